This design comes from an exercise in tuning for small area and a short achievable clock period on the open sky130 flow, not from production work. At most, simulation tests tie the RTL to the original design; equivalence was not proved. The runs stand in the order in which they began. Some may have run side by side, so a run need not build on the results above it, and the first need not be the original design. Some runs may be left out. An edit can pass the tests and still lose a function that they never use. Function not checked in runs 5 to 12, 16, 26, 30 and 31: the RTL went through the layout flow alone. Power figures rest on the tool's default switching activity, not on a simulated workload.

### config.mk
export PLATFORM = sky130hd
export DESIGN_NAME = wav_riff_header_parser
export DESIGN_NICKNAME = wav_riff_header_parser
export VERILOG_FILES = /design/flow/design.v
export SDC_FILE = /design/flow/constraint.sdc
export NUM_CORES = 4
export LEC_CHECK = 0
export CAP_MARGIN = 20
export CORE_MARGIN = 2
export CORE_UTILIZATION = 40
export SLEW_MARGIN = 20
### run.sh
#!/bin/bash
# synth_recipe.tcl (not shown) runs the flow's synth.tcl, then flattens the netlist and writes it again
# the make line also repeats each setting of config.mk as NAME=value (left out here)
make -C /OpenROAD-flow-scripts/flow DESIGN_CONFIG=/design/flow/config.mk WORK_HOME=/design/flow/orfs CLKGATE_MAP_FILE= SYNTH_SCRIPT=/design/flow/synth_recipe.tcl finish
### design.v
package wavp_pkg;
    typedef enum logic [2:0] {
        PH_HEADER    = 3'd0,
        PH_CHUNK_HDR = 3'd1,
        PH_FMT       = 3'd2,
        PH_DATA      = 3'd3,
        PH_SKIP      = 3'd4,
        PH_PAD       = 3'd5,
        PH_DONE      = 3'd6,
        PH_ERROR     = 3'd7
    } phase_t;
    localparam logic [31:0] TAG_RIFF = 32'h5249_4646;
    localparam logic [31:0] TAG_WAVE = 32'h5741_5645;
    localparam logic [31:0] TAG_FMT  = 32'h666D_7420;
    localparam logic [31:0] TAG_DATA = 32'h6461_7461;
    localparam logic [2:0] ST_PARSING    = 3'd0;
    localparam logic [2:0] ST_OK         = 3'd1;
    localparam logic [2:0] ST_NOT_WAVE   = 3'd2;
    localparam logic [2:0] ST_MISSING    = 3'd3;
    localparam logic [2:0] ST_BAD_FORMAT = 3'd4;
    localparam logic [2:0] ST_TRUNCATED  = 3'd5;
    localparam logic [15:0] WANT_FORMAT   = 16'd1;
    localparam logic [15:0] WANT_CHANNELS = 16'd2;
    localparam logic [31:0] WANT_RATE     = 32'd44100;
    localparam logic [15:0] WANT_BITS     = 16'd16;
    localparam logic [31:0] FMT_MIN_LEN   = 32'd16;
    localparam logic [31:0] FMT_CHECK_LEN = 32'd40;
    localparam logic [31:0] HEADER_LEN    = 32'd12;
    localparam logic [31:0] CHUNK_HDR_LEN = 32'd8;
    localparam int OUT_BITS = 8 + 3 + 32;
    localparam int OUT_TDATA_W = ((OUT_BITS + 7) / 8) * 8;
endpackage
import wavp_pkg::*;
module wav_riff_header_parser (
    input  logic                             aclk,
    input  logic                             aresetn,
    input  logic                             s_axis_tvalid,
    output logic                             s_axis_tready,
    input  logic [7:0]                       s_axis_tdata,    
    input  logic                             s_axis_tlast,    
    output logic                             m_axis_tvalid,
    input  logic                             m_axis_tready,
    output logic [wavp_pkg::OUT_TDATA_W-1:0] m_axis_tdata,
    output logic                             m_axis_tuser     
);
    wavp_pkg::phase_t phase_reg, phase_next;
    logic [31:0] pos_reg, pos_next, pos_inc;
    logic [31:0] tag_reg, tag_next;
    logic [31:0] len_reg, len_next;
    logic [15:0] format_reg, format_next;
    logic [15:0] chans_reg, chans_next;
    logic [31:0] rate_reg, rate_next;
    logic [15:0] bits_reg, bits_next;
    logic        seen_fmt_reg, seen_fmt_next;
    logic        seen_data_reg, seen_data_next;
    logic [31:0] data_len_reg, data_len_next;
    logic        not_riff_reg, not_riff_next;
    logic        m_valid_reg;
    logic [OUT_TDATA_W-1:0] m_data_reg;
    logic        m_user_reg;
    logic        accept;
    logic        hdr_done;
    logic        chunk_end;
    logic        audio;
    logic [31:0] fmt_need;
    logic [2:0]  verdict;
    assign s_axis_tready = !m_valid_reg || m_axis_tready;
    assign accept        = s_axis_tvalid && s_axis_tready;
    assign pos_inc       = pos_reg + 32'd1;
    always_comb begin
        phase_next     = phase_reg;
        pos_next       = pos_reg;
        tag_next       = tag_reg;
        len_next       = len_reg;
        format_next    = format_reg;
        chans_next     = chans_reg;
        rate_next      = rate_reg;
        bits_next      = bits_reg;
        seen_fmt_next  = seen_fmt_reg;
        seen_data_next = seen_data_reg;
        data_len_next  = data_len_reg;
        not_riff_next  = not_riff_reg;
        hdr_done       = 1'b0;
        chunk_end      = 1'b0;
        audio          = 1'b0;
        case (phase_reg)
            PH_HEADER: begin
                if (pos_reg < 32'd4 || pos_reg >= 32'd8) begin
                    tag_next = {tag_reg[23:0], s_axis_tdata};
                end
                if (pos_reg == 32'd3 && tag_next != TAG_RIFF) begin
                    not_riff_next = 1'b1;
                end
                pos_next = pos_inc;
                if (pos_inc == HEADER_LEN) begin
                    if (tag_next != TAG_WAVE || not_riff_next) begin
                        not_riff_next = 1'b1;
                        phase_next    = PH_ERROR;
                    end else begin
                        phase_next = PH_CHUNK_HDR;
                    end
                    pos_next = '0;
                    tag_next = '0;
                end
            end
            PH_CHUNK_HDR: begin
                if (pos_reg < 32'd4) begin
                    tag_next = {tag_reg[23:0], s_axis_tdata};
                end else begin
                    case (pos_reg[1:0])
                        2'd0:    len_next = {24'd0, s_axis_tdata};
                        2'd1:    len_next[15:8] = s_axis_tdata;
                        2'd2:    len_next[23:16] = s_axis_tdata;
                        default: len_next[31:24] = s_axis_tdata;
                    endcase
                end
                pos_next = pos_inc;
                if (pos_inc == CHUNK_HDR_LEN) begin
                    hdr_done = 1'b1;
                end
            end
            PH_FMT: begin
                if (len_reg >= FMT_MIN_LEN && pos_reg < FMT_MIN_LEN) begin
                    case (pos_reg[3:0])
                        4'd0:    format_next = {8'd0, s_axis_tdata};
                        4'd1:    format_next[15:8] = s_axis_tdata;
                        4'd2:    chans_next = {8'd0, s_axis_tdata};
                        4'd3:    chans_next[15:8] = s_axis_tdata;
                        4'd4:    rate_next = {24'd0, s_axis_tdata};
                        4'd5:    rate_next[15:8] = s_axis_tdata;
                        4'd6:    rate_next[23:16] = s_axis_tdata;
                        4'd7:    rate_next[31:24] = s_axis_tdata;
                        4'd14:   bits_next = {8'd0, s_axis_tdata};
                        4'd15:   bits_next[15:8] = s_axis_tdata;
                        default: ;
                    endcase
                end
                pos_next = pos_inc;
                if (len_reg >= FMT_MIN_LEN && pos_inc == FMT_MIN_LEN) begin
                    seen_fmt_next = 1'b1;
                end
                if (pos_inc == len_reg) begin
                    chunk_end = 1'b1;
                end
            end
            PH_DATA: begin
                audio    = 1'b1;
                pos_next = pos_inc;
                if (pos_inc == len_reg) begin
                    chunk_end = 1'b1;
                end
            end
            PH_SKIP: begin
                pos_next = pos_inc;
                if (pos_inc == len_reg) begin
                    chunk_end = 1'b1;
                end
            end
            PH_PAD: begin
                phase_next = PH_CHUNK_HDR;
                pos_next   = '0;
                tag_next   = '0;
            end
            default: ;
        endcase
        if (hdr_done) begin
            pos_next = '0;
            if (tag_next == TAG_FMT) begin
                phase_next = PH_FMT;
            end else if (tag_next == TAG_DATA && !seen_data_reg) begin
                seen_data_next = 1'b1;
                data_len_next  = len_next;
                phase_next     = PH_DATA;
            end else begin
                phase_next = PH_SKIP;
            end
            if (len_next == '0) begin
                chunk_end = 1'b1;
            end
        end
        if (chunk_end) begin
            if (seen_fmt_next && seen_data_next) begin
                phase_next = PH_DONE;
            end else if (len_next[0]) begin
                phase_next = PH_PAD;
            end else begin
                phase_next = PH_CHUNK_HDR;
            end
            pos_next = '0;
            tag_next = '0;
        end
        fmt_need = (len_next < FMT_CHECK_LEN) ? len_next : FMT_CHECK_LEN;
        if (phase_next == PH_ERROR) begin
            verdict = ST_NOT_WAVE;
        end else if (phase_next == PH_HEADER || phase_next == PH_DATA) begin
            verdict = ST_TRUNCATED;
        end else if (phase_next == PH_FMT && pos_next < fmt_need) begin
            verdict = ST_TRUNCATED;
        end else if (!seen_fmt_next || !seen_data_next) begin
            verdict = ST_MISSING;
        end else if (format_next != WANT_FORMAT || chans_next != WANT_CHANNELS ||
                     rate_next != WANT_RATE || bits_next != WANT_BITS) begin
            verdict = ST_BAD_FORMAT;
        end else begin
            verdict = ST_OK;
        end
    end
    always_ff @(posedge aclk) begin
        if (!aresetn || (accept && s_axis_tlast)) begin
            phase_reg     <= PH_HEADER;
            pos_reg       <= '0;
            tag_reg       <= '0;
            len_reg       <= '0;
            format_reg    <= '0;
            chans_reg     <= '0;
            rate_reg      <= '0;
            bits_reg      <= '0;
            seen_fmt_reg  <= 1'b0;
            seen_data_reg <= 1'b0;
            data_len_reg  <= '0;
            not_riff_reg  <= 1'b0;
        end else if (accept) begin
            phase_reg     <= phase_next;
            pos_reg       <= pos_next;
            tag_reg       <= tag_next;
            len_reg       <= len_next;
            format_reg    <= format_next;
            chans_reg     <= chans_next;
            rate_reg      <= rate_next;
            bits_reg      <= bits_next;
            seen_fmt_reg  <= seen_fmt_next;
            seen_data_reg <= seen_data_next;
            data_len_reg  <= data_len_next;
            not_riff_reg  <= not_riff_next;
        end
    end
    always_ff @(posedge aclk) begin
        if (!aresetn) begin
            m_valid_reg <= 1'b0;
        end else if (accept) begin
            m_valid_reg <= 1'b1;
        end else if (m_axis_tready) begin
            m_valid_reg <= 1'b0;
        end
    end
    always_ff @(posedge aclk) begin
        if (accept) begin
            m_user_reg <= audio;
            m_data_reg <= {{(OUT_TDATA_W - OUT_BITS){1'b0}}, data_len_next,
                           (s_axis_tlast ? verdict : ST_PARSING),
                           (audio ? s_axis_tdata : 8'd0)};
        end
    end
    assign m_axis_tvalid = m_valid_reg;
    assign m_axis_tdata  = m_data_reg;
    assign m_axis_tuser  = m_user_reg;
endmodule
### constraint.sdc
create_clock -name core_clock -period 6.5 [get_ports {aclk}]
set_input_delay 1.3000 -clock core_clock [delete_from_list [all_inputs] [get_ports {aclk}]]
set_output_delay 1.3000 -clock core_clock [all_outputs]
set_load 0.01 [all_outputs]
==> impl_metrics.csv, run 1 <==
group,metric,value,unit
synthesis,synth_compound_area_share,21.5,%
synthesis,ys_ff_latch,259,
global_routing,antenna_found_initial,1,
die,core,37600,µm²
synthesis,synth_mux_area_share,1.68,%
worst_setup_path,cp.depth,26,
sta,slew_headroom,30.5,%
placement,dp.final_hpwl,38200,µm
worst_setup_path,critical_path_required,6.86,ns
placement,port_buffers,58,
die,die_w,199,µm
synthesis,synth_top_area_share,28.3,%
drt,dr_total_vias,15294,
synthesis,async_flop_share,0,%
clocking,path_clk_slew,0.06,ns
power,power.total,3.70,mW
sta,finalHoldViolCount,0,
sta,post-route-period-util,93.4,%
sta,drv_slew,0,
run_status,status,"no timing/DRC/antenna violations",
die,fp.dieH,199,µm
clocking,numCtsBuffers,31,
synthesis,synth_xor_area_share,2.88,%
power,combPwrFrac,7.8,%
die,io_pins,64,
worst_setup_path,cp_slowest_cell,"nor4bb_2",
synthesis,synth_flop_cell,"dfxtp_1",
synthesis,synth_comb_area_leader,"simple AND/OR/NAND/NOR gates",
power,power.density,210,nW/µm²
worst_setup_path,crit_path_max_incr_delay,0.50,ns
worst_setup_path,critPathKind,"reg2reg",
worst_setup_path,reg2reg_depth,26,
die,dieArea,39600,µm²
power,internal_power,2.73,mW
worst_setup_path,crit_fanout,21,
job,maxCapViolCount,0,
drt,routed_via_density,6.03,
synthesis,netlist_area,15200,µm²
power,seqPwrFrac,45.1,%
synthesis,yosysSeqAreaShare,37.0,%
synthesis,synth-simple-area-share,28.6,%
synthesis,syn-instance-count,1964,
min_path,hp-class,"reg2reg",
drt,route.detailed.drc,0,
power,netSwitchingPower,0.971,mW
sta,tns,0,ns
drt,wl,54800,µm
die,placementRows,71,
finish,post-route-util,47.0,%
sta,fin_crit,6.07,ns
worst_setup_path,crit_path_frequent_cell,"a21oi_1",
clocking,root_buffer,"clkbuf_16",
synthesis,ys_top_cells_by_area,"dfxtp_1 28%, edfxtp_1 8.7%, nand2_1 7.7%, a21oi_1 5.9%, nor2_1 5.1%",
power,clkPwrFrac,47.1,%
worst_setup_path,start_kind,"flop",
placement,place_inst,2480,
worst_setup_path,worstReg2RegEnd,"m_axis_tdata[9]$_SDFFCE_PN0P_",
finish,drive_above_1_share,10.1,%
power,irDropWorstVdd,0.207,mV
finish,fin_cells,2538,
drt,drt_iter0_drc,1515,
drt,routedWlPerCell,21.6,µm
worst_setup_path,path_delay_family,"simple AND/OR/NAND/NOR gates",
worst_setup_path,arrival,6.43,ns
synthesis,yosysMostFrequentCell,"nand2_1",
drt,dr.pass1.iters,5,
clocking,insertion_delay,0.60,ns
sta,fmax,165,MHz
power,power_leakage,6.09,nW
clocking,cts_tree,"built",
clocking,cts.htree.levels,1,
synthesis,synthAdderAreaFrac,3.02,%
power,sw_frac_of_total,26.3,%
sta,finalClockSkew,0.0199,ns
min_path,hp-start,"rate_reg[13]$_SDFFE_PP0P_",
global_routing,grt_pass1_vias,13992,
sta,worst-slew-pin-transition,1.04,ns
finish,nets,2051,
drt,final_antenna_net_count,0,
clocking,cts.sinks,259,
global_routing,grt_max_degree,121,
synthesis,synth_top_cell_by_area,"dfxtp_1",
clocking,cts_buffer_depth,3,
worst_setup_path,r2r_start,"pos_reg[5]$_SDFFE_PP0P_",
die,floorplan.initialDensity,40.5,%
sta,setup_violations,0,
synthesis,yosysWarningCount,1,
synthesis,ys_types,87,
global_routing,grt_pass1_wl,83900,µm
worst_setup_path,crit_end,"m_axis_tdata[9]$_SDFFCE_PN0P_",
worst_setup_path,startpoint,"pos_reg[5]$_SDFFE_PP0P_",
worst_setup_path,cp-end-kind,"flop",
synthesis,netlist_top_cells_count,"312 x nand2_1, 215 x dfxtp_1, 205 x nor2_1",
worst_setup_path,worst-path-buf-inv,2,
finish,diodes,0,
worst_setup_path,rrSetupSlack,0.43,ns
finish,largest_reg_flops,43,
global_routing,gr-total-overflow,0,
clocking,cts_setup_buffers,0,
synthesis,synth-edff-count,44,
sta,rsz0062_at_grt,"no",
synthesis,synth_area_per_cell,7.75,µm²
placement,gp_congestion,0.969,
global_routing,grt.total_usage,27.3,%
finish,syn2layout_area_growth,15.9,%
[cell families after synthesis]
logic type	Yosys count
DFF	259
muxes	25
xor gates and xnor gates	50
and+or+nand+nor	892
buffers and inverters	196
AOI/OAI and AO/OA	503
other	2
adders and majority gates	37
[per-stage QoR]
step	worst slack [ns]	hold slack (ns)	cell area, µm²
2_1_floorplan	0.437	0.427	15300
6_report	0.427	0.451	17600
3_5_place_dp	0.158	0.443	16600
3_3_place_gp	0.159	0.436	16600
4_1_cts	0.181	0.452	17600
5_1_grt	0.0445	0.469	17600
[how the worst min path moves through the flow]
stage	to	slack, ns	cells after the start
floorplan	rate_reg[10]$_SDFFE_PP0P_	0.43	2
global placement	rate_reg[12]$_SDFFE_PP0P_	0.44	2
detailed placement	rate_reg[12]$_SDFFE_PP0P_	0.44	2
CTS	rate_reg[12]$_SDFFE_PP0P_	0.45	2
global route	data_len_reg[14]$_SDFFE_PP0P_	0.47	2
finish	rate_reg[13]$_SDFFE_PP0P_	0.45	2
[cells in the final DEF (no fill, tap or decap), drive strengths merged, types with 6 or more instances in the layout]
master and count:
a21oi 178, a22o 8, a22oi 79, a31oi 10
a32oi 44, and2 17, and3 23, and4 9
buf 98, clkbuf 41, clkdlybuf4s50 58, clkinv 8
conb 31, dfxtp 215, edfxtp 44, ha 36
inv 22, mux2i 21, nand2 312, nand2b 18
nand3 71, nand4 37, nand4b 6, nor2 205
nor2b 14, nor3 61, nor4 44, nor4b 8
nor4bb 8, o21a 8, o21ai 106, o22ai 6
o31ai 8, or2 6, or3 21, or4 12
xnor2 31, xor2 19
[power groups by stage]
| stage | clock (mW) | combinational (mW) | sequential [mW] |
|---|---|---|---|
| finish | 1.74 | 0.287 | 1.67 |
| global route | 1.84 | 0.310 | 1.67 |
| CTS | 1.77 | 0.283 | 1.67 |
| detailed placement | 0 | 0.282 | 1.70 |
| global placement | 0 | 0.281 | 1.70 |
| floorplan | 0 | 0.162 | 1.70 |
[cell type report]
class	count	area (µm²)
fill	3740	19900
multi-input combinational	1538	8970
sequential	259	5630
timing repair buffer	156	1340
clock buffer	41	833
tap	511	639
clock inverter	17	176
inverter	16	62.6
[routing by layer]
| layer | routed length (µm) | share of wire (%) | GRT usage [%] | vias to the layer above |
|---|---|---|---|---|
| met3 | 4240 | 7.7 | 3.93 | 118 |
| li1 | - | - | - | 7172 |
| met2 | 24700 | 45 | 43.8 | 680 |
| met1 | 24000 | 44 | 37.6 | 7322 |
| met5 | 13 | 0.024 | 0 | - |
| met4 | 1840 | 3.4 | 9.07 | 2 |
[worst min-delay path, stage by stage, from the launching register on]
cell and delay, ns:
dfxtp_1 0.31, nand2_1 0.05, a21oi_1 0.05
[repair_timing]
action,in CTS,in global routing
hold endpoints to repair,0,0
setup endpoints to repair,0,3
hold buffers,0,0
resized for setup,0,6
==> run 2, diff against run 1 <==
==> design.v (replaced) <==
package wavp_pkg;
    localparam logic [2:0] ST_PARSING    = 3'd0;
    localparam logic [2:0] ST_OK         = 3'd1;
    localparam logic [2:0] ST_NOT_WAVE   = 3'd2;
    localparam logic [2:0] ST_MISSING    = 3'd3;
    localparam logic [2:0] ST_BAD_FORMAT = 3'd4;
    localparam logic [2:0] ST_TRUNCATED  = 3'd5;
    localparam int OUT_BITS = 8 + 3 + 32;
    localparam int OUT_TDATA_W = ((OUT_BITS + 7) / 8) * 8;
endpackage
module wav_riff_header_parser (
    input  logic                             aclk,
    input  logic                             aresetn,
    input  logic                             s_axis_tvalid,
    output logic                             s_axis_tready,
    input  logic [7:0]                       s_axis_tdata,    
    input  logic                             s_axis_tlast,    
    output logic                             m_axis_tvalid,
    input  logic                             m_axis_tready,
    output logic [wavp_pkg::OUT_TDATA_W-1:0] m_axis_tdata,
    output logic                             m_axis_tuser     
);
    localparam logic [2:0] P_HDR  = 3'd0;
    localparam logic [2:0] P_CHDR = 3'd1;
    localparam logic [2:0] P_FMT  = 3'd2;
    localparam logic [2:0] P_DATA = 3'd3;
    localparam logic [2:0] P_SKIP = 3'd4;
    localparam logic [2:0] P_PAD  = 3'd5;
    localparam logic [2:0] P_DONE = 3'd6;
    localparam logic [2:0] P_ERR  = 3'd7;
    logic [2:0]  ph, ph_n;
    logic [5:0]  pos, pos_n, pos_inc;
    logic [31:0] cnt, cnt_n, cnt_dec;
    logic        odd, odd_n;       
    logic        flong, flong_n;   
    logic        hok, hok_n;       
    logic        mf, mf_n;         
    logic        md, md_n;         
    logic        fgood, fgood_n;   
    logic        sfmt, sfmt_n;
    logic        sdata, sdata_n;
    logic        m_valid_reg;
    logic        m_user_reg;
    logic [7:0]  m_byte_reg;
    logic [2:0]  m_stat_reg;
    logic [31:0] m_dlen_reg, dlen_n;
    logic        accept;
    logic        hdr_done;
    logic        chunk_end;
    logic        audio;
    logic [31:0] L;
    logic [7:0]  b;
    logic [7:0]  exp_hdr, exp_fmt;
    logic        fld;
    logic [2:0]  verdict;
    assign s_axis_tready = !m_valid_reg || m_axis_tready;
    assign accept        = s_axis_tvalid && s_axis_tready;
    assign b             = s_axis_tdata;
    assign pos_inc       = pos + 6'd1;
    assign cnt_dec       = cnt - 32'd1;
    assign L             = {b, cnt[31:8]};
    always_comb begin
        case ({pos[3], pos[1:0]})
            3'd0:    exp_hdr = 8'h52;   
            3'd1:    exp_hdr = 8'h49;   
            3'd2:    exp_hdr = 8'h46;   
            3'd3:    exp_hdr = 8'h46;   
            3'd4:    exp_hdr = 8'h57;   
            3'd5:    exp_hdr = 8'h41;   
            3'd6:    exp_hdr = 8'h56;   
            default: exp_hdr = 8'h45;   
        endcase
        fld = 1'b1;
        case (pos[3:0])
            4'd0:    exp_fmt = 8'h01;
            4'd2:    exp_fmt = 8'h02;
            4'd4:    exp_fmt = 8'h44;
            4'd5:    exp_fmt = 8'hAC;
            4'd14:   exp_fmt = 8'h10;
            4'd1, 4'd3, 4'd6, 4'd7, 4'd15: exp_fmt = 8'h00;
            default: begin
                exp_fmt = 8'h00;
                fld     = 1'b0;
            end
        endcase
    end
    always_comb begin
        ph_n      = ph;
        pos_n     = pos;
        cnt_n     = cnt;
        odd_n     = odd;
        flong_n   = flong;
        hok_n     = hok;
        mf_n      = mf;
        md_n      = md;
        fgood_n   = fgood;
        sfmt_n    = sfmt;
        sdata_n   = sdata;
        dlen_n    = sdata ? m_dlen_reg : 32'd0;
        hdr_done  = 1'b0;
        chunk_end = 1'b0;
        audio     = 1'b0;
        case (ph)
            P_HDR: begin
                if (!pos[2] && b != exp_hdr) begin
                    hok_n = 1'b0;
                end
                pos_n = pos_inc;
                if (pos[3] && pos[1:0] == 2'd3) begin
                    ph_n  = hok_n ? P_CHDR : P_ERR;
                    pos_n = '0;
                end
            end
            P_CHDR: begin
                if (!pos[2]) begin
                    case (pos[1:0])
                        2'd0: begin
                            mf_n = (b == 8'h66);
                            md_n = (b == 8'h64);
                        end
                        2'd1: begin
                            mf_n = mf && (b == 8'h6D);
                            md_n = md && (b == 8'h61);
                        end
                        2'd2: begin
                            mf_n = mf && (b == 8'h74);
                            md_n = md && (b == 8'h74);
                        end
                        default: begin
                            mf_n = mf && (b == 8'h20);
                            md_n = md && (b == 8'h61);
                        end
                    endcase
                end else begin
                    cnt_n = L;
                end
                pos_n = pos_inc;
                if (pos[2:0] == 3'd7) begin
                    hdr_done = 1'b1;
                end
            end
            P_FMT: begin
                if (flong && !pos[5] && !pos[4] && fld) begin
                    fgood_n = (fgood || pos[3:0] == 4'd0) && (b == exp_fmt);
                end
                if (flong && pos == 6'd15) begin
                    sfmt_n = 1'b1;
                end
                if (!(pos[5] && (pos[4] || pos[3]))) begin
                    pos_n = pos_inc;
                end
                cnt_n = cnt_dec;
                if (cnt == 32'd1) begin
                    chunk_end = 1'b1;
                end
            end
            P_DATA: begin
                audio = 1'b1;
                cnt_n = cnt_dec;
                if (cnt == 32'd1) begin
                    chunk_end = 1'b1;
                end
            end
            P_SKIP: begin
                cnt_n = cnt_dec;
                if (cnt == 32'd1) begin
                    chunk_end = 1'b1;
                end
            end
            P_PAD: begin
                ph_n  = P_CHDR;
                pos_n = '0;
            end
            default: ;
        endcase
        if (hdr_done) begin
            pos_n = '0;
            odd_n = L[0];
            if (mf) begin
                ph_n    = P_FMT;
                flong_n = |L[31:4];
            end else if (md && !sdata) begin
                sdata_n = 1'b1;
                dlen_n  = L;
                ph_n    = P_DATA;
            end else begin
                ph_n = P_SKIP;
            end
            if (L == 32'd0) begin
                chunk_end = 1'b1;
            end
        end
        if (chunk_end) begin
            if (sfmt_n && sdata_n) begin
                ph_n = P_DONE;
            end else if (odd_n) begin
                ph_n = P_PAD;
            end else begin
                ph_n = P_CHDR;
            end
            pos_n = '0;
        end
        if (ph_n == P_ERR) begin
            verdict = wavp_pkg::ST_NOT_WAVE;
        end else if (ph_n == P_HDR || ph_n == P_DATA) begin
            verdict = wavp_pkg::ST_TRUNCATED;
        end else if (ph_n == P_FMT && (!flong_n || !(pos_n[5] && (pos_n[4] || pos_n[3])))) begin
            verdict = wavp_pkg::ST_TRUNCATED;
        end else if (!sfmt_n || !sdata_n) begin
            verdict = wavp_pkg::ST_MISSING;
        end else if (!fgood_n) begin
            verdict = wavp_pkg::ST_BAD_FORMAT;
        end else begin
            verdict = wavp_pkg::ST_OK;
        end
    end
    always_ff @(posedge aclk) begin
        if (!aresetn || (accept && s_axis_tlast)) begin
            ph    <= P_HDR;
            pos   <= '0;
            hok   <= 1'b1;
            sfmt  <= 1'b0;
            sdata <= 1'b0;
        end else if (accept) begin
            ph    <= ph_n;
            pos   <= pos_n;
            hok   <= hok_n;
            sfmt  <= sfmt_n;
            sdata <= sdata_n;
        end
    end
    always_ff @(posedge aclk) begin
        if (accept) begin
            cnt   <= cnt_n;
            odd   <= odd_n;
            flong <= flong_n;
            mf    <= mf_n;
            md    <= md_n;
            fgood <= fgood_n;
        end
    end
    always_ff @(posedge aclk) begin
        if (!aresetn) begin
            m_valid_reg <= 1'b0;
        end else if (accept) begin
            m_valid_reg <= 1'b1;
        end else if (m_axis_tready) begin
            m_valid_reg <= 1'b0;
        end
    end
    always_ff @(posedge aclk) begin
        if (accept) begin
            m_user_reg <= audio;
            m_byte_reg <= audio ? b : 8'd0;
            m_stat_reg <= s_axis_tlast ? verdict : wavp_pkg::ST_PARSING;
            m_dlen_reg <= dlen_n;
        end
    end
    assign m_axis_tvalid = m_valid_reg;
    assign m_axis_tdata  = {{(wavp_pkg::OUT_TDATA_W - wavp_pkg::OUT_BITS){1'b0}},
                            m_dlen_reg, m_stat_reg, m_byte_reg};
    assign m_axis_tuser  = m_user_reg;
endmodule
==> run 2 against run 1 <==
Effect of this change: still clean; die area fell by 64%; synthesized area fell by 65%; register-to-register slack improved by 2.9 ns; global-route usage fell by 8.8 points; critical path depth fell by 23; total power fell by 66%; largest cell class is now sequential cells.
==> impl_metrics.csv, run 2 <==
group,metric,value,unit
finish,syn2layout_area_growth,18.0,%
drt,routedWlPerCell,16.9,µm
sta,rsz0062_at_grt,"no",
global_routing,gr-total-overflow,0,
synthesis,async_flop_share,0,%
drt,dr.pass1.iters,4,
placement,port_buffers,58,
global_routing,grt_pass1_vias,4133,
clocking,cts_setup_buffers,0,
sta,drv_slew,0,
worst_setup_path,critPathKind,"in2out",
synthesis,yosysMostFrequentCell,"edfxtp_1",
min_path,hp-start,"sfmt$_SDFFE_PP0P_",
finish,diodes,0,
min_path,min_to,"sfmt$_SDFFE_PP0P_",
finish,mostFrequentLayoutCells,"81 x edfxtp_1, 60 x nand2_1, 58 x clkdlybuf4s50_1",
synthesis,synth-edff-count,81,
clocking,cts_resized,0,
global_routing,grtUsageMet3,4.13,%
job,maxCapViolCount,0,
placement,place_inst,742,
clocking,cts_buffer_depth,2,
sta,setup_violations,0,
sta,tns,0,ns
worst_setup_path,crit_path_frequent_cell,"clkdlybuf4s50_1",
worst_setup_path,reg2reg_depth,9,
clocking,insertion_delay,0.35,ns
placement,dpl_cell_area,6090,µm²
worst_setup_path,crit_path_max_incr_delay,0.55,ns
power,irDropWorstVdd,0.106,mV
worst_setup_path,worst-path-buf-inv,2,
drt,wl,12800,µm
die,floorplan.initialDensity,40.8,%
sta,finalHoldViolCount,0,
worst_setup_path,r2r_start,"ph[2]$_SDFFE_PP0P_",
synthesis,synth_top_cell_by_area,"edfxtp_1",
finish,seq_area,2690,µm²
power,seqPwrFrac,54.2,%
global_routing,antenna_found_initial,0,
power,power.total,1.25,mW
die,core,13200,µm²
sta,fmax,269,MHz
power,power.density,196,nW/µm²
global_routing,grt_max_degree,66,
worst_setup_path,path_delay_family,"buffers and inverters",
global_routing,grt.total_usage,18.5,%
power,power_leakage,2.19,nW
finish,post-route-util,48.2,%
die,io_pins,64,
worst_setup_path,cp-end-kind,"output pin",
clocking,cts_hold_buf,0,
finish,drive_above_1_share,7.40,%
worst_setup_path,rrSetupSlack,3.37,ns
drt,routed_via_density,5.48,
die,fp.dieH,120,µm
clocking,numCtsBuffers,9,
min_path,hold_depth,2,
worst_setup_path,worstReg2RegEnd,"m_stat_reg[1]$_SDFFCE_PN0P_",
power,netSwitchingPower,0.280,mW
finish,final_common_cell,"edfxtp_1",
finish,multi_input_area,2490,µm²
clocking,cts.htree.levels,3,
die,die_w,120,µm
finish,nets,597,
synthesis,synth_top_area_share,45.2,%
power,internal_power,0.967,mW
power,sw_frac_of_total,22.4,%
synthesis,netlist_area,5380,µm²
worst_setup_path,arrival,2.42,ns
power,clkPwrFrac,38.5,%
placement,dp.final_hpwl,8820,µm
sta,timing.hold.ws,0.474,ns
synthesis,ys_types,70,
worst_setup_path,critical_path_required,5.20,ns
synthesis,synth_area_per_cell,10.0,µm²
synthesis,ys_top_cells_by_area,"edfxtp_1 45%, a22o_1 5.4%, dfxtp_1 4.8%, o21ai_0 4.5%, xnor2_1 4.2%",
drt,dr_total_vias,4150,
die,placementRows,42,
finish,fin_cells,757,
drt,drt_iter0_drc,268,
clocking,path_clk_slew,0.06,ns
synthesis,yosysWarningCount,1,
worst_setup_path,crit_fanout,3,
drt,final_antenna_net_count,0,
worst_setup_path,cp_slowest_cell,"clkdlybuf4s50_1",
sta,worst-slew-pin-transition,1.05,ns
placement,place_ws,2.46,ns
global_routing,top_usage_layer,"met2",
finish,stdcell_area,6350,µm²
run_status,status,"no timing/DRC/antenna violations",
global_routing,grt_pass1_wl,21000,µm
worst_setup_path,start_kind,"input pin",
clocking,root_buffer,"clkbuf_16",
sta,fin_crit,3.72,ns
synthesis,yosysSeqAreaShare,50.0,%
synthesis,syn-instance-count,537,
synthesis,synth_flop_cell,"edfxtp_1",
clocking,cts_tree,"built",
power,combPwrFrac,7.3,%
sta,layout_setup_ws,2.78,ns
sta,slew_headroom,29.8,%
min_path,hp-class,"reg2reg",
clocking,cts.sinks,94,
synthesis,ys_ff_latch,94,
finish,fillCellCount,1251,
worst_setup_path,startpoint,"m_axis_tready",
global_routing,use_met2,31.5,%
worst_setup_path,path_cells,"clkdlybuf4s50_1, nand2b_1, clkdlybuf4s50_1",
placement,gp_congestion,0.828,
sta,finalClockSkew,0.0122,ns
drt,route.detailed.drc,0,
die,dieArea,14400,µm²
sta,post-route-period-util,57.2,%
synthesis,netlist_top_cells_count,"81 x edfxtp_1, 60 x nand2_1, 48 x o21ai_0",
global_routing,use_met1,23.8,%
run 2: changes by cell type after synthesis, sizes merged, moves of 33 or more:
cell	previous run	this run
o21ai	106	54
nor2	205	38
nor3	61	17
a32oi	44	0
a22oi	79	2
nand3	71	14
nand4	37	4
nor4	44	10
dfxtp	215	13
clkbuf	141	31
edfxtp	44	81
nand2	312	61
a21oi	178	21
run 2: how the worst max path moves through the flow:
stage	endpoint	depth (start not counted)
after floorplan	cnt[0]$_DFFE_PP_	4
after global placement	cnt[2]$_DFFE_PP_	7
after detailed placement	cnt[0]$_DFFE_PP_	7
after CTS	s_axis_tready	3
after global routing	cnt[8]$_DFFE_PP_	7
final	s_axis_tready	3
run 2: final cells by class:
cell class,instances,area share [%]
Clock inverter,5,0.571
Clock buffer,10,3.60
Multi-Input combinational cell,393,39.2
Inverter,15,0.886
Tap cell,176,3.47
Timing Repair Buffer,64,9.85
Sequential cell,94,42.4
run 2: worst min-delay path, delay by kind of cell, from the launching register on:
family          cells  cell delay (ns)
simple gates        1             0.07
compound gates      1             0.04
flops               1             0.33
run 2: layer usage:
metal	wire length (µm)	up-vias
li1	-	2042
met1	5570	1999
met2	6490	96
met3	607	13
met4	136	0
met5	0	-
run 2: cell families after synthesis:
kind of cell             synth area share, %
flip-flops                              50.0
AND/OR/NAND/NOR                         21.4
other                                 0.0697
adder cells (fa/ha/maj)                 1.63
XOR/XNOR                                5.37
multiplexers                           0.372
buffers and inverters                   4.16
AO/OA/AOI/OAI                           17.0
run 2: power groups by stage:
stage	clock, mW	sequential, mW	combinational [mW]
after floorplan	0	0.694	0.0419
after global placement	0	0.689	0.0908
after detailed placement	0	0.689	0.0918
after CTS	0.493	0.676	0.0919
after global routing	0.512	0.678	0.100
final	0.480	0.676	0.0916
==> run 3, diff against run 2 <==
--- a/design.v
+++ b/design.v
@@ -31,11 +31,8 @@
     logic [2:0]  ph, ph_n;
     logic [5:0]  pos, pos_n, pos_inc;
     logic [31:0] cnt, cnt_n, cnt_dec;
-    logic        odd, odd_n;       
-    logic        flong, flong_n;   
-    logic        hok, hok_n;       
-    logic        mf, mf_n;         
-    logic        md, md_n;         
+    logic        f1, f1_n;
+    logic        f2, f2_n;
     logic        fgood, fgood_n;   
     logic        sfmt, sfmt_n;
     logic        sdata, sdata_n;
@@ -43,14 +40,15 @@
     logic        m_user_reg;
     logic [7:0]  m_byte_reg;
     logic [2:0]  m_stat_reg;
-    logic [31:0] m_dlen_reg, dlen_n;
+    logic [31:0] m_dlen_reg;
     logic        accept;
     logic        hdr_done;
     logic        chunk_end;
+    logic        dload;
     logic        audio;
     logic [31:0] L;
     logic [7:0]  b;
-    logic [7:0]  exp_hdr, exp_fmt;
+    logic [7:0]  exp_hdr, exp_fmt, exp_tf, exp_td;
     logic        fld;
     logic [2:0]  verdict;
     assign s_axis_tready = !m_valid_reg || m_axis_tready;
@@ -70,6 +68,12 @@
             3'd6:    exp_hdr = 8'h56;   
             default: exp_hdr = 8'h45;   
         endcase
+        case (pos[1:0])
+            2'd0:    begin exp_tf = 8'h66; exp_td = 8'h64; end
+            2'd1:    begin exp_tf = 8'h6D; exp_td = 8'h61; end
+            2'd2:    begin exp_tf = 8'h74; exp_td = 8'h74; end
+            default: begin exp_tf = 8'h20; exp_td = 8'h61; end
+        endcase
         fld = 1'b1;
         case (pos[3:0])
             4'd0:    exp_fmt = 8'h01;
@@ -87,52 +91,28 @@
     always_comb begin
         ph_n      = ph;
         pos_n     = pos;
-        cnt_n     = cnt;
-        odd_n     = odd;
-        flong_n   = flong;
-        hok_n     = hok;
-        mf_n      = mf;
-        md_n      = md;
+        f1_n      = f1;
+        f2_n      = f2;
         fgood_n   = fgood;
         sfmt_n    = sfmt;
         sdata_n   = sdata;
-        dlen_n    = sdata ? m_dlen_reg : 32'd0;
         hdr_done  = 1'b0;
         chunk_end = 1'b0;
+        dload     = 1'b0;
         audio     = 1'b0;
         case (ph)
             P_HDR: begin
-                if (!pos[2] && b != exp_hdr) begin
-                    hok_n = 1'b0;
-                end
+                f1_n  = (f1 || pos == 6'd0) && (pos[2] || b == exp_hdr);
                 pos_n = pos_inc;
                 if (pos[3] && pos[1:0] == 2'd3) begin
-                    ph_n  = hok_n ? P_CHDR : P_ERR;
+                    ph_n  = f1_n ? P_CHDR : P_ERR;
                     pos_n = '0;
                 end
             end
             P_CHDR: begin
                 if (!pos[2]) begin
-                    case (pos[1:0])
-                        2'd0: begin
-                            mf_n = (b == 8'h66);
-                            md_n = (b == 8'h64);
-                        end
-                        2'd1: begin
-                            mf_n = mf && (b == 8'h6D);
-                            md_n = md && (b == 8'h61);
-                        end
-                        2'd2: begin
-                            mf_n = mf && (b == 8'h74);
-                            md_n = md && (b == 8'h74);
-                        end
-                        default: begin
-                            mf_n = mf && (b == 8'h20);
-                            md_n = md && (b == 8'h61);
-                        end
-                    endcase
-                end else begin
-                    cnt_n = L;
+                    f1_n = (f1 || pos[1:0] == 2'd0) && (b == exp_tf);
+                    f2_n = (f2 || pos[1:0] == 2'd0) && (b == exp_td);
                 end
                 pos_n = pos_inc;
                 if (pos[2:0] == 3'd7) begin
@@ -140,29 +120,26 @@
                 end
             end
             P_FMT: begin
-                if (flong && !pos[5] && !pos[4] && fld) begin
+                if (f1 && !pos[5] && !pos[4] && fld) begin
                     fgood_n = (fgood || pos[3:0] == 4'd0) && (b == exp_fmt);
                 end
-                if (flong && pos == 6'd15) begin
+                if (f1 && pos == 6'd15) begin
                     sfmt_n = 1'b1;
                 end
                 if (!(pos[5] && (pos[4] || pos[3]))) begin
                     pos_n = pos_inc;
                 end
-                cnt_n = cnt_dec;
                 if (cnt == 32'd1) begin
                     chunk_end = 1'b1;
                 end
             end
             P_DATA: begin
                 audio = 1'b1;
-                cnt_n = cnt_dec;
                 if (cnt == 32'd1) begin
                     chunk_end = 1'b1;
                 end
             end
             P_SKIP: begin
-                cnt_n = cnt_dec;
                 if (cnt == 32'd1) begin
                     chunk_end = 1'b1;
                 end
@@ -175,13 +152,13 @@
         endcase
         if (hdr_done) begin
             pos_n = '0;
-            odd_n = L[0];
-            if (mf) begin
-                ph_n    = P_FMT;
-                flong_n = |L[31:4];
-            end else if (md && !sdata) begin
+            f1_n  = |L[31:4];
+            f2_n  = L[0];
+            if (f1) begin
+                ph_n = P_FMT;
+            end else if (f2 && !sdata) begin
                 sdata_n = 1'b1;
-                dlen_n  = L;
+                dload   = 1'b1;
                 ph_n    = P_DATA;
             end else begin
                 ph_n = P_SKIP;
@@ -193,7 +170,7 @@
         if (chunk_end) begin
             if (sfmt_n && sdata_n) begin
                 ph_n = P_DONE;
-            end else if (odd_n) begin
+            end else if (f2_n) begin
                 ph_n = P_PAD;
             end else begin
                 ph_n = P_CHDR;
@@ -204,7 +181,7 @@
             verdict = wavp_pkg::ST_NOT_WAVE;
         end else if (ph_n == P_HDR || ph_n == P_DATA) begin
             verdict = wavp_pkg::ST_TRUNCATED;
-        end else if (ph_n == P_FMT && (!flong_n || !(pos_n[5] && (pos_n[4] || pos_n[3])))) begin
+        end else if (ph_n == P_FMT && (!f1_n || !(pos_n[5] && (pos_n[4] || pos_n[3])))) begin
             verdict = wavp_pkg::ST_TRUNCATED;
         end else if (!sfmt_n || !sdata_n) begin
             verdict = wavp_pkg::ST_MISSING;
@@ -214,17 +191,16 @@
             verdict = wavp_pkg::ST_OK;
         end
     end
+    assign cnt_n = (ph == P_CHDR) ? L : cnt_dec;
     always_ff @(posedge aclk) begin
         if (!aresetn || (accept && s_axis_tlast)) begin
             ph    <= P_HDR;
             pos   <= '0;
-            hok   <= 1'b1;
             sfmt  <= 1'b0;
             sdata <= 1'b0;
         end else if (accept) begin
             ph    <= ph_n;
             pos   <= pos_n;
-            hok   <= hok_n;
             sfmt  <= sfmt_n;
             sdata <= sdata_n;
         end
@@ -232,10 +208,8 @@
     always_ff @(posedge aclk) begin
         if (accept) begin
             cnt   <= cnt_n;
-            odd   <= odd_n;
-            flong <= flong_n;
-            mf    <= mf_n;
-            md    <= md_n;
+            f1    <= f1_n;
+            f2    <= f2_n;
             fgood <= fgood_n;
         end
     end
@@ -253,7 +227,11 @@
             m_user_reg <= audio;
             m_byte_reg <= audio ? b : 8'd0;
             m_stat_reg <= s_axis_tlast ? verdict : wavp_pkg::ST_PARSING;
-            m_dlen_reg <= dlen_n;
+        end
+    end
+    always_ff @(posedge aclk) begin
+        if (accept && !sdata) begin
+            m_dlen_reg <= dload ? L : 32'd0;
         end
     end
     assign m_axis_tvalid = m_valid_reg;
==> run 3 against run 2 <==
Effect of this change: synthesized area shrank 0.23%; cell count grew 1.1%; hold slack gained 0.020 ns; clock power grew 12%; flip-flop and latch count shrank 3; cell area grew 0.18%; synthesized cell count grew 1.1%; global-route usage shrank 0.31 points; routed wire length shrank 1.5%; combinational power grew 38%; first-iteration DRC count grew 31%; count of clock-buffer cells in the layout shrank 1; critical endpoint is now m_stat_reg[2]$_SDFFCE_PP0P_.
==> impl_metrics.csv, run 3 <==
group,metric,value,unit
placement,port_buffers,58,
synthesis,ys_top_cells_by_area,"edfxtp_1 44%, and2_1 4.9%, dfxtp_1 4.5%, nand2_1 4.1%, xnor2_1 3.9%",
synthesis,synth_compound_area_share,13.9,%
clocking,cts_tree,"built",
min_path,hp-class,"reg2reg",
worst_setup_path,cp_slowest_cell,"clkdlybuf4s50_1",
finish,drive_above_1_share,8.66,%
die,fp.dieH,120,µm
synthesis,netlist_top_cells_count,"79 x edfxtp_1, 58 x nand2_1, 42 x and2_1",
finish,diodes,0,
finish,mostFrequentLayoutCells,"79 x edfxtp_1, 58 x nand2_1, 58 x clkdlybuf4s50_1",
placement,gp_congestion,0.916,
sta,worst-slew-pin-transition,0.894,ns
clocking,cts_setup_buffers,0,
global_routing,gr-total-overflow,0,
synthesis,synth_flop_cell,"edfxtp_1",
worst_setup_path,path_delay_family,"compound AO/OA/AOI/OAI gates",
drt,drt_iter0_drc,350,
drt,dr_total_vias,4140,
synthesis,synth_top_area_share,44.2,%
placement,dp.final_hpwl,8540,µm
finish,stdcell_area,6360,µm²
clocking,insertion_delay,0.35,ns
worst_setup_path,cp.depth,8,
synthesis,yosysSeqAreaShare,48.7,%
finish,syn2layout_area_growth,18.5,%
worst_setup_path,start_kind,"input pin",
die,io_pins,64,
drt,routed_via_density,5.41,
synthesis,synth_xor_area_share,5.06,%
worst_setup_path,critical_path_required,6.58,ns
worst_setup_path,worst-path-buf-inv,1,
global_routing,grt_pass1_wl,20600,µm
clocking,cts.sinks,91,
synthesis,ys_types,75,
sta,layout_setup_ws,2.69,ns
drt,routedWlPerCell,16.5,µm
worst_setup_path,crit_path_max_incr_delay,0.80,ns
synthesis,synth_top_cell_by_area,"edfxtp_1",
clocking,cts.htree.levels,3,
drt,wl,12600,µm
drt,route.detailed.drc,0,
power,power_leakage,2.14,nW
sta,finalClockSkew,0.0115,ns
die,dieArea,14400,µm²
sta,finalHoldViolCount,0,
clocking,root_buffer,"clkbuf_16",
worst_setup_path,reg2reg_depth,9,
sta,post-route-period-util,58.7,%
sta,slew_headroom,40.3,%
sta,setup_violations,0,
synthesis,syn-instance-count,543,
power,power.density,213,nW/µm²
clocking,cts_buffer_depth,2,
run_status,status,"no timing/DRC/antenna violations",
placement,place_ws,2.42,ns
worst_setup_path,arrival,3.90,ns
power,irDropWorstVdd,0.0977,mV
synthesis,synth_area_per_cell,9.89,µm²
global_routing,antenna_found_initial,0,
die,placementRows,42,
worst_setup_path,crit_end,"m_stat_reg[2]$_SDFFCE_PP0P_",
power,power.total,1.36,mW
worst_setup_path,critPathKind,"in2reg",
sta,rsz0062_at_grt,"no",
sta,tns,0,ns
global_routing,grt_max_degree,57,
die,floorplan.initialDensity,40.7,%
sta,fin_crit,3.81,ns
worst_setup_path,path_cells,"clkdlybuf4s50_1, nor2b_1, nor3_1, a2111oi_0, a31oi_1, o211a_1, o31ai_2, a21oi_1",
synthesis,synth-simple-area-share,25.4,%
worst_setup_path,worstReg2RegEnd,"m_stat_reg[2]$_SDFFCE_PP0P_",
clocking,cts_resized,0,
global_routing,grt.total_usage,18.2,%
synthesis,synth_mux_area_share,0.606,%
finish,nets,607,
sta,drv_slew,0,
sta,fmax,262,MHz
synthesis,yosysMostFrequentCell,"edfxtp_1",
die,core,13200,µm²
worst_setup_path,rrSetupSlack,2.90,ns
drt,dr.pass1.iters,5,
synthesis,yosysWarningCount,1,
clocking,numCtsBuffers,9,
drt,final_antenna_net_count,0,
synthesis,async_flop_share,0,%
worst_setup_path,cp-end-kind,"flop",
synthesis,ys_ff_latch,91,
placement,dpl_cell_area,6060,µm²
die,die_w,120,µm
worst_setup_path,startpoint,"s_axis_tdata[2]",
synthesis,synth-edff-count,79,
synthesis,synth_comb_area_leader,"simple AND/OR/NAND/NOR gates",
finish,final_common_cell,"edfxtp_1",
worst_setup_path,crit_fanout,14,
synthesis,synthAdderAreaFrac,2.33,%
clocking,cts_hold_buf,0,
synthesis,netlist_area,5370,µm²
global_routing,grt_pass1_vias,3865,
clocking,path_clk_slew,0.07,ns
job,maxCapViolCount,0,
worst_setup_path,r2r_start,"pos[1]$_SDFFE_PP0P_",
## run 3: worst min-delay path by stage
stage,slack (ns),start,to,cells past startpoint
after floorplan,0.44,sfmt$_SDFFE_PP0P_,sfmt$_SDFFE_PP0P_,2
after global placement,0.46,sfmt$_SDFFE_PP0P_,sfmt$_SDFFE_PP0P_,2
after detailed placement,0.47,sfmt$_SDFFE_PP0P_,sfmt$_SDFFE_PP0P_,2
after CTS,0.49,sfmt$_SDFFE_PP0P_,sfmt$_SDFFE_PP0P_,2
after global routing,0.52,sfmt$_SDFFE_PP0P_,sfmt$_SDFFE_PP0P_,2
final,0.49,sfmt$_SDFFE_PP0P_,sfmt$_SDFFE_PP0P_,2
## run 3: power by group
part	total [mW]	internal, mW	switching (mW)
Sequential	0.696	0.668	0.0284
Combinational	0.126	0.0584	0.0678
Clock	0.536	0.301	0.235
Total	1.36	1.03	0.331
## run 3: layout make-up
| class | instances | area (µm²) |
|---|---|---|
| multi-input cells | 408 | 2570 |
| well taps | 176 | 220 |
| clock buffers | 9 | 225 |
| fillers | 1213 | 6830 |
| clock inverters | 7 | 76.3 |
| inverters | 11 | 41.3 |
| flip-flops and latches | 91 | 2610 |
| repair buffers | 63 | 618 |
## run 3: metal layers
| metal | wire [µm] | vias to the layer above | track usage [%] |
|---|---|---|---|
| li1 | - | 2037 | - |
| met1 | 5960 | 1949 | 25.4 |
| met2 | 5750 | 136 | 27.8 |
| met3 | 619 | 18 | 3.28 |
| met4 | 278 | 0 | 7.87 |
| met5 | 0 | - | 0 |
## run 3: tightest hold or removal path: stages, from the launching register on
cell and delay, ns:
dfxtp_1 0.33, a21oi_1 0.04, nor2_1 0.08
## run 3: metrics by stage
stage                     hold WS (ns)  instances  util (%)
after floorplan                  0.438        547         -
after global placement           0.457        749      46.0
after detailed placement         0.473        749      46.0
after CTS                        0.489        765      48.2
after global routing             0.517        765      48.2
final                            0.494        765      48.2
## run 3: kinds of logic (layout without fill, tap and decap cells)
group / count (synthesis) / after routing
buf+inv: 48 / 90
simple gates: 244 / 244
fa+ha+maj: 10 / 10
flops: 91 / 91
compound gates: 115 / 115
xor+xnor: 31 / 31
mux: 3 / 3
other cells: 1 / 5
==> run 4, diff against run 3 <==
--- a/config.mk
+++ b/config.mk
@@ -8,4 +8,5 @@
 export CAP_MARGIN = 20
 export CORE_MARGIN = 2
 export CORE_UTILIZATION = 40
+export SETUP_SLACK_MARGIN = 3.3
 export SLEW_MARGIN = 20
==> run 4 against run 3 <==
Effect of this change: clock power is 2% lower; sequential share of layout area is 0.52 points lower; cell count is 0.78% higher; cell area is 1.4% higher; utilization is 0.66 points higher; routed wire length is 4.3% higher; synthesized area stayed put; count of clock-buffer cells in the layout stayed put; global-route usage is 0.68 points higher; flip-flop and latch count stayed put; via count is 1.9% higher; critical path type is now in2out.
==> impl_metrics.csv, run 4 <==
group,metric,value,unit
synthesis,ys_top_cells_by_area,"edfxtp_1 44%, and2_1 4.9%, dfxtp_1 4.5%, nand2_1 4.1%, xnor2_1 3.9%",
finish,final_common_cell,"edfxtp_1",
worst_setup_path,crit_fanout,2,
synthesis,yosysSeqAreaShare,48.7,%
global_routing,grt_max_degree,57,
sta,fin_crit,3.08,ns
synthesis,netlist_top_cells_count,"79 x edfxtp_1, 58 x nand2_1, 42 x and2_1",
synthesis,synth_area_per_cell,9.89,µm²
sta,finalHoldViolCount,0,
sta,setup_violations,0,
power,power_leakage,2.18,nW
global_routing,grt_pass1_vias,4035,
finish,mostFrequentLayoutCells,"79 x edfxtp_1, 58 x nand2_1, 48 x clkdlybuf4s50_1",
synthesis,synth_top_area_share,44.2,%
sta,fmax,325,MHz
drt,wl,13100,µm
die,io_pins,64,
clocking,path_clk_slew,0.06,ns
finish,seq_area,2620,µm²
job,maxCapViolCount,0,
die,fp.dieH,120,µm
finish,syn2layout_area_growth,20.2,%
finish,fillCellCount,1201,
run_status,status,"no timing/DRC/antenna violations",
drt,drt_iter0_drc,284,
drt,routed_via_density,5.47,
sta,post-route-period-util,47.3,%
clocking,numCtsBuffers,9,
synthesis,yosysWarningCount,1,
die,core,13200,µm²
sta,rsz0062_at_grt,"no",
clocking,cts_tree,"built",
worst_setup_path,critPathKind,"in2out",
sta,worst-slew-pin-transition,0.886,ns
clocking,insertion_delay,0.35,ns
clocking,root_buffer,"clkbuf_16",
global_routing,antenna_found_initial,0,
finish,post-route-util,48.9,%
die,floorplan.initialDensity,40.7,%
die,dieArea,14400,µm²
synthesis,netlist_area,5370,µm²
min_path,hp-class,"reg2reg",
synthesis,synth_top_cell_by_area,"edfxtp_1",
finish,drive_above_1_share,11.9,%
power,irDropWorstVdd,0.0962,mV
die,placementRows,42,
synthesis,ys_types,75,
placement,gp_congestion,0.850,
sta,drv_slew,0,
clocking,cts.htree.levels,3,
clocking,cts.sinks,91,
synthesis,yosysMostFrequentCell,"edfxtp_1",
power,power.density,209,nW/µm²
synthesis,ys_ff_latch,91,
worst_setup_path,cp-end-kind,"output pin",
finish,nets,613,
clocking,cts_hold_buf,0,
worst_setup_path,critical_path_required,5.20,ns
finish,diodes,0,
drt,dr_total_vias,4218,
sta,finalClockSkew,0.00860,ns
worst_setup_path,start_kind,"input pin",
drt,route.detailed.drc,0,
synthesis,synth_flop_cell,"edfxtp_1",
placement,dp.final_hpwl,8600,µm
drt,dr.pass1.iters,5,
clocking,cts_buffer_depth,2,
sta,slew_headroom,40.9,%
synthesis,synth-edff-count,79,
global_routing,grt.total_usage,18.9,%
global_routing,gr-total-overflow,0,
synthesis,syn-instance-count,543,
die,die_w,120,µm
placement,port_buffers,58,
finish,multi_input_area,2640,µm²
drt,routedWlPerCell,17.1,µm
synthesis,async_flop_share,0,%
drt,final_antenna_net_count,0,
worst_setup_path,arrival,1.78,ns
global_routing,grt_pass1_wl,21300,µm
sta,tns,0,ns
-- run 4: layout make-up --
cell class / instances / share of cell area, %
clock buffers: 9 / 3.49
clock inverters: 7 / 1.05
inverters: 11 / 0.698
multi-input cells: 409 / 41.0
flip-flops and latches: 91 / 40.5
well taps: 176 / 3.41
repair buffers: 68 / 9.85
-- run 4: repair_timing --
action | 4_1_cts | 5_1_grt
gates resized for setup | 27 | 9
setup buffers | 4 | 2
gates cloned | 1 | 0
setup endpoints to repair | 8 | 5
pin swaps | 1 | 0
-- run 4: per-stage QoR --
| stage | area (µm²) | power [mW] | instances | worst slack (ns) | hold WS [ns] |
|---|---|---|---|---|---|
| finish | 6450 | 1.35 | 771 | 3.42 | 0.479 |
| CTS | 6440 | 1.36 | 769 | 3.33 | 0.481 |
| global placement | 6060 | 0.832 | 748 | 2.56 | 0.454 |
| global route | 6450 | 1.40 | 771 | 3.31 | 0.520 |
| detailed placement | 6060 | 0.835 | 748 | 2.49 | 0.465 |
| floorplan | 5390 | 0.778 | 547 | 3.36 | 0.438 |
-- run 4: path summary, 6_finish.rpt --
| kind | startpoint | end | slack [ns] | cells after the start |
|---|---|---|---|---|
| min reg2reg | sfmt$_SDFFE_PP0P_ | sfmt$_SDFFE_PP0P_ | 0.48 | 2 |
| min | sfmt$_SDFFE_PP0P_ | sfmt$_SDFFE_PP0P_ | 0.48 | 2 |
| max reg2reg | pos[1]$_SDFFE_PP0P_ | m_stat_reg[0]$_SDFFCE_PP0P_ | 3.50 | 10 |
| max | m_axis_tready | s_axis_tready | 3.42 | 3 |
-- run 4: logic make-up (layout without fill, tap and decap cells) --
| family | after synthesis | in the layout | share of synthesized area [%] |
|---|---|---|---|
| mux | 3 | 3 | 0.606 |
| compound gates | 115 | 115 | 13.9 |
| buf+inv | 48 | 95 | 3.94 |
| fa+ha+maj | 10 | 10 | 2.33 |
| other cells | 1 | 5 | 0.0698 |
| simple gates | 244 | 245 | 25.4 |
| xor+xnor | 31 | 31 | 5.06 |
| flops | 91 | 91 | 48.7 |
-- run 4: power by group --
| group | internal, mW | switching [mW] | total (mW) |
|---|---|---|---|
| Sequential | 0.668 | 0.0293 | 0.697 |
| Combinational | 0.0577 | 0.0698 | 0.128 |
| Clock | 0.297 | 0.227 | 0.525 |
| Total | 1.02 | 0.326 | 1.35 |
-- run 4: critical path, cell delays in order --
cell	delay [ns]
dlygate4sd2_1	0.23
nand2b_4	0.14
buf_6	0.11
-- run 4: routing by layer --
metal | global-route usage, % | routed length, µm | up-vias | part of all wire [%]
li1 | - | - | 2055 | -
met1 | 26.4 | 6170 | 2004 | 47
met2 | 28.9 | 5910 | 135 | 45
met3 | 3.85 | 785 | 24 | 6.0
met4 | 6.99 | 283 | 0 | 2.2
met5 | 0 | 0 | - | 0
==> run 5, diff against run 4 <==
--- a/design.v
+++ b/design.v
@@ -48,8 +48,7 @@
     logic        audio;
     logic [31:0] L;
     logic [7:0]  b;
-    logic [7:0]  exp_hdr, exp_fmt, exp_tf, exp_td;
-    logic        fld;
+    logic        m_hdr, m_tf, m_td, m_fmt;
     logic [2:0]  verdict;
     assign s_axis_tready = !m_valid_reg || m_axis_tready;
     assign accept        = s_axis_tvalid && s_axis_tready;
@@ -59,33 +58,28 @@
     assign L             = {b, cnt[31:8]};
     always_comb begin
         case ({pos[3], pos[1:0]})
-            3'd0:    exp_hdr = 8'h52;   
-            3'd1:    exp_hdr = 8'h49;   
-            3'd2:    exp_hdr = 8'h46;   
-            3'd3:    exp_hdr = 8'h46;   
-            3'd4:    exp_hdr = 8'h57;   
-            3'd5:    exp_hdr = 8'h41;   
-            3'd6:    exp_hdr = 8'h56;   
-            default: exp_hdr = 8'h45;   
+            3'd0:       m_hdr = (b == 8'h52);   
+            3'd1:       m_hdr = (b == 8'h49);   
+            3'd2, 3'd3: m_hdr = (b == 8'h46);   
+            3'd4:       m_hdr = (b == 8'h57);   
+            3'd5:       m_hdr = (b == 8'h41);   
+            3'd6:       m_hdr = (b == 8'h56);   
+            default:    m_hdr = (b == 8'h45);   
         endcase
         case (pos[1:0])
-            2'd0:    begin exp_tf = 8'h66; exp_td = 8'h64; end
-            2'd1:    begin exp_tf = 8'h6D; exp_td = 8'h61; end
-            2'd2:    begin exp_tf = 8'h74; exp_td = 8'h74; end
-            default: begin exp_tf = 8'h20; exp_td = 8'h61; end
-        endcase
-        fld = 1'b1;
+            2'd0:    begin m_tf = (b == 8'h66); m_td = (b == 8'h64); end
+            2'd1:    begin m_tf = (b == 8'h6D); m_td = (b == 8'h61); end
+            2'd2:    begin m_tf = (b == 8'h74); m_td = (b == 8'h74); end
+            default: begin m_tf = (b == 8'h20); m_td = (b == 8'h61); end
+        endcase
         case (pos[3:0])
-            4'd0:    exp_fmt = 8'h01;
-            4'd2:    exp_fmt = 8'h02;
-            4'd4:    exp_fmt = 8'h44;
-            4'd5:    exp_fmt = 8'hAC;
-            4'd14:   exp_fmt = 8'h10;
-            4'd1, 4'd3, 4'd6, 4'd7, 4'd15: exp_fmt = 8'h00;
-            default: begin
-                exp_fmt = 8'h00;
-                fld     = 1'b0;
-            end
+            4'd0:    m_fmt = (b == 8'h01);
+            4'd2:    m_fmt = (b == 8'h02);
+            4'd4:    m_fmt = (b == 8'h44);
+            4'd5:    m_fmt = (b == 8'hAC);
+            4'd14:   m_fmt = (b == 8'h10);
+            4'd1, 4'd3, 4'd6, 4'd7, 4'd15: m_fmt = (b == 8'h00);
+            default: m_fmt = 1'b1;
         endcase
     end
     always_comb begin
@@ -102,7 +96,7 @@
         audio     = 1'b0;
         case (ph)
             P_HDR: begin
-                f1_n  = (f1 || pos == 6'd0) && (pos[2] || b == exp_hdr);
+                f1_n  = (f1 || pos == 6'd0) && (pos[2] || m_hdr);
                 pos_n = pos_inc;
                 if (pos[3] && pos[1:0] == 2'd3) begin
                     ph_n  = f1_n ? P_CHDR : P_ERR;
@@ -111,8 +105,8 @@
             end
             P_CHDR: begin
                 if (!pos[2]) begin
-                    f1_n = (f1 || pos[1:0] == 2'd0) && (b == exp_tf);
-                    f2_n = (f2 || pos[1:0] == 2'd0) && (b == exp_td);
+                    f1_n = (f1 || pos[1:0] == 2'd0) && m_tf;
+                    f2_n = (f2 || pos[1:0] == 2'd0) && m_td;
                 end
                 pos_n = pos_inc;
                 if (pos[2:0] == 3'd7) begin
@@ -120,8 +114,8 @@
                 end
             end
             P_FMT: begin
-                if (f1 && !pos[5] && !pos[4] && fld) begin
-                    fgood_n = (fgood || pos[3:0] == 4'd0) && (b == exp_fmt);
+                if (f1 && !pos[5] && !pos[4]) begin
+                    fgood_n = (fgood || pos[3:0] == 4'd0) && m_fmt;
                 end
                 if (f1 && pos == 6'd15) begin
                     sfmt_n = 1'b1;
@@ -191,27 +185,23 @@
             verdict = wavp_pkg::ST_OK;
         end
     end
-    assign cnt_n = (ph == P_CHDR) ? L : cnt_dec;
-    always_ff @(posedge aclk) begin
-        if (!aresetn || (accept && s_axis_tlast)) begin
-            ph    <= P_HDR;
-            pos   <= '0;
-            sfmt  <= 1'b0;
-            sdata <= 1'b0;
-        end else if (accept) begin
-            ph    <= ph_n;
-            pos   <= pos_n;
-            sfmt  <= sfmt_n;
-            sdata <= sdata_n;
-        end
-    end
-    always_ff @(posedge aclk) begin
-        if (accept) begin
-            cnt   <= cnt_n;
-            f1    <= f1_n;
-            f2    <= f2_n;
-            fgood <= fgood_n;
-        end
+    logic take, keep, take_st, keep_st;
+    assign take    = accept;
+    assign keep    = !accept;
+    assign take_st = accept && aresetn && !s_axis_tlast;   
+    assign keep_st = aresetn && !accept;
+    assign cnt_n = (accept && ph == P_CHDR) ? L : (cnt - {31'd0, accept});
+    always_ff @(posedge aclk) begin
+        ph    <= ({3{take_st}} & ph_n)  | ({3{keep_st}} & ph);
+        pos   <= ({6{take_st}} & pos_n) | ({6{keep_st}} & pos);
+        sfmt  <= (take_st & sfmt_n)     | (keep_st & sfmt);
+        sdata <= (take_st & sdata_n)    | (keep_st & sdata);
+    end
+    always_ff @(posedge aclk) begin
+        cnt   <= cnt_n;
+        f1    <= (take & f1_n)    | (keep & f1);
+        f2    <= (take & f2_n)    | (keep & f2);
+        fgood <= (take & fgood_n) | (keep & fgood);
     end
     always_ff @(posedge aclk) begin
         if (!aresetn) begin
@@ -222,17 +212,16 @@
             m_valid_reg <= 1'b0;
         end
     end
-    always_ff @(posedge aclk) begin
-        if (accept) begin
-            m_user_reg <= audio;
-            m_byte_reg <= audio ? b : 8'd0;
-            m_stat_reg <= s_axis_tlast ? verdict : wavp_pkg::ST_PARSING;
-        end
-    end
-    always_ff @(posedge aclk) begin
-        if (accept && !sdata) begin
-            m_dlen_reg <= dload ? L : 32'd0;
-        end
+    logic take_audio, take_last, take_dlen, keep_dlen;
+    assign take_audio = accept && audio;
+    assign take_last  = accept && s_axis_tlast;
+    assign take_dlen  = accept && dload;
+    assign keep_dlen  = !accept || sdata;
+    always_ff @(posedge aclk) begin
+        m_user_reg <= take_audio | (keep & m_user_reg);
+        m_byte_reg <= ({8{take_audio}} & b) | ({8{keep}} & m_byte_reg);
+        m_stat_reg <= ({3{take_last}} & verdict) | ({3{keep}} & m_stat_reg);
+        m_dlen_reg <= ({32{take_dlen}} & L) | ({32{keep_dlen}} & m_dlen_reg);
     end
     assign m_axis_tvalid = m_valid_reg;
     assign m_axis_tdata  = {{(wavp_pkg::OUT_TDATA_W - wavp_pkg::OUT_BITS){1'b0}},
==> flow/run.sh (new file) <==
#!/bin/bash
set -euo pipefail
bash standard.sh BUFFER_PORTS_ARGS="-buffer_cell sky130_fd_sc_hd__buf_1" finish > standard_flow.log 2>&1
==> standard.sh (new file) <==
#!/bin/bash
# synth_recipe.tcl (not shown) runs the flow's synth.tcl, then flattens the netlist and writes it again
# the make line also repeats each setting of config.mk as NAME=value (left out here)
make -C /OpenROAD-flow-scripts/flow DESIGN_CONFIG=/design/flow/config.mk WORK_HOME=/design/flow/orfs CLKGATE_MAP_FILE= SYNTH_SCRIPT=/design/flow/synth_recipe.tcl "${@:-finish}"
removed: run.sh
==> run 5 against run 4 <==
Effect of this change: via count is 9.1% higher; non-clock buffer count is 1 lower; clock power is 3% higher; die area is 6.2% lower; first-iteration DRC count is 18% higher; worst setup slack worse by 0.023 ns; register-to-register slack hardly changed; combinational power grew to 2.7 times the previous value; fmax is 0.74% lower; synthesized cell count is 15% higher; largest cell class unchanged; largest power group unchanged.
==> impl_metrics.csv, run 5 <==
group,metric,value,unit
drt,dr_total_vias,4600,
sta,tns,0,ns
clocking,cts_buffer_depth,2,
die,floorplan.initialDensity,41.5,%
global_routing,grt_max_degree,65,
synthesis,yosysSeqAreaShare,37.1,%
die,core,12100,µm²
synthesis,ys_types,88,
sta,rsz0062_at_grt,"yes",
finish,post-route-util,46.6,%
sta,finalClockSkew,0.00868,ns
finish,syn2layout_area_growth,12.3,%
sta,fmax,323,MHz
global_routing,grt.total_usage,19.9,%
global_routing,gr-total-overflow,0,
synthesis,yosysWarningCount,1,
finish,final_common_cell,"nand2_1",
clocking,root_buffer,"clkbuf_16",
worst_setup_path,worstReg2RegEnd,"m_stat_reg[0]$_DFF_P_",
die,fp.dieH,116,µm
die,placementRows,40,
min_path,hold_depth,2,
worst_setup_path,cp-end-kind,"output pin",
synthesis,synth-edff-count,4,
drt,routedWlPerCell,15.7,µm
global_routing,antenna_found_initial,0,
power,power.density,296,nW/µm²
worst_setup_path,crit_fanout,4,
job,maxCapViolCount,0,
worst_setup_path,arrival,1.80,ns
synthesis,async_flop_share,0,%
clocking,numCtsBuffers,9,
sta,drv_slew,0,
sta,slew_headroom,37.0,%
synthesis,ys_top_cells_by_area,"dfxtp_1 35%, nand2_1 6.6%, nor2_1 5.5%, a21oi_1 5.0%, nand3_1 4.3%",
finish,seq_area,1860,µm²
placement,gp_congestion,0.847,
power,netSwitchingPower,0.549,mW
drt,drt_iter0_drc,334,
global_routing,grt_pass1_vias,4233,
worst_setup_path,reg2reg_depth,8,
worst_setup_path,rrSetupSlack,3.51,ns
drt,dr.pass1.iters,5,
min_path,min_to,"m_dlen_reg[25]$_DFF_P_",
sta,timing.hold.ws,0.433,ns
placement,port_buffers,58,
worst_setup_path,critical_path_required,5.20,ns
placement,dpl_cell_area,5220,µm²
min_path,hp-start,"m_dlen_reg[25]$_DFF_P_",
clocking,cts.sinks,91,
die,dieArea,13500,µm²
synthesis,synth_top_cell_by_area,"dfxtp_1",
power,irDropWorstVdd,0.154,mV
die,io_pins,64,
power,internal_power,1.12,mW
worst_setup_path,critPathKind,"in2out",
sta,post-route-period-util,47.7,%
power,combPwrFrac,20.5,%
drt,routed_via_density,5.53,
worst_setup_path,start_kind,"input pin",
power,sw_frac_of_total,32.9,%
power,seqPwrFrac,47.0,%
clocking,cts.htree.levels,3,
sta,worst-slew-pin-transition,0.944,ns
global_routing,grt_pass1_wl,21300,µm
synthesis,netlist_top_cells_count,"88 x nand2_1, 87 x dfxtp_1, 74 x nor2_1",
finish,stdcell_area,5640,µm²
synthesis,synth_top_area_share,34.7,%
synthesis,syn-instance-count,626,
finish,multi_input_area,2910,µm²
drt,final_antenna_net_count,0,
synthesis,synth_area_per_cell,8.02,µm²
worst_setup_path,r2r_start,"pos[3]$_DFF_P_",
finish,drive_above_1_share,11.4,%
drt,route.detailed.drc,0,
finish,mostFrequentLayoutCells,"86 x nand2_1, 85 x dfxtp_1, 71 x nor2_1",
clocking,insertion_delay,0.35,ns
power,power_leakage,2.18,nW
clocking,path_clk_slew,0.06,ns
synthesis,synth_flop_cell,"dfxtp_1",
synthesis,yosysMostFrequentCell,"nand2_1",
finish,diodes,0,
finish,fillCellCount,1237,
die,die_w,116,µm
placement,dp.final_hpwl,8870,µm
synthesis,ys_ff_latch,91,
synthesis,netlist_area,5020,µm²
drt,wl,13000,µm
run_status,status,"no timing/DRC/antenna violations",
finish,nets,680,
clocking,cts_tree,"built",
min_path,hp-class,"reg2reg",
placement,place_ws,2.05,ns
power,clkPwrFrac,32.4,%
sta,layout_setup_ws,3.40,ns
sta,finalHoldViolCount,0,
sta,setup_violations,0,
sta,fin_crit,3.10,ns
run 5: cell count changes after synthesis, moves of 8 or more:
cell / delta
o21ai_0: -21
edfxtp_1: -75
nor2_1: +35
dfxtp_1: +75
clkbuf_1: +8
a21oi_1: +30
a22o_1: +11
and2_1: -39
nand2_1: +30
nand3_1: +34
run 5: how the worst max path moves through the flow:
stage          cells past startpoint                    end  slack (ns)             from
2_1_floorplan                     12        cnt[31]$_DFF_P_        3.30    m_axis_tready
3_3_place_gp                      11        cnt[26]$_DFF_P_        2.33    m_axis_tready
3_5_place_dp                      11        cnt[28]$_DFF_P_        2.05    m_axis_tready
4_1_cts                            9  m_stat_reg[0]$_DFF_P_        3.33  s_axis_tdata[5]
5_1_grt                            9  m_stat_reg[0]$_DFF_P_        3.29  s_axis_tdata[5]
6_report                           3          s_axis_tready        3.40    m_axis_tready
run 5: power groups by stage:
stage | clock, mW | sequential [mW] | combinational, mW
global route | 0.574 | 0.806 | 0.383
global placement | 0 | 0.796 | 0.319
finish | 0.542 | 0.786 | 0.343
detailed placement | 0 | 0.798 | 0.326
floorplan | 0 | 0.750 | 0.296
CTS | 0.555 | 0.786 | 0.333
run 5: stage by stage:
stage	instances	total power [mW]
after floorplan	630	1.05
after global placement	809	1.11
after detailed placement	809	1.12
after CTS	828	1.67
after global routing	832	1.76
final	832	1.67
run 5: final cells by class:
cell class,count,share of cell area [%]
multi-input combinational,475,51.5
sequential,91,33.0
timing repair buffer,67,5.19
clock buffer,9,3.99
tap,168,3.73
clock inverter,7,1.44
inverter,15,1.06
run 5: cells by family (layout without fill, tap and decap cells):
family	Yosys count	in the layout	share of synthesized area (%)
adder cells (fa/ha/maj)	8	8	1.99
buffers and inverters	65	98	6.70
multiplexers	4	4	0.946
AND/OR/NAND/NOR	290	291	29.4
XOR/XNOR	32	32	5.58
other	1	5	0.0746
AO/OA/AOI/OAI	135	135	18.3
flip-flops	91	91	37.1
run 5: per-layer routing:
metal,track usage (%),up-vias,wire length [µm]
li1,-,2262,-
met3,3.24,24,593
met5,0,-,0
met2,31.2,126,6140
met1,26.8,2188,6020
met4,9.21,0,287
run 5: critical path: stages:
cell and delay [ns]:
buf_1 0.07, nand2b_2 0.26, buf_1 0.17
run 5: what timing repair did:
item,in CTS,in global routing
hold endpoints to repair,0,0
gates cloned,0,1
hold buffers,0,0
setup endpoints to repair,58,14
resized for setup,7,14
setup buffers,3,3
pin swaps,0,3
==> run 6, diff against run 5 <==
==> run.sh (new file) <==
#!/bin/bash
# synth_recipe.tcl (not shown) runs the flow's synth.tcl, then flattens the netlist and writes it again
# the make line also repeats each setting of config.mk as NAME=value (left out here)
make -C /OpenROAD-flow-scripts/flow DESIGN_CONFIG=/design/flow/config.mk WORK_HOME=/design/flow/orfs CLKGATE_MAP_FILE= SYNTH_SCRIPT=/design/flow/synth_recipe.tcl finish
removed: flow/run.sh
removed: standard.sh
==> run 6 against run 5 <==
Effect of this change: still clean on timing, DRC and antenna; cell count decreased by 0.48%; worst setup slack got worse by 0.038 ns; fmax decreased by 1.2%; non-clock buffer count decreased by 2; sequential share of layout area decreased by 1.8 points; hold slack improved by 0.0022 ns.
==> impl_metrics.csv, run 6 <==
group,metric,value,unit
sta,timing.hold.ws,0.435,ns
global_routing,gr-total-overflow,0,
die,io_pins,64,
power,clkPwrFrac,30.7,%
clocking,cts_buffer_depth,2,
run_status,status,"no timing/DRC/antenna violations",
sta,finalHoldViolCount,0,
synthesis,synth_area_per_cell,8.02,µm²
finish,drive_above_1_share,10.9,%
sta,finalClockSkew,0.00782,ns
global_routing,grt_pass1_vias,4221,
drt,wl_met2,6000,µm
synthesis,netlist_top_cells_count,"88 x nand2_1, 87 x dfxtp_1, 74 x nor2_1",
die,placementRows,40,
min_path,hp-class,"reg2reg",
synthesis,syn-instance-count,626,
worst_setup_path,arrival,3.37,ns
global_routing,grt_max_degree,39,
sta,rsz0062_at_grt,"yes",
die,floorplan.initialDensity,41.5,%
sta,drv_slew,0,
synthesis,synth_top_cell_by_area,"dfxtp_1",
global_routing,antenna_found_initial,0,
clocking,cts_hold_buf,0,
min_path,min_to,"m_dlen_reg[12]$_DFF_P_",
die,core,12100,µm²
placement,dp.final_hpwl,8980,µm
finish,diodes,0,
finish,multi_input_area,2940,µm²
synthesis,yosysMostFrequentCell,"nand2_1",
worst_setup_path,crit_fanout,13,
drt,wl,12900,µm
clocking,path_clk_slew,0.07,ns
placement,place_inst,810,
clocking,cts_tree,"built",
sta,tns,0,ns
sta,post-route-period-util,48.2,%
synthesis,ys_ff_latch,91,
drt,route.detailed.drc,0,
drt,routed_via_density,5.50,
drt,top_layer_used,"met4",
finish,nets,677,
power,seqPwrFrac,47.9,%
worst_setup_path,rrSetupSlack,3.55,ns
clocking,root_buffer,"clkbuf_16",
synthesis,synth-edff-count,4,
sta,slew_headroom,35.6,%
placement,gp_congestion,0.848,
synthesis,ys_top_cells_by_area,"dfxtp_1 35%, nand2_1 6.6%, nor2_1 5.5%, a21oi_1 5.0%, nand3_1 4.3%",
drt,wl_met3,659,µm
power,power.total,1.64,mW
job,maxCapViolCount,0,
worst_setup_path,critical_path_required,6.73,ns
sta,layout_setup_ws,3.36,ns
global_routing,grt_pass1_wl,21200,µm
synthesis,ys_types,88,
finish,syn2layout_area_growth,18.7,%
worst_setup_path,cp-end-kind,"flop",
worst_setup_path,worstReg2RegEnd,"m_stat_reg[0]$_DFF_P_",
finish,fillCellCount,1238,
drt,dr_total_vias,4551,
finish,fin_cells,828,
sta,setup_violations,0,
clocking,numCtsBuffers,9,
sta,worst-slew-pin-transition,0.964,ns
power,netSwitchingPower,0.545,mW
power,internal_power,1.09,mW
die,fp.dieH,116,µm
synthesis,async_flop_share,0,%
drt,routedWlPerCell,15.6,µm
drt,final_antenna_net_count,0,
min_path,hp-start,"m_dlen_reg[12]$_DFF_P_",
power,power_leakage,2.28,nW
drt,dr.pass1.iters,5,
power,sw_frac_of_total,33.3,%
power,irDropWorstVdd,0.123,mV
synthesis,synth_top_area_share,34.7,%
die,dieArea,13500,µm²
synthesis,yosysWarningCount,1,
finish,seq_area,1860,µm²
drt,wl_met1,6000,µm
worst_setup_path,r2r_start,"pos[3]$_DFF_P_",
synthesis,yosysSeqAreaShare,37.1,%
clocking,cts.htree.levels,3,
finish,mostFrequentLayoutCells,"86 x nand2_1, 86 x dfxtp_1, 70 x nor2_1",
global_routing,grt.total_usage,20.0,%
worst_setup_path,reg2reg_depth,8,
min_path,hold_depth,2,
sta,fmax,319,MHz
sta,fin_crit,3.14,ns
synthesis,netlist_area,5020,µm²
power,combPwrFrac,21.4,%
die,die_w,116,µm
power,power.density,275,nW/µm²
synthesis,synth_flop_cell,"dfxtp_1",
worst_setup_path,startpoint,"s_axis_tdata[0]",
drt,drt_iter0_drc,346,
clocking,cts.sinks,91,
placement,port_buffers,58,
worst_setup_path,critPathKind,"in2reg",
placement,place_ws,1.82,ns
worst_setup_path,start_kind,"input pin",
clocking,insertion_delay,0.35,ns
-- run 6: how the worst max path moves through the flow --
stage / endpoint / slack (ns) / cells past startpoint
2_1_floorplan: cnt[31]$_DFF_P_ / 3.30 / 12
3_3_place_gp: cnt[26]$_DFF_P_ / 1.96 / 11
3_5_place_dp: cnt[26]$_DFF_P_ / 1.82 / 11
4_1_cts: m_stat_reg[0]$_DFF_P_ / 3.31 / 9
5_1_grt: m_stat_reg[0]$_DFF_P_ / 3.26 / 9
6_report: m_stat_reg[0]$_DFF_P_ / 3.36 / 8
-- run 6: stage by stage --
stage	util [%]	area [µm²]
final	49.2	5960
after global routing	49.2	5960
after CTS	49.0	5930
after detailed placement	46.1	5590
after global placement	46.1	5590
after floorplan	-	5040
-- run 6: area by class of cell --
class / count / share of cell area (%)
inverters: 15 / 1.01
clock inverters: 4 / 0.567
clock buffers: 11 / 4.07
repair buffers: 65 / 10.2
flip-flops and latches: 91 / 31.3
well taps: 168 / 3.53
multi-input cells: 474 / 49.3
-- run 6: power by group through the flow --
stage / combinational (mW) / clock [mW] / sequential (mW)
floorplan: 0.296 / 0 / 0.750
detailed placement: 0.334 / 0 / 0.795
CTS: 0.346 / 0.514 / 0.785
global route: 0.386 / 0.540 / 0.803
finish: 0.350 / 0.504 / 0.785
global placement: 0.327 / 0 / 0.794
-- run 6: cells by family (layout without fill, tap and decap cells) --
logic type / Yosys count / count (layout) / share of synthesized area, %
AO/OA/AOI/OAI: 135 / 135 / 18.3
XOR/XNOR: 32 / 32 / 5.58
adder cells (fa/ha/maj): 8 / 8 / 1.99
buffers and inverters: 65 / 95 / 6.70
flip-flops: 91 / 91 / 37.1
multiplexers: 4 / 4 / 0.946
other: 1 / 5 / 0.0746
AND/OR/NAND/NOR: 290 / 290 / 29.4
-- run 6: critical path, cell delays in order --
cell and delay [ns]:
dlygate4sd2_1 0.39, or3_1 0.43, a2111oi_0 0.51, a21oi_1 0.19, o22ai_2 0.22, nand3_2 0.09, o211ai_2 0.11, a311oi_2 0.12
-- run 6: repair_timing --
action,4_1_cts,5_1_grt
gates resized for setup,29,17
setup buffers,3,0
hold endpoints to repair,0,0
setup endpoints to repair,84,7
-- run 6: per-layer routing --
metal	track usage (%)	vias up
li1	-	2250
met1	26.6	2155
met2	31.7	129
met3	4.03	17
met4	8.41	0
met5	0	-
==> run 7, diff against run 6 <==
--- a/design.v
+++ b/design.v
@@ -49,7 +49,7 @@
     logic [31:0] L;
     logic [7:0]  b;
     logic        m_hdr, m_tf, m_td, m_fmt;
-    logic [2:0]  verdict;
+    logic [2:0]  verdict, ok_bad;
     assign s_axis_tready = !m_valid_reg || m_axis_tready;
     assign accept        = s_axis_tvalid && s_axis_tready;
     assign b             = s_axis_tdata;
@@ -171,19 +171,44 @@
             end
             pos_n = '0;
         end
-        if (ph_n == P_ERR) begin
-            verdict = wavp_pkg::ST_NOT_WAVE;
-        end else if (ph_n == P_HDR || ph_n == P_DATA) begin
-            verdict = wavp_pkg::ST_TRUNCATED;
-        end else if (ph_n == P_FMT && (!f1_n || !(pos_n[5] && (pos_n[4] || pos_n[3])))) begin
-            verdict = wavp_pkg::ST_TRUNCATED;
-        end else if (!sfmt_n || !sdata_n) begin
-            verdict = wavp_pkg::ST_MISSING;
-        end else if (!fgood_n) begin
-            verdict = wavp_pkg::ST_BAD_FORMAT;
-        end else begin
-            verdict = wavp_pkg::ST_OK;
-        end
+        ok_bad = fgood_n ? wavp_pkg::ST_OK : wavp_pkg::ST_BAD_FORMAT;
+        case (ph)
+            P_HDR: begin
+                if (pos[3] && pos[1:0] == 2'd3) begin
+                    verdict = f1_n ? wavp_pkg::ST_MISSING : wavp_pkg::ST_NOT_WAVE;
+                end else begin
+                    verdict = wavp_pkg::ST_TRUNCATED;
+                end
+            end
+            P_CHDR: begin
+                if (pos[2:0] != 3'd7) begin
+                    verdict = wavp_pkg::ST_MISSING;
+                end else if (L == 32'd0) begin
+                    verdict = (!f1 && f2 && !sdata && sfmt) ? ok_bad : wavp_pkg::ST_MISSING;
+                end else if (f1 || (f2 && !sdata)) begin
+                    verdict = wavp_pkg::ST_TRUNCATED;
+                end else begin
+                    verdict = wavp_pkg::ST_MISSING;
+                end
+            end
+            P_FMT: begin
+                if (cnt == 32'd1 || (f1 && pos[5] && (pos[4] || pos[3] || pos[2:0] == 3'd7))) begin
+                    verdict = (sfmt_n && sdata) ? ok_bad : wavp_pkg::ST_MISSING;
+                end else begin
+                    verdict = wavp_pkg::ST_TRUNCATED;
+                end
+            end
+            P_DATA: begin
+                if (cnt == 32'd1) begin
+                    verdict = sfmt ? ok_bad : wavp_pkg::ST_MISSING;
+                end else begin
+                    verdict = wavp_pkg::ST_TRUNCATED;
+                end
+            end
+            P_DONE:  verdict = ok_bad;
+            P_ERR:   verdict = wavp_pkg::ST_NOT_WAVE;
+            default: verdict = wavp_pkg::ST_MISSING;
+        endcase
     end
     logic take, keep, take_st, keep_st;
     assign take    = accept;
==> flow/run.sh (new file) <==
#!/bin/bash
set -euo pipefail
bash standard.sh BUFFER_PORTS_ARGS="-buffer_cell sky130_fd_sc_hd__buf_1" finish > standard_flow.log 2>&1
==> standard.sh (new file) <==
#!/bin/bash
# synth_recipe.tcl (not shown) runs the flow's synth.tcl, then flattens the netlist and writes it again
# the make line also repeats each setting of config.mk as NAME=value (left out here)
make -C /OpenROAD-flow-scripts/flow DESIGN_CONFIG=/design/flow/config.mk WORK_HOME=/design/flow/orfs CLKGATE_MAP_FILE= SYNTH_SCRIPT=/design/flow/synth_recipe.tcl "${@:-finish}"
--- a/config.mk
+++ b/config.mk
@@ -8,5 +8,5 @@
 export CAP_MARGIN = 20
 export CORE_MARGIN = 2
 export CORE_UTILIZATION = 40
-export SETUP_SLACK_MARGIN = 3.3
+export SETUP_SLACK_MARGIN = 3.6
 export SLEW_MARGIN = 20
removed: run.sh
==> run 7 against run 6 <==
Effect of this change: critical path type is now in2out; critical path depth decreased by 5; die area decreased by 3.7%; critical endpoint is now s_axis_tready; still clean; non-clock buffer count increased by 10; hold slack improved by 0.0016 ns; global-route usage increased by 1.1 points; worst setup slack improved by 0.17 ns; first-iteration DRC count increased by 4.3%.
==> impl_metrics.csv, run 7 <==
group,metric,value,unit
drt,routed_via_density,5.66,
finish,mostFrequentLayoutCells,"94 x nand2_1, 81 x dfxtp_1, 61 x nor2_1",
min_path,hp-class,"reg2reg",
drt,drt_iter0_drc,361,
worst_setup_path,critical_path_required,5.20,ns
placement,place_inst,791,
min_path,min_to,"m_dlen_reg[0]$_DFF_P_",
drt,wl,13400,µm
run_status,status,"no timing/DRC/antenna violations",
clocking,cts.htree.levels,3,
synthesis,syn-instance-count,623,
die,core,11900,µm²
clocking,root_buffer,"clkbuf_16",
synthesis,yosysWarningCount,1,
synthesis,ys_ff_latch,91,
synthesis,synth_flop_cell,"dfxtp_1",
worst_setup_path,cp_slowest_cell,"nand2b_4",
drt,routedWlPerCell,16.4,µm
finish,fillCellCount,1171,
finish,syn2layout_area_growth,18.4,%
synthesis,synth_top_cell_by_area,"dfxtp_1",
drt,route.detailed.drc,0,
placement,dp.final_hpwl,8900,µm
sta,finalHoldViolCount,0,
sta,tns,0,ns
synthesis,async_flop_share,0,%
clocking,cts.sinks,91,
die,fp.dieH,114,µm
finish,nets,690,
placement,gp_congestion,0.900,
worst_setup_path,cp-end-kind,"output pin",
power,power_leakage,2.20,nW
drt,dr.pass1.iters,5,
die,dieArea,13000,µm²
drt,dr_total_vias,4643,
global_routing,antenna_found_initial,0,
synthesis,yosysMostFrequentCell,"nand2_1",
drt,final_antenna_net_count,0,
global_routing,gr-total-overflow,0,
worst_setup_path,worstReg2RegEnd,"m_stat_reg[0]$_DFF_P_",
job,maxCapViolCount,0,
clocking,cts_buffer_depth,2,
synthesis,synth_top_area_share,36.0,%
worst_setup_path,crit_path_max_incr_delay,0.16,ns
finish,seq_area,1870,µm²
sta,layout_setup_ws,3.54,ns
sta,rsz0062_at_grt,"yes",
power,seqPwrFrac,47.7,%
power,internal_power,1.10,mW
die,floorplan.initialDensity,40.6,%
power,clkPwrFrac,29.7,%
finish,drive_above_1_share,13.4,%
synthesis,ys_types,62,
clocking,path_clk_slew,0.06,ns
global_routing,grt_pass1_vias,4389,
worst_setup_path,start_kind,"input pin",
worst_setup_path,critPathKind,"in2out",
clocking,cts_hold_buf,0,
worst_setup_path,r2r_start,"cnt[26]$_DFF_P_",
finish,fin_cells,820,
finish,multi_input_area,2960,µm²
min_path,hp-start,"m_dlen_reg[0]$_DFF_P_",
power,power.total,1.67,mW
worst_setup_path,arrival,1.66,ns
synthesis,ys_top_cells_by_area,"dfxtp_1 36%, nand2_1 7.5%, a21oi_1 5.0%, nor2_1 5.0%, xnor2_1 4.9%",
power,power.density,292,nW/µm²
power,irDropWorstVdd,0.159,mV
sta,drv_slew,0,
sta,worst-slew-pin-transition,0.848,ns
synthesis,netlist_area,4830,µm²
sta,post-route-period-util,45.6,%
synthesis,synth-edff-count,4,
worst_setup_path,reg2reg_depth,7,
power,sw_frac_of_total,34.0,%
sta,setup_violations,0,
power,netSwitchingPower,0.569,mW
finish,final_common_cell,"nand2_1",
min_path,hold_depth,2,
worst_setup_path,path_cells,"buf_1, nand2b_4, buf_6",
sta,slew_headroom,43.3,%
sta,finalClockSkew,0.0116,ns
power,combPwrFrac,22.7,%
worst_setup_path,rrSetupSlack,3.58,ns
global_routing,grt_pass1_wl,22000,µm
die,die_w,114,µm
global_routing,grt.total_usage,21.1,%
global_routing,grt_max_degree,65,
die,placementRows,40,
worst_setup_path,worst-path-buf-inv,2,
clocking,numCtsBuffers,9,
placement,port_buffers,58,
worst_setup_path,path_delay_family,"buffers and inverters",
finish,diodes,0,
synthesis,netlist_top_cells_count,"97 x nand2_1, 87 x dfxtp_1, 64 x nor2_1",
clocking,insertion_delay,0.35,ns
die,io_pins,64,
placement,place_ws,2.95,ns
synthesis,synth_area_per_cell,7.76,µm²
sta,fmax,337,MHz
sta,fin_crit,2.96,ns
clocking,cts_tree,"built",
worst_setup_path,crit_fanout,3,
synthesis,yosysSeqAreaShare,38.5,%
[run 7: changes by cell type in the layout (fill, tap and decap cells not counted), moves of 5 or more]
cell / change
buf_4: +9
nor2_1: -9
dlygate4sd2_1: -5
dfxtp_1: -5
buf_2: +8
buf_1: +48
nor2b_1: +7
nand2_1: +8
clkdlybuf4s50_1: -47
[run 7: metrics by stage]
| step | hold slack, ns | area [µm²] | utilization (%) |
|---|---|---|---|
| floorplan | 0.457 | 4930 | - |
| global placement | 0.424 | 5180 | 43.5 |
| detailed placement | 0.430 | 5180 | 43.5 |
| CTS | 0.440 | 5590 | 47.0 |
| global route | 0.460 | 5720 | 48.0 |
| finish | 0.437 | 5720 | 48.0 |
[run 7: cells by family after synthesis]
logic type	Yosys count	share of synthesized area, %
muxes	4	0.932
buffers and inverters	59	4.97
adders and majority gates	9	2.33
xor gates and xnor gates	35	6.34
other	1	0.0776
and+or+nand+nor	297	29.8
AOI/OAI and AO/OA	127	17.1
DFF	91	38.5
[run 7: how the worst max path moves through the flow]
stage | cells past startpoint | end | start | slack, ns
global route | 7 | m_stat_reg[0]$_DFF_P_ | cnt[26]$_DFF_P_ | 3.52
finish | 3 | s_axis_tready | m_axis_tready | 3.54
floorplan | 10 | cnt[29]$_DFF_P_ | m_axis_tready | 3.46
global placement | 9 | ph[1]$_DFF_P_ | s_axis_tdata[1] | 2.99
CTS | 3 | s_axis_tready | m_axis_tready | 3.53
detailed placement | 12 | cnt[30]$_DFF_P_ | m_axis_tready | 2.95
[run 7: power groups by stage]
stage               combinational [mW]  clock [mW]  sequential, mW
finish                           0.379       0.496           0.796
global route                     0.419       0.527           0.814
global placement                 0.320           0           0.804
detailed placement               0.328           0           0.805
CTS                              0.361       0.508           0.793
floorplan                        0.294           0           0.746
[run 7: layout make-up]
class                      instances  share of cell area [%]
timing repair buffer              75                    6.43
multi-input combinational        478                    51.7
clock buffer                      10                    4.00
sequential                        91                    32.7
inverter                          13                    1.07
tap                              147                    3.21
clock inverter                     6                   0.875
[run 7: worst register-to-register path, stage by stage (launching register included)]
cell	delay, ns
dfxtp_4	0.34
or4_4	0.53
or4_4	0.43
or4_4	0.49
or3_4	0.37
or3_4	0.39
a21oi_2	0.15
a32oi_1	0.10
[run 7: routing by layer]
| metal | routed length [µm] | vias to the layer above | part of all wire (%) | GRT usage (%) |
|---|---|---|---|---|
| met5 | 0 | - | 0 | 0 |
| met4 | 266 | 0 | 2.0 | 8.05 |
| met3 | 902 | 20 | 6.7 | 4.84 |
| met2 | 6220 | 167 | 46 | 34.0 |
| met1 | 6040 | 2179 | 45 | 27.5 |
| li1 | - | 2277 | - | - |
[run 7: what timing repair did]
action,4_1_cts,5_1_grt
setup buffers,5,7
gates cloned,1,0
resized for setup,25,21
pin swaps,6,2
setup endpoints to repair,17,18
==> run 8, diff against run 7 <==
--- a/config.mk
+++ b/config.mk
@@ -8,5 +8,5 @@
 export CAP_MARGIN = 20
 export CORE_MARGIN = 2
 export CORE_UTILIZATION = 40
-export SETUP_SLACK_MARGIN = 3.6
+export SETUP_SLACK_MARGIN = 3.4
 export SLEW_MARGIN = 20
==> run 8 against run 7 <==
Effect of this change: utilization down 0.79 points; count of clock-buffer cells in the layout up 2; combinational power down 2%; critical path depth up 4; largest cell class unchanged; worst setup slack worse by 0.063 ns; hold slack worse by 0.0027 ns; still clean on timing, DRC and antenna.
==> impl_metrics.csv, run 8 <==
group,metric,value,unit
placement,dpl_cell_area,5150,µm²
power,combPwrFrac,22.2,%
worst_setup_path,start_kind,"flop",
drt,routed_via_density,5.70,
synthesis,synth_flop_cell,"dfxtp_1",
placement,port_buffers,58,
clocking,cts.sinks,91,
finish,drive_above_1_share,10.7,%
synthesis,syn-instance-count,623,
finish,seq_area,1870,µm²
sta,fmax,330,MHz
sta,post-route-period-util,46.6,%
finish,mostFrequentLayoutCells,"95 x nand2_1, 82 x dfxtp_1, 62 x nor2_1",
power,internal_power,1.10,mW
worst_setup_path,worstReg2RegEnd,"m_stat_reg[0]$_DFF_P_",
worst_setup_path,crit_path_frequent_cell,"or4_4",
synthesis,yosysMostFrequentCell,"nand2_1",
power,power_leakage,2.16,nW
global_routing,grt_max_degree,65,
die,die_w,114,µm
synthesis,netlist_top_cells_count,"97 x nand2_1, 87 x dfxtp_1, 64 x nor2_1",
drt,dr_total_vias,4628,
global_routing,top_usage_layer,"met2",
synthesis,synth_area_per_cell,7.76,µm²
run_status,status,"no timing/DRC/antenna violations",
clocking,cts.htree.levels,3,
synthesis,ys_ff_latch,91,
synthesis,netlist_area,4830,µm²
global_routing,grt_pass1_vias,4293,
worst_setup_path,rrSetupSlack,3.47,ns
finish,final_common_cell,"nand2_1",
drt,final_antenna_net_count,0,
synthesis,yosysWarningCount,1,
power,seqPwrFrac,48.2,%
power,clkPwrFrac,29.5,%
placement,place_ws,2.73,ns
sta,finalClockSkew,0.00750,ns
synthesis,synth-edff-count,4,
synthesis,async_flop_share,0,%
die,io_pins,64,
placement,dp.final_hpwl,9330,µm
die,placementRows,40,
worst_setup_path,crit_fanout,5,
min_path,hp-class,"reg2reg",
min_path,min_to,"m_dlen_reg[25]$_DFF_P_",
synthesis,ys_types,62,
worst_setup_path,cp.depth,7,
sta,layout_setup_ws,3.47,ns
die,fp.dieH,114,µm
synthesis,synth_top_cell_by_area,"dfxtp_1",
power,netSwitchingPower,0.559,mW
global_routing,grt_pass1_wl,21900,µm
sta,setup_violations,0,
drt,routedWlPerCell,16.7,µm
clocking,numCtsBuffers,9,
min_path,hold_depth,2,
placement,gp_congestion,0.882,
drt,wl,13600,µm
sta,worst-slew-pin-transition,1.02,ns
clocking,cts_buffer_depth,2,
sta,fin_crit,3.03,ns
clocking,insertion_delay,0.35,ns
worst_setup_path,path_delay_family,"simple AND/OR/NAND/NOR gates",
power,irDropWorstVdd,0.187,mV
synthesis,synth_top_area_share,36.0,%
sta,drv_slew,0,
job,maxCapViolCount,0,
sta,slew_headroom,31.5,%
worst_setup_path,crit_path_max_incr_delay,0.55,ns
finish,multi_input_area,2930,µm²
drt,drt_iter0_drc,309,
min_path,hp-start,"m_dlen_reg[25]$_DFF_P_",
drt,dr.pass1.iters,5,
clocking,path_clk_slew,0.06,ns
worst_setup_path,critical_path_required,6.72,ns
clocking,cts_tree,"built",
global_routing,use_met1,28.8,%
worst_setup_path,arrival,3.25,ns
finish,diodes,0,
worst_setup_path,cp_slowest_cell,"or4_4",
synthesis,ys_top_cells_by_area,"dfxtp_1 36%, nand2_1 7.5%, a21oi_1 5.0%, nor2_1 5.0%, xnor2_1 4.9%",
sta,finalHoldViolCount,0,
sta,tns,0,ns
global_routing,antenna_found_initial,0,
worst_setup_path,worst-path-buf-inv,0,
power,sw_frac_of_total,33.6,%
finish,nets,683,
worst_setup_path,cp-end-kind,"flop",
finish,stdcell_area,5630,µm²
die,core,11900,µm²
worst_setup_path,r2r_start,"cnt[27]$_DFF_P_",
die,floorplan.initialDensity,40.6,%
worst_setup_path,startpoint,"cnt[27]$_DFF_P_",
finish,syn2layout_area_growth,16.5,%
global_routing,grtUsageMet3,4.62,%
worst_setup_path,reg2reg_depth,7,
worst_setup_path,critPathKind,"reg2reg",
global_routing,use_met2,33.5,%
drt,route.detailed.drc,0,
synthesis,yosysSeqAreaShare,38.5,%
worst_setup_path,path_cells,"or4_4, or4_4, or4_4, or3_4, or3_4, a21oi_2, a32oi_1",
power,power.density,295,nW/µm²
die,dieArea,13000,µm²
finish,fillCellCount,1206,
global_routing,grt.total_usage,21.0,%
clocking,root_buffer,"clkbuf_16",
global_routing,gr-total-overflow,0,
sta,rsz0062_at_grt,"yes",
==> run 8: cell counts after synthesis <==
No cell type changed its count.
==> run 8: worst max-delay path by stage <==
stage / endpoint
floorplan: cnt[27]$_DFF_P_
global placement: cnt[30]$_DFF_P_
detailed placement: cnt[26]$_DFF_P_
CTS: ph[1]$_DFF_P_
global route: pos[0]$_DFF_P_
finish: m_stat_reg[0]$_DFF_P_
==> run 8: repair_timing <==
item                                    in CTS  in global routing
pin swaps                                    1                  5
endpoints found under the hold margin        0                  0
endpoints found under the setup margin      14                 11
setup buffers                                1                  6
hold buffers                                 0                  0
resized for setup                           14                 22
==> run 8: cell families (layout without fill, tap and decap cells) <==
kind of cell	after synthesis	after routing	share of synthesized area [%]
simple gates	297	297	29.8
compound gates	127	127	17.1
flops	91	91	38.5
buf+inv	59	97	4.97
xor+xnor	35	35	6.34
fa+ha+maj	9	9	2.33
mux	4	4	0.932
other cells	1	5	0.0776
==> run 8: final cells by class <==
| cell class | instances | share of cell area (%) |
|---|---|---|
| Sequential cell | 91 | 33.3 |
| Timing Repair Buffer | 69 | 5.49 |
| Clock inverter | 3 | 0.400 |
| Multi-Input combinational cell | 477 | 52.1 |
| Tap cell | 147 | 3.27 |
| Clock buffer | 12 | 4.38 |
| Inverter | 13 | 1.09 |
==> run 8: through the flow <==
stage | instances | util, % | power [mW] | hold WS (ns)
final | 812 | 47.3 | 1.66 | 0.434
after global routing | 812 | 47.3 | 1.75 | 0.457
after CTS | 806 | 46.0 | 1.64 | 0.437
after detailed placement | 790 | 43.2 | 1.14 | 0.428
after global placement | 790 | 43.2 | 1.13 | 0.424
after floorplan | 627 | - | 1.03 | 0.457
==> run 8: power by group through the flow <==
| stage | sequential (mW) | clock (mW) | combinational, mW |
|---|---|---|---|
| floorplan | 0.744 | 0 | 0.289 |
| global placement | 0.811 | 0 | 0.319 |
| detailed placement | 0.810 | 0 | 0.326 |
| CTS | 0.802 | 0.503 | 0.333 |
| global route | 0.814 | 0.523 | 0.410 |
| finish | 0.801 | 0.491 | 0.370 |
==> run 8: worst min-delay path: cells and delay by family (launching register included) <==
family / cells / cell delay, ns
DFF: 1 / 0.31
and+or+nand+nor: 2 / 0.09
==> run 8: metal layers <==
layer | vias to the layer above | wire (µm)
met5 | - | 0
met4 | 0 | 140
met3 | 18 | 664
met2 | 139 | 6420
met1 | 2211 | 6370
li1 | 2260 | -
==> run 9, diff against run 8 <==
==> flow/run.sh (replaced) <==
#!/bin/bash
set -euo pipefail
RES=$PWD/orfs/results/$FLOW_PLATFORM/wav_riff_header_parser/base
bash standard.sh "$RES/1_2_yosys.v" > synth_standard.log 2>&1
cp "$RES/1_2_yosys.v" "$RES/1_2_yosys_standard.v"
DU=$(sed -n '/DONT_USE_CELLS/,/^$/p' $FLOW_HOME/platforms/$FLOW_PLATFORM/config.mk | grep -o "sky130_fd_sc_hd__[a-z0-9_]*" | sed 's/^/-dont_use /' | tr '\n' ' ')
IN="$RES/1_2_yosys_standard.v" OUT="$RES/1_2_yosys_remap.v" ABCSCRIPT=$PWD/flow/area.abc DONTUSE="$DU" \
  yosys -c flow/remap.tcl > remap.log 2>&1
cp "$RES/1_2_yosys_remap.v" "$RES/1_2_yosys.v"
bash standard.sh BUFFER_PORTS_ARGS="-buffer_cell sky130_fd_sc_hd__buf_1" finish > standard_flow.log 2>&1
==> flow/area.abc (new file) <==
strash
balance; rewrite; refactor; balance; rewrite; rewrite -z; balance; refactor -z; rewrite -z; balance
dch -f
amap
topo
==> flow/remap.tcl (new file) <==
# Map the combinational logic of the standard synthesis netlist again.
# Flip-flops and tie cells stay black boxes, so they keep name and cell type.
yosys -import
set lib $::env(FLOW_HOME)/platforms/sky130hd/lib/sky130_fd_sc_hd__tt_025C_1v80.lib
read_liberty -ignore_miss_func $lib
foreach m {sky130_fd_sc_hd__dfxtp_1 sky130_fd_sc_hd__dfxtp_2 sky130_fd_sc_hd__dfxtp_4
           sky130_fd_sc_hd__edfxtp_1 sky130_fd_sc_hd__dfrtp_1 sky130_fd_sc_hd__dfstp_1
           sky130_fd_sc_hd__conb_1} {
  catch {blackbox $m}
}
read_verilog $::env(IN)
hierarchy -top wav_riff_header_parser
flatten
# wires inside the flattened cells get internal names, so ports and the
# standard netlist's net names are the ones kept
yosys rename -hide w:*.*
opt_clean -purge
stat -liberty $lib
abc -liberty $lib -script $::env(ABCSCRIPT) {*}$::env(DONTUSE)
opt_clean -purge
setundef -zero
splitnets
opt_clean -purge
hilomap -hicell sky130_fd_sc_hd__conb_1 HI -locell sky130_fd_sc_hd__conb_1 LO
opt_clean -purge
insbuf -buf sky130_fd_sc_hd__buf_1 A X
opt_clean -purge
stat -liberty $lib
write_verilog -noattr -nohex -nodec $::env(OUT)
# read the result back against the cell library and check it
design -reset
read_liberty -lib $lib
read_verilog $::env(OUT)
hierarchy -check -top wav_riff_header_parser
check -assert
stat -liberty $lib
==> run 9 against run 8 <==
Effect of this change: synthesized cell count fell by 14%; utilization rose by 4.6 points; global-route usage up 1.5 points; via count is 4.8% lower; worst setup slack lost 0.19 ns; cell area fell by 4.8%; synthesized area shrank 12%; clock skew increased by 0.00052 ns; non-clock buffer count grew 14; combinational power shrank 15%; die area down 12%.
==> impl_metrics.csv, run 9 <==
group,metric,value,unit
drt,wl_met3,694,µm
placement,dp.final_hpwl,8860,µm
worst_setup_path,crit_fanout,3,
die,io_pins,64,
placement,dpl_cell_area,4780,µm²
synthesis,yosysWarningCount,1,
power,power.total,1.44,mW
worst_setup_path,r2r_start,"cnt[19]$_DFF_P_",
clocking,numCtsBuffers,9,
die,dieArea,11400,µm²
drt,final_antenna_net_count,0,
drt,drt_iter0_drc,246,
worst_setup_path,start_kind,"flop",
global_routing,antenna_found_initial,0,
clocking,cts_hold_buf,0,
min_path,hp-class,"reg2reg",
clocking,cts.sinks,91,
sta,drv_slew,0,
die,floorplan.initialDensity,41.1,%
run_status,status,"no timing/DRC/antenna violations",
sta,slew_headroom,61.4,%
clocking,cts.htree.levels,3,
placement,place_inst,730,
min_path,hp-start,"m_dlen_reg[9]$_DFF_P_",
clocking,path_clk_slew,0.10,ns
drt,wl_met1,5700,µm
die,fp.dieH,107,µm
finish,final_common_cell,"dfxtp_1",
drt,wl_met2,6010,µm
sta,finalClockSkew,0.00801,ns
worst_setup_path,cp_slowest_cell,"or4_4",
worst_setup_path,critPathKind,"reg2reg",
min_path,hold_depth,1,
worst_setup_path,critical_path_required,6.75,ns
drt,wl,12800,µm
placement,gp_congestion,0.941,
worst_setup_path,cp-end-kind,"flop",
synthesis,synth_area_per_cell,7.96,µm²
finish,fin_cells,767,
drt,dr_total_vias,4404,
finish,mostFrequentLayoutCells,"86 x dfxtp_1, 81 x nor2_1, 60 x clkinv_1",
worst_setup_path,arrival,3.46,ns
power,power.density,268,nW/µm²
clocking,cts_tree,"built",
sta,rsz0062_at_grt,"yes",
clocking,insertion_delay,0.36,ns
worst_setup_path,crit_path_max_incr_delay,0.48,ns
sta,setup_violations,0,
finish,diodes,0,
finish,fillCellCount,1007,
clocking,cts_buffer_depth,2,
power,power_leakage,1.87,nW
drt,route.detailed.drc,0,
sta,post-route-period-util,49.5,%
drt,routedWlPerCell,16.7,µm
worst_setup_path,worstReg2RegEnd,"ph[2]$_DFF_P_",
sta,fmax,311,MHz
power,irDropWorstVdd,0.115,mV
sta,finalHoldViolCount,0,
finish,nets,640,
sta,tns,0,ns
global_routing,grt_pass1_wl,20500,µm
drt,top_layer_used,"met4",
sta,worst-slew-pin-transition,0.574,ns
die,die_w,107,µm
worst_setup_path,worst-path-buf-inv,4,
global_routing,grt.total_usage,22.6,%
job,maxCapViolCount,0,
global_routing,grt_max_degree,34,
die,placementRows,37,
finish,syn2layout_area_growth,26.2,%
finish,drive_above_1_share,16.5,%
clocking,root_buffer,"clkbuf_8",
finish,stdcell_area,5360,µm²
global_routing,gr-total-overflow,0,
global_routing,grt_pass1_vias,4074,
worst_setup_path,rrSetupSlack,3.28,ns
min_path,min_to,"m_dlen_reg[9]$_DFF_P_",
synthesis,netlist_area,4240,µm²
synthesis,syn-instance-count,533,
drt,routed_via_density,5.74,
worst_setup_path,path_delay_family,"simple AND/OR/NAND/NOR gates",
worst_setup_path,reg2reg_depth,14,
drt,dr.pass1.iters,4,
die,core,10300,µm²
placement,port_buffers,58,
sta,fin_crit,3.22,ns
worst_setup_path,path_cells,"inv_2, nand2_2, or4_4, nand4b_1, nor4_4, clkinv_2, nor4_4, inv_2, a211oi_4, a21oi_2, buf_4, o221ai_1, nor2_1, a2111oi_1",
[run 9: cell type report]
| cell class | count | area (µm²) | area share (%) |
|---|---|---|---|
| clock buffer | 10 | 149 | 2.78 |
| clock inverter | 5 | 41.3 | 0.771 |
| inverter | 77 | 317 | 5.91 |
| multi-input combinational | 365 | 2390 | 44.6 |
| sequential | 91 | 1860 | 34.8 |
| tap | 136 | 170 | 3.18 |
| timing repair buffer | 83 | 425 | 7.94 |
[run 9: repair_timing]
item | 4_1_cts | 5_1_grt
resized for setup | 22 | 39
setup buffers | 10 | 11
setup endpoints to repair | 23 | 20
pin swaps | 8 | 21
hold endpoints to repair | 0 | 0
cloned | 1 | 0
[run 9: metrics by stage]
step                      setup WS (ns)  hold slack, ns  util, %
after floorplan                    3.18           0.449        -
after global placement             2.74           0.443     46.3
after detailed placement           2.67           0.454     46.3
after CTS                          3.37           0.478     49.8
after global routing               3.09           0.492     51.9
final                              3.28           0.472     51.9
[run 9: worst max path at each step]
stage                    startpoint               to  cells past startpoint
global placement      s_axis_tvalid  cnt[30]$_DFF_P_                     17
finish              cnt[19]$_DFF_P_    ph[2]$_DFF_P_                     14
detailed placement  s_axis_tdata[5]    ph[2]$_DFF_P_                     10
floorplan             m_axis_tready  cnt[30]$_DFF_P_                     18
CTS                 cnt[22]$_DFF_P_    ph[2]$_DFF_P_                     12
global route        cnt[20]$_DFF_P_    ph[2]$_DFF_P_                     14
[run 9: routing by layer]
metal	global-route usage [%]	vias to the layer above
met3	3.71	28
met4	9.46	0
met5	0	-
met2	37.3	149
li1	-	2158
met1	29.3	2069
[run 9: power by group]
group / switching, mW / total (mW) / internal, mW
Combinational: 0.198 / 0.315 / 0.117
Clock: 0.215 / 0.380 / 0.164
Sequential: 0.0892 / 0.741 / 0.652
==> run 10, diff against run 9 <==
--- a/config.mk
+++ b/config.mk
@@ -8,5 +8,5 @@
 export CAP_MARGIN = 20
 export CORE_MARGIN = 2
 export CORE_UTILIZATION = 40
-export SETUP_SLACK_MARGIN = 3.4
+export SETUP_SLACK_MARGIN = 3.6
 export SLEW_MARGIN = 20
==> run 10 against run 9 <==
Effect of this change: via count rose by 5.3%; sequential share of layout area fell by 1.1 points; fmax rose by 5.1%; cell count rose by 2.1%; worst setup slack improved by 0.16 ns; global-route usage rose by 1.4 points; hold slack got worse by 0.00096 ns; still clean; largest power group unchanged; flip-flop and latch count did not move; total power rose by 3.8%; largest cell class unchanged; routed wire length rose by 7.5%.
==> impl_metrics.csv, run 10 <==
group,metric,value,unit
sta,post-route-period-util,47.1,%
global_routing,grt.total_usage,23.9,%
worst_setup_path,rrSetupSlack,3.46,ns
die,die_w,107,µm
global_routing,grt_pass1_vias,4374,
sta,fin_crit,3.06,ns
min_path,hp-start,"m_dlen_reg[3]$_DFF_P_",
finish,diodes,0,
drt,final_antenna_net_count,0,
die,placementRows,37,
power,power.density,269,nW/µm²
sta,finalClockSkew,0.00993,ns
worst_setup_path,worst-path-buf-inv,3,
sta,layout_setup_ws,3.44,ns
synthesis,syn-instance-count,533,
worst_setup_path,arrival,1.76,ns
clocking,insertion_delay,0.38,ns
sta,fmax,327,MHz
run_status,status,"no timing/DRC/antenna violations",
sta,worst-slew-pin-transition,0.722,ns
sta,timing.hold.ws,0.471,ns
sta,rsz0062_at_grt,"yes",
drt,route.detailed.drc,0,
placement,port_buffers,58,
sta,finalHoldViolCount,0,
placement,place_inst,730,
power,internal_power,0.961,mW
min_path,hold_depth,1,
sta,slew_headroom,51.5,%
global_routing,gr-total-overflow,0,
clocking,cts.htree.levels,3,
worst_setup_path,critical_path_required,5.20,ns
die,io_pins,64,
synthesis,synth_area_per_cell,7.96,µm²
sta,tns,0,ns
power,clkPwrFrac,27.1,%
clocking,path_clk_slew,0.09,ns
placement,gp_congestion,0.914,
worst_setup_path,critPathKind,"in2out",
die,fp.dieH,107,µm
global_routing,grt_pass1_wl,21700,µm
sta,drv_slew,0,
finish,drive_above_1_share,19.9,%
clocking,cts_buffer_depth,2,
placement,dpl_cell_area,4780,µm²
power,sw_frac_of_total,35.5,%
worst_setup_path,crit_path_max_incr_delay,0.14,ns
finish,stdcell_area,5540,µm²
worst_setup_path,r2r_start,"cnt[21]$_DFF_P_",
job,maxCapViolCount,0,
power,seqPwrFrac,50.5,%
worst_setup_path,path_delay_family,"buffers and inverters",
drt,routedWlPerCell,17.6,µm
placement,place_ws,2.65,ns
worst_setup_path,crit_path_frequent_cell,"buf_6",
sta,setup_violations,0,
finish,fin_cells,783,
drt,dr.pass1.iters,6,
drt,wl,13800,µm
clocking,cts.sinks,91,
die,dieArea,11400,µm²
clocking,cts_tree,"built",
worst_setup_path,cp_slowest_cell,"nor2b_4",
die,floorplan.initialDensity,41.1,%
synthesis,yosysWarningCount,1,
worst_setup_path,cp-end-kind,"output pin",
finish,syn2layout_area_growth,30.6,%
min_path,min_to,"m_dlen_reg[3]$_DFF_P_",
finish,final_common_cell,"dfxtp_1",
placement,dp.final_hpwl,9150,µm
worst_setup_path,path_cells,"buf_6, nor2b_4, clkinv_4, buf_6",
clocking,root_buffer,"clkbuf_8",
worst_setup_path,worstReg2RegEnd,"ph[2]$_DFF_P_",
drt,dr_total_vias,4638,
finish,nets,655,
min_path,hp-class,"reg2reg",
finish,post-route-util,53.7,%
drt,drt_iter0_drc,340,
power,combPwrFrac,22.4,%
synthesis,netlist_area,4240,µm²
clocking,numCtsBuffers,9,
global_routing,antenna_found_initial,0,
clocking,cts_hold_buf,0,
power,power.total,1.49,mW
drt,routed_via_density,5.92,
power,netSwitchingPower,0.529,mW
worst_setup_path,reg2reg_depth,12,
finish,mostFrequentLayoutCells,"84 x dfxtp_1, 79 x nor2_1, 59 x clkinv_1",
worst_setup_path,crit_fanout,3,
power,power_leakage,1.98,nW
die,core,10300,µm²
global_routing,grt_max_degree,34,
worst_setup_path,start_kind,"input pin",
power,irDropWorstVdd,0.156,mV
==> run 10: area by class of cell <==
| class | count | area [µm²] |
|---|---|---|
| clock buffers | 10 | 128 |
| multi-input cells | 365 | 2410 |
| fillers | 1009 | 4780 |
| inverters | 77 | 327 |
| repair buffers | 98 | 571 |
| well taps | 136 | 170 |
| flip-flops and latches | 91 | 1870 |
| clock inverters | 6 | 70.1 |
==> run 10: what timing repair did <==
item / CTS / global route
setup buffers: 23 / 13
gates cloned: 1 / 0
resized for setup: 44 / 37
setup endpoints to repair: 35 / 74
pin swaps: 13 / 14
==> run 10: routing by layer <==
metal | wire length, µm | vias up | GRT usage [%]
li1 | - | 2189 | -
met1 | 6000 | 2218 | 30.7
met2 | 6480 | 191 | 39.0
met3 | 788 | 40 | 4.44
met4 | 508 | 0 | 11.0
met5 | 0 | - | 0
==> run 10: worst max path at each step <==
stage,start,to,slack [ns],cells after the start
5_1_grt,cnt[19]$_DFF_P_,ph[2]$_DFF_P_,3.30,14
4_1_cts,m_axis_tready,s_axis_tready,3.46,4
2_1_floorplan,m_axis_tready,cnt[30]$_DFF_P_,3.18,18
3_5_place_dp,s_axis_tdata[5],ph[2]$_DFF_P_,2.65,10
6_report,m_axis_tready,s_axis_tready,3.44,4
3_3_place_gp,s_axis_tvalid,cnt[30]$_DFF_P_,2.76,17
==> run 10: power by group through the flow <==
stage                     clock (mW)  sequential [mW]  combinational, mW
after floorplan                    0            0.727              0.212
after global placement             0            0.750              0.279
after detailed placement           0            0.753              0.284
after CTS                      0.407            0.747              0.309
after global routing           0.432            0.764              0.370
final                          0.404            0.752              0.334
==> run 11, diff against run 10 <==
--- a/design.v
+++ b/design.v
@@ -49,7 +49,13 @@
     logic [31:0] L;
     logic [7:0]  b;
     logic        m_hdr, m_tf, m_td, m_fmt;
-    logic [2:0]  verdict, ok_bad;
+    logic [2:0]  verdict;
+    logic        v_notwave, v_trunc, v_fin;
+    logic        hdr_last, lzero, cnt_one, pos_39;
+    assign hdr_last = pos[3] && pos[1:0] == 2'd3;        
+    assign lzero    = (L == 32'd0);
+    assign cnt_one  = (cnt == 32'd1);
+    assign pos_39   = pos[5] && (pos[4] || pos[3] || pos[2:0] == 3'd7);
     assign s_axis_tready = !m_valid_reg || m_axis_tready;
     assign accept        = s_axis_tvalid && s_axis_tready;
     assign b             = s_axis_tdata;
@@ -98,7 +104,7 @@
             P_HDR: begin
                 f1_n  = (f1 || pos == 6'd0) && (pos[2] || m_hdr);
                 pos_n = pos_inc;
-                if (pos[3] && pos[1:0] == 2'd3) begin
+                if (hdr_last) begin
                     ph_n  = f1_n ? P_CHDR : P_ERR;
                     pos_n = '0;
                 end
@@ -123,18 +129,18 @@
                 if (!(pos[5] && (pos[4] || pos[3]))) begin
                     pos_n = pos_inc;
                 end
-                if (cnt == 32'd1) begin
+                if (cnt_one) begin
                     chunk_end = 1'b1;
                 end
             end
             P_DATA: begin
                 audio = 1'b1;
-                if (cnt == 32'd1) begin
+                if (cnt_one) begin
                     chunk_end = 1'b1;
                 end
             end
             P_SKIP: begin
-                if (cnt == 32'd1) begin
+                if (cnt_one) begin
                     chunk_end = 1'b1;
                 end
             end
@@ -157,7 +163,7 @@
             end else begin
                 ph_n = P_SKIP;
             end
-            if (L == 32'd0) begin
+            if (lzero) begin
                 chunk_end = 1'b1;
             end
         end
@@ -171,44 +177,24 @@
             end
             pos_n = '0;
         end
-        ok_bad = fgood_n ? wavp_pkg::ST_OK : wavp_pkg::ST_BAD_FORMAT;
-        case (ph)
-            P_HDR: begin
-                if (pos[3] && pos[1:0] == 2'd3) begin
-                    verdict = f1_n ? wavp_pkg::ST_MISSING : wavp_pkg::ST_NOT_WAVE;
-                end else begin
-                    verdict = wavp_pkg::ST_TRUNCATED;
-                end
-            end
-            P_CHDR: begin
-                if (pos[2:0] != 3'd7) begin
-                    verdict = wavp_pkg::ST_MISSING;
-                end else if (L == 32'd0) begin
-                    verdict = (!f1 && f2 && !sdata && sfmt) ? ok_bad : wavp_pkg::ST_MISSING;
-                end else if (f1 || (f2 && !sdata)) begin
-                    verdict = wavp_pkg::ST_TRUNCATED;
-                end else begin
-                    verdict = wavp_pkg::ST_MISSING;
-                end
-            end
-            P_FMT: begin
-                if (cnt == 32'd1 || (f1 && pos[5] && (pos[4] || pos[3] || pos[2:0] == 3'd7))) begin
-                    verdict = (sfmt_n && sdata) ? ok_bad : wavp_pkg::ST_MISSING;
-                end else begin
-                    verdict = wavp_pkg::ST_TRUNCATED;
-                end
-            end
-            P_DATA: begin
-                if (cnt == 32'd1) begin
-                    verdict = sfmt ? ok_bad : wavp_pkg::ST_MISSING;
-                end else begin
-                    verdict = wavp_pkg::ST_TRUNCATED;
-                end
-            end
-            P_DONE:  verdict = ok_bad;
-            P_ERR:   verdict = wavp_pkg::ST_NOT_WAVE;
-            default: verdict = wavp_pkg::ST_MISSING;
-        endcase
+        v_notwave = (ph == P_ERR) || (ph == P_HDR && hdr_last && !f1_n);
+        v_trunc   = (ph == P_HDR && !hdr_last) ||
+                    (ph == P_CHDR && pos[2:0] == 3'd7 && !lzero && (f1 || (f2 && !sdata))) ||
+                    (ph == P_FMT && !(cnt_one || (f1 && pos_39))) ||
+                    (ph == P_DATA && !cnt_one);
+        v_fin     = (ph == P_DONE) ||
+                    (ph == P_CHDR && pos[2:0] == 3'd7 && lzero && !f1 && f2 && !sdata && sfmt) ||
+                    (ph == P_FMT && sdata && sfmt_n) ||
+                    (ph == P_DATA && sfmt);
+        if (v_notwave) begin
+            verdict = wavp_pkg::ST_NOT_WAVE;
+        end else if (v_trunc) begin
+            verdict = wavp_pkg::ST_TRUNCATED;
+        end else if (v_fin) begin
+            verdict = fgood_n ? wavp_pkg::ST_OK : wavp_pkg::ST_BAD_FORMAT;
+        end else begin
+            verdict = wavp_pkg::ST_MISSING;
+        end
     end
     logic take, keep, take_st, keep_st;
     assign take    = accept;
--- a/flow/run.sh
+++ b/flow/run.sh
@@ -6,5 +6,5 @@
 DU=$(sed -n '/DONT_USE_CELLS/,/^$/p' $FLOW_HOME/platforms/$FLOW_PLATFORM/config.mk | grep -o "sky130_fd_sc_hd__[a-z0-9_]*" | sed 's/^/-dont_use /' | tr '\n' ' ')
 IN="$RES/1_2_yosys_standard.v" OUT="$RES/1_2_yosys_remap.v" ABCSCRIPT=$PWD/flow/area.abc DONTUSE="$DU" \
   yosys -c flow/remap.tcl > remap.log 2>&1
-cp "$RES/1_2_yosys_remap.v" "$RES/1_2_yosys.v"
+python3 flow/tready.py "$RES/1_2_yosys_remap.v" "$RES/1_2_yosys.v" > tready.log 2>&1
 bash standard.sh BUFFER_PORTS_ARGS="-buffer_cell sky130_fd_sc_hd__buf_1" finish > standard_flow.log 2>&1
==> flow/area.abc (replaced) <==
strash
&get -n
&deepsyn -T 20
&put
dch -f
amap -m
topo
==> flow/tready.py (new file) <==
#!/usr/bin/env python3
"""Give s_axis_tready a driver of its own in a mapped netlist.

s_axis_tready = m_axis_tready | !m_axis_tvalid is a path from an input port
straight to an output port.  After mapping, its gate also drives the logic
that accepts a byte, which slows the port path.  This moves every existing
use of the net onto an internal net and drives the port from a new nand2b
gate (Y = A_N | !B) fed by the two ports.
usage: tready.py IN.v OUT.v
"""
import re
import sys

src = open(sys.argv[1]).read()
OUTS = {"X", "Y", "Q", "Q_N", "COUT", "SUM", "HI", "LO"}
n_drv = 0

def fix_cell(m):
    global n_drv
    body = m.group(0)
    def pin(p):
        global n_drv
        if p.group(1) in OUTS:
            n_drv += 1
        return ".%s(tready_int)" % p.group(1)
    return re.sub(r"\.(\w+)\(s_axis_tready\)", pin, body)

head, sep, rest = src.partition("  wire s_axis_tready;\n")
assert sep, "no s_axis_tready wire"
rest = re.sub(r"  sky130_fd_sc_hd__\w+ \S+ \(.*?\);\n", fix_cell, rest, flags=re.S)
assert n_drv == 1, "expected exactly one driver of s_axis_tready, found %d" % n_drv
cell = ("  sky130_fd_sc_hd__nand2b_1 tready_port (\n"
        "    .A_N(m_axis_tready),\n    .B(m_axis_tvalid),\n    .Y(s_axis_tready)\n  );\n")
i = rest.rindex("endmodule")
out = head + sep + "  wire tready_int;\n" + rest[:i] + cell + rest[i:]
open(sys.argv[2], "w").write(out)
==> run 11 against run 10 <==
Effect of this change: still clean on timing, DRC and antenna; worst setup slack worse by 0.19 ns; cell area is 5.6% lower; critical endpoint is now cnt[31]$_DFF_P_; clock skew rose by 0.0030 ns; synthesized cell count decreased by 5.3%; hold slack got worse by 0.016 ns; synthesized area shrank 6.8%; non-clock buffer count is 3 higher; first-iteration DRC count is 45% lower.
==> impl_metrics.csv, run 11 <==
group,metric,value,unit
power,power.density,244,nW/µm²
worst_setup_path,arrival,3.54,ns
finish,mostFrequentLayoutCells,"83 x clkinv_1, 82 x dfxtp_1, 59 x nor2_1",
drt,dr_total_vias,4039,
global_routing,grt_max_degree,36,
power,power_leakage,1.87,nW
global_routing,gr-total-overflow,0,
die,fp.dieH,103,µm
min_path,hp-class,"reg2reg",
min_path,hp-start,"m_stat_reg[2]$_DFF_P_",
die,io_pins,64,
placement,gp_congestion,0.964,
global_routing,grt_pass1_vias,3593,
drt,routed_via_density,5.36,
power,seqPwrFrac,52.5,%
clocking,numCtsBuffers,9,
worst_setup_path,cp-end-kind,"flop",
worst_setup_path,critical_path_required,6.79,ns
worst_setup_path,path_cells,"buf_8, nor2b_4, inv_4, nand2_8, nor2_4, inv_4, nor2_4, clkinv_4, nor2_4, clkinv_4, nor2_4, inv_4, nor2_4, nand2_1, or4_4, or2_4, nor2_4, nor2_1, o32ai_2",
worst_setup_path,critPathKind,"in2reg",
worst_setup_path,rrSetupSlack,3.57,ns
clocking,cts.sinks,91,
synthesis,syn-instance-count,505,
power,sw_frac_of_total,29.9,%
worst_setup_path,cp_slowest_cell,"or4_4",
finish,nets,629,
min_path,min_to,"m_stat_reg[2]$_DFF_P_",
power,irDropWorstVdd,0.103,mV
drt,final_antenna_net_count,0,
power,clkPwrFrac,31.2,%
power,internal_power,0.892,mW
clocking,cts_hold_buf,0,
synthesis,synth_area_per_cell,7.83,µm²
power,netSwitchingPower,0.381,mW
clocking,cts.htree.levels,3,
die,placementRows,36,
sta,finalClockSkew,0.0129,ns
global_routing,grt_pass1_wl,17100,µm
worst_setup_path,startpoint,"m_axis_tready",
clocking,cts_tree,"built",
die,die_w,103,µm
clocking,insertion_delay,0.36,ns
worst_setup_path,crit_path_max_incr_delay,0.48,ns
sta,worst-slew-pin-transition,0.606,ns
worst_setup_path,start_kind,"input pin",
die,dieArea,10700,µm²
job,maxCapViolCount,0,
die,floorplan.initialDensity,40.8,%
clocking,cts_buffer_depth,2,
sta,rsz0062_at_grt,"yes",
placement,place_inst,697,
placement,dp.final_hpwl,7260,µm
sta,drv_slew,0,
sta,finalHoldViolCount,0,
synthesis,netlist_area,3960,µm²
synthesis,yosysWarningCount,1,
sta,fin_crit,3.25,ns
die,core,9680,µm²
drt,routedWlPerCell,14.9,µm
finish,fin_cells,753,
drt,drt_iter0_drc,186,
sta,post-route-period-util,50.1,%
drt,wl,11200,µm
min_path,hold_depth,2,
worst_setup_path,crit_fanout,4,
sta,slew_headroom,59.4,%
drt,route.detailed.drc,0,
worst_setup_path,crit_path_frequent_cell,"nor2_4",
worst_setup_path,reg2reg_depth,12,
worst_setup_path,worstReg2RegEnd,"ph[2]$_DFF_P_",
sta,tns,0,ns
finish,diodes,0,
clocking,path_clk_slew,0.10,ns
worst_setup_path,r2r_start,"cnt[15]$_DFF_P_",
finish,syn2layout_area_growth,32.2,%
sta,setup_violations,0,
placement,port_buffers,58,
power,combPwrFrac,16.3,%
finish,drive_above_1_share,20.2,%
drt,dr.pass1.iters,4,
finish,final_common_cell,"clkinv_1",
clocking,root_buffer,"clkbuf_8",
global_routing,grt.total_usage,20.4,%
global_routing,antenna_found_initial,0,
run_status,status,"no timing/DRC/antenna violations",
sta,fmax,307,MHz
[run 11: changes by cell type in the layout (fill, tap and decap cells not counted), sizes merged, moves of 10 or more]
cell,previous run,this run
o22ai,11,54
a32o,40,8
o21ai,39,26
nor2,93,76
nor3,26,16
clkinv,67,90
[run 11: layer usage]
layer / vias to the layer above / GRT usage, % / part of all wire [%]
met5: - / 0 / 0
met2: 124 / 32.5 / 47
met1: 1876 / 27.6 / 46
met4: 0 / 6.28 / 1.5
met3: 16 / 4.77 / 5.0
li1: 2023 / - / -
[run 11: critical path: cells and delay by family]
family                 cells  cell delay (ns)
buffers and inverters      6             0.37
AOI/OAI and AO/OA          1             0.23
and+or+nand+nor           12             1.62
[run 11: power by group through the flow]
stage / sequential [mW] / clock (mW) / combinational (mW)
after global placement: 0.672 / 0 / 0.170
after CTS: 0.664 / 0.406 / 0.184
after global routing: 0.677 / 0.431 / 0.231
after floorplan: 0.664 / 0 / 0.128
after detailed placement: 0.672 / 0 / 0.174
final: 0.669 / 0.397 / 0.207
[run 11: per-stage QoR]
stage          setup WS, ns  utilization (%)  hold WS (ns)  area, µm²  total power, mW
5_1_grt                3.13             54.0         0.478       5230             1.34
2_1_floorplan          2.86                -         0.439       4060            0.793
4_1_cts                3.20             50.8         0.456       4920             1.25
6_report               3.25             54.0         0.454       5230             1.27
3_3_place_gp           2.55             45.9         0.443       4450            0.841
3_5_place_dp           2.36             45.9         0.445       4450            0.846
[run 11: cell type report]
| cell class | count | area [µm²] |
|---|---|---|
| inverters | 97 | 392 |
| fillers | 919 | 4460 |
| clock buffers | 10 | 138 |
| flip-flops and latches | 91 | 1870 |
| multi-input cells | 316 | 2000 |
| repair buffers | 101 | 607 |
| clock inverters | 5 | 61.3 |
| well taps | 133 | 166 |
[run 11: worst max path at each step]
stage,end,slack (ns),depth (start not counted)
global placement,pos[1]$_DFF_P_,2.55,12
floorplan,cnt[31]$_DFF_P_,2.86,18
finish,cnt[31]$_DFF_P_,3.25,19
CTS,cnt[31]$_DFF_P_,3.20,19
global route,cnt[31]$_DFF_P_,3.13,19
detailed placement,pos[4]$_DFF_P_,2.36,12
[run 11: repair_timing]
item                                    in CTS  in global routing
pin swaps                                   19                 16
endpoints found under the setup margin      59                 47
setup buffers                               25                 16
gates resized for setup                     29                 56
==> run 12, diff against run 11 <==
--- a/config.mk
+++ b/config.mk
@@ -8,5 +8,5 @@
 export CAP_MARGIN = 20
 export CORE_MARGIN = 2
 export CORE_UTILIZATION = 40
-export SETUP_SLACK_MARGIN = 3.6
+export SETUP_SLACK_MARGIN = 3.8
 export SLEW_MARGIN = 20
==> run 12 against run 11 <==
Effect of this change: cell count grew 0.53%; critical path depth is the same; clock power shrank about 10%; die area is the same; global-route usage grew 0.39 points; cell area shrank 0.29%; fmax shrank 1.6%.
==> impl_metrics.csv, run 12 <==
group,metric,value,unit
clocking,cts_buffer_depth,2,
clocking,insertion_delay,0.36,ns
sta,tns,0,ns
clocking,cts.sinks,91,
die,die_w,103,µm
drt,final_antenna_net_count,0,
drt,dr_total_vias,4055,
die,fp.dieH,103,µm
sta,worst-slew-pin-transition,0.735,ns
sta,finalClockSkew,0.0151,ns
clocking,numCtsBuffers,9,
power,irDropWorstVdd,0.108,mV
synthesis,netlist_area,3960,µm²
clocking,root_buffer,"clkbuf_8",
die,placementRows,36,
drt,wl,10900,µm
global_routing,antenna_found_initial,0,
worst_setup_path,arrival,3.58,ns
worst_setup_path,crit_end,"cnt[31]$_DFF_P_",
worst_setup_path,reg2reg_depth,12,
global_routing,grt.total_usage,20.8,%
worst_setup_path,critPathKind,"in2reg",
worst_setup_path,crit_fanout,4,
die,core,9680,µm²
sta,setup_violations,0,
global_routing,gr-total-overflow,0,
sta,rsz0062_at_grt,"yes",
clocking,cts_tree,"built",
global_routing,grt_pass1_vias,3780,
global_routing,grt_max_degree,36,
synthesis,yosysWarningCount,1,
worst_setup_path,r2r_start,"cnt[15]$_DFF_P_",
sta,finalHoldViolCount,0,
finish,drive_above_1_share,21.0,%
sta,drv_slew,0,
worst_setup_path,rrSetupSlack,3.38,ns
finish,diodes,0,
synthesis,syn-instance-count,505,
worst_setup_path,critical_path_required,6.78,ns
drt,routedWlPerCell,14.5,µm
die,dieArea,10700,µm²
global_routing,grt_pass1_wl,17600,µm
clocking,path_clk_slew,0.09,ns
sta,fmax,302,MHz
finish,syn2layout_area_growth,31.8,%
min_path,hp-class,"reg2reg",
drt,routed_via_density,5.36,
drt,route.detailed.drc,0,
clocking,cts.htree.levels,3,
finish,mostFrequentLayoutCells,"86 x dfxtp_1, 84 x clkinv_1, 58 x nor2_1",
worst_setup_path,startpoint,"m_axis_tready",
die,io_pins,64,
placement,port_buffers,58,
synthesis,synth_area_per_cell,7.83,µm²
finish,final_common_cell,"dfxtp_1",
worst_setup_path,cp-end-kind,"flop",
drt,drt_iter0_drc,140,
sta,fin_crit,3.31,ns
power,power.density,235,nW/µm²
placement,gp_congestion,0.945,
placement,dp.final_hpwl,7170,µm
drt,dr.pass1.iters,4,
worst_setup_path,start_kind,"input pin",
sta,post-route-period-util,50.9,%
job,maxCapViolCount,0,
power,power.total,1.23,mW
finish,fillCellCount,932,
power,power_leakage,1.85,nW
die,floorplan.initialDensity,40.8,%
sta,slew_headroom,50.9,%
worst_setup_path,worstReg2RegEnd,"ph[2]$_DFF_P_",
run_status,status,"no timing/DRC/antenna violations",
finish,nets,632,
[run 12: how the worst min path moves through the flow]
stage                                 from                endpoint  cells past startpoint
floorplan                  cnt[22]$_DFF_P_         cnt[14]$_DFF_P_                      2
CTS                  m_dlen_reg[0]$_DFF_P_   m_dlen_reg[0]$_DFF_P_                      2
finish               m_dlen_reg[0]$_DFF_P_   m_dlen_reg[0]$_DFF_P_                      2
detailed placement   m_stat_reg[1]$_DFF_P_   m_stat_reg[1]$_DFF_P_                      2
global route        m_dlen_reg[18]$_DFF_P_  m_dlen_reg[18]$_DFF_P_                      2
global placement     m_stat_reg[1]$_DFF_P_   m_stat_reg[1]$_DFF_P_                      2
[run 12: layout make-up]
cell class              instances  area (µm²)  share of cell area, %
well taps                     133         166                   3.19
clock inverters                 5        37.5                  0.720
repair buffers                104         609                   11.7
clock buffers                  11         141                   2.71
inverters                      97         397                   7.61
flip-flops and latches         91        1870                   35.8
multi-input cells             316        2000                   38.3
[run 12: per-stage QoR]
step	cell area (µm²)	util, %	std cells	hold WS, ns	worst slack [ns]
final	5210	53.8	757	0.460	3.19
after global routing	5210	53.8	757	0.478	3.08
after CTS	5000	51.7	745	0.463	3.16
after detailed placement	4460	46.1	697	0.446	2.47
after global placement	4460	46.0	697	0.441	2.55
after floorplan	4070	-	509	0.439	2.86
[run 12: metal layers]
metal / global-route usage, % / wire [µm] / vias up
li1: - / - / 2032
met4: 8.30 / 149 / 0
met5: 0 / 0 / -
met3: 3.97 / 563 / 14
met1: 27.7 / 5100 / 1900
met2: 33.3 / 5130 / 109
[run 12: critical path, cell delays in order]
cell and delay, ns:
buf_8 0.07, nor2b_4 0.04, inv_4 0.06, nand2_8 0.05
nor2_4 0.13, inv_4 0.05, nor2_4 0.11, clkinv_4 0.07
nor2_4 0.12, clkinv_4 0.08, nor2_4 0.14, inv_4 0.05
nor2_4 0.07, nand2_1 0.05, or4_4 0.48, or2_4 0.29
nor2_4 0.12, nor2_2 0.05, o32ai_2 0.24
[run 12: what timing repair did]
item / in CTS / in global routing
setup buffers: 32 / 12
gates resized for setup: 40 / 38
hold buffers: 0 / 0
setup endpoints to repair: 64 / 72
pin swaps: 30 / 20
[run 12: where the power goes]
part / total (mW) / switching (mW) / leakage [nW] / internal [mW]
sequential: 0.670 / 0.0523 / 0.754 / 0.618
combinational: 0.201 / 0.120 / 1.01 / 0.0812
clock: 0.357 / 0.205 / 0.0859 / 0.151
total: 1.23 / 0.378 / 1.85 / 0.850
==> run 13, diff against run 12 <==
--- a/design.v
+++ b/design.v
@@ -30,7 +30,7 @@
     localparam logic [2:0] P_ERR  = 3'd7;
     logic [2:0]  ph, ph_n;
     logic [5:0]  pos, pos_n, pos_inc;
-    logic [31:0] cnt, cnt_n, cnt_dec;
+    logic [31:0] cnt, cnt_n, borrow;
     logic        f1, f1_n;
     logic        f2, f2_n;
     logic        fgood, fgood_n;   
@@ -60,7 +60,12 @@
     assign accept        = s_axis_tvalid && s_axis_tready;
     assign b             = s_axis_tdata;
     assign pos_inc       = pos + 6'd1;
-    assign cnt_dec       = cnt - 32'd1;
+    always_comb begin
+        borrow[0] = 1'b1;
+        for (int i = 1; i < 32; i++) begin
+            borrow[i] = borrow[i-1] && !cnt[i-1];
+        end
+    end
     assign L             = {b, cnt[31:8]};
     always_comb begin
         case ({pos[3], pos[1:0]})
@@ -201,7 +206,7 @@
     assign keep    = !accept;
     assign take_st = accept && aresetn && !s_axis_tlast;   
     assign keep_st = aresetn && !accept;
-    assign cnt_n = (accept && ph == P_CHDR) ? L : (cnt - {31'd0, accept});
+    assign cnt_n = (accept && ph == P_CHDR) ? L : (cnt ^ ({32{accept}} & borrow));
     always_ff @(posedge aclk) begin
         ph    <= ({3{take_st}} & ph_n)  | ({3{keep_st}} & ph);
         pos   <= ({6{take_st}} & pos_n) | ({6{keep_st}} & pos);
--- a/config.mk
+++ b/config.mk
@@ -8,5 +8,5 @@
 export CAP_MARGIN = 20
 export CORE_MARGIN = 2
 export CORE_UTILIZATION = 40
-export SETUP_SLACK_MARGIN = 3.8
+export SETUP_SLACK_MARGIN = 3.6
 export SLEW_MARGIN = 20
==> run 13 against run 12 <==
Effect of this change: still clean on timing, DRC and antenna; sequential power is 4.0% lower; fmax decreased by 12%; worst setup slack worse by 0.46 ns; count of clock-buffer cells in the layout down 2; clock skew fell by 0.0018 ns; first-iteration DRC count up 5.0%; register-to-register slack got worse by 0.16 ns; clock power up 17%; flip-flop and latch count stayed put; cell count is 2.1% higher; combinational power decreased by 9%; utilization increased by 1.1 points.
==> impl_metrics.csv, run 13 <==
group,metric,value,unit
clocking,insertion_delay,0.37,ns
clocking,cts_tree,"built",
power,irDropWorstVdd,0.114,mV
die,dieArea,10700,µm²
sta,fmax,266,MHz
worst_setup_path,critPathKind,"in2reg",
worst_setup_path,crit_path_max_incr_delay,0.26,ns
sta,drv_slew,0,
placement,dp.final_hpwl,7300,µm
finish,drive_above_1_share,20.6,%
clocking,path_clk_slew,0.10,ns
die,fp.dieH,104,µm
worst_setup_path,cp_slowest_cell,"or2_4",
worst_setup_path,crit_fanout,3,
drt,dr.pass1.iters,4,
global_routing,antenna_found_initial,0,
job,maxCapViolCount,0,
placement,port_buffers,58,
clocking,root_buffer,"clkbuf_8",
placement,gp_congestion,0.923,
worst_setup_path,arrival,4.04,ns
min_path,hp-class,"reg2reg",
global_routing,grt.total_usage,21.3,%
sta,worst-slew-pin-transition,0.982,ns
sta,layout_setup_ws,2.73,ns
global_routing,grt_pass1_wl,18800,µm
sta,fin_crit,3.77,ns
placement,place_ws,1.96,ns
die,io_pins,64,
finish,mostFrequentLayoutCells,"87 x clkinv_1, 87 x dfxtp_1, 55 x nor2_1",
global_routing,grt_pass1_vias,3943,
synthesis,netlist_area,3970,µm²
finish,diodes,0,
sta,finalHoldViolCount,0,
clocking,cts_hold_buf,0,
synthesis,synth_area_per_cell,7.55,µm²
power,power_leakage,1.88,nW
drt,final_antenna_net_count,0,
clocking,numCtsBuffers,9,
drt,wl,11900,µm
worst_setup_path,start_kind,"input pin",
clocking,cts.htree.levels,3,
drt,drt_iter0_drc,147,
drt,routed_via_density,5.42,
die,die_w,104,µm
sta,slew_headroom,34.5,%
clocking,cts.sinks,91,
drt,route.detailed.drc,0,
sta,rsz0062_at_grt,"yes",
drt,dr_total_vias,4190,
synthesis,syn-instance-count,526,
finish,syn2layout_area_growth,34.1,%
worst_setup_path,crit_path_frequent_cell,"nor2_4",
die,core,9680,µm²
sta,tns,0,ns
die,placementRows,36,
worst_setup_path,critical_path_required,6.77,ns
run_status,status,"no timing/DRC/antenna violations",
worst_setup_path,path_delay_family,"simple AND/OR/NAND/NOR gates",
worst_setup_path,cp-end-kind,"flop",
sta,setup_violations,0,
worst_setup_path,worst-path-buf-inv,7,
clocking,cts_buffer_depth,2,
sta,timing.hold.ws,0.458,ns
finish,nets,648,
die,floorplan.initialDensity,41.0,%
drt,routedWlPerCell,15.4,µm
global_routing,grt_max_degree,34,
sta,post-route-period-util,57.9,%
power,power.density,233,nW/µm²
global_routing,gr-total-overflow,0,
synthesis,yosysWarningCount,1,
sta,finalClockSkew,0.0134,ns
## run 13: changes by cell type in the layout (fill, tap and decap cells not counted), moves of 4 or more
cell | previous run | this run
nand4_1 | 3 | 7
a21oi_2 | 3 | 9
a32o_1 | 8 | 0
o21ai_0 | 19 | 32
nand2_1 | 29 | 33
o22ai_1 | 54 | 50
buf_4 | 39 | 30
nor2_4 | 10 | 16
or4_1 | 4 | 0
nor3_1 | 11 | 17
a21oi_1 | 22 | 27
clkinv_2 | 2 | 6
## run 13: routing by layer
metal / wire (µm) / vias to the layer above / part of all wire (%) / GRT usage, %
met2: 6060 / 129 / 51 / 36.7
met5: 0 / - / 0 / 0
met1: 5100 / 1984 / 43 / 26.4
li1: - / 2056 / - / -
met4: 183 / 0 / 1.5 / 8.40
met3: 561 / 21 / 4.7 / 3.71
## run 13: repair_timing
action	in CTS	in global routing
gates resized for setup	59	37
gates cloned	1	0
endpoints found under the setup margin	74	71
pin swaps	22	24
setup buffers	28	11
## run 13: layout make-up
| cell class | instances | area, µm² |
|---|---|---|
| inverters | 100 | 400 |
| clock inverters | 7 | 90.1 |
| well taps | 133 | 166 |
| multi-input cells | 335 | 2110 |
| fillers | 934 | 4360 |
| repair buffers | 98 | 572 |
| clock buffers | 9 | 124 |
| flip-flops and latches | 91 | 1860 |
## run 13: per-stage QoR
stage	cells	cell area (µm²)	utilization (%)	power, mW
floorplan	530	4090	-	0.752
global placement	717	4470	46.1	0.792
detailed placement	717	4470	46.1	0.795
CTS	762	5110	52.8	1.22
global route	773	5320	55.0	1.29
finish	773	5320	55.0	1.24
## run 13: power breakdown
part | internal, mW | switching, mW
Clock | 0.189 | 0.229
Combinational | 0.0666 | 0.115
Sequential | 0.605 | 0.0377
## run 13: worst reg2reg max path, delay by kind of cell, from the launching register on
| family | cells | cell delay [ns] |
|---|---|---|
| buf+inv | 5 | 0.37 |
| compound gates | 2 | 0.23 |
| simple gates | 15 | 2.26 |
| flops | 1 | 0.33 |
## run 13: worst paths after layout
kind	slack [ns]	cells after the start	to	from
worst max-delay path	2.73	25	cnt[31]$_DFF_P_	m_axis_tready
worst min-delay path	0.46	2	m_byte_reg[2]$_DFF_P_	m_byte_reg[2]$_DFF_P_
worst max register to register	3.22	22	cnt[31]$_DFF_P_	cnt[2]$_DFF_P_
worst min register to register	0.46	2	m_byte_reg[2]$_DFF_P_	m_byte_reg[2]$_DFF_P_
==> run 14, diff against run 13 <==
==> flow/run.sh (replaced) <==
#!/bin/bash
set -euo pipefail
bash standard.sh BUFFER_PORTS_ARGS="-buffer_cell sky130_fd_sc_hd__buf_1" finish > standard_flow.log 2>&1
removed: flow/area.abc
removed: flow/remap.tcl
removed: flow/tready.py
==> run 14 against run 13 <==
Effect of this change: still clean on timing, DRC and antenna; fmax rose by 29%; flip-flop and latch count unchanged; first-iteration DRC count up 130%; critical path type is now in2out; largest cell class unchanged; largest power group unchanged.
==> impl_metrics.csv, run 14 <==
group,metric,value,unit
run_status,status,"no timing/DRC/antenna violations",
drt,dr_total_vias,4279,
synthesis,synth-edff-count,4,
sta,post-route-period-util,44.9,%
sta,drv_slew,0,
worst_setup_path,crit_fanout,2,
power,power_leakage,1.97,nW
sta,tns,0,ns
synthesis,ys_ff_latch,91,
worst_setup_path,crit_path_max_incr_delay,0.13,ns
min_path,hp-class,"reg2reg",
synthesis,synth_top_area_share,36.6,%
worst_setup_path,arrival,1.62,ns
die,die_w,113,µm
finish,syn2layout_area_growth,14.5,%
synthesis,async_flop_share,0,%
job,maxCapViolCount,0,
drt,routed_via_density,5.82,
die,io_pins,64,
drt,wl,12800,µm
finish,post-route-util,47.3,%
clocking,cts.htree.levels,3,
sta,finalHoldViolCount,0,
placement,dp.final_hpwl,8670,µm
worst_setup_path,cp_slowest_cell,"nand2b_4",
drt,routedWlPerCell,17.4,µm
die,fp.dieH,113,µm
worst_setup_path,path_cells,"buf_1, nand2b_4, buf_6",
worst_setup_path,cp-end-kind,"output pin",
clocking,cts_buffer_depth,2,
synthesis,syn-instance-count,550,
placement,port_buffers,58,
clocking,numCtsBuffers,9,
sta,finalClockSkew,0.00729,ns
clocking,cts_tree,"built",
worst_setup_path,critical_path_required,5.20,ns
clocking,cts_hold_buf,0,
synthesis,netlist_top_cells_count,"87 x dfxtp_1, 61 x nor2_1, 42 x a22o_1",
synthesis,synth_area_per_cell,8.65,µm²
drt,route.detailed.drc,0,
sta,slew_headroom,28.7,%
die,floorplan.initialDensity,41.3,%
global_routing,gr-total-overflow,0,
sta,worst-slew-pin-transition,1.06,ns
drt,dr.pass1.iters,5,
global_routing,grt_max_degree,65,
synthesis,synth_top_cell_by_area,"dfxtp_1",
clocking,cts.sinks,91,
finish,diodes,0,
die,dieArea,12800,µm²
synthesis,synth_flop_cell,"dfxtp_1",
placement,dpl_cell_area,5000,µm²
die,placementRows,39,
synthesis,ys_types,79,
global_routing,antenna_found_initial,0,
sta,setup_violations,0,
clocking,insertion_delay,0.35,ns
synthesis,ys_top_cells_by_area,"dfxtp_1 37%, a22o_1 7.7%, nor2_1 4.8%, a21oi_1 4.1%, xnor2_1 2.6%",
synthesis,yosysWarningCount,1,
drt,drt_iter0_drc,338,
sta,fmax,343,MHz
placement,gp_congestion,0.969,
global_routing,grt_pass1_wl,21100,µm
power,irDropWorstVdd,0.143,mV
synthesis,yosysSeqAreaShare,39.1,%
sta,rsz0062_at_grt,"yes",
finish,mostFrequentLayoutCells,"86 x dfxtp_1, 60 x nor2_1, 55 x buf_1",
global_routing,grt.total_usage,20.5,%
finish,drive_above_1_share,10.8,%
power,power.total,1.52,mW
die,core,11500,µm²
synthesis,yosysMostFrequentCell,"dfxtp_1",
worst_setup_path,start_kind,"input pin",
clocking,root_buffer,"clkbuf_16",
synthesis,netlist_area,4760,µm²
worst_setup_path,critPathKind,"in2out",
finish,nets,606,
clocking,path_clk_slew,0.06,ns
global_routing,grt_pass1_vias,4033,
finish,final_common_cell,"dfxtp_1",
sta,fin_crit,2.92,ns
drt,final_antenna_net_count,0,
power,power.density,279,nW/µm²
finish,stdcell_area,5450,µm²
==> run 14: path summary, 6_finish.rpt <==
| path | to | cells past startpoint | startpoint | slack, ns |
|---|---|---|---|---|
| worst min register to register | m_stat_reg[0]$_DFF_P_ | 2 | m_stat_reg[0]$_DFF_P_ | 0.46 |
| worst min-delay path | m_stat_reg[0]$_DFF_P_ | 2 | m_stat_reg[0]$_DFF_P_ | 0.46 |
| worst max register to register | ph[2]$_DFF_P_ | 6 | ph[0]$_DFF_P_ | 3.72 |
| worst max-delay path | s_axis_tready | 3 | m_axis_tready | 3.58 |
==> run 14: metal layers <==
metal | global-route usage, % | share of wire [%] | vias up
met5 | 0 | 0 | -
met4 | 8.46 | 1.7 | 0
met3 | 2.84 | 4.5 | 13
met2 | 32.7 | 47 | 106
met1 | 28.0 | 47 | 2054
li1 | - | - | 2106
==> run 14: cell type report <==
type                            instances  area, µm²
Inverter                               16       63.8
Clock inverter                          5       57.6
Clock buffer                           11        254
Multi-Input combinational cell        405       2750
Timing Repair Buffer                   64        277
Tap cell                              143        179
Sequential cell                        91       1860
Fill cell                            1132       6070
==> run 14: cells by family (layout without fill, tap and decap cells) <==
group,count (synthesis),after routing,synth area share [%]
XOR/XNOR,23,23,4.23
multiplexers,1,1,0.237
flip-flops,91,91,39.1
buffers and inverters,58,96,5.26
other,1,5,0.0788
AO/OA/AOI/OAI,173,173,26.3
AND/OR/NAND/NOR,197,197,23.1
adder cells (fa/ha/maj),6,6,1.58
==> run 14: repair_timing <==
item	4_1_cts	5_1_grt
gates resized for setup	11	14
endpoints found under the setup margin	79	50
setup buffers	3	1
pin swaps	1	1
==> run 14: stage by stage <==
step / hold WS (ns) / std cells / worst slack [ns]
2_1_floorplan: 0.466 / 554 / 3.60
3_3_place_gp: 0.462 / 715 / 2.81
3_5_place_dp: 0.449 / 715 / 2.69
4_1_cts: 0.464 / 734 / 3.58
5_1_grt: 0.484 / 735 / 3.57
6_report: 0.458 / 735 / 3.58
==> run 14: worst max-delay path: cells and delay by family <==
family / cells / cell delay, ns
buffers and inverters: 2 / 0.19
and+or+nand+nor: 1 / 0.13
==> run 14: power breakdown <==
group          switching (mW)  total [mW]  internal, mW
combinational           0.138       0.248         0.110
clock                   0.229       0.552         0.323
sequential             0.0943       0.719         0.625
total                   0.461        1.52          1.06
==> run 15, diff against run 14 <==
--- a/config.mk
+++ b/config.mk
@@ -8,5 +8,6 @@
 export CAP_MARGIN = 20
 export CORE_MARGIN = 2
 export CORE_UTILIZATION = 40
+export CTS_BUF_LIST = sky130_fd_sc_hd__clkbuf_8
 export SETUP_SLACK_MARGIN = 3.6
 export SLEW_MARGIN = 20
==> run 15 against run 14 <==
Effect of this change: critical path type unchanged; count of clock-buffer cells in the layout decreased by 2; clock power decreased by 22%; worst setup slack got worse by 0.019 ns; die area is the same; still clean on timing, DRC and antenna; clock skew grew 0.0049 ns; register-to-register slack improved by 0.02 ns; critical endpoint unchanged; flip-flop and latch count stayed put; sequential share of layout area rose by 0.75 points; synthesized cell count is the same; non-clock buffer count unchanged.
==> impl_metrics.csv, run 15 <==
group,metric,value,unit
finish,fin_cells,735,
synthesis,synth_comb_area_leader,"compound AO/OA/AOI/OAI gates",
synthesis,synth_top_area_share,36.6,%
synthesis,netlist_top_cells_count,"87 x dfxtp_1, 61 x nor2_1, 42 x a22o_1",
sta,fin_crit,2.94,ns
sta,finalClockSkew,0.0122,ns
synthesis,syn-instance-count,550,
sta,rsz0062_at_grt,"yes",
min_path,hp-class,"reg2reg",
drt,wl_met2,5990,µm
worst_setup_path,rrSetupSlack,3.74,ns
drt,top_layer_used,"met4",
global_routing,antenna_found_initial,0,
synthesis,yosysWarningCount,1,
drt,routed_via_density,5.85,
min_path,hp-start,"m_stat_reg[0]$_DFF_P_",
synthesis,synth_compound_area_share,26.3,%
power,clkPwrFrac,30.9,%
finish,drive_above_1_share,10.6,%
job,maxCapViolCount,0,
drt,dr.pass1.iters,5,
clocking,path_clk_slew,0.09,ns
worst_setup_path,start_kind,"input pin",
drt,route.detailed.drc,0,
drt,wl,12700,µm
power,seqPwrFrac,51.5,%
clocking,cts_tree,"built",
finish,final_common_cell,"dfxtp_1",
finish,nets,606,
die,io_pins,64,
power,power.total,1.40,mW
worst_setup_path,cp-end-kind,"output pin",
synthesis,synth-simple-area-share,23.1,%
worst_setup_path,crit_fanout,3,
sta,tns,0,ns
clocking,numCtsBuffers,9,
synthesis,synthAdderAreaFrac,1.58,%
power,netSwitchingPower,0.446,mW
synthesis,ys_top_cells_by_area,"dfxtp_1 37%, a22o_1 7.7%, nor2_1 4.8%, a21oi_1 4.1%, xnor2_1 2.6%",
die,die_w,113,µm
power,power_leakage,1.94,nW
worst_setup_path,r2r_start,"pos[0]$_DFF_P_",
worst_setup_path,critPathKind,"in2out",
sta,slew_headroom,26.8,%
synthesis,synth_xor_area_share,4.23,%
sta,post-route-period-util,45.2,%
drt,drt_iter0_drc,331,
placement,place_inst,715,
synthesis,yosysMostFrequentCell,"dfxtp_1",
run_status,status,"no timing/DRC/antenna violations",
clocking,cts_buffer_depth,2,
placement,dp.final_hpwl,8670,µm
min_path,hold_depth,2,
synthesis,synth_top_cell_by_area,"dfxtp_1",
clocking,root_buffer,"clkbuf_8",
clocking,cts.htree.levels,3,
synthesis,synth_flop_cell,"dfxtp_1",
worst_setup_path,arrival,1.64,ns
finish,fillCellCount,1149,
clocking,cts.sinks,91,
worst_setup_path,critical_path_required,5.20,ns
sta,setup_violations,0,
synthesis,async_flop_share,0,%
synthesis,synth_area_per_cell,8.65,µm²
finish,diodes,0,
synthesis,synth_mux_area_share,0.237,%
finish,post-route-util,46.3,%
power,internal_power,0.951,mW
power,combPwrFrac,17.7,%
die,placementRows,39,
synthesis,netlist_area,4760,µm²
die,core,11500,µm²
drt,final_antenna_net_count,0,
global_routing,grt_pass1_vias,4009,
sta,finalHoldViolCount,0,
sta,worst-slew-pin-transition,1.09,ns
sta,drv_slew,0,
global_routing,grt_max_degree,65,
global_routing,grt_pass1_wl,20900,µm
finish,mostFrequentLayoutCells,"86 x dfxtp_1, 60 x nor2_1, 55 x buf_1",
drt,wl_met1,5920,µm
power,sw_frac_of_total,31.9,%
drt,routedWlPerCell,17.3,µm
die,dieArea,12800,µm²
drt,wl_met3,598,µm
min_path,min_to,"m_stat_reg[0]$_DFF_P_",
worst_setup_path,reg2reg_depth,8,
placement,port_buffers,58,
die,floorplan.initialDensity,41.3,%
power,irDropWorstVdd,0.132,mV
synthesis,ys_ff_latch,91,
sta,fmax,341,MHz
finish,syn2layout_area_growth,12.0,%
clocking,insertion_delay,0.38,ns
die,fp.dieH,113,µm
placement,gp_congestion,0.969,
drt,dr_total_vias,4298,
synthesis,synth-edff-count,4,
synthesis,ys_types,79,
synthesis,yosysSeqAreaShare,39.1,%
worst_setup_path,worstReg2RegEnd,"m_stat_reg[0]$_DFF_P_",
power,power.density,262,nW/µm²
global_routing,gr-total-overflow,0,
global_routing,grt.total_usage,20.3,%
run 15: cell counts after synthesis:
No cell type changed its count.
run 15: final cells by class:
| type | count | area [µm²] | share of cell area (%) |
|---|---|---|---|
| inverter | 16 | 63.8 | 1.20 |
| tap | 143 | 179 | 3.36 |
| clock inverter | 7 | 91.3 | 1.71 |
| sequential | 91 | 1860 | 35.0 |
| multi-input combinational | 405 | 2730 | 51.3 |
| clock buffer | 9 | 124 | 2.32 |
| timing repair buffer | 64 | 277 | 5.19 |
run 15: per-layer routing:
metal	vias to the layer above	track usage [%]
li1	2099	-
met1	2047	28.1
met4	0	8.21
met5	-	0
met2	132	32.2
met3	20	2.52
run 15: power by group through the flow:
stage | Sequential (mW) | Clock (mW) | Combinational, mW
3_3_place_gp | 0.731 | 0 | 0.235
4_1_cts | 0.719 | 0.439 | 0.243
6_report | 0.719 | 0.431 | 0.247
3_5_place_dp | 0.731 | 0 | 0.239
2_1_floorplan | 0.705 | 0 | 0.197
5_1_grt | 0.732 | 0.463 | 0.273
run 15: critical path, stage by stage:
cell	delay, ns
buf_1	0.07
nand2b_4	0.15
buf_6	0.12
run 15: cells by family after synthesis:
| kind of cell | after synthesis |
|---|---|
| AND/OR/NAND/NOR | 197 |
| multiplexers | 1 |
| adder cells (fa/ha/maj) | 6 |
| other | 1 |
| XOR/XNOR | 23 |
| flip-flops | 91 |
| buffers and inverters | 58 |
| AO/OA/AOI/OAI | 173 |
run 15: metrics by stage:
stage          cell area [µm²]  worst slack, ns  hold WS [ns]
6_report                  5330             3.56         0.468
5_1_grt                   5330             3.54         0.489
4_1_cts                   5260             3.56         0.471
3_5_place_dp              5000             2.69         0.449
3_3_place_gp              5000             2.81         0.462
2_1_floorplan             4770             3.60         0.466
run 15: worst max path at each step:
stage	from	endpoint	slack (ns)
2_1_floorplan	s_axis_tdata[2]	m_stat_reg[2]$_DFF_P_	3.60
3_3_place_gp	m_axis_tready	cnt[13]$_DFF_P_	2.81
3_5_place_dp	m_axis_tready	cnt[15]$_DFF_P_	2.69
4_1_cts	m_axis_tready	s_axis_tready	3.56
5_1_grt	m_axis_tready	s_axis_tready	3.54
6_report	m_axis_tready	s_axis_tready	3.56
run 15: timing repair:
action	CTS	global route
cloned	0	0
hold buffers	0	0
gates resized for setup	10	12
pin swaps	1	1
setup buffers	1	3
endpoints found under the setup margin	79	46
==> run 16, diff against run 15 <==
--- a/design.v
+++ b/design.v
@@ -30,7 +30,7 @@
     localparam logic [2:0] P_ERR  = 3'd7;
     logic [2:0]  ph, ph_n;
     logic [5:0]  pos, pos_n, pos_inc;
-    logic [31:0] cnt, cnt_n, borrow;
+    logic [31:0] cnt, cnt_n, cnt_dec;
     logic        f1, f1_n;
     logic        f2, f2_n;
     logic        fgood, fgood_n;   
@@ -60,12 +60,7 @@
     assign accept        = s_axis_tvalid && s_axis_tready;
     assign b             = s_axis_tdata;
     assign pos_inc       = pos + 6'd1;
-    always_comb begin
-        borrow[0] = 1'b1;
-        for (int i = 1; i < 32; i++) begin
-            borrow[i] = borrow[i-1] && !cnt[i-1];
-        end
-    end
+    assign cnt_dec       = cnt - 32'd1;
     assign L             = {b, cnt[31:8]};
     always_comb begin
         case ({pos[3], pos[1:0]})
@@ -206,7 +201,7 @@
     assign keep    = !accept;
     assign take_st = accept && aresetn && !s_axis_tlast;   
     assign keep_st = aresetn && !accept;
-    assign cnt_n = (accept && ph == P_CHDR) ? L : (cnt ^ ({32{accept}} & borrow));
+    assign cnt_n = (accept && ph == P_CHDR) ? L : (cnt - {31'd0, accept});
     always_ff @(posedge aclk) begin
         ph    <= ({3{take_st}} & ph_n)  | ({3{keep_st}} & ph);
         pos   <= ({6{take_st}} & pos_n) | ({6{keep_st}} & pos);
--- a/config.mk
+++ b/config.mk
@@ -8,6 +8,5 @@
 export CAP_MARGIN = 20
 export CORE_MARGIN = 2
 export CORE_UTILIZATION = 40
-export CTS_BUF_LIST = sky130_fd_sc_hd__clkbuf_8
 export SETUP_SLACK_MARGIN = 3.6
 export SLEW_MARGIN = 20
==> run 16 against run 15 <==
Effect of this change: still clean; synthesized area shrank 1.6%; count of clock-buffer cells in the layout grew 2; clock skew shrank 0.0046 ns; routed wire length shrank 4.8%; worst setup slack lost 0.036 ns; sequential power grew 13%; non-clock buffer count grew 9; utilization grew 2.5 points; combinational power grew 62%; critical path type unchanged; critical endpoint unchanged.
==> impl_metrics.csv, run 16 <==
group,metric,value,unit
run_status,status,"no timing/DRC/antenna violations",
worst_setup_path,start_kind,"input pin",
synthesis,synth-edff-count,4,
worst_setup_path,critPathKind,"in2out",
job,maxCapViolCount,0,
drt,dr_total_vias,4214,
drt,final_antenna_net_count,0,
drt,route.detailed.drc,0,
sta,finalClockSkew,0.00754,ns
synthesis,synth_area_per_cell,8.58,µm²
die,floorplan.initialDensity,41.0,%
synthesis,async_flop_share,0,%
worst_setup_path,path_cells,"buf_1, nand2b_4, buf_2",
synthesis,synth_top_cell_by_area,"dfxtp_1",
worst_setup_path,cp_slowest_cell,"nand2b_4",
placement,place_inst,713,
power,irDropWorstVdd,0.192,mV
clocking,cts.htree.levels,3,
clocking,insertion_delay,0.35,ns
die,dieArea,12600,µm²
synthesis,yosysWarningCount,1,
synthesis,yosysSeqAreaShare,39.8,%
min_path,hp-class,"reg2reg",
sta,fmax,337,MHz
clocking,cts.sinks,91,
finish,diodes,0,
sta,slew_headroom,36.0,%
synthesis,ys_ff_latch,91,
placement,dp.final_hpwl,8240,µm
drt,dr.pass1.iters,5,
worst_setup_path,crit_path_max_incr_delay,0.16,ns
sta,timing.hold.ws,0.458,ns
synthesis,ys_types,73,
die,fp.dieH,112,µm
drt,drt_iter0_drc,255,
sta,rsz0062_at_grt,"yes",
drt,routed_via_density,5.66,
finish,drive_above_1_share,13.6,%
sta,fin_crit,2.97,ns
drt,wl,12100,µm
global_routing,antenna_found_initial,0,
die,io_pins,64,
clocking,cts_buffer_depth,2,
sta,tns,0,ns
global_routing,grt_max_degree,65,
drt,routedWlPerCell,16.3,µm
global_routing,grt_pass1_wl,19800,µm
synthesis,syn-instance-count,546,
worst_setup_path,worst-path-buf-inv,2,
sta,finalHoldViolCount,0,
power,power_leakage,2.12,nW
die,placementRows,39,
sta,worst-slew-pin-transition,0.953,ns
synthesis,netlist_top_cells_count,"87 x dfxtp_1, 62 x nor2_1, 43 x a21oi_1",
synthesis,synth_top_area_share,37.2,%
worst_setup_path,crit_fanout,3,
die,core,11400,µm²
global_routing,grt.total_usage,19.5,%
finish,nets,618,
worst_setup_path,critical_path_required,5.20,ns
clocking,root_buffer,"clkbuf_16",
clocking,path_clk_slew,0.06,ns
finish,syn2layout_area_growth,19.0,%
sta,layout_setup_ws,3.53,ns
clocking,cts_tree,"built",
global_routing,gr-total-overflow,0,
worst_setup_path,cp-end-kind,"output pin",
clocking,numCtsBuffers,9,
placement,gp_congestion,0.869,
sta,post-route-period-util,45.7,%
power,power.density,307,nW/µm²
synthesis,yosysMostFrequentCell,"dfxtp_1",
synthesis,ys_top_cells_by_area,"dfxtp_1 37%, a22o_1 7.9%, nor2_1 5.0%, xnor2_1 4.9%, a21oi_1 4.6%",
placement,port_buffers,58,
worst_setup_path,arrival,1.67,ns
finish,fin_cells,744,
die,die_w,112,µm
synthesis,synth_flop_cell,"dfxtp_1",
finish,mostFrequentLayoutCells,"84 x dfxtp_1, 61 x nor2_1, 50 x buf_1",
finish,final_common_cell,"dfxtp_1",
synthesis,netlist_area,4680,µm²
placement,place_ws,2.81,ns
global_routing,grt_pass1_vias,3918,
worst_setup_path,path_delay_family,"buffers and inverters",
sta,setup_violations,0,
sta,drv_slew,0,
==> run 16: cell count changes in the layout (fill, tap and decap cells not counted), sizes merged, moves of 5 or more <==
cell	previous run	this run
xnor2	14	26
nor3	16	24
a31oi	13	6
clkbuf	9	16
nand4	7	1
o21a	6	1
==> run 16: power breakdown <==
group          switching [mW]  internal [mW]  total (mW)
combinational           0.212          0.189       0.401
sequential              0.156          0.655       0.810
clock                   0.228          0.272       0.500
total                   0.596           1.12        1.71
==> run 16: cell families (layout without fill, tap and decap cells) <==
| group | count (synthesis) | count (layout) | synth area share [%] |
|---|---|---|---|
| simple gates | 198 | 199 | 22.3 |
| flops | 91 | 91 | 39.8 |
| fa+ha+maj | 9 | 9 | 2.41 |
| compound gates | 153 | 153 | 23.0 |
| xor+xnor | 35 | 35 | 6.55 |
| buf+inv | 54 | 104 | 4.78 |
| mux | 5 | 5 | 1.12 |
| other cells | 1 | 5 | 0.0801 |
==> run 16: layer usage <==
metal	up-vias	wire, µm	track usage, %
met5	-	0	0
met4	0	278	9.19
met3	19	563	2.54
li1	2083	-	-
met2	110	5710	31.3
met1	2002	5560	26.2
==> run 16: metrics by stage <==
stage	util (%)	total power, mW	area (µm²)
floorplan	-	1.07	4780
global placement	44.0	1.16	5030
detailed placement	44.1	1.17	5030
CTS	47.7	1.69	5440
global route	48.8	1.81	5570
finish	48.8	1.71	5570
==> run 16: layout make-up <==
type                            instances  area, µm²
Clock buffer                           11        243
Fill cell                            1130       5850
Clock inverter                          5       35.0
Timing Repair Buffer                   73        364
Inverter                               15       68.8
Multi-Input combinational cell        406       2820
Sequential cell                        91       1870
Tap cell                              143        179
==> run 16: timing repair <==
action | 4_1_cts | 5_1_grt
endpoints found under the setup margin | 47 | 22
gates cloned | 1 | 0
hold buffers | 0 | 0
pin swaps | 5 | 11
setup buffers | 10 | 4
resized for setup | 12 | 23
==> run 16: final timing paths <==
kind | from | end | slack (ns) | cells after the start
max | m_axis_tready | s_axis_tready | 3.53 | 3
min | m_stat_reg[0]$_DFF_P_ | m_stat_reg[0]$_DFF_P_ | 0.46 | 2
max reg2reg | pos[3]$_DFF_P_ | ph[2]$_DFF_P_ | 3.88 | 7
min reg2reg | m_stat_reg[0]$_DFF_P_ | m_stat_reg[0]$_DFF_P_ | 0.46 | 2
==> run 16: tightest hold or removal path: stages, from the launching register on <==
cell and delay (ns):
dfxtp_1 0.32, nand2_1 0.05, o21ai_1 0.05
==> run 17, diff against run 16 <==
--- a/design.v
+++ b/design.v
@@ -30,7 +30,7 @@
     localparam logic [2:0] P_ERR  = 3'd7;
     logic [2:0]  ph, ph_n;
     logic [5:0]  pos, pos_n, pos_inc;
-    logic [31:0] cnt, cnt_n, cnt_dec;
+    logic [31:0] cnt, cnt_n, borrow;
     logic        f1, f1_n;
     logic        f2, f2_n;
     logic        fgood, fgood_n;   
@@ -60,7 +60,12 @@
     assign accept        = s_axis_tvalid && s_axis_tready;
     assign b             = s_axis_tdata;
     assign pos_inc       = pos + 6'd1;
-    assign cnt_dec       = cnt - 32'd1;
+    always_comb begin
+        borrow[0] = 1'b1;
+        for (int i = 1; i < 32; i++) begin
+            borrow[i] = borrow[i-1] && !cnt[i-1];
+        end
+    end
     assign L             = {b, cnt[31:8]};
     always_comb begin
         case ({pos[3], pos[1:0]})
@@ -201,7 +206,7 @@
     assign keep    = !accept;
     assign take_st = accept && aresetn && !s_axis_tlast;   
     assign keep_st = aresetn && !accept;
-    assign cnt_n = (accept && ph == P_CHDR) ? L : (cnt - {31'd0, accept});
+    assign cnt_n = (accept && ph == P_CHDR) ? L : (cnt ^ ({32{accept}} & borrow));
     always_ff @(posedge aclk) begin
         ph    <= ({3{take_st}} & ph_n)  | ({3{keep_st}} & ph);
         pos   <= ({6{take_st}} & pos_n) | ({6{keep_st}} & pos);
--- a/config.mk
+++ b/config.mk
@@ -7,6 +7,7 @@
 export LEC_CHECK = 0
 export CAP_MARGIN = 20
 export CORE_MARGIN = 2
-export CORE_UTILIZATION = 40
+export CORE_UTILIZATION = 60
+export CTS_BUF_LIST = sky130_fd_sc_hd__clkbuf_8
 export SETUP_SLACK_MARGIN = 3.6
 export SLEW_MARGIN = 20
==> run 17 against run 16 <==
Effect of this change: cell count fell by 6.0%; critical endpoint unchanged; clock skew increased by 0.0057 ns; sequential share of layout area is 1.5 points higher; utilization grew 20 points; still clean; routed wire length rose by 0.83%; count of clock-buffer cells in the layout shrank 2; largest cell class unchanged; register-to-register slack worse by 0.10 ns.
==> impl_metrics.csv, run 17 <==
group,metric,value,unit
run_status,status,"no timing/DRC/antenna violations",
drt,routedWlPerCell,17.5,µm
finish,drive_above_1_share,12.4,%
die,die_w,93.1,µm
drt,dr_total_vias,4330,
global_routing,grt_max_degree,65,
power,power_leakage,1.95,nW
global_routing,grt.total_usage,29.2,%
worst_setup_path,start_kind,"input pin",
finish,syn2layout_area_growth,11.8,%
drt,wl,12200,µm
sta,layout_setup_ws,3.55,ns
synthesis,async_flop_share,0,%
clocking,numCtsBuffers,9,
synthesis,netlist_top_cells_count,"87 x dfxtp_1, 61 x nor2_1, 42 x a22o_1",
synthesis,yosysMostFrequentCell,"dfxtp_1",
synthesis,synth-edff-count,4,
synthesis,synth_flop_cell,"dfxtp_1",
synthesis,synth_compound_area_share,26.3,%
sta,tns,0,ns
synthesis,syn-instance-count,550,
sta,setup_violations,0,
finish,diodes,0,
sta,worst-slew-pin-transition,1.15,ns
min_path,hp-class,"reg2reg",
synthesis,ys_top_cells_by_area,"dfxtp_1 37%, a22o_1 7.7%, nor2_1 4.8%, a21oi_1 4.1%, xnor2_1 2.6%",
clocking,cts_buffer_depth,2,
drt,dr.pass1.iters,4,
drt,final_antenna_net_count,0,
sta,post-route-period-util,45.5,%
synthesis,synth_xor_area_share,4.23,%
finish,nets,611,
placement,dp.final_hpwl,8300,µm
synthesis,synth_top_cell_by_area,"dfxtp_1",
sta,slew_headroom,23.0,%
sta,finalClockSkew,0.0133,ns
die,dieArea,8660,µm²
sta,finalHoldViolCount,0,
worst_setup_path,arrival,1.65,ns
synthesis,synth_area_per_cell,8.65,µm²
sta,drv_slew,0,
synthesis,yosysSeqAreaShare,39.1,%
global_routing,gr-total-overflow,0,
sta,timing.hold.ws,0.474,ns
clocking,cts.htree.levels,3,
worst_setup_path,cp-end-kind,"output pin",
synthesis,ys_types,79,
clocking,cts_tree,"built",
die,fp.dieH,93.1,µm
clocking,path_clk_slew,0.10,ns
worst_setup_path,crit_fanout,5,
die,floorplan.initialDensity,61.9,%
finish,post-route-util,69.2,%
finish,mostFrequentLayoutCells,"86 x dfxtp_1, 60 x nor2_1, 54 x buf_1",
power,irDropWorstVdd,0.221,mV
job,maxCapViolCount,0,
clocking,insertion_delay,0.37,ns
finish,fin_cells,699,
synthesis,netlist_area,4760,µm²
synthesis,ys_ff_latch,91,
sta,rsz0062_at_grt,"yes",
synthesis,synthAdderAreaFrac,1.58,%
synthesis,synth_top_area_share,36.6,%
die,io_pins,64,
drt,drt_iter0_drc,234,
synthesis,yosysWarningCount,1,
placement,place_inst,674,
worst_setup_path,critPathKind,"in2out",
synthesis,synth-simple-area-share,23.1,%
drt,route.detailed.drc,0,
placement,place_ws,2.71,ns
placement,port_buffers,58,
synthesis,synth_comb_area_leader,"compound AO/OA/AOI/OAI gates",
global_routing,grt_pass1_vias,4095,
placement,gp_congestion,0.934,
die,placementRows,32,
synthesis,synth_mux_area_share,0.237,%
drt,routed_via_density,6.19,
sta,fin_crit,2.95,ns
finish,final_common_cell,"dfxtp_1",
power,power.density,258,nW/µm²
global_routing,grt_pass1_wl,20200,µm
clocking,root_buffer,"clkbuf_8",
worst_setup_path,critical_path_required,5.20,ns
sta,fmax,338,MHz
global_routing,antenna_found_initial,0,
clocking,cts.sinks,91,
die,core,7690,µm²
[run 17: changes by cell type after synthesis, sizes merged, moves of 5 or more]
| cell | delta |
|---|---|
| nand4 | +6 |
| a31oi | +7 |
| o21a | +5 |
| nor3 | -8 |
| xnor2 | -12 |
| buf | +7 |
[run 17: logic make-up after synthesis]
kind of cell | Yosys count
adders and majority gates | 6
DFF | 91
xor gates and xnor gates | 23
AOI/OAI and AO/OA | 173
buffers and inverters | 58
muxes | 1
other | 1
and+or+nand+nor | 197
[run 17: repair_timing]
action	4_1_cts	5_1_grt
pin swaps	1	2
resized for setup	12	15
endpoints found under the setup margin	79	45
setup buffers	2	7
hold buffers	0	0
[run 17: final timing paths]
path	from	endpoint	slack [ns]	cells past startpoint
worst min register to register	m_stat_reg[0]$_DFF_P_	m_stat_reg[0]$_DFF_P_	0.47	2
worst min-delay path	m_stat_reg[0]$_DFF_P_	m_stat_reg[0]$_DFF_P_	0.47	2
worst max register to register	pos[0]$_DFF_P_	ph[1]$_DFF_P_	3.78	7
worst max-delay path	m_axis_tready	s_axis_tready	3.55	3
[run 17: through the flow]
step,area [µm²],power [mW]
2_1_floorplan,4770,0.902
3_3_place_gp,4950,0.960
3_5_place_dp,4950,0.969
4_1_cts,5210,1.36
5_1_grt,5320,1.44
6_report,5320,1.37
[run 17: power breakdown]
group	switching [mW]	internal, mW	leakage [nW]
Combinational	0.140	0.111	1.10
Clock	0.222	0.180	0.104
Sequential	0.0933	0.625	0.749
[run 17: cell type report]
class	count	area (µm²)
Clock inverter	7	72.6
Fill cell	656	2370
Sequential cell	91	1860
Inverter	16	63.8
Clock buffer	9	124
Multi-Input combinational cell	405	2760
Tap cell	102	128
Timing Repair Buffer	69	312
[run 17: per-layer routing]
metal	track usage [%]	vias to the layer above	routed length, µm
met5	0	-	0
met1	37.7	2079	5420
met4	11.9	0	309
li1	-	2107	-
met3	4.67	23	547
met2	49.0	121	5940
[run 17: critical path, cell delays in order]
cell and delay [ns]:
buf_1 0.07, nand2b_4 0.16, buf_6 0.12
==> run 18, diff against run 17 <==
--- a/config.mk
+++ b/config.mk
@@ -7,7 +7,8 @@
 export LEC_CHECK = 0
 export CAP_MARGIN = 20
 export CORE_MARGIN = 2
-export CORE_UTILIZATION = 60
-export CTS_BUF_LIST = sky130_fd_sc_hd__clkbuf_8
+export CORE_UTILIZATION = 40
+export CTS_BUF_LIST = sky130_fd_sc_hd__clkbuf_4 sky130_fd_sc_hd__clkbuf_8
+export CTS_CLUSTER_SIZE = 12
 export SETUP_SLACK_MARGIN = 3.6
 export SLEW_MARGIN = 20
==> run 18 against run 17 <==
Effect of this change: fmax increased by 0.67%; routed wire length increased by 4.1%; synthesized cell count unchanged; global-route usage decreased by 8.9 points; sequential power about the same; critical path depth unchanged; critical endpoint unchanged; combinational power decreased by 2%; critical path type unchanged; cell area increased by 0.26%; die area increased by 48%; highest routed layer unchanged.
==> impl_metrics.csv, run 18 <==
group,metric,value,unit
run_status,status,"no timing/DRC/antenna violations",
job,maxCapViolCount,0,
die,io_pins,64,
synthesis,syn-instance-count,550,
worst_setup_path,start_kind,"input pin",
clocking,cts_tree,"built",
sta,finalClockSkew,0.0124,ns
worst_setup_path,r2r_start,"pos[0]$_DFF_P_",
synthesis,synth_top_cell_by_area,"dfxtp_1",
synthesis,synth_mux_area_share,0.237,%
synthesis,synth_top_area_share,36.6,%
synthesis,synth_flop_cell,"dfxtp_1",
clocking,path_clk_slew,0.09,ns
synthesis,yosysSeqAreaShare,39.1,%
worst_setup_path,worst-path-buf-inv,2,
synthesis,ys_top_cells_by_area,"dfxtp_1 37%, a22o_1 7.7%, nor2_1 4.8%, a21oi_1 4.1%, xnor2_1 2.6%",
power,irDropWorstVdd,0.132,mV
sta,fmax,341,MHz
finish,final_common_cell,"dfxtp_1",
placement,dp.final_hpwl,8670,µm
finish,diodes,0,
worst_setup_path,path_cells,"buf_1, nand2b_4, buf_6",
placement,gp_congestion,0.969,
synthesis,yosysMostFrequentCell,"dfxtp_1",
finish,syn2layout_area_growth,12.1,%
sta,worst-slew-pin-transition,1.09,ns
sta,finalHoldViolCount,0,
sta,tns,0,ns
die,core,11500,µm²
finish,mostFrequentLayoutCells,"86 x dfxtp_1, 60 x nor2_1, 55 x buf_1",
min_path,hp-class,"reg2reg",
sta,slew_headroom,26.8,%
synthesis,ys_ff_latch,91,
sta,drv_slew,0,
clocking,cts_hold_buf,0,
clocking,cts.sinks,91,
placement,port_buffers,58,
min_path,min_to,"m_stat_reg[0]$_DFF_P_",
finish,fin_cells,735,
global_routing,grt_pass1_wl,20900,µm
worst_setup_path,arrival,1.64,ns
worst_setup_path,rrSetupSlack,3.74,ns
synthesis,async_flop_share,0,%
die,fp.dieH,113,µm
worst_setup_path,worstReg2RegEnd,"m_stat_reg[0]$_DFF_P_",
sta,rsz0062_at_grt,"yes",
synthesis,synth_area_per_cell,8.65,µm²
min_path,hold_depth,2,
drt,final_antenna_net_count,0,
global_routing,gr-total-overflow,0,
synthesis,ys_types,79,
finish,post-route-util,46.3,%
die,die_w,113,µm
die,dieArea,12800,µm²
sta,setup_violations,0,
worst_setup_path,critPathKind,"in2out",
synthesis,netlist_top_cells_count,"87 x dfxtp_1, 61 x nor2_1, 42 x a22o_1",
worst_setup_path,reg2reg_depth,8,
drt,routed_via_density,5.86,
clocking,cts_buffer_depth,2,
global_routing,grt_pass1_vias,4008,
worst_setup_path,cp-end-kind,"output pin",
worst_setup_path,crit_fanout,3,
synthesis,synth_xor_area_share,4.23,%
drt,wl,12700,µm
worst_setup_path,path_delay_family,"buffers and inverters",
worst_setup_path,cp.depth,3,
synthesis,synthAdderAreaFrac,1.58,%
synthesis,yosysWarningCount,1,
global_routing,antenna_found_initial,0,
synthesis,synth-edff-count,4,
drt,dr_total_vias,4306,
global_routing,grt_max_degree,65,
clocking,numCtsBuffers,9,
placement,place_inst,715,
sta,post-route-period-util,45.2,%
finish,drive_above_1_share,10.8,%
finish,nets,606,
die,floorplan.initialDensity,41.3,%
clocking,root_buffer,"clkbuf_8",
drt,routedWlPerCell,17.3,µm
die,placementRows,39,
power,power.density,263,nW/µm²
drt,dr.pass1.iters,5,
clocking,cts.htree.levels,3,
sta,fin_crit,2.94,ns
worst_setup_path,crit_path_max_incr_delay,0.15,ns
worst_setup_path,critical_path_required,5.20,ns
synthesis,synth_comb_area_leader,"compound AO/OA/AOI/OAI gates",
synthesis,netlist_area,4760,µm²
drt,route.detailed.drc,0,
synthesis,synth-simple-area-share,23.1,%
drt,drt_iter0_drc,330,
worst_setup_path,cp_slowest_cell,"nand2b_4",
synthesis,synth_compound_area_share,26.3,%
clocking,insertion_delay,0.38,ns
min_path,hp-start,"m_stat_reg[0]$_DFF_P_",
global_routing,grt.total_usage,20.3,%
power,power_leakage,1.93,nW
-- run 18: worst register-to-register path, delay by kind of cell (launching register included) --
| kind | cells | cell delay (ns) |
|---|---|---|
| AOI/OAI and AO/OA | 2 | 0.28 |
| and+or+nand+nor | 4 | 1.25 |
| adders and majority gates | 2 | 0.60 |
| DFF | 1 | 0.52 |
-- run 18: area by class of cell --
type / count / area, µm²
Fill cell: 1151 / 6180
Multi-Input combinational cell: 405 / 2730
Sequential cell: 91 / 1860
Timing Repair Buffer: 64 / 277
Tap cell: 143 / 179
Clock buffer: 10 / 131
Clock inverter: 6 / 87.6
Inverter: 16 / 63.8
-- run 18: logic make-up (layout without fill, tap and decap cells) --
family,count (synthesis),in the layout
AO/OA/AOI/OAI,173,173
XOR/XNOR,23,23
adder cells (fa/ha/maj),6,6
buffers and inverters,58,96
flip-flops,91,91
multiplexers,1,1
other,1,5
AND/OR/NAND/NOR,197,197
-- run 18: power by group --
group / switching (mW) / internal (mW)
sequential: 0.0940 / 0.625
combinational: 0.137 / 0.109
clock: 0.214 / 0.223
total: 0.446 / 0.957
-- run 18: metrics by stage --
step	total power [mW]	area (µm²)	hold slack, ns	setup WS, ns
2_1_floorplan	0.902	4770	0.466	3.60
3_3_place_gp	0.966	5000	0.462	2.81
3_5_place_dp	0.970	5000	0.449	2.69
4_1_cts	1.41	5270	0.471	3.56
5_1_grt	1.47	5330	0.489	3.54
6_report	1.40	5330	0.468	3.56
-- run 18: how the worst max path moves through the flow --
| stage | startpoint | endpoint | slack [ns] |
|---|---|---|---|
| floorplan | s_axis_tdata[2] | m_stat_reg[2]$_DFF_P_ | 3.60 |
| global placement | m_axis_tready | cnt[13]$_DFF_P_ | 2.81 |
| detailed placement | m_axis_tready | cnt[15]$_DFF_P_ | 2.69 |
| CTS | m_axis_tready | s_axis_tready | 3.56 |
| global route | m_axis_tready | s_axis_tready | 3.54 |
| finish | m_axis_tready | s_axis_tready | 3.56 |
-- run 18: routing by layer --
metal | vias to the layer above | track usage (%) | wire [µm] | share of wire, %
met5 | - | 0 | 0 | 0
met4 | 0 | 8.21 | 228 | 1.8
met3 | 16 | 2.52 | 623 | 4.9
met2 | 131 | 32.2 | 5990 | 47
met1 | 2061 | 28.1 | 5880 | 46
li1 | 2098 | - | - | -
-- run 18: timing repair --
| item | in CTS | in global routing |
|---|---|---|
| pin swaps | 1 | 1 |
| setup buffers | 1 | 3 |
| resized for setup | 10 | 12 |
| setup endpoints to repair | 79 | 46 |
==> run 19, diff against run 18 <==
--- a/config.mk
+++ b/config.mk
@@ -8,7 +8,8 @@
 export CAP_MARGIN = 20
 export CORE_MARGIN = 2
 export CORE_UTILIZATION = 40
-export CTS_BUF_LIST = sky130_fd_sc_hd__clkbuf_4 sky130_fd_sc_hd__clkbuf_8
-export CTS_CLUSTER_SIZE = 12
+export CTS_BUF_LIST = sky130_fd_sc_hd__clkbuf_8
+export CTS_CLUSTER_DIAMETER = 100
+export CTS_CLUSTER_SIZE = 30
 export SETUP_SLACK_MARGIN = 3.6
 export SLEW_MARGIN = 20
==> run 19 against run 18 <==
Effect of this change: critical path type unchanged; die area stayed put; total power is 0.38% lower; sequential power hardly changed; critical path depth stayed put; combinational power hardly changed; non-clock buffer count stayed put; still clean.
==> impl_metrics.csv, run 19 <==
group,metric,value,unit
sta,slew_headroom,26.8,%
drt,final_antenna_net_count,0,
drt,dr.pass1.iters,5,
clocking,path_clk_slew,0.09,ns
synthesis,netlist_area,4760,µm²
drt,wl,12700,µm
synthesis,synth_top_area_share,36.6,%
power,irDropWorstVdd,0.132,mV
global_routing,grt.total_usage,20.3,%
worst_setup_path,crit_fanout,3,
sta,rsz0062_at_grt,"yes",
die,core,11500,µm²
finish,mostFrequentLayoutCells,"86 x dfxtp_1, 60 x nor2_1, 55 x buf_1",
global_routing,grt_pass1_vias,4009,
placement,port_buffers,58,
sta,finalClockSkew,0.0122,ns
global_routing,gr-total-overflow,0,
sta,post-route-period-util,45.2,%
global_routing,grt_pass1_wl,20900,µm
die,floorplan.initialDensity,41.3,%
synthesis,synth_top_cell_by_area,"dfxtp_1",
min_path,hp-class,"reg2reg",
synthesis,yosysSeqAreaShare,39.1,%
finish,syn2layout_area_growth,12.0,%
clocking,root_buffer,"clkbuf_8",
sta,drv_slew,0,
die,placementRows,39,
synthesis,async_flop_share,0,%
die,dieArea,12800,µm²
run_status,status,"no timing/DRC/antenna violations",
die,io_pins,64,
synthesis,ys_types,79,
drt,routedWlPerCell,17.3,µm
worst_setup_path,cp-end-kind,"output pin",
drt,routed_via_density,5.85,
synthesis,synth_area_per_cell,8.65,µm²
sta,fmax,341,MHz
die,die_w,113,µm
drt,drt_iter0_drc,331,
synthesis,yosysWarningCount,1,
sta,fin_crit,2.94,ns
worst_setup_path,arrival,1.64,ns
clocking,cts.htree.levels,3,
sta,setup_violations,0,
worst_setup_path,critPathKind,"in2out",
power,power.total,1.40,mW
drt,route.detailed.drc,0,
synthesis,yosysMostFrequentCell,"dfxtp_1",
sta,tns,0,ns
worst_setup_path,critical_path_required,5.20,ns
finish,diodes,0,
job,maxCapViolCount,0,
finish,drive_above_1_share,10.6,%
placement,dp.final_hpwl,8670,µm
die,fp.dieH,113,µm
synthesis,netlist_top_cells_count,"87 x dfxtp_1, 61 x nor2_1, 42 x a22o_1",
clocking,cts_tree,"built",
clocking,insertion_delay,0.38,ns
synthesis,ys_ff_latch,91,
synthesis,syn-instance-count,550,
synthesis,synth_flop_cell,"dfxtp_1",
power,power_leakage,1.94,nW
sta,worst-slew-pin-transition,1.09,ns
finish,final_common_cell,"dfxtp_1",
power,power.density,262,nW/µm²
synthesis,ys_top_cells_by_area,"dfxtp_1 37%, a22o_1 7.7%, nor2_1 4.8%, a21oi_1 4.1%, xnor2_1 2.6%",
placement,gp_congestion,0.969,
synthesis,synth-edff-count,4,
global_routing,antenna_found_initial,0,
sta,finalHoldViolCount,0,
global_routing,grt_max_degree,65,
drt,dr_total_vias,4298,
clocking,cts.sinks,91,
clocking,numCtsBuffers,9,
worst_setup_path,start_kind,"input pin",
clocking,cts_buffer_depth,2,
finish,nets,606,
run 19: cells by family (layout without fill, tap and decap cells):
kind of cell             Yosys count  count (layout)  synth area share, %
AND/OR/NAND/NOR                  197             197                 23.1
AO/OA/AOI/OAI                    173             173                 26.3
flip-flops                        91              91                 39.1
buffers and inverters             58              96                 5.26
XOR/XNOR                          23              23                 4.23
adder cells (fa/ha/maj)            6               6                 1.58
other                              1               5               0.0788
multiplexers                       1               1                0.237
run 19: where the power goes:
part	switching [mW]	internal [mW]
Combinational	0.137	0.109
Clock	0.214	0.217
Sequential	0.0941	0.625
Total	0.446	0.951
run 19: final cells by class:
cell class | count | area [µm²]
Clock inverter | 7 | 91.3
Tap cell | 143 | 179
Clock buffer | 9 | 124
Multi-Input combinational cell | 405 | 2730
Inverter | 16 | 63.8
Sequential cell | 91 | 1860
Fill cell | 1149 | 6190
Timing Repair Buffer | 64 | 277
run 19: worst max-delay path, cell delays in order:
cell and delay, ns:
buf_1 0.07, nand2b_4 0.15, buf_6 0.12
run 19: what timing repair did:
item	CTS	global route
pin swaps	1	1
setup endpoints to repair	79	46
setup buffers	1	3
endpoints found under the hold margin	0	0
hold buffers	0	0
gates resized for setup	10	12
run 19: stage by stage:
step | setup WS, ns | std cells | util (%) | hold slack [ns] | area (µm²)
3_5_place_dp | 2.69 | 715 | 43.4 | 0.449 | 5000
3_3_place_gp | 2.81 | 715 | 43.4 | 0.462 | 5000
6_report | 3.56 | 735 | 46.3 | 0.468 | 5330
2_1_floorplan | 3.60 | 554 | - | 0.466 | 4770
4_1_cts | 3.56 | 732 | 45.7 | 0.471 | 5260
5_1_grt | 3.54 | 735 | 46.3 | 0.489 | 5330
run 19: path summary, 6_finish.rpt:
check	startpoint	end	slack [ns]	cells after the start
worst max-delay path	m_axis_tready	s_axis_tready	3.56	3
worst min-delay path	m_stat_reg[0]$_DFF_P_	m_stat_reg[0]$_DFF_P_	0.47	2
worst max register to register	pos[0]$_DFF_P_	m_stat_reg[0]$_DFF_P_	3.74	8
worst min register to register	m_stat_reg[0]$_DFF_P_	m_stat_reg[0]$_DFF_P_	0.47	2
run 19: per-layer routing:
layer	part of all wire, %	global-route usage, %	vias to the layer above
met3	4.7	2.52	20
met4	1.7	8.21	0
li1	-	-	2099
met2	47	32.2	132
met1	47	28.1	2047
met5	0	0	-
==> run 20, diff against run 19 <==
==> flow/run.sh (replaced) <==
#!/bin/bash
set -euo pipefail
bash standard.sh BUFFER_PORTS_ARGS="-buffer_cell sky130_fd_sc_hd__buf_1" \
  CTS_ARGS="-sink_clustering_enable -repair_clock_nets -buf_list sky130_fd_sc_hd__clkbuf_8 -sink_clustering_size 32 -sink_clustering_max_diameter 300 -distance_between_buffers 500" \
  finish > standard_flow.log 2>&1
--- a/config.mk
+++ b/config.mk
@@ -8,8 +8,5 @@
 export CAP_MARGIN = 20
 export CORE_MARGIN = 2
 export CORE_UTILIZATION = 40
-export CTS_BUF_LIST = sky130_fd_sc_hd__clkbuf_8
-export CTS_CLUSTER_DIAMETER = 100
-export CTS_CLUSTER_SIZE = 30
 export SETUP_SLACK_MARGIN = 3.6
 export SLEW_MARGIN = 20
==> run 20 against run 19 <==
Effect of this change: still clean on timing, DRC and antenna; fmax is the same; combinational power is essentially flat; global-route usage is the same; sequential share of layout area is the same; critical path depth unchanged; clock power barely moved.
==> impl_metrics.csv, run 20 <==
group,metric,value,unit
drt,final_antenna_net_count,0,
global_routing,use_met1,28.1,%
sta,rsz0062_at_grt,"yes",
finish,multi_input_area,2730,µm²
drt,wl,12700,µm
synthesis,netlist_top_cells_count,"87 x dfxtp_1, 61 x nor2_1, 42 x a22o_1",
sta,finalClockSkew,0.0122,ns
worst_setup_path,rrSetupSlack,3.74,ns
die,placementRows,39,
synthesis,yosysWarningCount,1,
synthesis,syn-instance-count,550,
worst_setup_path,crit_end,"s_axis_tready",
worst_setup_path,r2r_start,"pos[0]$_DFF_P_",
finish,fillCellCount,1149,
worst_setup_path,reg2reg_depth,8,
sta,post-route-period-util,45.2,%
worst_setup_path,arrival,1.64,ns
worst_setup_path,cp_slowest_cell,"nand2b_4",
global_routing,grt_pass1_vias,4009,
sta,drv_slew,0,
synthesis,synth_top_cell_by_area,"dfxtp_1",
drt,routedWlPerCell,17.3,µm
worst_setup_path,crit_path_max_incr_delay,0.15,ns
clocking,cts.htree.levels,3,
clocking,cts_hold_buf,0,
finish,syn2layout_area_growth,12.0,%
sta,fmax,341,MHz
run_status,status,"no timing/DRC/antenna violations",
synthesis,synth-edff-count,4,
worst_setup_path,cp-end-kind,"output pin",
die,die_w,113,µm
sta,finalHoldViolCount,0,
finish,stdcell_area,5330,µm²
worst_setup_path,crit_fanout,3,
global_routing,grt_max_degree,65,
placement,port_buffers,58,
die,io_pins,64,
finish,diodes,0,
global_routing,use_met2,32.2,%
finish,nets,606,
clocking,cts_tree,"built",
drt,drt_iter0_drc,331,
synthesis,async_flop_share,0,%
global_routing,top_usage_layer,"met2",
worst_setup_path,critPathKind,"in2out",
synthesis,ys_types,79,
worst_setup_path,worstReg2RegEnd,"m_stat_reg[0]$_DFF_P_",
die,floorplan.initialDensity,41.3,%
finish,drive_above_1_share,10.6,%
synthesis,yosysSeqAreaShare,39.1,%
clocking,cts.sinks,91,
power,power.density,262,nW/µm²
sta,fin_crit,2.94,ns
min_path,hp-class,"reg2reg",
global_routing,grt_pass1_wl,20900,µm
sta,slew_headroom,26.8,%
worst_setup_path,startpoint,"m_axis_tready",
global_routing,grtUsageMet3,2.52,%
global_routing,grt.total_usage,20.3,%
clocking,root_buffer,"clkbuf_8",
sta,worst-slew-pin-transition,1.09,ns
finish,final_common_cell,"dfxtp_1",
clocking,insertion_delay,0.38,ns
power,irDropWorstVdd,0.132,mV
power,power_leakage,1.94,nW
clocking,cts_buffer_depth,2,
placement,dp.final_hpwl,8670,µm
sta,tns,0,ns
die,fp.dieH,113,µm
worst_setup_path,cp.depth,3,
worst_setup_path,path_cells,"buf_1, nand2b_4, buf_6",
sta,setup_violations,0,
clocking,path_clk_slew,0.09,ns
drt,dr.pass1.iters,5,
drt,route.detailed.drc,0,
global_routing,antenna_found_initial,0,
die,dieArea,12800,µm²
finish,seq_area,1860,µm²
job,maxCapViolCount,0,
drt,routed_via_density,5.85,
worst_setup_path,start_kind,"input pin",
worst_setup_path,worst-path-buf-inv,2,
synthesis,ys_ff_latch,91,
clocking,numCtsBuffers,9,
worst_setup_path,critical_path_required,5.20,ns
synthesis,yosysMostFrequentCell,"dfxtp_1",
placement,dpl_cell_area,5000,µm²
synthesis,synth_area_per_cell,8.65,µm²
synthesis,synth_flop_cell,"dfxtp_1",
worst_setup_path,path_delay_family,"buffers and inverters",
drt,dr_total_vias,4298,
synthesis,ys_top_cells_by_area,"dfxtp_1 37%, a22o_1 7.7%, nor2_1 4.8%, a21oi_1 4.1%, xnor2_1 2.6%",
placement,gp_congestion,0.969,
global_routing,gr-total-overflow,0,
die,core,11500,µm²
synthesis,netlist_area,4760,µm²
finish,mostFrequentLayoutCells,"86 x dfxtp_1, 60 x nor2_1, 55 x buf_1",
synthesis,synth_top_area_share,36.6,%
## run 20: cell counts in the layout (fill, tap and decap cells not counted)
Identical to the previous run, type by type.
## run 20: cell families (layout without fill, tap and decap cells)
group | after synthesis | count (layout) | share of synthesized area (%)
AND/OR/NAND/NOR | 197 | 197 | 23.1
AO/OA/AOI/OAI | 173 | 173 | 26.3
flip-flops | 91 | 91 | 39.1
buffers and inverters | 58 | 96 | 5.26
XOR/XNOR | 23 | 23 | 4.23
adder cells (fa/ha/maj) | 6 | 6 | 1.58
other | 1 | 5 | 0.0788
multiplexers | 1 | 1 | 0.237
## run 20: area by class of cell
cell class	count	area share, %
clock inverters	7	1.71
well taps	143	3.36
inverters	16	1.20
repair buffers	64	5.19
multi-input cells	405	51.3
flip-flops and latches	91	35.0
clock buffers	9	2.32
## run 20: stage by stage
step	std cells	util [%]	power [mW]	hold WS [ns]	setup slack [ns]
4_1_cts	732	45.7	1.40	0.471	3.56
2_1_floorplan	554	-	0.902	0.466	3.60
6_report	735	46.3	1.40	0.468	3.56
3_5_place_dp	715	43.4	0.970	0.449	2.69
3_3_place_gp	715	43.4	0.966	0.462	2.81
5_1_grt	735	46.3	1.47	0.489	3.54
## run 20: power by group
group | total [mW] | internal [mW] | leakage (nW) | switching (mW)
clock | 0.431 | 0.217 | 0.117 | 0.214
combinational | 0.247 | 0.109 | 1.07 | 0.137
sequential | 0.719 | 0.625 | 0.749 | 0.0941
## run 20: per-layer routing
| layer | up-vias | routed length [µm] |
|---|---|---|
| li1 | 2099 | - |
| met1 | 2047 | 5920 |
| met2 | 132 | 5990 |
| met3 | 20 | 598 |
| met4 | 0 | 214 |
| met5 | - | 0 |
## run 20: repair_timing
action	CTS	global route
resized for setup	10	12
cloned	0	0
setup buffers	1	3
pin swaps	1	1
endpoints found under the setup margin	79	46
## run 20: worst min path at each step
stage | end | from | depth (start not counted) | slack, ns
after global routing | m_stat_reg[0]$_DFF_P_ | m_stat_reg[0]$_DFF_P_ | 2 | 0.49
after detailed placement | m_stat_reg[0]$_DFF_P_ | m_stat_reg[0]$_DFF_P_ | 2 | 0.45
final | m_stat_reg[0]$_DFF_P_ | m_stat_reg[0]$_DFF_P_ | 2 | 0.47
after global placement | m_dlen_reg[6]$_DFF_P_ | m_dlen_reg[6]$_DFF_P_ | 1 | 0.46
after CTS | m_stat_reg[0]$_DFF_P_ | m_stat_reg[0]$_DFF_P_ | 2 | 0.47
after floorplan | m_dlen_reg[15]$_DFF_P_ | cnt[23]$_DFF_P_ | 1 | 0.47
## run 20: tightest hold or removal path: stages, from the launching register on
cell and delay, ns:
dfxtp_1 0.33, nand2_1 0.05, o31ai_1 0.05
==> run 21, diff against run 20 <==
==> flow/run.sh (replaced) <==
#!/bin/bash
set -euo pipefail
bash standard.sh BUFFER_PORTS_ARGS="-buffer_cell sky130_fd_sc_hd__buf_1" finish > standard_flow.log 2>&1
--- a/config.mk
+++ b/config.mk
@@ -8,5 +8,6 @@
 export CAP_MARGIN = 20
 export CORE_MARGIN = 2
 export CORE_UTILIZATION = 40
-export SETUP_SLACK_MARGIN = 3.6
+export CTS_BUF_LIST = sky130_fd_sc_hd__clkbuf_8
+export SETUP_SLACK_MARGIN = 3.3
 export SLEW_MARGIN = 20
==> run 21 against run 20 <==
Effect of this change: global-route usage is 0.068 points lower; non-clock buffer count is 4 lower; synthesized area stayed put; critical endpoint unchanged; largest cell class unchanged.
==> impl_metrics.csv, run 21 <==
group,metric,value,unit
synthesis,async_flop_share,0,%
synthesis,synth-edff-count,4,
sta,fmax,319,MHz
clocking,path_clk_slew,0.09,ns
synthesis,synth_area_per_cell,8.65,µm²
worst_setup_path,cp-end-kind,"output pin",
finish,nets,602,
worst_setup_path,crit_path_frequent_cell,"buf_1",
placement,dp.final_hpwl,8670,µm
die,dieArea,12800,µm²
finish,drive_above_1_share,7.99,%
synthesis,ys_ff_latch,91,
synthesis,synth_top_cell_by_area,"dfxtp_1",
power,irDropWorstVdd,0.132,mV
worst_setup_path,critPathKind,"in2out",
worst_setup_path,crit_path_max_incr_delay,0.28,ns
clocking,numCtsBuffers,9,
power,power_leakage,1.90,nW
finish,post-route-util,45.4,%
global_routing,grt_pass1_vias,3989,
clocking,insertion_delay,0.38,ns
die,floorplan.initialDensity,41.3,%
worst_setup_path,critical_path_required,5.20,ns
sta,rsz0062_at_grt,"no",
global_routing,grt_max_degree,65,
placement,place_inst,715,
finish,seq_area,1860,µm²
drt,dr_total_vias,4273,
clocking,cts_buffer_depth,2,
min_path,hp-class,"reg2reg",
min_path,hold_depth,2,
clocking,cts_hold_buf,0,
sta,finalHoldViolCount,0,
synthesis,synth_top_area_share,36.6,%
clocking,root_buffer,"clkbuf_8",
placement,gp_congestion,0.969,
power,power.density,265,nW/µm²
synthesis,ys_top_cells_by_area,"dfxtp_1 37%, a22o_1 7.7%, nor2_1 4.8%, a21oi_1 4.1%, xnor2_1 2.6%",
synthesis,yosysSeqAreaShare,39.1,%
global_routing,grt.total_usage,20.2,%
sta,tns,0,ns
placement,port_buffers,58,
worst_setup_path,rrSetupSlack,3.55,ns
finish,final_common_cell,"dfxtp_1",
sta,setup_violations,0,
synthesis,yosysWarningCount,1,
sta,timing.hold.ws,0.464,ns
worst_setup_path,arrival,1.84,ns
synthesis,synth_flop_cell,"dfxtp_1",
synthesis,syn-instance-count,550,
drt,final_antenna_net_count,0,
job,maxCapViolCount,0,
worst_setup_path,start_kind,"input pin",
finish,stdcell_area,5230,µm²
sta,drv_slew,0,
placement,dpl_cell_area,5000,µm²
drt,drt_iter0_drc,328,
sta,slew_headroom,29.7,%
global_routing,gr-total-overflow,0,
drt,wl,12600,µm
die,core,11500,µm²
synthesis,netlist_area,4760,µm²
worst_setup_path,cp_slowest_cell,"nand2b_1",
drt,routedWlPerCell,17.3,µm
finish,syn2layout_area_growth,9.99,%
drt,route.detailed.drc,0,
drt,dr.pass1.iters,4,
finish,fin_cells,731,
clocking,cts_tree,"built",
synthesis,ys_types,79,
sta,post-route-period-util,48.2,%
clocking,cts_setup_buffers,0,
sta,worst-slew-pin-transition,1.05,ns
sta,finalClockSkew,0.0124,ns
worst_setup_path,crit_fanout,8,
clocking,cts_resized,2,
global_routing,antenna_found_initial,0,
drt,routed_via_density,5.85,
finish,multi_input_area,2690,µm²
clocking,cts.sinks,91,
finish,fillCellCount,1154,
finish,mostFrequentLayoutCells,"87 x dfxtp_1, 60 x nor2_1, 58 x buf_1",
clocking,cts.htree.levels,3,
die,placementRows,39,
sta,fin_crit,3.14,ns
die,die_w,113,µm
worst_setup_path,path_cells,"buf_1, nand2b_1, buf_1",
run_status,status,"no timing/DRC/antenna violations",
finish,diodes,0,
die,io_pins,64,
synthesis,yosysMostFrequentCell,"dfxtp_1",
global_routing,grt_pass1_wl,20800,µm
worst_setup_path,reg2reg_depth,8,
die,fp.dieH,113,µm
synthesis,netlist_top_cells_count,"87 x dfxtp_1, 61 x nor2_1, 42 x a22o_1",
run 21: cell counts after synthesis:
No cell type changed its count.
run 21: area by class of cell:
type,count,share of cell area [%]
sequential,91,35.6
timing repair buffer,60,4.45
inverter,16,1.15
clock inverter,7,1.75
multi-input combinational,405,51.3
clock buffer,9,2.37
tap,143,3.42
run 21: path summary, 6_finish.rpt:
kind,startpoint,endpoint
worst max-delay path,m_axis_tready,s_axis_tready
worst min-delay path,m_stat_reg[0]$_DFF_P_,m_stat_reg[0]$_DFF_P_
worst max register to register,pos[1]$_DFF_P_,m_stat_reg[0]$_DFF_P_
worst min register to register,m_stat_reg[0]$_DFF_P_,m_stat_reg[0]$_DFF_P_
run 21: power breakdown:
group          switching, mW  internal (mW)
Combinational          0.136          0.106
Sequential            0.0932          0.625
Clock                  0.212          0.217
run 21: through the flow:
| step | total power, mW | setup slack [ns] |
|---|---|---|
| after floorplan | 0.902 | 3.60 |
| after global placement | 0.966 | 2.81 |
| after detailed placement | 0.970 | 2.69 |
| after CTS | 1.40 | 3.39 |
| after global routing | 1.46 | 3.29 |
| final | 1.39 | 3.36 |
run 21: cells by family after synthesis:
kind of cell	after synthesis	share of synthesized area (%)
simple gates	197	23.1
compound gates	173	26.3
flops	91	39.1
buf+inv	58	5.26
xor+xnor	23	4.23
fa+ha+maj	6	1.58
other cells	1	0.0788
mux	1	0.237
run 21: worst max-delay path: cells and delay by family:
family                 cells  cell delay [ns]
buffers and inverters      2             0.25
and+or+nand+nor            1             0.28
run 21: per-layer routing:
layer  vias to the layer above  GRT usage, %  wire length [µm]
met5                         -             0                 0
met4                         0          8.21               250
met3                        19          2.52               601
met2                       136          32.1              5870
met1                      2028          28.0              5920
li1                       2090             -                 -
==> run 22, diff against run 21 <==
--- a/config.mk
+++ b/config.mk
@@ -9,5 +9,5 @@
 export CORE_MARGIN = 2
 export CORE_UTILIZATION = 40
 export CTS_BUF_LIST = sky130_fd_sc_hd__clkbuf_8
-export SETUP_SLACK_MARGIN = 3.3
+export SETUP_SLACK_MARGIN = 3.7
 export SLEW_MARGIN = 20
==> run 22 against run 21 <==
Effect of this change: utilization is 1.8 points higher; routed wire length grew 3.7%; cell area is 4.0% higher; still clean; critical path depth is the same; largest power group unchanged.
==> impl_metrics.csv, run 22 <==
group,metric,value,unit
run_status,status,"no timing/DRC/antenna violations",
worst_setup_path,startpoint,"m_axis_tready",
die,fp.dieH,113,µm
clocking,cts_hold_buf,0,
finish,final_common_cell,"dfxtp_1",
synthesis,syn-instance-count,550,
power,seqPwrFrac,50.7,%
worst_setup_path,worstReg2RegEnd,"ph[2]$_DFF_P_",
power,power.total,1.42,mW
power,sw_frac_of_total,32.5,%
finish,syn2layout_area_growth,14.4,%
finish,mostFrequentLayoutCells,"84 x dfxtp_1, 60 x nor2_1, 51 x buf_1",
worst_setup_path,arrival,1.62,ns
sta,post-route-period-util,44.9,%
drt,dr_total_vias,4325,
sta,finalHoldViolCount,0,
synthesis,ys_types,79,
clocking,cts_tree,"built",
clocking,numCtsBuffers,9,
synthesis,ys_ff_latch,91,
synthesis,synth-edff-count,4,
drt,final_antenna_net_count,0,
sta,worst-slew-pin-transition,0.819,ns
die,dieArea,12800,µm²
sta,finalClockSkew,0.0151,ns
clocking,cts.htree.levels,3,
sta,drv_slew,0,
worst_setup_path,r2r_start,"ph[0]$_DFF_P_",
finish,drive_above_1_share,13.6,%
drt,routed_via_density,5.85,
die,floorplan.initialDensity,41.3,%
power,irDropWorstVdd,0.142,mV
clocking,insertion_delay,0.39,ns
drt,routedWlPerCell,17.7,µm
power,clkPwrFrac,31.2,%
synthesis,yosysWarningCount,1,
power,internal_power,0.956,mW
worst_setup_path,critical_path_required,5.20,ns
synthesis,synth_flop_cell,"dfxtp_1",
worst_setup_path,rrSetupSlack,3.86,ns
synthesis,netlist_area,4760,µm²
global_routing,grt_pass1_vias,4092,
global_routing,antenna_found_initial,0,
die,io_pins,64,
placement,gp_congestion,0.952,
finish,diodes,0,
die,core,11500,µm²
power,combPwrFrac,18.0,%
clocking,cts_buffer_depth,2,
sta,rsz0062_at_grt,"yes",
synthesis,netlist_top_cells_count,"87 x dfxtp_1, 61 x nor2_1, 42 x a22o_1",
synthesis,yosysMostFrequentCell,"dfxtp_1",
sta,tns,0,ns
sta,slew_headroom,45.3,%
placement,port_buffers,58,
drt,route.detailed.drc,0,
synthesis,synth_top_area_share,36.6,%
worst_setup_path,critPathKind,"in2out",
synthesis,async_flop_share,0,%
drt,dr.pass1.iters,5,
sta,fin_crit,2.92,ns
clocking,path_clk_slew,0.09,ns
min_path,hp-class,"reg2reg",
synthesis,yosysSeqAreaShare,39.1,%
global_routing,grt.total_usage,20.4,%
global_routing,grt_pass1_wl,21100,µm
job,maxCapViolCount,0,
synthesis,ys_top_cells_by_area,"dfxtp_1 37%, a22o_1 7.7%, nor2_1 4.8%, a21oi_1 4.1%, xnor2_1 2.6%",
worst_setup_path,start_kind,"input pin",
worst_setup_path,crit_end,"s_axis_tready",
synthesis,synth_top_cell_by_area,"dfxtp_1",
die,placementRows,39,
clocking,cts.sinks,91,
power,power_leakage,1.97,nW
global_routing,gr-total-overflow,0,
finish,nets,610,
placement,dp.final_hpwl,8700,µm
worst_setup_path,cp-end-kind,"output pin",
synthesis,synth_area_per_cell,8.65,µm²
worst_setup_path,reg2reg_depth,6,
global_routing,grt_max_degree,65,
sta,fmax,343,MHz
drt,drt_iter0_drc,300,
worst_setup_path,crit_fanout,2,
power,power.density,260,nW/µm²
power,netSwitchingPower,0.460,mW
drt,wl,13100,µm
die,die_w,113,µm
sta,setup_violations,0,
clocking,root_buffer,"clkbuf_8",
-- run 22: changes by cell type in the layout (fill, tap and decap cells not counted), moves of 3 or more --
cell,before,now
buf_1,58,51
ha_1,6,2
nor3_1,13,10
buf_4,2,10
clkbuf_2,0,4
ha_2,0,3
dfxtp_1,87,84
dfxtp_2,0,3
-- run 22: through the flow --
stage / util (%) / std cells / setup WS, ns / hold WS (ns) / cell area, µm²
after global routing: 47.3 / 739 / 3.58 / 0.509 / 5440
after CTS: 46.4 / 735 / 3.58 / 0.474 / 5340
after floorplan: - / 554 / 3.66 / 0.466 / 4810
final: 47.3 / 739 / 3.58 / 0.472 / 5440
after detailed placement: 43.6 / 715 / 2.77 / 0.457 / 5020
after global placement: 43.6 / 715 / 2.90 / 0.464 / 5020
-- run 22: cells by family (layout without fill, tap and decap cells) --
family                   count (synthesis)  in the layout  share of synthesized area [%]
AO/OA/AOI/OAI                          173            173                           26.3
XOR/XNOR                                23             23                           4.23
adder cells (fa/ha/maj)                  6              6                           1.58
buffers and inverters                   58            100                           5.26
flip-flops                              91             91                           39.1
multiplexers                             1              1                          0.237
other                                    1              5                         0.0788
AND/OR/NAND/NOR                        197            197                           23.1
-- run 22: final cells by class --
| type | instances | area [µm²] |
|---|---|---|
| well taps | 143 | 179 |
| inverters | 16 | 63.8 |
| clock buffers | 9 | 124 |
| fillers | 1140 | 6070 |
| repair buffers | 68 | 317 |
| flip-flops and latches | 91 | 1870 |
| multi-input cells | 405 | 2790 |
| clock inverters | 7 | 101 |
-- run 22: critical path: stages --
cell	delay [ns]
buf_1	0.07
nand2b_4	0.13
buf_6	0.11
-- run 22: how the worst min path moves through the flow --
stage / from / endpoint / slack [ns] / depth (start not counted)
after floorplan: cnt[23]$_DFF_P_ / m_dlen_reg[15]$_DFF_P_ / 0.47 / 1
after global placement: m_dlen_reg[13]$_DFF_P_ / m_dlen_reg[13]$_DFF_P_ / 0.46 / 1
after detailed placement: m_stat_reg[0]$_DFF_P_ / m_stat_reg[0]$_DFF_P_ / 0.46 / 2
after CTS: m_stat_reg[0]$_DFF_P_ / m_stat_reg[0]$_DFF_P_ / 0.47 / 2
after global routing: m_dlen_reg[27]$_DFF_P_ / m_dlen_reg[27]$_DFF_P_ / 0.51 / 1
final: m_stat_reg[0]$_DFF_P_ / m_stat_reg[0]$_DFF_P_ / 0.47 / 2
-- run 22: timing repair --
action | CTS | global route
pin swaps | 1 | 8
hold endpoints to repair | 0 | 0
resized for setup | 14 | 22
setup endpoints to repair | 80 | 76
setup buffers | 4 | 4
-- run 22: power by group through the flow --
| stage | logic, mW | clock network, mW | registers (mW) |
|---|---|---|---|
| finish | 0.256 | 0.443 | 0.718 |
| CTS | 0.250 | 0.451 | 0.719 |
| global route | 0.280 | 0.475 | 0.732 |
| global placement | 0.237 | 0 | 0.730 |
| floorplan | 0.199 | 0 | 0.705 |
| detailed placement | 0.241 | 0 | 0.732 |
-- run 22: routing by layer --
metal / wire (µm) / GRT usage [%]
met3: 548 / 2.84
met4: 284 / 8.86
met2: 6220 / 32.7
met1: 6050 / 27.5
met5: 0 / 0
==> run 23, diff against run 22 <==
--- a/config.mk
+++ b/config.mk
@@ -9,5 +9,6 @@
 export CORE_MARGIN = 2
 export CORE_UTILIZATION = 40
 export CTS_BUF_LIST = sky130_fd_sc_hd__clkbuf_8
-export SETUP_SLACK_MARGIN = 3.7
+export SETUP_SLACK_MARGIN = 3.65
 export SLEW_MARGIN = 20
+export TNS_END_PERCENT = 5
==> run 23 against run 22 <==
Effect of this change: still clean; critical path depth is the same; fmax shrank 0.58%; via count shrank 0.44%; global-route usage shrank 0.48 points; count of clock-buffer cells in the layout is the same; utilization shrank 1.4 points; largest power group unchanged.
==> impl_metrics.csv, run 23 <==
group,metric,value,unit
finish,final_common_cell,"dfxtp_1",
die,io_pins,64,
synthesis,synth_top_area_share,36.6,%
worst_setup_path,crit_end,"s_axis_tready",
clocking,cts_buffer_depth,2,
drt,dr.pass1.iters,16,
worst_setup_path,path_cells,"buf_1, nand2b_4, buf_6",
drt,routedWlPerCell,17.3,µm
finish,syn2layout_area_growth,11.0,%
finish,post-route-util,45.9,%
global_routing,grt_max_degree,65,
synthesis,synth_flop_cell,"dfxtp_1",
worst_setup_path,startpoint,"m_axis_tready",
global_routing,grtUsageMet3,2.62,%
sta,finalHoldViolCount,0,
worst_setup_path,crit_path_max_incr_delay,0.14,ns
die,core,11500,µm²
min_path,hp-class,"reg2reg",
synthesis,synth_top_cell_by_area,"dfxtp_1",
power,power_leakage,1.90,nW
global_routing,use_met2,30.3,%
drt,drt_iter0_drc,269,
synthesis,netlist_top_cells_count,"87 x dfxtp_1, 61 x nor2_1, 42 x a22o_1",
worst_setup_path,cp-end-kind,"output pin",
power,sw_frac_of_total,33.6,%
run_status,status,"no timing/DRC/antenna violations",
global_routing,top_usage_layer,"met2",
finish,drive_above_1_share,10.5,%
drt,dr_total_vias,4306,
synthesis,yosysWarningCount,1,
sta,setup_violations,0,
worst_setup_path,cp_slowest_cell,"nand2b_4",
synthesis,netlist_area,4760,µm²
synthesis,syn-instance-count,550,
worst_setup_path,start_kind,"input pin",
worst_setup_path,crit_fanout,3,
die,dieArea,12800,µm²
die,die_w,113,µm
global_routing,antenna_found_initial,0,
finish,nets,605,
sta,rsz0062_at_grt,"yes",
clocking,cts.htree.levels,3,
worst_setup_path,reg2reg_depth,7,
global_routing,gr-total-overflow,0,
placement,dp.final_hpwl,8560,µm
power,seqPwrFrac,54.9,%
placement,gp_congestion,0.899,
global_routing,grt.total_usage,19.9,%
finish,diodes,0,
synthesis,ys_ff_latch,91,
die,placementRows,39,
synthesis,synth-edff-count,4,
die,fp.dieH,113,µm
clocking,cts.sinks,91,
worst_setup_path,worstReg2RegEnd,"ph[2]$_DFF_P_",
power,power.total,1.31,mW
clocking,insertion_delay,0.38,ns
placement,place_inst,715,
sta,post-route-period-util,45.1,%
worst_setup_path,arrival,1.63,ns
sta,tns,0,ns
global_routing,grt_pass1_wl,20600,µm
synthesis,ys_top_cells_by_area,"dfxtp_1 37%, a22o_1 7.7%, nor2_1 4.8%, a21oi_1 4.1%, xnor2_1 2.6%",
clocking,path_clk_slew,0.08,ns
power,combPwrFrac,19.1,%
sta,slew_headroom,26.0,%
sta,fin_crit,2.93,ns
synthesis,synth_area_per_cell,8.65,µm²
power,internal_power,0.868,mW
sta,fmax,341,MHz
global_routing,use_met1,27.9,%
placement,port_buffers,58,
drt,final_antenna_net_count,0,
global_routing,grt_pass1_vias,3966,
die,floorplan.initialDensity,41.3,%
power,netSwitchingPower,0.440,mW
drt,route.detailed.drc,0,
worst_setup_path,r2r_start,"pos[2]$_DFF_P_",
synthesis,yosysMostFrequentCell,"dfxtp_1",
clocking,numCtsBuffers,9,
sta,worst-slew-pin-transition,1.10,ns
worst_setup_path,critPathKind,"in2out",
drt,wl,12700,µm
finish,mostFrequentLayoutCells,"87 x dfxtp_1, 60 x nor2_1, 55 x buf_1",
synthesis,ys_types,79,
sta,timing.hold.ws,0.472,ns
synthesis,async_flop_share,0,%
job,maxCapViolCount,0,
drt,routed_via_density,5.87,
sta,drv_slew,0,
power,irDropWorstVdd,0.133,mV
synthesis,yosysSeqAreaShare,39.1,%
finish,fin_cells,733,
worst_setup_path,rrSetupSlack,3.72,ns
power,power.density,248,nW/µm²
clocking,root_buffer,"clkbuf_8",
worst_setup_path,critical_path_required,5.20,ns
power,clkPwrFrac,26.0,%
clocking,cts_tree,"built",
sta,finalClockSkew,0.0103,ns
[run 23: changes by cell type in the layout (fill, tap and decap cells not counted), sizes merged]
cell / previous run / this run
clkbuf: 14 / 10
bufinv: 2 / 0
buf: 63 / 62
clkinv: 3 / 4
[run 23: stage by stage]
stage	cell area (µm²)	setup slack (ns)
finish	5280	3.57
global route	5280	3.55
CTS	5200	3.57
detailed placement	5000	2.67
global placement	5000	2.78
floorplan	4770	3.63
[run 23: timing repair]
item                                    CTS  global route
resized for setup                         9            13
hold buffers                              0             0
pin swaps                                 0             1
endpoints found under the setup margin   79            57
setup buffers                             1             2
[run 23: worst min-delay path by stage]
stage	cells after the start	start	endpoint	slack (ns)
after floorplan	1	cnt[23]$_DFF_P_	m_dlen_reg[15]$_DFF_P_	0.47
after global placement	2	m_stat_reg[0]$_DFF_P_	m_stat_reg[0]$_DFF_P_	0.46
after detailed placement	2	m_stat_reg[0]$_DFF_P_	m_stat_reg[0]$_DFF_P_	0.46
after CTS	2	m_stat_reg[0]$_DFF_P_	m_stat_reg[0]$_DFF_P_	0.48
after global routing	1	m_dlen_reg[5]$_DFF_P_	m_dlen_reg[5]$_DFF_P_	0.50
final	2	m_stat_reg[0]$_DFF_P_	m_stat_reg[0]$_DFF_P_	0.47
[run 23: worst max-delay path, delay by kind of cell]
kind,cells,cell delay (ns)
buffers and inverters,2,0.19
and+or+nand+nor,1,0.14
[run 23: power by group through the flow]
stage | Clock [mW] | Sequential, mW | Combinational, mW
floorplan | 0 | 0.705 | 0.197
global placement | 0 | 0.731 | 0.235
detailed placement | 0 | 0.729 | 0.241
CTS | 0.347 | 0.718 | 0.245
global route | 0.370 | 0.728 | 0.276
finish | 0.340 | 0.718 | 0.250
[run 23: cell type report]
cell class	instances	area, µm²
Clock buffer	9	124
Clock inverter	6	35.0
Fill cell	1156	6230
Inverter	16	63.8
Multi-Input combinational cell	405	2750
Sequential cell	91	1860
Tap cell	143	179
Timing Repair Buffer	63	265
[run 23: logic make-up (layout without fill, tap and decap cells)]
group	Yosys count	count (layout)	synth area share, %
xor gates and xnor gates	23	23	4.23
and+or+nand+nor	197	197	23.1
AOI/OAI and AO/OA	173	173	26.3
other	1	5	0.0788
adders and majority gates	6	6	1.58
muxes	1	1	0.237
buffers and inverters	58	94	5.26
DFF	91	91	39.1
[run 23: layer usage]
metal | routed length (µm) | up-vias
met3 | 552 | 19
li1 | - | 2087
met1 | 5960 | 2081
met4 | 301 | 0
met2 | 5900 | 119
met5 | 0 | -
==> run 24, diff against run 23 <==
--- a/config.mk
+++ b/config.mk
@@ -9,6 +9,5 @@
 export CORE_MARGIN = 2
 export CORE_UTILIZATION = 40
 export CTS_BUF_LIST = sky130_fd_sc_hd__clkbuf_8
-export SETUP_SLACK_MARGIN = 3.65
+export SETUP_SLACK_MARGIN = 3.5
 export SLEW_MARGIN = 20
-export TNS_END_PERCENT = 5
==> run 24 against run 23 <==
Effect of this change: flip-flop and latch count is the same; critical path type unchanged; sequential share of layout area hardly changed; worst setup slack lost 0.037 ns; global-route usage increased by 0.33 points; count of clock-buffer cells in the layout unchanged; first-iteration DRC count increased by 31%; clock skew rose by 0.00066 ns; synthesized area did not move; total power rose by 6.5%; cell area about the same; fmax fell by 1.2%; still clean on timing, DRC and antenna; die area unchanged.
==> impl_metrics.csv, run 24 <==
group,metric,value,unit
run_status,status,"no timing/DRC/antenna violations",
clocking,numCtsBuffers,9,
worst_setup_path,start_kind,"input pin",
finish,post-route-util,45.8,%
finish,nets,604,
die,die_w,113,µm
synthesis,synth-simple-area-share,23.1,%
global_routing,grt_max_degree,65,
global_routing,gr-total-overflow,0,
synthesis,synth_comb_area_leader,"compound AO/OA/AOI/OAI gates",
synthesis,async_flop_share,0,%
worst_setup_path,cp-end-kind,"output pin",
drt,final_antenna_net_count,0,
synthesis,synthAdderAreaFrac,1.58,%
synthesis,synth_flop_cell,"dfxtp_1",
die,fp.dieH,113,µm
finish,mostFrequentLayoutCells,"87 x dfxtp_1, 60 x nor2_1, 55 x buf_1",
synthesis,netlist_area,4760,µm²
synthesis,synth_area_per_cell,8.65,µm²
worst_setup_path,path_cells,"buf_1, nand2b_4, buf_2",
power,power.total,1.39,mW
sta,finalHoldViolCount,0,
worst_setup_path,path_delay_family,"buffers and inverters",
power,power.density,264,nW/µm²
power,power_leakage,1.92,nW
clocking,root_buffer,"clkbuf_8",
worst_setup_path,worst-path-buf-inv,2,
drt,dr_total_vias,4278,
placement,place_ws,2.69,ns
synthesis,synth_xor_area_share,4.23,%
synthesis,synth_compound_area_share,26.3,%
synthesis,ys_types,79,
placement,dp.final_hpwl,8670,µm
synthesis,synth_mux_area_share,0.237,%
finish,syn2layout_area_growth,10.9,%
sta,post-route-period-util,45.7,%
sta,fin_crit,2.97,ns
sta,setup_violations,0,
drt,route.detailed.drc,0,
worst_setup_path,critical_path_required,5.20,ns
clocking,cts_hold_buf,0,
synthesis,yosysMostFrequentCell,"dfxtp_1",
synthesis,yosysSeqAreaShare,39.1,%
worst_setup_path,crit_path_max_incr_delay,0.16,ns
die,io_pins,64,
min_path,hp-class,"reg2reg",
synthesis,synth_top_area_share,36.6,%
sta,layout_setup_ws,3.53,ns
finish,diodes,0,
clocking,cts.htree.levels,3,
synthesis,synth_top_cell_by_area,"dfxtp_1",
drt,dr.pass1.iters,5,
synthesis,synth-edff-count,4,
sta,drv_slew,0,
global_routing,antenna_found_initial,0,
die,floorplan.initialDensity,41.3,%
synthesis,yosysWarningCount,1,
synthesis,ys_top_cells_by_area,"dfxtp_1 37%, a22o_1 7.7%, nor2_1 4.8%, a21oi_1 4.1%, xnor2_1 2.6%",
placement,gp_congestion,0.969,
sta,finalClockSkew,0.0109,ns
worst_setup_path,crit_fanout,5,
worst_setup_path,cp_slowest_cell,"nand2b_4",
finish,final_common_cell,"dfxtp_1",
finish,drive_above_1_share,9.66,%
clocking,cts_buffer_depth,2,
power,irDropWorstVdd,0.132,mV
die,dieArea,12800,µm²
finish,fin_cells,733,
sta,tns,0,ns
clocking,insertion_delay,0.38,ns
die,core,11500,µm²
global_routing,grt.total_usage,20.2,%
synthesis,ys_ff_latch,91,
synthesis,netlist_top_cells_count,"87 x dfxtp_1, 61 x nor2_1, 42 x a22o_1",
clocking,cts_tree,"built",
placement,port_buffers,58,
sta,fmax,337,MHz
worst_setup_path,arrival,1.67,ns
drt,routedWlPerCell,17.3,µm
drt,routed_via_density,5.84,
sta,worst-slew-pin-transition,1.07,ns
job,maxCapViolCount,0,
clocking,cts.sinks,91,
clocking,path_clk_slew,0.09,ns
drt,wl,12700,µm
global_routing,grt_pass1_wl,20800,µm
die,placementRows,39,
synthesis,syn-instance-count,550,
drt,drt_iter0_drc,352,
placement,place_inst,715,
sta,rsz0062_at_grt,"no",
global_routing,grt_pass1_vias,3994,
worst_setup_path,critPathKind,"in2out",
sta,slew_headroom,28.3,%
## run 24: through the flow
| stage | hold slack [ns] | cell area, µm² |
|---|---|---|
| global route | 0.489 | 5280 |
| CTS | 0.471 | 5240 |
| floorplan | 0.466 | 4770 |
| detailed placement | 0.449 | 5000 |
| finish | 0.464 | 5280 |
| global placement | 0.462 | 5000 |
## run 24: report_power, final
part	switching, mW	internal (mW)
logic	0.136	0.108
registers	0.0938	0.625
clock network	0.214	0.217
total	0.444	0.949
## run 24: final timing paths
check                                to  slack [ns]             startpoint  cells past startpoint
setup / recovery          s_axis_tready        3.53          m_axis_tready                      3
hold reg to reg   m_stat_reg[0]$_DFF_P_        0.46  m_stat_reg[0]$_DFF_P_                      2
setup reg to reg          ph[2]$_DFF_P_        3.68         pos[1]$_DFF_P_                      8
hold / removal    m_stat_reg[0]$_DFF_P_        0.46  m_stat_reg[0]$_DFF_P_                      2
## run 24: routing by layer
metal  up-vias  GRT usage (%)  part of all wire (%)
met4         0           8.21                   1.8
met3        16           2.52                   4.5
met2       129           32.1                    47
li1       2098              -                     -
met1      2035           28.0                    47
met5         -              0                     0
## run 24: final cells by class
class,instances,area (µm²)
Clock buffer,9,124
Tap cell,143,179
Fill cell,1152,6240
Inverter,16,63.8
Timing Repair Buffer,62,251
Clock inverter,7,91.3
Sequential cell,91,1860
Multi-Input combinational cell,405,2710
## run 24: logic make-up after synthesis
kind of cell,Yosys count
multiplexers,1
buffers and inverters,58
AND/OR/NAND/NOR,197
XOR/XNOR,23
flip-flops,91
other,1
adder cells (fa/ha/maj),6
AO/OA/AOI/OAI,173
## run 24: what timing repair did
action                                  4_1_cts  5_1_grt
pin swaps                                     0        1
endpoints found under the setup margin       66       39
setup buffers                                 0        2
gates resized for setup                       6        7
## run 24: worst register-to-register path, delay by kind of cell (launching register included)
kind / cells / cell delay (ns)
and+or+nand+nor: 2 / 0.51
adders and majority gates: 2 / 0.74
AOI/OAI and AO/OA: 4 / 0.97
DFF: 1 / 0.48
==> run 25, diff against run 24 <==
==> flow/run.sh (replaced) <==
#!/bin/bash
set -euo pipefail
bash standard.sh BUFFER_PORTS_ARGS="-buffer_cell sky130_fd_sc_hd__buf_1" RECOVER_POWER=100 finish > standard_flow.log 2>&1
--- a/config.mk
+++ b/config.mk
@@ -9,5 +9,5 @@
 export CORE_MARGIN = 2
 export CORE_UTILIZATION = 40
 export CTS_BUF_LIST = sky130_fd_sc_hd__clkbuf_8
-export SETUP_SLACK_MARGIN = 3.5
+export SETUP_SLACK_MARGIN = 3.6
 export SLEW_MARGIN = 20
==> run 25 against run 24 <==
Effect of this change: the layout now fails its checks (capacitance limit, slew limit); global-route usage barely moved; utilization fell by 0.32 points; via count fell by 0.16%; routed wire length rose by 0.29%; hold slack improved by 0.0031 ns; register-to-register slack got worse by 0.62 ns; cell area fell by 0.69%; clock power barely moved; count of clock-buffer cells in the layout did not move; critical path depth rose by 5; critical endpoint is now cnt[15]$_DFF_P_.
==> impl_metrics.csv, run 25 <==
group,metric,value,unit
run_status,status,"complete, but fails checks",
run_status,so.violations,"capacitance limit, slew limit",
power,power.density,265,nW/µm²
finish,syn2layout_area_growth,10.1,%
power,clkPwrFrac,30.9,%
finish,fin_cells,735,
die,dieArea,12800,µm²
global_routing,grt_pass1_vias,4009,
worst_setup_path,rrSetupSlack,3.06,ns
worst_setup_path,crit_end,"cnt[15]$_DFF_P_",
synthesis,syn-instance-count,550,
worst_setup_path,crit_path_max_incr_delay,1.36,ns
drt,routedWlPerCell,17.3,µm
sta,tns,0,ns
worst_setup_path,worst-path-buf-inv,3,
power,power.total,1.39,mW
sta,fmax,240,MHz
drt,dr_total_vias,4271,
synthesis,ys_ff_latch,91,
drt,final_antenna_net_count,0,
clocking,cts.htree.levels,3,
power,power_leakage,1.89,nW
synthesis,yosysMostFrequentCell,"dfxtp_1",
worst_setup_path,critical_path_required,6.75,ns
placement,place_inst,715,
min_path,hp-class,"reg2reg",
worst_setup_path,r2r_start,"m_valid_reg$_SDFFE_PN0P_",
die,io_pins,64,
worst_setup_path,reg2reg_depth,7,
placement,port_buffers,58,
sta,rsz0062_at_grt,"yes",
power,internal_power,0.948,mW
sta,finalHoldViolCount,0,
synthesis,synth_top_cell_by_area,"dfxtp_1",
worst_setup_path,start_kind,"input pin",
finish,mostFrequentLayoutCells,"86 x dfxtp_1, 60 x nor2_1, 53 x buf_1",
clocking,cts_tree,"built",
global_routing,grt_pass1_wl,20900,µm
global_routing,antenna_found_initial,0,
power,irDropWorstVdd,0.132,mV
power,netSwitchingPower,0.441,mW
worst_setup_path,worstReg2RegEnd,"cnt[15]$_DFF_P_",
synthesis,ys_top_cells_by_area,"dfxtp_1 37%, a22o_1 7.7%, nor2_1 4.8%, a21oi_1 4.1%, xnor2_1 2.6%",
worst_setup_path,arrival,4.42,ns
worst_setup_path,startpoint,"m_axis_tready",
worst_setup_path,path_cells,"buf_1, nand2b_1, nand2_1, clkinvlp_2, clkbuf_1, nand2_1, o21ai_0, o21ai_0",
sta,layout_setup_ws,2.33,ns
drt,route.detailed.drc,0,
clocking,cts.sinks,91,
finish,stdcell_area,5240,µm²
synthesis,yosysSeqAreaShare,39.1,%
finish,seq_area,1860,µm²
finish,multi_input_area,2670,µm²
finish,nets,606,
die,placementRows,39,
placement,dpl_cell_area,5000,µm²
sta,slew_headroom,-24.0,%
clocking,numCtsBuffers,9,
die,floorplan.initialDensity,41.3,%
power,sw_frac_of_total,31.7,%
synthesis,synth_flop_cell,"dfxtp_1",
synthesis,synth-edff-count,4,
placement,place_ws,2.69,ns
worst_setup_path,cp.depth,8,
global_routing,grt.total_usage,20.3,%
clocking,cts_buffer_depth,2,
sta,post-route-period-util,64.1,%
drt,routed_via_density,5.81,
sta,drv_slew,99,
worst_setup_path,cp-end-kind,"flop",
finish,fillCellCount,1158,
die,fp.dieH,113,µm
worst_setup_path,crit_fanout,64,
power,combPwrFrac,17.4,%
sta,finalClockSkew,0.0105,ns
clocking,root_buffer,"clkbuf_8",
power,seqPwrFrac,51.8,%
sta,setup_violations,0,
finish,drive_above_1_share,8.28,%
synthesis,synth_top_area_share,36.6,%
sta,worst-slew-pin-transition,1.85,ns
global_routing,grt_max_degree,65,
die,core,11500,µm²
clocking,cts_hold_buf,0,
sta,fin_crit,4.17,ns
worst_setup_path,critPathKind,"in2reg",
drt,drt_iter0_drc,365,
synthesis,netlist_area,4760,µm²
drt,dr.pass1.iters,5,
drt,wl,12700,µm
synthesis,synth_area_per_cell,8.65,µm²
job,maxCapViolCount,2,
synthesis,yosysWarningCount,1,
global_routing,gr-total-overflow,0,
synthesis,ys_types,79,
synthesis,netlist_top_cells_count,"87 x dfxtp_1, 61 x nor2_1, 42 x a22o_1",
worst_setup_path,path_delay_family,"simple AND/OR/NAND/NOR gates",
finish,final_common_cell,"dfxtp_1",
clocking,path_clk_slew,0.09,ns
die,die_w,113,µm
placement,dp.final_hpwl,8670,µm
placement,gp_congestion,0.969,
worst_setup_path,cp_slowest_cell,"nand2_1",
synthesis,async_flop_share,0,%
finish,diodes,0,
clocking,insertion_delay,0.38,ns
run 25: power by group through the flow:
stage / Sequential [mW] / Clock, mW / Combinational [mW]
floorplan: 0.705 / 0 / 0.197
global placement: 0.731 / 0 / 0.235
detailed placement: 0.731 / 0 / 0.239
CTS: 0.719 / 0.439 / 0.243
global route: 0.732 / 0.463 / 0.268
finish: 0.719 / 0.429 / 0.241
run 25: layout make-up:
type / count / share of cell area (%)
inverter: 16 / 1.17
sequential: 91 / 35.5
tap: 143 / 3.41
clock inverter: 7 / 1.74
clock buffer: 9 / 2.36
multi-input combinational: 405 / 51.0
timing repair buffer: 64 / 4.75
run 25: repair_timing:
item / CTS / global route
resized for setup: 10 / 12
endpoints found under the setup margin: 79 / 46
pin swaps: 1 / 1
setup buffers: 1 / 3
run 25: worst min-delay path by stage:
stage                     startpoint                endpoint  depth (start not counted)
2_1_floorplan        cnt[23]$_DFF_P_  m_dlen_reg[15]$_DFF_P_                          1
3_3_place_gp   m_dlen_reg[6]$_DFF_P_   m_dlen_reg[6]$_DFF_P_                          1
3_5_place_dp   m_stat_reg[0]$_DFF_P_   m_stat_reg[0]$_DFF_P_                          2
4_1_cts        m_stat_reg[0]$_DFF_P_   m_stat_reg[0]$_DFF_P_                          2
5_1_grt        m_stat_reg[0]$_DFF_P_   m_stat_reg[0]$_DFF_P_                          2
6_report       m_stat_reg[0]$_DFF_P_   m_stat_reg[0]$_DFF_P_                          2
run 25: kinds of logic (layout without fill, tap and decap cells):
logic type,Yosys count,in the layout,share of synthesized area (%)
AO/OA/AOI/OAI,173,173,26.3
XOR/XNOR,23,23,4.23
adder cells (fa/ha/maj),6,6,1.58
buffers and inverters,58,96,5.26
flip-flops,91,91,39.1
multiplexers,1,1,0.237
other,1,5,0.0788
AND/OR/NAND/NOR,197,197,23.1
run 25: metal layers:
layer	part of all wire [%]	track usage (%)
met1	47	28.1
met2	47	32.2
met3	4.5	2.52
met4	1.6	8.21
met5	0	0
run 25: worst reg2reg max path, cell delays in order (launching register included):
cell and delay [ns]:
dfxtp_1 0.34, nand2b_1 0.10, nand2_1 0.53, clkinvlp_2 0.34, clkbuf_1 0.24, nand2_1 1.36
o21ai_0 0.23, o21ai_0 0.18
run 25: metrics by stage:
| stage | util (%) | hold slack [ns] |
|---|---|---|
| floorplan | - | 0.466 |
| CTS | 45.7 | 0.471 |
| global placement | 43.4 | 0.462 |
| finish | 45.5 | 0.468 |
| global route | 45.5 | 0.489 |
| detailed placement | 43.4 | 0.449 |
==> run 26, diff against run 25 <==
--- a/design.v
+++ b/design.v
@@ -30,7 +30,7 @@
     localparam logic [2:0] P_ERR  = 3'd7;
     logic [2:0]  ph, ph_n;
     logic [5:0]  pos, pos_n, pos_inc;
-    logic [31:0] cnt, cnt_n, borrow;
+    logic [31:0] cnt, cnt_n, tgl;
     logic        f1, f1_n;
     logic        f2, f2_n;
     logic        fgood, fgood_n;   
@@ -60,10 +60,15 @@
     assign accept        = s_axis_tvalid && s_axis_tready;
     assign b             = s_axis_tdata;
     assign pos_inc       = pos + 6'd1;
+    logic all_lower;
     always_comb begin
-        borrow[0] = 1'b1;
-        for (int i = 1; i < 32; i++) begin
-            borrow[i] = borrow[i-1] && !cnt[i-1];
+        all_lower = 1'b1;
+        for (int k = 0; k < 8; k++) begin
+            tgl[4*k] = accept && all_lower;
+            for (int j = 1; j < 4; j++) begin
+                tgl[4*k+j] = tgl[4*k+j-1] && !cnt[4*k+j-1];
+            end
+            all_lower = all_lower && (cnt[4*k +: 4] == 4'd0);
         end
     end
     assign L             = {b, cnt[31:8]};
@@ -206,7 +211,7 @@
     assign keep    = !accept;
     assign take_st = accept && aresetn && !s_axis_tlast;   
     assign keep_st = aresetn && !accept;
-    assign cnt_n = (accept && ph == P_CHDR) ? L : (cnt ^ ({32{accept}} & borrow));
+    assign cnt_n = (accept && ph == P_CHDR) ? L : (cnt ^ tgl);
     always_ff @(posedge aclk) begin
         ph    <= ({3{take_st}} & ph_n)  | ({3{keep_st}} & ph);
         pos   <= ({6{take_st}} & pos_n) | ({6{keep_st}} & pos);
==> flow/run.sh (replaced) <==
#!/bin/bash
set -euo pipefail
bash standard.sh BUFFER_PORTS_ARGS="-buffer_cell sky130_fd_sc_hd__buf_1" finish > standard_flow.log 2>&1
--- a/config.mk
+++ b/config.mk
@@ -9,5 +9,6 @@
 export CORE_MARGIN = 2
 export CORE_UTILIZATION = 40
 export CTS_BUF_LIST = sky130_fd_sc_hd__clkbuf_8
-export SETUP_SLACK_MARGIN = 3.6
+export SETUP_SLACK_MARGIN = 3.65
 export SLEW_MARGIN = 20
+export TNS_END_PERCENT = 5
==> run 26 against run 25 <==
Effect of this change: now clean on timing, DRC and antenna; global-route usage shrank 1.7 points; worst setup slack improved by 1.2 ns; clock power about the same; cell area increased by 1.6%; largest cell class unchanged; routed wire length shrank 6.9%; critical path type is now in2out; sequential power down 14%; hold slack better by 0.0048 ns; die area shrank 0.53%; total power fell by 16%; cell count fell by 1.1%; critical path depth down 5.
==> impl_metrics.csv, run 26 <==
group,metric,value,unit
placement,place_ws,2.60,ns
sta,timing.hold.ws,0.472,ns
worst_setup_path,worst-path-buf-inv,2,
power,irDropWorstVdd,0.154,mV
worst_setup_path,path_cells,"buf_1, nand2b_4, buf_6",
drt,final_antenna_net_count,0,
global_routing,antenna_found_initial,0,
sta,finalHoldViolCount,0,
worst_setup_path,crit_path_max_incr_delay,0.15,ns
synthesis,synth_top_cell_by_area,"dfxtp_1",
global_routing,gr-total-overflow,0,
worst_setup_path,rrSetupSlack,3.72,ns
sta,layout_setup_ws,3.55,ns
drt,dr_total_vias,4126,
global_routing,grt_max_degree,65,
finish,stdcell_area,5330,µm²
synthesis,ys_ff_latch,91,
synthesis,netlist_area,4730,µm²
clocking,cts.htree.levels,3,
placement,gp_congestion,0.868,
sta,worst-slew-pin-transition,0.895,ns
synthesis,ys_top_cells_by_area,"dfxtp_1 37%, a22o_1 9.1%, ha_1 7.9%, nor2_1 4.5%, a21oi_1 4.4%",
clocking,cts_tree,"built",
clocking,cts.sinks,91,
worst_setup_path,cp_slowest_cell,"nand2b_4",
clocking,path_clk_slew,0.09,ns
clocking,insertion_delay,0.37,ns
sta,rsz0062_at_grt,"yes",
sta,tns,0,ns
min_path,hp-class,"reg2reg",
sta,setup_violations,0,
synthesis,yosysWarningCount,1,
die,io_pins,64,
finish,fin_cells,727,
die,floorplan.initialDensity,41.3,%
run_status,status,"no timing/DRC/antenna violations",
drt,routed_via_density,5.68,
job,maxCapViolCount,0,
drt,routedWlPerCell,16.3,µm
worst_setup_path,start_kind,"input pin",
global_routing,grt.total_usage,18.6,%
sta,post-route-period-util,45.4,%
synthesis,synth_area_per_cell,8.78,µm²
die,placementRows,39,
sta,fin_crit,2.95,ns
drt,route.detailed.drc,0,
synthesis,synth-edff-count,4,
placement,port_buffers,58,
synthesis,synth_top_area_share,36.8,%
finish,mostFrequentLayoutCells,"87 x dfxtp_1, 55 x nor2_1, 53 x buf_1",
drt,dr.pass1.iters,5,
synthesis,netlist_top_cells_count,"87 x dfxtp_1, 57 x nor2_1, 49 x a22o_1",
power,power.density,220,nW/µm²
finish,nets,623,
drt,wl,11800,µm
global_routing,grt_pass1_wl,19100,µm
synthesis,yosysSeqAreaShare,39.3,%
synthesis,synth_flop_cell,"dfxtp_1",
placement,dp.final_hpwl,8490,µm
drt,drt_iter0_drc,284,
synthesis,syn-instance-count,539,
die,core,11500,µm²
finish,diodes,0,
die,fp.dieH,113,µm
worst_setup_path,path_delay_family,"buffers and inverters",
placement,place_inst,706,
finish,drive_above_1_share,9.93,%
worst_setup_path,arrival,1.65,ns
sta,drv_slew,0,
synthesis,yosysMostFrequentCell,"dfxtp_1",
clocking,cts_buffer_depth,2,
sta,fmax,339,MHz
worst_setup_path,critical_path_required,5.20,ns
placement,dpl_cell_area,5020,µm²
finish,syn2layout_area_growth,12.6,%
worst_setup_path,cp-end-kind,"output pin",
clocking,root_buffer,"clkbuf_8",
worst_setup_path,crit_fanout,3,
sta,slew_headroom,40.3,%
power,power_leakage,2.27,nW
global_routing,grt_pass1_vias,3834,
finish,fillCellCount,1147,
worst_setup_path,critPathKind,"in2out",
sta,finalClockSkew,0.00820,ns
synthesis,ys_types,73,
die,dieArea,12700,µm²
clocking,numCtsBuffers,9,
finish,final_common_cell,"dfxtp_1",
synthesis,async_flop_share,0,%
die,die_w,113,µm
==> run 26: cell count changes after synthesis, sizes merged, moves of 7 or more <==
cell,delta
inv,+24
ha,+24
xor2,-8
a31oi,-7
nand2,-8
nor4,-7
==> run 26: tightest hold or removal path: cells and delay by family (launching register included) <==
kind	cells	cell delay, ns
AND/OR/NAND/NOR	1	0.06
AO/OA/AOI/OAI	1	0.05
flip-flops	1	0.32
==> run 26: routing by layer <==
metal | up-vias | routed length [µm] | GRT usage, %
met5 | - | 0 | 0
met1 | 1978 | 5510 | 24.8
met4 | 0 | 245 | 6.67
met2 | 105 | 5520 | 29.5
met3 | 18 | 567 | 4.39
li1 | 2025 | - | -
==> run 26: area by class of cell <==
class                   count  area (µm²)  share of cell area [%]
clock inverters             5        85.1                    1.60
flip-flops and latches     91        1860                    35.0
well taps                 143         179                    3.36
repair buffers             65         283                    5.31
inverters                  40         158                    2.96
clock buffers              10         138                    2.58
multi-input cells         373        2620                    49.2
==> run 26: report_power, final <==
group          internal, mW  switching [mW]  total, mW
clock network         0.228           0.203      0.432
logic                0.0482          0.0711      0.119
registers             0.595          0.0242      0.619
total                 0.871           0.299       1.17
==> run 26: logic make-up (layout without fill, tap and decap cells) <==
family,after synthesis,after routing,share of synthesized area [%]
AOI/OAI and AO/OA,163,163,24.4
and+or+nand+nor,158,158,17.5
DFF,91,91,39.3
buffers and inverters,79,120,7.35
adders and majority gates,30,30,7.93
xor gates and xnor gates,12,12,2.22
muxes,5,5,1.11
other,1,5,0.0792
==> run 26: stage by stage <==
stage	utilization [%]	power, mW
2_1_floorplan	-	0.719
3_5_place_dp	43.8	0.752
3_3_place_gp	43.8	0.743
6_report	46.4	1.17
5_1_grt	46.4	1.22
4_1_cts	45.9	1.18
==> run 26: what timing repair did <==
| action | in CTS | in global routing |
|---|---|---|
| gates resized for setup | 6 | 5 |
| hold buffers | 0 | 0 |
| setup buffers | 0 | 6 |
| pin swaps | 0 | 2 |
| endpoints found under the setup margin | 39 | 33 |
| hold endpoints to repair | 0 | 0 |
==> run 26: path summary, 6_finish.rpt <==
kind,cells past startpoint,endpoint,start
hold / removal,2,m_stat_reg[0]$_DFF_P_,m_stat_reg[0]$_DFF_P_
setup reg to reg,7,m_dlen_reg[0]$_DFF_P_,pos[0]$_DFF_P_
hold reg to reg,2,m_stat_reg[0]$_DFF_P_,m_stat_reg[0]$_DFF_P_
setup / recovery,3,s_axis_tready,m_axis_tready
==> run 27, diff against run 26 <==
--- a/design.v
+++ b/design.v
@@ -30,7 +30,7 @@
     localparam logic [2:0] P_ERR  = 3'd7;
     logic [2:0]  ph, ph_n;
     logic [5:0]  pos, pos_n, pos_inc;
-    logic [31:0] cnt, cnt_n, tgl;
+    logic [31:0] cnt, cnt_n, borrow;
     logic        f1, f1_n;
     logic        f2, f2_n;
     logic        fgood, fgood_n;   
@@ -60,15 +60,10 @@
     assign accept        = s_axis_tvalid && s_axis_tready;
     assign b             = s_axis_tdata;
     assign pos_inc       = pos + 6'd1;
-    logic all_lower;
     always_comb begin
-        all_lower = 1'b1;
-        for (int k = 0; k < 8; k++) begin
-            tgl[4*k] = accept && all_lower;
-            for (int j = 1; j < 4; j++) begin
-                tgl[4*k+j] = tgl[4*k+j-1] && !cnt[4*k+j-1];
-            end
-            all_lower = all_lower && (cnt[4*k +: 4] == 4'd0);
+        borrow[0] = 1'b1;
+        for (int i = 1; i < 32; i++) begin
+            borrow[i] = borrow[i-1] && !cnt[i-1];
         end
     end
     assign L             = {b, cnt[31:8]};
@@ -211,7 +206,7 @@
     assign keep    = !accept;
     assign take_st = accept && aresetn && !s_axis_tlast;   
     assign keep_st = aresetn && !accept;
-    assign cnt_n = (accept && ph == P_CHDR) ? L : (cnt ^ tgl);
+    assign cnt_n = (accept && ph == P_CHDR) ? L : (cnt ^ ({32{accept}} & borrow));
     always_ff @(posedge aclk) begin
         ph    <= ({3{take_st}} & ph_n)  | ({3{keep_st}} & ph);
         pos   <= ({6{take_st}} & pos_n) | ({6{keep_st}} & pos);
==> flow/run.sh (replaced) <==
#!/bin/bash
set -euo pipefail
RES=$PWD/orfs/results/$FLOW_PLATFORM/wav_riff_header_parser/base
bash standard.sh "$RES/1_2_yosys.v" > synth_standard.log 2>&1
cp "$RES/1_2_yosys.v" "$RES/1_2_yosys_standard.v"
python3 flow/tready.py "$RES/1_2_yosys_standard.v" "$RES/1_2_yosys.v" > tready.log 2>&1
bash standard.sh BUFFER_PORTS_ARGS="-buffer_cell sky130_fd_sc_hd__buf_1" finish > standard_flow.log 2>&1
==> flow/tready.py (new file) <==
#!/usr/bin/env python3
"""Give s_axis_tready a driver of its own in a mapped netlist.

s_axis_tready = m_axis_tready | !m_axis_tvalid is a path from an input port
straight to an output port.  After mapping, its gate also drives the logic
that accepts a byte, which slows the port path.  This moves every existing
use of the net onto an internal net and drives the port from a new nand2b
gate (Y = A_N | !B) fed by the two ports.
usage: tready.py IN.v OUT.v
"""
import re
import sys

src = open(sys.argv[1]).read()
OUTS = {"X", "Y", "Q", "Q_N", "COUT", "SUM", "HI", "LO"}
n_drv = 0

def fix_cell(m):
    global n_drv
    body = m.group(0)
    def pin(p):
        global n_drv
        if p.group(1) in OUTS:
            n_drv += 1
        return ".%s(tready_int)" % p.group(1)
    return re.sub(r"\.(\w+)\(s_axis_tready\)", pin, body)

head, sep, rest = src.partition("  wire s_axis_tready;\n")
assert sep, "no s_axis_tready wire"
rest = re.sub(r"  sky130_fd_sc_hd__\w+ \S+ \(.*?\);\n", fix_cell, rest, flags=re.S)
assert n_drv == 1, "expected exactly one driver of s_axis_tready, found %d" % n_drv
cell = ("  sky130_fd_sc_hd__nand2b_1 tready_port (\n"
        "    .A_N(m_axis_tready),\n    .B(m_axis_tvalid),\n    .Y(s_axis_tready)\n  );\n")
i = rest.rindex("endmodule")
out = head + sep + "  wire tready_int;\n" + rest[:i] + cell + rest[i:]
open(sys.argv[2], "w").write(out)
--- a/config.mk
+++ b/config.mk
@@ -9,6 +9,6 @@
 export CORE_MARGIN = 2
 export CORE_UTILIZATION = 40
 export CTS_BUF_LIST = sky130_fd_sc_hd__clkbuf_8
-export SETUP_SLACK_MARGIN = 3.65
+export SETUP_SLACK_MARGIN = 3.75
 export SLEW_MARGIN = 20
-export TNS_END_PERCENT = 5
+export TNS_END_PERCENT = 2
==> run 27 against run 26 <==
Effect of this change: utilization fell by 0.24 points; cell area about the same; still clean on timing, DRC and antenna; synthesized cell count up 2.2%; flip-flop and latch count unchanged; global-route usage up 1.5 points; highest routed layer unchanged; cell count up 0.83%; total power grew 17%; critical path depth did not move; largest cell class unchanged; sequential share of layout area about the same; hold slack better by 0.00052 ns; routed wire length increased by 7.7%; worst setup slack better by 0.012 ns.
==> impl_metrics.csv, run 27 <==
group,metric,value,unit
run_status,status,"no timing/DRC/antenna violations",
sta,post-route-period-util,45.2,%
drt,dr_total_vias,4306,
worst_setup_path,critical_path_required,5.20,ns
global_routing,grt.total_usage,20.1,%
clocking,numCtsBuffers,9,
finish,fin_cells,733,
finish,mostFrequentLayoutCells,"87 x dfxtp_1, 60 x nor2_1, 55 x buf_1",
drt,wl,12700,µm
clocking,cts_hold_buf,0,
finish,syn2layout_area_growth,11.7,%
sta,fin_crit,2.94,ns
power,irDropWorstVdd,0.170,mV
min_path,hold_depth,2,
sta,rsz0062_at_grt,"yes",
drt,routed_via_density,5.87,
drt,route.detailed.drc,0,
placement,gp_congestion,0.945,
sta,worst-slew-pin-transition,1.04,ns
worst_setup_path,worstReg2RegEnd,"ph[2]$_DFF_P_",
placement,port_buffers,58,
finish,drive_above_1_share,10.5,%
synthesis,netlist_area,4760,µm²
global_routing,grt_pass1_wl,20700,µm
die,dieArea,12800,µm²
sta,drv_slew,0,
clocking,cts.sinks,91,
synthesis,synth_area_per_cell,8.65,µm²
die,floorplan.initialDensity,41.4,%
clocking,cts.htree.levels,3,
global_routing,antenna_found_initial,0,
worst_setup_path,cp-end-kind,"output pin",
worst_setup_path,crit_fanout,2,
power,power_leakage,1.91,nW
finish,multi_input_area,2760,µm²
min_path,hp-start,"m_stat_reg[0]$_DFF_P_",
clocking,root_buffer,"clkbuf_8",
finish,seq_area,1860,µm²
worst_setup_path,start_kind,"input pin",
sta,layout_setup_ws,3.56,ns
finish,post-route-util,46.2,%
global_routing,gr-total-overflow,0,
placement,place_ws,2.70,ns
worst_setup_path,arrival,1.64,ns
clocking,cts_buffer_depth,2,
drt,dr.pass1.iters,16,
die,core,11500,µm²
placement,dp.final_hpwl,8630,µm
finish,final_common_cell,"dfxtp_1",
drt,final_antenna_net_count,0,
job,maxCapViolCount,0,
finish,diodes,0,
clocking,insertion_delay,0.38,ns
synthesis,syn-instance-count,551,
die,placementRows,39,
die,fp.dieH,113,µm
min_path,hp-class,"reg2reg",
global_routing,grt_max_degree,65,
power,power.density,258,nW/µm²
die,die_w,113,µm
sta,tns,0,ns
drt,drt_iter0_drc,287,
worst_setup_path,rrSetupSlack,3.68,ns
sta,fmax,340,MHz
sta,slew_headroom,29.8,%
sta,setup_violations,0,
finish,nets,604,
clocking,cts_tree,"built",
finish,fillCellCount,1162,
sta,finalClockSkew,0.0172,ns
worst_setup_path,r2r_start,"pos[2]$_DFF_P_",
sta,finalHoldViolCount,0,
worst_setup_path,critPathKind,"in2out",
worst_setup_path,reg2reg_depth,7,
synthesis,yosysWarningCount,1,
clocking,path_clk_slew,0.08,ns
finish,stdcell_area,5320,µm²
placement,place_inst,716,
min_path,min_to,"m_stat_reg[0]$_DFF_P_",
placement,dpl_cell_area,5020,µm²
die,io_pins,64,
drt,routedWlPerCell,17.4,µm
global_routing,grt_pass1_vias,3960,
[run 27: timing repair]
item	in CTS	in global routing
pin swaps	0	1
endpoints found under the hold margin	0	0
endpoints found under the setup margin	82	86
cloned	0	0
setup buffers	0	1
gates resized for setup	6	14
[run 27: layout make-up]
cell class              instances  share of cell area, %
clock buffers                  11                   2.85
clock inverters                 5                   1.01
inverters                      16                   1.20
multi-input cells             406                   51.9
flip-flops and latches         91                   35.0
well taps                     143                   3.36
repair buffers                 61                   4.66
[run 27: through the flow]
step / hold slack, ns / power, mW
final: 0.473 / 1.37
after detailed placement: 0.466 / 0.973
after global placement: 0.449 / 0.966
after floorplan: 0.466 / 0.903
after CTS: 0.486 / 1.38
after global routing: 0.500 / 1.44
[run 27: where the power goes]
part | switching [mW] | internal [mW] | leakage (nW)
logic | 0.139 | 0.108 | 1.05
clock network | 0.208 | 0.197 | 0.108
registers | 0.0938 | 0.625 | 0.749
total | 0.442 | 0.930 | 1.91
[run 27: critical path: stages]
cell and delay, ns:
buf_1 0.08, nand2b_1 0.14, clkbuf_2 0.12
[run 27: worst max-delay path by stage]
stage / end / cells past startpoint / from / slack, ns
after global placement: cnt[13]$_DFF_P_ / 7 / m_axis_tready / 2.82
after floorplan: flop / 6 / s_axis_tdata[3] / 3.70
after detailed placement: cnt[15]$_DFF_P_ / 7 / m_axis_tready / 2.70
after global routing: s_axis_tready / 3 / m_axis_tready / 3.54
final: s_axis_tready / 3 / m_axis_tready / 3.56
after CTS: s_axis_tready / 3 / m_axis_tready / 3.57
[run 27: layer usage]
| metal | up-vias | global-route usage, % | share of wire, % |
|---|---|---|---|
| met4 | 0 | 9.02 | 2.3 |
| met1 | 2073 | 26.8 | 47 |
| met3 | 19 | 2.79 | 4.0 |
| li1 | 2098 | - | - |
| met2 | 116 | 32.3 | 47 |
| met5 | - | 0 | 0 |
==> run 28, diff against run 27 <==
==> flow/run.sh (replaced) <==
#!/bin/bash
set -euo pipefail
bash standard.sh BUFFER_PORTS_ARGS="-buffer_cell sky130_fd_sc_hd__buf_1" finish > standard_flow.log 2>&1
removed: flow/tready.py
==> run 28 against run 27 <==
Effect of this change: cell area shrank 0.63%; via count shrank 0.19%; non-clock buffer count grew 2; count of clock-buffer cells in the layout shrank 2; hold slack lost 0.011 ns; first-iteration DRC count shrank 23%; flip-flop and latch count is the same; sequential power is essentially flat; worst setup slack gained 0.025 ns; die area shrank 0.13%; total power shrank 4.8%; clock skew shrank 0.0049 ns; critical path type unchanged; critical endpoint unchanged; largest power group unchanged.
==> impl_metrics.csv, run 28 <==
group,metric,value,unit
synthesis,ys_top_cells_by_area,"dfxtp_1 37%, a22o_1 7.7%, nor2_1 4.8%, a21oi_1 4.1%, xnor2_1 2.6%",
sta,fin_crit,2.91,ns
power,power.density,247,nW/µm²
sta,finalClockSkew,0.0123,ns
clocking,cts_tree,"built",
die,io_pins,64,
drt,route.detailed.drc,0,
sta,worst-slew-pin-transition,1.05,ns
finish,final_common_cell,"dfxtp_1",
synthesis,syn-instance-count,550,
worst_setup_path,arrival,1.61,ns
die,core,11500,µm²
finish,seq_area,1860,µm²
power,power_leakage,1.89,nW
clocking,cts.htree.levels,3,
clocking,cts_hold_buf,0,
placement,port_buffers,58,
drt,wl_met3,480,µm
sta,drv_slew,0,
synthesis,synth_top_cell_by_area,"dfxtp_1",
synthesis,synth_area_per_cell,8.65,µm²
finish,fillCellCount,1165,
finish,syn2layout_area_growth,11.1,%
drt,dr.pass1.iters,15,
drt,drt_iter0_drc,222,
job,maxCapViolCount,0,
sta,tns,0,ns
synthesis,yosysMostFrequentCell,"dfxtp_1",
synthesis,yosysSeqAreaShare,39.1,%
finish,drive_above_1_share,10.5,%
worst_setup_path,cp-end-kind,"output pin",
synthesis,synth_flop_cell,"dfxtp_1",
placement,dpl_cell_area,5010,µm²
finish,diodes,0,
die,dieArea,12800,µm²
clocking,numCtsBuffers,9,
drt,final_antenna_net_count,0,
die,fp.dieH,113,µm
die,placementRows,39,
drt,routedWlPerCell,17.2,µm
power,power.total,1.31,mW
die,floorplan.initialDensity,41.3,%
placement,gp_congestion,0.946,
synthesis,netlist_top_cells_count,"87 x dfxtp_1, 61 x nor2_1, 42 x a22o_1",
worst_setup_path,critical_path_required,5.20,ns
worst_setup_path,start_kind,"input pin",
finish,nets,605,
sta,rsz0062_at_grt,"yes",
min_path,hp-class,"reg2reg",
clocking,cts_buffer_depth,2,
sta,timing.hold.ws,0.462,ns
global_routing,grt_pass1_vias,4043,
sta,fmax,343,MHz
min_path,hold_depth,2,
global_routing,grt_pass1_wl,20400,µm
global_routing,gr-total-overflow,0,
synthesis,synth_top_area_share,36.6,%
finish,multi_input_area,2750,µm²
global_routing,grt.total_usage,19.6,%
placement,dp.final_hpwl,8640,µm
drt,routed_via_density,5.86,
global_routing,grt_max_degree,65,
synthesis,ys_ff_latch,91,
synthesis,synth-edff-count,4,
clocking,cts.sinks,91,
drt,wl,12600,µm
sta,finalHoldViolCount,0,
drt,dr_total_vias,4298,
finish,post-route-util,45.9,%
drt,wl_met1,5880,µm
worst_setup_path,critPathKind,"in2out",
synthesis,yosysWarningCount,1,
synthesis,async_flop_share,0,%
run_status,status,"no timing/DRC/antenna violations",
worst_setup_path,reg2reg_depth,7,
die,die_w,113,µm
power,irDropWorstVdd,0.129,mV
sta,slew_headroom,29.3,%
drt,wl_met2,5900,µm
clocking,root_buffer,"clkbuf_8",
finish,mostFrequentLayoutCells,"86 x dfxtp_1, 60 x nor2_1, 55 x buf_1",
clocking,path_clk_slew,0.08,ns
finish,stdcell_area,5290,µm²
synthesis,netlist_area,4760,µm²
sta,post-route-period-util,44.8,%
worst_setup_path,crit_fanout,2,
worst_setup_path,rrSetupSlack,3.78,ns
clocking,insertion_delay,0.37,ns
drt,top_layer_used,"met4",
sta,setup_violations,0,
global_routing,antenna_found_initial,0,
synthesis,ys_types,79,
## run 28: logic make-up (layout without fill, tap and decap cells)
| family | Yosys count | count (layout) | synth area share [%] |
|---|---|---|---|
| AOI/OAI and AO/OA | 173 | 173 | 26.3 |
| xor gates and xnor gates | 23 | 23 | 4.23 |
| adders and majority gates | 6 | 6 | 1.58 |
| buffers and inverters | 58 | 94 | 5.26 |
| DFF | 91 | 91 | 39.1 |
| muxes | 1 | 1 | 0.237 |
| other | 1 | 5 | 0.0788 |
| and+or+nand+nor | 197 | 197 | 23.1 |
## run 28: per-stage QoR
stage	cells	setup WS, ns
after floorplan	554	3.66
after global placement	715	2.90
after detailed placement	715	2.82
after CTS	733	3.59
after global routing	733	3.57
final	733	3.59
## run 28: worst max-delay path, stage by stage
cell and delay, ns:
buf_1 0.07, nand2b_4 0.13, buf_6 0.11
## run 28: power by group
part	leakage (nW)	internal, mW	total, mW	switching [mW]
combinational	1.06	0.109	0.251	0.141
sequential	0.749	0.625	0.717	0.0926
clock	0.0880	0.134	0.338	0.203
total	1.89	0.868	1.31	0.437
## run 28: cell type report
class | count | share of cell area [%]
tap | 143 | 3.38
multi-input combinational | 405 | 52.1
clock buffer | 9 | 2.34
sequential | 91 | 35.2
timing repair buffer | 63 | 5.09
clock inverter | 6 | 0.663
inverter | 16 | 1.21
## run 28: layer usage
metal | track usage (%) | up-vias
met2 | 31.5 | 103
met1 | 26.3 | 2080
met3 | 2.20 | 21
li1 | - | 2094
met4 | 9.43 | 0
met5 | 0 | -
## run 28: path summary, 6_finish.rpt
path                               from               endpoint
hold reg to reg   m_stat_reg[0]$_DFF_P_  m_stat_reg[0]$_DFF_P_
setup reg to reg         pos[0]$_DFF_P_          ph[1]$_DFF_P_
setup / recovery          m_axis_tready          s_axis_tready
hold / removal    m_stat_reg[0]$_DFF_P_  m_stat_reg[0]$_DFF_P_
## run 28: what timing repair did
action,4_1_cts,5_1_grt
pin swaps,0,0
endpoints found under the setup margin,81,86
gates resized for setup,8,12
setup buffers,3,0
==> run 29, diff against run 28 <==
--- a/config.mk
+++ b/config.mk
@@ -5,6 +5,7 @@
 export SDC_FILE = /design/flow/constraint.sdc
 export NUM_CORES = 4
 export LEC_CHECK = 0
+export ABC_AREA = 1
 export CAP_MARGIN = 20
 export CORE_MARGIN = 2
 export CORE_UTILIZATION = 40
==> run 29 against run 28 <==
Effect of this change: still clean on timing, DRC and antenna; critical path depth up 1; die area down 1.2%; utilization up 0.79 points; first-iteration DRC count up 4.5%; combinational power down 15%; count of clock-buffer cells in the layout up 1; register-to-register slack better by 0.26 ns; clock skew up 0.0032 ns; sequential share of layout area down 0.30 points; critical path type unchanged; critical endpoint unchanged.
==> impl_metrics.csv, run 29 <==
group,metric,value,unit
run_status,status,"no timing/DRC/antenna violations",
synthesis,netlist_area,4700,µm²
global_routing,grt_pass1_vias,4369,
sta,slew_headroom,49.2,%
placement,port_buffers,58,
drt,routedWlPerCell,14.4,µm
worst_setup_path,critPathKind,"in2out",
placement,dp.final_hpwl,9110,µm
synthesis,synth_top_cell_by_area,"dfxtp_1",
drt,dr_total_vias,4650,
synthesis,synth_top_area_share,37.1,%
synthesis,yosysSeqAreaShare,39.6,%
die,core,11400,µm²
sta,worst-slew-pin-transition,0.761,ns
finish,syn2layout_area_growth,13.5,%
sta,setup_violations,0,
worst_setup_path,arrival,1.67,ns
placement,place_ws,2.54,ns
drt,route.detailed.drc,0,
finish,final_common_cell,"nand2_1",
die,io_pins,64,
finish,mostFrequentLayoutCells,"156 x nand2_1, 90 x o21ai_0, 86 x dfxtp_1",
clocking,insertion_delay,0.38,ns
clocking,numCtsBuffers,9,
worst_setup_path,path_cells,"buf_1, inv_2, nand2_8, buf_6",
drt,dr.pass1.iters,5,
synthesis,yosysMostFrequentCell,"nand2_1",
global_routing,antenna_found_initial,0,
sta,layout_setup_ws,3.53,ns
worst_setup_path,cp_slowest_cell,"buf_6",
worst_setup_path,crit_fanout,4,
die,placementRows,39,
synthesis,netlist_top_cells_count,"158 x nand2_1, 90 x o21ai_0, 87 x dfxtp_1",
synthesis,syn-instance-count,681,
global_routing,grt_pass1_wl,20700,µm
global_routing,gr-total-overflow,0,
clocking,path_clk_slew,0.08,ns
worst_setup_path,worstReg2RegEnd,"ph[2]$_DFF_P_",
die,floorplan.initialDensity,41.2,%
job,maxCapViolCount,0,
synthesis,ys_top_cells_by_area,"dfxtp_1 37%, nand2_1 13%, o21ai_0 9.6%, inv_1 6.3%, nor2_1 5.0%",
worst_setup_path,start_kind,"input pin",
power,irDropWorstVdd,0.147,mV
sta,finalHoldViolCount,0,
sta,post-route-period-util,45.7,%
worst_setup_path,rrSetupSlack,4.04,ns
worst_setup_path,r2r_start,"pos[0]$_DFF_P_",
finish,drive_above_1_share,8.34,%
drt,final_antenna_net_count,0,
global_routing,grt_max_degree,51,
clocking,cts_tree,"built",
synthesis,synth-edff-count,4,
worst_setup_path,crit_end,"s_axis_tready",
sta,fin_crit,2.97,ns
placement,gp_congestion,0.889,
die,fp.dieH,112,µm
synthesis,ys_types,44,
worst_setup_path,crit_path_max_incr_delay,0.13,ns
finish,nets,757,
sta,finalClockSkew,0.0155,ns
worst_setup_path,startpoint,"m_axis_tready",
sta,fmax,337,MHz
finish,fin_cells,886,
drt,routed_via_density,5.25,
drt,drt_iter0_drc,232,
synthesis,ys_ff_latch,91,
clocking,cts.sinks,91,
clocking,cts.htree.levels,3,
synthesis,synth_area_per_cell,6.90,µm²
synthesis,async_flop_share,0,%
power,power_leakage,2.39,nW
worst_setup_path,cp-end-kind,"output pin",
power,power.density,249,nW/µm²
global_routing,grt.total_usage,19.9,%
clocking,root_buffer,"clkbuf_8",
synthesis,synth_flop_cell,"dfxtp_1",
clocking,cts_hold_buf,0,
synthesis,yosysWarningCount,1,
finish,fillCellCount,1188,
drt,wl,12800,µm
sta,drv_slew,0,
finish,diodes,0,
sta,rsz0062_at_grt,"yes",
clocking,cts_buffer_depth,2,
worst_setup_path,reg2reg_depth,18,
min_path,hp-class,"reg2reg",
sta,tns,0,ns
placement,place_inst,859,
die,die_w,112,µm
worst_setup_path,critical_path_required,5.20,ns
die,dieArea,12600,µm²
finish,post-route-util,46.7,%
[run 29: routing by layer]
metal / GRT usage (%) / share of wire [%] / up-vias
met4: 6.91 / 1.8 / 0
met5: 0 / 0 / -
met3: 5.13 / 4.5 / 16
li1: - / - / 2357
met2: 33.6 / 48 / 96
met1: 24.9 / 46 / 2181
[run 29: worst max-delay path: cells and delay by family]
kind | cells | cell delay [ns]
and+or+nand+nor | 1 | 0.07
buffers and inverters | 3 | 0.30
[run 29: timing repair]
item / in CTS / in global routing
pin swaps: 1 / 6
resized for setup: 8 / 5
cloned: 0 / 2
setup buffers: 0 / 9
setup endpoints to repair: 81 / 43
[run 29: worst min-delay path by stage]
stage	from	to	slack (ns)	cells after the start
after floorplan	cnt[4]$_DFF_P_	cnt[4]$_DFF_P_	0.45	2
after global placement	m_byte_reg[7]$_DFF_P_	m_byte_reg[7]$_DFF_P_	0.44	2
after detailed placement	m_stat_reg[2]$_DFF_P_	m_stat_reg[2]$_DFF_P_	0.45	2
after CTS	m_stat_reg[2]$_DFF_P_	m_stat_reg[2]$_DFF_P_	0.46	2
after global routing	m_stat_reg[2]$_DFF_P_	m_stat_reg[2]$_DFF_P_	0.48	2
final	m_stat_reg[1]$_DFF_P_	m_stat_reg[1]$_DFF_P_	0.46	2
[run 29: stage by stage]
stage	hold WS, ns	area (µm²)	power [mW]
4_1_cts	0.462	5230	1.33
3_5_place_dp	0.446	4970	0.891
6_report	0.459	5330	1.33
3_3_place_gp	0.442	4970	0.884
2_1_floorplan	0.447	4720	0.835
5_1_grt	0.480	5330	1.40
[run 29: kinds of logic (layout without fill, tap and decap cells)]
family	Yosys count	in the layout	share of synthesized area [%]
compound gates	163	163	18.9
other cells	1	5	0.0798
xor+xnor	5	5	0.932
fa+ha+maj	6	6	1.60
buf+inv	114	170	9.96
simple gates	301	303	28.9
flops	91	91	39.6
[run 29: layout make-up]
cell class                      instances  area, µm²  area share [%]
Tap cell                              143        179            3.36
Clock inverter                          6       86.3            1.62
Inverter                               87        328            6.15
Multi-Input combinational cell        482       2440            45.8
Sequential cell                        91       1860            34.9
Timing Repair Buffer                   67        297            5.56
Clock buffer                           10        138            2.58
[run 29: power by group]
part           internal [mW]  total, mW  switching, mW
registers              0.619      0.679         0.0598
clock network          0.228      0.437          0.209
logic                 0.0750      0.213          0.138
total                  0.922       1.33          0.407
==> run 30, diff against run 29 <==
--- a/design.v
+++ b/design.v
@@ -30,6 +30,7 @@
     localparam logic [2:0] P_ERR  = 3'd7;
     logic [2:0]  ph, ph_n;
     logic [5:0]  pos, pos_n, pos_inc;
+    logic        pos_clr;
     logic [31:0] cnt, cnt_n, borrow;
     logic        f1, f1_n;
     logic        f2, f2_n;
@@ -95,7 +96,7 @@
     end
     always_comb begin
         ph_n      = ph;
-        pos_n     = pos;
+        pos_clr   = 1'b0;
         f1_n      = f1;
         f2_n      = f2;
         fgood_n   = fgood;
@@ -108,10 +109,9 @@
         case (ph)
             P_HDR: begin
                 f1_n  = (f1 || pos == 6'd0) && (pos[2] || m_hdr);
-                pos_n = pos_inc;
                 if (hdr_last) begin
                     ph_n  = f1_n ? P_CHDR : P_ERR;
-                    pos_n = '0;
+                    pos_clr = 1'b1;
                 end
             end
             P_CHDR: begin
@@ -119,7 +119,6 @@
                     f1_n = (f1 || pos[1:0] == 2'd0) && m_tf;
                     f2_n = (f2 || pos[1:0] == 2'd0) && m_td;
                 end
-                pos_n = pos_inc;
                 if (pos[2:0] == 3'd7) begin
                     hdr_done = 1'b1;
                 end
@@ -130,9 +129,6 @@
                 end
                 if (f1 && pos == 6'd15) begin
                     sfmt_n = 1'b1;
-                end
-                if (!(pos[5] && (pos[4] || pos[3]))) begin
-                    pos_n = pos_inc;
                 end
                 if (cnt_one) begin
                     chunk_end = 1'b1;
@@ -151,12 +147,12 @@
             end
             P_PAD: begin
                 ph_n  = P_CHDR;
-                pos_n = '0;
+                pos_clr = 1'b1;
             end
             default: ;
         endcase
         if (hdr_done) begin
-            pos_n = '0;
+            pos_clr = 1'b1;
             f1_n  = |L[31:4];
             f2_n  = L[0];
             if (f1) begin
@@ -180,7 +176,7 @@
             end else begin
                 ph_n = P_CHDR;
             end
-            pos_n = '0;
+            pos_clr = 1'b1;
         end
         v_notwave = (ph == P_ERR) || (ph == P_HDR && hdr_last && !f1_n);
         v_trunc   = (ph == P_HDR && !hdr_last) ||
@@ -201,6 +197,7 @@
             verdict = wavp_pkg::ST_MISSING;
         end
     end
+    assign pos_n = pos_clr ? 6'd0 : (pos[5] && (pos[4] || pos[3])) ? pos : pos_inc;
     logic take, keep, take_st, keep_st;
     assign take    = accept;
     assign keep    = !accept;
--- a/config.mk
+++ b/config.mk
@@ -5,7 +5,6 @@
 export SDC_FILE = /design/flow/constraint.sdc
 export NUM_CORES = 4
 export LEC_CHECK = 0
-export ABC_AREA = 1
 export CAP_MARGIN = 20
 export CORE_MARGIN = 2
 export CORE_UTILIZATION = 40
==> run 30 against run 29 <==
Effect of this change: synthesized cell count fell by 11%; fmax is 0.24% higher; first-iteration DRC count increased by 78%; critical endpoint is now m_stat_reg[0]$_DFF_P_; highest routed layer unchanged.
==> impl_metrics.csv, run 30 <==
group,metric,value,unit
finish,drive_above_1_share,13.1,%
finish,seq_area,1860,µm²
clocking,root_buffer,"clkbuf_8",
sta,post-route-period-util,45.6,%
finish,diodes,0,
power,seqPwrFrac,52.5,%
sta,fin_crit,2.96,ns
sta,finalHoldViolCount,0,
clocking,cts_buffer_depth,2,
drt,wl,12300,µm
global_routing,grt.total_usage,19.1,%
finish,nets,654,
synthesis,synth_top_area_share,36.5,%
worst_setup_path,worst-path-buf-inv,1,
power,netSwitchingPower,0.433,mW
min_path,hold_depth,2,
drt,routedWlPerCell,15.7,µm
sta,fmax,338,MHz
worst_setup_path,rrSetupSlack,3.65,ns
synthesis,syn-instance-count,606,
worst_setup_path,reg2reg_depth,9,
finish,fillCellCount,1135,
clocking,cts_tree,"built",
global_routing,grt_pass1_wl,19900,µm
power,clkPwrFrac,30.4,%
finish,syn2layout_area_growth,15.5,%
power,combPwrFrac,17.1,%
finish,fin_cells,782,
sta,rsz0062_at_grt,"yes",
die,core,11500,µm²
synthesis,async_flop_share,0,%
finish,final_common_cell,"nand2_1",
power,power.total,1.39,mW
worst_setup_path,start_kind,"input pin",
worst_setup_path,crit_path_max_incr_delay,0.42,ns
synthesis,ys_top_cells_by_area,"dfxtp_1 37%, nand2_1 7.1%, a21oi_1 5.0%, nor2_1 4.7%, nand3_1 4.0%",
power,sw_frac_of_total,31.1,%
die,die_w,113,µm
sta,slew_headroom,43.2,%
drt,drt_iter0_drc,414,
clocking,insertion_delay,0.36,ns
worst_setup_path,cp-end-kind,"flop",
die,fp.dieH,113,µm
finish,multi_input_area,2860,µm²
worst_setup_path,r2r_start,"pos[1]$_DFF_P_",
worst_setup_path,critPathKind,"in2reg",
power,power.density,253,nW/µm²
clocking,path_clk_slew,0.09,ns
sta,worst-slew-pin-transition,0.851,ns
run_status,status,"no timing/DRC/antenna violations",
sta,drv_slew,0,
die,placementRows,39,
placement,place_inst,758,
die,dieArea,12800,µm²
global_routing,grt_pass1_vias,3837,
drt,route.detailed.drc,0,
synthesis,netlist_area,4770,µm²
synthesis,synth_flop_cell,"dfxtp_1",
drt,final_antenna_net_count,0,
placement,dp.final_hpwl,8530,µm
synthesis,ys_types,65,
drt,routed_via_density,5.61,
worst_setup_path,cp_slowest_cell,"or3_4",
job,maxCapViolCount,0,
worst_setup_path,path_delay_family,"compound AO/OA/AOI/OAI gates",
clocking,cts.sinks,91,
placement,port_buffers,58,
synthesis,yosysSeqAreaShare,39.1,%
sta,tns,0,ns
finish,mostFrequentLayoutCells,"87 x nand2_1, 85 x dfxtp_1, 58 x nor2_1",
synthesis,synth_area_per_cell,7.86,µm²
synthesis,synth-edff-count,4,
min_path,hp-start,"m_dlen_reg[19]$_DFF_P_",
worst_setup_path,arrival,3.23,ns
synthesis,yosysMostFrequentCell,"nand2_1",
power,power_leakage,2.07,nW
global_routing,gr-total-overflow,0,
synthesis,ys_ff_latch,91,
clocking,numCtsBuffers,9,
drt,dr_total_vias,4390,
worst_setup_path,critical_path_required,6.77,ns
sta,setup_violations,0,
drt,dr.pass1.iters,23,
die,io_pins,64,
worst_setup_path,worstReg2RegEnd,"m_stat_reg[0]$_DFF_P_",
placement,gp_congestion,0.835,
die,floorplan.initialDensity,41.4,%
synthesis,synth_top_cell_by_area,"dfxtp_1",
global_routing,grt_max_degree,65,
sta,finalClockSkew,0.00939,ns
min_path,min_to,"m_dlen_reg[19]$_DFF_P_",
worst_setup_path,crit_fanout,10,
synthesis,netlist_top_cells_count,"90 x nand2_1, 87 x dfxtp_1, 60 x nor2_1",
clocking,cts_hold_buf,0,
min_path,hp-class,"reg2reg",
power,irDropWorstVdd,0.0979,mV
clocking,cts.htree.levels,3,
synthesis,yosysWarningCount,1,
power,internal_power,0.960,mW
worst_setup_path,path_cells,"buf_4, or2_2, or3_4, a221o_1, a41oi_2, nor3b_2, o41ai_2",
global_routing,antenna_found_initial,0,
[run 30: what timing repair did]
item,in CTS,in global routing
endpoints found under the setup margin,87,81
gates resized for setup,27,12
setup buffers,4,5
pin swaps,7,0
[run 30: final cells by class]
class | count | share of cell area [%]
timing repair buffer | 68 | 5.95
sequential | 91 | 33.9
clock inverter | 6 | 1.66
tap | 143 | 3.25
multi-input combinational | 450 | 51.9
clock buffer | 9 | 2.25
inverter | 15 | 1.09
[run 30: worst max path at each step]
stage                     cells after the start            start                      to  slack [ns]
after floorplan                               8  s_axis_tdata[4]   m_stat_reg[0]$_DFF_P_        3.36
after global placement                        6    m_axis_tready  m_dlen_reg[24]$_DFF_P_        2.62
after detailed placement                      6    m_axis_tready  m_dlen_reg[24]$_DFF_P_        2.55
after CTS                                     3    m_axis_tready           s_axis_tready        3.56
after global routing                          7  s_axis_tdata[4]   m_stat_reg[0]$_DFF_P_        3.50
final                                         7  s_axis_tdata[4]   m_stat_reg[0]$_DFF_P_        3.54
[run 30: worst register-to-register path: stages, from the launching register on]
cell and delay, ns:
dfxtp_2 0.45, inv_1 0.19, ha_2 0.33, or4b_4 0.57
o22ai_2 0.17, o2111ai_2 0.14, a221oi_4 0.28, a211oi_2 0.13
o2111a_1 0.31, o41ai_2 0.20
[run 30: logic make-up (layout without fill, tap and decap cells)]
logic type	Yosys count	count (layout)	synth area share [%]
adder cells (fa/ha/maj)	6	6	1.58
multiplexers	6	6	1.31
other	1	5	0.0787
XOR/XNOR	24	24	4.41
buffers and inverters	69	98	5.85
flip-flops	91	91	39.1
AND/OR/NAND/NOR	275	275	29.1
AO/OA/AOI/OAI	134	134	18.6
[run 30: stage by stage]
step / util [%] / hold slack [ns] / area (µm²) / setup slack, ns
2_1_floorplan: - / 0.460 / 4890 / 3.36
3_3_place_gp: 43.9 / 0.424 / 5050 / 2.62
3_5_place_dp: 43.9 / 0.429 / 5050 / 2.55
4_1_cts: 46.8 / 0.441 / 5390 / 3.56
5_1_grt: 47.8 / 0.453 / 5510 / 3.50
6_report: 47.8 / 0.437 / 5510 / 3.54
[run 30: metal layers]
layer,track usage (%),part of all wire (%)
met4,4.47,0.86
met1,28.2,50
met2,28.4,44
met3,4.50,5.8
met5,0,0
[run 30: power groups by stage]
stage / clock network (mW) / logic [mW] / registers [mW]
floorplan: 0 / 0.201 / 0.702
global placement: 0 / 0.220 / 0.743
detailed placement: 0 / 0.224 / 0.742
CTS: 0.438 / 0.231 / 0.730
global route: 0.465 / 0.263 / 0.747
finish: 0.424 / 0.238 / 0.731
==> run 31, diff against run 30 <==
==> design.v: back to that of run 11 <==
==> run 31 against run 30 <==
Effect of this change: fmax down 0.32%; synthesized area is 1.8% lower; synthesized cell count fell by 9.9%; first-iteration DRC count shrank 15%; via count down 4.7%; cell area fell by 3.2%; combinational power up 53%; utilization is 1.1 points lower; die area is 1.7% lower; global-route usage shrank 0.20 points; sequential share of layout area grew 1.1 points; routed wire length down 2.9%; critical path type is now in2out; critical endpoint is now s_axis_tready; highest routed layer unchanged.
==> impl_metrics.csv, run 31 <==
group,metric,value,unit
drt,drt_iter0_drc,352,
power,power.density,294,nW/µm²
synthesis,ys_types,73,
job,maxCapViolCount,0,
clocking,cts_buffer_depth,2,
finish,seq_area,1860,µm²
placement,gp_congestion,0.852,
synthesis,netlist_top_cells_count,"87 x dfxtp_1, 62 x nor2_1, 43 x a21oi_1",
drt,routedWlPerCell,16.2,µm
clocking,path_clk_slew,0.08,ns
placement,dpl_cell_area,5010,µm²
synthesis,ys_top_cells_by_area,"dfxtp_1 37%, a22o_1 7.9%, nor2_1 5.0%, xnor2_1 4.9%, a21oi_1 4.6%",
sta,setup_violations,0,
worst_setup_path,startpoint,"m_axis_tready",
sta,worst-slew-pin-transition,0.897,ns
synthesis,yosysWarningCount,1,
sta,finalHoldViolCount,0,
global_routing,grt_max_degree,65,
clocking,cts_hold_buf,0,
die,fp.dieH,112,µm
worst_setup_path,crit_fanout,3,
synthesis,netlist_area,4680,µm²
clocking,cts.sinks,91,
global_routing,grt_pass1_wl,19300,µm
finish,drive_above_1_share,9.73,%
die,floorplan.initialDensity,41.0,%
worst_setup_path,arrival,1.67,ns
drt,final_antenna_net_count,0,
sta,layout_setup_ws,3.53,ns
die,dieArea,12600,µm²
die,io_pins,64,
power,power_leakage,2.02,nW
clocking,numCtsBuffers,9,
sta,rsz0062_at_grt,"yes",
worst_setup_path,cp-end-kind,"output pin",
global_routing,gr-total-overflow,0,
drt,dr_total_vias,4184,
synthesis,async_flop_share,0,%
finish,mostFrequentLayoutCells,"86 x dfxtp_1, 61 x nor2_1, 57 x buf_1",
min_path,min_to,"m_stat_reg[2]$_DFF_P_",
min_path,hp-class,"reg2reg",
global_routing,top_usage_layer,"met2",
synthesis,yosysMostFrequentCell,"dfxtp_1",
worst_setup_path,r2r_start,"pos[1]$_DFF_P_",
sta,finalClockSkew,0.0126,ns
synthesis,synth_flop_cell,"dfxtp_1",
worst_setup_path,critPathKind,"in2out",
clocking,cts_tree,"built",
finish,syn2layout_area_growth,13.9,%
min_path,hp-start,"m_stat_reg[2]$_DFF_P_",
global_routing,grtUsageMet3,4.64,%
finish,stdcell_area,5330,µm²
global_routing,antenna_found_initial,0,
global_routing,grt.total_usage,18.9,%
run_status,status,"no timing/DRC/antenna violations",
global_routing,use_met2,30.5,%
drt,wl,12000,µm
synthesis,syn-instance-count,546,
finish,final_common_cell,"dfxtp_1",
clocking,cts.htree.levels,3,
worst_setup_path,rrSetupSlack,3.72,ns
synthesis,ys_ff_latch,91,
sta,drv_slew,0,
power,irDropWorstVdd,0.197,mV
placement,port_buffers,58,
clocking,root_buffer,"clkbuf_8",
sta,slew_headroom,39.8,%
finish,diodes,0,
placement,place_ws,2.83,ns
synthesis,synth_area_per_cell,8.58,µm²
die,core,11400,µm²
drt,route.detailed.drc,0,
sta,fin_crit,2.97,ns
placement,dp.final_hpwl,8340,µm
synthesis,synth_top_area_share,37.2,%
clocking,insertion_delay,0.38,ns
power,power.total,1.57,mW
finish,multi_input_area,2720,µm²
global_routing,use_met1,25.3,%
die,placementRows,39,
worst_setup_path,worstReg2RegEnd,"m_stat_reg[2]$_DFF_P_",
die,die_w,112,µm
worst_setup_path,reg2reg_depth,8,
worst_setup_path,start_kind,"input pin",
global_routing,grt_pass1_vias,3783,
sta,post-route-period-util,45.7,%
finish,nets,613,
synthesis,synth_top_cell_by_area,"dfxtp_1",
drt,routed_via_density,5.66,
drt,dr.pass1.iters,5,
worst_setup_path,critical_path_required,5.20,ns
sta,tns,0,ns
min_path,hold_depth,1,
synthesis,yosysSeqAreaShare,39.8,%
synthesis,synth-edff-count,4,
finish,fillCellCount,1137,
sta,fmax,337,MHz
## run 31: changes by cell type after synthesis, sizes merged, moves of 8 or more
cell and delta:
a22o +34, clkbuf -18, nand2 -55, nand3 -24
nor3 +8, xnor2 +10
## run 31: power by group
part	leakage (nW)	switching, mW	internal [mW]
Clock	0.106	0.215	0.181
Sequential	0.749	0.152	0.654
Combinational	1.17	0.193	0.171
Total	2.02	0.561	1.01
## run 31: cell families after synthesis
kind of cell | synth area share (%)
compound gates | 23.0
xor+xnor | 6.55
fa+ha+maj | 2.41
buf+inv | 4.78
flops | 39.8
mux | 1.12
other cells | 0.0801
simple gates | 22.3
## run 31: worst max path at each step
| stage | endpoint | slack (ns) | cells past startpoint |
|---|---|---|---|
| floorplan | cnt[31]$_DFF_P_ | 3.37 | 11 |
| detailed placement | m_dlen_reg[12]$_DFF_P_ | 2.83 | 8 |
| global placement | cnt[31]$_DFF_P_ | 3.01 | 12 |
| global route | cnt[31]$_DFF_P_ | 3.45 | 12 |
| CTS | cnt[31]$_DFF_P_ | 3.54 | 12 |
| finish | s_axis_tready | 3.53 | 3 |
## run 31: through the flow
| step | util, % | instances | hold slack [ns] |
|---|---|---|---|
| 2_1_floorplan | - | 550 | 0.471 |
| 3_3_place_gp | 43.9 | 714 | 0.461 |
| 3_5_place_dp | 43.9 | 714 | 0.462 |
| 4_1_cts | 46.2 | 733 | 0.489 |
| 5_1_grt | 46.7 | 739 | 0.505 |
| 6_report | 46.7 | 739 | 0.482 |
## run 31: per-layer routing
layer	vias up	part of all wire (%)
li1	2065	-
met1	1982	47
met2	125	47
met3	12	4.8
met4	0	1.3
met5	-	0
## run 31: area by class of cell
class / count / share of cell area [%]
Multi-Input combinational cell: 405 / 50.9
Sequential cell: 91 / 34.9
Timing Repair Buffer: 69 / 5.77
Tap cell: 143 / 3.36
Clock buffer: 9 / 2.32
Clock inverter: 7 / 1.38
Inverter: 15 / 1.29
## run 31: critical path: stages
cell	delay (ns)
buf_1	0.08
nand2b_4	0.17
buf_6	0.13
## run 31: repair_timing
action                                  in CTS  in global routing
resized for setup                            9                  4
endpoints found under the setup margin      57                 58
pin swaps                                    2                  2
setup buffers                                3                  6
==> run 32, diff against run 31 <==
--- a/design.v
+++ b/design.v
@@ -30,7 +30,7 @@
     localparam logic [2:0] P_ERR  = 3'd7;
     logic [2:0]  ph, ph_n;
     logic [5:0]  pos, pos_n, pos_inc;
-    logic [31:0] cnt, cnt_n, cnt_dec;
+    logic [31:0] cnt, cnt_n, borrow;
     logic        f1, f1_n;
     logic        f2, f2_n;
     logic        fgood, fgood_n;   
@@ -60,7 +60,12 @@
     assign accept        = s_axis_tvalid && s_axis_tready;
     assign b             = s_axis_tdata;
     assign pos_inc       = pos + 6'd1;
-    assign cnt_dec       = cnt - 32'd1;
+    always_comb begin
+        borrow[0] = 1'b1;
+        for (int i = 1; i < 32; i++) begin
+            borrow[i] = borrow[i-1] && !cnt[i-1];
+        end
+    end
     assign L             = {b, cnt[31:8]};
     always_comb begin
         case ({pos[3], pos[1:0]})
@@ -201,7 +206,7 @@
     assign keep    = !accept;
     assign take_st = accept && aresetn && !s_axis_tlast;   
     assign keep_st = aresetn && !accept;
-    assign cnt_n = (accept && ph == P_CHDR) ? L : (cnt - {31'd0, accept});
+    assign cnt_n = (accept && ph == P_CHDR) ? L : (cnt ^ ({32{accept}} & borrow));
     always_ff @(posedge aclk) begin
         ph    <= ({3{take_st}} & ph_n)  | ({3{keep_st}} & ph);
         pos   <= ({6{take_st}} & pos_n) | ({6{keep_st}} & pos);
--- a/config.mk
+++ b/config.mk
@@ -9,6 +9,7 @@
 export CORE_MARGIN = 2
 export CORE_UTILIZATION = 40
 export CTS_BUF_LIST = sky130_fd_sc_hd__clkbuf_8
+export GPL_TIMING_DRIVEN = 0
 export SETUP_SLACK_MARGIN = 3.75
 export SLEW_MARGIN = 20
 export TNS_END_PERCENT = 2
==> run 32 against run 31 <==
Effect of this change: sequential power is 11% lower; routed wire length is 15% higher; sequential share of layout area is 0.67 points lower; combinational power is about 30% lower; count of clock-buffer cells in the layout stayed put; die area is 1.6% higher; clock skew is 0.0011 ns lower; hold slack worse by 0.013 ns; critical path type unchanged; largest power group unchanged; highest routed layer unchanged.
==> impl_metrics.csv, run 32 <==
group,metric,value,unit
run_status,status,"no timing/DRC/antenna violations",
job,maxCapViolCount,0,
global_routing,grt_max_degree,16,
synthesis,netlist_area,4760,µm²
min_path,min_to,"m_stat_reg[0]$_DFF_P_",
worst_setup_path,critical_path_required,5.20,ns
finish,diodes,0,
synthesis,synth_top_cell_by_area,"dfxtp_1",
placement,port_buffers,55,
die,placementRows,39,
finish,nets,641,
sta,post-route-period-util,46.6,%
drt,routed_via_density,5.85,
worst_setup_path,crit_path_frequent_cell,"buf_6",
drt,route.detailed.drc,0,
die,die_w,113,µm
sta,tns,0,ns
die,core,11500,µm²
sta,drv_slew,0,
clocking,cts.htree.levels,3,
synthesis,yosysWarningCount,1,
sta,rsz0062_at_grt,"yes",
worst_setup_path,start_kind,"input pin",
sta,finalHoldViolCount,0,
global_routing,grt_pass1_vias,4293,
placement,place_inst,752,
min_path,hold_depth,2,
clocking,root_buffer,"clkbuf_8",
clocking,numCtsBuffers,9,
sta,slew_headroom,22.0,%
global_routing,antenna_found_initial,0,
global_routing,gr-total-overflow,0,
synthesis,async_flop_share,0,%
drt,dr.pass1.iters,16,
worst_setup_path,cp-end-kind,"output pin",
finish,drive_above_1_share,11.5,%
global_routing,grt_pass1_wl,22100,µm
finish,final_common_cell,"dfxtp_1",
drt,drt_iter0_drc,330,
clocking,cts_buffer_depth,2,
min_path,hp-start,"m_stat_reg[0]$_DFF_P_",
synthesis,netlist_top_cells_count,"87 x dfxtp_1, 61 x nor2_1, 42 x a22o_1",
sta,setup_violations,0,
synthesis,synth_top_area_share,36.6,%
worst_setup_path,cp_slowest_cell,"nand2b_4",
sta,fin_crit,3.03,ns
drt,wl,13700,µm
finish,syn2layout_area_growth,14.2,%
worst_setup_path,path_cells,"buf_1, nand2b_4, buf_6, buf_6",
placement,dp.final_hpwl,9750,µm
synthesis,ys_ff_latch,91,
worst_setup_path,critPathKind,"in2out",
worst_setup_path,crit_path_max_incr_delay,0.13,ns
synthesis,synth-edff-count,4,
synthesis,ys_types,79,
sta,worst-slew-pin-transition,1.16,ns
worst_setup_path,crit_fanout,3,
synthesis,yosysMostFrequentCell,"dfxtp_1",
placement,gp_congestion,0.925,
finish,mostFrequentLayoutCells,"87 x dfxtp_1, 60 x nor2_1, 55 x buf_1",
worst_setup_path,rrSetupSlack,3.73,ns
synthesis,synth_area_per_cell,8.65,µm²
clocking,path_clk_slew,0.09,ns
die,io_pins,64,
clocking,cts.sinks,91,
finish,fin_cells,770,
finish,fillCellCount,1143,
sta,fmax,330,MHz
synthesis,synth_flop_cell,"dfxtp_1",
power,power.density,244,nW/µm²
drt,final_antenna_net_count,0,
clocking,insertion_delay,0.38,ns
clocking,cts_tree,"built",
worst_setup_path,r2r_start,"pos[0]$_DFF_P_",
drt,dr_total_vias,4505,
worst_setup_path,arrival,1.73,ns
worst_setup_path,reg2reg_depth,9,
sta,finalClockSkew,0.0116,ns
synthesis,yosysSeqAreaShare,39.1,%
die,floorplan.initialDensity,41.3,%
global_routing,grt.total_usage,21.5,%
die,fp.dieH,113,µm
drt,routedWlPerCell,17.8,µm
min_path,hp-class,"reg2reg",
synthesis,ys_top_cells_by_area,"dfxtp_1 37%, a22o_1 7.7%, nor2_1 4.8%, a21oi_1 4.1%, xnor2_1 2.6%",
power,irDropWorstVdd,0.246,mV
power,power_leakage,2.01,nW
synthesis,syn-instance-count,550,
die,dieArea,12800,µm²
==> run 32: cell count changes in the layout (fill, tap and decap cells not counted), moves of 4 or more <==
cell / delta
a21oi_1: -4
a31oi_1: +6
buf_2: +9
buf_4: -5
clkbuf_1: +22
clkbuf_2: +4
nand4_1: +6
nor3_1: -8
o2111ai_1: +4
o21a_1: +5
o31ai_1: +4
xnor2_1: -12
==> run 32: worst max-delay path: cells and delay by family <==
| family | cells | cell delay [ns] |
|---|---|---|
| AND/OR/NAND/NOR | 1 | 0.13 |
| buffers and inverters | 3 | 0.30 |
==> run 32: how the worst max path moves through the flow <==
stage / start / end / slack [ns] / cells after the start
final: m_axis_tready / s_axis_tready / 3.47 / 4
after global routing: m_axis_tready / s_axis_tready / 3.46 / 4
after CTS: m_axis_tready / s_axis_tready / 3.48 / 4
after detailed placement: s_axis_tvalid / m_dlen_reg[22]$_DFF_P_ / 2.62 / 8
after global placement: s_axis_tvalid / m_dlen_reg[25]$_DFF_P_ / 2.66 / 8
after floorplan: m_axis_tready / s_axis_tready / 3.66 / 2
==> run 32: cell type report <==
| type | count | area [µm²] | area share [%] |
|---|---|---|---|
| repair buffers | 57 | 241 | 4.44 |
| inverters | 16 | 60.1 | 1.11 |
| plain buffers | 42 | 200 | 3.68 |
| clock inverters | 7 | 45.0 | 0.829 |
| clock buffers | 9 | 124 | 2.28 |
| well taps | 143 | 179 | 3.29 |
| multi-input cells | 405 | 2720 | 50.1 |
| flip-flops and latches | 91 | 1860 | 34.3 |
==> run 32: where the power goes <==
part | internal (mW) | total (mW) | switching [mW] | leakage [nW]
logic | 0.113 | 0.253 | 0.141 | 1.16
registers | 0.625 | 0.718 | 0.0931 | 0.749
clock network | 0.139 | 0.354 | 0.215 | 0.0965
total | 0.876 | 1.32 | 0.449 | 2.01
==> run 32: timing repair <==
item | 4_1_cts | 5_1_grt
hold buffers | 0 | 0
hold endpoints to repair | 0 | 0
gates resized for setup | 6 | 12
cloned | 0 | 0
pin swaps | 0 | 0
setup buffers | 2 | 0
endpoints found under the setup margin | 81 | 85
==> run 32: logic make-up (layout without fill, tap and decap cells) <==
group	after synthesis	count (layout)	synth area share, %
AOI/OAI and AO/OA	173	173	26.3
xor gates and xnor gates	23	23	4.23
buffers and inverters	58	131	5.26
and+or+nand+nor	197	197	23.1
adders and majority gates	6	6	1.58
muxes	1	1	0.237
other	1	5	0.0788
DFF	91	91	39.1
==> run 32: layer usage <==
layer | routed length, µm | track usage [%] | vias to the layer above
met5 | 0 | 0 | -
met4 | 195 | 7.72 | 0
met3 | 617 | 3.05 | 14
met2 | 6600 | 35.6 | 126
met1 | 6290 | 28.6 | 2191
li1 | - | - | 2174
==> run 32: stage by stage <==
stage	hold slack (ns)	cell area (µm²)	power, mW	setup WS, ns	util (%)
global route	0.494	5430	1.39	3.46	47.2
floorplan	0.466	4790	0.903	3.66	-
global placement	0.459	5180	0.967	2.66	45.0
detailed placement	0.449	5180	0.976	2.62	45.0
CTS	0.469	5390	1.33	3.48	46.8
finish	0.470	5430	1.32	3.47	47.2

[port drivers added, routing unchanged]
How much do the figures lean on ideal ports? The routed layouts below were timed once more, with nothing changed but the port constraints.
Step 1, drivers: a clkbuf_16 drives aclk and a buf_2 each remaining input, both assumed.
Step 2 times the ports against the registers' clock, not the clock port: input delays grow and output delays shrink by t, the midpoint of the rising clock arrivals with the driver on.
a / b / c = ideal ports / drivers / drivers and shift; a / b = the first two.
run	shift t [ns]	setup WS [ns]	hold slack, ns
run 1	0.649	0.427 / 0.427 / 0.279	0.451 / 0.451 / 0.451
run 2	0.380	2.779 / 2.755 / 2.506	0.474 / 0.474 / 0.474
run 3	0.385	2.685 / 2.700 / 2.315	0.494 / 0.494 / 0.494
run 4	0.385	3.424 / 3.406 / 3.066	0.479 / 0.479 / 0.479
run 5	0.384	3.401 / 3.382 / 3.063	0.433 / 0.433 / 0.433
run 6	0.391	3.364 / 3.356 / 2.992	0.435 / 0.435 / 0.435
run 7	0.386	3.537 / 3.514 / 3.312	0.437 / 0.437 / 0.437
run 8	0.383	3.473 / 3.473 / 3.168	0.434 / 0.434 / 0.434
run 9	0.390	3.283 / 3.283 / 3.017	0.472 / 0.472 / 0.472
run 10	0.405	3.440 / 3.409 / 3.133	0.471 / 0.471 / 0.471
run 11	0.391	3.246 / 3.227 / 2.837	0.454 / 0.454 / 0.454
run 12	0.389	3.194 / 3.174 / 2.785	0.460 / 0.460 / 0.460
run 13	0.398	2.734 / 2.717 / 2.320	0.458 / 0.458 / 0.458
run 14	0.385	3.584 / 3.559 / 3.294	0.458 / 0.458 / 0.458
run 15	0.410	3.565 / 3.541 / 3.312	0.468 / 0.468 / 0.468
run 16	0.389	3.529 / 3.507 / 3.281	0.458 / 0.458 / 0.458
run 17	0.398	3.545 / 3.518 / 3.300	0.474 / 0.474 / 0.474
run 18	0.410	3.565 / 3.541 / 3.311	0.468 / 0.468 / 0.468
run 19	0.410	3.565 / 3.541 / 3.312	0.468 / 0.468 / 0.468
run 20	0.410	3.565 / 3.541 / 3.312	0.468 / 0.468 / 0.468
run 21	0.408	3.364 / 3.338 / 3.057	0.464 / 0.464 / 0.464
run 22	0.416	3.585 / 3.560 / 3.391	0.472 / 0.472 / 0.472
run 23	0.406	3.567 / 3.543 / 3.245	0.472 / 0.472 / 0.472
run 24	0.408	3.531 / 3.507 / 3.209	0.464 / 0.464 / 0.464
run 25	0.409	2.333 / 2.345 / 1.936	0.468 / 0.468 / 0.468
run 26	0.395	3.549 / 3.528 / 3.213	0.472 / 0.472 / 0.472
run 27	0.412	3.561 / 3.538 / 3.313	0.473 / 0.473 / 0.473
run 28	0.400	3.586 / 3.564 / 3.317	0.462 / 0.462 / 0.462
run 29	0.404	3.532 / 3.511 / 3.298	0.459 / 0.459 / 0.459
run 30	0.392	3.539 / 3.535 / 3.160	0.437 / 0.437 / 0.437
run 31	0.409	3.529 / 3.508 / 3.247	0.482 / 0.482 / 0.482
run 32	0.410	3.474 / 3.449 / 3.166	0.470 / 0.470 / 0.470
For run 13, which loses most, drivers alone change the setup slack by -0.017 ns; drivers and shift together by -0.414 ns.
